This is an optimization exercise on Yosys and OpenROAD, whose aim is small area and a short achievable clock period, not a production implementation. RTL that was checked went through simulation tests only; none was proved equivalent to the original. Order is by start time. A run may have started before the one above it ended, and the first run may already hold edits. The series may have gaps, and a smaller design here may also do less where the tests do not look. Only the layout flow was run in runs 2 to 4, 8, 10 to 13 and 17; the RTL was not checked for function there. The clock cells of runs 12 to 18 and 20 to 36 come from the design's own scripts or RTL, not from TritonCTS. The clock port is modelled as an ideal driver, which makes a skipped or thinned clock tree look cheaper than it is; a real chip needs a root buffer or a tree. Power figures rest on the tool's default switching activity, not on a simulated workload.

==> design.v <==
`timescale 1ns/1ps
package kgp_pkg;
  typedef enum logic [1:0] {
    kgp_kill    = 2'b00,
    kgp_prop_ba = 2'b01,
    kgp_prop_ab = 2'b10,
    kgp_gen     = 2'b11
  } kgp_e;
  typedef struct packed {
    logic a_bit;
    logic b_bit;
  } kgp_pair_t;
  typedef union packed {
    kgp_pair_t pair;
    kgp_e      code;
  } kgp_sym_u;
  typedef logic [64-1:0]  operand_t;
  typedef logic [32-1:0] half_t;
  typedef logic [64:0]    sum_t;   
  typedef struct packed {
    logic [32-1:0][1:0] grp;   
    half_t                      hsum;
  } half_result_t;
  function automatic logic [1:0] kgp_encode(input logic a_bit, input logic b_bit);
    kgp_encode = {a_bit, b_bit};
  endfunction
  function automatic logic [1:0] kgp_combine(input logic [1:0] upper, input logic [1:0] lower);
    if (upper == 2'b00 || upper == 2'b11) begin   
      kgp_combine = upper;
    end else begin
      kgp_combine = lower;
    end
  endfunction
  function automatic logic kgp_resolve(input logic [1:0] grp, input logic carry_in);
    case (grp)
      2'b11:    kgp_resolve = 1'b1;
      2'b00:    kgp_resolve = 1'b0;
      default:  kgp_resolve = carry_in;
    endcase
  endfunction
endpackage
`timescale 1ns/1ps
module kgp_prefix_tree #(
  parameter int WIDTH = 32
) (
  input  logic                    clk,
  input  logic                    arst_n,
  input  logic [WIDTH-1:0]        a,
  input  logic [WIDTH-1:0]        b,
  output kgp_pkg::half_result_t   result
);
  localparam int LEVELS = $clog2(WIDTH);
  logic [LEVELS:0][WIDTH-1:0][1:0] lvl;   
  logic [WIDTH-1:0] hsum;
  assign hsum = a ^ b;
  for (genvar i = 0; i < WIDTH; i++) begin : g_encode
    assign lvl[0][i] = kgp_pkg::kgp_encode(a[i], b[i]);
  end
  for (genvar k = 0; k < LEVELS; k++) begin : g_level
    localparam int DIST = 1 << k;
    for (genvar i = 0; i < WIDTH; i++) begin : g_bit
      if (i < DIST) begin : g_pass
        assign lvl[k+1][i] = lvl[k][i];   
      end else begin : g_join
        assign lvl[k+1][i] = kgp_pkg::kgp_combine(lvl[k][i], lvl[k][i-DIST]);
      end
    end
  end
  always_ff @(posedge clk or negedge arst_n) begin
    if (!arst_n) begin
      result <= '0;
    end else begin
      result <= {lvl[LEVELS], hsum};   
    end
  end
endmodule
`timescale 1ns/1ps
module carry_merge (
  input  logic                  clk,
  input  logic                  arst_n,
  input  logic                  in_valid,
  input  logic                  cin,
  input  kgp_pkg::half_result_t lo,
  input  kgp_pkg::half_result_t hi,
  output kgp_pkg::sum_t         sum,
  output logic                  out_valid
);
  localparam int HW = 32;
  logic          valid_q;   
  logic          cin_q;
  logic [HW-1:0] lo_carry;
  logic [HW-1:0] hi_carry;
  logic          lo_cout;
  logic          hi_cout;
  kgp_pkg::sum_t sum_d;
  always_ff @(posedge clk or negedge arst_n) begin
    if (!arst_n) begin
      valid_q <= 1'b0;
      cin_q   <= 1'b0;
    end else begin
      valid_q <= in_valid;
      cin_q   <= cin;
    end
  end
  always_comb begin
    lo_carry[0] = cin_q;
    for (int i = 1; i < HW; i++) begin
      lo_carry[i] = kgp_pkg::kgp_resolve(lo.grp[i-1], cin_q);
    end
    lo_cout = kgp_pkg::kgp_resolve(lo.grp[HW-1], cin_q);
  end
  always_comb begin
    hi_carry[0] = lo_cout;
    for (int j = 1; j < HW; j++) begin
      hi_carry[j] = kgp_pkg::kgp_resolve(hi.grp[j-1], lo_cout);
    end
    hi_cout = kgp_pkg::kgp_resolve(hi.grp[HW-1], lo_cout);
  end
  assign sum_d = {hi_cout, hi.hsum ^ hi_carry, lo.hsum ^ lo_carry};
  always_ff @(posedge clk or negedge arst_n) begin
    if (!arst_n) begin
      sum       <= '0;
      out_valid <= 1'b0;
    end else begin
      out_valid <= valid_q;
      if (valid_q) begin
        sum <= sum_d;   
      end
    end
  end
endmodule
`timescale 1ns/1ps
module doubling_adder_top (
  input  logic              clk,
  input  logic              arst_n,
  input  logic              in_valid,
  input  kgp_pkg::operand_t a,
  input  kgp_pkg::operand_t b,
  input  logic              cin,
  output kgp_pkg::sum_t     sum,
  output logic              out_valid
);
  kgp_pkg::half_result_t lo_res;
  kgp_pkg::half_result_t hi_res;
  kgp_prefix_tree #(
    .WIDTH (32)
  ) lo_tree (
    .clk    (clk),
    .arst_n (arst_n),
    .a      (a[32-1:0]),
    .b      (b[32-1:0]),
    .result (lo_res)
  );
  kgp_prefix_tree #(
    .WIDTH (32)
  ) hi_tree (
    .clk    (clk),
    .arst_n (arst_n),
    .a      (a[64-1:32]),
    .b      (b[64-1:32]),
    .result (hi_res)
  );
  carry_merge merge (
    .clk       (clk),
    .arst_n    (arst_n),
    .in_valid  (in_valid),
    .cin       (cin),
    .lo        (lo_res),
    .hi        (hi_res),
    .sum       (sum),
    .out_valid (out_valid)
  );
endmodule
==> run.sh <==
#!/bin/bash
# synth_recipe.tcl (not shown) runs the flow's synth.tcl, then flattens the netlist and writes it again
# the make line also repeats each setting of config.mk as NAME=value (left out here)
make -C /OpenROAD-flow-scripts/flow DESIGN_CONFIG=/design/flow/config.mk WORK_HOME=/design/flow/orfs CLKGATE_MAP_FILE= SYNTH_SCRIPT=/design/flow/synth_recipe.tcl finish
==> config.mk <==
export PLATFORM = sky130hd
export DESIGN_NAME = doubling_adder_top
export DESIGN_NICKNAME = doubling_adder_top
export VERILOG_FILES = /design/flow/design.v
export SDC_FILE = /design/flow/constraint.sdc
export NUM_CORES = 4
export LEC_CHECK = 0
export CAP_MARGIN = 20
export CORE_MARGIN = 2
export CORE_UTILIZATION = 40
export HOLD_SLACK_MARGIN = 0.05
export SETUP_SLACK_MARGIN = 0.1
export SLEW_MARGIN = 20
==> constraint.sdc <==
create_clock -name core_clock -period 3.2 [get_ports {clk}]
set_input_delay 0.6400 -clock core_clock [delete_from_list [all_inputs] [get_ports {clk}]]
set_output_delay 0.6400 -clock core_clock [all_outputs]
set_load 0.01 [all_outputs]
==> impl_metrics.tcl, run 1 <==
set metrics [dict create \
    slew_violations 0 \
    cap_viol_max_count 0 \
    syn_to_final_growth_pct 43.7 \
    ir_drop_mv 0.350 \
    critical_path_class "input port to flop" \
    synth_seq_area_share_pct 35.5 \
    grt_pass1_vias 16400 \
    antenna_found_initial 0 \
    status "timing/DRC/antenna clean" \
    final_common_cell "buf_4" \
    clock_latency_ns 0.55 \
    firstDrtPassIters 5 \
    min_period_over_period_pct 94.5 \
    grt_util_met1_pct 33.0 \
    synth_seq_cells 260 \
    die_h_um 218 \
    dp_hpwl_um 44100 \
    grt.met2_usage_pct 37.3 \
    clock_tree.buffer_depth 3 \
    wl_per_cell_um 17.9 \
    fin_area_um2 26300 \
    synthCells 1863 \
    avgSynthCellArea_um2 9.83 \
    htreeDepth 2 \
    timing.final.crit_period_ns 3.03 \
    ys_warn_count 2 \
    die_area_um2 47500 \
    hold_end "hi_tree.result[13]" \
    numPortBuffers 197 \
    setup_viol 0 \
    grt_max_degree 101 \
    fin_skew_ns 0.0169 \
    drive_gt1_share_pct 32.8 \
    cts_sinks 260 \
    n_antenna_cell 0 \
    cts_buffers 34 \
    first_iter_violations 852 \
    synth_nets 2107 \
    mostFrequentLayoutCells "buf_4 (481), dfrtp_1 (259), maj3_1 (140), clkdlybuf4s50_1 (137), nor2_1 (135)" \
    clkTransAtPathRegs_ns 0.06 \
    grt_pass1_wl_um 87200 \
    die_w_um 218 \
    holdPathStages 2 \
    worstSetupStartpointType "input port" \
    reg2reg_to "merge.sum[39]" \
    drc 0 \
    rr_startpoint "lo_tree.result[94]" \
    fin_ws_ns 0.175 \
    syn_area_um2 18300 \
    post-place-ws_ns -0.709 \
    initial_core_util_pct 40.4 \
    cts-root-buf "clkbuf_16" \
    ant_nets 0 \
    hold_start "a[45]" \
    synth_cell_types 79 \
    max_freq_ghz 0.331 \
    vias 16300 \
    grt_setup_unrepaired "true" \
    route.final.wire_length_um 55800 \
    utilization_pct 58.1 \
    gp_congestion 0.891 \
    tightest_slew_ns 0.931 \
    cp.required_ns 3.61 \
    crit_arrival_ns 3.44 \
    slew_headroom_pct 38.0 \
    grt_usage_pct 23.5 \
    routed_via_density 5.22 \
    met3_usage_pct 3.11 \
    endpoint_kind "flop" \
    nNetsFinal 2739 \
    coreArea_um2 45300 \
    min_path_type "input port to flop" \
    path_max_fanout 4 \
    cts_tree "done" \
    ios 198 \
    postPlaceCellArea_um2 24600 \
    cellLeakagePower_uw 0.0119 \
    ys.flop_type "dfrtp_1" \
    multi_input_area_um2 11900 \
    grt_overflow 0 \
    final_hold_viol_count 0 \
    seq_area_um2 6510 \
    reg2reg_depth 6 \
    synth_edf_count 0 \
    async_flop_share_pct 100 \
    core.rowCount 78 \
    nFillCells 3943 \
    grt-busiest-layer "met2" \
    power_density_nw_per_um2 675 \
    rrSetupSlack_ns 1.11 \
]
==> how the worst max path moves through the flow <==
stage,from,to,cells after the start
5_1_grt,b[6],lo_tree.result[84],8
3_3_place_gp,b[44],hi_tree.result[64],8
3_5_place_dp,a[12],lo_tree.result[67],13
2_1_floorplan,b[13],lo_tree.result[65],12
4_1_cts,a[15],lo_tree.result[67],12
6_report,a[18],lo_tree.result[73],11
==> cell usage after synthesis, drive strengths merged, types with 29 or more instances <==
| cell type | count | share of area [%] |
|---|---|---|
| and2 | 33 | 1.1 |
| clkbuf | 68 | 1.4 |
| maj3 | 212 | 12 |
| a31oi | 40 | 1.4 |
| a21o | 38 | 1.6 |
| xor2 | 65 | 3.2 |
| inv | 64 | 1.3 |
| a21oi | 145 | 4.0 |
| nor2 | 140 | 2.9 |
| o21a | 29 | 1.2 |
| mux2 | 82 | 5.1 |
| o21ai | 87 | 2.4 |
| xnor2 | 84 | 4.1 |
| nand2 | 96 | 2.0 |
| ha | 112 | 7.7 |
| dfrtp | 260 | 36 |
| mux2i | 76 | 4.2 |
==> per-layer routing <==
layer	vias to the layer above	wire (um)
met4	0	1560
met3	83	2300
met2	310	25300
li1	8006	-
met5	-	0
met1	7863	26700
==> sequential cells by signal, indices dropped and copies added, names as in the netlist <==
signal	count
merge.out_valid	1
lo_tree.result	96
merge.cin_q	1
hi_tree.result	96
merge.sum	65
merge.valid_q	1
==> timing repair <==
item	4_1_cts	5_1_grt
setup buffers	6	6
endpoints found under the hold margin	24	0
pin swaps	21	33
gates resized for setup	53	120
hold buffers	1	0
endpoints found under the setup margin	36	52
cloned	0	0
==> worst max-delay path: stages <==
cell,delay (ns)
dlygate4sd2_1,0.25
buf_4,0.15
maj3_2,0.31
maj3_2,0.30
maj3_2,0.35
maj3_2,0.35
ha_4,0.26
inv_4,0.06
mux2_4,0.31
and2_4,0.16
o32a_1,0.29
==> cell families (layout without fill, tap and decap cells) <==
family | Yosys count | count (layout) | synth area share [%]
AOI/OAI and AO/OA | 461 | 461 | 16.0
xor gates and xnor gates | 149 | 149 | 7.21
adders and majority gates | 324 | 324 | 19.5
buffers and inverters | 154 | 806 | 3.44
DFF | 260 | 260 | 35.5
muxes | 158 | 158 | 9.37
and+or+nand+nor | 357 | 357 | 8.91
==> report_power, final <==
group          leakage (uW)  internal [uW]  switching [uW]  total, uW
clock network      0.000536           2280            1550       3840
registers           0.00302           4340             476       4820
logic               0.00835           4680            4420       9090
total                0.0119          11300            6440      17700
==> cell type report <==
| cell class | count | area share (%) |
|---|---|---|
| clock inverter | 11 | 0.533 |
| timing repair buffer | 686 | 21.9 |
| multi-input combinational | 1449 | 45.4 |
| clock buffer | 45 | 3.66 |
| sequential | 260 | 24.7 |
| tap | 600 | 2.85 |
| inverter | 64 | 0.932 |
==> through the flow <==
step	hold WS, ns	setup TNS (ns)	total power, uW	cells
after global placement	0.489	-30.86	13500	3046
after detailed placement	0.495	-34.25	13700	3046
final	0.433	0	17700	3115
after global routing	0.439	0	19000	3115
after floorplan	0.344	-0.103	9930	1863
after CTS	0.501	0	17700	3109
==> run 2: changes to the inputs <==
==> design.v (replaced) <==
`timescale 1ns/1ps
package kgp_pkg;
  typedef enum logic [1:0] {
    kgp_kill    = 2'b00,
    kgp_prop_ba = 2'b01,
    kgp_prop_ab = 2'b10,
    kgp_gen     = 2'b11
  } kgp_e;
  typedef struct packed {
    logic a_bit;
    logic b_bit;
  } kgp_pair_t;
  typedef union packed {
    kgp_pair_t pair;
    kgp_e      code;
  } kgp_sym_u;
  typedef logic [64-1:0]  operand_t;
  typedef logic [32-1:0] half_t;
  typedef logic [64:0]    sum_t;   
  typedef struct packed {
    logic [32-1:0][1:0] grp;   
    half_t                      hsum;
  } half_result_t;
  function automatic logic [1:0] kgp_encode(input logic a_bit, input logic b_bit);
    kgp_encode = {a_bit, b_bit};
  endfunction
  function automatic logic [1:0] kgp_combine(input logic [1:0] upper, input logic [1:0] lower);
    if (upper == 2'b00 || upper == 2'b11) begin   
      kgp_combine = upper;
    end else begin
      kgp_combine = lower;
    end
  endfunction
  function automatic logic kgp_resolve(input logic [1:0] grp, input logic carry_in);
    case (grp)
      2'b11:    kgp_resolve = 1'b1;
      2'b00:    kgp_resolve = 1'b0;
      default:  kgp_resolve = carry_in;
    endcase
  endfunction
endpackage
`timescale 1ns/1ps
module g_aoi21 (input logic a1, input logic a2, input logic b1, output logic y);
  assign y = ~((a1 & a2) | b1);
endmodule
module g_inv (input logic a, output logic y);
  assign y = ~a;
endmodule
module g_maj3 (input logic a, input logic b, input logic c, output logic y);
  assign y = (a & b) | (c & (a | b));
endmodule
module g_nand2 (input logic a, input logic b, output logic y);
  assign y = ~(a & b);
endmodule
module g_nor2 (input logic a, input logic b, output logic y);
  assign y = ~(a | b);
endmodule
module g_oai21 (input logic a1, input logic a2, input logic b1, output logic y);
  assign y = ~((a1 | a2) & b1);
endmodule
module g_xnor2 (input logic a, input logic b, output logic y);
  assign y = ~(a ^ b);
endmodule
module g_xor2 (input logic a, input logic b, output logic y);
  assign y = a ^ b;
endmodule
`timescale 1ns/1ps
module doubling_adder_top (
  input  logic                  clk,
  input  logic                  arst_n,
  input  logic                  in_valid,
  input  logic [64-1:0] a,
  input  logic [64-1:0] b,
  input  logic                  cin,
  output logic [64:0]   sum,
  output logic                  out_valid
);
  localparam int NS = 4;
  logic [64-1:0] s_d, s_q;   
  logic [NS-1:0]         g_d, g_q;   
  logic [NS-1:0]         p_d, p_q;   
  logic [64:0]   sum_d;
  logic                  valid_q;
  logic n1;
  logic n2;
  logic n3;
  logic n4;
  logic n5;
  logic n6;
  logic n7;
  logic n8;
  logic n9;
  logic n10;
  logic n11;
  logic n12;
  logic n13;
  logic n14;
  logic n15;
  logic n16;
  logic n17;
  logic n18;
  logic n19;
  logic n20;
  logic n21;
  logic n22;
  logic n23;
  logic n24;
  logic n25;
  logic n26;
  logic n27;
  logic n28;
  logic n29;
  logic n30;
  logic n31;
  logic n32;
  logic n33;
  logic n34;
  logic n35;
  logic n36;
  logic n37;
  logic n38;
  logic n39;
  logic n40;
  logic n41;
  logic n42;
  logic n43;
  logic n44;
  logic n45;
  logic n46;
  logic n47;
  logic n48;
  logic n49;
  logic n50;
  logic n51;
  logic n52;
  logic n53;
  logic n54;
  logic n55;
  logic n56;
  logic n57;
  logic n58;
  logic n59;
  logic n60;
  logic n61;
  logic n62;
  logic n63;
  logic n64;
  logic n65;
  logic n66;
  logic n67;
  logic n68;
  logic n69;
  logic n70;
  logic n71;
  logic n72;
  logic n73;
  logic n74;
  logic n75;
  logic n76;
  logic n77;
  logic n78;
  logic n79;
  logic n80;
  logic n81;
  logic n82;
  logic n83;
  logic n84;
  logic n85;
  logic n86;
  logic n87;
  logic n88;
  logic n89;
  logic n90;
  logic n91;
  logic n92;
  logic n93;
  logic n94;
  logic n95;
  logic n96;
  logic n97;
  logic n98;
  logic n99;
  logic n100;
  logic n101;
  logic n102;
  logic n103;
  logic n104;
  logic n105;
  logic n106;
  logic n107;
  logic n108;
  logic n109;
  logic n110;
  logic n111;
  logic n112;
  logic n113;
  logic n114;
  logic n115;
  logic n116;
  logic n117;
  logic n118;
  logic n119;
  logic n120;
  logic n121;
  logic n122;
  logic n123;
  logic n124;
  logic n125;
  logic n126;
  logic n127;
  logic n128;
  logic n129;
  logic n130;
  logic n131;
  logic n132;
  logic n133;
  logic n134;
  logic n135;
  logic n136;
  logic n137;
  logic n138;
  logic n139;
  logic n140;
  logic n141;
  logic n142;
  logic n143;
  logic n144;
  logic n145;
  logic n146;
  logic n147;
  logic n148;
  logic n149;
  logic n150;
  logic n151;
  logic n152;
  logic n153;
  logic n154;
  logic n155;
  logic n156;
  logic n157;
  logic n158;
  logic n159;
  logic n160;
  logic n161;
  logic n162;
  logic n163;
  logic n164;
  logic n165;
  logic n166;
  logic n167;
  logic n168;
  logic n169;
  logic n170;
  logic n171;
  logic n172;
  logic n173;
  logic n174;
  logic n175;
  logic n176;
  logic n177;
  logic n178;
  logic n179;
  logic n180;
  logic n181;
  logic n182;
  logic n183;
  logic n184;
  logic n185;
  logic n186;
  logic n187;
  logic n188;
  logic n189;
  logic n190;
  logic n191;
  logic n192;
  logic n193;
  logic n194;
  logic n195;
  logic n196;
  logic n197;
  logic n198;
  logic n199;
  logic n200;
  logic n201;
  logic n202;
  logic n203;
  logic n204;
  logic n205;
  logic n206;
  logic n207;
  logic n208;
  logic n209;
  logic n210;
  logic n211;
  logic n212;
  logic n213;
  logic n214;
  logic n215;
  logic n216;
  logic n217;
  logic n218;
  logic n219;
  logic n220;
  logic n221;
  logic n222;
  logic n223;
  logic n224;
  logic n225;
  logic n226;
  logic n227;
  logic n228;
  logic n229;
  logic n230;
  logic n231;
  logic n232;
  logic n233;
  logic n234;
  logic n235;
  logic n236;
  logic n237;
  logic n238;
  logic n239;
  logic n240;
  logic n241;
  logic n242;
  logic n243;
  logic n244;
  logic n245;
  logic n246;
  logic n247;
  logic n248;
  logic n249;
  logic n250;
  logic n251;
  logic n252;
  logic n253;
  logic n254;
  logic n255;
  logic n256;
  logic n257;
  logic n258;
  logic n259;
  logic n260;
  logic n261;
  logic n262;
  logic n263;
  logic n264;
  logic n265;
  logic n266;
  logic n267;
  logic n268;
  logic n269;
  logic n270;
  logic n271;
  logic n272;
  logic n273;
  logic n274;
  logic n275;
  logic n276;
  logic n277;
  logic n278;
  logic n279;
  logic n280;
  logic n281;
  logic n282;
  logic n283;
  logic n284;
  logic n285;
  logic n286;
  logic n287;
  logic n288;
  logic n289;
  logic n290;
  logic n291;
  logic n292;
  logic n293;
  logic n294;
  logic n295;
  logic n296;
  logic n297;
  logic n298;
  logic n299;
  logic n300;
  logic n301;
  logic n302;
  logic n303;
  logic n304;
  logic n305;
  logic n306;
  logic n307;
  logic n308;
  logic n309;
  logic n310;
  logic n311;
  logic n312;
  logic n313;
  logic n314;
  logic n315;
  logic n316;
  logic n317;
  logic n318;
  logic n319;
  logic n320;
  logic n321;
  logic n322;
  logic n323;
  logic n324;
  logic n325;
  logic n326;
  logic n327;
  logic n328;
  logic n329;
  logic n330;
  logic n331;
  logic n332;
  logic n333;
  logic n334;
  logic n335;
  logic n336;
  logic n337;
  logic n338;
  logic n339;
  logic n340;
  logic n341;
  logic n342;
  logic n343;
  logic n344;
  logic n345;
  logic n346;
  logic n347;
  logic n348;
  logic n349;
  logic n350;
  logic n351;
  logic n352;
  logic n353;
  logic n354;
  logic n355;
  logic n356;
  logic n357;
  logic n358;
  logic n359;
  logic n360;
  logic n361;
  logic n362;
  logic n363;
  logic n364;
  logic n365;
  logic n366;
  logic n367;
  logic n368;
  logic n369;
  logic n370;
  logic n371;
  logic n372;
  logic n373;
  logic n374;
  logic n375;
  logic n376;
  logic n377;
  logic n378;
  logic n379;
  logic n380;
  logic n381;
  logic n382;
  logic n383;
  logic n384;
  logic n385;
  logic n386;
  logic n387;
  logic n388;
  logic n389;
  logic n390;
  logic n391;
  logic n392;
  logic n393;
  logic n394;
  logic n395;
  logic n396;
  logic n397;
  logic n398;
  logic n399;
  logic n400;
  logic n401;
  logic n402;
  logic n403;
  logic n404;
  logic n405;
  logic n406;
  logic n407;
  logic n408;
  logic n409;
  logic n410;
  logic n411;
  logic n412;
  logic n413;
  logic n414;
  logic n415;
  logic n416;
  logic n417;
  logic n418;
  logic n419;
  logic n420;
  logic n421;
  logic n422;
  logic n423;
  logic n424;
  logic n425;
  logic n426;
  logic n427;
  logic n428;
  logic n429;
  logic n430;
  logic n431;
  logic n432;
  logic n433;
  logic n434;
  logic n435;
  logic n436;
  logic n437;
  logic n438;
  logic n439;
  logic n440;
  logic n441;
  logic n442;
  logic n443;
  logic n444;
  logic n445;
  logic n446;
  logic n447;
  logic n448;
  logic n449;
  logic n450;
  logic n451;
  logic n452;
  logic n453;
  logic n454;
  logic n455;
  logic n456;
  logic n457;
  logic n458;
  logic n459;
  logic n460;
  logic n461;
  logic n462;
  logic n463;
  logic n464;
  logic n465;
  logic n466;
  logic n467;
  logic n468;
  logic n469;
  logic n470;
  logic n471;
  logic n472;
  logic n473;
  logic n474;
  logic n475;
  logic n476;
  logic n477;
  logic n478;
  logic n479;
  logic n480;
  logic n481;
  logic n482;
  logic n483;
  logic n484;
  logic n485;
  logic n486;
  logic n487;
  logic n488;
  logic n489;
  logic n490;
  logic n491;
  logic n492;
  logic n493;
  logic n494;
  logic n495;
  logic n496;
  logic n497;
  logic n498;
  logic n499;
  logic n500;
  logic n501;
  logic n502;
  logic n503;
  logic n504;
  logic n505;
  logic n506;
  logic n507;
  logic n508;
  logic n509;
  logic n510;
  logic n511;
  logic n512;
  logic n513;
  logic n514;
  logic n515;
  logic n516;
  logic n517;
  logic n518;
  logic n519;
  logic n520;
  logic n521;
  logic n522;
  logic n523;
  logic n524;
  logic n525;
  logic n526;
  logic n527;
  logic n528;
  logic n529;
  logic n530;
  logic n531;
  logic n532;
  logic n533;
  logic n534;
  logic n535;
  logic n536;
  logic n537;
  logic n538;
  logic n539;
  logic n540;
  logic n541;
  logic n542;
  logic n543;
  logic n544;
  logic n545;
  logic n546;
  logic n547;
  logic n548;
  logic n549;
  logic n550;
  logic n551;
  logic n552;
  logic n553;
  logic n554;
  logic n555;
  logic n556;
  logic n557;
  logic n558;
  logic n559;
  logic n560;
  logic n561;
  logic n562;
  logic n563;
  logic n564;
  logic n565;
  logic n566;
  logic n567;
  logic n568;
  logic n569;
  logic n570;
  logic n571;
  logic n572;
  logic n573;
  logic n574;
  logic n575;
  logic n576;
  logic n577;
  logic n578;
  logic n579;
  logic n580;
  logic n581;
  logic n582;
  logic n583;
  logic n584;
  logic n585;
  logic n586;
  logic n587;
  logic n588;
  logic n589;
  logic n590;
  logic n591;
  logic n592;
  logic n593;
  logic n594;
  logic n595;
  logic n596;
  logic n597;
  logic n598;
  logic n599;
  logic n600;
  logic n601;
  logic n602;
  logic n603;
  logic n604;
  logic n605;
  logic n606;
  logic n607;
  logic n608;
  logic n609;
  logic n610;
  logic n611;
  logic n612;
  logic n613;
  logic n614;
  logic n615;
  logic n616;
  logic n617;
  logic n618;
  logic n619;
  logic n620;
  logic n621;
  logic n622;
  logic n623;
  logic n624;
  logic n625;
  logic n626;
  logic n627;
  logic n628;
  logic n629;
  logic n630;
  logic n631;
  logic n632;
  logic n633;
  logic n634;
  logic n635;
  logic n636;
  logic n637;
  logic n638;
  logic n639;
  logic n640;
  logic n641;
  logic n642;
  logic n643;
  logic n644;
  logic n645;
  logic n646;
  logic n647;
  logic n648;
  logic n649;
  logic n650;
  logic n651;
  logic n652;
  logic n653;
  logic n654;
  logic n655;
  logic n656;
  g_xor2 u1 (.a(a[0]), .b(b[0]), .y(n1));
  g_maj3 u2 (.a(a[0]), .b(b[0]), .c(cin), .y(n2));
  g_xor2 u3 (.a(a[1]), .b(b[1]), .y(n3));
  g_nand2 u4 (.a(a[1]), .b(b[1]), .y(n4));
  g_nor2 u5 (.a(a[1]), .b(b[1]), .y(n5));
  g_xor2 u6 (.a(a[2]), .b(b[2]), .y(n6));
  g_nand2 u7 (.a(a[2]), .b(b[2]), .y(n7));
  g_nor2 u8 (.a(a[2]), .b(b[2]), .y(n8));
  g_xor2 u9 (.a(a[3]), .b(b[3]), .y(n9));
  g_nand2 u10 (.a(a[3]), .b(b[3]), .y(n10));
  g_nor2 u11 (.a(a[3]), .b(b[3]), .y(n11));
  g_xor2 u12 (.a(a[4]), .b(b[4]), .y(n12));
  g_nand2 u13 (.a(a[4]), .b(b[4]), .y(n13));
  g_nor2 u14 (.a(a[4]), .b(b[4]), .y(n14));
  g_xor2 u15 (.a(a[5]), .b(b[5]), .y(n15));
  g_nand2 u16 (.a(a[5]), .b(b[5]), .y(n16));
  g_nor2 u17 (.a(a[5]), .b(b[5]), .y(n17));
  g_xor2 u18 (.a(a[6]), .b(b[6]), .y(n18));
  g_nand2 u19 (.a(a[6]), .b(b[6]), .y(n19));
  g_nor2 u20 (.a(a[6]), .b(b[6]), .y(n20));
  g_xor2 u21 (.a(a[7]), .b(b[7]), .y(n21));
  g_nand2 u22 (.a(a[7]), .b(b[7]), .y(n22));
  g_nor2 u23 (.a(a[7]), .b(b[7]), .y(n23));
  g_xor2 u24 (.a(a[8]), .b(b[8]), .y(n24));
  g_nand2 u25 (.a(a[8]), .b(b[8]), .y(n25));
  g_nor2 u26 (.a(a[8]), .b(b[8]), .y(n26));
  g_xor2 u27 (.a(a[9]), .b(b[9]), .y(n27));
  g_nand2 u28 (.a(a[9]), .b(b[9]), .y(n28));
  g_nor2 u29 (.a(a[9]), .b(b[9]), .y(n29));
  g_xor2 u30 (.a(a[10]), .b(b[10]), .y(n30));
  g_nand2 u31 (.a(a[10]), .b(b[10]), .y(n31));
  g_nor2 u32 (.a(a[10]), .b(b[10]), .y(n32));
  g_xor2 u33 (.a(a[11]), .b(b[11]), .y(n33));
  g_nand2 u34 (.a(a[11]), .b(b[11]), .y(n34));
  g_nor2 u35 (.a(a[11]), .b(b[11]), .y(n35));
  g_xor2 u36 (.a(a[12]), .b(b[12]), .y(n36));
  g_nand2 u37 (.a(a[12]), .b(b[12]), .y(n37));
  g_nor2 u38 (.a(a[12]), .b(b[12]), .y(n38));
  g_xor2 u39 (.a(a[13]), .b(b[13]), .y(n39));
  g_nand2 u40 (.a(a[13]), .b(b[13]), .y(n40));
  g_nor2 u41 (.a(a[13]), .b(b[13]), .y(n41));
  g_xor2 u42 (.a(a[14]), .b(b[14]), .y(n42));
  g_nand2 u43 (.a(a[14]), .b(b[14]), .y(n43));
  g_nor2 u44 (.a(a[14]), .b(b[14]), .y(n44));
  g_xor2 u45 (.a(a[15]), .b(b[15]), .y(n45));
  g_nand2 u46 (.a(a[15]), .b(b[15]), .y(n46));
  g_nor2 u47 (.a(a[15]), .b(b[15]), .y(n47));
  g_inv u48 (.a(n2), .y(n48));
  g_oai21 u49 (.a1(n5), .a2(n48), .b1(n4), .y(n49));
  g_oai21 u50 (.a1(n8), .a2(n4), .b1(n7), .y(n50));
  g_nor2 u51 (.a(n8), .b(n5), .y(n51));
  g_oai21 u52 (.a1(n11), .a2(n7), .b1(n10), .y(n52));
  g_nor2 u53 (.a(n11), .b(n8), .y(n53));
  g_oai21 u54 (.a1(n14), .a2(n10), .b1(n13), .y(n54));
  g_nor2 u55 (.a(n14), .b(n11), .y(n55));
  g_oai21 u56 (.a1(n17), .a2(n13), .b1(n16), .y(n56));
  g_nor2 u57 (.a(n17), .b(n14), .y(n57));
  g_oai21 u58 (.a1(n20), .a2(n16), .b1(n19), .y(n58));
  g_nor2 u59 (.a(n20), .b(n17), .y(n59));
  g_oai21 u60 (.a1(n23), .a2(n19), .b1(n22), .y(n60));
  g_nor2 u61 (.a(n23), .b(n20), .y(n61));
  g_oai21 u62 (.a1(n26), .a2(n22), .b1(n25), .y(n62));
  g_nor2 u63 (.a(n26), .b(n23), .y(n63));
  g_oai21 u64 (.a1(n29), .a2(n25), .b1(n28), .y(n64));
  g_nor2 u65 (.a(n29), .b(n26), .y(n65));
  g_oai21 u66 (.a1(n32), .a2(n28), .b1(n31), .y(n66));
  g_nor2 u67 (.a(n32), .b(n29), .y(n67));
  g_oai21 u68 (.a1(n35), .a2(n31), .b1(n34), .y(n68));
  g_nor2 u69 (.a(n35), .b(n32), .y(n69));
  g_oai21 u70 (.a1(n38), .a2(n34), .b1(n37), .y(n70));
  g_nor2 u71 (.a(n38), .b(n35), .y(n71));
  g_oai21 u72 (.a1(n41), .a2(n37), .b1(n40), .y(n72));
  g_nor2 u73 (.a(n41), .b(n38), .y(n73));
  g_oai21 u74 (.a1(n44), .a2(n40), .b1(n43), .y(n74));
  g_nor2 u75 (.a(n44), .b(n41), .y(n75));
  g_oai21 u76 (.a1(n47), .a2(n43), .b1(n46), .y(n76));
  g_nor2 u77 (.a(n47), .b(n44), .y(n77));
  g_aoi21 u78 (.a1(n51), .a2(n2), .b1(n50), .y(n78));
  g_aoi21 u79 (.a1(n53), .a2(n49), .b1(n52), .y(n79));
  g_aoi21 u80 (.a1(n55), .a2(n50), .b1(n54), .y(n80));
  g_nand2 u81 (.a(n55), .b(n51), .y(n81));
  g_aoi21 u82 (.a1(n57), .a2(n52), .b1(n56), .y(n82));
  g_nand2 u83 (.a(n57), .b(n53), .y(n83));
  g_aoi21 u84 (.a1(n59), .a2(n54), .b1(n58), .y(n84));
  g_nand2 u85 (.a(n59), .b(n55), .y(n85));
  g_aoi21 u86 (.a1(n61), .a2(n56), .b1(n60), .y(n86));
  g_nand2 u87 (.a(n61), .b(n57), .y(n87));
  g_aoi21 u88 (.a1(n63), .a2(n58), .b1(n62), .y(n88));
  g_nand2 u89 (.a(n63), .b(n59), .y(n89));
  g_aoi21 u90 (.a1(n65), .a2(n60), .b1(n64), .y(n90));
  g_nand2 u91 (.a(n65), .b(n61), .y(n91));
  g_aoi21 u92 (.a1(n67), .a2(n62), .b1(n66), .y(n92));
  g_nand2 u93 (.a(n67), .b(n63), .y(n93));
  g_aoi21 u94 (.a1(n69), .a2(n64), .b1(n68), .y(n94));
  g_nand2 u95 (.a(n69), .b(n65), .y(n95));
  g_aoi21 u96 (.a1(n71), .a2(n66), .b1(n70), .y(n96));
  g_nand2 u97 (.a(n71), .b(n67), .y(n97));
  g_aoi21 u98 (.a1(n73), .a2(n68), .b1(n72), .y(n98));
  g_nand2 u99 (.a(n73), .b(n69), .y(n99));
  g_aoi21 u100 (.a1(n75), .a2(n70), .b1(n74), .y(n100));
  g_nand2 u101 (.a(n75), .b(n71), .y(n101));
  g_aoi21 u102 (.a1(n77), .a2(n72), .b1(n76), .y(n102));
  g_nand2 u103 (.a(n77), .b(n73), .y(n103));
  g_inv u104 (.a(n2), .y(n104));
  g_oai21 u105 (.a1(n81), .a2(n104), .b1(n80), .y(n105));
  g_inv u106 (.a(n49), .y(n106));
  g_oai21 u107 (.a1(n83), .a2(n106), .b1(n82), .y(n107));
  g_oai21 u108 (.a1(n85), .a2(n78), .b1(n84), .y(n108));
  g_oai21 u109 (.a1(n87), .a2(n79), .b1(n86), .y(n109));
  g_oai21 u110 (.a1(n89), .a2(n80), .b1(n88), .y(n110));
  g_nor2 u111 (.a(n89), .b(n81), .y(n111));
  g_oai21 u112 (.a1(n91), .a2(n82), .b1(n90), .y(n112));
  g_nor2 u113 (.a(n91), .b(n83), .y(n113));
  g_oai21 u114 (.a1(n93), .a2(n84), .b1(n92), .y(n114));
  g_nor2 u115 (.a(n93), .b(n85), .y(n115));
  g_oai21 u116 (.a1(n95), .a2(n86), .b1(n94), .y(n116));
  g_nor2 u117 (.a(n95), .b(n87), .y(n117));
  g_oai21 u118 (.a1(n97), .a2(n88), .b1(n96), .y(n118));
  g_nor2 u119 (.a(n97), .b(n89), .y(n119));
  g_oai21 u120 (.a1(n99), .a2(n90), .b1(n98), .y(n120));
  g_nor2 u121 (.a(n99), .b(n91), .y(n121));
  g_oai21 u122 (.a1(n101), .a2(n92), .b1(n100), .y(n122));
  g_nor2 u123 (.a(n101), .b(n93), .y(n123));
  g_oai21 u124 (.a1(n103), .a2(n94), .b1(n102), .y(n124));
  g_nor2 u125 (.a(n103), .b(n95), .y(n125));
  g_aoi21 u126 (.a1(n111), .a2(n2), .b1(n110), .y(n126));
  g_aoi21 u127 (.a1(n113), .a2(n49), .b1(n112), .y(n127));
  g_inv u128 (.a(n78), .y(n128));
  g_aoi21 u129 (.a1(n115), .a2(n128), .b1(n114), .y(n129));
  g_inv u130 (.a(n79), .y(n130));
  g_aoi21 u131 (.a1(n117), .a2(n130), .b1(n116), .y(n131));
  g_aoi21 u132 (.a1(n119), .a2(n105), .b1(n118), .y(n132));
  g_aoi21 u133 (.a1(n121), .a2(n107), .b1(n120), .y(n133));
  g_aoi21 u134 (.a1(n123), .a2(n108), .b1(n122), .y(n134));
  g_aoi21 u135 (.a1(n125), .a2(n109), .b1(n124), .y(n135));
  g_xor2 u136 (.a(n1), .b(cin), .y(n136));
  g_xor2 u137 (.a(n3), .b(n2), .y(n137));
  g_xor2 u138 (.a(n6), .b(n49), .y(n138));
  g_xnor2 u139 (.a(n9), .b(n78), .y(n139));
  g_xnor2 u140 (.a(n12), .b(n79), .y(n140));
  g_xor2 u141 (.a(n15), .b(n105), .y(n141));
  g_xor2 u142 (.a(n18), .b(n107), .y(n142));
  g_xor2 u143 (.a(n21), .b(n108), .y(n143));
  g_xor2 u144 (.a(n24), .b(n109), .y(n144));
  g_xnor2 u145 (.a(n27), .b(n126), .y(n145));
  g_xnor2 u146 (.a(n30), .b(n127), .y(n146));
  g_xnor2 u147 (.a(n33), .b(n129), .y(n147));
  g_xnor2 u148 (.a(n36), .b(n131), .y(n148));
  g_xnor2 u149 (.a(n39), .b(n132), .y(n149));
  g_xnor2 u150 (.a(n42), .b(n133), .y(n150));
  g_xnor2 u151 (.a(n45), .b(n134), .y(n151));
  assign s_d[0] = n136;
  assign s_d[1] = n137;
  assign s_d[2] = n138;
  assign s_d[3] = n139;
  assign s_d[4] = n140;
  assign s_d[5] = n141;
  assign s_d[6] = n142;
  assign s_d[7] = n143;
  assign s_d[8] = n144;
  assign s_d[9] = n145;
  assign s_d[10] = n146;
  assign s_d[11] = n147;
  assign s_d[12] = n148;
  assign s_d[13] = n149;
  assign s_d[14] = n150;
  assign s_d[15] = n151;
  g_inv u152 (.a(n135), .y(n152));
  assign g_d[0] = n152;
  g_xor2 u153 (.a(a[16]), .b(b[16]), .y(n153));
  g_nand2 u154 (.a(a[16]), .b(b[16]), .y(n154));
  g_nor2 u155 (.a(a[16]), .b(b[16]), .y(n155));
  g_xor2 u156 (.a(a[17]), .b(b[17]), .y(n156));
  g_nand2 u157 (.a(a[17]), .b(b[17]), .y(n157));
  g_nor2 u158 (.a(a[17]), .b(b[17]), .y(n158));
  g_xor2 u159 (.a(a[18]), .b(b[18]), .y(n159));
  g_nand2 u160 (.a(a[18]), .b(b[18]), .y(n160));
  g_nor2 u161 (.a(a[18]), .b(b[18]), .y(n161));
  g_xor2 u162 (.a(a[19]), .b(b[19]), .y(n162));
  g_nand2 u163 (.a(a[19]), .b(b[19]), .y(n163));
  g_nor2 u164 (.a(a[19]), .b(b[19]), .y(n164));
  g_xor2 u165 (.a(a[20]), .b(b[20]), .y(n165));
  g_nand2 u166 (.a(a[20]), .b(b[20]), .y(n166));
  g_nor2 u167 (.a(a[20]), .b(b[20]), .y(n167));
  g_xor2 u168 (.a(a[21]), .b(b[21]), .y(n168));
  g_nand2 u169 (.a(a[21]), .b(b[21]), .y(n169));
  g_nor2 u170 (.a(a[21]), .b(b[21]), .y(n170));
  g_xor2 u171 (.a(a[22]), .b(b[22]), .y(n171));
  g_nand2 u172 (.a(a[22]), .b(b[22]), .y(n172));
  g_nor2 u173 (.a(a[22]), .b(b[22]), .y(n173));
  g_xor2 u174 (.a(a[23]), .b(b[23]), .y(n174));
  g_nand2 u175 (.a(a[23]), .b(b[23]), .y(n175));
  g_nor2 u176 (.a(a[23]), .b(b[23]), .y(n176));
  g_xor2 u177 (.a(a[24]), .b(b[24]), .y(n177));
  g_nand2 u178 (.a(a[24]), .b(b[24]), .y(n178));
  g_nor2 u179 (.a(a[24]), .b(b[24]), .y(n179));
  g_xor2 u180 (.a(a[25]), .b(b[25]), .y(n180));
  g_nand2 u181 (.a(a[25]), .b(b[25]), .y(n181));
  g_nor2 u182 (.a(a[25]), .b(b[25]), .y(n182));
  g_xor2 u183 (.a(a[26]), .b(b[26]), .y(n183));
  g_nand2 u184 (.a(a[26]), .b(b[26]), .y(n184));
  g_nor2 u185 (.a(a[26]), .b(b[26]), .y(n185));
  g_xor2 u186 (.a(a[27]), .b(b[27]), .y(n186));
  g_nand2 u187 (.a(a[27]), .b(b[27]), .y(n187));
  g_nor2 u188 (.a(a[27]), .b(b[27]), .y(n188));
  g_xor2 u189 (.a(a[28]), .b(b[28]), .y(n189));
  g_nand2 u190 (.a(a[28]), .b(b[28]), .y(n190));
  g_nor2 u191 (.a(a[28]), .b(b[28]), .y(n191));
  g_xor2 u192 (.a(a[29]), .b(b[29]), .y(n192));
  g_nand2 u193 (.a(a[29]), .b(b[29]), .y(n193));
  g_nor2 u194 (.a(a[29]), .b(b[29]), .y(n194));
  g_xor2 u195 (.a(a[30]), .b(b[30]), .y(n195));
  g_nand2 u196 (.a(a[30]), .b(b[30]), .y(n196));
  g_nor2 u197 (.a(a[30]), .b(b[30]), .y(n197));
  g_xor2 u198 (.a(a[31]), .b(b[31]), .y(n198));
  g_nand2 u199 (.a(a[31]), .b(b[31]), .y(n199));
  g_nor2 u200 (.a(a[31]), .b(b[31]), .y(n200));
  g_oai21 u201 (.a1(n158), .a2(n154), .b1(n157), .y(n201));
  g_oai21 u202 (.a1(n161), .a2(n157), .b1(n160), .y(n202));
  g_nor2 u203 (.a(n161), .b(n158), .y(n203));
  g_oai21 u204 (.a1(n164), .a2(n160), .b1(n163), .y(n204));
  g_nor2 u205 (.a(n164), .b(n161), .y(n205));
  g_oai21 u206 (.a1(n167), .a2(n163), .b1(n166), .y(n206));
  g_nor2 u207 (.a(n167), .b(n164), .y(n207));
  g_oai21 u208 (.a1(n170), .a2(n166), .b1(n169), .y(n208));
  g_nor2 u209 (.a(n170), .b(n167), .y(n209));
  g_oai21 u210 (.a1(n173), .a2(n169), .b1(n172), .y(n210));
  g_nor2 u211 (.a(n173), .b(n170), .y(n211));
  g_oai21 u212 (.a1(n176), .a2(n172), .b1(n175), .y(n212));
  g_nor2 u213 (.a(n176), .b(n173), .y(n213));
  g_oai21 u214 (.a1(n179), .a2(n175), .b1(n178), .y(n214));
  g_nor2 u215 (.a(n179), .b(n176), .y(n215));
  g_oai21 u216 (.a1(n182), .a2(n178), .b1(n181), .y(n216));
  g_nor2 u217 (.a(n182), .b(n179), .y(n217));
  g_oai21 u218 (.a1(n185), .a2(n181), .b1(n184), .y(n218));
  g_nor2 u219 (.a(n185), .b(n182), .y(n219));
  g_oai21 u220 (.a1(n188), .a2(n184), .b1(n187), .y(n220));
  g_nor2 u221 (.a(n188), .b(n185), .y(n221));
  g_oai21 u222 (.a1(n191), .a2(n187), .b1(n190), .y(n222));
  g_nor2 u223 (.a(n191), .b(n188), .y(n223));
  g_oai21 u224 (.a1(n194), .a2(n190), .b1(n193), .y(n224));
  g_nor2 u225 (.a(n194), .b(n191), .y(n225));
  g_oai21 u226 (.a1(n197), .a2(n193), .b1(n196), .y(n226));
  g_nor2 u227 (.a(n197), .b(n194), .y(n227));
  g_oai21 u228 (.a1(n200), .a2(n196), .b1(n199), .y(n228));
  g_nor2 u229 (.a(n200), .b(n197), .y(n229));
  g_inv u230 (.a(n154), .y(n230));
  g_aoi21 u231 (.a1(n203), .a2(n230), .b1(n202), .y(n231));
  g_aoi21 u232 (.a1(n205), .a2(n201), .b1(n204), .y(n232));
  g_aoi21 u233 (.a1(n207), .a2(n202), .b1(n206), .y(n233));
  g_nand2 u234 (.a(n207), .b(n203), .y(n234));
  g_aoi21 u235 (.a1(n209), .a2(n204), .b1(n208), .y(n235));
  g_nand2 u236 (.a(n209), .b(n205), .y(n236));
  g_aoi21 u237 (.a1(n211), .a2(n206), .b1(n210), .y(n237));
  g_nand2 u238 (.a(n211), .b(n207), .y(n238));
  g_aoi21 u239 (.a1(n213), .a2(n208), .b1(n212), .y(n239));
  g_nand2 u240 (.a(n213), .b(n209), .y(n240));
  g_aoi21 u241 (.a1(n215), .a2(n210), .b1(n214), .y(n241));
  g_nand2 u242 (.a(n215), .b(n211), .y(n242));
  g_aoi21 u243 (.a1(n217), .a2(n212), .b1(n216), .y(n243));
  g_nand2 u244 (.a(n217), .b(n213), .y(n244));
  g_aoi21 u245 (.a1(n219), .a2(n214), .b1(n218), .y(n245));
  g_nand2 u246 (.a(n219), .b(n215), .y(n246));
  g_aoi21 u247 (.a1(n221), .a2(n216), .b1(n220), .y(n247));
  g_nand2 u248 (.a(n221), .b(n217), .y(n248));
  g_aoi21 u249 (.a1(n223), .a2(n218), .b1(n222), .y(n249));
  g_nand2 u250 (.a(n223), .b(n219), .y(n250));
  g_aoi21 u251 (.a1(n225), .a2(n220), .b1(n224), .y(n251));
  g_nand2 u252 (.a(n225), .b(n221), .y(n252));
  g_aoi21 u253 (.a1(n227), .a2(n222), .b1(n226), .y(n253));
  g_nand2 u254 (.a(n227), .b(n223), .y(n254));
  g_aoi21 u255 (.a1(n229), .a2(n224), .b1(n228), .y(n255));
  g_nand2 u256 (.a(n229), .b(n225), .y(n256));
  g_oai21 u257 (.a1(n234), .a2(n154), .b1(n233), .y(n257));
  g_inv u258 (.a(n201), .y(n258));
  g_oai21 u259 (.a1(n236), .a2(n258), .b1(n235), .y(n259));
  g_oai21 u260 (.a1(n238), .a2(n231), .b1(n237), .y(n260));
  g_oai21 u261 (.a1(n240), .a2(n232), .b1(n239), .y(n261));
  g_oai21 u262 (.a1(n242), .a2(n233), .b1(n241), .y(n262));
  g_nor2 u263 (.a(n242), .b(n234), .y(n263));
  g_oai21 u264 (.a1(n244), .a2(n235), .b1(n243), .y(n264));
  g_nor2 u265 (.a(n244), .b(n236), .y(n265));
  g_oai21 u266 (.a1(n246), .a2(n237), .b1(n245), .y(n266));
  g_nor2 u267 (.a(n246), .b(n238), .y(n267));
  g_oai21 u268 (.a1(n248), .a2(n239), .b1(n247), .y(n268));
  g_nor2 u269 (.a(n248), .b(n240), .y(n269));
  g_oai21 u270 (.a1(n250), .a2(n241), .b1(n249), .y(n270));
  g_nor2 u271 (.a(n250), .b(n242), .y(n271));
  g_oai21 u272 (.a1(n252), .a2(n243), .b1(n251), .y(n272));
  g_nor2 u273 (.a(n252), .b(n244), .y(n273));
  g_oai21 u274 (.a1(n254), .a2(n245), .b1(n253), .y(n274));
  g_nor2 u275 (.a(n254), .b(n246), .y(n275));
  g_oai21 u276 (.a1(n256), .a2(n247), .b1(n255), .y(n276));
  g_nor2 u277 (.a(n256), .b(n248), .y(n277));
  g_inv u278 (.a(n154), .y(n278));
  g_aoi21 u279 (.a1(n263), .a2(n278), .b1(n262), .y(n279));
  g_aoi21 u280 (.a1(n265), .a2(n201), .b1(n264), .y(n280));
  g_inv u281 (.a(n231), .y(n281));
  g_aoi21 u282 (.a1(n267), .a2(n281), .b1(n266), .y(n282));
  g_inv u283 (.a(n232), .y(n283));
  g_aoi21 u284 (.a1(n269), .a2(n283), .b1(n268), .y(n284));
  g_aoi21 u285 (.a1(n271), .a2(n257), .b1(n270), .y(n285));
  g_aoi21 u286 (.a1(n273), .a2(n259), .b1(n272), .y(n286));
  g_aoi21 u287 (.a1(n275), .a2(n260), .b1(n274), .y(n287));
  g_aoi21 u288 (.a1(n277), .a2(n261), .b1(n276), .y(n288));
  g_xnor2 u289 (.a(n156), .b(n154), .y(n289));
  g_xor2 u290 (.a(n159), .b(n201), .y(n290));
  g_xnor2 u291 (.a(n162), .b(n231), .y(n291));
  g_xnor2 u292 (.a(n165), .b(n232), .y(n292));
  g_xor2 u293 (.a(n168), .b(n257), .y(n293));
  g_xor2 u294 (.a(n171), .b(n259), .y(n294));
  g_xor2 u295 (.a(n174), .b(n260), .y(n295));
  g_xor2 u296 (.a(n177), .b(n261), .y(n296));
  g_xnor2 u297 (.a(n180), .b(n279), .y(n297));
  g_xnor2 u298 (.a(n183), .b(n280), .y(n298));
  g_xnor2 u299 (.a(n186), .b(n282), .y(n299));
  g_xnor2 u300 (.a(n189), .b(n284), .y(n300));
  g_xnor2 u301 (.a(n192), .b(n285), .y(n301));
  g_xnor2 u302 (.a(n195), .b(n286), .y(n302));
  g_xnor2 u303 (.a(n198), .b(n287), .y(n303));
  g_nor2 u304 (.a(n155), .b(n158), .y(n304));
  g_nor2 u305 (.a(n161), .b(n164), .y(n305));
  g_nor2 u306 (.a(n167), .b(n170), .y(n306));
  g_nor2 u307 (.a(n173), .b(n176), .y(n307));
  g_nor2 u308 (.a(n179), .b(n182), .y(n308));
  g_nor2 u309 (.a(n185), .b(n188), .y(n309));
  g_nor2 u310 (.a(n191), .b(n194), .y(n310));
  g_nor2 u311 (.a(n197), .b(n200), .y(n311));
  g_nand2 u312 (.a(n304), .b(n305), .y(n312));
  g_nand2 u313 (.a(n306), .b(n307), .y(n313));
  g_nand2 u314 (.a(n308), .b(n309), .y(n314));
  g_nand2 u315 (.a(n310), .b(n311), .y(n315));
  g_nor2 u316 (.a(n312), .b(n313), .y(n316));
  g_nor2 u317 (.a(n314), .b(n315), .y(n317));
  g_nand2 u318 (.a(n316), .b(n317), .y(n318));
  assign s_d[16] = n153;
  assign s_d[17] = n289;
  assign s_d[18] = n290;
  assign s_d[19] = n291;
  assign s_d[20] = n292;
  assign s_d[21] = n293;
  assign s_d[22] = n294;
  assign s_d[23] = n295;
  assign s_d[24] = n296;
  assign s_d[25] = n297;
  assign s_d[26] = n298;
  assign s_d[27] = n299;
  assign s_d[28] = n300;
  assign s_d[29] = n301;
  assign s_d[30] = n302;
  assign s_d[31] = n303;
  g_inv u319 (.a(n288), .y(n319));
  assign g_d[1] = n319;
  g_inv u320 (.a(n318), .y(n320));
  assign p_d[1] = n320;
  g_xor2 u321 (.a(a[32]), .b(b[32]), .y(n321));
  g_nand2 u322 (.a(a[32]), .b(b[32]), .y(n322));
  g_nor2 u323 (.a(a[32]), .b(b[32]), .y(n323));
  g_xor2 u324 (.a(a[33]), .b(b[33]), .y(n324));
  g_nand2 u325 (.a(a[33]), .b(b[33]), .y(n325));
  g_nor2 u326 (.a(a[33]), .b(b[33]), .y(n326));
  g_xor2 u327 (.a(a[34]), .b(b[34]), .y(n327));
  g_nand2 u328 (.a(a[34]), .b(b[34]), .y(n328));
  g_nor2 u329 (.a(a[34]), .b(b[34]), .y(n329));
  g_xor2 u330 (.a(a[35]), .b(b[35]), .y(n330));
  g_nand2 u331 (.a(a[35]), .b(b[35]), .y(n331));
  g_nor2 u332 (.a(a[35]), .b(b[35]), .y(n332));
  g_xor2 u333 (.a(a[36]), .b(b[36]), .y(n333));
  g_nand2 u334 (.a(a[36]), .b(b[36]), .y(n334));
  g_nor2 u335 (.a(a[36]), .b(b[36]), .y(n335));
  g_xor2 u336 (.a(a[37]), .b(b[37]), .y(n336));
  g_nand2 u337 (.a(a[37]), .b(b[37]), .y(n337));
  g_nor2 u338 (.a(a[37]), .b(b[37]), .y(n338));
  g_xor2 u339 (.a(a[38]), .b(b[38]), .y(n339));
  g_nand2 u340 (.a(a[38]), .b(b[38]), .y(n340));
  g_nor2 u341 (.a(a[38]), .b(b[38]), .y(n341));
  g_xor2 u342 (.a(a[39]), .b(b[39]), .y(n342));
  g_nand2 u343 (.a(a[39]), .b(b[39]), .y(n343));
  g_nor2 u344 (.a(a[39]), .b(b[39]), .y(n344));
  g_xor2 u345 (.a(a[40]), .b(b[40]), .y(n345));
  g_nand2 u346 (.a(a[40]), .b(b[40]), .y(n346));
  g_nor2 u347 (.a(a[40]), .b(b[40]), .y(n347));
  g_xor2 u348 (.a(a[41]), .b(b[41]), .y(n348));
  g_nand2 u349 (.a(a[41]), .b(b[41]), .y(n349));
  g_nor2 u350 (.a(a[41]), .b(b[41]), .y(n350));
  g_xor2 u351 (.a(a[42]), .b(b[42]), .y(n351));
  g_nand2 u352 (.a(a[42]), .b(b[42]), .y(n352));
  g_nor2 u353 (.a(a[42]), .b(b[42]), .y(n353));
  g_xor2 u354 (.a(a[43]), .b(b[43]), .y(n354));
  g_nand2 u355 (.a(a[43]), .b(b[43]), .y(n355));
  g_nor2 u356 (.a(a[43]), .b(b[43]), .y(n356));
  g_xor2 u357 (.a(a[44]), .b(b[44]), .y(n357));
  g_nand2 u358 (.a(a[44]), .b(b[44]), .y(n358));
  g_nor2 u359 (.a(a[44]), .b(b[44]), .y(n359));
  g_xor2 u360 (.a(a[45]), .b(b[45]), .y(n360));
  g_nand2 u361 (.a(a[45]), .b(b[45]), .y(n361));
  g_nor2 u362 (.a(a[45]), .b(b[45]), .y(n362));
  g_xor2 u363 (.a(a[46]), .b(b[46]), .y(n363));
  g_nand2 u364 (.a(a[46]), .b(b[46]), .y(n364));
  g_nor2 u365 (.a(a[46]), .b(b[46]), .y(n365));
  g_xor2 u366 (.a(a[47]), .b(b[47]), .y(n366));
  g_nand2 u367 (.a(a[47]), .b(b[47]), .y(n367));
  g_nor2 u368 (.a(a[47]), .b(b[47]), .y(n368));
  g_oai21 u369 (.a1(n326), .a2(n322), .b1(n325), .y(n369));
  g_oai21 u370 (.a1(n329), .a2(n325), .b1(n328), .y(n370));
  g_nor2 u371 (.a(n329), .b(n326), .y(n371));
  g_oai21 u372 (.a1(n332), .a2(n328), .b1(n331), .y(n372));
  g_nor2 u373 (.a(n332), .b(n329), .y(n373));
  g_oai21 u374 (.a1(n335), .a2(n331), .b1(n334), .y(n374));
  g_nor2 u375 (.a(n335), .b(n332), .y(n375));
  g_oai21 u376 (.a1(n338), .a2(n334), .b1(n337), .y(n376));
  g_nor2 u377 (.a(n338), .b(n335), .y(n377));
  g_oai21 u378 (.a1(n341), .a2(n337), .b1(n340), .y(n378));
  g_nor2 u379 (.a(n341), .b(n338), .y(n379));
  g_oai21 u380 (.a1(n344), .a2(n340), .b1(n343), .y(n380));
  g_nor2 u381 (.a(n344), .b(n341), .y(n381));
  g_oai21 u382 (.a1(n347), .a2(n343), .b1(n346), .y(n382));
  g_nor2 u383 (.a(n347), .b(n344), .y(n383));
  g_oai21 u384 (.a1(n350), .a2(n346), .b1(n349), .y(n384));
  g_nor2 u385 (.a(n350), .b(n347), .y(n385));
  g_oai21 u386 (.a1(n353), .a2(n349), .b1(n352), .y(n386));
  g_nor2 u387 (.a(n353), .b(n350), .y(n387));
  g_oai21 u388 (.a1(n356), .a2(n352), .b1(n355), .y(n388));
  g_nor2 u389 (.a(n356), .b(n353), .y(n389));
  g_oai21 u390 (.a1(n359), .a2(n355), .b1(n358), .y(n390));
  g_nor2 u391 (.a(n359), .b(n356), .y(n391));
  g_oai21 u392 (.a1(n362), .a2(n358), .b1(n361), .y(n392));
  g_nor2 u393 (.a(n362), .b(n359), .y(n393));
  g_oai21 u394 (.a1(n365), .a2(n361), .b1(n364), .y(n394));
  g_nor2 u395 (.a(n365), .b(n362), .y(n395));
  g_oai21 u396 (.a1(n368), .a2(n364), .b1(n367), .y(n396));
  g_nor2 u397 (.a(n368), .b(n365), .y(n397));
  g_inv u398 (.a(n322), .y(n398));
  g_aoi21 u399 (.a1(n371), .a2(n398), .b1(n370), .y(n399));
  g_aoi21 u400 (.a1(n373), .a2(n369), .b1(n372), .y(n400));
  g_aoi21 u401 (.a1(n375), .a2(n370), .b1(n374), .y(n401));
  g_nand2 u402 (.a(n375), .b(n371), .y(n402));
  g_aoi21 u403 (.a1(n377), .a2(n372), .b1(n376), .y(n403));
  g_nand2 u404 (.a(n377), .b(n373), .y(n404));
  g_aoi21 u405 (.a1(n379), .a2(n374), .b1(n378), .y(n405));
  g_nand2 u406 (.a(n379), .b(n375), .y(n406));
  g_aoi21 u407 (.a1(n381), .a2(n376), .b1(n380), .y(n407));
  g_nand2 u408 (.a(n381), .b(n377), .y(n408));
  g_aoi21 u409 (.a1(n383), .a2(n378), .b1(n382), .y(n409));
  g_nand2 u410 (.a(n383), .b(n379), .y(n410));
  g_aoi21 u411 (.a1(n385), .a2(n380), .b1(n384), .y(n411));
  g_nand2 u412 (.a(n385), .b(n381), .y(n412));
  g_aoi21 u413 (.a1(n387), .a2(n382), .b1(n386), .y(n413));
  g_nand2 u414 (.a(n387), .b(n383), .y(n414));
  g_aoi21 u415 (.a1(n389), .a2(n384), .b1(n388), .y(n415));
  g_nand2 u416 (.a(n389), .b(n385), .y(n416));
  g_aoi21 u417 (.a1(n391), .a2(n386), .b1(n390), .y(n417));
  g_nand2 u418 (.a(n391), .b(n387), .y(n418));
  g_aoi21 u419 (.a1(n393), .a2(n388), .b1(n392), .y(n419));
  g_nand2 u420 (.a(n393), .b(n389), .y(n420));
  g_aoi21 u421 (.a1(n395), .a2(n390), .b1(n394), .y(n421));
  g_nand2 u422 (.a(n395), .b(n391), .y(n422));
  g_aoi21 u423 (.a1(n397), .a2(n392), .b1(n396), .y(n423));
  g_nand2 u424 (.a(n397), .b(n393), .y(n424));
  g_oai21 u425 (.a1(n402), .a2(n322), .b1(n401), .y(n425));
  g_inv u426 (.a(n369), .y(n426));
  g_oai21 u427 (.a1(n404), .a2(n426), .b1(n403), .y(n427));
  g_oai21 u428 (.a1(n406), .a2(n399), .b1(n405), .y(n428));
  g_oai21 u429 (.a1(n408), .a2(n400), .b1(n407), .y(n429));
  g_oai21 u430 (.a1(n410), .a2(n401), .b1(n409), .y(n430));
  g_nor2 u431 (.a(n410), .b(n402), .y(n431));
  g_oai21 u432 (.a1(n412), .a2(n403), .b1(n411), .y(n432));
  g_nor2 u433 (.a(n412), .b(n404), .y(n433));
  g_oai21 u434 (.a1(n414), .a2(n405), .b1(n413), .y(n434));
  g_nor2 u435 (.a(n414), .b(n406), .y(n435));
  g_oai21 u436 (.a1(n416), .a2(n407), .b1(n415), .y(n436));
  g_nor2 u437 (.a(n416), .b(n408), .y(n437));
  g_oai21 u438 (.a1(n418), .a2(n409), .b1(n417), .y(n438));
  g_nor2 u439 (.a(n418), .b(n410), .y(n439));
  g_oai21 u440 (.a1(n420), .a2(n411), .b1(n419), .y(n440));
  g_nor2 u441 (.a(n420), .b(n412), .y(n441));
  g_oai21 u442 (.a1(n422), .a2(n413), .b1(n421), .y(n442));
  g_nor2 u443 (.a(n422), .b(n414), .y(n443));
  g_oai21 u444 (.a1(n424), .a2(n415), .b1(n423), .y(n444));
  g_nor2 u445 (.a(n424), .b(n416), .y(n445));
  g_inv u446 (.a(n322), .y(n446));
  g_aoi21 u447 (.a1(n431), .a2(n446), .b1(n430), .y(n447));
  g_aoi21 u448 (.a1(n433), .a2(n369), .b1(n432), .y(n448));
  g_inv u449 (.a(n399), .y(n449));
  g_aoi21 u450 (.a1(n435), .a2(n449), .b1(n434), .y(n450));
  g_inv u451 (.a(n400), .y(n451));
  g_aoi21 u452 (.a1(n437), .a2(n451), .b1(n436), .y(n452));
  g_aoi21 u453 (.a1(n439), .a2(n425), .b1(n438), .y(n453));
  g_aoi21 u454 (.a1(n441), .a2(n427), .b1(n440), .y(n454));
  g_aoi21 u455 (.a1(n443), .a2(n428), .b1(n442), .y(n455));
  g_aoi21 u456 (.a1(n445), .a2(n429), .b1(n444), .y(n456));
  g_xnor2 u457 (.a(n324), .b(n322), .y(n457));
  g_xor2 u458 (.a(n327), .b(n369), .y(n458));
  g_xnor2 u459 (.a(n330), .b(n399), .y(n459));
  g_xnor2 u460 (.a(n333), .b(n400), .y(n460));
  g_xor2 u461 (.a(n336), .b(n425), .y(n461));
  g_xor2 u462 (.a(n339), .b(n427), .y(n462));
  g_xor2 u463 (.a(n342), .b(n428), .y(n463));
  g_xor2 u464 (.a(n345), .b(n429), .y(n464));
  g_xnor2 u465 (.a(n348), .b(n447), .y(n465));
  g_xnor2 u466 (.a(n351), .b(n448), .y(n466));
  g_xnor2 u467 (.a(n354), .b(n450), .y(n467));
  g_xnor2 u468 (.a(n357), .b(n452), .y(n468));
  g_xnor2 u469 (.a(n360), .b(n453), .y(n469));
  g_xnor2 u470 (.a(n363), .b(n454), .y(n470));
  g_xnor2 u471 (.a(n366), .b(n455), .y(n471));
  g_nor2 u472 (.a(n323), .b(n326), .y(n472));
  g_nor2 u473 (.a(n329), .b(n332), .y(n473));
  g_nor2 u474 (.a(n335), .b(n338), .y(n474));
  g_nor2 u475 (.a(n341), .b(n344), .y(n475));
  g_nor2 u476 (.a(n347), .b(n350), .y(n476));
  g_nor2 u477 (.a(n353), .b(n356), .y(n477));
  g_nor2 u478 (.a(n359), .b(n362), .y(n478));
  g_nor2 u479 (.a(n365), .b(n368), .y(n479));
  g_nand2 u480 (.a(n472), .b(n473), .y(n480));
  g_nand2 u481 (.a(n474), .b(n475), .y(n481));
  g_nand2 u482 (.a(n476), .b(n477), .y(n482));
  g_nand2 u483 (.a(n478), .b(n479), .y(n483));
  g_nor2 u484 (.a(n480), .b(n481), .y(n484));
  g_nor2 u485 (.a(n482), .b(n483), .y(n485));
  g_nand2 u486 (.a(n484), .b(n485), .y(n486));
  assign s_d[32] = n321;
  assign s_d[33] = n457;
  assign s_d[34] = n458;
  assign s_d[35] = n459;
  assign s_d[36] = n460;
  assign s_d[37] = n461;
  assign s_d[38] = n462;
  assign s_d[39] = n463;
  assign s_d[40] = n464;
  assign s_d[41] = n465;
  assign s_d[42] = n466;
  assign s_d[43] = n467;
  assign s_d[44] = n468;
  assign s_d[45] = n469;
  assign s_d[46] = n470;
  assign s_d[47] = n471;
  g_inv u487 (.a(n456), .y(n487));
  assign g_d[2] = n487;
  g_inv u488 (.a(n486), .y(n488));
  assign p_d[2] = n488;
  g_xor2 u489 (.a(a[48]), .b(b[48]), .y(n489));
  g_nand2 u490 (.a(a[48]), .b(b[48]), .y(n490));
  g_nor2 u491 (.a(a[48]), .b(b[48]), .y(n491));
  g_xor2 u492 (.a(a[49]), .b(b[49]), .y(n492));
  g_nand2 u493 (.a(a[49]), .b(b[49]), .y(n493));
  g_nor2 u494 (.a(a[49]), .b(b[49]), .y(n494));
  g_xor2 u495 (.a(a[50]), .b(b[50]), .y(n495));
  g_nand2 u496 (.a(a[50]), .b(b[50]), .y(n496));
  g_nor2 u497 (.a(a[50]), .b(b[50]), .y(n497));
  g_xor2 u498 (.a(a[51]), .b(b[51]), .y(n498));
  g_nand2 u499 (.a(a[51]), .b(b[51]), .y(n499));
  g_nor2 u500 (.a(a[51]), .b(b[51]), .y(n500));
  g_xor2 u501 (.a(a[52]), .b(b[52]), .y(n501));
  g_nand2 u502 (.a(a[52]), .b(b[52]), .y(n502));
  g_nor2 u503 (.a(a[52]), .b(b[52]), .y(n503));
  g_xor2 u504 (.a(a[53]), .b(b[53]), .y(n504));
  g_nand2 u505 (.a(a[53]), .b(b[53]), .y(n505));
  g_nor2 u506 (.a(a[53]), .b(b[53]), .y(n506));
  g_xor2 u507 (.a(a[54]), .b(b[54]), .y(n507));
  g_nand2 u508 (.a(a[54]), .b(b[54]), .y(n508));
  g_nor2 u509 (.a(a[54]), .b(b[54]), .y(n509));
  g_xor2 u510 (.a(a[55]), .b(b[55]), .y(n510));
  g_nand2 u511 (.a(a[55]), .b(b[55]), .y(n511));
  g_nor2 u512 (.a(a[55]), .b(b[55]), .y(n512));
  g_xor2 u513 (.a(a[56]), .b(b[56]), .y(n513));
  g_nand2 u514 (.a(a[56]), .b(b[56]), .y(n514));
  g_nor2 u515 (.a(a[56]), .b(b[56]), .y(n515));
  g_xor2 u516 (.a(a[57]), .b(b[57]), .y(n516));
  g_nand2 u517 (.a(a[57]), .b(b[57]), .y(n517));
  g_nor2 u518 (.a(a[57]), .b(b[57]), .y(n518));
  g_xor2 u519 (.a(a[58]), .b(b[58]), .y(n519));
  g_nand2 u520 (.a(a[58]), .b(b[58]), .y(n520));
  g_nor2 u521 (.a(a[58]), .b(b[58]), .y(n521));
  g_xor2 u522 (.a(a[59]), .b(b[59]), .y(n522));
  g_nand2 u523 (.a(a[59]), .b(b[59]), .y(n523));
  g_nor2 u524 (.a(a[59]), .b(b[59]), .y(n524));
  g_xor2 u525 (.a(a[60]), .b(b[60]), .y(n525));
  g_nand2 u526 (.a(a[60]), .b(b[60]), .y(n526));
  g_nor2 u527 (.a(a[60]), .b(b[60]), .y(n527));
  g_xor2 u528 (.a(a[61]), .b(b[61]), .y(n528));
  g_nand2 u529 (.a(a[61]), .b(b[61]), .y(n529));
  g_nor2 u530 (.a(a[61]), .b(b[61]), .y(n530));
  g_xor2 u531 (.a(a[62]), .b(b[62]), .y(n531));
  g_nand2 u532 (.a(a[62]), .b(b[62]), .y(n532));
  g_nor2 u533 (.a(a[62]), .b(b[62]), .y(n533));
  g_xor2 u534 (.a(a[63]), .b(b[63]), .y(n534));
  g_nand2 u535 (.a(a[63]), .b(b[63]), .y(n535));
  g_nor2 u536 (.a(a[63]), .b(b[63]), .y(n536));
  g_oai21 u537 (.a1(n494), .a2(n490), .b1(n493), .y(n537));
  g_oai21 u538 (.a1(n497), .a2(n493), .b1(n496), .y(n538));
  g_nor2 u539 (.a(n497), .b(n494), .y(n539));
  g_oai21 u540 (.a1(n500), .a2(n496), .b1(n499), .y(n540));
  g_nor2 u541 (.a(n500), .b(n497), .y(n541));
  g_oai21 u542 (.a1(n503), .a2(n499), .b1(n502), .y(n542));
  g_nor2 u543 (.a(n503), .b(n500), .y(n543));
  g_oai21 u544 (.a1(n506), .a2(n502), .b1(n505), .y(n544));
  g_nor2 u545 (.a(n506), .b(n503), .y(n545));
  g_oai21 u546 (.a1(n509), .a2(n505), .b1(n508), .y(n546));
  g_nor2 u547 (.a(n509), .b(n506), .y(n547));
  g_oai21 u548 (.a1(n512), .a2(n508), .b1(n511), .y(n548));
  g_nor2 u549 (.a(n512), .b(n509), .y(n549));
  g_oai21 u550 (.a1(n515), .a2(n511), .b1(n514), .y(n550));
  g_nor2 u551 (.a(n515), .b(n512), .y(n551));
  g_oai21 u552 (.a1(n518), .a2(n514), .b1(n517), .y(n552));
  g_nor2 u553 (.a(n518), .b(n515), .y(n553));
  g_oai21 u554 (.a1(n521), .a2(n517), .b1(n520), .y(n554));
  g_nor2 u555 (.a(n521), .b(n518), .y(n555));
  g_oai21 u556 (.a1(n524), .a2(n520), .b1(n523), .y(n556));
  g_nor2 u557 (.a(n524), .b(n521), .y(n557));
  g_oai21 u558 (.a1(n527), .a2(n523), .b1(n526), .y(n558));
  g_nor2 u559 (.a(n527), .b(n524), .y(n559));
  g_oai21 u560 (.a1(n530), .a2(n526), .b1(n529), .y(n560));
  g_nor2 u561 (.a(n530), .b(n527), .y(n561));
  g_oai21 u562 (.a1(n533), .a2(n529), .b1(n532), .y(n562));
  g_nor2 u563 (.a(n533), .b(n530), .y(n563));
  g_oai21 u564 (.a1(n536), .a2(n532), .b1(n535), .y(n564));
  g_nor2 u565 (.a(n536), .b(n533), .y(n565));
  g_inv u566 (.a(n490), .y(n566));
  g_aoi21 u567 (.a1(n539), .a2(n566), .b1(n538), .y(n567));
  g_aoi21 u568 (.a1(n541), .a2(n537), .b1(n540), .y(n568));
  g_aoi21 u569 (.a1(n543), .a2(n538), .b1(n542), .y(n569));
  g_nand2 u570 (.a(n543), .b(n539), .y(n570));
  g_aoi21 u571 (.a1(n545), .a2(n540), .b1(n544), .y(n571));
  g_nand2 u572 (.a(n545), .b(n541), .y(n572));
  g_aoi21 u573 (.a1(n547), .a2(n542), .b1(n546), .y(n573));
  g_nand2 u574 (.a(n547), .b(n543), .y(n574));
  g_aoi21 u575 (.a1(n549), .a2(n544), .b1(n548), .y(n575));
  g_nand2 u576 (.a(n549), .b(n545), .y(n576));
  g_aoi21 u577 (.a1(n551), .a2(n546), .b1(n550), .y(n577));
  g_nand2 u578 (.a(n551), .b(n547), .y(n578));
  g_aoi21 u579 (.a1(n553), .a2(n548), .b1(n552), .y(n579));
  g_nand2 u580 (.a(n553), .b(n549), .y(n580));
  g_aoi21 u581 (.a1(n555), .a2(n550), .b1(n554), .y(n581));
  g_nand2 u582 (.a(n555), .b(n551), .y(n582));
  g_aoi21 u583 (.a1(n557), .a2(n552), .b1(n556), .y(n583));
  g_nand2 u584 (.a(n557), .b(n553), .y(n584));
  g_aoi21 u585 (.a1(n559), .a2(n554), .b1(n558), .y(n585));
  g_nand2 u586 (.a(n559), .b(n555), .y(n586));
  g_aoi21 u587 (.a1(n561), .a2(n556), .b1(n560), .y(n587));
  g_nand2 u588 (.a(n561), .b(n557), .y(n588));
  g_aoi21 u589 (.a1(n563), .a2(n558), .b1(n562), .y(n589));
  g_nand2 u590 (.a(n563), .b(n559), .y(n590));
  g_aoi21 u591 (.a1(n565), .a2(n560), .b1(n564), .y(n591));
  g_nand2 u592 (.a(n565), .b(n561), .y(n592));
  g_oai21 u593 (.a1(n570), .a2(n490), .b1(n569), .y(n593));
  g_inv u594 (.a(n537), .y(n594));
  g_oai21 u595 (.a1(n572), .a2(n594), .b1(n571), .y(n595));
  g_oai21 u596 (.a1(n574), .a2(n567), .b1(n573), .y(n596));
  g_oai21 u597 (.a1(n576), .a2(n568), .b1(n575), .y(n597));
  g_oai21 u598 (.a1(n578), .a2(n569), .b1(n577), .y(n598));
  g_nor2 u599 (.a(n578), .b(n570), .y(n599));
  g_oai21 u600 (.a1(n580), .a2(n571), .b1(n579), .y(n600));
  g_nor2 u601 (.a(n580), .b(n572), .y(n601));
  g_oai21 u602 (.a1(n582), .a2(n573), .b1(n581), .y(n602));
  g_nor2 u603 (.a(n582), .b(n574), .y(n603));
  g_oai21 u604 (.a1(n584), .a2(n575), .b1(n583), .y(n604));
  g_nor2 u605 (.a(n584), .b(n576), .y(n605));
  g_oai21 u606 (.a1(n586), .a2(n577), .b1(n585), .y(n606));
  g_nor2 u607 (.a(n586), .b(n578), .y(n607));
  g_oai21 u608 (.a1(n588), .a2(n579), .b1(n587), .y(n608));
  g_nor2 u609 (.a(n588), .b(n580), .y(n609));
  g_oai21 u610 (.a1(n590), .a2(n581), .b1(n589), .y(n610));
  g_nor2 u611 (.a(n590), .b(n582), .y(n611));
  g_oai21 u612 (.a1(n592), .a2(n583), .b1(n591), .y(n612));
  g_nor2 u613 (.a(n592), .b(n584), .y(n613));
  g_inv u614 (.a(n490), .y(n614));
  g_aoi21 u615 (.a1(n599), .a2(n614), .b1(n598), .y(n615));
  g_aoi21 u616 (.a1(n601), .a2(n537), .b1(n600), .y(n616));
  g_inv u617 (.a(n567), .y(n617));
  g_aoi21 u618 (.a1(n603), .a2(n617), .b1(n602), .y(n618));
  g_inv u619 (.a(n568), .y(n619));
  g_aoi21 u620 (.a1(n605), .a2(n619), .b1(n604), .y(n620));
  g_aoi21 u621 (.a1(n607), .a2(n593), .b1(n606), .y(n621));
  g_aoi21 u622 (.a1(n609), .a2(n595), .b1(n608), .y(n622));
  g_aoi21 u623 (.a1(n611), .a2(n596), .b1(n610), .y(n623));
  g_aoi21 u624 (.a1(n613), .a2(n597), .b1(n612), .y(n624));
  g_xnor2 u625 (.a(n492), .b(n490), .y(n625));
  g_xor2 u626 (.a(n495), .b(n537), .y(n626));
  g_xnor2 u627 (.a(n498), .b(n567), .y(n627));
  g_xnor2 u628 (.a(n501), .b(n568), .y(n628));
  g_xor2 u629 (.a(n504), .b(n593), .y(n629));
  g_xor2 u630 (.a(n507), .b(n595), .y(n630));
  g_xor2 u631 (.a(n510), .b(n596), .y(n631));
  g_xor2 u632 (.a(n513), .b(n597), .y(n632));
  g_xnor2 u633 (.a(n516), .b(n615), .y(n633));
  g_xnor2 u634 (.a(n519), .b(n616), .y(n634));
  g_xnor2 u635 (.a(n522), .b(n618), .y(n635));
  g_xnor2 u636 (.a(n525), .b(n620), .y(n636));
  g_xnor2 u637 (.a(n528), .b(n621), .y(n637));
  g_xnor2 u638 (.a(n531), .b(n622), .y(n638));
  g_xnor2 u639 (.a(n534), .b(n623), .y(n639));
  g_nor2 u640 (.a(n491), .b(n494), .y(n640));
  g_nor2 u641 (.a(n497), .b(n500), .y(n641));
  g_nor2 u642 (.a(n503), .b(n506), .y(n642));
  g_nor2 u643 (.a(n509), .b(n512), .y(n643));
  g_nor2 u644 (.a(n515), .b(n518), .y(n644));
  g_nor2 u645 (.a(n521), .b(n524), .y(n645));
  g_nor2 u646 (.a(n527), .b(n530), .y(n646));
  g_nor2 u647 (.a(n533), .b(n536), .y(n647));
  g_nand2 u648 (.a(n640), .b(n641), .y(n648));
  g_nand2 u649 (.a(n642), .b(n643), .y(n649));
  g_nand2 u650 (.a(n644), .b(n645), .y(n650));
  g_nand2 u651 (.a(n646), .b(n647), .y(n651));
  g_nor2 u652 (.a(n648), .b(n649), .y(n652));
  g_nor2 u653 (.a(n650), .b(n651), .y(n653));
  g_nand2 u654 (.a(n652), .b(n653), .y(n654));
  assign s_d[48] = n489;
  assign s_d[49] = n625;
  assign s_d[50] = n626;
  assign s_d[51] = n627;
  assign s_d[52] = n628;
  assign s_d[53] = n629;
  assign s_d[54] = n630;
  assign s_d[55] = n631;
  assign s_d[56] = n632;
  assign s_d[57] = n633;
  assign s_d[58] = n634;
  assign s_d[59] = n635;
  assign s_d[60] = n636;
  assign s_d[61] = n637;
  assign s_d[62] = n638;
  assign s_d[63] = n639;
  g_inv u655 (.a(n624), .y(n655));
  assign g_d[3] = n655;
  g_inv u656 (.a(n654), .y(n656));
  assign p_d[3] = n656;
  assign p_d[0] = 1'b0;
  always_ff @(posedge clk) begin
    s_q <= s_d;
    g_q <= g_d;
    p_q <= p_d;
  end
  logic [NS:0] c;
  always_comb begin
    c[0] = 1'b0;
    for (int j = 0; j < NS; j++) begin
      c[j+1] = g_q[j] | (p_q[j] & c[j]);
    end
  end
  assign sum_d[15:0] = s_q[15:0];
  for (genvar i = 16; i <= 31; i++) begin : g_seg1
    if (i == 16) begin : g_lsb
      assign sum_d[i] = s_q[i] ^ c[1];
    end else begin : g_inc
      assign sum_d[i] = s_q[i] ^ (c[1] & (&s_q[i-1:16]));
    end
  end
  for (genvar i = 32; i <= 47; i++) begin : g_seg2
    if (i == 32) begin : g_lsb
      assign sum_d[i] = s_q[i] ^ c[2];
    end else begin : g_inc
      assign sum_d[i] = s_q[i] ^ (c[2] & (&s_q[i-1:32]));
    end
  end
  for (genvar i = 48; i <= 63; i++) begin : g_seg3
    if (i == 48) begin : g_lsb
      assign sum_d[i] = s_q[i] ^ c[3];
    end else begin : g_inc
      assign sum_d[i] = s_q[i] ^ (c[3] & (&s_q[i-1:48]));
    end
  end
  assign sum_d[64] = c[NS];
  always_ff @(posedge clk or negedge arst_n) begin
    if (!arst_n) begin
      valid_q   <= 1'b0;
      out_valid <= 1'b0;
      sum       <= '0;
    end else begin
      valid_q   <= in_valid;
      out_valid <= valid_q;
      if (valid_q) begin
        sum <= sum_d;   
      end
    end
  end
endmodule
==> flow/run.sh (new file) <==
#!/bin/bash
# Layout flow: the standard flow (standard.sh, unchanged synthesis), with the
# port buffers chosen here instead of by buffer_ports' default pick: small
# buffers on the inputs, a stronger one on the outputs. Every port still gets
# its own buffer, as in the standard flow.
set -euo pipefail
HERE=$(cd "$(dirname "$0")" && pwd)
bash standard.sh finish DONT_BUFFER_PORTS=1 PRE_GLOBAL_PLACE_TCL="$HERE/buffer_ports.tcl" > standard_flow.log 2>&1
==> flow/buffer_ports.tcl (new file) <==
# Sourced by ORFS global_place.tcl before placement (PRE_GLOBAL_PLACE_TCL), in
# place of its own buffer_ports call, which DONT_BUFFER_PORTS=1 turns off.
buffer_ports -inputs -buffer_cell sky130_fd_sc_hd__buf_1
buffer_ports -outputs -buffer_cell sky130_fd_sc_hd__buf_4
==> standard.sh (new file) <==
#!/bin/bash
# synth_recipe.tcl (not shown) runs the flow's synth.tcl, then flattens the netlist and writes it again
# the make line also repeats each setting of config.mk as NAME=value (left out here)
make -C /OpenROAD-flow-scripts/flow DESIGN_CONFIG=/design/flow/config.mk WORK_HOME=/design/flow/orfs CLKGATE_MAP_FILE= SYNTH_SCRIPT=/design/flow/synth_recipe.tcl "${@:-finish}"
--- a/config.mk
+++ b/config.mk
@@ -7,7 +7,9 @@
 export LEC_CHECK = 0
 export CAP_MARGIN = 20
 export CORE_MARGIN = 2
-export CORE_UTILIZATION = 40
+export CORE_UTILIZATION = 50
 export HOLD_SLACK_MARGIN = 0.05
-export SETUP_SLACK_MARGIN = 0.1
+export SETUP_SLACK_MARGIN = 1.6
 export SLEW_MARGIN = 20
+export SYNTH_HIERARCHICAL = 1
+export SYNTH_MINIMUM_KEEP_SIZE = 0
removed: run.sh
==> run 2 against run 1 <==
  * Now fails the layout checks on negative hold slack
  * Power decreased by 68%
  * Hold slack worse by 0.52 ns
  * Sequential share of layout area is 8.4 points higher
  * Largest power group is now sequential cells
  * Cell area is 64% lower
  * Critical path depth is 6 lower
  * Clock skew shrank 0.011 ns
  * Highest routed layer unchanged
  * Critical endpoint is now sum[62]
  * Flip-flop and latch count down 122
  * Register-to-register slack gained 0.50 ns
  * Critical path type is now flop to flop
  * Clock power decreased by 52%
  * Area after synthesis fell by 54%
==> impl_metrics.tcl, run 2 <==
set metrics [dict create \
    status "finished with violations" \
    failed_checks "negative hold slack" \
    cap_viol_max_count 0 \
    synth_common_cells "nor2_1 (232), nand2_1 (136), o21ai_1 (108)" \
    cellLeakagePower_uw 0.00378 \
    synth_cell_types 34 \
    cts-root-buf "clkbuf_16" \
    cts_buffers 17 \
    dp_hpwl_um 15200 \
    largest_register_ffs 65 \
    avgSynthCellArea_um2 7.90 \
    final_hold_viol_count 67 \
    die_area_um2 17800 \
    largestRegisters "sum (65), s_q (64), g_q (4)" \
    htreeDepth 4 \
    final_common_cell "nor2_1" \
    grt_overflow 0 \
    async_flop_share_pct 48.6 \
    drive_gt1_share_pct 18.5 \
    ys_warn_count 7 \
    synth_seq_area_share_pct 37.1 \
    min_path_type "input port to asynchronous set/reset pin" \
    cp.required_ns 3.54 \
    die_h_um 133 \
    numPortBuffers 197 \
    slew_headroom_pct 71.5 \
    synth.largest_area_cell "dfrtp_1" \
    fin_skew_ns 0.00634 \
    nNetsFinal 1221 \
    grt_usage_pct 21.8 \
    syn_area_um2 8350 \
    n_antenna_cell 0 \
    ys.flop_type "dfxtp_1" \
    coreArea_um2 16500 \
    initial_core_util_pct 50.7 \
    critical_path_class "flop to flop" \
    max_freq_ghz 0.628 \
    yosysMostFrequentCell "nor2_1" \
    clkTransAtPathRegs_ns 0.06 \
    slew_violations 0 \
    timing.final.crit_period_ns 1.59 \
    clock_tree.buffer_depth 2 \
    grt_pass1_wl_um 31000 \
    finalPower_uw 5620 \
    synth_top_area_share_pct 20.1 \
    worstSetupStartpointType "flop" \
    grt_pass1_vias 6612 \
    synthCells 1057 \
    gp_congestion 0.874 \
    first_iter_violations 363 \
    firstDrtPassIters 5 \
    grt_setup_unrepaired "true" \
    mostFrequentLayoutCells "nor2_1 (232), nand2_1 (135), o21ai_1 (103), xor2_1 (94), a21oi_2 (88)" \
    route.final.wire_length_um 19500 \
    grt_max_degree 68 \
    die_w_um 133 \
    core.rowCount 47 \
    crit_arrival_ns 1.93 \
    wl_per_cell_um 14.8 \
    path_max_fanout 12 \
    tightest_slew_ns 0.428 \
    synth_edf_count 0 \
    cts_sinks 138 \
    power_density_nw_per_um2 592 \
    endpoint_kind "flop" \
    synth_seq_cells 138 \
    drc 0 \
    ios 198 \
    min_period_over_period_pct 49.8 \
    ant_nets 0 \
    regMostFlops "sum" \
    fin_setup_tns_ns 0 \
    vias 6947 \
    setup_viol 0 \
    synth_nets 1192 \
    antenna_found_initial 0 \
    nFillCells 1604 \
    ir_drop_mv 0.400 \
    holdWs_ns -0.0912 \
    cts_tree "done" \
    clock_latency_ns 0.42 \
    ys_top_cells_by_area "dfrtp_1 (20%), dfxtp_1 (17%), nor2_1 (10%), xor2_1 (10%), a21oi_2 (9.2%)" \
    syn_to_final_growth_pct 13.8 \
    routed_via_density 5.27 \
]
run 2: cell types whose count changed after synthesis, sizes merged, moves of 30 or more:
cell	change
maj3	-211
dfrtp	-193
ha	-109
nor2	+92
mux2i	-76
dfxtp	+71
mux2	-63
clkbuf	-58
nand2	+40
a21o	-37
and2	-32
o21ai	+31
xor2	+30
run 2: worst max-delay path: stages, from the launching register on:
cell     delay, ns
dfxtp_2       0.35
and4_1        0.21
nand4_1       0.11
buf_6         0.16
or4_1         0.50
a31oi_1       0.18
run 2: stage by stage:
step,instance area (um2),instances,setup slack (ns),utilization [%]
after floorplan,8430,1057,1.47,-
after global placement,8660,1264,1.36,52.6
after detailed placement,8660,1264,1.33,52.6
after CTS,9410,1313,1.60,57.2
after global routing,9510,1319,1.52,57.7
final,9510,1319,1.61,57.7
run 2: logic make-up after synthesis:
| logic type | after synthesis | share of synthesized area, % |
|---|---|---|
| buf+inv | 52 | 2.35 |
| flops | 138 | 37.1 |
| compound gates | 263 | 20.3 |
| fa+ha+maj | 4 | 0.584 |
| xor+xnor | 154 | 16.1 |
| simple gates | 427 | 21.0 |
| mux | 19 | 2.56 |
run 2: power by group:
part,switching [uW],internal (uW),leakage (uW)
logic,660,556,0.00215
registers,421,2130,0.00136
clock network,724,1130,0.000278
run 2: repair_timing:
| action | CTS | global route |
|---|---|---|
| endpoints found under the hold margin | 67 | 67 |
| gates resized for setup | 19 | 12 |
| setup buffers | 17 | 6 |
| pin swaps | 8 | 13 |
| cloned | 0 | 0 |
| setup endpoints to repair | 19 | 17 |
run 2: final timing paths:
check | startpoint | slack (ns) | to | cells past startpoint
setup / recovery | s_q[51] | 1.61 | sum[62] | 5
setup reg to reg | s_q[51] | 1.61 | sum[62] | 5
hold / removal | arst_n | -0.09 | sum[3] | 0
max in group asynchronous | arst_n | 3.18 | sum[60] | 0
min in group core_clock | in_valid | 0.24 | valid_q | 0
hold reg to reg | s_q[1] | 0.45 | sum[1] | 1
run 2: layout make-up:
type,instances,area (um2),share of cell area [%]
multi-input combinational,867,5150,54.2
sequential,138,3150,33.1
clock buffer,21,472,4.96
tap,220,275,2.90
timing repair buffer,26,230,2.42
inverter,36,138,1.45
clock inverter,11,93.8,0.987
run 2: routing by layer:
metal / global-route usage [%] / up-vias / share of wire (%)
li1: - / 3645 / -
met1: 26.9 / 3117 / 44
met2: 37.1 / 157 / 49
met3: 5.02 / 28 / 5.3
met4: 8.33 / 0 / 1.8
met5: 0 / - / 0
run 2: per-module statistics from Yosys (local to each module, per instance):
module,cells,times used
doubling_adder_top,401,1
g_xnor2,1,39
g_aoi21,1,88
g_xor2,1,86
g_nand2,1,126
g_nor2,1,181
g_maj3,1,1
g_oai21,1,108
g_inv,1,27
==> run 3: changes to the inputs <==
--- a/config.mk
+++ b/config.mk
@@ -9,7 +9,7 @@
 export CORE_MARGIN = 2
 export CORE_UTILIZATION = 50
 export HOLD_SLACK_MARGIN = 0.05
-export SETUP_SLACK_MARGIN = 1.6
+export SETUP_SLACK_MARGIN = 1.4
 export SLEW_MARGIN = 20
 export SYNTH_HIERARCHICAL = 1
 export SYNTH_MINIMUM_KEEP_SIZE = 0
==> run 3 against run 2 <==
  * The layout still fails its checks (negative hold slack)
  * Sequential power about the same
  * Via count decreased by 1.5%
  * Worst setup slack got worse by 0.12 ns
  * First-iteration DRC count is 4.7% lower
  * Combinational power fell by 7%
  * Critical path depth fell by 1
  * Core utilization decreased by 1.7 points
  * Register-to-register slack worse by 0.12 ns
  * Die area stayed put
  * Synthesized cell count stayed put
  * Flip-flop and latch count unchanged
  * Non-clock buffer count shrank 17
  * Largest power group unchanged
==> impl_metrics.tcl, run 3 <==
set metrics [dict create \
    status "finished with violations" \
    failed_checks "negative hold slack" \
    ys_warn_count 7 \
    highest_layer "met4" \
    wl_met2_um 9570 \
    route.final.wire_length_um 19700 \
    final_common_cell "nor2_1" \
    vias 6846 \
    avgSynthCellArea_um2 7.90 \
    fin_setup_tns_ns 0 \
    clock_latency_ns 0.42 \
    postPlaceCellArea_um2 8590 \
    antenna_found_initial 0 \
    ant_nets 0 \
    synthCells 1057 \
    die_h_um 133 \
    crit_arrival_ns 2.05 \
    wl_met3_um 1270 \
    critical_path_class "flop to flop" \
    die_w_um 133 \
    synth_seq_area_share_pct 37.1 \
    grt_usage_pct 22.1 \
    tightest_slew_ns 0.567 \
    path_max_fanout 6 \
    ys.flop_type "dfxtp_1" \
    timing.final.crit_period_ns 1.72 \
    grt_pass1_vias 6598 \
    slew_violations 0 \
    max_freq_ghz 0.582 \
    clkTransAtPathRegs_ns 0.06 \
    endpoint_kind "flop" \
    cellLeakagePower_uw 0.00367 \
    slew_headroom_pct 62.2 \
    drc 0 \
    mostFrequentLayoutCells "nor2_1 (232), nand2_1 (136), o21ai_1 (107), xor2_1 (95), a21oi_2 (88)" \
    synth_cell_types 34 \
    finalPower_uw 5450 \
    min_period_over_period_pct 53.7 \
    async_flop_share_pct 48.6 \
    largestRegisters "sum (65), s_q (64), g_q (4)" \
    synth_nets 1192 \
    synth_common_cells "nor2_1 (232), nand2_1 (136), o21ai_1 (108)" \
    holdWs_ns -0.0862 \
    nNetsFinal 1204 \
    syn_to_final_growth_pct 10.4 \
    wl_per_cell_um 15.1 \
    min_path_type "input port to asynchronous set/reset pin" \
    ios 198 \
    cts-root-buf "clkbuf_16" \
    cap_viol_max_count 0 \
    htreeDepth 4 \
    synth.largest_area_cell "dfrtp_1" \
    grt_setup_unrepaired "false" \
    dp_hpwl_um 15600 \
    coreArea_um2 16500 \
    regMostFlops "sum" \
    synth_seq_cells 138 \
    ir_drop_mv 0.364 \
    routedLengthMet1_um 8600 \
    worstSetupStartpointType "flop" \
    post-place-ws_ns 1.27 \
    cts_tree "done" \
    synth_edf_count 0 \
    fin_area_um2 9220 \
    drive_gt1_share_pct 14.8 \
    die_area_um2 17800 \
    largest_register_ffs 65 \
    cp.required_ns 3.53 \
    firstDrtPassIters 4 \
    grt_max_degree 84 \
    grt_overflow 0 \
    synth_top_area_share_pct 20.1 \
    core.rowCount 47 \
    setup_viol 0 \
    dp.cells 1263 \
    gp_congestion 0.891 \
    syn_area_um2 8350 \
    fin_skew_ns 0.0124 \
    first_iter_violations 346 \
    n_antenna_cell 0 \
    routed_via_density 5.26 \
    cts_buffers 17 \
    cts_sinks 138 \
    clock_tree.buffer_depth 2 \
    final_hold_viol_count 67 \
    yosysMostFrequentCell "nor2_1" \
    fin_ws_ns 1.48 \
    ys_top_cells_by_area "dfrtp_1 (20%), dfxtp_1 (17%), nor2_1 (10%), xor2_1 (10%), a21oi_2 (9.2%)" \
    grt_pass1_wl_um 31400 \
    power_density_nw_per_um2 592 \
    initial_core_util_pct 50.7 \
    numPortBuffers 197 \
    instances_no_fill 1302 \
]
[run 3: cell types whose count changed in the layout (fill, tap and decap cells not counted), sizes merged]
cell    delta
bufinv     -1
clkbuf     +1
buf       -17
clkinv     -1
inv        +1
[run 3: area by class of cell]
| type | instances | area [um2] |
|---|---|---|
| fillers | 1607 | 7240 |
| multi-input cells | 867 | 5080 |
| repair buffers | 9 | 80.1 |
| clock inverters | 10 | 67.6 |
| clock buffers | 22 | 474 |
| flip-flops and latches | 138 | 3110 |
| well taps | 220 | 275 |
| inverters | 36 | 135 |
[run 3: Yosys stat by module, one instance, submodules excluded, excerpt]
| module | cell area [um2] | cells inside | times used | flip-flops and latches |
|---|---|---|---|---|
| g_nor2 | 3.75 | 1 | 181 | 0 |
| g_maj3 | 11.3 | 1 | 1 | 0 |
| g_aoi21 | 8.76 | 1 | 88 | 0 |
| g_oai21 | 5.00 | 1 | 108 | 0 |
| g_xor2 | 8.76 | 1 | 86 | 0 |
| g_inv | 3.75 | 1 | 27 | 0 |
| g_nand2 | 3.75 | 1 | 126 | 0 |
| doubling_adder_top | 4680 | 401 | 1 | 138 |
[run 3: layer usage]
metal	GRT usage, %	vias to the layer above
met5	0	-
met4	5.73	0
met3	7.34	20
met2	37.2	155
met1	27.2	3064
li1	-	3607
[run 3: metrics by stage]
step / hold slack [ns] / util [%]
after detailed placement: 0.346 / 52.2
after global routing: -0.111 / 56.0
after global placement: 0.346 / 52.2
after CTS: -0.100 / 55.6
final: -0.0862 / 56.0
after floorplan: 0.344 / -
[run 3: cells by family (layout without fill, tap and decap cells)]
group           Yosys count  count (layout)  share of synthesized area, %
simple gates            427             427                          21.0
compound gates          263             263                          20.3
xor+xnor                154             154                          16.1
flops                   138             138                          37.1
buf+inv                  52              77                          2.35
mux                      19              19                          2.56
fa+ha+maj                 4               4                         0.584
[run 3: what timing repair did]
| item | 4_1_cts | 5_1_grt |
|---|---|---|
| setup buffers | 2 | 5 |
| cloned | 0 | 0 |
| endpoints found under the setup margin | 12 | 19 |
| pin swaps | 1 | 2 |
| hold endpoints to repair | 67 | 67 |
| resized for setup | 2 | 8 |
[run 3: critical path, cell delays in order (launching register included)]
cell and delay (ns):
dfxtp_2 0.37, nand4_2 0.16, or4_1 0.59, or3_1 0.33, a31oi_1 0.18
[run 3: path summary, 6_finish.rpt]
check                          from  endpoint  slack, ns  depth (start not counted)
max                         s_q[32]   sum[42]       1.48                          4
min                          arst_n    sum[3]      -0.09                          0
max reg2reg                 s_q[32]   sum[42]       1.48                          4
min reg2reg                 s_q[11]   sum[11]       0.47                          1
max in group asynchronous    arst_n   sum[63]       3.17                          0
min in group core_clock    in_valid   valid_q       0.25                          0
[run 3: report_power, final]
group | internal, uW | switching, uW
Sequential | 2120 | 435
Combinational | 502 | 627
Clock | 1050 | 718
Total | 3670 | 1780
--- run 4: outline of the changes from run 3 ---
design.v: 1516 -> 2195 lines; modules unchanged: 7
  g_mux2: new, 3 lines
  doubling_adder_top: edited, 1449 -> 2128 lines, shown in part
  removed: g_maj3
==> module g_mux2 as of run 4 <==
module g_mux2 (input logic s, input logic a1, input logic a0, output logic y);
  assign y = s ? a1 : a0;
endmodule
==> module doubling_adder_top, changes in run 4, first 113 of 2225 lines <==
@@ -13,6 +13,7 @@
   logic [NS-1:0]         g_d, g_q;   
   logic [NS-1:0]         p_d, p_q;   
   logic [64:0]   sum_d;
+  logic [64:0]   sum_n;       
   logic                  valid_q;
   logic n1;
   logic n2;
@@ -670,769 +671,1449 @@
   logic n654;
   logic n655;
   logic n656;
+  logic n657;
+  logic n658;
+  logic n659;
+  logic n660;
+  logic n661;
+  logic n662;
+  logic n663;
+  logic n664;
+  logic n665;
+  logic n666;
+  logic n667;
+  logic n668;
+  logic n669;
+  logic n670;
+  logic n671;
+  logic n672;
+  logic n673;
+  logic n674;
+  logic n675;
+  logic n676;
+  logic n677;
+  logic n678;
+  logic n679;
+  logic n680;
+  logic n681;
+  logic n682;
+  logic n683;
+  logic n684;
+  logic n685;
+  logic n686;
+  logic n687;
+  logic n688;
+  logic n689;
+  logic n690;
+  logic n691;
+  logic n692;
+  logic n693;
+  logic n694;
+  logic n695;
+  logic n696;
+  logic n697;
+  logic n698;
+  logic n699;
+  logic n700;
+  logic n701;
+  logic n702;
+  logic n703;
+  logic n704;
+  logic n705;
+  logic n706;
+  logic n707;
+  logic n708;
+  logic n709;
+  logic n710;
+  logic n711;
+  logic n712;
+  logic n713;
+  logic n714;
+  logic n715;
+  logic n716;
+  logic n717;
+  logic n718;
+  logic n719;
+  logic n720;
+  logic n721;
+  logic n722;
+  logic n723;
+  logic n724;
+  logic n725;
+  logic n726;
+  logic n727;
+  logic n728;
+  logic n729;
+  logic n730;
+  logic n731;
+  logic n732;
+  logic n733;
+  logic n734;
+  logic n735;
+  logic n736;
+  logic n737;
+  logic n738;
+  logic n739;
+  logic n740;
+  logic n741;
+  logic n742;
+  logic n743;
+  logic n744;
+  logic n745;
+  logic n746;
+  logic n747;
+  logic n748;
+  logic n749;
+  logic n750;
+  logic n751;
+  logic n752;
+  logic n753;
+  logic n754;
+  logic n755;
+  logic n756;
+  logic n757;
removed: flow/buffer_ports.tcl
==> flow/run.sh (replaced) <==
#!/bin/bash
# Layout flow: the standard flow (standard.sh, unchanged synthesis) with the
# port buffers of buffer_ports set to the smallest buffer, which repair_timing
# then sizes up where timing needs it. Every port still gets its own buffer.
set -euo pipefail
bash standard.sh finish BUFFER_PORTS_ARGS="-buffer_cell sky130_fd_sc_hd__buf_1" > standard_flow.log 2>&1
--- a/config.mk
+++ b/config.mk
@@ -9,7 +9,7 @@
 export CORE_MARGIN = 2
 export CORE_UTILIZATION = 50
 export HOLD_SLACK_MARGIN = 0.05
-export SETUP_SLACK_MARGIN = 1.4
+export SETUP_SLACK_MARGIN = 1.6
 export SLEW_MARGIN = 20
 export SYNTH_HIERARCHICAL = 1
 export SYNTH_MINIMUM_KEEP_SIZE = 0
==> run 4 against run 3 <==
  * Now clean on timing, DRC and antenna
  * Flip-flop and latch count is the same
  * Wire length increased by 3.6%
  * Highest routed layer unchanged
  * Hold slack improved by 0.35 ns
  * First-iteration DRC count shrank 8.4%
==> impl_metrics.tcl, run 4 <==
set metrics [dict create \
    n_antenna_cell 0 \
    max_stage_delay_ns 0.41 \
    power_density_nw_per_um2 597 \
    synth_seq_area_share_pct 35.1 \
    firstDrtPassIters 5 \
    first_iter_violations 317 \
    synth.largest_area_cell "dfrtp_1" \
    grt_max_degree 46 \
    htreeDepth 4 \
    synth_edf_count 0 \
    cts_tree "done" \
    crit_buf_inv 1 \
    syn_area_um2 8830 \
    instances_no_fill 1577 \
    syn_to_final_growth_pct 26.2 \
    regMostFlops "sum" \
    async_flop_share_pct 48.6 \
    dp.cells 1509 \
    cts_sinks 138 \
    clock_latency_ns 0.41 \
    die_area_um2 18700 \
    ctsHoldBuffers 0 \
    crit_arrival_ns 0.97 \
    grt_pass1_vias 7064 \
    gp_congestion 0.892 \
    drc 0 \
    ys.flop_type "dfxtp_1" \
    min_period_over_period_pct 50.2 \
    coreArea_um2 17300 \
    slew_headroom_pct 57.2 \
    grt_setup_unrepaired "true" \
    routed_via_density 4.75 \
    final_hold_viol_count 0 \
    intPower_uw 4630 \
    nNetsFinal 1471 \
    critPathSlowestCell "dfrtp_1" \
    ir_drop_mv 0.442 \
    avgSynthCellArea_um2 8.15 \
    min_path_type "input port to asynchronous set/reset pin" \
    p_comb_share_pct 32.5 \
    ys_warn_count 7 \
    tightest_slew_ns 0.642 \
    synth_common_cells "nor2_1 (236), nand2_1 (202), xor2_1 (112)" \
    largestRegisters "sum (65), s_q (64), g_q (4)" \
    utilization_pct 64.5 \
    worstSetupStartpointType "flop" \
    timing.final.crit_period_ns 1.61 \
    synthCells 1084 \
    setup_viol 0 \
    cp.required_ns 2.56 \
    swShare_pct 30.4 \
    cellLeakagePower_uw 0.00507 \
    fin_setup_tns_ns 0 \
    ys_top_cells_by_area "dfrtp_1 (19%), dfxtp_1 (16%), xor2_1 (11%), mux2_4 (11%), nor2_1 (10%)" \
    endpoint_kind "primary output" \
    synth_top_area_share_pct 19.0 \
    path_max_fanout 2 \
    antenna_found_initial 0 \
    route.final.wire_length_um 20400 \
    nFillCells 1549 \
    final_common_cell "nor2_1" \
    ios 198 \
    wl_per_cell_um 12.9 \
    clkTransAtPathRegs_ns 0.06 \
    numPortBuffers 197 \
    slew_violations 0 \
    cts_buffers 17 \
    fin_skew_ns 0.00733 \
    grt_usage_pct 22.0 \
    initial_core_util_pct 51.1 \
    die_h_um 137 \
    synth_seq_cells 138 \
    dp_hpwl_um 16400 \
    vias 7495 \
    critical_path_class "flop to primary output" \
    max_freq_ghz 0.623 \
    core.rowCount 48 \
    fin_area_um2 11200 \
    switchingPower_uw 2020 \
    clock_tree.buffer_depth 2 \
    die_w_um 137 \
    critical_path.top_delay_family "flip-flops" \
    cts-root-buf "clkbuf_16" \
    status "timing/DRC/antenna clean" \
    largest_register_ffs 65 \
    p_seq_share_pct 37.0 \
    cp_cell_sequence "buf_6" \
    grt_overflow 0 \
    grt_pass1_wl_um 32500 \
    mostFrequentLayoutCells "nor2_1 (227), nand2_1 (199), buf_1 (143), xor2_1 (112), o21ai_1 (99)" \
    synth_nets 1216 \
    yosysMostFrequentCell "nor2_1" \
    postPlaceCellArea_um2 9960 \
    clkPwrFrac_pct 30.4 \
    ant_nets 0 \
    drive_gt1_share_pct 22.8 \
    cap_viol_max_count 0 \
    synth_cell_types 10 \
]
[run 4: cell count changes after synthesis, moves of 6 or more]
cell	delta
nand2_1	+66
mux2_4	+65
inv_1	+34
a21oi_1	-32
mux2_2	-19
xor2_1	+17
a31oi_1	-16
nand4_1	-14
nand3_1	-12
clkbuf_1	-10
o21ai_0	-10
or3_1	-9
or4_1	-7
nor4_1	-6
[run 4: repair_timing]
item                                    CTS  global route
endpoints found under the setup margin   67            88
pin swaps                                 2             3
setup buffers                            15            21
resized for setup                        55            57
[run 4: kinds of logic (layout without fill, tap and decap cells)]
group,after synthesis,in the layout,share of synthesized area (%)
and+or+nand+nor,438,438,18.6
AOI/OAI and AO/OA,200,200,15.2
xor gates and xnor gates,173,173,17.2
DFF,138,138,35.1
buffers and inverters,70,338,2.97
muxes,65,65,11.0
[run 4: Yosys stat by module (local to each module, per instance)]
module / cells inside / flops+latches
g_xnor2: 1 / 0
g_mux2: 1 / 0
g_inv: 1 / 0
g_nor2: 1 / 0
g_aoi21: 1 / 0
g_nand2: 1 / 0
g_xor2: 1 / 0
doubling_adder_top: 138 / 138
g_oai21: 1 / 0
[run 4: power groups by stage]
stage,clock network (uW),registers (uW),logic [uW]
6_report,2030,2460,2170
5_1_grt,2140,2510,2380
4_1_cts,2070,2460,2010
3_5_place_dp,0,2490,1830
3_3_place_gp,0,2480,1810
2_1_floorplan,0,2550,1170
[run 4: final timing paths]
path | from | end | slack, ns | cells past startpoint
min reg2reg | s_q[2] | sum[2] | 0.46 | 1
max | sum[34] | sum[34] | 1.59 | 1
max in group asynchronous | arst_n | sum[45] | 2.29 | 2
max reg2reg | g_q[0] | sum[59] | 1.69 | 6
min | arst_n | sum[9] | 0.27 | 1
min in group core_clock | in_valid | valid_q | 0.34 | 1
[run 4: area by class of cell]
type                            count  area [um2]  area share, %
Sequential cell                   138        3110           27.9
Clock inverter                      5        78.8          0.707
Clock buffer                       27         554           4.97
Inverter                           70         263           2.36
Multi-Input combinational cell    876        5630           50.4
Tap cell                          225         282           2.52
Timing Repair Buffer              236        1240           11.1
[run 4: through the flow]
step | hold WS, ns | setup WS, ns | total power, uW
after floorplan | 0.344 | 1.54 | 3720
after global placement | 0.443 | 1.22 | 4290
after detailed placement | 0.448 | 1.20 | 4320
after CTS | 0.286 | 1.58 | 6540
after global routing | 0.326 | 1.55 | 7040
final | 0.268 | 1.59 | 6660
[run 4: routing by layer]
metal / wire length [um] / up-vias / track usage [%]
li1: - / 4019 / -
met3: 913 / 23 / 4.37
met4: 326 / 0 / 7.39
met5: 0 / - / 0
met2: 9580 / 143 / 37.2
met1: 9600 / 3310 / 27.9
==> run 5: changes to the inputs <==
--- a/design.v
+++ b/design.v
@@ -46,9 +46,6 @@
 module g_inv (input logic a, output logic y);
   assign y = ~a;
 endmodule
-module g_mux2 (input logic s, input logic a1, input logic a0, output logic y);
-  assign y = s ? a1 : a0;
-endmodule
 module g_nand2 (input logic a, input logic b, output logic y);
   assign y = ~(a & b);
 endmodule
@@ -80,7 +77,6 @@
   logic [NS-1:0]         g_d, g_q;   
   logic [NS-1:0]         p_d, p_q;   
   logic [64:0]   sum_d;
-  logic [64:0]   sum_n;       
   logic                  valid_q;
   logic n1;
   logic n2;
@@ -741,293 +737,6 @@
   logic n657;
   logic n658;
   logic n659;
-  logic n660;
-  logic n661;
-  logic n662;
-  logic n663;
-  logic n664;
-  logic n665;
-  logic n666;
-  logic n667;
-  logic n668;
-  logic n669;
-  logic n670;
-  logic n671;
-  logic n672;
-  logic n673;
-  logic n674;
-  logic n675;
-  logic n676;
-  logic n677;
-  logic n678;
-  logic n679;
-  logic n680;
-  logic n681;
-  logic n682;
-  logic n683;
-  logic n684;
-  logic n685;
-  logic n686;
-  logic n687;
-  logic n688;
-  logic n689;
-  logic n690;
-  logic n691;
-  logic n692;
-  logic n693;
-  logic n694;
-  logic n695;
-  logic n696;
-  logic n697;
-  logic n698;
-  logic n699;
-  logic n700;
-  logic n701;
-  logic n702;
-  logic n703;
-  logic n704;
-  logic n705;
-  logic n706;
-  logic n707;
-  logic n708;
-  logic n709;
-  logic n710;
-  logic n711;
-  logic n712;
-  logic n713;
-  logic n714;
-  logic n715;
-  logic n716;
-  logic n717;
-  logic n718;
-  logic n719;
-  logic n720;
-  logic n721;
-  logic n722;
-  logic n723;
-  logic n724;
-  logic n725;
-  logic n726;
-  logic n727;
-  logic n728;
-  logic n729;
-  logic n730;
-  logic n731;
-  logic n732;
-  logic n733;
-  logic n734;
-  logic n735;
-  logic n736;
-  logic n737;
-  logic n738;
-  logic n739;
-  logic n740;
-  logic n741;
-  logic n742;
-  logic n743;
-  logic n744;
-  logic n745;
-  logic n746;
-  logic n747;
-  logic n748;
-  logic n749;
-  logic n750;
-  logic n751;
-  logic n752;
-  logic n753;
-  logic n754;
-  logic n755;
-  logic n756;
-  logic n757;
-  logic n758;
-  logic n759;
-  logic n760;
-  logic n761;
-  logic n762;
-  logic n763;
-  logic n764;
-  logic n765;
-  logic n766;
-  logic n767;
-  logic n768;
-  logic n769;
-  logic n770;
-  logic n771;
-  logic n772;
-  logic n773;
-  logic n774;
-  logic n775;
-  logic n776;
-  logic n777;
-  logic n778;
-  logic n779;
-  logic n780;
-  logic n781;
-  logic n782;
-  logic n783;
-  logic n784;
-  logic n785;
-  logic n786;
-  logic n787;
-  logic n788;
-  logic n789;
-  logic n790;
-  logic n791;
-  logic n792;
-  logic n793;
-  logic n794;
-  logic n795;
-  logic n796;
-  logic n797;
-  logic n798;
-  logic n799;
-  logic n800;
-  logic n801;
-  logic n802;
-  logic n803;
-  logic n804;
-  logic n805;
-  logic n806;
-  logic n807;
-  logic n808;
-  logic n809;
-  logic n810;
-  logic n811;
-  logic n812;
-  logic n813;
-  logic n814;
-  logic n815;
-  logic n816;
-  logic n817;
-  logic n818;
-  logic n819;
-  logic n820;
-  logic n821;
-  logic n822;
-  logic n823;
-  logic n824;
-  logic n825;
-  logic n826;
-  logic n827;
-  logic n828;
-  logic n829;
-  logic n830;
-  logic n831;
-  logic n832;
-  logic n833;
-  logic n834;
-  logic n835;
-  logic n836;
-  logic n837;
-  logic n838;
-  logic n839;
-  logic n840;
-  logic n841;
-  logic n842;
-  logic n843;
-  logic n844;
-  logic n845;
-  logic n846;
-  logic n847;
-  logic n848;
-  logic n849;
-  logic n850;
-  logic n851;
-  logic n852;
-  logic n853;
-  logic n854;
-  logic n855;
-  logic n856;
-  logic n857;
-  logic n858;
-  logic n859;
-  logic n860;
-  logic n861;
-  logic n862;
-  logic n863;
-  logic n864;
-  logic n865;
-  logic n866;
-  logic n867;
-  logic n868;
-  logic n869;
-  logic n870;
-  logic n871;
-  logic n872;
-  logic n873;
-  logic n874;
-  logic n875;
-  logic n876;
-  logic n877;
-  logic n878;
-  logic n879;
-  logic n880;
-  logic n881;
-  logic n882;
-  logic n883;
-  logic n884;
-  logic n885;
-  logic n886;
-  logic n887;
-  logic n888;
-  logic n889;
-  logic n890;
-  logic n891;
-  logic n892;
-  logic n893;
-  logic n894;
-  logic n895;
-  logic n896;
-  logic n897;
-  logic n898;
-  logic n899;
-  logic n900;
-  logic n901;
-  logic n902;
-  logic n903;
-  logic n904;
-  logic n905;
-  logic n906;
-  logic n907;
-  logic n908;
-  logic n909;
-  logic n910;
-  logic n911;
-  logic n912;
-  logic n913;
-  logic n914;
-  logic n915;
-  logic n916;
-  logic n917;
-  logic n918;
-  logic n919;
-  logic n920;
-  logic n921;
-  logic n922;
-  logic n923;
-  logic n924;
-  logic n925;
-  logic n926;
-  logic n927;
-  logic n928;
-  logic n929;
-  logic n930;
-  logic n931;
-  logic n932;
-  logic n933;
-  logic n934;
-  logic n935;
-  logic n936;
-  logic n937;
-  logic n938;
-  logic n939;
-  logic n940;
-  logic n941;
-  logic n942;
-  logic n943;
-  logic n944;
-  logic n945;
-  logic n946;
   g_xor2 u1 (.a(a[0]), .b(b[0]), .y(n1));
   g_inv u2 (.a(cin), .y(n2));
   g_nor2 u3 (.a(a[0]), .b(b[0]), .y(n3));
@@ -1759,428 +1468,41 @@
   g_inv u659 (.a(n657), .y(n659));
   assign p_d[3] = n659;
   assign p_d[0] = 1'b0;
-  g_aoi21 u660 (.a1(p_q[1]), .a2(g_q[0]), .b1(g_q[1]), .y(n660));
-  g_inv u661 (.a(p_q[2]), .y(n661));
-  g_inv u662 (.a(g_q[2]), .y(n662));
-  g_oai21 u663 (.a1(n661), .a2(n660), .b1(n662), .y(n663));
-  g_aoi21 u664 (.a1(p_q[3]), .a2(n663), .b1(g_q[3]), .y(n664));
-  g_inv u665 (.a(n664), .y(n665));
-  g_inv u666 (.a(g_q[0]), .y(n666));
-  g_nand2 u667 (.a(s_q[17]), .b(s_q[16]), .y(n667));
-  g_nand2 u668 (.a(s_q[19]), .b(s_q[18]), .y(n668));
-  g_nand2 u669 (.a(s_q[21]), .b(s_q[20]), .y(n669));
-  g_nand2 u670 (.a(s_q[23]), .b(s_q[22]), .y(n670));
-  g_nand2 u671 (.a(s_q[25]), .b(s_q[24]), .y(n671));
-  g_nand2 u672 (.a(s_q[27]), .b(s_q[26]), .y(n672));
-  g_nand2 u673 (.a(s_q[29]), .b(s_q[28]), .y(n673));
-  g_inv u674 (.a(n667), .y(n674));
-  g_nand2 u675 (.a(s_q[18]), .b(n674), .y(n675));
-  g_nor2 u676 (.a(n668), .b(n667), .y(n676));
-  g_inv u677 (.a(n669), .y(n677));
-  g_nand2 u678 (.a(s_q[22]), .b(n677), .y(n678));
-  g_nor2 u679 (.a(n670), .b(n669), .y(n679));
-  g_inv u680 (.a(n671), .y(n680));
-  g_nand2 u681 (.a(s_q[26]), .b(n680), .y(n681));
-  g_nor2 u682 (.a(n672), .b(n671), .y(n682));
-  g_inv u683 (.a(n673), .y(n683));
-  g_nand2 u684 (.a(s_q[30]), .b(n683), .y(n684));
-  g_nand2 u685 (.a(s_q[20]), .b(n676), .y(n685));
-  g_inv u686 (.a(n676), .y(n686));
-  g_nor2 u687 (.a(n669), .b(n686), .y(n687));
-  g_inv u688 (.a(n676), .y(n688));
-  g_nor2 u689 (.a(n678), .b(n688), .y(n689));
-  g_nand2 u690 (.a(n679), .b(n676), .y(n690));
-  g_nand2 u691 (.a(s_q[28]), .b(n682), .y(n691));
-  g_inv u692 (.a(n682), .y(n692));
-  g_nor2 u693 (.a(n673), .b(n692), .y(n693));
-  g_inv u694 (.a(n682), .y(n694));
-  g_nor2 u695 (.a(n684), .b(n694), .y(n695));
-  g_inv u696 (.a(n690), .y(n696));
-  g_nand2 u697 (.a(s_q[24]), .b(n696), .y(n697));
-  g_nor2 u698 (.a(n671), .b(n690), .y(n698));
-  g_nor2 u699 (.a(n681), .b(n690), .y(n699));
-  g_inv u700 (.a(n690), .y(n700));
-  g_nand2 u701 (.a(n682), .b(n700), .y(n701));
-  g_nor2 u702 (.a(n691), .b(n690), .y(n702));
-  g_inv u703 (.a(n690), .y(n703));
-  g_nand2 u704 (.a(n693), .b(n703), .y(n704));
-  g_inv u705 (.a(n690), .y(n705));
-  g_nand2 u706 (.a(n695), .b(n705), .y(n706));
-  g_xor2 u707 (.a(s_q[16]), .b(g_q[0]), .y(n707));
-  g_nand2 u708 (.a(g_q[0]), .b(s_q[16]), .y(n708));
-  g_xnor2 u709 (.a(s_q[17]), .b(n708), .y(n709));
-  g_nor2 u710 (.a(n666), .b(n667), .y(n710));
-  g_xor2 u711 (.a(s_q[18]), .b(n710), .y(n711));
-  g_nor2 u712 (.a(n666), .b(n675), .y(n712));
-  g_xor2 u713 (.a(s_q[19]), .b(n712), .y(n713));
-  g_nand2 u714 (.a(g_q[0]), .b(n676), .y(n714));
-  g_xnor2 u715 (.a(s_q[20]), .b(n714), .y(n715));
-  g_nor2 u716 (.a(n666), .b(n685), .y(n716));
-  g_xor2 u717 (.a(s_q[21]), .b(n716), .y(n717));
-  g_nand2 u718 (.a(g_q[0]), .b(n687), .y(n718));
-  g_xnor2 u719 (.a(s_q[22]), .b(n718), .y(n719));
-  g_nand2 u720 (.a(g_q[0]), .b(n689), .y(n720));
-  g_xnor2 u721 (.a(s_q[23]), .b(n720), .y(n721));
-  g_nor2 u722 (.a(n666), .b(n690), .y(n722));
-  g_xor2 u723 (.a(s_q[24]), .b(n722), .y(n723));
-  g_nor2 u724 (.a(n666), .b(n697), .y(n724));
-  g_xor2 u725 (.a(s_q[25]), .b(n724), .y(n725));
-  g_nand2 u726 (.a(g_q[0]), .b(n698), .y(n726));
-  g_xnor2 u727 (.a(s_q[26]), .b(n726), .y(n727));
-  g_nand2 u728 (.a(g_q[0]), .b(n699), .y(n728));
-  g_xnor2 u729 (.a(s_q[27]), .b(n728), .y(n729));
-  g_nor2 u730 (.a(n666), .b(n701), .y(n730));
-  g_xor2 u731 (.a(s_q[28]), .b(n730), .y(n731));
-  g_nand2 u732 (.a(g_q[0]), .b(n702), .y(n732));
-  g_xnor2 u733 (.a(s_q[29]), .b(n732), .y(n733));
-  g_nor2 u734 (.a(n666), .b(n704), .y(n734));
-  g_xor2 u735 (.a(s_q[30]), .b(n734), .y(n735));
-  g_nor2 u736 (.a(n666), .b(n706), .y(n736));
-  g_xor2 u737 (.a(s_q[31]), .b(n736), .y(n737));
-  g_inv u738 (.a(n660), .y(n738));
-  g_nand2 u739 (.a(s_q[33]), .b(s_q[32]), .y(n739));
-  g_nand2 u740 (.a(s_q[35]), .b(s_q[34]), .y(n740));
-  g_nand2 u741 (.a(s_q[37]), .b(s_q[36]), .y(n741));
-  g_nand2 u742 (.a(s_q[39]), .b(s_q[38]), .y(n742));
-  g_nand2 u743 (.a(s_q[41]), .b(s_q[40]), .y(n743));
-  g_nand2 u744 (.a(s_q[43]), .b(s_q[42]), .y(n744));
-  g_nand2 u745 (.a(s_q[45]), .b(s_q[44]), .y(n745));
-  g_inv u746 (.a(n739), .y(n746));
-  g_nand2 u747 (.a(s_q[34]), .b(n746), .y(n747));
-  g_nor2 u748 (.a(n740), .b(n739), .y(n748));
-  g_inv u749 (.a(n741), .y(n749));
-  g_nand2 u750 (.a(s_q[38]), .b(n749), .y(n750));
-  g_nor2 u751 (.a(n742), .b(n741), .y(n751));
-  g_inv u752 (.a(n743), .y(n752));
-  g_nand2 u753 (.a(s_q[42]), .b(n752), .y(n753));
-  g_nor2 u754 (.a(n744), .b(n743), .y(n754));
-  g_inv u755 (.a(n745), .y(n755));
-  g_nand2 u756 (.a(s_q[46]), .b(n755), .y(n756));
-  g_nand2 u757 (.a(s_q[36]), .b(n748), .y(n757));
-  g_inv u758 (.a(n748), .y(n758));
-  g_nor2 u759 (.a(n741), .b(n758), .y(n759));
-  g_inv u760 (.a(n748), .y(n760));
-  g_nor2 u761 (.a(n750), .b(n760), .y(n761));
-  g_nand2 u762 (.a(n751), .b(n748), .y(n762));
-  g_nand2 u763 (.a(s_q[44]), .b(n754), .y(n763));
-  g_inv u764 (.a(n754), .y(n764));
-  g_nor2 u765 (.a(n745), .b(n764), .y(n765));
-  g_inv u766 (.a(n754), .y(n766));
-  g_nor2 u767 (.a(n756), .b(n766), .y(n767));
-  g_inv u768 (.a(n762), .y(n768));
-  g_nand2 u769 (.a(s_q[40]), .b(n768), .y(n769));
-  g_nor2 u770 (.a(n743), .b(n762), .y(n770));
-  g_nor2 u771 (.a(n753), .b(n762), .y(n771));
-  g_inv u772 (.a(n762), .y(n772));
-  g_nand2 u773 (.a(n754), .b(n772), .y(n773));
-  g_nor2 u774 (.a(n763), .b(n762), .y(n774));
-  g_inv u775 (.a(n762), .y(n775));
-  g_nand2 u776 (.a(n765), .b(n775), .y(n776));
-  g_inv u777 (.a(n762), .y(n777));
-  g_nand2 u778 (.a(n767), .b(n777), .y(n778));
-  g_xnor2 u779 (.a(s_q[32]), .b(n660), .y(n779));
-  g_nand2 u780 (.a(n738), .b(s_q[32]), .y(n780));
-  g_xnor2 u781 (.a(s_q[33]), .b(n780), .y(n781));
-  g_nor2 u782 (.a(n660), .b(n739), .y(n782));
-  g_xor2 u783 (.a(s_q[34]), .b(n782), .y(n783));
-  g_nor2 u784 (.a(n660), .b(n747), .y(n784));
-  g_xor2 u785 (.a(s_q[35]), .b(n784), .y(n785));
-  g_nand2 u786 (.a(n738), .b(n748), .y(n786));
-  g_xnor2 u787 (.a(s_q[36]), .b(n786), .y(n787));
-  g_nor2 u788 (.a(n660), .b(n757), .y(n788));
-  g_xor2 u789 (.a(s_q[37]), .b(n788), .y(n789));
-  g_nand2 u790 (.a(n738), .b(n759), .y(n790));
-  g_xnor2 u791 (.a(s_q[38]), .b(n790), .y(n791));
-  g_nand2 u792 (.a(n738), .b(n761), .y(n792));
-  g_xnor2 u793 (.a(s_q[39]), .b(n792), .y(n793));
-  g_nor2 u794 (.a(n660), .b(n762), .y(n794));
-  g_xor2 u795 (.a(s_q[40]), .b(n794), .y(n795));
-  g_nor2 u796 (.a(n660), .b(n769), .y(n796));
-  g_xor2 u797 (.a(s_q[41]), .b(n796), .y(n797));
-  g_nand2 u798 (.a(n738), .b(n770), .y(n798));
-  g_xnor2 u799 (.a(s_q[42]), .b(n798), .y(n799));
-  g_nand2 u800 (.a(n738), .b(n771), .y(n800));
-  g_xnor2 u801 (.a(s_q[43]), .b(n800), .y(n801));
-  g_nor2 u802 (.a(n660), .b(n773), .y(n802));
-  g_xor2 u803 (.a(s_q[44]), .b(n802), .y(n803));
-  g_nand2 u804 (.a(n738), .b(n774), .y(n804));
-  g_xnor2 u805 (.a(s_q[45]), .b(n804), .y(n805));
-  g_nor2 u806 (.a(n660), .b(n776), .y(n806));
-  g_xor2 u807 (.a(s_q[46]), .b(n806), .y(n807));
-  g_nor2 u808 (.a(n660), .b(n778), .y(n808));
-  g_xor2 u809 (.a(s_q[47]), .b(n808), .y(n809));
-  g_inv u810 (.a(n663), .y(n810));
-  g_nand2 u811 (.a(s_q[49]), .b(s_q[48]), .y(n811));
-  g_nand2 u812 (.a(s_q[51]), .b(s_q[50]), .y(n812));
-  g_nand2 u813 (.a(s_q[53]), .b(s_q[52]), .y(n813));
-  g_nand2 u814 (.a(s_q[55]), .b(s_q[54]), .y(n814));
-  g_nand2 u815 (.a(s_q[57]), .b(s_q[56]), .y(n815));
-  g_nand2 u816 (.a(s_q[59]), .b(s_q[58]), .y(n816));
-  g_nand2 u817 (.a(s_q[61]), .b(s_q[60]), .y(n817));
-  g_inv u818 (.a(n811), .y(n818));
-  g_nand2 u819 (.a(s_q[50]), .b(n818), .y(n819));
-  g_nor2 u820 (.a(n812), .b(n811), .y(n820));
-  g_inv u821 (.a(n813), .y(n821));
-  g_nand2 u822 (.a(s_q[54]), .b(n821), .y(n822));
-  g_nor2 u823 (.a(n814), .b(n813), .y(n823));
-  g_inv u824 (.a(n815), .y(n824));
-  g_nand2 u825 (.a(s_q[58]), .b(n824), .y(n825));
-  g_nor2 u826 (.a(n816), .b(n815), .y(n826));
-  g_inv u827 (.a(n817), .y(n827));
-  g_nand2 u828 (.a(s_q[62]), .b(n827), .y(n828));
-  g_nand2 u829 (.a(s_q[52]), .b(n820), .y(n829));
-  g_inv u830 (.a(n820), .y(n830));
-  g_nor2 u831 (.a(n813), .b(n830), .y(n831));
-  g_inv u832 (.a(n820), .y(n832));
-  g_nor2 u833 (.a(n822), .b(n832), .y(n833));
-  g_nand2 u834 (.a(n823), .b(n820), .y(n834));
-  g_nand2 u835 (.a(s_q[60]), .b(n826), .y(n835));
-  g_inv u836 (.a(n826), .y(n836));
-  g_nor2 u837 (.a(n817), .b(n836), .y(n837));
-  g_inv u838 (.a(n826), .y(n838));
-  g_nor2 u839 (.a(n828), .b(n838), .y(n839));
-  g_inv u840 (.a(n834), .y(n840));
-  g_nand2 u841 (.a(s_q[56]), .b(n840), .y(n841));
-  g_nor2 u842 (.a(n815), .b(n834), .y(n842));
-  g_nor2 u843 (.a(n825), .b(n834), .y(n843));
-  g_inv u844 (.a(n834), .y(n844));
-  g_nand2 u845 (.a(n826), .b(n844), .y(n845));
-  g_nor2 u846 (.a(n835), .b(n834), .y(n846));
-  g_inv u847 (.a(n834), .y(n847));
-  g_nand2 u848 (.a(n837), .b(n847), .y(n848));
-  g_inv u849 (.a(n834), .y(n849));
-  g_nand2 u850 (.a(n839), .b(n849), .y(n850));
-  g_xor2 u851 (.a(s_q[48]), .b(n663), .y(n851));
-  g_nand2 u852 (.a(n663), .b(s_q[48]), .y(n852));
-  g_xnor2 u853 (.a(s_q[49]), .b(n852), .y(n853));
-  g_nor2 u854 (.a(n810), .b(n811), .y(n854));
-  g_xor2 u855 (.a(s_q[50]), .b(n854), .y(n855));
-  g_nor2 u856 (.a(n810), .b(n819), .y(n856));
-  g_xor2 u857 (.a(s_q[51]), .b(n856), .y(n857));
-  g_nand2 u858 (.a(n663), .b(n820), .y(n858));
-  g_xnor2 u859 (.a(s_q[52]), .b(n858), .y(n859));
-  g_nor2 u860 (.a(n810), .b(n829), .y(n860));
-  g_xor2 u861 (.a(s_q[53]), .b(n860), .y(n861));
-  g_nand2 u862 (.a(n663), .b(n831), .y(n862));
-  g_xnor2 u863 (.a(s_q[54]), .b(n862), .y(n863));
-  g_nand2 u864 (.a(n663), .b(n833), .y(n864));
-  g_xnor2 u865 (.a(s_q[55]), .b(n864), .y(n865));
-  g_nor2 u866 (.a(n810), .b(n834), .y(n866));
-  g_xor2 u867 (.a(s_q[56]), .b(n866), .y(n867));
-  g_nor2 u868 (.a(n810), .b(n841), .y(n868));
-  g_xor2 u869 (.a(s_q[57]), .b(n868), .y(n869));
-  g_nand2 u870 (.a(n663), .b(n842), .y(n870));
-  g_xnor2 u871 (.a(s_q[58]), .b(n870), .y(n871));
-  g_nand2 u872 (.a(n663), .b(n843), .y(n872));
-  g_xnor2 u873 (.a(s_q[59]), .b(n872), .y(n873));
-  g_nor2 u874 (.a(n810), .b(n845), .y(n874));
-  g_xor2 u875 (.a(s_q[60]), .b(n874), .y(n875));
-  g_nand2 u876 (.a(n663), .b(n846), .y(n876));
-  g_xnor2 u877 (.a(s_q[61]), .b(n876), .y(n877));
-  g_nor2 u878 (.a(n810), .b(n848), .y(n878));
-  g_xor2 u879 (.a(s_q[62]), .b(n878), .y(n879));
-  g_nor2 u880 (.a(n810), .b(n850), .y(n880));
-  g_xor2 u881 (.a(s_q[63]), .b(n880), .y(n881));
-  g_mux2 u882 (.s(valid_q), .a1(sum_d[0]), .a0(sum[0]), .y(n882));
-  g_mux2 u883 (.s(valid_q), .a1(sum_d[1]), .a0(sum[1]), .y(n883));
-  g_mux2 u884 (.s(valid_q), .a1(sum_d[2]), .a0(sum[2]), .y(n884));
-  g_mux2 u885 (.s(valid_q), .a1(sum_d[3]), .a0(sum[3]), .y(n885));
-  g_mux2 u886 (.s(valid_q), .a1(sum_d[4]), .a0(sum[4]), .y(n886));
-  g_mux2 u887 (.s(valid_q), .a1(sum_d[5]), .a0(sum[5]), .y(n887));
-  g_mux2 u888 (.s(valid_q), .a1(sum_d[6]), .a0(sum[6]), .y(n888));
-  g_mux2 u889 (.s(valid_q), .a1(sum_d[7]), .a0(sum[7]), .y(n889));
-  g_mux2 u890 (.s(valid_q), .a1(sum_d[8]), .a0(sum[8]), .y(n890));
-  g_mux2 u891 (.s(valid_q), .a1(sum_d[9]), .a0(sum[9]), .y(n891));
-  g_mux2 u892 (.s(valid_q), .a1(sum_d[10]), .a0(sum[10]), .y(n892));
-  g_mux2 u893 (.s(valid_q), .a1(sum_d[11]), .a0(sum[11]), .y(n893));
-  g_mux2 u894 (.s(valid_q), .a1(sum_d[12]), .a0(sum[12]), .y(n894));
-  g_mux2 u895 (.s(valid_q), .a1(sum_d[13]), .a0(sum[13]), .y(n895));
-  g_mux2 u896 (.s(valid_q), .a1(sum_d[14]), .a0(sum[14]), .y(n896));
-  g_mux2 u897 (.s(valid_q), .a1(sum_d[15]), .a0(sum[15]), .y(n897));
-  g_mux2 u898 (.s(valid_q), .a1(sum_d[16]), .a0(sum[16]), .y(n898));
-  g_mux2 u899 (.s(valid_q), .a1(sum_d[17]), .a0(sum[17]), .y(n899));
-  g_mux2 u900 (.s(valid_q), .a1(sum_d[18]), .a0(sum[18]), .y(n900));
-  g_mux2 u901 (.s(valid_q), .a1(sum_d[19]), .a0(sum[19]), .y(n901));
-  g_mux2 u902 (.s(valid_q), .a1(sum_d[20]), .a0(sum[20]), .y(n902));
-  g_mux2 u903 (.s(valid_q), .a1(sum_d[21]), .a0(sum[21]), .y(n903));
-  g_mux2 u904 (.s(valid_q), .a1(sum_d[22]), .a0(sum[22]), .y(n904));
-  g_mux2 u905 (.s(valid_q), .a1(sum_d[23]), .a0(sum[23]), .y(n905));
-  g_mux2 u906 (.s(valid_q), .a1(sum_d[24]), .a0(sum[24]), .y(n906));
-  g_mux2 u907 (.s(valid_q), .a1(sum_d[25]), .a0(sum[25]), .y(n907));
-  g_mux2 u908 (.s(valid_q), .a1(sum_d[26]), .a0(sum[26]), .y(n908));
-  g_mux2 u909 (.s(valid_q), .a1(sum_d[27]), .a0(sum[27]), .y(n909));
-  g_mux2 u910 (.s(valid_q), .a1(sum_d[28]), .a0(sum[28]), .y(n910));
-  g_mux2 u911 (.s(valid_q), .a1(sum_d[29]), .a0(sum[29]), .y(n911));
-  g_mux2 u912 (.s(valid_q), .a1(sum_d[30]), .a0(sum[30]), .y(n912));
-  g_mux2 u913 (.s(valid_q), .a1(sum_d[31]), .a0(sum[31]), .y(n913));
-  g_mux2 u914 (.s(valid_q), .a1(sum_d[32]), .a0(sum[32]), .y(n914));
-  g_mux2 u915 (.s(valid_q), .a1(sum_d[33]), .a0(sum[33]), .y(n915));
-  g_mux2 u916 (.s(valid_q), .a1(sum_d[34]), .a0(sum[34]), .y(n916));
-  g_mux2 u917 (.s(valid_q), .a1(sum_d[35]), .a0(sum[35]), .y(n917));
-  g_mux2 u918 (.s(valid_q), .a1(sum_d[36]), .a0(sum[36]), .y(n918));
-  g_mux2 u919 (.s(valid_q), .a1(sum_d[37]), .a0(sum[37]), .y(n919));
-  g_mux2 u920 (.s(valid_q), .a1(sum_d[38]), .a0(sum[38]), .y(n920));
-  g_mux2 u921 (.s(valid_q), .a1(sum_d[39]), .a0(sum[39]), .y(n921));
-  g_mux2 u922 (.s(valid_q), .a1(sum_d[40]), .a0(sum[40]), .y(n922));
-  g_mux2 u923 (.s(valid_q), .a1(sum_d[41]), .a0(sum[41]), .y(n923));
-  g_mux2 u924 (.s(valid_q), .a1(sum_d[42]), .a0(sum[42]), .y(n924));
-  g_mux2 u925 (.s(valid_q), .a1(sum_d[43]), .a0(sum[43]), .y(n925));
-  g_mux2 u926 (.s(valid_q), .a1(sum_d[44]), .a0(sum[44]), .y(n926));
-  g_mux2 u927 (.s(valid_q), .a1(sum_d[45]), .a0(sum[45]), .y(n927));
-  g_mux2 u928 (.s(valid_q), .a1(sum_d[46]), .a0(sum[46]), .y(n928));
-  g_mux2 u929 (.s(valid_q), .a1(sum_d[47]), .a0(sum[47]), .y(n929));
-  g_mux2 u930 (.s(valid_q), .a1(sum_d[48]), .a0(sum[48]), .y(n930));
-  g_mux2 u931 (.s(valid_q), .a1(sum_d[49]), .a0(sum[49]), .y(n931));
-  g_mux2 u932 (.s(valid_q), .a1(sum_d[50]), .a0(sum[50]), .y(n932));
-  g_mux2 u933 (.s(valid_q), .a1(sum_d[51]), .a0(sum[51]), .y(n933));
-  g_mux2 u934 (.s(valid_q), .a1(sum_d[52]), .a0(sum[52]), .y(n934));
-  g_mux2 u935 (.s(valid_q), .a1(sum_d[53]), .a0(sum[53]), .y(n935));
-  g_mux2 u936 (.s(valid_q), .a1(sum_d[54]), .a0(sum[54]), .y(n936));
-  g_mux2 u937 (.s(valid_q), .a1(sum_d[55]), .a0(sum[55]), .y(n937));
-  g_mux2 u938 (.s(valid_q), .a1(sum_d[56]), .a0(sum[56]), .y(n938));
-  g_mux2 u939 (.s(valid_q), .a1(sum_d[57]), .a0(sum[57]), .y(n939));
-  g_mux2 u940 (.s(valid_q), .a1(sum_d[58]), .a0(sum[58]), .y(n940));
-  g_mux2 u941 (.s(valid_q), .a1(sum_d[59]), .a0(sum[59]), .y(n941));
-  g_mux2 u942 (.s(valid_q), .a1(sum_d[60]), .a0(sum[60]), .y(n942));
-  g_mux2 u943 (.s(valid_q), .a1(sum_d[61]), .a0(sum[61]), .y(n943));
-  g_mux2 u944 (.s(valid_q), .a1(sum_d[62]), .a0(sum[62]), .y(n944));
-  g_mux2 u945 (.s(valid_q), .a1(sum_d[63]), .a0(sum[63]), .y(n945));
-  g_mux2 u946 (.s(valid_q), .a1(sum_d[64]), .a0(sum[64]), .y(n946));
   always_ff @(posedge clk) begin
     s_q <= s_d;
     g_q <= g_d;
     p_q <= p_d;
   end
-  assign sum_d[64] = n665;
-  assign sum_d[0] = s_q[0];
-  assign sum_d[1] = s_q[1];
-  assign sum_d[2] = s_q[2];
-  assign sum_d[3] = s_q[3];
-  assign sum_d[4] = s_q[4];
-  assign sum_d[5] = s_q[5];
-  assign sum_d[6] = s_q[6];
-  assign sum_d[7] = s_q[7];
-  assign sum_d[8] = s_q[8];
-  assign sum_d[9] = s_q[9];
-  assign sum_d[10] = s_q[10];
-  assign sum_d[11] = s_q[11];
-  assign sum_d[12] = s_q[12];
-  assign sum_d[13] = s_q[13];
-  assign sum_d[14] = s_q[14];
-  assign sum_d[15] = s_q[15];
-  assign sum_d[16] = n707;
-  assign sum_d[17] = n709;
-  assign sum_d[18] = n711;
-  assign sum_d[19] = n713;
-  assign sum_d[20] = n715;
-  assign sum_d[21] = n717;
-  assign sum_d[22] = n719;
-  assign sum_d[23] = n721;
-  assign sum_d[24] = n723;
-  assign sum_d[25] = n725;
-  assign sum_d[26] = n727;
-  assign sum_d[27] = n729;
-  assign sum_d[28] = n731;
-  assign sum_d[29] = n733;
-  assign sum_d[30] = n735;
-  assign sum_d[31] = n737;
-  assign sum_d[32] = n779;
-  assign sum_d[33] = n781;
-  assign sum_d[34] = n783;
-  assign sum_d[35] = n785;
-  assign sum_d[36] = n787;
-  assign sum_d[37] = n789;
-  assign sum_d[38] = n791;
-  assign sum_d[39] = n793;
-  assign sum_d[40] = n795;
-  assign sum_d[41] = n797;
-  assign sum_d[42] = n799;
-  assign sum_d[43] = n801;
-  assign sum_d[44] = n803;
-  assign sum_d[45] = n805;
-  assign sum_d[46] = n807;
-  assign sum_d[47] = n809;
-  assign sum_d[48] = n851;
-  assign sum_d[49] = n853;
-  assign sum_d[50] = n855;
-  assign sum_d[51] = n857;
-  assign sum_d[52] = n859;
-  assign sum_d[53] = n861;
-  assign sum_d[54] = n863;
-  assign sum_d[55] = n865;
-  assign sum_d[56] = n867;
-  assign sum_d[57] = n869;
-  assign sum_d[58] = n871;
-  assign sum_d[59] = n873;
-  assign sum_d[60] = n875;
-  assign sum_d[61] = n877;
-  assign sum_d[62] = n879;
-  assign sum_d[63] = n881;
-  assign sum_n[0] = n882;
-  assign sum_n[1] = n883;
-  assign sum_n[2] = n884;
-  assign sum_n[3] = n885;
-  assign sum_n[4] = n886;
-  assign sum_n[5] = n887;
-  assign sum_n[6] = n888;
-  assign sum_n[7] = n889;
-  assign sum_n[8] = n890;
-  assign sum_n[9] = n891;
-  assign sum_n[10] = n892;
-  assign sum_n[11] = n893;
-  assign sum_n[12] = n894;
-  assign sum_n[13] = n895;
-  assign sum_n[14] = n896;
-  assign sum_n[15] = n897;
-  assign sum_n[16] = n898;
-  assign sum_n[17] = n899;
-  assign sum_n[18] = n900;
-  assign sum_n[19] = n901;
-  assign sum_n[20] = n902;
-  assign sum_n[21] = n903;
-  assign sum_n[22] = n904;
-  assign sum_n[23] = n905;
-  assign sum_n[24] = n906;
-  assign sum_n[25] = n907;
-  assign sum_n[26] = n908;
-  assign sum_n[27] = n909;
-  assign sum_n[28] = n910;
-  assign sum_n[29] = n911;
-  assign sum_n[30] = n912;
-  assign sum_n[31] = n913;
-  assign sum_n[32] = n914;
-  assign sum_n[33] = n915;
-  assign sum_n[34] = n916;
-  assign sum_n[35] = n917;
-  assign sum_n[36] = n918;
-  assign sum_n[37] = n919;
-  assign sum_n[38] = n920;
-  assign sum_n[39] = n921;
-  assign sum_n[40] = n922;
-  assign sum_n[41] = n923;
-  assign sum_n[42] = n924;
-  assign sum_n[43] = n925;
-  assign sum_n[44] = n926;
-  assign sum_n[45] = n927;
-  assign sum_n[46] = n928;
-  assign sum_n[47] = n929;
-  assign sum_n[48] = n930;
-  assign sum_n[49] = n931;
-  assign sum_n[50] = n932;
-  assign sum_n[51] = n933;
-  assign sum_n[52] = n934;
-  assign sum_n[53] = n935;
-  assign sum_n[54] = n936;
-  assign sum_n[55] = n937;
-  assign sum_n[56] = n938;
-  assign sum_n[57] = n939;
-  assign sum_n[58] = n940;
-  assign sum_n[59] = n941;
-  assign sum_n[60] = n942;
-  assign sum_n[61] = n943;
-  assign sum_n[62] = n944;
-  assign sum_n[63] = n945;
-  assign sum_n[64] = n946;
+  logic [NS:0] c;
+  always_comb begin
+    c[0] = 1'b0;
+    for (int j = 0; j < NS; j++) begin
+      c[j+1] = g_q[j] | (p_q[j] & c[j]);
+    end
+  end
+  assign sum_d[15:0] = s_q[15:0];
+  for (genvar i = 16; i <= 31; i++) begin : g_seg1
+    if (i == 16) begin : g_lsb
+      assign sum_d[i] = s_q[i] ^ c[1];
+    end else begin : g_inc
+      assign sum_d[i] = s_q[i] ^ (c[1] & (&s_q[i-1:16]));
+    end
+  end
+  for (genvar i = 32; i <= 47; i++) begin : g_seg2
+    if (i == 32) begin : g_lsb
+      assign sum_d[i] = s_q[i] ^ c[2];
+    end else begin : g_inc
+      assign sum_d[i] = s_q[i] ^ (c[2] & (&s_q[i-1:32]));
+    end
+  end
+  for (genvar i = 48; i <= 63; i++) begin : g_seg3
+    if (i == 48) begin : g_lsb
+      assign sum_d[i] = s_q[i] ^ c[3];
+    end else begin : g_inc
+      assign sum_d[i] = s_q[i] ^ (c[3] & (&s_q[i-1:48]));
+    end
+  end
+  assign sum_d[64] = c[NS];
   always_ff @(posedge clk or negedge arst_n) begin
     if (!arst_n) begin
       valid_q   <= 1'b0;
@@ -2189,7 +1511,9 @@
     end else begin
       valid_q   <= in_valid;
       out_valid <= valid_q;
-      sum       <= sum_n;   
+      if (valid_q) begin
+        sum <= sum_d;   
+      end
     end
   end
 endmodule
==> run 5 against run 4 <==
  * Clock power is 2% lower
  * Register-to-register slack worse by 0.12 ns
  * Power is 7.4% lower
  * Global-route usage is 0.75 points higher
==> impl_metrics.tcl, run 5 <==
set metrics [dict create \
    antenna_found_initial 0 \
    grt_pass1_wl_um 32500 \
    ios 198 \
    synth_xor_area_share_pct 16.1 \
    drive_gt1_share_pct 20.9 \
    initial_core_util_pct 50.9 \
    synth_edf_count 0 \
    ant_nets 0 \
    synth_top_area_share_pct 20.0 \
    largestRegisters "sum (65), s_q (64), g_q (4)" \
    avgSynthCellArea_um2 7.96 \
    cap_viol_max_count 0 \
    p_seq_share_pct 39.2 \
    fin_ws_ns 1.57 \
    power_density_nw_per_um2 581 \
    muxShareOfSynthArea_pct 2.55 \
    synth_cell_types 36 \
    cts_tree "done" \
    grt_usage_pct 22.7 \
    synth.largest_area_cell "dfrtp_1" \
    syn_area_um2 8380 \
    status "timing/DRC/antenna clean" \
    dp_hpwl_um 15500 \
    slew_headroom_pct 65.0 \
    die_w_um 133 \
    routed_via_density 5.04 \
    clock_tree.buffer_depth 2 \
    cts_buffers 17 \
    grt_pass1_vias 7049 \
    ir_drop_mv 0.400 \
    firstDrtPassIters 5 \
    clock_latency_ns 0.42 \
    fin_skew_ns 0.0140 \
    regMostFlops "sum" \
    ys_warn_count 7 \
    grt_overflow 0 \
    synthCells 1053 \
    first_iter_violations 315 \
    synth_nets 1188 \
    die_h_um 133 \
    slew_violations 0 \
    yosysMostFrequentCell "nor2_1" \
    clkTransAtPathRegs_ns 0.06 \
    switchingPower_uw 1960 \
    post-place-ws_ns 1.20 \
    drc 0 \
    coreArea_um2 16500 \
    mostFrequentLayoutCells "nor2_1 (228), buf_1 (146), nand2_1 (136), xor2_1 (103), o21ai_1 (101)" \
    async_flop_share_pct 48.6 \
    intPower_uw 4210 \
    wl_per_cell_um 13.2 \
    n_antenna_cell 0 \
    route.final.wire_length_um 20100 \
    final_common_cell "nor2_1" \
    min_path_type "input port to asynchronous set/reset pin" \
    grt_setup_unrepaired "true" \
    ys.flop_type "dfxtp_1" \
    grt-busiest-layer "met2" \
    met3_usage_pct 5.56 \
    synth_seq_area_share_pct 37.0 \
    clkPwrFrac_pct 32.2 \
    largest_register_ffs 65 \
    fin_setup_tns_ns 0 \
    endpoint_kind "flop" \
    fin_area_um2 10600 \
    dp.cells 1458 \
    worstSetupStartpointType "flop" \
    synth_compound_area_share_pct 20.4 \
    setup_viol 0 \
    swShare_pct 31.7 \
    die_area_um2 17800 \
    cts-root-buf "clkbuf_16" \
    grt_util_met1_pct 28.9 \
    critical_path_class "flop to flop" \
    vias 7673 \
    htreeDepth 4 \
    grt.met2_usage_pct 38.8 \
    crit_arrival_ns 1.97 \
    synth_common_cells "nor2_1 (229), nand2_1 (138), o21ai_1 (109)" \
    timing.final.crit_period_ns 1.63 \
    numPortBuffers 197 \
    postPlaceCellArea_um2 9430 \
    synthAdderAreaFrac_pct 0.448 \
    min_period_over_period_pct 50.9 \
    gp_congestion 0.890 \
    syn_to_final_growth_pct 26.7 \
    core.rowCount 47 \
    tightest_slew_ns 0.526 \
    ys_top_cells_by_area "dfrtp_1 (20%), dfxtp_1 (17%), xor2_1 (11%), nor2_1 (10%), a21oi_2 (9.2%)" \
    path_max_fanout 3 \
    cts_sinks 138 \
    instances_no_fill 1521 \
    grt_max_degree 40 \
    synth_comb_area_leader "simple AND/OR/NAND/NOR gates" \
    cp.required_ns 3.54 \
    cellLeakagePower_uw 0.00427 \
    synth_seq_cells 138 \
    max_freq_ghz 0.614 \
    p_comb_share_pct 28.6 \
    nNetsFinal 1423 \
    reg2reg_depth 4 \
    yosys.area_share.simple_pct 21.3 \
    final_hold_viol_count 0 \
    utilization_pct 64.4 \
]
run 5: what timing repair did:
item	CTS	global route
pin swaps	3	5
hold buffers	0	0
endpoints found under the setup margin	45	65
setup buffers	11	20
resized for setup	61	66
run 5: layout make-up:
type | count | area (um2)
Fill cell | 1518 | 5850
Clock buffer | 20 | 457
Tap cell | 220 | 275
Timing Repair Buffer | 232 | 1220
Inverter | 34 | 128
Clock inverter | 12 | 149
Multi-Input combinational cell | 865 | 5230
Sequential cell | 138 | 3150
run 5: worst paths after layout:
| kind | start | endpoint | slack, ns |
|---|---|---|---|
| min in group core_clock | in_valid | valid_q | 0.33 |
| max in group asynchronous | arst_n | sum[8] | 2.44 |
| min reg2reg | s_q[10] | sum[10] | 0.46 |
| min | arst_n | sum[15] | 0.13 |
| max reg2reg | s_q[22] | sum[31] | 1.57 |
| max | s_q[22] | sum[31] | 1.57 |
run 5: metrics by stage:
step,power [uW],hold WS [ns]
after floorplan,3400,0.344
after global placement,3920,0.443
after detailed placement,3930,0.448
after CTS,6050,0.132
after global routing,6520,0.143
final,6160,0.127
run 5: modules after synthesis, one instance, submodules excluded:
module	times used	cells	flops+latches
doubling_adder_top	1	394	138
g_inv	28	1	0
g_aoi21	88	1	0
g_oai21	109	1	0
g_xnor2	39	1	0
g_xor2	86	1	0
g_nand2	127	1	0
g_nor2	182	1	0
run 5: critical path, stage by stage (launching register included):
cell and delay (ns):
dfxtp_2 0.35, nand4_4 0.12, or4_4 0.53, or4_4 0.42
a31oi_1 0.13
run 5: kinds of logic after synthesis:
group | Yosys count
AO/OA/AOI/OAI | 264
XOR/XNOR | 154
adder cells (fa/ha/maj) | 3
buffers and inverters | 50
flip-flops | 138
multiplexers | 19
AND/OR/NAND/NOR | 425
run 5: power by group through the flow:
| stage | registers [uW] | clock network [uW] | logic [uW] |
|---|---|---|---|
| after floorplan | 2450 | 0 | 947 |
| after global routing | 2460 | 2100 | 1960 |
| after detailed placement | 2430 | 0 | 1500 |
| final | 2420 | 1990 | 1760 |
| after CTS | 2400 | 2020 | 1620 |
| after global placement | 2420 | 0 | 1500 |
run 5: layer usage:
metal / wire [um] / vias up
met5: 0 / -
li1: - / 4064
met4: 256 / 0
met1: 9200 / 3410
met2: 9610 / 182
met3: 1080 / 17
==> run 6: changes to the inputs <==
==> flow/run.sh (replaced) <==
#!/bin/bash
# Layout flow: the standard flow (standard.sh, unchanged synthesis) with
#  - the port buffers of buffer_ports set to the smallest buffer, which
#    repair_timing then sizes up where timing needs it (every port still gets
#    its own buffer);
#  - power recovery after global routing, which sizes down gates that have
#    timing slack to spare.
set -euo pipefail
bash standard.sh finish BUFFER_PORTS_ARGS="-buffer_cell sky130_fd_sc_hd__buf_1" RECOVER_POWER=100 > standard_flow.log 2>&1
==> run 6 against run 5 <==
  * The layout now fails its checks (max-capacitance violations, max-slew violations)
  * Final cell count unchanged
  * Critical path depth up 5
  * Combinational power down 8%
  * Critical path type is now input port to flop
  * Largest power group unchanged
  * Highest routed layer unchanged
==> impl_metrics.tcl, run 6 <==
set metrics [dict create \
    status "finished with violations" \
    failed_checks "max-capacitance violations, max-slew violations" \
    slew_violations 39 \
    core.rowCount 47 \
    vias 7702 \
    synth_common_cells "nor2_1 (229), nand2_1 (138), o21ai_1 (109)" \
    endpoint_kind "flop" \
    die_w_um 133 \
    initial_core_util_pct 50.9 \
    routed_via_density 5.06 \
    cts_sinks 138 \
    grt_max_degree 40 \
    synth_nets 1188 \
    yosysMostFrequentCell "nor2_1" \
    final_common_cell "nor2_1" \
    syn_to_final_growth_pct 22.8 \
    avgSynthCellArea_um2 7.96 \
    grt_setup_unrepaired "true" \
    ys_top_cells_by_area "dfrtp_1 (20%), dfxtp_1 (17%), xor2_1 (11%), nor2_1 (10%), a21oi_2 (9.2%)" \
    timing.final.crit_period_ns 2.24 \
    drive_gt1_share_pct 15.1 \
    cap_viol_max_count 1 \
    nNetsFinal 1423 \
    grt_pass1_wl_um 32500 \
    utilization_pct 62.5 \
    synth_seq_cells 138 \
    worstSetupStartpointType "input port" \
    regMostFlops "sum" \
    path_max_fanout 5 \
    route.final.wire_length_um 20200 \
    synth_cell_types 36 \
    numPortBuffers 197 \
    grt_overflow 0 \
    cp.required_ns 3.51 \
    die_area_um2 17800 \
    htreeDepth 4 \
    cts_buffers 17 \
    dp_hpwl_um 15500 \
    firstDrtPassIters 5 \
    mostFrequentLayoutCells "nor2_1 (228), buf_1 (146), nand2_1 (136), xor2_1 (103), o21ai_1 (83)" \
    grt_usage_pct 22.7 \
    coreArea_um2 16500 \
    synth.largest_area_cell "dfrtp_1" \
    clkTransAtPathRegs_ns 0.06 \
    synthCells 1053 \
    cts-root-buf "clkbuf_16" \
    synth_seq_area_share_pct 37.0 \
    clock_latency_ns 0.42 \
    setup_viol 0 \
    antenna_found_initial 0 \
    synth_edf_count 0 \
    n_antenna_cell 0 \
    gp_congestion 0.890 \
    largestRegisters "sum (65), s_q (64), g_q (4)" \
    tightest_slew_ns 1.62 \
    cts_tree "done" \
    fin_skew_ns 0.0118 \
    power_density_nw_per_um2 584 \
    grt_pass1_vias 7049 \
    drc 0 \
    ys_warn_count 7 \
    clock_tree.buffer_depth 2 \
    final_hold_viol_count 0 \
    ant_nets 0 \
    critical_path_class "input port to flop" \
    synth_top_area_share_pct 20.0 \
    ys.flop_type "dfxtp_1" \
    min_period_over_period_pct 70.1 \
    ir_drop_mv 0.397 \
    max_freq_ghz 0.446 \
    wl_per_cell_um 13.3 \
    first_iter_violations 329 \
    min_path_type "input port to flop" \
    cellLeakagePower_uw 0.00407 \
    die_h_um 133 \
    largest_register_ffs 65 \
    ios 198 \
    fin_setup_tns_ns 0 \
    slew_headroom_pct -7.91 \
    async_flop_share_pct 48.6 \
    crit_arrival_ns 2.55 \
    syn_area_um2 8380 \
]
[run 6: cell counts after synthesis]
Identical to the previous run, type by type.
[run 6: logic make-up after synthesis]
logic type	share of synthesized area (%)
buf+inv	2.27
flops	37.0
fa+ha+maj	0.448
xor+xnor	16.1
simple gates	21.3
compound gates	20.4
mux	2.55
[run 6: path summary, 6_finish.rpt]
path / start / to / slack [ns] / depth (start not counted)
min in group asynchronous: arst_n / sum[15] / 0.44 / 1
hold / removal: in_valid / valid_q / 0.33 / 1
setup / recovery: a[0] / s_q[14] / 0.96 / 9
max in group asynchronous: arst_n / sum[8] / 1.79 / 2
setup reg to reg: valid_q / sum[46] / 1.04 / 3
hold reg to reg: s_q[10] / sum[10] / 0.46 / 1
[run 6: stage by stage]
step / hold slack, ns / area [um2] / std cells / worst slack (ns) / total power (uW)
2_1_floorplan: 0.344 / 8440 / 1053 / 1.54 / 3400
3_3_place_gp: 0.443 / 9430 / 1458 / 1.20 / 3920
3_5_place_dp: 0.448 / 9430 / 1458 / 1.20 / 3930
4_1_cts: 0.132 / 10300 / 1501 / 1.56 / 6050
5_1_grt: 0.325 / 10300 / 1521 / 0.848 / 6370
6_report: 0.332 / 10300 / 1521 / 0.958 / 6010
[run 6: final cells by class]
cell class                 instances  area [um2]
sequential                       138        3150
clock buffer                      20         457
clock inverter                    12         149
tap                              220         275
timing repair buffer             232        1020
multi-input combinational        865        5110
fill                            1609        6180
inverter                          34         128
[run 6: Yosys stat by module (local to each module, per instance)]
module	cells	flip-flops and latches	area (um2)
g_oai21	1	0	5.00
g_xor2	1	0	8.76
doubling_adder_top	394	138	4700
g_nor2	1	0	3.75
g_inv	1	0	3.75
g_xnor2	1	0	8.76
g_nand2	1	0	3.75
g_aoi21	1	0	8.76
[run 6: report_power, final]
| part | leakage [uW] | internal, uW | switching (uW) |
|---|---|---|---|
| logic | 0.00243 | 687 | 932 |
| registers | 0.00136 | 2130 | 267 |
| clock network | 0.000288 | 1260 | 727 |
| total | 0.00407 | 4080 | 1930 |
[run 6: routing by layer]
layer / wire length (um) / up-vias / GRT usage, %
li1: - / 4061 / -
met1: 9360 / 3437 / 28.9
met2: 9570 / 183 / 38.8
met3: 1010 / 21 / 5.56
met4: 291 / 0 / 5.85
met5: 0 / - / 0
[run 6: worst max-delay path, cell delays in order]
cell and delay, ns:
buf_1 0.19, nor2_4 0.04, o21ai_0 0.54, inv_1 0.10
o21ai_0 0.43, inv_1 0.08, o21ai_0 0.31, a21oi_2 0.11
xnor2_1 0.12
[run 6: timing repair]
action | in CTS | in global routing
gates resized for setup | 61 | 66
pin swaps | 3 | 5
gates cloned | 0 | 0
setup buffers | 11 | 20
setup endpoints to repair | 45 | 65
endpoints found under the hold margin | 0 | 0
hold buffers | 0 | 0
==> run 7: changes to the inputs <==
==> flow/run.sh (replaced) <==
#!/bin/bash
# Layout flow: the standard flow (standard.sh, unchanged synthesis) with
#  - the port buffers of buffer_ports set to the smallest buffer, which
#    repair_timing then sizes up where timing needs it (every port still gets
#    its own buffer);
#  - clock tree synthesis with larger sink clusters, mid-size clock buffers and
#    no dummy loads.
set -euo pipefail
bash standard.sh finish BUFFER_PORTS_ARGS="-buffer_cell sky130_fd_sc_hd__buf_1" \
  CTS_ARGS="-sink_clustering_enable -repair_clock_nets -dont_use_dummy_load -sink_clustering_size 24 -buf_list sky130_fd_sc_hd__clkbuf_8" \
  > standard_flow.log 2>&1
==> run 7 against run 6 <==
  * Now clean on timing, DRC and antenna
  * Die area unchanged
  * Sequential share of layout area down 0.091 points
  * Area after synthesis unchanged
  * Global-route usage down 0.12 points
  * Cell area up 0.50%
  * Largest cell class unchanged
  * Wire length down 1.1%
  * Critical path depth down 5
  * Register-to-register slack better by 0.53 ns
==> impl_metrics.tcl, run 7 <==
set metrics [dict create \
    grt_pass1_wl_um 32400 \
    utilization_pct 62.8 \
    dp_hpwl_um 15500 \
    die_w_um 133 \
    switchingPower_uw 1780 \
    cts_buffers 17 \
    max_stage_delay_ns 0.53 \
    cap_viol_max_count 0 \
    grt_pass1_vias 7031 \
    swShare_pct 34.0 \
    grt_overflow 0 \
    cp_cell_sequence "nand4_4 -> or4_4 -> or4_4 -> a31oi_1" \
    ys_top_cells_by_area "dfrtp_1 (20%), dfxtp_1 (17%), xor2_1 (11%), nor2_1 (10%), a21oi_2 (9.2%)" \
    met3_usage_pct 4.72 \
    ys.flop_type "dfxtp_1" \
    cts_tree "done" \
    power_density_nw_per_um2 508 \
    syn_to_final_growth_pct 23.4 \
    slew_violations 0 \
    synth_top_area_share_pct 20.0 \
    grt.met2_usage_pct 38.2 \
    htreeDepth 4 \
    setup_viol 0 \
    endpoint_kind "flop" \
    drc 0 \
    synth_seq_cells 138 \
    min_path_type "input port to asynchronous set/reset pin" \
    ant_nets 0 \
    numPortBuffers 197 \
    ys_warn_count 7 \
    drive_gt1_share_pct 21.7 \
    fin_skew_ns 0.0220 \
    nFillCells 1579 \
    final_hold_viol_count 0 \
    cts-root-buf "clkbuf_8" \
    route.final.wire_length_um 20000 \
    die_h_um 133 \
    avgSynthCellArea_um2 7.96 \
    synthCells 1053 \
    routed_via_density 5.04 \
    n_antenna_cell 0 \
    p_seq_share_pct 46.1 \
    initial_core_util_pct 50.9 \
    cp.required_ns 3.56 \
    coreArea_um2 16500 \
    syn_area_um2 8380 \
    max_freq_ghz 0.612 \
    ir_drop_mv 0.299 \
    synth.largest_area_cell "dfrtp_1" \
    vias 7653 \
    clkPwrFrac_pct 19.3 \
    final_common_cell "nor2_1" \
    worstSetupStartpointType "flop" \
    path_max_fanout 3 \
    gp_congestion 0.890 \
    fin_setup_tns_ns 0 \
    tightest_slew_ns 0.539 \
    critical_path_class "flop to flop" \
    grt_setup_unrepaired "true" \
    grt_util_met1_pct 29.3 \
    synth_nets 1188 \
    slew_headroom_pct 64.1 \
    status "timing/DRC/antenna clean" \
    synth_edf_count 0 \
    cellLeakagePower_uw 0.00420 \
    timing.final.crit_period_ns 1.63 \
    die_area_um2 17800 \
    cp_common_cell "or4_4" \
    cts_sinks 138 \
    crit_arrival_ns 2.00 \
    clock_tree.buffer_depth 2 \
    async_flop_share_pct 48.6 \
    min_period_over_period_pct 51.1 \
    largestRegisters "sum (65), s_q (64), g_q (4)" \
    grt-busiest-layer "met2" \
    antenna_found_initial 0 \
    largest_register_ffs 65 \
    critPathSlowestCell "or4_4" \
    mostFrequentLayoutCells "nor2_1 (228), nand2_1 (136), buf_1 (134), xor2_1 (103), o21ai_1 (102)" \
    clkTransAtPathRegs_ns 0.07 \
    synth_seq_area_share_pct 37.0 \
    ios 198 \
    p_comb_share_pct 34.6 \
    regMostFlops "sum" \
    grt_usage_pct 22.6 \
    synth_cell_types 36 \
    synth_common_cells "nor2_1 (229), nand2_1 (138), o21ai_1 (109)" \
    nNetsFinal 1434 \
    clock_latency_ns 0.44 \
    yosysMostFrequentCell "nor2_1" \
    grt_max_degree 40 \
    wl_per_cell_um 13.2 \
    core.rowCount 47 \
    ctsHoldBuffers 0 \
    first_iter_violations 369 \
    intPower_uw 3460 \
    firstDrtPassIters 5 \
]
run 7: repair_timing:
action,CTS,global route
setup buffers,22,20
pin swaps,4,7
setup endpoints to repair,75,73
gates resized for setup,88,49
hold endpoints to repair,0,0
run 7: layer usage:
| layer | share of wire, % | up-vias |
|---|---|---|
| met1 | 46 | 3403 |
| met4 | 1.4 | 0 |
| met2 | 48 | 166 |
| met5 | 0 | - |
| met3 | 4.7 | 22 |
| li1 | - | 4062 |
run 7: through the flow:
stage	worst slack, ns	total power, uW	hold WS (ns)	cell area [um2]	std cells
floorplan	1.54	3400	0.344	8440	1053
global placement	1.20	3920	0.443	9430	1458
detailed placement	1.20	3930	0.448	9430	1458
CTS	1.54	5170	0.101	10100	1497
global route	1.49	5600	0.109	10300	1517
finish	1.57	5250	0.115	10300	1517
run 7: power by group through the flow:
stage	sequential [uW]	clock, uW	combinational, uW
2_1_floorplan	2450	0	947
3_3_place_gp	2420	0	1500
3_5_place_dp	2430	0	1500
4_1_cts	2410	1060	1710
5_1_grt	2460	1130	2010
6_report	2420	1010	1820
run 7: per-module statistics from Yosys (local to each module, per instance):
module,cell area (um2),cells,times used
g_nand2,3.75,1,127
g_inv,3.75,1,28
doubling_adder_top,4700,394,1
g_aoi21,8.76,1,88
g_xnor2,8.76,1,39
g_xor2,8.76,1,86
g_nor2,3.75,1,182
g_oai21,5.00,1,109
run 7: final timing paths:
check                               from      end  slack (ns)  cells past startpoint
worst min register to register    s_q[2]   sum[2]        0.45                      1
max in group asynchronous         arst_n   sum[8]        2.44                      2
worst min-delay path              arst_n  sum[15]        0.12                      1
worst max-delay path             s_q[22]  sum[31]        1.57                      4
worst max register to register   s_q[22]  sum[31]        1.57                      4
min in group core_clock         in_valid  valid_q        0.32                      1
run 7: cell families (layout without fill, tap and decap cells):
family	Yosys count	count (layout)	synth area share [%]
fa+ha+maj	3	3	0.448
buf+inv	50	294	2.27
compound gates	264	264	20.4
simple gates	425	425	21.3
flops	138	138	37.0
mux	19	19	2.55
xor+xnor	154	154	16.1
run 7: critical path, delay by kind of cell (launching register included):
family | cells | cell delay, ns
simple gates | 3 | 1.07
flops | 1 | 0.36
compound gates | 1 | 0.13
run 7: layout make-up:
class                           count  area (um2)  area share, %
Multi-Input combinational cell    865        5220           50.5
Timing Repair Buffer              243        1330           12.9
Tap cell                          220         275           2.66
Inverter                           34         128           1.23
Clock buffer                       17         234           2.26
Sequential cell                   138        3150           30.5
==> run 8: changes to the inputs <==
--- a/design.v
+++ b/design.v
@@ -40,6 +40,9 @@
   endfunction
 endpackage
 `timescale 1ns/1ps
+module g_ao22 (input logic a1, input logic a2, input logic b1, input logic b2, output logic y);
+  assign y = (a1 & a2) | (b1 & b2);
+endmodule
 module g_aoi21 (input logic a1, input logic a2, input logic b1, output logic y);
   assign y = ~((a1 & a2) | b1);
 endmodule
@@ -49,6 +52,9 @@
 module g_nand2 (input logic a, input logic b, output logic y);
   assign y = ~(a & b);
 endmodule
+module g_nand2b (input logic an, input logic b, output logic y);
+  assign y = an | ~b;
+endmodule
 module g_nor2 (input logic a, input logic b, output logic y);
   assign y = ~(a | b);
 endmodule
@@ -77,6 +83,7 @@
   logic [NS-1:0]         g_d, g_q;   
   logic [NS-1:0]         p_d, p_q;   
   logic [64:0]   sum_d;
+  logic [64:0]   sum_n;       
   logic                  valid_q;
   logic n1;
   logic n2;
@@ -737,6 +744,258 @@
   logic n657;
   logic n658;
   logic n659;
+  logic n660;
+  logic n661;
+  logic n662;
+  logic n663;
+  logic n664;
+  logic n665;
+  logic n666;
+  logic n667;
+  logic n668;
+  logic n669;
+  logic n670;
+  logic n671;
+  logic n672;
+  logic n673;
+  logic n674;
+  logic n675;
+  logic n676;
+  logic n677;
+  logic n678;
+  logic n679;
+  logic n680;
+  logic n681;
+  logic n682;
+  logic n683;
+  logic n684;
+  logic n685;
+  logic n686;
+  logic n687;
+  logic n688;
+  logic n689;
+  logic n690;
+  logic n691;
+  logic n692;
+  logic n693;
+  logic n694;
+  logic n695;
+  logic n696;
+  logic n697;
+  logic n698;
+  logic n699;
+  logic n700;
+  logic n701;
+  logic n702;
+  logic n703;
+  logic n704;
+  logic n705;
+  logic n706;
+  logic n707;
+  logic n708;
+  logic n709;
+  logic n710;
+  logic n711;
+  logic n712;
+  logic n713;
+  logic n714;
+  logic n715;
+  logic n716;
+  logic n717;
+  logic n718;
+  logic n719;
+  logic n720;
+  logic n721;
+  logic n722;
+  logic n723;
+  logic n724;
+  logic n725;
+  logic n726;
+  logic n727;
+  logic n728;
+  logic n729;
+  logic n730;
+  logic n731;
+  logic n732;
+  logic n733;
+  logic n734;
+  logic n735;
+  logic n736;
+  logic n737;
+  logic n738;
+  logic n739;
+  logic n740;
+  logic n741;
+  logic n742;
+  logic n743;
+  logic n744;
+  logic n745;
+  logic n746;
+  logic n747;
+  logic n748;
+  logic n749;
+  logic n750;
+  logic n751;
+  logic n752;
+  logic n753;
+  logic n754;
+  logic n755;
+  logic n756;
+  logic n757;
+  logic n758;
+  logic n759;
+  logic n760;
+  logic n761;
+  logic n762;
+  logic n763;
+  logic n764;
+  logic n765;
+  logic n766;
+  logic n767;
+  logic n768;
+  logic n769;
+  logic n770;
+  logic n771;
+  logic n772;
+  logic n773;
+  logic n774;
+  logic n775;
+  logic n776;
+  logic n777;
+  logic n778;
+  logic n779;
+  logic n780;
+  logic n781;
+  logic n782;
+  logic n783;
+  logic n784;
+  logic n785;
+  logic n786;
+  logic n787;
+  logic n788;
+  logic n789;
+  logic n790;
+  logic n791;
+  logic n792;
+  logic n793;
+  logic n794;
+  logic n795;
+  logic n796;
+  logic n797;
+  logic n798;
+  logic n799;
+  logic n800;
+  logic n801;
+  logic n802;
+  logic n803;
+  logic n804;
+  logic n805;
+  logic n806;
+  logic n807;
+  logic n808;
+  logic n809;
+  logic n810;
+  logic n811;
+  logic n812;
+  logic n813;
+  logic n814;
+  logic n815;
+  logic n816;
+  logic n817;
+  logic n818;
+  logic n819;
+  logic n820;
+  logic n821;
+  logic n822;
+  logic n823;
+  logic n824;
+  logic n825;
+  logic n826;
+  logic n827;
+  logic n828;
+  logic n829;
+  logic n830;
+  logic n831;
+  logic n832;
+  logic n833;
+  logic n834;
+  logic n835;
+  logic n836;
+  logic n837;
+  logic n838;
+  logic n839;
+  logic n840;
+  logic n841;
+  logic n842;
+  logic n843;
+  logic n844;
+  logic n845;
+  logic n846;
+  logic n847;
+  logic n848;
+  logic n849;
+  logic n850;
+  logic n851;
+  logic n852;
+  logic n853;
+  logic n854;
+  logic n855;
+  logic n856;
+  logic n857;
+  logic n858;
+  logic n859;
+  logic n860;
+  logic n861;
+  logic n862;
+  logic n863;
+  logic n864;
+  logic n865;
+  logic n866;
+  logic n867;
+  logic n868;
+  logic n869;
+  logic n870;
+  logic n871;
+  logic n872;
+  logic n873;
+  logic n874;
+  logic n875;
+  logic n876;
+  logic n877;
+  logic n878;
+  logic n879;
+  logic n880;
+  logic n881;
+  logic n882;
+  logic n883;
+  logic n884;
+  logic n885;
+  logic n886;
+  logic n887;
+  logic n888;
+  logic n889;
+  logic n890;
+  logic n891;
+  logic n892;
+  logic n893;
+  logic n894;
+  logic n895;
+  logic n896;
+  logic n897;
+  logic n898;
+  logic n899;
+  logic n900;
+  logic n901;
+  logic n902;
+  logic n903;
+  logic n904;
+  logic n905;
+  logic n906;
+  logic n907;
+  logic n908;
+  logic n909;
+  logic n910;
+  logic n911;
   g_xor2 u1 (.a(a[0]), .b(b[0]), .y(n1));
   g_inv u2 (.a(cin), .y(n2));
   g_nor2 u3 (.a(a[0]), .b(b[0]), .y(n3));
@@ -1468,41 +1727,393 @@
   g_inv u659 (.a(n657), .y(n659));
   assign p_d[3] = n659;
   assign p_d[0] = 1'b0;
+  g_aoi21 u660 (.a1(p_q[1]), .a2(g_q[0]), .b1(g_q[1]), .y(n660));
+  g_inv u661 (.a(p_q[2]), .y(n661));
+  g_inv u662 (.a(g_q[2]), .y(n662));
+  g_oai21 u663 (.a1(n661), .a2(n660), .b1(n662), .y(n663));
+  g_aoi21 u664 (.a1(p_q[3]), .a2(n663), .b1(g_q[3]), .y(n664));
+  g_inv u665 (.a(n664), .y(n665));
+  g_inv u666 (.a(g_q[0]), .y(n666));
+  g_nand2 u667 (.a(s_q[17]), .b(s_q[16]), .y(n667));
+  g_nand2 u668 (.a(s_q[19]), .b(s_q[18]), .y(n668));
+  g_nand2 u669 (.a(s_q[21]), .b(s_q[20]), .y(n669));
+  g_nand2 u670 (.a(s_q[23]), .b(s_q[22]), .y(n670));
+  g_nand2 u671 (.a(s_q[25]), .b(s_q[24]), .y(n671));
+  g_nand2 u672 (.a(s_q[27]), .b(s_q[26]), .y(n672));
+  g_nand2 u673 (.a(s_q[29]), .b(s_q[28]), .y(n673));
+  g_nand2b u674 (.an(n667), .b(s_q[18]), .y(n674));
+  g_nor2 u675 (.a(n668), .b(n667), .y(n675));
+  g_nand2b u676 (.an(n669), .b(s_q[22]), .y(n676));
+  g_nor2 u677 (.a(n670), .b(n669), .y(n677));
+  g_nand2b u678 (.an(n671), .b(s_q[26]), .y(n678));
+  g_nor2 u679 (.a(n672), .b(n671), .y(n679));
+  g_nand2b u680 (.an(n673), .b(s_q[30]), .y(n680));
+  g_nand2 u681 (.a(s_q[20]), .b(n675), .y(n681));
+  g_nand2b u682 (.an(n669), .b(n675), .y(n682));
+  g_nand2b u683 (.an(n676), .b(n675), .y(n683));
+  g_nand2 u684 (.a(n677), .b(n675), .y(n684));
+  g_nand2 u685 (.a(s_q[28]), .b(n679), .y(n685));
+  g_nand2b u686 (.an(n673), .b(n679), .y(n686));
+  g_nand2b u687 (.an(n680), .b(n679), .y(n687));
+  g_nand2b u688 (.an(n684), .b(s_q[24]), .y(n688));
+  g_nor2 u689 (.a(n671), .b(n684), .y(n689));
+  g_nor2 u690 (.a(n678), .b(n684), .y(n690));
+  g_nand2b u691 (.an(n684), .b(n679), .y(n691));
+  g_nor2 u692 (.a(n685), .b(n684), .y(n692));
+  g_nor2 u693 (.a(n686), .b(n684), .y(n693));
+  g_nor2 u694 (.a(n687), .b(n684), .y(n694));
+  g_xor2 u695 (.a(s_q[16]), .b(g_q[0]), .y(n695));
+  g_nand2 u696 (.a(g_q[0]), .b(s_q[16]), .y(n696));
+  g_xnor2 u697 (.a(s_q[17]), .b(n696), .y(n697));
+  g_nor2 u698 (.a(n666), .b(n667), .y(n698));
+  g_xor2 u699 (.a(s_q[18]), .b(n698), .y(n699));
+  g_nor2 u700 (.a(n666), .b(n674), .y(n700));
+  g_xor2 u701 (.a(s_q[19]), .b(n700), .y(n701));
+  g_nand2 u702 (.a(g_q[0]), .b(n675), .y(n702));
+  g_xnor2 u703 (.a(s_q[20]), .b(n702), .y(n703));
+  g_nor2 u704 (.a(n666), .b(n681), .y(n704));
+  g_xor2 u705 (.a(s_q[21]), .b(n704), .y(n705));
+  g_nor2 u706 (.a(n666), .b(n682), .y(n706));
+  g_xor2 u707 (.a(s_q[22]), .b(n706), .y(n707));
+  g_nor2 u708 (.a(n666), .b(n683), .y(n708));
+  g_xor2 u709 (.a(s_q[23]), .b(n708), .y(n709));
+  g_nor2 u710 (.a(n666), .b(n684), .y(n710));
+  g_xor2 u711 (.a(s_q[24]), .b(n710), .y(n711));
+  g_nor2 u712 (.a(n666), .b(n688), .y(n712));
+  g_xor2 u713 (.a(s_q[25]), .b(n712), .y(n713));
+  g_nand2 u714 (.a(g_q[0]), .b(n689), .y(n714));
+  g_xnor2 u715 (.a(s_q[26]), .b(n714), .y(n715));
+  g_nand2 u716 (.a(g_q[0]), .b(n690), .y(n716));
+  g_xnor2 u717 (.a(s_q[27]), .b(n716), .y(n717));
+  g_nor2 u718 (.a(n666), .b(n691), .y(n718));
+  g_xor2 u719 (.a(s_q[28]), .b(n718), .y(n719));
+  g_nand2 u720 (.a(g_q[0]), .b(n692), .y(n720));
+  g_xnor2 u721 (.a(s_q[29]), .b(n720), .y(n721));
+  g_nand2 u722 (.a(g_q[0]), .b(n693), .y(n722));
+  g_xnor2 u723 (.a(s_q[30]), .b(n722), .y(n723));
+  g_nand2 u724 (.a(g_q[0]), .b(n694), .y(n724));
+  g_xnor2 u725 (.a(s_q[31]), .b(n724), .y(n725));
+  g_inv u726 (.a(n660), .y(n726));
+  g_nand2 u727 (.a(s_q[33]), .b(s_q[32]), .y(n727));
+  g_nand2 u728 (.a(s_q[35]), .b(s_q[34]), .y(n728));
+  g_nand2 u729 (.a(s_q[37]), .b(s_q[36]), .y(n729));
+  g_nand2 u730 (.a(s_q[39]), .b(s_q[38]), .y(n730));
+  g_nand2 u731 (.a(s_q[41]), .b(s_q[40]), .y(n731));
+  g_nand2 u732 (.a(s_q[43]), .b(s_q[42]), .y(n732));
+  g_nand2 u733 (.a(s_q[45]), .b(s_q[44]), .y(n733));
+  g_nand2b u734 (.an(n727), .b(s_q[34]), .y(n734));
+  g_nor2 u735 (.a(n728), .b(n727), .y(n735));
+  g_nand2b u736 (.an(n729), .b(s_q[38]), .y(n736));
+  g_nor2 u737 (.a(n730), .b(n729), .y(n737));
+  g_nand2b u738 (.an(n731), .b(s_q[42]), .y(n738));
+  g_nor2 u739 (.a(n732), .b(n731), .y(n739));
+  g_nand2b u740 (.an(n733), .b(s_q[46]), .y(n740));
+  g_nand2 u741 (.a(s_q[36]), .b(n735), .y(n741));
+  g_nand2b u742 (.an(n729), .b(n735), .y(n742));
+  g_nand2b u743 (.an(n736), .b(n735), .y(n743));
+  g_nand2 u744 (.a(n737), .b(n735), .y(n744));
+  g_nand2 u745 (.a(s_q[44]), .b(n739), .y(n745));
+  g_nand2b u746 (.an(n733), .b(n739), .y(n746));
+  g_nand2b u747 (.an(n740), .b(n739), .y(n747));
+  g_nand2b u748 (.an(n744), .b(s_q[40]), .y(n748));
+  g_nor2 u749 (.a(n731), .b(n744), .y(n749));
+  g_nor2 u750 (.a(n738), .b(n744), .y(n750));
+  g_nand2b u751 (.an(n744), .b(n739), .y(n751));
+  g_nor2 u752 (.a(n745), .b(n744), .y(n752));
+  g_nor2 u753 (.a(n746), .b(n744), .y(n753));
+  g_nor2 u754 (.a(n747), .b(n744), .y(n754));
+  g_xnor2 u755 (.a(s_q[32]), .b(n660), .y(n755));
+  g_nand2 u756 (.a(n726), .b(s_q[32]), .y(n756));
+  g_xnor2 u757 (.a(s_q[33]), .b(n756), .y(n757));
+  g_nor2 u758 (.a(n660), .b(n727), .y(n758));
+  g_xor2 u759 (.a(s_q[34]), .b(n758), .y(n759));
+  g_nor2 u760 (.a(n660), .b(n734), .y(n760));
+  g_xor2 u761 (.a(s_q[35]), .b(n760), .y(n761));
+  g_nand2 u762 (.a(n726), .b(n735), .y(n762));
+  g_xnor2 u763 (.a(s_q[36]), .b(n762), .y(n763));
+  g_nor2 u764 (.a(n660), .b(n741), .y(n764));
+  g_xor2 u765 (.a(s_q[37]), .b(n764), .y(n765));
+  g_nor2 u766 (.a(n660), .b(n742), .y(n766));
+  g_xor2 u767 (.a(s_q[38]), .b(n766), .y(n767));
+  g_nor2 u768 (.a(n660), .b(n743), .y(n768));
+  g_xor2 u769 (.a(s_q[39]), .b(n768), .y(n769));
+  g_nor2 u770 (.a(n660), .b(n744), .y(n770));
+  g_xor2 u771 (.a(s_q[40]), .b(n770), .y(n771));
+  g_nor2 u772 (.a(n660), .b(n748), .y(n772));
+  g_xor2 u773 (.a(s_q[41]), .b(n772), .y(n773));
+  g_nand2 u774 (.a(n726), .b(n749), .y(n774));
+  g_xnor2 u775 (.a(s_q[42]), .b(n774), .y(n775));
+  g_nand2 u776 (.a(n726), .b(n750), .y(n776));
+  g_xnor2 u777 (.a(s_q[43]), .b(n776), .y(n777));
+  g_nor2 u778 (.a(n660), .b(n751), .y(n778));
+  g_xor2 u779 (.a(s_q[44]), .b(n778), .y(n779));
+  g_nand2 u780 (.a(n726), .b(n752), .y(n780));
+  g_xnor2 u781 (.a(s_q[45]), .b(n780), .y(n781));
+  g_nand2 u782 (.a(n726), .b(n753), .y(n782));
+  g_xnor2 u783 (.a(s_q[46]), .b(n782), .y(n783));
+  g_nand2 u784 (.a(n726), .b(n754), .y(n784));
+  g_xnor2 u785 (.a(s_q[47]), .b(n784), .y(n785));
+  g_inv u786 (.a(n663), .y(n786));
+  g_nand2 u787 (.a(s_q[49]), .b(s_q[48]), .y(n787));
+  g_nand2 u788 (.a(s_q[51]), .b(s_q[50]), .y(n788));
+  g_nand2 u789 (.a(s_q[53]), .b(s_q[52]), .y(n789));
+  g_nand2 u790 (.a(s_q[55]), .b(s_q[54]), .y(n790));
+  g_nand2 u791 (.a(s_q[57]), .b(s_q[56]), .y(n791));
+  g_nand2 u792 (.a(s_q[59]), .b(s_q[58]), .y(n792));
+  g_nand2 u793 (.a(s_q[61]), .b(s_q[60]), .y(n793));
+  g_nand2b u794 (.an(n787), .b(s_q[50]), .y(n794));
+  g_nor2 u795 (.a(n788), .b(n787), .y(n795));
+  g_nand2b u796 (.an(n789), .b(s_q[54]), .y(n796));
+  g_nor2 u797 (.a(n790), .b(n789), .y(n797));
+  g_nand2b u798 (.an(n791), .b(s_q[58]), .y(n798));
+  g_nor2 u799 (.a(n792), .b(n791), .y(n799));
+  g_nand2b u800 (.an(n793), .b(s_q[62]), .y(n800));
+  g_nand2 u801 (.a(s_q[52]), .b(n795), .y(n801));
+  g_nand2b u802 (.an(n789), .b(n795), .y(n802));
+  g_nand2b u803 (.an(n796), .b(n795), .y(n803));
+  g_nand2 u804 (.a(n797), .b(n795), .y(n804));
+  g_nand2 u805 (.a(s_q[60]), .b(n799), .y(n805));
+  g_nand2b u806 (.an(n793), .b(n799), .y(n806));
+  g_nand2b u807 (.an(n800), .b(n799), .y(n807));
+  g_nand2b u808 (.an(n804), .b(s_q[56]), .y(n808));
+  g_nor2 u809 (.a(n791), .b(n804), .y(n809));
+  g_nor2 u810 (.a(n798), .b(n804), .y(n810));
+  g_nand2b u811 (.an(n804), .b(n799), .y(n811));
+  g_nor2 u812 (.a(n805), .b(n804), .y(n812));
+  g_nor2 u813 (.a(n806), .b(n804), .y(n813));
+  g_nor2 u814 (.a(n807), .b(n804), .y(n814));
+  g_xor2 u815 (.a(s_q[48]), .b(n663), .y(n815));
+  g_nand2 u816 (.a(n663), .b(s_q[48]), .y(n816));
+  g_xnor2 u817 (.a(s_q[49]), .b(n816), .y(n817));
+  g_nor2 u818 (.a(n786), .b(n787), .y(n818));
+  g_xor2 u819 (.a(s_q[50]), .b(n818), .y(n819));
+  g_nor2 u820 (.a(n786), .b(n794), .y(n820));
+  g_xor2 u821 (.a(s_q[51]), .b(n820), .y(n821));
+  g_nand2 u822 (.a(n663), .b(n795), .y(n822));
+  g_xnor2 u823 (.a(s_q[52]), .b(n822), .y(n823));
+  g_nor2 u824 (.a(n786), .b(n801), .y(n824));
+  g_xor2 u825 (.a(s_q[53]), .b(n824), .y(n825));
+  g_nor2 u826 (.a(n786), .b(n802), .y(n826));
+  g_xor2 u827 (.a(s_q[54]), .b(n826), .y(n827));
+  g_nor2 u828 (.a(n786), .b(n803), .y(n828));
+  g_xor2 u829 (.a(s_q[55]), .b(n828), .y(n829));
+  g_nor2 u830 (.a(n786), .b(n804), .y(n830));
+  g_xor2 u831 (.a(s_q[56]), .b(n830), .y(n831));
+  g_nor2 u832 (.a(n786), .b(n808), .y(n832));
+  g_xor2 u833 (.a(s_q[57]), .b(n832), .y(n833));
+  g_nand2 u834 (.a(n663), .b(n809), .y(n834));
+  g_xnor2 u835 (.a(s_q[58]), .b(n834), .y(n835));
+  g_nand2 u836 (.a(n663), .b(n810), .y(n836));
+  g_xnor2 u837 (.a(s_q[59]), .b(n836), .y(n837));
+  g_nor2 u838 (.a(n786), .b(n811), .y(n838));
+  g_xor2 u839 (.a(s_q[60]), .b(n838), .y(n839));
+  g_nand2 u840 (.a(n663), .b(n812), .y(n840));
+  g_xnor2 u841 (.a(s_q[61]), .b(n840), .y(n841));
+  g_nand2 u842 (.a(n663), .b(n813), .y(n842));
+  g_xnor2 u843 (.a(s_q[62]), .b(n842), .y(n843));
+  g_nand2 u844 (.a(n663), .b(n814), .y(n844));
+  g_xnor2 u845 (.a(s_q[63]), .b(n844), .y(n845));
+  g_inv u846 (.a(valid_q), .y(n846));
+  g_ao22 u847 (.a1(valid_q), .a2(sum_d[0]), .b1(n846), .b2(sum[0]), .y(n847));
+  g_ao22 u848 (.a1(valid_q), .a2(sum_d[1]), .b1(n846), .b2(sum[1]), .y(n848));
+  g_ao22 u849 (.a1(valid_q), .a2(sum_d[2]), .b1(n846), .b2(sum[2]), .y(n849));
+  g_ao22 u850 (.a1(valid_q), .a2(sum_d[3]), .b1(n846), .b2(sum[3]), .y(n850));
+  g_ao22 u851 (.a1(valid_q), .a2(sum_d[4]), .b1(n846), .b2(sum[4]), .y(n851));
+  g_ao22 u852 (.a1(valid_q), .a2(sum_d[5]), .b1(n846), .b2(sum[5]), .y(n852));
+  g_ao22 u853 (.a1(valid_q), .a2(sum_d[6]), .b1(n846), .b2(sum[6]), .y(n853));
+  g_ao22 u854 (.a1(valid_q), .a2(sum_d[7]), .b1(n846), .b2(sum[7]), .y(n854));
+  g_ao22 u855 (.a1(valid_q), .a2(sum_d[8]), .b1(n846), .b2(sum[8]), .y(n855));
+  g_ao22 u856 (.a1(valid_q), .a2(sum_d[9]), .b1(n846), .b2(sum[9]), .y(n856));
+  g_ao22 u857 (.a1(valid_q), .a2(sum_d[10]), .b1(n846), .b2(sum[10]), .y(n857));
+  g_ao22 u858 (.a1(valid_q), .a2(sum_d[11]), .b1(n846), .b2(sum[11]), .y(n858));
+  g_ao22 u859 (.a1(valid_q), .a2(sum_d[12]), .b1(n846), .b2(sum[12]), .y(n859));
+  g_ao22 u860 (.a1(valid_q), .a2(sum_d[13]), .b1(n846), .b2(sum[13]), .y(n860));
+  g_ao22 u861 (.a1(valid_q), .a2(sum_d[14]), .b1(n846), .b2(sum[14]), .y(n861));
+  g_ao22 u862 (.a1(valid_q), .a2(sum_d[15]), .b1(n846), .b2(sum[15]), .y(n862));
+  g_ao22 u863 (.a1(valid_q), .a2(sum_d[16]), .b1(n846), .b2(sum[16]), .y(n863));
+  g_ao22 u864 (.a1(valid_q), .a2(sum_d[17]), .b1(n846), .b2(sum[17]), .y(n864));
+  g_ao22 u865 (.a1(valid_q), .a2(sum_d[18]), .b1(n846), .b2(sum[18]), .y(n865));
+  g_ao22 u866 (.a1(valid_q), .a2(sum_d[19]), .b1(n846), .b2(sum[19]), .y(n866));
+  g_ao22 u867 (.a1(valid_q), .a2(sum_d[20]), .b1(n846), .b2(sum[20]), .y(n867));
+  g_ao22 u868 (.a1(valid_q), .a2(sum_d[21]), .b1(n846), .b2(sum[21]), .y(n868));
+  g_ao22 u869 (.a1(valid_q), .a2(sum_d[22]), .b1(n846), .b2(sum[22]), .y(n869));
+  g_ao22 u870 (.a1(valid_q), .a2(sum_d[23]), .b1(n846), .b2(sum[23]), .y(n870));
+  g_ao22 u871 (.a1(valid_q), .a2(sum_d[24]), .b1(n846), .b2(sum[24]), .y(n871));
+  g_ao22 u872 (.a1(valid_q), .a2(sum_d[25]), .b1(n846), .b2(sum[25]), .y(n872));
+  g_ao22 u873 (.a1(valid_q), .a2(sum_d[26]), .b1(n846), .b2(sum[26]), .y(n873));
+  g_ao22 u874 (.a1(valid_q), .a2(sum_d[27]), .b1(n846), .b2(sum[27]), .y(n874));
+  g_ao22 u875 (.a1(valid_q), .a2(sum_d[28]), .b1(n846), .b2(sum[28]), .y(n875));
+  g_ao22 u876 (.a1(valid_q), .a2(sum_d[29]), .b1(n846), .b2(sum[29]), .y(n876));
+  g_ao22 u877 (.a1(valid_q), .a2(sum_d[30]), .b1(n846), .b2(sum[30]), .y(n877));
+  g_ao22 u878 (.a1(valid_q), .a2(sum_d[31]), .b1(n846), .b2(sum[31]), .y(n878));
+  g_ao22 u879 (.a1(valid_q), .a2(sum_d[32]), .b1(n846), .b2(sum[32]), .y(n879));
+  g_ao22 u880 (.a1(valid_q), .a2(sum_d[33]), .b1(n846), .b2(sum[33]), .y(n880));
+  g_ao22 u881 (.a1(valid_q), .a2(sum_d[34]), .b1(n846), .b2(sum[34]), .y(n881));
+  g_ao22 u882 (.a1(valid_q), .a2(sum_d[35]), .b1(n846), .b2(sum[35]), .y(n882));
+  g_ao22 u883 (.a1(valid_q), .a2(sum_d[36]), .b1(n846), .b2(sum[36]), .y(n883));
+  g_ao22 u884 (.a1(valid_q), .a2(sum_d[37]), .b1(n846), .b2(sum[37]), .y(n884));
+  g_ao22 u885 (.a1(valid_q), .a2(sum_d[38]), .b1(n846), .b2(sum[38]), .y(n885));
+  g_ao22 u886 (.a1(valid_q), .a2(sum_d[39]), .b1(n846), .b2(sum[39]), .y(n886));
+  g_ao22 u887 (.a1(valid_q), .a2(sum_d[40]), .b1(n846), .b2(sum[40]), .y(n887));
+  g_ao22 u888 (.a1(valid_q), .a2(sum_d[41]), .b1(n846), .b2(sum[41]), .y(n888));
+  g_ao22 u889 (.a1(valid_q), .a2(sum_d[42]), .b1(n846), .b2(sum[42]), .y(n889));
+  g_ao22 u890 (.a1(valid_q), .a2(sum_d[43]), .b1(n846), .b2(sum[43]), .y(n890));
+  g_ao22 u891 (.a1(valid_q), .a2(sum_d[44]), .b1(n846), .b2(sum[44]), .y(n891));
+  g_ao22 u892 (.a1(valid_q), .a2(sum_d[45]), .b1(n846), .b2(sum[45]), .y(n892));
+  g_ao22 u893 (.a1(valid_q), .a2(sum_d[46]), .b1(n846), .b2(sum[46]), .y(n893));
+  g_ao22 u894 (.a1(valid_q), .a2(sum_d[47]), .b1(n846), .b2(sum[47]), .y(n894));
+  g_ao22 u895 (.a1(valid_q), .a2(sum_d[48]), .b1(n846), .b2(sum[48]), .y(n895));
+  g_ao22 u896 (.a1(valid_q), .a2(sum_d[49]), .b1(n846), .b2(sum[49]), .y(n896));
+  g_ao22 u897 (.a1(valid_q), .a2(sum_d[50]), .b1(n846), .b2(sum[50]), .y(n897));
+  g_ao22 u898 (.a1(valid_q), .a2(sum_d[51]), .b1(n846), .b2(sum[51]), .y(n898));
+  g_ao22 u899 (.a1(valid_q), .a2(sum_d[52]), .b1(n846), .b2(sum[52]), .y(n899));
+  g_ao22 u900 (.a1(valid_q), .a2(sum_d[53]), .b1(n846), .b2(sum[53]), .y(n900));
+  g_ao22 u901 (.a1(valid_q), .a2(sum_d[54]), .b1(n846), .b2(sum[54]), .y(n901));
+  g_ao22 u902 (.a1(valid_q), .a2(sum_d[55]), .b1(n846), .b2(sum[55]), .y(n902));
+  g_ao22 u903 (.a1(valid_q), .a2(sum_d[56]), .b1(n846), .b2(sum[56]), .y(n903));
+  g_ao22 u904 (.a1(valid_q), .a2(sum_d[57]), .b1(n846), .b2(sum[57]), .y(n904));
+  g_ao22 u905 (.a1(valid_q), .a2(sum_d[58]), .b1(n846), .b2(sum[58]), .y(n905));
+  g_ao22 u906 (.a1(valid_q), .a2(sum_d[59]), .b1(n846), .b2(sum[59]), .y(n906));
+  g_ao22 u907 (.a1(valid_q), .a2(sum_d[60]), .b1(n846), .b2(sum[60]), .y(n907));
+  g_ao22 u908 (.a1(valid_q), .a2(sum_d[61]), .b1(n846), .b2(sum[61]), .y(n908));
+  g_ao22 u909 (.a1(valid_q), .a2(sum_d[62]), .b1(n846), .b2(sum[62]), .y(n909));
+  g_ao22 u910 (.a1(valid_q), .a2(sum_d[63]), .b1(n846), .b2(sum[63]), .y(n910));
+  g_ao22 u911 (.a1(valid_q), .a2(sum_d[64]), .b1(n846), .b2(sum[64]), .y(n911));
   always_ff @(posedge clk) begin
     s_q <= s_d;
     g_q <= g_d;
     p_q <= p_d;
   end
-  logic [NS:0] c;
-  always_comb begin
-    c[0] = 1'b0;
-    for (int j = 0; j < NS; j++) begin
-      c[j+1] = g_q[j] | (p_q[j] & c[j]);
-    end
-  end
-  assign sum_d[15:0] = s_q[15:0];
-  for (genvar i = 16; i <= 31; i++) begin : g_seg1
-    if (i == 16) begin : g_lsb
-      assign sum_d[i] = s_q[i] ^ c[1];
-    end else begin : g_inc
-      assign sum_d[i] = s_q[i] ^ (c[1] & (&s_q[i-1:16]));
-    end
-  end
-  for (genvar i = 32; i <= 47; i++) begin : g_seg2
-    if (i == 32) begin : g_lsb
-      assign sum_d[i] = s_q[i] ^ c[2];
-    end else begin : g_inc
-      assign sum_d[i] = s_q[i] ^ (c[2] & (&s_q[i-1:32]));
-    end
-  end
-  for (genvar i = 48; i <= 63; i++) begin : g_seg3
-    if (i == 48) begin : g_lsb
-      assign sum_d[i] = s_q[i] ^ c[3];
-    end else begin : g_inc
-      assign sum_d[i] = s_q[i] ^ (c[3] & (&s_q[i-1:48]));
-    end
-  end
-  assign sum_d[64] = c[NS];
+  assign sum_d[64] = n665;
+  assign sum_d[0] = s_q[0];
+  assign sum_d[1] = s_q[1];
+  assign sum_d[2] = s_q[2];
+  assign sum_d[3] = s_q[3];
+  assign sum_d[4] = s_q[4];
+  assign sum_d[5] = s_q[5];
+  assign sum_d[6] = s_q[6];
+  assign sum_d[7] = s_q[7];
+  assign sum_d[8] = s_q[8];
+  assign sum_d[9] = s_q[9];
+  assign sum_d[10] = s_q[10];
+  assign sum_d[11] = s_q[11];
+  assign sum_d[12] = s_q[12];
+  assign sum_d[13] = s_q[13];
+  assign sum_d[14] = s_q[14];
+  assign sum_d[15] = s_q[15];
+  assign sum_d[16] = n695;
+  assign sum_d[17] = n697;
+  assign sum_d[18] = n699;
+  assign sum_d[19] = n701;
+  assign sum_d[20] = n703;
+  assign sum_d[21] = n705;
+  assign sum_d[22] = n707;
+  assign sum_d[23] = n709;
+  assign sum_d[24] = n711;
+  assign sum_d[25] = n713;
+  assign sum_d[26] = n715;
+  assign sum_d[27] = n717;
+  assign sum_d[28] = n719;
+  assign sum_d[29] = n721;
+  assign sum_d[30] = n723;
+  assign sum_d[31] = n725;
+  assign sum_d[32] = n755;
+  assign sum_d[33] = n757;
+  assign sum_d[34] = n759;
+  assign sum_d[35] = n761;
+  assign sum_d[36] = n763;
+  assign sum_d[37] = n765;
+  assign sum_d[38] = n767;
+  assign sum_d[39] = n769;
+  assign sum_d[40] = n771;
+  assign sum_d[41] = n773;
+  assign sum_d[42] = n775;
+  assign sum_d[43] = n777;
+  assign sum_d[44] = n779;
+  assign sum_d[45] = n781;
+  assign sum_d[46] = n783;
+  assign sum_d[47] = n785;
+  assign sum_d[48] = n815;
+  assign sum_d[49] = n817;
+  assign sum_d[50] = n819;
+  assign sum_d[51] = n821;
+  assign sum_d[52] = n823;
+  assign sum_d[53] = n825;
+  assign sum_d[54] = n827;
+  assign sum_d[55] = n829;
+  assign sum_d[56] = n831;
+  assign sum_d[57] = n833;
+  assign sum_d[58] = n835;
+  assign sum_d[59] = n837;
+  assign sum_d[60] = n839;
+  assign sum_d[61] = n841;
+  assign sum_d[62] = n843;
+  assign sum_d[63] = n845;
+  assign sum_n[0] = n847;
+  assign sum_n[1] = n848;
+  assign sum_n[2] = n849;
+  assign sum_n[3] = n850;
+  assign sum_n[4] = n851;
+  assign sum_n[5] = n852;
+  assign sum_n[6] = n853;
+  assign sum_n[7] = n854;
+  assign sum_n[8] = n855;
+  assign sum_n[9] = n856;
+  assign sum_n[10] = n857;
+  assign sum_n[11] = n858;
+  assign sum_n[12] = n859;
+  assign sum_n[13] = n860;
+  assign sum_n[14] = n861;
+  assign sum_n[15] = n862;
+  assign sum_n[16] = n863;
+  assign sum_n[17] = n864;
+  assign sum_n[18] = n865;
+  assign sum_n[19] = n866;
+  assign sum_n[20] = n867;
+  assign sum_n[21] = n868;
+  assign sum_n[22] = n869;
+  assign sum_n[23] = n870;
+  assign sum_n[24] = n871;
+  assign sum_n[25] = n872;
+  assign sum_n[26] = n873;
+  assign sum_n[27] = n874;
+  assign sum_n[28] = n875;
+  assign sum_n[29] = n876;
+  assign sum_n[30] = n877;
+  assign sum_n[31] = n878;
+  assign sum_n[32] = n879;
+  assign sum_n[33] = n880;
+  assign sum_n[34] = n881;
+  assign sum_n[35] = n882;
+  assign sum_n[36] = n883;
+  assign sum_n[37] = n884;
+  assign sum_n[38] = n885;
+  assign sum_n[39] = n886;
+  assign sum_n[40] = n887;
+  assign sum_n[41] = n888;
+  assign sum_n[42] = n889;
+  assign sum_n[43] = n890;
+  assign sum_n[44] = n891;
+  assign sum_n[45] = n892;
+  assign sum_n[46] = n893;
+  assign sum_n[47] = n894;
+  assign sum_n[48] = n895;
+  assign sum_n[49] = n896;
+  assign sum_n[50] = n897;
+  assign sum_n[51] = n898;
+  assign sum_n[52] = n899;
+  assign sum_n[53] = n900;
+  assign sum_n[54] = n901;
+  assign sum_n[55] = n902;
+  assign sum_n[56] = n903;
+  assign sum_n[57] = n904;
+  assign sum_n[58] = n905;
+  assign sum_n[59] = n906;
+  assign sum_n[60] = n907;
+  assign sum_n[61] = n908;
+  assign sum_n[62] = n909;
+  assign sum_n[63] = n910;
+  assign sum_n[64] = n911;
   always_ff @(posedge clk or negedge arst_n) begin
     if (!arst_n) begin
       valid_q   <= 1'b0;
@@ -1511,9 +2122,7 @@
     end else begin
       valid_q   <= in_valid;
       out_valid <= valid_q;
-      if (valid_q) begin
-        sum <= sum_d;   
-      end
+      sum       <= sum_n;   
     end
   end
 endmodule
==> run 8 against run 7 <==
  * Flip-flop and latch count did not move
  * Maximum frequency is 0.10% lower
  * Cell area up 1.2%
  * Wire length rose by 2.8%
  * Count of clock-buffer cells in the layout did not move
  * Via count rose by 0.78%
  * Critical path type is now flop to primary output
  * Clock power barely moved
  * Sequential share of layout area is 0.83 points lower
  * Sequential power fell by 3%
==> impl_metrics.tcl, run 8 <==
set metrics [dict create \
    fin_skew_ns 0.0181 \
    cts_sinks 138 \
    dp_hpwl_um 15900 \
    grt_pass1_wl_um 33000 \
    grt_max_degree 67 \
    htreeDepth 4 \
    endpoint_kind "primary output" \
    clock_tree.buffer_depth 2 \
    n_antenna_cell 0 \
    startpoint "sum[45]" \
    die_area_um2 17800 \
    timing.final.crit_period_ns 1.64 \
    ctsHoldBuffers 0 \
    tightest_slew_ns 0.716 \
    switchingPower_uw 1730 \
    fin_setup_tns_ns 0 \
    max_freq_ghz 0.611 \
    largestRegisters "sum (65), s_q (64), g_q (4)" \
    vias 7713 \
    rr_startpoint "g_q[0]" \
    ir_drop_mv 0.231 \
    intPower_uw 3500 \
    crit_buf_inv 1 \
    cellLeakagePower_uw 0.00455 \
    p_seq_share_pct 44.8 \
    final_hold_viol_count 0 \
    avgSynthCellArea_um2 7.98 \
    cp_cell_sequence "buf_2" \
    numPortBuffers 197 \
    slew_violations 0 \
    critical_path.top_delay_family "flip-flops" \
    coreArea_um2 16500 \
    path_max_fanout 2 \
    grt_usage_pct 22.9 \
    slew_headroom_pct 52.2 \
    max_stage_delay_ns 0.42 \
    firstDrtPassIters 5 \
    critPathSlowestCell "dfrtp_1" \
    cts_buffers 17 \
    p_comb_share_pct 36.1 \
    die_h_um 133 \
    synth_top_area_share_pct 20.0 \
    antenna_found_initial 0 \
    synthCells 1049 \
    ys.flop_type "dfxtp_1" \
    largest_register_ffs 65 \
    regMostFlops "sum" \
    drive_gt1_share_pct 19.6 \
    async_flop_share_pct 48.6 \
    ys_warn_count 7 \
    synth_common_cells "nor2_1 (230), nand2_1 (178), xor2_1 (112)" \
    synth_seq_area_share_pct 37.0 \
    cp.required_ns 2.56 \
    nNetsFinal 1464 \
    synth_cell_types 11 \
    swShare_pct 33.1 \
    drc 0 \
    power_density_nw_per_um2 500 \
    mostFrequentLayoutCells "nor2_1 (226), nand2_1 (174), buf_1 (131), xor2_1 (112), o21ai_1 (102)" \
    syn_area_um2 8370 \
    final_common_cell "nor2_1" \
    min_path_type "input port to asynchronous set/reset pin" \
    cts_tree "done" \
    first_iter_violations 416 \
    grt_overflow 0 \
    synth.largest_area_cell "dfrtp_1" \
    utilization_pct 63.5 \
    syn_to_final_growth_pct 24.9 \
    crit_arrival_ns 1.00 \
    clkTransAtPathRegs_ns 0.07 \
    route.final.wire_length_um 20600 \
    setup_viol 0 \
    core.rowCount 47 \
    ios 198 \
    wl_per_cell_um 13.3 \
    worstSetupStartpointType "flop" \
    status "timing/DRC/antenna clean" \
    min_period_over_period_pct 51.1 \
    initial_core_util_pct 50.8 \
    clock_latency_ns 0.43 \
    critical_path_class "flop to primary output" \
    cap_viol_max_count 0 \
    ys_top_cells_by_area "dfrtp_1 (20%), dfxtp_1 (17%), xor2_1 (12%), nor2_1 (10%), a21oi_2 (9.4%)" \
    die_w_um 133 \
    grt_setup_unrepaired "true" \
    grt_pass1_vias 7103 \
    synth_nets 1181 \
    routed_via_density 4.98 \
    clkPwrFrac_pct 19.2 \
    synth_seq_cells 138 \
    gp_congestion 0.901 \
    cts-root-buf "clkbuf_8" \
    yosysMostFrequentCell "nor2_1" \
    synth_edf_count 0 \
    ant_nets 0 \
]
[run 8: changes by cell type after synthesis, moves of 10 or more]
cell      change
nand2b_1     +30
clkbuf_1     -13
nand4_1      -12
nand2_1      +40
a22o_1       +65
xnor2_1      +10
a21oi_1      -31
nand3_1      -12
a31oi_1      -16
mux2_2       -19
[run 8: power groups by stage]
stage | combinational [uW] | clock, uW | sequential, uW
2_1_floorplan | 967 | 0 | 2410
3_3_place_gp | 1510 | 0 | 2370
3_5_place_dp | 1530 | 0 | 2370
4_1_cts | 1710 | 1040 | 2340
5_1_grt | 2080 | 1120 | 2380
6_report | 1890 | 1000 | 2340
[run 8: cell type report]
class / instances / area (um2)
Fill cell: 1523 / 6010
Clock buffer: 17 / 234
Inverter: 35 / 138
Multi-Input combinational cell: 876 / 5250
Timing Repair Buffer: 262 / 1450
Sequential cell: 138 / 3100
Timing Repair inverter: 2 / 12.5
Tap cell: 220 / 275
[run 8: cell families (layout without fill, tap and decap cells)]
| kind of cell | Yosys count | in the layout | share of synthesized area, % |
|---|---|---|---|
| AOI/OAI and AO/OA | 265 | 265 | 22.8 |
| buffers and inverters | 35 | 316 | 1.57 |
| and+or+nand+nor | 438 | 438 | 20.5 |
| xor gates and xnor gates | 173 | 173 | 18.1 |
| DFF | 138 | 138 | 37.0 |
[run 8: timing repair]
item,CTS,global route
pin swaps,2,3
resized for setup,63,43
setup buffers,24,37
endpoints found under the setup margin,120,114
hold endpoints to repair,0,0
gates cloned,1,1
[run 8: path summary, 6_finish.rpt]
kind                       endpoint  depth (start not counted)  slack [ns]
max in group asynchronous   valid_q                          2        2.30
max                         sum[45]                          1        1.56
min                         sum[49]                          1        0.24
min reg2reg                 sum[13]                          1        0.45
min in group core_clock     valid_q                          1        0.30
max reg2reg                 sum[53]                          8        1.66
[run 8: modules after synthesis, one instance, submodules excluded, excerpt]
| module | cells inside | area (um2) | times used | flops+latches |
|---|---|---|---|---|
| g_xor2 | 1 | 8.76 | 112 | 0 |
| g_inv | 1 | 3.75 | 35 | 0 |
| doubling_adder_top | 138 | 3100 | 1 | 138 |
| g_nor2 | 1 | 3.75 | 230 | 0 |
| g_nand2b | 1 | 6.26 | 30 | 0 |
| g_xnor2 | 1 | 8.76 | 61 | 0 |
[run 8: per-stage QoR]
| step | cells | total power, uW | instance area, um2 | hold WS, ns | setup WS (ns) |
|---|---|---|---|---|---|
| finish | 1550 | 5230 | 10500 | 0.237 | 1.56 |
| floorplan | 1049 | 3380 | 8420 | 0.344 | 1.22 |
| global route | 1550 | 5570 | 10500 | 0.259 | 1.53 |
| CTS | 1512 | 5090 | 10100 | 0.214 | 1.52 |
| global placement | 1470 | 3880 | 9480 | 0.435 | 0.964 |
| detailed placement | 1470 | 3900 | 9480 | 0.441 | 0.912 |
[run 8: layer usage]
| metal | wire, um | GRT usage [%] |
|---|---|---|
| met4 | 325 | 7.51 |
| met5 | 0 | 0 |
| met2 | 9570 | 37.6 |
| met1 | 9700 | 30.7 |
| met3 | 969 | 4.19 |
==> run 9: changes to the inputs <==
==> design.v: back to that of run 5 <==
--- a/config.mk
+++ b/config.mk
@@ -9,7 +9,7 @@
 export CORE_MARGIN = 2
 export CORE_UTILIZATION = 50
 export HOLD_SLACK_MARGIN = 0.05
-export SETUP_SLACK_MARGIN = 1.6
+export SETUP_SLACK_MARGIN = 1.7
 export SLEW_MARGIN = 20
 export SYNTH_HIERARCHICAL = 1
 export SYNTH_MINIMUM_KEEP_SIZE = 0
==> run 9 against run 8 <==
  * Count of clock-buffer cells in the layout is the same
  * Global-route usage shrank 0.059 points
  * Worst setup slack lost 0.015 ns
  * Die area is essentially flat
  * Hold slack lost 0.0082 ns
  * Clock power is essentially flat
  * Wire length grew 0.77%
==> impl_metrics.tcl, run 9 <==
set metrics [dict create \
    p_comb_share_pct 35.1 \
    grt_pass1_wl_um 32900 \
    cp.required_ns 2.56 \
    critical_path_class "flop to primary output" \
    final_hold_viol_count 0 \
    fin_skew_ns 0.0268 \
    crit_buf_inv 1 \
    slew_violations 0 \
    switchingPower_uw 1820 \
    gp_congestion 0.920 \
    yosysMostFrequentCell "nor2_1" \
    path_max_fanout 2 \
    syn_area_um2 8380 \
    synth_top_area_share_pct 20.0 \
    numPortBuffers 197 \
    clkTransAtPathRegs_ns 0.08 \
    grt_usage_pct 22.9 \
    clkPwrFrac_pct 19.2 \
    max_stage_delay_ns 0.42 \
    cts_buffers 17 \
    critPathSlowestCell "dfrtp_1" \
    status "timing/DRC/antenna clean" \
    clock_latency_ns 0.45 \
    cts-root-buf "clkbuf_8" \
    synth_seq_cells 138 \
    endpoint_kind "primary output" \
    intPower_uw 3490 \
    wl_per_cell_um 13.5 \
    nNetsFinal 1447 \
    antenna_found_initial 0 \
    startpoint "sum[49]" \
    coreArea_um2 16500 \
    path_depth 1 \
    timing.final.crit_period_ns 1.65 \
    synth_common_cells "nor2_1 (229), nand2_1 (138), o21ai_1 (109)" \
    largest_register_ffs 65 \
    drive_gt1_share_pct 25.3 \
    p_seq_share_pct 45.7 \
    slew_headroom_pct 55.6 \
    worstSetupStartpointType "flop" \
    routed_via_density 5.08 \
    ir_drop_mv 0.248 \
    grt_setup_unrepaired "true" \
    ctsHoldBuffers 0 \
    syn_to_final_growth_pct 25.9 \
    min_period_over_period_pct 51.6 \
    n_antenna_cell 0 \
    firstDrtPassIters 5 \
    grt_max_degree 41 \
    avgSynthCellArea_um2 7.96 \
    synth.largest_area_cell "dfrtp_1" \
    ant_nets 0 \
    critical_path.top_delay_family "flip-flops" \
    first_iter_violations 391 \
    reg2reg_depth 4 \
    power_density_nw_per_um2 503 \
    min_path_type "input port to asynchronous set/reset pin" \
    reg2reg_to "sum[31]" \
    regMostFlops "sum" \
    htreeDepth 4 \
    cap_viol_max_count 0 \
    ios 198 \
    vias 7769 \
    synthCells 1053 \
    synth_seq_area_share_pct 37.0 \
    grt_pass1_vias 7211 \
    finalPower_uw 5300 \
    cts_sinks 138 \
    cts_tree "done" \
    die_area_um2 17800 \
    crit_arrival_ns 1.01 \
    grt_overflow 0 \
    holdWs_ns 0.229 \
    rrSetupSlack_ns 1.56 \
    cellLeakagePower_uw 0.00430 \
    route.final.wire_length_um 20700 \
    max_freq_ghz 0.606 \
    drc 0 \
    ys_warn_count 7 \
    rr_startpoint "s_q[23]" \
    nFillCells 1580 \
    largestRegisters "sum (65), s_q (64), g_q (4)" \
    core.rowCount 47 \
    die_w_um 133 \
    clock_tree.buffer_depth 2 \
    tightest_slew_ns 0.666 \
    initial_core_util_pct 50.9 \
    synth_nets 1188 \
    async_flop_share_pct 48.6 \
    mostFrequentLayoutCells "nor2_1 (217), nand2_1 (135), buf_1 (128), xor2_1 (103), o21ai_1 (90)" \
    ys.flop_type "dfxtp_1" \
    dp_hpwl_um 15800 \
    synth_cell_types 36 \
    synth_edf_count 0 \
    critPathCapture "sum[49]" \
    ys_top_cells_by_area "dfrtp_1 (20%), dfxtp_1 (17%), xor2_1 (11%), nor2_1 (10%), a21oi_2 (9.2%)" \
    swShare_pct 34.3 \
    die_h_um 133 \
    setup_viol 0 \
    final_common_cell "nor2_1" \
    fin_setup_tns_ns 0 \
    cp_cell_sequence "clkbuf_2" \
]
[run 9: worst min path at each step]
stage,to,depth (start not counted)
floorplan,out_valid,0
global route,sum[54],1
detailed placement,sum[13],1
finish,sum[54],1
CTS,sum[54],1
global placement,sum[5],1
[run 9: cell type report]
cell class | instances | area, um2 | share of cell area (%)
inverters | 34 | 128 | 1.21
flip-flops and latches | 138 | 3150 | 29.9
multi-input cells | 867 | 5340 | 50.6
repair buffers | 254 | 1420 | 13.5
clock buffers | 17 | 234 | 2.22
well taps | 220 | 275 | 2.61
[run 9: stage by stage]
step / util [%] / cell area, um2 / instances / worst slack, ns
2_1_floorplan: - / 8530 / 1053 / 1.54
3_3_place_gp: 57.8 / 9510 / 1457 / 1.21
3_5_place_dp: 57.8 / 9510 / 1457 / 1.16
4_1_cts: 61.5 / 10100 / 1494 / 1.50
5_1_grt: 64.1 / 10500 / 1530 / 1.49
6_report: 64.1 / 10500 / 1530 / 1.55
[run 9: power groups by stage]
stage	Sequential, uW	Clock, uW	Combinational [uW]
finish	2420	1020	1860
global route	2470	1110	2050
CTS	2410	1050	1710
detailed placement	2430	0	1520
global placement	2420	0	1510
floorplan	2450	0	967
[run 9: modules after synthesis, one instance, submodules excluded]
module	flip-flops and latches	cells inside
g_aoi21	0	1
g_inv	0	1
g_xor2	0	1
g_nor2	0	1
g_oai21	0	1
doubling_adder_top	138	394
g_xnor2	0	1
g_nand2	0	1
[run 9: kinds of logic (layout without fill, tap and decap cells)]
| kind of cell | after synthesis | count (layout) | synth area share (%) |
|---|---|---|---|
| adders and majority gates | 3 | 3 | 0.448 |
| DFF | 138 | 138 | 37.0 |
| xor gates and xnor gates | 154 | 154 | 16.1 |
| muxes | 19 | 19 | 2.55 |
| and+or+nand+nor | 425 | 426 | 21.3 |
| AOI/OAI and AO/OA | 264 | 265 | 20.4 |
| buffers and inverters | 50 | 305 | 2.27 |
[run 9: repair_timing]
action	4_1_cts	5_1_grt
gates resized for setup	81	63
setup endpoints to repair	95	89
setup buffers	20	34
pin swaps	5	19
hold endpoints to repair	0	0
cloned	0	2
[run 9: metal layers]
metal / up-vias / share of wire (%) / wire length [um] / GRT usage [%]
met5: - / 0 / 0 / 0
met1: 3501 / 46 / 9480 / 29.4
met2: 177 / 48 / 10000 / 38.9
li1: 4075 / - / - / -
met4: 0 / 1.5 / 302 / 7.33
met3: 16 / 4.5 / 928 / 4.34
## Run 10: large edit since run 9, in outline
design.v: 1519 -> 1858 lines; modules unchanged: 7
  g_ao22: new, 3 lines
  g_nand2b: new, 3 lines
  doubling_adder_top: edited, 1455 -> 1788 lines, shown in part
==> module g_ao22 as of run 10 <==
module g_ao22 (input logic a1, input logic a2, input logic b1, input logic b2, output logic y);
  assign y = (a1 & a2) | (b1 & b2);
endmodule
==> module g_nand2b as of run 10 <==
module g_nand2b (input logic an, input logic b, output logic y);
  assign y = an | ~b;
endmodule
==> module doubling_adder_top, changes in run 10, first 113 of 1789 lines <==
@@ -13,6 +13,7 @@
   logic [NS-1:0]         g_d, g_q;   
   logic [NS-1:0]         p_d, p_q;   
   logic [64:0]   sum_d;
+  logic [64:0]   sum_n;       
   logic                  valid_q;
   logic n1;
   logic n2;
@@ -673,6 +674,123 @@
   logic n657;
   logic n658;
   logic n659;
+  logic n660;
+  logic n661;
+  logic n662;
+  logic n663;
+  logic n664;
+  logic n665;
+  logic n666;
+  logic n667;
+  logic n668;
+  logic n669;
+  logic n670;
+  logic n671;
+  logic n672;
+  logic n673;
+  logic n674;
+  logic n675;
+  logic n676;
+  logic n677;
+  logic n678;
+  logic n679;
+  logic n680;
+  logic n681;
+  logic n682;
+  logic n683;
+  logic n684;
+  logic n685;
+  logic n686;
+  logic n687;
+  logic n688;
+  logic n689;
+  logic n690;
+  logic n691;
+  logic n692;
+  logic n693;
+  logic n694;
+  logic n695;
+  logic n696;
+  logic n697;
+  logic n698;
+  logic n699;
+  logic n700;
+  logic n701;
+  logic n702;
+  logic n703;
+  logic n704;
+  logic n705;
+  logic n706;
+  logic n707;
+  logic n708;
+  logic n709;
+  logic n710;
+  logic n711;
+  logic n712;
+  logic n713;
+  logic n714;
+  logic n715;
+  logic n716;
+  logic n717;
+  logic n718;
+  logic n719;
+  logic n720;
+  logic n721;
+  logic n722;
+  logic n723;
+  logic n724;
+  logic n725;
+  logic n726;
+  logic n727;
+  logic n728;
+  logic n729;
+  logic n730;
+  logic n731;
+  logic n732;
+  logic n733;
+  logic n734;
+  logic n735;
+  logic n736;
+  logic n737;
+  logic n738;
+  logic n739;
+  logic n740;
+  logic n741;
+  logic n742;
+  logic n743;
+  logic n744;
+  logic n745;
+  logic n746;
+  logic n747;
+  logic n748;
+  logic n749;
+  logic n750;
+  logic n751;
+  logic n752;
+  logic n753;
+  logic n754;
+  logic n755;
+  logic n756;
+  logic n757;
+  logic n758;
+  logic n759;
+  logic n760;
--- a/config.mk
+++ b/config.mk
@@ -7,9 +7,9 @@
 export LEC_CHECK = 0
 export CAP_MARGIN = 20
 export CORE_MARGIN = 2
-export CORE_UTILIZATION = 50
+export CORE_UTILIZATION = 65
 export HOLD_SLACK_MARGIN = 0.05
-export SETUP_SLACK_MARGIN = 1.7
+export SETUP_SLACK_MARGIN = 1.6
 export SLEW_MARGIN = 20
 export SYNTH_HIERARCHICAL = 1
 export SYNTH_MINIMUM_KEEP_SIZE = 0
==> run 10 against run 9 <==
  * Still clean
  * Via count down 7.3%
  * Core utilization increased by 22 points
  * Hold slack got worse by 0.031 ns
  * Highest routed layer unchanged
==> impl_metrics.tcl, run 10 <==
set metrics [dict create \
    cp_cell_sequence "buf_2" \
    synthCells 914 \
    yosys.area_share.simple_pct 19.2 \
    slew_headroom_pct 50.6 \
    coreArea_um2 11400 \
    ant_nets 0 \
    grt_pass1_wl_um 29300 \
    synth_seq_area_share_pct 40.7 \
    grt_usage_pct 28.4 \
    synth_xor_area_share_pct 19.9 \
    fin_skew_ns 0.0206 \
    worstSetupStartpointType "flop" \
    n_antenna_cell 0 \
    wl_per_cell_um 14.1 \
    grt_pass1_vias 6646 \
    fin_setup_tns_ns 0 \
    cap_viol_max_count 0 \
    firstDrtPassIters 5 \
    synth.largest_area_cell "dfrtp_1" \
    numPortBuffers 197 \
    die_h_um 112 \
    muxShareOfSynthArea_pct 0 \
    clock_latency_ns 0.43 \
    synth_seq_cells 138 \
    endpoint_kind "primary output" \
    ys_warn_count 7 \
    ys_top_cells_by_area "dfrtp_1 (22%), dfxtp_1 (19%), xor2_1 (15%), nor2_1 (9.2%), nand2_1 (7.6%)" \
    ctsHoldBuffers 0 \
    initial_core_util_pct 66.7 \
    ys.flop_type "dfxtp_1" \
    cts_buffers 17 \
    cts-root-buf "clkbuf_8" \
    grt_overflow 0 \
    synth_cell_types 11 \
    yosysMostFrequentCell "nor2_1" \
    synth_nets 1046 \
    routed_via_density 5.35 \
    final_common_cell "nand2_1" \
    cellLeakagePower_uw 0.00441 \
    holdWs_ns 0.198 \
    mostFrequentLayoutCells "nand2_1 (147), nor2_1 (146), xor2_1 (132), buf_1 (127), buf_4 (74)" \
    ir_drop_mv 0.441 \
    seq_area_um2 3100 \
    critPathSlowestCell "dfrtp_1" \
    antenna_found_initial 0 \
    tightest_slew_ns 0.740 \
    synth_common_cells "nor2_1 (186), nand2_1 (154), xor2_1 (132)" \
    grt_setup_unrepaired "true" \
    grt_max_degree 67 \
    final_hold_viol_count 0 \
    synth_comb_area_leader "XOR/XNOR gates" \
    cp.required_ns 2.56 \
    vias 7202 \
    cts_tree "done" \
    nFillCells 655 \
    route.final.wire_length_um 19000 \
    clkTransAtPathRegs_ns 0.07 \
    synth_edf_count 0 \
    htreeDepth 4 \
    first_iter_violations 587 \
    ios 198 \
    largest_register_ffs 65 \
    status "timing/DRC/antenna clean" \
    largestRegisters "sum (65), s_q (64), g_q (4)" \
    synth_compound_area_share_pct 18.4 \
    die_w_um 112 \
    path_max_fanout 2 \
    crit_buf_inv 1 \
    multi_input_area_um2 4780 \
    dp_hpwl_um 13000 \
    max_stage_delay_ns 0.41 \
    slew_violations 0 \
    cts_sinks 138 \
    gp_congestion 0.903 \
    finalPower_uw 5110 \
    min_path_type "input port to asynchronous set/reset pin" \
    die_area_um2 12600 \
    regMostFlops "sum" \
    setup_viol 0 \
    syn_area_um2 7610 \
    critical_path_class "flop to primary output" \
    crit_arrival_ns 0.99 \
    drc 0 \
    power_density_nw_per_um2 518 \
    syn_to_final_growth_pct 29.4 \
    core.rowCount 39 \
    dp.cells 1259 \
    drive_gt1_share_pct 23.5 \
    max_freq_ghz 0.612 \
    avgSynthCellArea_um2 8.33 \
    timing.final.crit_period_ns 1.63 \
    critical_path.top_delay_family "flip-flops" \
    instances_no_fill 1345 \
    clock_tree.buffer_depth 2 \
    nNetsFinal 1336 \
    async_flop_share_pct 48.6 \
    synth_top_area_share_pct 22.0 \
    min_period_over_period_pct 51.1 \
    synthAdderAreaFrac_pct 0 \
]
[run 10: kinds of logic (layout without fill, tap and decap cells)]
group,Yosys count,after routing
AND/OR/NAND/NOR,370,370
AO/OA/AOI/OAI,197,197
XOR/XNOR,173,173
flip-flops,138,138
buffers and inverters,36,324
[run 10: routing by layer]
layer,wire [um],global-route usage [%],up-vias
met1,8010,35.9,3316
li1,-,-,3573
met3,1250,6.64,38
met5,0,0,-
met2,9280,48.1,275
met4,425,10.0,0
[run 10: final timing paths]
check | startpoint | endpoint | slack (ns) | cells past startpoint
setup / recovery | sum[46] | sum[46] | 1.57 | 1
hold / removal | arst_n | sum[20] | 0.20 | 1
setup reg to reg | s_q[16] | sum[31] | 1.68 | 7
hold reg to reg | s_q[14] | sum[14] | 0.45 | 1
max in group asynchronous | arst_n | sum[26] | 2.27 | 2
min in group core_clock | in_valid | valid_q | 0.35 | 1
[run 10: repair_timing]
action,CTS,global route
pin swaps,3,13
setup endpoints to repair,83,97
setup buffers,34,35
endpoints found under the hold margin,0,0
cloned,0,0
gates resized for setup,53,62
[run 10: report_power, final]
part           internal [uW]  leakage [uW]  switching [uW]  total (uW)
clock network            467      0.000122             544        1010
logic                    850       0.00287             888        1740
registers               2100       0.00141             259        2360
total                   3420       0.00441            1690        5110
[run 10: stage by stage]
step	worst slack (ns)	util, %	cell area, um2
2_1_floorplan	1.22	-	7880
3_3_place_gp	0.906	77.4	8830
3_5_place_dp	0.857	77.4	8830
4_1_cts	1.54	82.7	9440
5_1_grt	1.52	86.3	9860
6_report	1.57	86.3	9860
[run 10: area by class of cell]
cell class                      instances  share of cell area (%)
Timing Repair Buffer                  271                    14.4
Sequential cell                       138                    31.5
Tap cell                              143                    1.82
Clock buffer                           17                    2.37
Inverter                               36                    1.41
Multi-Input combinational cell        740                    48.5
[run 10: per-module statistics from Yosys (local to each module, per instance)]
module / flip-flops and latches / copies in the design
doubling_adder_top: 138 / 1
g_ao22: 0 / 65
g_aoi21: 0 / 46
g_xnor2: 0 / 41
g_xor2: 0 / 132
g_nand2b: 0 / 30
g_oai21: 0 / 86
g_inv: 0 / 36
g_nand2: 0 / 154
g_nor2: 0 / 186
==> run 11: changes to the inputs <==
==> design.v: back to that of run 8 <==
==> run 11 against run 10 <==
  * Global-route usage rose by 2.0 points
  * Flip-flop and latch count did not move
  * Count of clock-buffer cells in the layout did not move
  * Clock power barely moved
  * Power rose by 3.6%
  * Final cell count rose by 11%
  * Critical endpoint is now out_valid
  * Largest cell class unchanged
  * Largest power group unchanged
==> impl_metrics.tcl, run 11 <==
set metrics [dict create \
    cts-root-buf "clkbuf_8" \
    numPortBuffers 197 \
    largestRegisters "sum (65), s_q (64), g_q (4)" \
    vias 8243 \
    die_area_um2 13800 \
    tightest_slew_ns 0.730 \
    route.final.wire_length_um 22500 \
    synth_compound_area_share_pct 22.8 \
    grt_setup_unrepaired "true" \
    cellLeakagePower_uw 0.00449 \
    ctsHoldBuffers 0 \
    ant_nets 0 \
    endpoint_kind "primary output" \
    setup_viol 0 \
    critPathSlowestCell "dfrtp_1" \
    grt_usage_pct 30.5 \
    max_freq_ghz 0.608 \
    synth_common_cells "nor2_1 (230), nand2_1 (178), xor2_1 (112)" \
    grt_pass1_vias 7784 \
    cap_viol_max_count 0 \
    cp.required_ns 2.56 \
    min_period_over_period_pct 51.4 \
    htreeDepth 4 \
    clkTransAtPathRegs_ns 0.08 \
    avgSynthCellArea_um2 7.98 \
    worstSetupStartpointType "flop" \
    synthCells 1049 \
    syn_to_final_growth_pct 23.1 \
    swShare_pct 34.5 \
    p_seq_share_pct 44.9 \
    drive_gt1_share_pct 19.2 \
    n_antenna_cell 0 \
    post-place-ws_ns 0.711 \
    yosysMostFrequentCell "nor2_1" \
    clkPwrFrac_pct 19.4 \
    synth_top_area_share_pct 20.0 \
    ir_drop_mv 0.303 \
    critical_path_class "flop to primary output" \
    async_flop_share_pct 48.6 \
    regMostFlops "sum" \
    synth_edf_count 0 \
    synth_cell_types 11 \
    ys.flop_type "dfxtp_1" \
    syn_area_um2 8370 \
    mostFrequentLayoutCells "nor2_1 (223), nand2_1 (174), buf_1 (135), xor2_1 (112), o21ai_1 (99)" \
    clock_tree.buffer_depth 2 \
    p_comb_share_pct 35.7 \
    die_w_um 117 \
    antenna_found_initial 0 \
    synth.largest_area_cell "dfrtp_1" \
    grt_pass1_wl_um 34300 \
    power_density_nw_per_um2 514 \
    fin_ws_ns 1.55 \
    routed_via_density 5.52 \
    slew_violations 0 \
    drc 0 \
    synth_seq_area_share_pct 37.0 \
    status "timing/DRC/antenna clean" \
    die_h_um 117 \
    dp_hpwl_um 16200 \
    fin_skew_ns 0.0260 \
    final_common_cell "nor2_1" \
    timing.final.crit_period_ns 1.65 \
    nFillCells 831 \
    yosys.area_share.simple_pct 20.5 \
    first_iter_violations 636 \
    firstDrtPassIters 6 \
    grt_overflow 0 \
    max_stage_delay_ns 0.38 \
    nNetsFinal 1454 \
    initial_core_util_pct 66.3 \
    crit_buf_inv 1 \
    ys_top_cells_by_area "dfrtp_1 (20%), dfxtp_1 (17%), xor2_1 (12%), nor2_1 (10%), a21oi_2 (9.4%)" \
    ys_warn_count 7 \
    synth_xor_area_share_pct 18.1 \
    synth_comb_area_leader "compound AO/OA/AOI/OAI gates" \
    cp_cell_sequence "buf_1" \
    muxShareOfSynthArea_pct 0 \
    cts_buffers 17 \
    ios 198 \
    synthAdderAreaFrac_pct 0 \
    grt_max_degree 41 \
    cts_sinks 138 \
    clock_latency_ns 0.44 \
    fin_setup_tns_ns 0 \
    slew_headroom_pct 51.3 \
    crit_arrival_ns 1.01 \
    cts_tree "done" \
    gp_congestion 0.967 \
    final_hold_viol_count 0 \
    synth_nets 1181 \
    switchingPower_uw 1830 \
    core.rowCount 41 \
    wl_per_cell_um 15.1 \
    largest_register_ffs 65 \
    intPower_uw 3470 \
    coreArea_um2 12600 \
    critical_path.top_delay_family "flip-flops" \
    path_max_fanout 1 \
    min_path_type "input port to asynchronous set/reset pin" \
    synth_seq_cells 138 \
]
## run 11: cell types whose count changed after synthesis, sizes merged
cell	change
xnor2	+20
xor2	-20
inv	-1
a21oi	+44
nand2	+24
o21ai	+24
nor2	+44
## run 11: through the flow
stage / cell area (um2) / total power [uW] / utilization (%) / hold slack (ns) / cells
3_5_place_dp: 9420 / 3900 / 74.6 / 0.441 / 1422
2_1_floorplan: 8420 / 3380 / - / 0.344 / 1049
5_1_grt: 10300 / 5570 / 81.6 / 0.274 / 1492
6_report: 10300 / 5290 / 81.6 / 0.254 / 1492
4_1_cts: 9950 / 5060 / 78.9 / 0.253 / 1460
3_3_place_gp: 9420 / 3850 / 74.6 / 0.435 / 1422
## run 11: per-layer routing
layer	GRT usage (%)	vias to the layer above	part of all wire, %
met5	0	-	0
met4	13.5	0	3.5
met3	6.25	74	5.8
met2	53.2	318	49
met1	36.3	3809	41
li1	-	4042	-
## run 11: power by group through the flow
stage	Combinational, uW	Clock, uW	Sequential, uW
after floorplan	967	0	2410
after global placement	1480	0	2370
after detailed placement	1520	0	2380
after CTS	1680	1030	2350
after global routing	2050	1120	2400
final	1890	1030	2380
## run 11: what timing repair did
action / 4_1_cts / 5_1_grt
setup buffers: 21 / 32
resized for setup: 52 / 51
endpoints found under the setup margin: 82 / 93
pin swaps: 2 / 2
## run 11: cells by family (layout without fill, tap and decap cells)
family,after synthesis,in the layout
AND/OR/NAND/NOR,438,438
AO/OA/AOI/OAI,265,265
XOR/XNOR,173,173
flip-flops,138,138
buffers and inverters,35,306
## run 11: path summary, 6_finish.rpt
| check | startpoint | endpoint | slack (ns) | depth (start not counted) |
|---|---|---|---|---|
| hold reg to reg | s_q[8] | sum[8] | 0.46 | 1 |
| setup reg to reg | s_q[16] | sum[25] | 1.63 | 7 |
| min in group core_clock | in_valid | valid_q | 0.32 | 1 |
| max in group asynchronous | arst_n | valid_q | 2.26 | 2 |
| hold / removal | arst_n | out_valid | 0.25 | 1 |
| setup / recovery | out_valid | out_valid | 1.55 | 1 |
## run 11: cell type report
| class | count | area (um2) | share of cell area [%] |
|---|---|---|---|
| Sequential cell | 138 | 3110 | 30.1 |
| Inverter | 35 | 135 | 1.31 |
| Timing Repair Buffer | 254 | 1350 | 13.1 |
| Multi-Input combinational cell | 876 | 5270 | 51.1 |
| Clock buffer | 17 | 234 | 2.27 |
| Tap cell | 172 | 215 | 2.09 |
## run 11: per-module statistics from Yosys, one instance, submodules excluded
module / copies in the design / flops+latches / cells inside / area (um2)
g_oai21: 110 / 0 / 1 / 5.00
g_nand2b: 30 / 0 / 1 / 6.26
g_inv: 35 / 0 / 1 / 3.75
g_ao22: 65 / 0 / 1 / 8.76
g_aoi21: 90 / 0 / 1 / 8.76
g_nand2: 178 / 0 / 1 / 3.75
g_nor2: 230 / 0 / 1 / 3.75
g_xnor2: 61 / 0 / 1 / 8.76
doubling_adder_top: 1 / 138 / 138 / 3100
g_xor2: 112 / 0 / 1 / 8.76
==> run 12: too many edits to list; what changed since run 11 <==
design.v: 2128 -> 1922 lines; modules unchanged: 9
  doubling_adder_top: edited, 2058 -> 1852 lines, shown in part
==> module doubling_adder_top as of run 12, first 57 of 1852 lines <==
module doubling_adder_top (
  input  logic                  clk,
  input  logic                  arst_n,
  input  logic                  in_valid,
  input  logic [64-1:0] a,
  input  logic [64-1:0] b,
  input  logic                  cin,
  output logic [64:0]   sum,
  output logic                  out_valid
);
  localparam int NS = 8;
  logic [64-1:0] s_d, s_q;   
  logic [NS-1:0]         g_d, g_q;   
  logic [NS-1:0]         p_d, p_q;   
  logic [64:0]   sum_d;
  logic [64:0]   sum_n;       
  logic                  valid_q;
  logic n1;
  logic n2;
  logic n3;
  logic n4;
  logic n5;
  logic n6;
  logic n7;
  logic n8;
  logic n9;
  logic n10;
  logic n11;
  logic n12;
  logic n13;
  logic n14;
  logic n15;
  logic n16;
  logic n17;
  logic n18;
  logic n19;
  logic n20;
  logic n21;
  logic n22;
  logic n23;
  logic n24;
  logic n25;
  logic n26;
  logic n27;
  logic n28;
  logic n29;
  logic n30;
  logic n31;
  logic n32;
  logic n33;
  logic n34;
  logic n35;
  logic n36;
  logic n37;
  logic n38;
  logic n39;
  logic n40;
==> flow/run.sh (replaced) <==
#!/bin/bash
# Layout flow: the standard flow (standard.sh, unchanged synthesis) with
#  - the port buffers of buffer_ports set to the smallest buffer, which
#    repair_timing then sizes up where timing needs it (every port still gets
#    its own buffer);
#  - a one-level clock tree (cts_tree.tcl) in place of TritonCTS: the clock
#    port drives four clock buffers, each driving a quarter of the flip-flops.
set -euo pipefail
HERE=$(cd "$(dirname "$0")" && pwd)
bash standard.sh finish BUFFER_PORTS_ARGS="-buffer_cell sky130_fd_sc_hd__buf_1" \
  PRE_CTS_TCL="$HERE/cts_tree.tcl" > standard_flow.log 2>&1
==> flow/cts_tree.tcl (new file) <==
# Sourced by ORFS cts.tcl before it builds the clock tree (PRE_CTS_TCL).
# Replaces clock_tree_synthesis with a one-level tree: the flip-flops are split
# into NUM_CLK_BUFS groups of equal size by position (halves in x, then halves
# in y), and each group gets one clock buffer at its centre, driven by the
# clock port. Every flip-flop sees the same buffer type and depth, so the clock
# reaches all of them through exactly one buffer with no deliberate skew.
set ::cts_tree_bufs [expr {[info exists ::env(NUM_CLK_BUFS)] ? $::env(NUM_CLK_BUFS) : 4}]
set ::cts_tree_cell [expr {[info exists ::env(CLK_BUF_CELL)] ? $::env(CLK_BUF_CELL) : "sky130_fd_sc_hd__clkbuf_16"}]

proc cts_tree_split {items axis} {
  # items: list of {iterm x y}; returns two halves split at the median of axis
  set idx [expr {$axis eq "x" ? 1 : 2}]
  set sorted [lsort -real -index $idx $items]
  set half [expr {[llength $sorted] / 2}]
  return [list [lrange $sorted 0 [expr {$half - 1}]] [lrange $sorted $half end]]
}

proc clock_tree_synthesis {args} {
  puts "cts_tree: one-level clock tree with $::cts_tree_bufs x $::cts_tree_cell (replaces clock_tree_synthesis $args)"
  set block [ord::get_db_block]
  set clk_port [lindex [get_ports -quiet clk] 0]
  set clk_net [$block findNet clk]
  set items {}
  foreach it [$clk_net getITerms] {
    set inst [$it getInst]
    lassign [$inst getLocation] x y
    set m [$inst getMaster]
    set x [expr {$x + [$m getWidth] / 2}]
    set y [expr {$y + [$m getHeight] / 2}]
    lappend items [list $it $x $y]
  }
  set groups [list $items]
  set axis x
  while {[llength $groups] < $::cts_tree_bufs} {
    set next {}
    foreach g $groups { lappend next {*}[cts_tree_split $g $axis] }
    set groups $next
    set axis [expr {$axis eq "x" ? "y" : "x"}]
  }
  set master [[ord::get_db] findMaster $::cts_tree_cell]
  set k 0
  foreach g $groups {
    set inst [odb::dbInst_create $block $master "clkbuf_tree_$k"]
    set net [odb::dbNet_create $block "clknet_tree_$k"]
    $net setSigType CLOCK
    set sx 0; set sy 0
    foreach item $g {
      lassign $item it x y
      $it disconnect
      $it connect $net
      set sx [expr {$sx + $x}]; set sy [expr {$sy + $y}]
    }
    set n [llength $g]
    set cx [expr {int($sx / $n) - [$master getWidth] / 2}]
    set cy [expr {int($sy / $n) - [$master getHeight] / 2}]
    $inst setLocation $cx $cy
    $inst setPlacementStatus PLACED
    [$inst findITerm A] connect $clk_net
    [$inst findITerm X] connect $net
    puts "cts_tree: clkbuf_tree_$k drives $n sinks at ($cx, $cy)"
    incr k
  }
  $clk_net setSigType CLOCK
  set_propagated_clock [all_clocks]
}
--- a/config.mk
+++ b/config.mk
@@ -9,7 +9,7 @@
 export CORE_MARGIN = 2
 export CORE_UTILIZATION = 65
 export HOLD_SLACK_MARGIN = 0.05
-export SETUP_SLACK_MARGIN = 1.6
+export SETUP_SLACK_MARGIN = 1.8
 export SLEW_MARGIN = 20
 export SYNTH_HIERARCHICAL = 1
 export SYNTH_MINIMUM_KEEP_SIZE = 0
==> run 12 against run 11 <==
  * Sequential share of layout area rose by 0.92 points
  * Register-to-register slack improved by 0.06 ns
  * Still clean on timing, DRC and antenna
  * Clock skew fell by 0.019 ns
  * Clock power fell by 35%
  * Largest power group unchanged
  * Core utilization rose by 6.5 points
  * Maximum frequency rose by 9.0%
  * Via count fell by 7.6%
  * Sequential power rose by 3%
  * Worst setup slack improved by 0.14 ns
==> impl_metrics.tcl, run 12 <==
set metrics [dict create \
    slew_violations 0 \
    initial_core_util_pct 66.4 \
    drc 0 \
    grt_overflow 0 \
    p_comb_share_pct 36.8 \
    reg2reg_to "sum[60]" \
    cp_cell_sequence "nand2_1 -> nor2_2 -> a21oi_4 -> buf_12 -> inv_2 -> nand2_2 -> xnor2_1 -> a22o_1" \
    fin_area_um2 10600 \
    avgSynthCellArea_um2 8.39 \
    critPathSlowestCell "dfxtp_4" \
    ys_top_cells_by_area "dfrtp_1 (21%), dfxtp_1 (20%), xor2_1 (15%), nor2_1 (9.1%), nand2_1 (7.4%)" \
    largestRegisters "sum (65), s_q (64), g_q (8)" \
    largest_register_ffs 65 \
    core.rowCount 40 \
    clkPwrFrac_pct 13.5 \
    final_hold_viol_count 0 \
    synthCells 950 \
    holdWs_ns 0.412 \
    routed_via_density 5.59 \
    critical_path.top_delay_family "flip-flops" \
    cp.required_ns 3.29 \
    final_common_cell "nand2_1" \
    critical_path_class "flop to flop" \
    regMostFlops "sum" \
    max_stage_delay_ns 0.39 \
    yosysMostFrequentCell "nor2_1" \
    fin_setup_tns_ns 0 \
    fin_skew_ns 0.00702 \
    clock_latency_ns 0.18 \
    die_area_um2 13200 \
    switchingPower_uw 1670 \
    synth_nets 1082 \
    min_period_over_period_pct 47.2 \
    p_seq_share_pct 49.7 \
    status "timing/DRC/antenna clean" \
    cap_viol_max_count 0 \
    endpoint_kind "flop" \
    worstSetupStartpointType "flop" \
    n_antenna_cell 0 \
    synth_common_cells "nor2_1 (193), nand2_1 (158), xor2_1 (136)" \
    routedLengthMet1_um 8860 \
    ys.flop_type "dfxtp_1" \
    postPlaceCellArea_um2 8980 \
    ant_nets 0 \
    highest_layer "met4" \
    syn_area_um2 7970 \
    ir_drop_mv 0.353 \
    intPower_uw 3290 \
    reg2reg_depth 8 \
    synth_cell_types 11 \
    synth_top_area_share_pct 21.0 \
    clkTransAtPathRegs_ns 0.12 \
    rr_startpoint "p_q[4]" \
    setup_viol 0 \
    startpoint "p_q[4]" \
    drive_gt1_share_pct 35.2 \
    ys_warn_count 7 \
    mostFrequentLayoutCells "nand2_1 (137), xor2_1 (135), clkbuf_2 (96), nor2_1 (94), buf_1 (91)" \
    crit_buf_inv 2 \
    route.final.wire_length_um 21100 \
    cellLeakagePower_uw 0.00465 \
    coreArea_um2 12000 \
    swShare_pct 33.7 \
    grt_pass1_wl_um 29200 \
    dp_hpwl_um 13300 \
    async_flop_share_pct 45.9 \
    ios 198 \
    timing.final.crit_period_ns 1.51 \
    nNetsFinal 1350 \
    grt_pass1_vias 6561 \
    first_iter_violations 509 \
    path_max_fanout 7 \
    rrSetupSlack_ns 1.69 \
    crit_arrival_ns 1.60 \
    wl_met2_um 10500 \
    gp_congestion 0.885 \
    synth.largest_area_cell "dfrtp_1" \
    tightest_slew_ns 0.720 \
    vias 7614 \
    min_path_type "input port to asynchronous set/reset pin" \
    grt_usage_pct 26.6 \
    die_h_um 115 \
    synth_seq_cells 146 \
    numPortBuffers 197 \
    die_w_um 115 \
    wl_met3_um 1190 \
    nFillCells 627 \
    slew_headroom_pct 52.0 \
    synth_seq_area_share_pct 40.9 \
    power_density_nw_per_um2 468 \
    ctsHoldBuffers 0 \
    grt_setup_unrepaired "true" \
    max_freq_ghz 0.663 \
    synth_edf_count 0 \
    antenna_found_initial 0 \
    wl_per_cell_um 15.4 \
    syn_to_final_growth_pct 32.9 \
    firstDrtPassIters 6 \
    grt_max_degree 67 \
]
## run 12: cell types whose count changed after synthesis, moves of 6 or more
cell,previous run,this run
nor2_1,230,193
a21oi_2,90,59
xor2_1,112,136
nand2_1,178,158
xnor2_1,61,41
o21ai_1,110,95
dfxtp_1,71,79
inv_1,35,29
## run 12: final cells by class
type | count | area [um2] | share of cell area (%)
plain buffers | 4 | 100 | 0.945
inverters | 29 | 115 | 1.09
multi-input cells | 775 | 5460 | 51.5
flip-flops and latches | 146 | 3290 | 31.1
well taps | 147 | 184 | 1.74
repair buffers | 261 | 1440 | 13.6
repair inverters | 1 | 7.51 | 0.0709
## run 12: kinds of logic after synthesis
kind of cell | after synthesis | synth area share [%]
compound gates | 219 | 19.6
xor+xnor | 177 | 19.4
buf+inv | 29 | 1.37
flops | 146 | 40.9
simple gates | 379 | 18.7
## run 12: timing repair
action / in CTS / in global routing
gates cloned: 1 / 0
setup buffers: 21 / 38
pin swaps: 55 / 64
endpoints found under the setup margin: 78 / 170
resized for setup: 106 / 267
## run 12: worst register-to-register path, stage by stage (launching register included)
cell	delay, ns
dfxtp_4	0.39
nand2_1	0.14
nor2_2	0.18
a21oi_4	0.09
buf_12	0.15
inv_2	0.07
nand2_2	0.06
xnor2_1	0.14
a22o_1	0.21
## run 12: routing by layer
metal  track usage [%]  vias up
li1                  -     3682
met1              35.4     3612
met2              47.7      276
met3              3.00       44
met4              4.74        0
met5                 0        -
## run 12: Yosys stat by module (local to each module, per instance), excerpt
| module | cells inside | copies in the design | area (um2) |
|---|---|---|---|
| doubling_adder_top | 146 | 1 | 3260 |
| g_xnor2 | 1 | 41 | 8.76 |
| g_xor2 | 1 | 136 | 8.76 |
| g_aoi21 | 1 | 59 | 8.76 |
| g_ao22 | 1 | 65 | 8.76 |
| g_oai21 | 1 | 95 | 5.00 |
| g_nand2 | 1 | 158 | 3.75 |
| g_inv | 1 | 29 | 3.75 |
| g_nor2 | 1 | 193 | 3.75 |
## run 12: power groups by stage
| stage | clock (uW) | sequential, uW | combinational [uW] |
|---|---|---|---|
| final | 671 | 2460 | 1820 |
| after global routing | 749 | 2500 | 1970 |
| after CTS | 681 | 2450 | 1490 |
| after detailed placement | 0 | 2480 | 1370 |
| after global placement | 0 | 2480 | 1330 |
| after floorplan | 0 | 2520 | 844 |
## run 12: worst max-delay path by stage
stage / end / slack, ns / cells past startpoint
2_1_floorplan: sum[0] / 1.22 / 2
3_3_place_gp: sum[39] / 1.37 / 6
3_5_place_dp: sum[38] / 1.33 / 6
4_1_cts: sum[53] / 1.70 / 6
5_1_grt: sum[60] / 1.65 / 8
6_report: sum[60] / 1.69 / 8
## run 12: per-stage QoR
step / utilization [%] / instances / setup slack [ns] / total power, uW
finish: 88.2 / 1363 / 1.69 / 4960
global route: 88.2 / 1363 / 1.65 / 5220
CTS: 79.7 / 1325 / 1.70 / 4620
detailed placement: 74.8 / 1299 / 1.33 / 3850
global placement: 74.8 / 1299 / 1.37 / 3820
floorplan: - / 950 / 1.22 / 3370
## Run 13: large edit since run 12, in outline
design.v: 1922 -> 1871 lines; modules unchanged: 9
  g_nand3: new, 3 lines, not shown
  g_nand3b: new, 3 lines, not shown
  doubling_adder_top: edited, 1852 -> 1795 lines, not shown
==> flow/run.sh (replaced) <==
#!/bin/bash
# Layout flow: the standard flow (standard.sh, unchanged synthesis) with
#  - the port buffers of buffer_ports set to the smallest buffer, which
#    repair_timing then sizes up where timing needs it (every port still gets
#    its own buffer);
#  - a small balanced clock tree (cts_tree.tcl) in place of TritonCTS: the clock
#    port drives four clock buffers, each driving two leaf clock buffers, each
#    leaf driving an eighth of the flip-flops.
set -euo pipefail
HERE=$(cd "$(dirname "$0")" && pwd)
bash standard.sh finish BUFFER_PORTS_ARGS="-buffer_cell sky130_fd_sc_hd__buf_1" \
  PRE_CTS_TCL="$HERE/cts_tree.tcl" CTS_TOP_BUFS=4 CTS_LEAF_BUFS=2 \
  CTS_TOP_CELL=sky130_fd_sc_hd__clkbuf_8 CTS_LEAF_CELL=sky130_fd_sc_hd__clkbuf_16 \
  > standard_flow.log 2>&1
==> flow/cts_tree.tcl (replaced) <==
# Sourced by ORFS cts.tcl before it builds the clock tree (PRE_CTS_TCL).
# Replaces clock_tree_synthesis with a small balanced tree: the clock port
# drives CTS_TOP_BUFS buffers, each of which drives CTS_LEAF_BUFS leaf buffers
# (or the flip-flops directly when CTS_LEAF_BUFS is 0). The flip-flops are split
# into groups of equal size by position (halves in x, then halves in y, ...),
# one group per leaf buffer, placed at the group's centre. Every flip-flop sees
# the same number and type of buffers, with no deliberate skew.
set ::cts_top  [expr {[info exists ::env(CTS_TOP_BUFS)]  ? $::env(CTS_TOP_BUFS)  : 4}]
set ::cts_leaf [expr {[info exists ::env(CTS_LEAF_BUFS)] ? $::env(CTS_LEAF_BUFS) : 2}]
set ::cts_top_cell  [expr {[info exists ::env(CTS_TOP_CELL)]  ? $::env(CTS_TOP_CELL)  : "sky130_fd_sc_hd__clkbuf_8"}]
set ::cts_leaf_cell [expr {[info exists ::env(CTS_LEAF_CELL)] ? $::env(CTS_LEAF_CELL) : "sky130_fd_sc_hd__clkbuf_16"}]

# items: list of {object x y}; split into n groups (n a power of two) of equal
# size by recursive bisection at the median, alternating between x and y.
proc cts_tree_split {items n axis} {
  if {$n <= 1} { return [list $items] }
  set idx [expr {$axis eq "x" ? 1 : 2}]
  set sorted [lsort -real -index $idx $items]
  set half [expr {[llength $sorted] / 2}]
  set other [expr {$axis eq "x" ? "y" : "x"}]
  return [concat [cts_tree_split [lrange $sorted 0 [expr {$half - 1}]] [expr {$n / 2}] $other] \
                 [cts_tree_split [lrange $sorted $half end] [expr {$n / 2}] $other]]
}

# Creates a buffer of cell $cell named $name driving the iterms of $items from
# net $in_net, placed at the centre of the items; returns {iterm x y} of its input.
proc cts_tree_buffer {name cell in_net items} {
  set block [ord::get_db_block]
  set master [[ord::get_db] findMaster $cell]
  set inst [odb::dbInst_create $block $master $name]
  set net [odb::dbNet_create $block "net_$name"]
  $net setSigType CLOCK
  set sx 0; set sy 0
  foreach item $items {
    lassign $item it x y
    $it disconnect
    $it connect $net
    set sx [expr {$sx + $x}]; set sy [expr {$sy + $y}]
  }
  set n [llength $items]
  set cx [expr {int($sx / $n)}]
  set cy [expr {int($sy / $n)}]
  $inst setLocation [expr {$cx - [$master getWidth] / 2}] [expr {$cy - [$master getHeight] / 2}]
  $inst setPlacementStatus PLACED
  set a [$inst findITerm A]
  $a connect $in_net
  [$inst findITerm X] connect $net
  puts "cts_tree: $name ($cell) drives $n loads at ($cx, $cy)"
  return [list $a $cx $cy]
}

proc clock_tree_synthesis {args} {
  puts "cts_tree: $::cts_top x $::cts_top_cell, each driving $::cts_leaf x $::cts_leaf_cell (replaces clock_tree_synthesis $args)"
  set block [ord::get_db_block]
  set clk_net [$block findNet clk]
  set items {}
  foreach it [$clk_net getITerms] {
    set inst [$it getInst]
    lassign [$inst getLocation] x y
    set m [$inst getMaster]
    lappend items [list $it [expr {$x + [$m getWidth] / 2}] [expr {$y + [$m getHeight] / 2}]]
  }
  set t 0
  foreach top_group [cts_tree_split $items $::cts_top x] {
    if {$::cts_leaf > 0} {
      set leaves {}
      set l 0
      foreach leaf_group [cts_tree_split $top_group $::cts_leaf [expr {$::cts_top % 2 ? "x" : "y"}]] {
        set tmp [odb::dbNet_create $block "net_tmp_${t}_$l"]
        lappend leaves [cts_tree_buffer "clkbuf_leaf_${t}_$l" $::cts_leaf_cell $tmp $leaf_group]
        incr l
      }
      set top_in [cts_tree_buffer "clkbuf_top_$t" $::cts_top_cell $clk_net $leaves]
      foreach l [$block getNets] { if {[string match "net_tmp_*" [$l getName]] && [llength [$l getITerms]] == 0} { odb::dbNet_destroy $l } }
    } else {
      cts_tree_buffer "clkbuf_top_$t" $::cts_top_cell $clk_net $top_group
    }
    incr t
  }
  $clk_net setSigType CLOCK
  set_propagated_clock [all_clocks]
}
--- a/config.mk
+++ b/config.mk
@@ -9,7 +9,7 @@
 export CORE_MARGIN = 2
 export CORE_UTILIZATION = 65
 export HOLD_SLACK_MARGIN = 0.05
-export SETUP_SLACK_MARGIN = 1.8
+export SETUP_SLACK_MARGIN = 1.75
 export SLEW_MARGIN = 20
 export SYNTH_HIERARCHICAL = 1
 export SYNTH_MINIMUM_KEEP_SIZE = 0
==> run 13 against run 12 <==
  * Still clean on timing, DRC and antenna
  * Area after synthesis rose by 2.1%
  * Worst setup slack improved by 0.032 ns
  * Cell area fell by 3.0%
  * Power rose by 9.8%
  * Via count fell by 0.88%
  * Flip-flop and latch count did not move
  * First-iteration DRC count fell by 19%
  * Critical path type is now flop to primary output
  * Critical endpoint is now sum[33]
  * Highest routed layer unchanged
==> impl_metrics.tcl, run 13 <==
set metrics [dict create \
    syn_area_um2 8140 \
    max_stage_delay_ns 0.41 \
    ir_drop_mv 0.291 \
    coreArea_um2 12100 \
    largestRegisters "sum (65), s_q (64), g_q (8)" \
    die_w_um 116 \
    p_comb_share_pct 34.4 \
    max_freq_ghz 0.677 \
    switchingPower_uw 1710 \
    synth_seq_area_share_pct 40.0 \
    ys_warn_count 7 \
    avgSynthCellArea_um2 8.53 \
    clock_latency_ns 0.29 \
    dp_hpwl_um 13600 \
    post-place-ws_ns 1.21 \
    synth.largest_area_cell "dfrtp_1" \
    initial_core_util_pct 67.2 \
    setup_viol 0 \
    grt_max_degree 58 \
    synth_edf_count 0 \
    firstDrtPassIters 5 \
    clkTransAtPathRegs_ns 0.08 \
    worstSetupStartpointType "flop" \
    grt_usage_pct 26.3 \
    cap_viol_max_count 0 \
    critPathSlowestCell "dfrtp_1" \
    numPortBuffers 197 \
    synth_cell_types 13 \
    instances_no_fill 1402 \
    fin_setup_tns_ns 0 \
    grt_setup_unrepaired "true" \
    crit_buf_inv 1 \
    fin_skew_ns 0.0175 \
    synth_nets 1086 \
    die_h_um 116 \
    swShare_pct 31.5 \
    drive_gt1_share_pct 20.1 \
    nFillCells 797 \
    slew_headroom_pct 49.8 \
    antenna_found_initial 0 \
    ys_top_cells_by_area "dfrtp_1 (21%), dfxtp_1 (19%), xor2_1 (11%), xnor2_1 (8.5%), nor2_1 (7.3%)" \
    ys.flop_type "dfxtp_1" \
    tightest_slew_ns 0.753 \
    route.final.wire_length_um 19900 \
    mostFrequentLayoutCells "nand2_1 (150), nor2_1 (140), buf_1 (130), xor2_1 (98)" \
    path_max_fanout 2 \
    largest_register_ffs 65 \
    crit_arrival_ns 0.84 \
    core.rowCount 40 \
    cp.required_ns 2.56 \
    status "timing/DRC/antenna clean" \
    routed_via_density 5.38 \
    fin_ws_ns 1.72 \
    gp_congestion 0.906 \
    grt_pass1_wl_um 29300 \
    regMostFlops "sum" \
    synth_common_cells "nor2_1 (158), nand2_1 (151), xor2_1 (98)" \
    first_iter_violations 410 \
    min_path_type "input port to asynchronous set/reset pin" \
    critical_path.top_delay_family "flip-flops" \
    grt_overflow 0 \
    slew_violations 0 \
    drc 0 \
    yosysMostFrequentCell "nor2_1" \
    synthCells 954 \
    vias 7547 \
    cp_cell_sequence "buf_2" \
    wl_per_cell_um 14.2 \
    die_area_um2 13400 \
    nNetsFinal 1368 \
    syn_to_final_growth_pct 26.3 \
    clkPwrFrac_pct 20.3 \
    timing.final.crit_period_ns 1.48 \
    min_period_over_period_pct 46.2 \
    endpoint_kind "primary output" \
    synth_top_area_share_pct 20.6 \
    async_flop_share_pct 45.9 \
    synth_seq_cells 146 \
    critical_path_class "flop to primary output" \
    cellLeakagePower_uw 0.00438 \
    p_seq_share_pct 45.2 \
    dp.cells 1324 \
    ctsHoldBuffers 0 \
    n_antenna_cell 0 \
    ios 198 \
    holdWs_ns 0.427 \
    fin_area_um2 10300 \
    power_density_nw_per_um2 530 \
    postPlaceCellArea_um2 9150 \
    grt_pass1_vias 6708 \
    ant_nets 0 \
    final_common_cell "nand2_1" \
    intPower_uw 3730 \
    final_hold_viol_count 0 \
]
[run 13: cell families (layout without fill, tap and decap cells)]
logic type	Yosys count	in the layout	synth area share (%)
simple gates	386	386	20.5
compound gates	219	219	19.2
xor+xnor	177	177	19.1
flops	146	146	40.0
buf+inv	26	306	1.20
[run 13: repair_timing]
item / 4_1_cts / 5_1_grt
setup buffers: 25 / 41
setup endpoints to repair: 107 / 97
resized for setup: 45 / 89
pin swaps: 1 / 6
[run 13: final cells by class]
cell class	count	area, um2	area share (%)
buffer	12	255	2.49
tap	168	210	2.05
timing repair buffer	268	1520	14.8
sequential	146	3270	31.8
multi-input combinational	782	4910	47.8
inverter	26	103	0.999
[run 13: per-layer routing]
metal | GRT usage, % | wire length [um]
met3 | 2.98 | 1110
met5 | 0 | 0
met2 | 48.3 | 10000
met1 | 33.5 | 8400
met4 | 5.48 | 354
[run 13: Yosys stat by module, one instance, submodules excluded]
module	area, um2	flip-flops and latches	cells	copies in the design
g_ao22	8.76	0	1	65
g_oai21	5.00	0	1	95
g_xnor2	8.76	0	1	79
g_nand2b	6.26	0	1	28
g_xor2	8.76	0	1	98
g_aoi21	8.76	0	1	59
g_nor2	3.75	0	1	158
g_nand3b	7.51	0	1	35
g_inv	3.75	0	1	26
g_nand2	3.75	0	1	151
g_nand3	5.00	0	1	14
doubling_adder_top	3260	146	146	1
[run 13: final timing paths]
kind	startpoint	end	slack, ns	depth (start not counted)
setup / recovery	sum[33]	sum[33]	1.72	1
hold / removal	arst_n	sum[47]	0.43	1
setup reg to reg	valid_q	sum[8]	1.80	4
hold reg to reg	s_q[3]	sum[3]	0.46	1
max in group asynchronous	arst_n	sum[12]	2.13	2
min in group core_clock	s_q[3]	sum[3]	0.46	1
[run 13: power groups by stage]
stage	clock [uW]	sequential [uW]	combinational, uW
5_1_grt	1190	2500	2040
3_3_place_gp	0	2490	1380
4_1_cts	1100	2450	1600
2_1_floorplan	0	2540	876
3_5_place_dp	0	2490	1420
6_report	1110	2460	1870
[run 13: stage by stage]
stage               power [uW]  util [%]
floorplan                 3410         -
global placement          3880      75.6
detailed placement        3910      75.6
CTS                       5140      80.5
global route              5720      84.8
finish                    5440      84.8
## Run 14: large edit since run 13, in outline
design.v: 1871 -> 1891 lines; modules unchanged: 9
  doubling_adder_top: edited, 1795 -> 1821 lines, shown in part
  removed: g_nand3, g_nand3b
==> module doubling_adder_top, changes in run 14, first 50 of 1799 lines <==
@@ -823,6 +823,16 @@
   logic n806;
   logic n807;
   logic n808;
+  logic n809;
+  logic n810;
+  logic n811;
+  logic n812;
+  logic n813;
+  logic n814;
+  logic n815;
+  logic n816;
+  logic n817;
+  logic n818;
   g_xor2 u1 (.a(a[0]), .b(b[0]), .y(n1));
   g_inv u2 (.a(cin), .y(n2));
   g_nor2 u3 (.a(a[0]), .b(b[0]), .y(n3));
@@ -895,892 +905,908 @@
   assign s_d[5] = n62;
   assign s_d[6] = n63;
   assign s_d[7] = n64;
-  assign g_d[0] = n56;
-  g_xor2 u65 (.a(a[8]), .b(b[8]), .y(n65));
-  g_nand2 u66 (.a(a[8]), .b(b[8]), .y(n66));
-  g_nor2 u67 (.a(a[8]), .b(b[8]), .y(n67));
-  g_xor2 u68 (.a(a[9]), .b(b[9]), .y(n68));
-  g_nand2 u69 (.a(a[9]), .b(b[9]), .y(n69));
-  g_nor2 u70 (.a(a[9]), .b(b[9]), .y(n70));
-  g_xor2 u71 (.a(a[10]), .b(b[10]), .y(n71));
-  g_nand2 u72 (.a(a[10]), .b(b[10]), .y(n72));
-  g_nor2 u73 (.a(a[10]), .b(b[10]), .y(n73));
-  g_xor2 u74 (.a(a[11]), .b(b[11]), .y(n74));
-  g_nand2 u75 (.a(a[11]), .b(b[11]), .y(n75));
-  g_nor2 u76 (.a(a[11]), .b(b[11]), .y(n76));
-  g_xor2 u77 (.a(a[12]), .b(b[12]), .y(n77));
-  g_nand2 u78 (.a(a[12]), .b(b[12]), .y(n78));
-  g_nor2 u79 (.a(a[12]), .b(b[12]), .y(n79));
-  g_xor2 u80 (.a(a[13]), .b(b[13]), .y(n80));
-  g_nand2 u81 (.a(a[13]), .b(b[13]), .y(n81));
-  g_nor2 u82 (.a(a[13]), .b(b[13]), .y(n82));
-  g_xor2 u83 (.a(a[14]), .b(b[14]), .y(n83));
-  g_nand2 u84 (.a(a[14]), .b(b[14]), .y(n84));
-  g_nor2 u85 (.a(a[14]), .b(b[14]), .y(n85));
-  g_xor2 u86 (.a(a[15]), .b(b[15]), .y(n86));
-  g_nand2 u87 (.a(a[15]), .b(b[15]), .y(n87));
-  g_nor2 u88 (.a(a[15]), .b(b[15]), .y(n88));
-  g_oai21 u89 (.a1(n70), .a2(n66), .b1(n69), .y(n89));
-  g_oai21 u90 (.a1(n73), .a2(n69), .b1(n72), .y(n90));
-  g_nor2 u91 (.a(n73), .b(n70), .y(n91));
-  g_oai21 u92 (.a1(n76), .a2(n72), .b1(n75), .y(n92));
==> run 14 against run 13 <==
  * Cell area fell by 0.50%
  * Global-route usage up 0.27 points
  * Hold slack worse by 0.050 ns
  * Core utilization is 0.42 points lower
  * Flip-flop and latch count is the same
  * Maximum frequency decreased by 0.45%
  * Worst setup slack got worse by 0.0067 ns
  * Sequential power is essentially flat
  * Combinational power shrank 3%
  * Sequential share of layout area up 0.53 points
  * Area after synthesis increased by 0.15%
  * Via count fell by 1.2%
==> impl_metrics.tcl, run 14 <==
set metrics [dict create \
    slew_headroom_pct 58.6 \
    critical_path.top_delay_family "flip-flops" \
    critical_path_class "flop to primary output" \
    die_w_um 116 \
    rrSetupSlack_ns 1.81 \
    routedLengthMet1_um 8020 \
    dp.cells 1332 \
    ys.flop_type "dfrtp_1" \
    endpoint_kind "primary output" \
    grt_pass1_wl_um 29600 \
    synth_common_cells "nand2_1 (166), nor2_1 (158), xor2_1 (105)" \
    yosysMostFrequentCell "nand2_1" \
    worstSetupStartpointType "flop" \
    grt_setup_unrepaired "true" \
    multi_input_area_um2 4890 \
    grt_usage_pct 26.6 \
    wl_per_cell_um 13.8 \
    syn_to_final_growth_pct 25.4 \
    final_common_cell "nand2_1" \
    regMostFlops "sum" \
    initial_core_util_pct 67.3 \
    crit_buf_inv 1 \
    core.rowCount 40 \
    fin_setup_tns_ns 0 \
    synthCells 963 \
    startpoint "sum[12]" \
    wl_met3_um 946 \
    path_max_fanout 2 \
    firstDrtPassIters 5 \
    grt_max_degree 42 \
    reg2reg_depth 6 \
    cap_viol_max_count 0 \
    avgSynthCellArea_um2 8.46 \
    dp_hpwl_um 13800 \
    reg2reg_to "sum[46]" \
    ir_drop_mv 0.279 \
    antenna_found_initial 0 \
    synth_top_area_share_pct 23.0 \
    coreArea_um2 12100 \
    finalPower_uw 5380 \
    instances_no_fill 1401 \
    ys_warn_count 7 \
    synth_edf_count 0 \
    clock_latency_ns 0.28 \
    drive_gt1_share_pct 19.9 \
    ys_top_cells_by_area "dfrtp_1 (23%), dfxtp_1 (17%), xor2_1 (11%), xnor2_1 (7.7%), nand2_1 (7.6%)" \
    gp_congestion 0.924 \
    ant_nets 0 \
    first_iter_violations 438 \
    slew_violations 0 \
    min_path_type "input port to asynchronous set/reset pin" \
    vias 7453 \
    clkTransAtPathRegs_ns 0.08 \
    syn_area_um2 8150 \
    wl_met2_um 9990 \
    min_period_over_period_pct 46.4 \
    crit_arrival_ns 0.84 \
    grt_overflow 0 \
    critPathSlowestCell "dfrtp_1" \
    cellLeakagePower_uw 0.00447 \
    highest_layer "met4" \
    die_h_um 116 \
    nNetsFinal 1367 \
    n_antenna_cell 0 \
    drc 0 \
    mostFrequentLayoutCells "nand2_1 (165), nor2_1 (141), buf_1 (126), xor2_1 (105), o21ai_1 (77)" \
    synth_nets 1095 \
    async_flop_share_pct 51.4 \
    setup_viol 0 \
    ios 198 \
    nFillCells 766 \
    route.final.wire_length_um 19300 \
    power_density_nw_per_um2 526 \
    grt_pass1_vias 6840 \
    seq_area_um2 3300 \
    cp_cell_sequence "clkbuf_2" \
    synth_seq_cells 146 \
    utilization_pct 84.4 \
    status "timing/DRC/antenna clean" \
    largest_register_ffs 65 \
    max_freq_ghz 0.674 \
    max_stage_delay_ns 0.42 \
    die_area_um2 13400 \
    tightest_slew_ns 0.621 \
    numPortBuffers 197 \
    synth_cell_types 11 \
    timing.final.crit_period_ns 1.48 \
    fin_skew_ns 0.00603 \
    routed_via_density 5.32 \
    synth_seq_area_share_pct 40.5 \
    cp.required_ns 2.56 \
    final_hold_viol_count 0 \
    largestRegisters "sum (65), s_q (64), g_q (8)" \
    rr_startpoint "p_q[2]" \
    synth.largest_area_cell "dfrtp_1" \
]
-- run 14: cell count changes in the layout (fill, tap and decap cells not counted), sizes merged, moves of 7 or more --
| cell | change |
|---|---|
| nand2 | +15 |
| xor2 | +7 |
| nand3 | -14 |
| dfxtp | -8 |
| buf | -16 |
| xnor2 | -7 |
| dfrtp | +8 |
| inv | +7 |
| nand3b | -35 |
| nand2b | +35 |
-- run 14: worst max-delay path by stage --
stage                    to  slack (ns)  depth (start not counted)
floorplan           sum[32]        1.08                          3
global placement    sum[60]        1.29                          6
detailed placement  sum[57]        1.27                          6
CTS                 sum[46]        1.72                          1
global route        s_q[54]        1.68                          6
finish              sum[12]        1.72                          1
-- run 14: logic make-up (layout without fill, tap and decap cells) --
family                 after synthesis  after routing  share of synthesized area (%)
AND/OR/NAND/NOR                    387            387                           19.8
AO/OA/AOI/OAI                      219            219                           19.2
XOR/XNOR                           177            177                           19.0
flip-flops                         146            146                           40.5
buffers and inverters               34            304                           1.57
-- run 14: cell type report --
| type | count | share of cell area, % |
|---|---|---|
| multi-input cells | 783 | 47.9 |
| flip-flops and latches | 146 | 32.3 |
| repair buffers | 258 | 14.0 |
| inverters | 34 | 1.29 |
| plain buffers | 12 | 2.50 |
| well taps | 168 | 2.06 |
-- run 14: per-stage QoR --
stage	setup slack (ns)	instance area, um2	hold WS, ns
2_1_floorplan	1.08	8180	0.344
3_3_place_gp	1.29	9170	0.434
3_5_place_dp	1.27	9170	0.442
4_1_cts	1.72	9690	0.408
5_1_grt	1.68	10200	0.419
6_report	1.72	10200	0.377
-- run 14: power breakdown --
| group | switching (uW) | internal [uW] |
|---|---|---|
| sequential | 249 | 2210 |
| combinational | 891 | 931 |
| clock | 537 | 560 |
| total | 1680 | 3700 |
-- run 14: layer usage --
| metal | vias up | global-route usage [%] |
|---|---|---|
| li1 | 3720 | - |
| met1 | 3485 | 33.2 |
| met2 | 212 | 50.4 |
| met3 | 36 | 2.30 |
| met4 | 0 | 5.00 |
| met5 | - | 0 |
-- run 14: Yosys stat by module (local to each module, per instance), a selection --
module   times used  area [um2]  flops+latches  cells inside
g_xor2          105        8.76              0             1
g_nor2          158        3.75              0             1
g_ao22           65        8.76              0             1
g_nand2         166        3.75              0             1
g_aoi21          59        8.76              0             1
g_inv            34        3.75              0             1
-- run 14: timing repair --
| item | 4_1_cts | 5_1_grt |
|---|---|---|
| pin swaps | 4 | 7 |
| setup buffers | 20 | 37 |
| cloned | 0 | 0 |
| hold buffers | 0 | 0 |
| resized for setup | 44 | 92 |
| setup endpoints to repair | 99 | 107 |
==> run 15: changes to the inputs <==
--- a/config.mk
+++ b/config.mk
@@ -9,7 +9,7 @@
 export CORE_MARGIN = 2
 export CORE_UTILIZATION = 65
 export HOLD_SLACK_MARGIN = 0.05
-export SETUP_SLACK_MARGIN = 1.75
+export SETUP_SLACK_MARGIN = 1.65
 export SLEW_MARGIN = 20
 export SYNTH_HIERARCHICAL = 1
 export SYNTH_MINIMUM_KEEP_SIZE = 0
==> run 15 against run 14 <==
  * Highest routed layer unchanged
  * Die area unchanged
  * Core utilization decreased by 5.6 points
  * Area after synthesis unchanged
  * Wire length decreased by 7.8%
  * Power decreased by 7.1%
  * Still clean
  * Largest cell class unchanged
  * Register-to-register slack got worse by 0.08 ns
  * Maximum frequency decreased by 1.6%
  * Synthesized cell count unchanged
  * Flip-flop and latch count unchanged
==> impl_metrics.tcl, run 15 <==
set metrics [dict create \
    cp_common_cell "o21ai_2" \
    muxShareOfSynthArea_pct 0 \
    mostFrequentLayoutCells "buf_1 (194), nand2_1 (165), nor2_1 (158), xor2_1 (105), o21ai_1 (83)" \
    cp_cell_sequence "clkbuf_2 -> nor2_1 -> o21ai_2 -> inv_1 -> o21ai_2 -> a21oi_2 -> o21ai_2 -> nand2_1 -> inv_1" \
    min_period_over_period_pct 47.1 \
    max_stage_delay_ns 0.21 \
    yosys.area_share.simple_pct 19.8 \
    slew_headroom_pct 58.5 \
    cp.required_ns 3.41 \
    core.rowCount 40 \
    die_h_um 116 \
    synth.largest_area_cell "dfrtp_1" \
    final_hold_viol_count 0 \
    die_area_um2 13400 \
    utilization_pct 78.8 \
    wl_per_cell_um 13.2 \
    grt_pass1_vias 6621 \
    cellLeakagePower_uw 0.00397 \
    final_common_cell "buf_1" \
    nNetsFinal 1320 \
    gp_congestion 0.893 \
    ios 198 \
    synth_edf_count 0 \
    timing.final.crit_period_ns 1.51 \
    avgSynthCellArea_um2 8.46 \
    synthCells 963 \
    vias 7076 \
    syn_area_um2 8150 \
    regMostFlops "sum" \
    largest_register_ffs 65 \
    ys.flop_type "dfrtp_1" \
    synth_xor_area_share_pct 19.0 \
    nFillCells 897 \
    synth_seq_area_share_pct 40.5 \
    route.final.wire_length_um 17800 \
    clkTransAtPathRegs_ns 0.07 \
    antenna_found_initial 0 \
    grt_setup_unrepaired "true" \
    critPathSlowestCell "o21ai_2" \
    synth_seq_cells 146 \
    critical_path.top_delay_family "compound AO/OA/AOI/OAI gates" \
    synth_compound_area_share_pct 19.2 \
    yosysMostFrequentCell "nand2_1" \
    routed_via_density 5.23 \
    synth_nets 1095 \
    grt_max_degree 67 \
    ys_warn_count 7 \
    coreArea_um2 12100 \
    synth_comb_area_leader "simple AND/OR/NAND/NOR gates" \
    ant_nets 0 \
    fin_setup_tns_ns 0 \
    n_antenna_cell 0 \
    synth_top_area_share_pct 23.0 \
    status "timing/DRC/antenna clean" \
    max_freq_ghz 0.663 \
    setup_viol 0 \
    cap_viol_max_count 0 \
    tightest_slew_ns 0.622 \
    fin_skew_ns 0.0135 \
    worstSetupStartpointType "input port" \
    endpoint_kind "flop" \
    clock_latency_ns 0.28 \
    min_path_type "input port to asynchronous set/reset pin" \
    ys_top_cells_by_area "dfrtp_1 (23%), dfxtp_1 (17%), xor2_1 (11%), xnor2_1 (7.7%), nand2_1 (7.6%)" \
    grt_overflow 0 \
    async_flop_share_pct 51.4 \
    grt_usage_pct 25.5 \
    ctsHoldBuffers 0 \
    critical_path_class "input port to flop" \
    initial_core_util_pct 67.3 \
    ir_drop_mv 0.265 \
    grt_pass1_wl_um 28500 \
    synth_cell_types 11 \
    first_iter_violations 392 \
    slew_violations 0 \
    firstDrtPassIters 5 \
    crit_buf_inv 3 \
    synthAdderAreaFrac_pct 0 \
    largestRegisters "sum (65), s_q (64), g_q (8)" \
    synth_common_cells "nand2_1 (166), nor2_1 (158), xor2_1 (105)" \
    drive_gt1_share_pct 8.85 \
    path_max_fanout 4 \
    numPortBuffers 197 \
    dp_hpwl_um 13500 \
    drc 0 \
    crit_arrival_ns 1.72 \
    power_density_nw_per_um2 524 \
    die_w_um 116 \
    syn_to_final_growth_pct 17.1 \
]
-- run 15: cell counts after synthesis --
Identical to the previous run, type by type.
-- run 15: repair_timing --
action | CTS | global route
gates resized for setup | 7 | 13
setup buffers | 4 | 3
pin swaps | 1 | 4
gates cloned | 2 | 0
setup endpoints to repair | 67 | 30
-- run 15: cell families after synthesis --
| logic type | after synthesis |
|---|---|
| simple gates | 387 |
| xor+xnor | 177 |
| buf+inv | 34 |
| compound gates | 219 |
| flops | 146 |
-- run 15: where the power goes --
part           total [uW]  internal [uW]  switching (uW)
clock                1100            560             539
combinational        1440            631             813
sequential           2450           2210             239
total                5000           3400            1590
-- run 15: path summary, 6_finish.rpt --
check	from	end	slack (ns)	cells after the start
min reg2reg	s_q[7]	sum[7]	0.46	1
max	b[0]	g_q[0]	1.69	9
max in group asynchronous	arst_n	g_q[0]	2.10	2
max reg2reg	valid_q	sum[60]	1.73	3
min in group core_clock	s_q[7]	sum[7]	0.46	1
min	arst_n	sum[22]	0.39	1
-- run 15: area by class of cell --
cell class,instances,area (um2),area share (%)
flip-flops and latches,146,3300,34.6
inverters,34,131,1.38
well taps,168,210,2.20
repair buffers,209,840,8.80
plain buffers,12,255,2.68
multi-input cells,783,4780,50.2
repair inverters,2,15.0,0.157
-- run 15: routing by layer --
metal | share of wire [%] | global-route usage (%)
met5 | 0 | 0
met4 | 1.7 | 5.32
met1 | 43 | 32.5
met2 | 49 | 46.9
met3 | 5.7 | 2.88
-- run 15: worst register-to-register path, delay by kind of cell (launching register included) --
kind            cells  cell delay, ns
compound gates      1            0.36
xor+xnor            1            0.12
buf+inv             1            0.40
flops               1            0.48
-- run 15: per-stage QoR --
step / cells / hold slack, ns / total power (uW) / worst slack [ns] / instance area [um2]
2_1_floorplan: 963 / 0.344 / 3400 / 1.08 / 8160
3_3_place_gp: 1333 / 0.434 / 3850 / 1.28 / 9150
3_5_place_dp: 1333 / 0.448 / 3890 / 1.21 / 9150
4_1_cts: 1351 / 0.423 / 4990 / 1.65 / 9470
5_1_grt: 1354 / 0.434 / 5280 / 1.55 / 9540
6_report: 1354 / 0.389 / 5000 / 1.69 / 9540
-- run 15: per-module statistics from Yosys, one instance, submodules excluded --
module / cells / cell area (um2)
doubling_adder_top: 146 / 3300
g_xor2: 1 / 8.76
g_oai21: 1 / 5.00
g_ao22: 1 / 8.76
g_aoi21: 1 / 8.76
g_nand2: 1 / 3.75
g_inv: 1 / 3.75
g_xnor2: 1 / 8.76
g_nor2: 1 / 3.75
g_nand2b: 1 / 6.26
==> run 16: changes to the inputs <==
==> flow/run.sh (replaced) <==
#!/bin/bash
# Layout flow: the standard flow (standard.sh, unchanged synthesis) with
#  - the port buffers of buffer_ports set to sky130_fd_sc_hd__buf_2, which
#    repair_timing sizes up where timing needs it (every port still gets its
#    own buffer);
#  - a small balanced clock tree (cts_tree.tcl) in place of TritonCTS: the clock
#    port drives four clock buffers, each driving two leaf clock buffers, each
#    leaf driving an eighth of the flip-flops;
#  - the output register's flip-flops one drive strength up (same cell type).
set -euo pipefail
HERE=$(cd "$(dirname "$0")" && pwd)
bash standard.sh finish BUFFER_PORTS_ARGS="-buffer_cell sky130_fd_sc_hd__buf_2" \
  PRE_CTS_TCL="$HERE/cts_tree.tcl" CTS_TOP_BUFS=4 CTS_LEAF_BUFS=2 \
  CTS_TOP_CELL=sky130_fd_sc_hd__clkbuf_16 CTS_LEAF_CELL=sky130_fd_sc_hd__clkbuf_16 \
  OUT_FLOP_CELL=sky130_fd_sc_hd__dfrtp_2 \
  > standard_flow.log 2>&1
--- a/flow/cts_tree.tcl
+++ b/flow/cts_tree.tcl
@@ -50,6 +50,18 @@
 }
 
 proc clock_tree_synthesis {args} {
+  # The output register drives the output port's buffer: give it more drive.
+  if {[info exists ::env(OUT_FLOP_CELL)] && $::env(OUT_FLOP_CELL) ne ""} {
+    set n 0
+    set master [[ord::get_db] findMaster $::env(OUT_FLOP_CELL)]
+    foreach inst [[ord::get_db_block] getInsts] {
+      if {[string match "sum*" [$inst getName]] && [[$inst getMaster] getName] eq "sky130_fd_sc_hd__dfrtp_1"} {
+        $inst swapMaster $master
+        incr n
+      }
+    }
+    puts "cts_tree: $n output flip-flops set to $::env(OUT_FLOP_CELL)"
+  }
   puts "cts_tree: $::cts_top x $::cts_top_cell, each driving $::cts_leaf x $::cts_leaf_cell (replaces clock_tree_synthesis $args)"
   set block [ord::get_db_block]
   set clk_net [$block findNet clk]
--- a/config.mk
+++ b/config.mk
@@ -9,7 +9,7 @@
 export CORE_MARGIN = 2
 export CORE_UTILIZATION = 65
 export HOLD_SLACK_MARGIN = 0.05
-export SETUP_SLACK_MARGIN = 1.65
+export SETUP_SLACK_MARGIN = 1.7
 export SLEW_MARGIN = 20
 export SYNTH_HIERARCHICAL = 1
 export SYNTH_MINIMUM_KEEP_SIZE = 0
==> run 16 against run 15 <==
  * Still clean
  * Combinational power is 7% higher
  * Global-route usage is 1.5 points higher
  * Critical path depth is 8 lower
  * Hold slack worse by 0.044 ns
  * Area after synthesis stayed put
  * Sequential share of layout area is 0.62 points lower
  * Die area stayed put
  * Flip-flop and latch count stayed put
  * Critical path type is now flop to primary output
  * Critical endpoint is now sum[14]
  * Largest cell class unchanged
  * Largest power group unchanged
  * Highest routed layer unchanged
==> impl_metrics.tcl, run 16 <==
set metrics [dict create \
    utilization_pct 82.2 \
    critPathSlowestCell "dfrtp_2" \
    yosysMostFrequentCell "nand2_1" \
    status "timing/DRC/antenna clean" \
    rr_startpoint "valid_q" \
    firstDrtPassIters 6 \
    clkTransAtPathRegs_ns 0.08 \
    path_max_fanout 2 \
    reg2reg_depth 4 \
    synth_cell_types 11 \
    wl_met3_um 1020 \
    ir_drop_mv 0.269 \
    highest_layer "met4" \
    synth_seq_area_share_pct 40.5 \
    max_freq_ghz 0.671 \
    dp.cells 1332 \
    tightest_slew_ns 0.568 \
    regMostFlops "sum" \
    synthCells 963 \
    min_path_type "input port to asynchronous set/reset pin" \
    intPower_uw 3640 \
    die_area_um2 13400 \
    reg2reg_to "sum[29]" \
    final_common_cell "buf_2" \
    vias 7177 \
    syn_area_um2 8150 \
    fin_setup_tns_ns 0 \
    syn_to_final_growth_pct 22.1 \
    ys.flop_type "dfrtp_1" \
    cap_viol_max_count 0 \
    die_h_um 116 \
    synth.largest_area_cell "dfrtp_1" \
    dp_hpwl_um 13700 \
    grt_pass1_vias 6891 \
    synth_seq_cells 146 \
    cellLeakagePower_uw 0.00448 \
    critical_path.top_delay_family "flip-flops" \
    max_stage_delay_ns 0.43 \
    synth_nets 1095 \
    grt_pass1_wl_um 30100 \
    cp.required_ns 2.56 \
    slew_violations 0 \
    setup_viol 0 \
    initial_core_util_pct 67.3 \
    synth_common_cells "nand2_1 (166), nor2_1 (158), xor2_1 (105)" \
    clkPwrFrac_pct 23.2 \
    route.final.wire_length_um 18800 \
    synth_edf_count 0 \
    nNetsFinal 1319 \
    post-place-ws_ns 1.19 \
    avgSynthCellArea_um2 8.46 \
    switchingPower_uw 1610 \
    grt_overflow 0 \
    cp_cell_sequence "buf_2" \
    wl_per_cell_um 13.9 \
    crit_arrival_ns 0.85 \
    critical_path_class "flop to primary output" \
    rrSetupSlack_ns 1.82 \
    grt_max_degree 46 \
    power_density_nw_per_um2 528 \
    wl_met2_um 9300 \
    gp_congestion 0.944 \
    timing.final.crit_period_ns 1.49 \
    routed_via_density 5.30 \
    n_antenna_cell 0 \
    routedLengthMet1_um 8060 \
    first_iter_violations 424 \
    synth_top_area_share_pct 23.0 \
    grt_usage_pct 27.0 \
    grt_setup_unrepaired "true" \
    numPortBuffers 197 \
    antenna_found_initial 0 \
    async_flop_share_pct 51.4 \
    coreArea_um2 12100 \
    core.rowCount 40 \
    p_comb_share_pct 29.4 \
    drc 0 \
    ios 198 \
    min_period_over_period_pct 46.6 \
    nFillCells 853 \
    drive_gt1_share_pct 31.2 \
    crit_buf_inv 1 \
    fin_skew_ns 0.0106 \
    largest_register_ffs 65 \
    swShare_pct 30.7 \
    ys_warn_count 7 \
    endpoint_kind "primary output" \
    final_hold_viol_count 0 \
    instances_no_fill 1353 \
    p_seq_share_pct 47.4 \
    mostFrequentLayoutCells "buf_2 (194), nand2_1 (166), nor2_1 (150), xor2_1 (105), o21ai_1 (84)" \
    die_w_um 116 \
    slew_headroom_pct 62.1 \
    largestRegisters "sum (65), s_q (64), g_q (8)" \
    holdWs_ns 0.345 \
    clock_latency_ns 0.27 \
    worstSetupStartpointType "flop" \
    ys_top_cells_by_area "dfrtp_1 (23%), dfxtp_1 (17%), xor2_1 (11%), xnor2_1 (7.7%), nand2_1 (7.6%)" \
    startpoint "sum[14]" \
    fin_ws_ns 1.71 \
    ant_nets 0 \
]
## run 16: cell count changes in the layout (fill, tap and decap cells not counted), sizes merged
cell      delta
buf          +4
clkbuf       -3
clkinvlp     -2
## run 16: area by class of cell
class	instances	area, um2	area share, %
buffer	12	300	3.02
inverter	34	131	1.32
multi-input combinational	783	4810	48.3
sequential	146	3380	34.0
tap	168	210	2.11
timing repair buffer	210	1120	11.2
## run 16: layer usage
metal | up-vias | global-route usage [%]
met5 | - | 0
met4 | 0 | 5.87
met3 | 34 | 3.50
met2 | 198 | 50.1
met1 | 3306 | 33.7
li1 | 3639 | -
## run 16: how the worst max path moves through the flow
stage | endpoint | slack [ns] | cells past startpoint
after floorplan | sum[32] | 1.08 | 3
after global placement | sum[63] | 1.26 | 6
after detailed placement | sum[58] | 1.19 | 6
after CTS | g_q[0] | 1.70 | 9
after global routing | s_q[62] | 1.66 | 6
final | sum[14] | 1.71 | 1
## run 16: timing repair
action                                  4_1_cts  5_1_grt
setup buffers                                 5        4
hold buffers                                  0        0
endpoints found under the setup margin       65       39
resized for setup                             5       21
pin swaps                                     1        3
## run 16: kinds of logic (layout without fill, tap and decap cells)
| kind of cell | count (synthesis) | count (layout) | synth area share [%] |
|---|---|---|---|
| flip-flops | 146 | 146 | 40.5 |
| XOR/XNOR | 177 | 177 | 19.0 |
| AO/OA/AOI/OAI | 219 | 219 | 19.2 |
| buffers and inverters | 34 | 256 | 1.57 |
| AND/OR/NAND/NOR | 387 | 387 | 19.8 |
## run 16: through the flow
step                      cell area, um2  power [uW]
after floorplan                     8170        3400
after global placement              9390        3920
after detailed placement            9390        3970
after CTS                           9860        5220
after global routing                9950        5530
final                               9950        5250
## run 16: power by group through the flow
stage | clock [uW] | combinational (uW) | sequential, uW
floorplan | 0 | 865 | 2530
detailed placement | 0 | 1480 | 2490
global placement | 0 | 1430 | 2490
global route | 1290 | 1710 | 2530
finish | 1220 | 1540 | 2490
CTS | 1210 | 1520 | 2480
## run 16: Yosys stat by module, one instance, submodules excluded
| module | copies in the design | flops+latches | area (um2) |
|---|---|---|---|
| g_nor2 | 158 | 0 | 3.75 |
| doubling_adder_top | 1 | 146 | 3300 |
| g_ao22 | 65 | 0 | 8.76 |
| g_inv | 34 | 0 | 3.75 |
| g_oai21 | 95 | 0 | 5.00 |
| g_nand2 | 166 | 0 | 3.75 |
| g_xor2 | 105 | 0 | 8.76 |
| g_nand2b | 63 | 0 | 6.26 |
| g_aoi21 | 59 | 0 | 8.76 |
| g_xnor2 | 72 | 0 | 8.76 |
--- run 17: outline of the changes from run 16 ---
design.v: 1891 -> 1905 lines; modules unchanged: 9
  doubling_adder_top: edited, 1821 -> 1835 lines, shown in part
==> module doubling_adder_top, changes in run 17, first 40 of 557 lines <==
@@ -833,6 +833,13 @@
   logic n816;
   logic n817;
   logic n818;
+  logic n819;
+  logic n820;
+  logic n821;
+  logic n822;
+  logic n823;
+  logic n824;
+  logic n825;
   g_xor2 u1 (.a(a[0]), .b(b[0]), .y(n1));
   g_inv u2 (.a(cin), .y(n2));
   g_nor2 u3 (.a(a[0]), .b(b[0]), .y(n3));
@@ -1522,215 +1529,222 @@
   g_nand2 u607 (.a(g_q[0]), .b(s_q[8]), .y(n607));
   g_xnor2 u608 (.a(n606), .b(n607), .y(n608));
   g_ao22 u609 (.a1(valid_q), .a2(s_q[10]), .b1(n580), .b2(sum[10]), .y(n609));
-  g_nand2b u610 (.an(n595), .b(g_q[0]), .y(n610));
-  g_xnor2 u611 (.a(n609), .b(n610), .y(n611));
-  g_ao22 u612 (.a1(valid_q), .a2(s_q[11]), .b1(n580), .b2(sum[11]), .y(n612));
-  g_nand2b u613 (.an(n598), .b(g_q[0]), .y(n613));
-  g_xnor2 u614 (.a(n612), .b(n613), .y(n614));
-  g_ao22 u615 (.a1(valid_q), .a2(s_q[12]), .b1(n580), .b2(sum[12]), .y(n615));
-  g_nand2 u616 (.a(g_q[0]), .b(n599), .y(n616));
-  g_xnor2 u617 (.a(n615), .b(n616), .y(n617));
-  g_ao22 u618 (.a1(valid_q), .a2(s_q[13]), .b1(n580), .b2(sum[13]), .y(n618));
-  g_nand2b u619 (.an(n601), .b(g_q[0]), .y(n619));
-  g_xnor2 u620 (.a(n618), .b(n619), .y(n620));
-  g_ao22 u621 (.a1(valid_q), .a2(s_q[14]), .b1(n580), .b2(sum[14]), .y(n621));
-  g_nand2b u622 (.an(n602), .b(g_q[0]), .y(n622));
-  g_xnor2 u623 (.a(n621), .b(n622), .y(n623));
-  g_ao22 u624 (.a1(valid_q), .a2(s_q[15]), .b1(n580), .b2(sum[15]), .y(n624));
-  g_nand2b u625 (.an(n603), .b(g_q[0]), .y(n625));
-  g_xnor2 u626 (.a(n624), .b(n625), .y(n626));
-  g_nand2 u627 (.a(s_q[17]), .b(s_q[16]), .y(n627));
-  g_nand2 u628 (.a(s_q[19]), .b(s_q[18]), .y(n628));
-  g_nand2 u629 (.a(s_q[21]), .b(s_q[20]), .y(n629));
-  g_nand2b u630 (.an(n627), .b(s_q[18]), .y(n630));
-  g_nor2 u631 (.a(n628), .b(n627), .y(n631));
==> flow/run.sh (replaced) <==
#!/bin/bash
# Layout flow: the standard flow (standard.sh, unchanged synthesis) with
#  - the port buffers of buffer_ports set to the smallest buffer, which
#    repair_timing then sizes up where timing needs it (every port still gets
#    its own buffer);
#  - a small balanced clock tree (cts_tree.tcl) in place of TritonCTS: the clock
#    port drives four clock buffers, each driving two leaf clock buffers, each
#    leaf driving an eighth of the flip-flops.
set -euo pipefail
HERE=$(cd "$(dirname "$0")" && pwd)
bash standard.sh finish BUFFER_PORTS_ARGS="-buffer_cell sky130_fd_sc_hd__buf_1" \
  PRE_CTS_TCL="$HERE/cts_tree.tcl" CTS_TOP_BUFS=4 CTS_LEAF_BUFS=2 \
  CTS_TOP_CELL=sky130_fd_sc_hd__clkbuf_8 CTS_LEAF_CELL=sky130_fd_sc_hd__clkbuf_16 \
  > standard_flow.log 2>&1
--- a/flow/cts_tree.tcl
+++ b/flow/cts_tree.tcl
@@ -50,18 +50,6 @@
 }
 
 proc clock_tree_synthesis {args} {
-  # The output register drives the output port's buffer: give it more drive.
-  if {[info exists ::env(OUT_FLOP_CELL)] && $::env(OUT_FLOP_CELL) ne ""} {
-    set n 0
-    set master [[ord::get_db] findMaster $::env(OUT_FLOP_CELL)]
-    foreach inst [[ord::get_db_block] getInsts] {
-      if {[string match "sum*" [$inst getName]] && [[$inst getMaster] getName] eq "sky130_fd_sc_hd__dfrtp_1"} {
-        $inst swapMaster $master
-        incr n
-      }
-    }
-    puts "cts_tree: $n output flip-flops set to $::env(OUT_FLOP_CELL)"
-  }
   puts "cts_tree: $::cts_top x $::cts_top_cell, each driving $::cts_leaf x $::cts_leaf_cell (replaces clock_tree_synthesis $args)"
   set block [ord::get_db_block]
   set clk_net [$block findNet clk]
==> run 17 against run 16 <==
  * Still clean on timing, DRC and antenna
  * Flip-flop and latch count unchanged
  * Core utilization decreased by 2.4 points
  * First-iteration DRC count down 19%
  * Worst setup slack worse by 0.0084 ns
  * Hold slack improved by 0.080 ns
  * Cell area is 3.4% lower
  * Combinational power decreased by 5%
  * Die area down 0.72%
  * Global-route usage rose by 0.12 points
  * Maximum frequency fell by 0.56%
  * Clock skew increased by 0.0016 ns
  * Largest cell class unchanged
  * Largest power group unchanged
==> impl_metrics.tcl, run 17 <==
set metrics [dict create \
    yosys.area_share.simple_pct 18.8 \
    clkPwrFrac_pct 22.0 \
    cp_cell_sequence "buf_1" \
    max_stage_delay_ns 0.37 \
    grt_max_degree 67 \
    ys_warn_count 7 \
    status "timing/DRC/antenna clean" \
    synth_edf_count 0 \
    grt_usage_pct 27.2 \
    p_seq_share_pct 48.8 \
    fin_skew_ns 0.0122 \
    crit_arrival_ns 0.86 \
    grt_util_met1_pct 33.6 \
    synth_common_cells "nor2_1 (193), nand2_1 (166), xor2_1 (140)" \
    syn_area_um2 8090 \
    mostFrequentLayoutCells "nor2_1 (186), buf_1 (174), nand2_1 (165), xor2_1 (140), o21ai_1 (83)" \
    yosysMostFrequentCell "nor2_1" \
    synth_xor_area_share_pct 19.2 \
    clock_latency_ns 0.29 \
    grt_setup_unrepaired "false" \
    grt_overflow 0 \
    slew_headroom_pct 51.3 \
    cap_viol_max_count 0 \
    core.rowCount 40 \
    route.final.wire_length_um 18800 \
    min_period_over_period_pct 46.8 \
    critPathSlowestCell "dfrtp_1" \
    switchingPower_uw 1630 \
    path_depth 1 \
    instances_no_fill 1365 \
    setup_viol 0 \
    synth_cell_types 11 \
    min_path_type "input port to asynchronous set/reset pin" \
    grt_pass1_vias 6819 \
    fin_ws_ns 1.70 \
    synth_top_area_share_pct 23.2 \
    final_hold_viol_count 0 \
    synthAdderAreaFrac_pct 0 \
    numPortBuffers 197 \
    die_h_um 116 \
    crit_buf_inv 1 \
    vias 7206 \
    met3_usage_pct 3.82 \
    reg2reg_depth 7 \
    die_area_um2 13300 \
    utilization_pct 79.7 \
    first_iter_violations 343 \
    synth_compound_area_share_pct 19.3 \
    grt.met2_usage_pct 50.0 \
    swShare_pct 32.3 \
    largest_register_ffs 65 \
    intPower_uw 3410 \
    holdWs_ns 0.425 \
    slew_violations 0 \
    synthCells 970 \
    largestRegisters "sum (65), s_q (64), g_q (8)" \
    ctsHoldBuffers 0 \
    synth_seq_cells 146 \
    drive_gt1_share_pct 11.6 \
    drc 0 \
    ys.flop_type "dfrtp_1" \
    max_freq_ghz 0.667 \
    p_comb_share_pct 29.2 \
    path_max_fanout 2 \
    n_antenna_cell 0 \
    routed_via_density 5.28 \
    ir_drop_mv 0.338 \
    ant_nets 0 \
    tightest_slew_ns 0.731 \
    syn_to_final_growth_pct 18.9 \
    wl_per_cell_um 13.8 \
    muxShareOfSynthArea_pct 0 \
    synth_nets 1102 \
    worstSetupStartpointType "flop" \
    power_density_nw_per_um2 523 \
    gp_congestion 0.889 \
    firstDrtPassIters 5 \
    dp.cells 1338 \
    timing.final.crit_period_ns 1.50 \
    antenna_found_initial 0 \
    fin_setup_tns_ns 0 \
    final_common_cell "nor2_1" \
    ios 198 \
    nNetsFinal 1331 \
    critical_path_class "flop to primary output" \
    critical_path.top_delay_family "flip-flops" \
    endpoint_kind "primary output" \
    synth.largest_area_cell "dfrtp_1" \
    coreArea_um2 12100 \
    synth_seq_area_share_pct 40.8 \
    die_w_um 116 \
    avgSynthCellArea_um2 8.34 \
    regMostFlops "sum" \
    async_flop_share_pct 51.4 \
    dp_hpwl_um 13500 \
    clkTransAtPathRegs_ns 0.08 \
    ys_top_cells_by_area "dfrtp_1 (23%), dfxtp_1 (18%), xor2_1 (15%), nor2_1 (9.0%), nand2_1 (7.7%)" \
    post-place-ws_ns 1.17 \
    cellLeakagePower_uw 0.00425 \
    initial_core_util_pct 67.0 \
    cp.required_ns 2.56 \
    grt_pass1_wl_um 30100 \
    synth_comb_area_leader "compound AO/OA/AOI/OAI gates" \
    grt-busiest-layer "met2" \
]
run 17: final cells by class:
| cell class | instances | area (um2) |
|---|---|---|
| buffer | 12 | 255 |
| fill | 846 | 2450 |
| inverter | 41 | 158 |
| multi-input combinational | 783 | 4740 |
| sequential | 146 | 3300 |
| tap | 168 | 210 |
| timing repair buffer | 212 | 928 |
| timing repair inverter | 3 | 22.5 |
run 17: cells by family (layout without fill, tap and decap cells):
family / count (synthesis) / in the layout
compound gates: 219 / 219
xor+xnor: 177 / 177
buf+inv: 41 / 268
flops: 146 / 146
simple gates: 387 / 387
run 17: stage by stage:
step | power, uW | area, um2
CTS | 4960 | 9400
finish | 5030 | 9620
detailed placement | 3870 | 9090
global route | 5320 | 9620
global placement | 3820 | 9090
floorplan | 3370 | 8100
run 17: what timing repair did:
action | in CTS | in global routing
cloned | 3 | 0
endpoints found under the setup margin | 69 | 82
pin swaps | 1 | 9
setup buffers | 1 | 11
gates resized for setup | 10 | 45
run 17: metal layers:
| layer | vias up | share of wire, % | wire, um |
|---|---|---|---|
| met5 | - | 0 | 0 |
| met4 | 0 | 2.2 | 408 |
| met3 | 34 | 5.2 | 975 |
| met2 | 185 | 50 | 9390 |
| met1 | 3338 | 43 | 8070 |
| li1 | 3649 | - | - |
run 17: final timing paths:
path / from / end / slack, ns
setup / recovery: sum[8] / sum[8] / 1.70
hold / removal: arst_n / sum[39] / 0.43
setup reg to reg: g_q[1] / sum[58] / 1.71
hold reg to reg: s_q[0] / sum[0] / 0.45
max in group asynchronous: arst_n / sum[17] / 2.16
min in group core_clock: s_q[0] / sum[0] / 0.45
run 17: per-module statistics from Yosys, one instance, submodules excluded:
module              cells inside  flops+latches
doubling_adder_top           146            146
g_ao22                         1              0
g_aoi21                        1              0
g_inv                          1              0
g_nand2                        1              0
g_nand2b                       1              0
g_nor2                         1              0
g_oai21                        1              0
g_xnor2                        1              0
g_xor2                         1              0
run 17: power groups by stage:
stage                     clock [uW]  sequential, uW  combinational (uW)
after floorplan                    0            2530                 837
after global placement             0            2470                1350
after detailed placement           0            2480                1390
after CTS                       1110            2450                1410
after global routing            1190            2490                1640
final                           1110            2460                1470
==> run 18: changes to the inputs <==
==> design.v: back to that of run 14 <==
==> flow/run.sh (replaced) <==
#!/bin/bash
# Layout flow: the standard flow (standard.sh, unchanged synthesis) with
#  - the port buffers of buffer_ports set to sky130_fd_sc_hd__buf_2, which
#    repair_timing sizes up where timing needs it (every port still gets its
#    own buffer);
#  - a small balanced clock tree (cts_tree.tcl) in place of TritonCTS: the clock
#    port drives four clock inverters, each driving two leaf clock inverters,
#    each leaf driving an eighth of the flip-flops (two inversions on every
#    path, so each acts as a buffer).
set -euo pipefail
HERE=$(cd "$(dirname "$0")" && pwd)
bash standard.sh finish BUFFER_PORTS_ARGS="-buffer_cell sky130_fd_sc_hd__buf_2" \
  PRE_CTS_TCL="$HERE/cts_tree.tcl" CTS_TOP_BUFS=4 CTS_LEAF_BUFS=2 \
  CTS_TOP_CELL=sky130_fd_sc_hd__clkinv_8 CTS_LEAF_CELL=sky130_fd_sc_hd__clkinv_8 \
  > standard_flow.log 2>&1
--- a/flow/cts_tree.tcl
+++ b/flow/cts_tree.tcl
@@ -1,7 +1,9 @@
 # Sourced by ORFS cts.tcl before it builds the clock tree (PRE_CTS_TCL).
 # Replaces clock_tree_synthesis with a small balanced tree: the clock port
-# drives CTS_TOP_BUFS buffers, each of which drives CTS_LEAF_BUFS leaf buffers
-# (or the flip-flops directly when CTS_LEAF_BUFS is 0). The flip-flops are split
+# drives CTS_TOP_BUFS cells, each of which drives CTS_LEAF_BUFS leaf cells (or
+# the flip-flops directly when CTS_LEAF_BUFS is 0). The cells may be buffers or
+# inverters; with inverters both levels invert, so every flip-flop still sees
+# the clock's rising edge through two inversions, like a buffer. The flip-flops are split
 # into groups of equal size by position (halves in x, then halves in y, ...),
 # one group per leaf buffer, placed at the group's centre. Every flip-flop sees
 # the same number and type of buffers, with no deliberate skew.
@@ -44,7 +46,9 @@
   $inst setPlacementStatus PLACED
   set a [$inst findITerm A]
   $a connect $in_net
-  [$inst findITerm X] connect $net
+  foreach it [$inst getITerms] {
+    if {[$it isOutputSignal]} { $it connect $net }
+  }
   puts "cts_tree: $name ($cell) drives $n loads at ($cx, $cy)"
   return [list $a $cx $cy]
 }
--- a/config.mk
+++ b/config.mk
@@ -9,7 +9,7 @@
 export CORE_MARGIN = 2
 export CORE_UTILIZATION = 65
 export HOLD_SLACK_MARGIN = 0.05
-export SETUP_SLACK_MARGIN = 1.7
+export SETUP_SLACK_MARGIN = 1.8
 export SLEW_MARGIN = 20
 export SYNTH_HIERARCHICAL = 1
 export SYNTH_MINIMUM_KEEP_SIZE = 0
==> run 18 against run 17 <==
  * Still clean
  * Maximum frequency decreased by 3.5%
  * Wire length increased by 40%
  * Flip-flop and latch count unchanged
  * Worst setup slack got worse by 0.055 ns
  * Area after synthesis increased by 0.76%
  * Synthesized cell count decreased by 0.72%
  * Clock skew increased by 0.0038 ns
  * Power increased by 3.0%
  * Critical path depth increased by 5
  * Critical path type is now input port to flop
  * Largest cell class unchanged
  * Highest routed layer unchanged
==> impl_metrics.tcl, run 18 <==
set metrics [dict create \
    setup_viol 0 \
    synth.largest_area_cell "dfrtp_1" \
    syn_area_um2 8150 \
    synth_seq_area_share_pct 40.5 \
    die_area_um2 13400 \
    synth_cell_types 11 \
    die_h_um 116 \
    cellLeakagePower_uw 0.00486 \
    grt_usage_pct 28.4 \
    syn_to_final_growth_pct 35.8 \
    grt_pass1_vias 7076 \
    path_max_fanout 4 \
    swShare_pct 37.9 \
    ys_warn_count 7 \
    timing.final.crit_period_ns 1.55 \
    postPlaceCellArea_um2 9430 \
    intPower_uw 3220 \
    yosysMostFrequentCell "nand2_1" \
    ir_drop_mv 0.225 \
    crit_arrival_ns 1.61 \
    grt_max_degree 67 \
    async_flop_share_pct 51.4 \
    clkTransAtPathRegs_ns 0.06 \
    status "timing/DRC/antenna clean" \
    min_period_over_period_pct 48.5 \
    p_seq_share_pct 47.7 \
    drive_gt1_share_pct 39.4 \
    power_density_nw_per_um2 468 \
    slew_violations 0 \
    fin_area_um2 11100 \
    antenna_found_initial 0 \
    final_hold_viol_count 0 \
    n_antenna_cell 0 \
    numPortBuffers 197 \
    fin_ws_ns 1.65 \
    clock_latency_ns 0.14 \
    synthCells 963 \
    hold_start "s_q[0]" \
    post-place-ws_ns 1.22 \
    rr_startpoint "s_q[8]" \
    grt_pass1_wl_um 31600 \
    final_common_cell "buf_2" \
    ys_top_cells_by_area "dfrtp_1 (23%), dfxtp_1 (17%), xor2_1 (11%), xnor2_1 (7.7%), nand2_1 (7.6%)" \
    die_w_um 116 \
    routed_via_density 6.06 \
    avgSynthCellArea_um2 8.46 \
    fin_skew_ns 0.0161 \
    worstSetupStartpointType "input port" \
    nNetsFinal 1341 \
    ys.flop_type "dfrtp_1" \
    grt_overflow 0 \
    synth_common_cells "nand2_1 (166), nor2_1 (158), xor2_1 (105)" \
    first_iter_violations 847 \
    finalPower_uw 5180 \
    vias 8335 \
    cap_viol_max_count 0 \
    switchingPower_uw 1970 \
    core.rowCount 40 \
    slew_headroom_pct 61.7 \
    ant_nets 0 \
    utilization_pct 91.3 \
    largestRegisters "sum (65), s_q (64), g_q (8)" \
    drc 0 \
    clkPwrFrac_pct 16.2 \
    max_freq_ghz 0.644 \
    ios 198 \
    gp_congestion 0.903 \
    cp.required_ns 3.25 \
    min_path_type "flop to flop" \
    synth_top_area_share_pct 23.0 \
    synth_edf_count 0 \
    synth_nets 1095 \
    firstDrtPassIters 6 \
    regMostFlops "sum" \
    tightest_slew_ns 0.574 \
    route.final.wire_length_um 26400 \
    grt_setup_unrepaired "true" \
    largest_register_ffs 65 \
    startpoint "b[37]" \
    critical_path_class "input port to flop" \
    coreArea_um2 12100 \
    initial_core_util_pct 67.3 \
    endpoint_kind "flop" \
    mostFrequentLayoutCells "buf_2 (159), nand2_1 (148), xor2_1 (105), nor2_1 (77), dfrtp_1 (73)" \
    synth_seq_cells 146 \
    ctsHoldBuffers 0 \
    dp_hpwl_um 14400 \
    wl_per_cell_um 19.2 \
    p_comb_share_pct 36.0 \
    fin_setup_tns_ns 0 \
]
run 18: cells by family after synthesis:
kind of cell           share of synthesized area [%]
AO/OA/AOI/OAI                                   19.2
XOR/XNOR                                        19.0
buffers and inverters                           1.57
flip-flops                                      40.5
AND/OR/NAND/NOR                                 19.8
run 18: worst paths after layout:
path                       slack [ns]       to  cells after the start
max                              1.65  s_q[39]                      6
min in group asynchronous        0.49  sum[14]                      1
min reg2reg                      0.46   sum[0]                      1
min                              0.46   sum[0]                      1
max reg2reg                      1.75  sum[14]                      5
max in group asynchronous        2.03  sum[41]                      2
run 18: area by class of cell:
class	count	area, um2
Timing Repair Buffer	232	1510
Multi-Input combinational cell	783	5710
Fill cell	529	1050
Tap cell	168	210
Inverter	46	329
Sequential cell	146	3300
run 18: layer usage:
layer | part of all wire, % | up-vias | track usage, %
li1 | - | 3695 | -
met1 | 36 | 4015 | 36.0
met2 | 52 | 507 | 52.4
met3 | 7.5 | 118 | 2.98
met4 | 3.9 | 0 | 6.27
met5 | 0 | - | 0
run 18: critical path, stage by stage:
cell and delay, ns:
buf_2 0.15, nor2_4 0.07, nor2_1 0.24, nand2_1 0.14, o21ai_1 0.19, xor2_1 0.18
run 18: power groups by stage:
stage	clock [uW]	combinational [uW]	sequential [uW]
after CTS	822	1600	2450
after detailed placement	0	1510	2480
after floorplan	0	868	2530
after global routing	911	2000	2500
after global placement	0	1460	2470
final	841	1870	2470
run 18: metrics by stage:
step / hold slack [ns] / std cells
2_1_floorplan: 0.344 / 963
3_3_place_gp: 0.435 / 1333
3_5_place_dp: 0.453 / 1333
4_1_cts: 0.457 / 1357
5_1_grt: 0.461 / 1375
6_report: 0.459 / 1375
run 18: repair_timing:
action,CTS,global route
pin swaps,33,92
cloned,0,0
resized for setup,126,204
setup endpoints to repair,95,66
hold endpoints to repair,0,0
setup buffers,12,18
run 18: modules after synthesis, one instance, submodules excluded:
module | cells inside | copies in the design
g_nand2b | 1 | 63
g_aoi21 | 1 | 59
g_nand2 | 1 | 166
doubling_adder_top | 146 | 1
g_inv | 1 | 34
g_oai21 | 1 | 95
g_nor2 | 1 | 158
g_xor2 | 1 | 105
g_ao22 | 1 | 65
g_xnor2 | 1 | 72
==> run 19: changes to the inputs <==
--- a/config.mk
+++ b/config.mk
@@ -9,7 +9,7 @@
 export CORE_MARGIN = 2
 export CORE_UTILIZATION = 65
 export HOLD_SLACK_MARGIN = 0.05
-export SETUP_SLACK_MARGIN = 1.8
+export SETUP_SLACK_MARGIN = 1.88
 export SLEW_MARGIN = 20
 export SYNTH_HIERARCHICAL = 1
 export SYNTH_MINIMUM_KEEP_SIZE = 0
==> run 19 against run 18 <==
  * The flow now stops in global routing (5_1_grt)
  * Synthesized cell count unchanged
  * Area after synthesis unchanged
==> impl_metrics.tcl, run 19 <==
set metrics [dict create \
    status "aborted with a tool error" \
    lastStage "global routing (5_1_grt)" \
    firstError "[ERROR DPL-0038] Utilization greater than 100%, impossible to legalize" \
    async_flop_share_pct 51.4 \
    syn_area_um2 8150 \
    grt_max_degree 42 \
    ios 198 \
    synth_edf_count 0 \
    initial_core_util_pct 67.3 \
    die_h_um 116 \
    synth_top_area_share_pct 23.0 \
    ys_top_cells_by_area "dfrtp_1 (23%), dfxtp_1 (17%), xor2_1 (11%), xnor2_1 (7.7%), nand2_1 (7.6%)" \
    synth.largest_area_cell "dfrtp_1" \
    gp_congestion 0.977 \
    synth_cell_types 11 \
    dp_hpwl_um 14700 \
    avgSynthCellArea_um2 8.46 \
    yosysMostFrequentCell "nand2_1" \
    synth_common_cells "nand2_1 (166), nor2_1 (158), xor2_1 (105)" \
    numPortBuffers 197 \
    ys_warn_count 7 \
    synth_nets 1095 \
    ctsHoldBuffers 0 \
    die_w_um 116 \
    worst_endpoint_kind "register input" \
    ys.flop_type "dfrtp_1" \
    synth_seq_cells 146 \
    synth_seq_area_share_pct 40.5 \
    postGrtWorstEndpoint "s_q[15]$_DFF_P_/D" \
    core.rowCount 40 \
    synthCells 963 \
]
## run 19: logic make-up after synthesis
group | synth area share, %
compound gates | 19.2
xor+xnor | 19.0
buf+inv | 1.57
flops | 40.5
simple gates | 19.8
## run 19: metrics by stage
step	hold WS [ns]	cells	area (um2)	worst slack, ns
after CTS	0.449	1403	11500	1.73
after detailed placement	0.440	1332	9850	1.18
after global placement	0.437	1332	9850	1.27
after floorplan	0.344	963	8620	1.08
## run 19: worst max path at each step
stage          cells past startpoint     from      end
2_1_floorplan                      3  valid_q  sum[32]
3_3_place_gp                       4  valid_q  sum[32]
3_5_place_dp                       6   g_q[0]  sum[62]
4_1_cts                            9      cin   g_q[0]
## run 19: power groups by stage
| stage | registers, uW | logic (uW) | clock network, uW |
|---|---|---|---|
| 2_1_floorplan | 2530 | 908 | 0 |
| 3_3_place_gp | 2500 | 1500 | 0 |
| 3_5_place_dp | 2500 | 1550 | 0 |
| 4_1_cts | 2450 | 1830 | 810 |
## run 19: repair_timing
action / 4_1_cts
pin swaps: 131
resized for setup: 273
endpoints found under the setup margin: 119
setup buffers: 59
## run 19: Yosys stat by module, one instance, submodules excluded, a selection
| module | cells | area, um2 | copies in the design | flip-flops and latches |
|---|---|---|---|---|
| g_aoi21 | 1 | 8.76 | 59 | 0 |
| g_xnor2 | 1 | 8.76 | 72 | 0 |
| g_xor2 | 1 | 8.76 | 105 | 0 |
| doubling_adder_top | 146 | 3300 | 1 | 146 |
| g_oai21 | 1 | 5.00 | 95 | 0 |
| g_nand2b | 1 | 6.26 | 63 | 0 |
| g_ao22 | 1 | 8.76 | 65 | 0 |
==> run 20: changes to the inputs <==
==> flow/run.sh (replaced) <==
#!/bin/bash
# Layout flow: the standard flow (standard.sh, unchanged synthesis) with
#  - the port buffers of buffer_ports set to the smallest buffer, which
#    repair_timing then sizes up where timing needs it (every port still gets
#    its own buffer);
#  - a small balanced clock tree (cts_tree.tcl) in place of TritonCTS: the clock
#    port drives four clock buffers, each driving two leaf clock buffers, each
#    leaf driving an eighth of the flip-flops.
set -euo pipefail
HERE=$(cd "$(dirname "$0")" && pwd)
bash standard.sh finish BUFFER_PORTS_ARGS="-buffer_cell sky130_fd_sc_hd__buf_1" \
  PRE_CTS_TCL="$HERE/cts_tree.tcl" CTS_TOP_BUFS=4 CTS_LEAF_BUFS=2 \
  CTS_TOP_CELL=sky130_fd_sc_hd__clkbuf_8 CTS_LEAF_CELL=sky130_fd_sc_hd__clkbuf_16 \
  > standard_flow.log 2>&1
--- a/flow/cts_tree.tcl
+++ b/flow/cts_tree.tcl
@@ -1,9 +1,7 @@
 # Sourced by ORFS cts.tcl before it builds the clock tree (PRE_CTS_TCL).
 # Replaces clock_tree_synthesis with a small balanced tree: the clock port
-# drives CTS_TOP_BUFS cells, each of which drives CTS_LEAF_BUFS leaf cells (or
-# the flip-flops directly when CTS_LEAF_BUFS is 0). The cells may be buffers or
-# inverters; with inverters both levels invert, so every flip-flop still sees
-# the clock's rising edge through two inversions, like a buffer. The flip-flops are split
+# drives CTS_TOP_BUFS buffers, each of which drives CTS_LEAF_BUFS leaf buffers
+# (or the flip-flops directly when CTS_LEAF_BUFS is 0). The flip-flops are split
 # into groups of equal size by position (halves in x, then halves in y, ...),
 # one group per leaf buffer, placed at the group's centre. Every flip-flop sees
 # the same number and type of buffers, with no deliberate skew.
@@ -46,9 +44,7 @@
   $inst setPlacementStatus PLACED
   set a [$inst findITerm A]
   $a connect $in_net
-  foreach it [$inst getITerms] {
-    if {[$it isOutputSignal]} { $it connect $net }
-  }
+  [$inst findITerm X] connect $net
   puts "cts_tree: $name ($cell) drives $n loads at ($cx, $cy)"
   return [list $a $cx $cy]
 }
--- a/config.mk
+++ b/config.mk
@@ -9,7 +9,7 @@
 export CORE_MARGIN = 2
 export CORE_UTILIZATION = 65
 export HOLD_SLACK_MARGIN = 0.05
-export SETUP_SLACK_MARGIN = 1.88
+export SETUP_SLACK_MARGIN = 1.7
 export SLEW_MARGIN = 20
 export SYNTH_HIERARCHICAL = 1
 export SYNTH_MINIMUM_KEEP_SIZE = 0
==> run 20 against run 19 <==
  * Now clean on timing, DRC and antenna
  * Synthesized cell count unchanged
  * Area after synthesis did not move
==> impl_metrics.tcl, run 20 <==
set metrics [dict create \
    status "timing/DRC/antenna clean" \
    clock_latency_ns 0.28 \
    grt_max_degree 53 \
    slew_violations 0 \
    grt_pass1_vias 6659 \
    firstDrtPassIters 5 \
    synth_common_cells "nand2_1 (166), nor2_1 (158), xor2_1 (105)" \
    drc 0 \
    min_path_type "input port to asynchronous set/reset pin" \
    wl_per_cell_um 13.5 \
    path_max_fanout 2 \
    max_freq_ghz 0.677 \
    critical_path.top_delay_family "flip-flops" \
    clkTransAtPathRegs_ns 0.08 \
    power_density_nw_per_um2 521 \
    cp_cell_sequence "buf_1" \
    n_antenna_cell 0 \
    largestRegisters "sum (65), s_q (64), g_q (8)" \
    synth_seq_cells 146 \
    endpoint_kind "primary output" \
    crit_arrival_ns 0.84 \
    nNetsFinal 1318 \
    syn_to_final_growth_pct 18.0 \
    numPortBuffers 197 \
    synth_cell_types 11 \
    rrSetupSlack_ns 1.79 \
    synth.largest_area_cell "dfrtp_1" \
    synth_edf_count 0 \
    setup_viol 0 \
    ys.flop_type "dfrtp_1" \
    route.final.wire_length_um 18200 \
    cellLeakagePower_uw 0.00402 \
    syn_area_um2 8150 \
    die_w_um 116 \
    crit_buf_inv 1 \
    holdWs_ns 0.422 \
    synthCells 963 \
    yosysMostFrequentCell "nand2_1" \
    ant_nets 0 \
    grt_setup_unrepaired "true" \
    synth_seq_area_share_pct 40.5 \
    largest_register_ffs 65 \
    final_common_cell "buf_1" \
    slew_headroom_pct 51.4 \
    grt_usage_pct 26.3 \
    critical_path_class "flop to primary output" \
    max_stage_delay_ns 0.39 \
    ys_warn_count 7 \
    async_flop_share_pct 51.4 \
    synth_nets 1095 \
    first_iter_violations 332 \
    gp_congestion 0.898 \
    routed_via_density 5.27 \
    die_h_um 116 \
    initial_core_util_pct 67.3 \
    antenna_found_initial 0 \
    mostFrequentLayoutCells "buf_1 (181), nand2_1 (165), nor2_1 (148), xor2_1 (105), o21ai_1 (84)" \
    grt_pass1_wl_um 29200 \
    final_hold_viol_count 0 \
    critPathSlowestCell "dfrtp_1" \
    fin_skew_ns 0.0126 \
    coreArea_um2 12100 \
    avgSynthCellArea_um2 8.46 \
    regMostFlops "sum" \
    cp.required_ns 2.56 \
    ios 198 \
    drive_gt1_share_pct 10.6 \
    synth_top_area_share_pct 23.0 \
    die_area_um2 13400 \
    tightest_slew_ns 0.729 \
    dp_hpwl_um 13400 \
    ir_drop_mv 0.249 \
    cap_viol_max_count 0 \
    fin_setup_tns_ns 0 \
    worstSetupStartpointType "flop" \
    core.rowCount 40 \
    ys_top_cells_by_area "dfrtp_1 (23%), dfxtp_1 (17%), xor2_1 (11%), xnor2_1 (7.7%), nand2_1 (7.6%)" \
    grt_overflow 0 \
    min_period_over_period_pct 46.2 \
    timing.final.crit_period_ns 1.48 \
    vias 7130 \
]
-- run 20: cells by family after synthesis --
group / share of synthesized area, %
AOI/OAI and AO/OA: 19.2
xor gates and xnor gates: 19.0
buffers and inverters: 1.57
DFF: 40.5
and+or+nand+nor: 19.8
-- run 20: final cells by class --
| class | count | area [um2] |
|---|---|---|
| buffer | 12 | 255 |
| inverter | 34 | 131 |
| sequential | 146 | 3300 |
| timing repair buffer | 209 | 885 |
| tap | 168 | 210 |
| multi-input combinational | 783 | 4830 |
| fill | 895 | 2500 |
-- run 20: Yosys stat by module (local to each module, per instance), a selection --
module              area (um2)  copies in the design
doubling_adder_top        3300                     1
g_aoi21                   8.76                    59
g_ao22                    8.76                    65
g_xor2                    8.76                   105
g_xnor2                   8.76                    72
g_nand2b                  6.26                    63
g_oai21                   5.00                    95
g_nor2                    3.75                   158
g_nand2                   3.75                   166
-- run 20: metal layers --
layer | global-route usage, % | up-vias | share of wire, %
met5 | 0 | - | 0
met4 | 6.43 | 0 | 2.1
met3 | 2.62 | 33 | 5.3
met2 | 49.0 | 226 | 50
met1 | 32.8 | 3235 | 43
li1 | - | 3636 | -
-- run 20: power by group --
group	switching, uW	total (uW)	internal (uW)
clock network	537	1100	560
registers	243	2460	2210
logic	811	1460	648
total	1590	5010	3420
-- run 20: final timing paths --
path                         start  endpoint  cells past startpoint
max                        sum[44]   sum[44]                      1
min                         arst_n   sum[23]                      1
max reg2reg                 g_q[0]   sum[52]                      6
min reg2reg                 s_q[7]    sum[7]                      1
max in group asynchronous   arst_n    g_q[0]                      2
min in group core_clock     s_q[7]    sum[7]                      1
-- run 20: per-stage QoR --
step | utilization (%) | instances | setup slack, ns | total power [uW] | area (um2)
global placement | 75.6 | 1331 | 1.22 | 3850 | 9150
detailed placement | 75.6 | 1331 | 1.22 | 3890 | 9150
floorplan | - | 963 | 1.08 | 3400 | 8170
finish | 79.4 | 1352 | 1.72 | 5010 | 9610
global route | 79.4 | 1352 | 1.69 | 5280 | 9610
CTS | 78.5 | 1349 | 1.70 | 4990 | 9510
-- run 20: what timing repair did --
action | CTS | global route
endpoints found under the setup margin | 69 | 51
pin swaps | 2 | 5
setup buffers | 6 | 3
gates resized for setup | 7 | 34
hold buffers | 0 | 0
==> run 21: changes to the inputs <==
==> flow/run.sh (replaced) <==
#!/bin/bash
# Layout flow: the standard flow (standard.sh, unchanged synthesis) with
#  - the port buffers of buffer_ports set to sky130_fd_sc_hd__buf_2, which
#    repair_timing sizes up where timing needs it (every port still gets its
#    own buffer);
#  - a small balanced clock tree (cts_tree.tcl) in place of TritonCTS: the clock
#    port drives four clock inverters, each driving two leaf clock inverters,
#    each leaf driving an eighth of the flip-flops (two inversions on every
#    path, so each acts as a buffer).
set -euo pipefail
HERE=$(cd "$(dirname "$0")" && pwd)
bash standard.sh finish BUFFER_PORTS_ARGS="-buffer_cell sky130_fd_sc_hd__buf_2" \
  PRE_CTS_TCL="$HERE/cts_tree.tcl" CTS_TOP_BUFS=4 CTS_LEAF_BUFS=2 \
  CTS_TOP_CELL=sky130_fd_sc_hd__clkinv_2 CTS_LEAF_CELL=sky130_fd_sc_hd__clkinv_8 \
  > standard_flow.log 2>&1
--- a/flow/cts_tree.tcl
+++ b/flow/cts_tree.tcl
@@ -1,7 +1,9 @@
 # Sourced by ORFS cts.tcl before it builds the clock tree (PRE_CTS_TCL).
 # Replaces clock_tree_synthesis with a small balanced tree: the clock port
-# drives CTS_TOP_BUFS buffers, each of which drives CTS_LEAF_BUFS leaf buffers
-# (or the flip-flops directly when CTS_LEAF_BUFS is 0). The flip-flops are split
+# drives CTS_TOP_BUFS cells, each of which drives CTS_LEAF_BUFS leaf cells (or
+# the flip-flops directly when CTS_LEAF_BUFS is 0). The cells may be buffers or
+# inverters; with inverters both levels invert, so every flip-flop still sees
+# the clock's rising edge through two inversions, like a buffer. The flip-flops are split
 # into groups of equal size by position (halves in x, then halves in y, ...),
 # one group per leaf buffer, placed at the group's centre. Every flip-flop sees
 # the same number and type of buffers, with no deliberate skew.
@@ -44,7 +46,9 @@
   $inst setPlacementStatus PLACED
   set a [$inst findITerm A]
   $a connect $in_net
-  [$inst findITerm X] connect $net
+  foreach it [$inst getITerms] {
+    if {[$it isOutputSignal]} { $it connect $net }
+  }
   puts "cts_tree: $name ($cell) drives $n loads at ($cx, $cy)"
   return [list $a $cx $cy]
 }
--- a/config.mk
+++ b/config.mk
@@ -9,7 +9,7 @@
 export CORE_MARGIN = 2
 export CORE_UTILIZATION = 65
 export HOLD_SLACK_MARGIN = 0.05
-export SETUP_SLACK_MARGIN = 1.7
+export SETUP_SLACK_MARGIN = 1.72
 export SLEW_MARGIN = 20
 export SYNTH_HIERARCHICAL = 1
 export SYNTH_MINIMUM_KEEP_SIZE = 0
==> run 21 against run 20 <==
  * Register-to-register slack worse by 0.03 ns
  * Sequential share of layout area is 1.1 points lower
  * Highest routed layer unchanged
  * Via count is 2.1% higher
  * Flip-flop and latch count stayed put
  * Still clean
  * Largest power group unchanged
  * Worst setup slack lost 0.030 ns
  * Final cell count is 1.9% higher
  * Combinational power grew 13%
  * Global-route usage shrank 0.35 points
  * Sequential power hardly changed
==> impl_metrics.tcl, run 21 <==
set metrics [dict create \
    ys_warn_count 7 \
    tightest_slew_ns 0.640 \
    grt_overflow 0 \
    critical_path.top_delay_family "flip-flops" \
    fin_area_um2 9930 \
    rr_startpoint "p_q[2]" \
    setup_viol 0 \
    postPlaceCellArea_um2 9410 \
    slew_headroom_pct 57.3 \
    first_iter_violations 382 \
    fin_setup_tns_ns 0 \
    grt_pass1_vias 6686 \
    reg2reg_to "sum[47]" \
    ios 198 \
    grt_util_met1_pct 32.6 \
    drive_gt1_share_pct 27.2 \
    final_hold_viol_count 0 \
    n_antenna_cell 0 \
    coreArea_um2 12100 \
    path_max_fanout 2 \
    rrSetupSlack_ns 1.76 \
    avgSynthCellArea_um2 8.46 \
    vias 7283 \
    initial_core_util_pct 67.3 \
    wl_per_cell_um 13.4 \
    routed_via_density 5.29 \
    min_period_over_period_pct 47.1 \
    yosysMostFrequentCell "nand2_1" \
    fin_skew_ns 0.0262 \
    met3_usage_pct 2.82 \
    synth_nets 1095 \
    die_w_um 116 \
    grt_setup_unrepaired "true" \
    max_freq_ghz 0.663 \
    final_common_cell "buf_2" \
    numPortBuffers 197 \
    cellLeakagePower_uw 0.00460 \
    regMostFlops "sum" \
    worstSetupStartpointType "flop" \
    cp_cell_sequence "buf_2" \
    max_stage_delay_ns 0.43 \
    dp_hpwl_um 13700 \
    synth_top_area_share_pct 23.0 \
    syn_area_um2 8150 \
    syn_to_final_growth_pct 21.9 \
    ant_nets 0 \
    ys_top_cells_by_area "dfrtp_1 (23%), dfxtp_1 (17%), xor2_1 (11%), xnor2_1 (7.7%), nand2_1 (7.6%)" \
    min_path_type "input port to asynchronous set/reset pin" \
    synthCells 963 \
    ys.flop_type "dfrtp_1" \
    cp.required_ns 2.56 \
    cap_viol_max_count 0 \
    die_area_um2 13400 \
    synth.largest_area_cell "dfrtp_1" \
    drc 0 \
    synth_seq_area_share_pct 40.5 \
    critical_path_class "flop to primary output" \
    grt.met2_usage_pct 47.6 \
    core.rowCount 40 \
    timing.final.crit_period_ns 1.51 \
    grt-busiest-layer "met2" \
    power_density_nw_per_um2 489 \
    ctsHoldBuffers 0 \
    critPathSlowestCell "dfrtp_1" \
    ir_drop_mv 0.201 \
    grt_usage_pct 26.0 \
    clock_latency_ns 0.28 \
    antenna_found_initial 0 \
    largestRegisters "sum (65), s_q (64), g_q (8)" \
    reg2reg_depth 6 \
    firstDrtPassIters 5 \
    largest_register_ffs 65 \
    endpoint_kind "primary output" \
    synth_edf_count 0 \
    gp_congestion 0.906 \
    nNetsFinal 1344 \
    mostFrequentLayoutCells "buf_2 (192), nand2_1 (166), nor2_1 (150), xor2_1 (105), o21ai_1 (85)" \
    status "timing/DRC/antenna clean" \
    slew_violations 0 \
    route.final.wire_length_um 18400 \
    synth_cell_types 11 \
    async_flop_share_pct 51.4 \
    clkTransAtPathRegs_ns 0.09 \
    grt_max_degree 51 \
    holdWs_ns 0.367 \
    die_h_um 116 \
    synth_common_cells "nand2_1 (166), nor2_1 (158), xor2_1 (105)" \
    crit_arrival_ns 0.87 \
    synth_seq_cells 146 \
    crit_buf_inv 1 \
    grt_pass1_wl_um 29000 \
]
==> run 21: cell counts after synthesis <==
Identical to the previous run, type by type.
==> run 21: timing repair <==
item                       CTS  global route
setup buffers                8            26
resized for setup            7            18
pin swaps                    3             4
hold endpoints to repair     0             0
setup endpoints to repair   70            60
==> run 21: power by group <==
part / switching [uW] / internal (uW)
logic: 837 / 813
clock network: 645 / 110
registers: 239 / 2210
==> run 21: metrics by stage <==
step / worst slack (ns) / power, uW / utilization [%] / cells
after floorplan: 1.08 / 3400 / - / 963
after CTS: 1.71 / 4740 / 79.8 / 1352
after global routing: 1.68 / 5140 / 82.0 / 1378
after detailed placement: 1.22 / 3970 / 77.7 / 1332
after global placement: 1.28 / 3920 / 77.7 / 1332
final: 1.69 / 4860 / 82.0 / 1378
==> run 21: final cells by class <==
type / count / area, um2
Sequential cell: 146 / 3300
Multi-Input combinational cell: 783 / 4810
Timing Repair Buffer: 235 / 1320
Fill cell: 869 / 2180
Inverter: 46 / 282
Tap cell: 168 / 210
==> run 21: kinds of logic after synthesis <==
kind of cell / count (synthesis) / synth area share, %
AO/OA/AOI/OAI: 219 / 19.2
AND/OR/NAND/NOR: 387 / 19.8
buffers and inverters: 34 / 1.57
flip-flops: 146 / 40.5
XOR/XNOR: 177 / 19.0
==> run 21: worst register-to-register path, delay by kind of cell, from the launching register on <==
family | cells | cell delay (ns)
and+or+nand+nor | 3 | 0.47
DFF | 1 | 0.42
buffers and inverters | 1 | 0.21
xor gates and xnor gates | 1 | 0.15
AOI/OAI and AO/OA | 1 | 0.08
==> run 21: how the worst max path moves through the flow <==
stage             from  endpoint  slack (ns)  cells past startpoint
5_1_grt         sum[8]    sum[8]        1.68                      1
3_3_place_gp    g_q[0]   sum[63]        1.28                      6
2_1_floorplan  valid_q   sum[32]        1.08                      3
4_1_cts         sum[8]    sum[8]        1.71                      1
6_report        sum[8]    sum[8]        1.69                      1
3_5_place_dp    g_q[0]   sum[60]        1.22                      6
==> run 21: routing by layer <==
metal	part of all wire, %	wire [um]
met1	43	7840
met2	49	9060
met3	5.2	961
met4	3.0	546
met5	0	0
==> run 21: modules after synthesis (local to each module, per instance) <==
module	cells	times used	area (um2)
doubling_adder_top	146	1	3300
g_ao22	1	65	8.76
g_aoi21	1	59	8.76
g_inv	1	34	3.75
g_nand2	1	166	3.75
g_nand2b	1	63	6.26
g_nor2	1	158	3.75
g_oai21	1	95	5.00
g_xnor2	1	72	8.76
g_xor2	1	105	8.76
==> run 22: changes to the inputs <==
--- a/flow/run.sh
+++ b/flow/run.sh
@@ -11,5 +11,5 @@
 HERE=$(cd "$(dirname "$0")" && pwd)
 bash standard.sh finish BUFFER_PORTS_ARGS="-buffer_cell sky130_fd_sc_hd__buf_2" \
   PRE_CTS_TCL="$HERE/cts_tree.tcl" CTS_TOP_BUFS=4 CTS_LEAF_BUFS=2 \
-  CTS_TOP_CELL=sky130_fd_sc_hd__clkinv_2 CTS_LEAF_CELL=sky130_fd_sc_hd__clkinv_8 \
+  CTS_TOP_CELL=sky130_fd_sc_hd__clkinv_4 CTS_LEAF_CELL=sky130_fd_sc_hd__clkinv_8 \
   > standard_flow.log 2>&1
==> run 22 against run 21 <==
  * Clock skew is 0.014 ns lower
  * Power is 1.2% lower
  * Via count is 0.26% higher
  * Core utilization is 0.20 points higher
  * Sequential power hardly changed
  * Die area stayed put
  * Flip-flop and latch count stayed put
==> impl_metrics.tcl, run 22 <==
set metrics [dict create \
    ir_drop_mv 0.202 \
    grt_setup_unrepaired "true" \
    gp_congestion 0.906 \
    drc 0 \
    routed_via_density 5.37 \
    nNetsFinal 1325 \
    fin_skew_ns 0.0123 \
    cp_cell_sequence "buf_2 -> nor2_2 -> nor2_1 -> a21oi_2 -> o21ai_1 -> xor2_1" \
    numPortBuffers 197 \
    ctsHoldBuffers 0 \
    drive_gt1_share_pct 29.7 \
    firstDrtPassIters 6 \
    tightest_slew_ns 0.631 \
    power_density_nw_per_um2 482 \
    grt_overflow 0 \
    clock_latency_ns 0.18 \
    setup_viol 0 \
    antenna_found_initial 0 \
    min_path_type "flop to flop" \
    ant_nets 0 \
    synthCells 963 \
    initial_core_util_pct 67.3 \
    synth_seq_area_share_pct 40.5 \
    async_flop_share_pct 51.4 \
    slew_violations 0 \
    finalPower_uw 4790 \
    clkTransAtPathRegs_ns 0.08 \
    wl_per_cell_um 13.8 \
    regMostFlops "sum" \
    wl_met3_um 972 \
    max_stage_delay_ns 0.21 \
    synth_cell_types 11 \
    synth.largest_area_cell "dfrtp_1" \
    fin_setup_tns_ns 0 \
    first_iter_violations 367 \
    yosysMostFrequentCell "nand2_1" \
    grt_pass1_wl_um 29200 \
    n_antenna_cell 0 \
    utilization_pct 82.2 \
    avgSynthCellArea_um2 8.46 \
    syn_to_final_growth_pct 22.1 \
    ys_top_cells_by_area "dfrtp_1 (23%), dfxtp_1 (17%), xor2_1 (11%), xnor2_1 (7.7%), nand2_1 (7.6%)" \
    wl_met2_um 9220 \
    highest_layer "met4" \
    max_freq_ghz 0.686 \
    synth_seq_cells 146 \
    route.final.wire_length_um 18700 \
    ys_warn_count 7 \
    ys.flop_type "dfrtp_1" \
    synth_common_cells "nand2_1 (166), nor2_1 (158), xor2_1 (105)" \
    path_max_fanout 3 \
    critical_path_class "input port to flop" \
    synth_top_area_share_pct 23.0 \
    synth_edf_count 0 \
    endpoint_kind "flop" \
    min_period_over_period_pct 45.6 \
    slew_headroom_pct 57.9 \
    die_area_um2 13400 \
    critPathSlowestCell "a21oi_2" \
    final_common_cell "buf_2" \
    largestRegisters "sum (65), s_q (64), g_q (8)" \
    timing.final.crit_period_ns 1.46 \
    vias 7302 \
    worstSetupStartpointType "input port" \
    grt_usage_pct 26.2 \
    die_w_um 116 \
    synth_nets 1095 \
    ios 198 \
    largest_register_ffs 65 \
    grt_max_degree 51 \
    cap_viol_max_count 0 \
    crit_arrival_ns 1.53 \
    dp_hpwl_um 13700 \
    die_h_um 116 \
    syn_area_um2 8150 \
    mostFrequentLayoutCells "buf_2 (194), nand2_1 (165), nor2_1 (115), xor2_1 (105), o21ai_1 (78)" \
    cellLeakagePower_uw 0.00452 \
    coreArea_um2 12100 \
    core.rowCount 40 \
    routedLengthMet1_um 7960 \
    status "timing/DRC/antenna clean" \
    grt_pass1_vias 6684 \
    cp.required_ns 3.27 \
    final_hold_viol_count 0 \
]
run 22: cell counts after synthesis:
Identical to the previous run, type by type.
run 22: metal layers:
metal | global-route usage (%) | up-vias
li1 | - | 3647
met2 | 48.0 | 243
met5 | 0 | -
met1 | 33.0 | 3359
met4 | 7.38 | 0
met3 | 2.35 | 53
run 22: final cells by class:
class,count,area [um2]
Sequential cell,146,3300
Multi-Input combinational cell,783,4990
Timing Repair Buffer,216,1160
Fill cell,849,2160
Inverter,46,297
Tap cell,168,210
run 22: final timing paths:
kind	slack (ns)	start	cells after the start	to
setup / recovery	1.74	b[49]	6	s_q[55]
hold / removal	0.45	s_q[6]	1	sum[6]
setup reg to reg	1.80	valid_q	4	sum[63]
hold reg to reg	0.45	s_q[6]	1	sum[6]
max in group asynchronous	2.04	arst_n	2	g_q[0]
min in group asynchronous	0.47	arst_n	1	sum[23]
run 22: what timing repair did:
item,4_1_cts,5_1_grt
setup buffers,6,9
pin swaps,4,12
resized for setup,22,55
setup endpoints to repair,79,49
run 22: critical path: cells and delay by family:
kind,cells,cell delay [ns]
XOR/XNOR,1,0.16
AO/OA/AOI/OAI,2,0.33
buffers and inverters,1,0.13
AND/OR/NAND/NOR,2,0.27
run 22: logic make-up after synthesis:
| logic type | Yosys count | share of synthesized area (%) |
|---|---|---|
| buffers and inverters | 34 | 1.57 |
| xor gates and xnor gates | 177 | 19.0 |
| DFF | 146 | 40.5 |
| AOI/OAI and AO/OA | 219 | 19.2 |
| and+or+nand+nor | 387 | 19.8 |
run 22: per-module statistics from Yosys (local to each module, per instance), excerpt:
module              area [um2]  cells  flip-flops and latches
g_aoi21                   8.76      1                       0
g_nand2b                  6.26      1                       0
doubling_adder_top        3300    146                     146
g_nand2                   3.75      1                       0
g_xor2                    8.76      1                       0
g_oai21                   5.00      1                       0
g_ao22                    8.76      1                       0
g_xnor2                   8.76      1                       0
run 22: per-stage QoR:
stage               setup WS (ns)  cells  instance area, um2  hold slack, ns
floorplan                    1.08    963                8180           0.344
global placement             1.28   1332                9410           0.435
detailed placement           1.22   1332                9410           0.442
CTS                          1.72   1350                9710           0.453
global route                 1.67   1359                9950           0.477
finish                       1.74   1359                9950           0.454
run 22: where the power goes:
| group | switching [uW] | total (uW) | internal (uW) |
|---|---|---|---|
| clock | 642 | 774 | 132 |
| sequential | 241 | 2450 | 2210 |
| combinational | 834 | 1570 | 734 |
## Run 23: large edit since run 22, in outline
design.v: 1891 -> 1835 lines; modules unchanged: 9
  doubling_adder_top: edited, 1821 -> 1765 lines, shown in part
==> module doubling_adder_top as of run 23, first 115 of 1765 lines <==
module doubling_adder_top (
  input  logic                  clk,
  input  logic                  arst_n,
  input  logic                  in_valid,
  input  logic [64-1:0] a,
  input  logic [64-1:0] b,
  input  logic                  cin,
  output logic [64:0]   sum,
  output logic                  out_valid
);
  localparam int NS = 8;
  logic [64-1:0] s_d, s_q;   
  logic [NS-1:0]         g_d, g_q;   
  logic [NS-1:0]         p_d, p_q;   
  logic [64:0]   sum_d;
  logic [64:0]   sum_n;       
  logic                  valid_q;
  logic n1;
  logic n2;
  logic n3;
  logic n4;
  logic n5;
  logic n6;
  logic n7;
  logic n8;
  logic n9;
  logic n10;
  logic n11;
  logic n12;
  logic n13;
  logic n14;
  logic n15;
  logic n16;
  logic n17;
  logic n18;
  logic n19;
  logic n20;
  logic n21;
  logic n22;
  logic n23;
  logic n24;
  logic n25;
  logic n26;
  logic n27;
  logic n28;
  logic n29;
  logic n30;
  logic n31;
  logic n32;
  logic n33;
  logic n34;
  logic n35;
  logic n36;
  logic n37;
  logic n38;
  logic n39;
  logic n40;
  logic n41;
  logic n42;
  logic n43;
  logic n44;
  logic n45;
  logic n46;
  logic n47;
  logic n48;
  logic n49;
  logic n50;
  logic n51;
  logic n52;
  logic n53;
  logic n54;
  logic n55;
  logic n56;
  logic n57;
  logic n58;
  logic n59;
  logic n60;
  logic n61;
  logic n62;
  logic n63;
  logic n64;
  logic n65;
  logic n66;
  logic n67;
  logic n68;
  logic n69;
  logic n70;
  logic n71;
  logic n72;
  logic n73;
  logic n74;
  logic n75;
  logic n76;
  logic n77;
  logic n78;
  logic n79;
  logic n80;
  logic n81;
  logic n82;
  logic n83;
  logic n84;
  logic n85;
  logic n86;
  logic n87;
  logic n88;
  logic n89;
  logic n90;
  logic n91;
  logic n92;
  logic n93;
  logic n94;
  logic n95;
  logic n96;
  logic n97;
  logic n98;
==> flow/run.sh (replaced) <==
#!/bin/bash
# Layout flow: the standard flow (standard.sh, unchanged synthesis) with
#  - the port buffers of buffer_ports set to the smallest buffer, which
#    repair_timing then sizes up where timing needs it (every port still gets
#    its own buffer);
#  - a small balanced clock tree (cts_tree.tcl) in place of TritonCTS: the clock
#    port drives four clock buffers, each driving two leaf clock buffers, each
#    leaf driving an eighth of the flip-flops.
set -euo pipefail
HERE=$(cd "$(dirname "$0")" && pwd)
bash standard.sh finish BUFFER_PORTS_ARGS="-buffer_cell sky130_fd_sc_hd__buf_1" \
  PRE_CTS_TCL="$HERE/cts_tree.tcl" CTS_TOP_BUFS=4 CTS_LEAF_BUFS=2 \
  CTS_TOP_CELL=sky130_fd_sc_hd__clkbuf_8 CTS_LEAF_CELL=sky130_fd_sc_hd__clkbuf_16 \
  > standard_flow.log 2>&1
--- a/flow/cts_tree.tcl
+++ b/flow/cts_tree.tcl
@@ -1,9 +1,7 @@
 # Sourced by ORFS cts.tcl before it builds the clock tree (PRE_CTS_TCL).
 # Replaces clock_tree_synthesis with a small balanced tree: the clock port
-# drives CTS_TOP_BUFS cells, each of which drives CTS_LEAF_BUFS leaf cells (or
-# the flip-flops directly when CTS_LEAF_BUFS is 0). The cells may be buffers or
-# inverters; with inverters both levels invert, so every flip-flop still sees
-# the clock's rising edge through two inversions, like a buffer. The flip-flops are split
+# drives CTS_TOP_BUFS buffers, each of which drives CTS_LEAF_BUFS leaf buffers
+# (or the flip-flops directly when CTS_LEAF_BUFS is 0). The flip-flops are split
 # into groups of equal size by position (halves in x, then halves in y, ...),
 # one group per leaf buffer, placed at the group's centre. Every flip-flop sees
 # the same number and type of buffers, with no deliberate skew.
@@ -46,9 +44,7 @@
   $inst setPlacementStatus PLACED
   set a [$inst findITerm A]
   $a connect $in_net
-  foreach it [$inst getITerms] {
-    if {[$it isOutputSignal]} { $it connect $net }
-  }
+  [$inst findITerm X] connect $net
   puts "cts_tree: $name ($cell) drives $n loads at ($cx, $cy)"
   return [list $a $cx $cy]
 }
--- a/config.mk
+++ b/config.mk
@@ -9,7 +9,7 @@
 export CORE_MARGIN = 2
 export CORE_UTILIZATION = 65
 export HOLD_SLACK_MARGIN = 0.05
-export SETUP_SLACK_MARGIN = 1.72
+export SETUP_SLACK_MARGIN = 1.7
 export SLEW_MARGIN = 20
 export SYNTH_HIERARCHICAL = 1
 export SYNTH_MINIMUM_KEEP_SIZE = 0
==> run 23 against run 22 <==
  * Core utilization down 4.1 points
  * Wire length down 6.3%
  * Area after synthesis down 1.3%
  * Clock power up 42%
  * Via count down 4.5%
  * Clock skew down 0.00071 ns
  * Combinational power down 9.6%
  * Cell area down 5.4%
  * Power up 4.0%
  * Critical path type is now flop to primary output
  * Highest routed layer unchanged
==> impl_metrics.tcl, run 23 <==
set metrics [dict create \
    status "timing/DRC/antenna clean" \
    max_stage_delay_ns 0.36 \
    ctsHoldBuffers 0 \
    critical_path.top_delay_family "flip-flops" \
    synth_seq_cells 146 \
    die_area_um2 13300 \
    cp.required_ns 2.56 \
    synth_edf_count 0 \
    async_flop_share_pct 51.4 \
    setup_viol 0 \
    die_h_um 115 \
    vias 6977 \
    ir_drop_mv 0.291 \
    die_w_um 115 \
    grt_max_degree 67 \
    largest_register_ffs 65 \
    gp_congestion 0.886 \
    firstDrtPassIters 7 \
    antenna_found_initial 0 \
    path_max_fanout 2 \
    numPortBuffers 197 \
    ios 198 \
    cp_cell_sequence "buf_1" \
    critPathSlowestCell "dfrtp_1" \
    power_density_nw_per_um2 529 \
    holdWs_ns 0.406 \
    synthCells 935 \
    crit_arrival_ns 0.84 \
    cap_viol_max_count 0 \
    coreArea_um2 12100 \
    grt_overflow 0 \
    worstSetupStartpointType "flop" \
    initial_core_util_pct 66.7 \
    endpoint_kind "primary output" \
    grt_pass1_wl_um 28300 \
    synth_seq_area_share_pct 41.0 \
    first_iter_violations 392 \
    syn_to_final_growth_pct 17.1 \
    route.final.wire_length_um 17500 \
    drive_gt1_share_pct 9.45 \
    synth.largest_area_cell "dfrtp_1" \
    min_path_type "input port to asynchronous set/reset pin" \
    slew_violations 0 \
    final_hold_viol_count 0 \
    nFillCells 895 \
    postPlaceCellArea_um2 9050 \
    critical_path_class "flop to primary output" \
    syn_area_um2 8040 \
    fin_area_um2 9410 \
    dp_hpwl_um 13400 \
    utilization_pct 78.0 \
    n_antenna_cell 0 \
    fin_skew_ns 0.0116 \
    fin_setup_tns_ns 0 \
    clock_latency_ns 0.28 \
    routed_via_density 5.28 \
    nNetsFinal 1287 \
    cellLeakagePower_uw 0.00393 \
    ys.flop_type "dfrtp_1" \
    grt_pass1_vias 6513 \
    drc 0 \
    synth_common_cells "nand2_1 (159), nor2_1 (137), xor2_1 (105)" \
    largestRegisters "sum (65), s_q (64), g_q (8)" \
    mostFrequentLayoutCells "buf_1 (184), nand2_1 (159), nor2_1 (136), xor2_1 (105), o21ai_1 (86)" \
    crit_buf_inv 1 \
    timing.final.crit_period_ns 1.48 \
    ys_warn_count 7 \
    synth_top_area_share_pct 23.3 \
    final_common_cell "buf_1" \
    ys_top_cells_by_area "dfrtp_1 (23%), dfxtp_1 (18%), xor2_1 (11%), xnor2_1 (7.8%), nand2_1 (7.4%)" \
    ant_nets 0 \
    grt_usage_pct 25.5 \
    avgSynthCellArea_um2 8.60 \
    tightest_slew_ns 0.668 \
    synth_cell_types 11 \
    regMostFlops "sum" \
    grt_setup_unrepaired "true" \
    wl_per_cell_um 13.3 \
    synth_nets 1067 \
    slew_headroom_pct 55.5 \
    min_period_over_period_pct 46.3 \
    clkTransAtPathRegs_ns 0.08 \
    max_freq_ghz 0.675 \
    core.rowCount 40 \
    yosysMostFrequentCell "nand2_1" \
]
[run 23: changes by cell type in the layout (fill, tap and decap cells not counted), moves of 9 or more]
cell | previous run | this run
nor2_1 | 115 | 136
buf_4 | 20 | 7
buf_1 | 0 | 184
nor2_2 | 34 | 1
buf_2 | 194 | 1
clkbuf_2 | 0 | 11
nor2_4 | 9 | 0
[run 23: cell families (layout without fill, tap and decap cells)]
logic type             count (synthesis)  in the layout  share of synthesized area (%)
flip-flops                           146            146                           41.0
AND/OR/NAND/NOR                      359            359                           18.7
AO/OA/AOI/OAI                        219            219                           19.4
buffers and inverters                 34            252                           1.59
XOR/XNOR                             177            177                           19.3
[run 23: metrics by stage]
step | setup WS (ns) | instances | power [uW]
final | 1.72 | 1321 | 4980
after global placement | 1.35 | 1305 | 3840
after CTS | 1.71 | 1319 | 4960
after detailed placement | 1.29 | 1305 | 3880
after global routing | 1.69 | 1321 | 5260
after floorplan | 1.08 | 935 | 3380
[run 23: final timing paths]
check | startpoint | to | slack [ns] | depth (start not counted)
hold reg to reg | s_q[6] | sum[6] | 0.45 | 1
max in group asynchronous | arst_n | g_q[0] | 2.07 | 2
min in group core_clock | s_q[6] | sum[6] | 0.45 | 1
setup / recovery | sum[62] | sum[62] | 1.72 | 1
setup reg to reg | valid_q | sum[56] | 1.77 | 3
hold / removal | arst_n | sum[22] | 0.41 | 1
[run 23: where the power goes]
group / total, uW / internal, uW / switching, uW
clock network: 1100 / 560 / 539
logic: 1420 / 634 / 789
registers: 2460 / 2210 / 250
[run 23: timing repair]
item | 4_1_cts | 5_1_grt
resized for setup | 7 | 23
setup buffers | 2 | 2
pin swaps | 2 | 4
hold endpoints to repair | 0 | 0
endpoints found under the setup margin | 31 | 34
[run 23: final cells by class]
class	instances	area [um2]	area share, %
Tap cell	168	210	2.23
Timing Repair Buffer	206	838	8.90
Multi-Input combinational cell	755	4680	49.7
Buffer	12	255	2.71
Sequential cell	146	3300	35.1
Inverter	34	131	1.40
[run 23: modules after synthesis (local to each module, per instance)]
module / flip-flops and latches / cells inside
g_nor2: 0 / 1
g_nand2b: 0 / 1
g_xnor2: 0 / 1
g_oai21: 0 / 1
doubling_adder_top: 146 / 146
g_xor2: 0 / 1
g_inv: 0 / 1
g_aoi21: 0 / 1
g_ao22: 0 / 1
g_nand2: 0 / 1
[run 23: routing by layer]
| layer | vias to the layer above | global-route usage [%] | part of all wire [%] |
|---|---|---|---|
| li1 | 3531 | - | - |
| met2 | 204 | 47.1 | 49 |
| met3 | 32 | 2.74 | 5.2 |
| met1 | 3210 | 32.8 | 44 |
| met4 | 0 | 4.58 | 1.7 |
| met5 | - | 0 | 0 |
==> run 24: changes to the inputs <==
==> flow/run.sh (replaced) <==
#!/bin/bash
# Layout flow: the standard flow (standard.sh, unchanged synthesis) with
#  - the port buffers of buffer_ports set to the smallest buffer, which
#    repair_timing then sizes up where timing needs it (every port still gets
#    its own buffer);
#  - a small balanced clock tree (cts_tree.tcl) in place of TritonCTS: the clock
#    port drives four clock inverters, each driving two leaf clock inverters,
#    each leaf driving an eighth of the flip-flops (two inversions on every
#    path, so each acts as a buffer).
set -euo pipefail
HERE=$(cd "$(dirname "$0")" && pwd)
bash standard.sh finish BUFFER_PORTS_ARGS="-buffer_cell sky130_fd_sc_hd__buf_1" \
  PRE_CTS_TCL="$HERE/cts_tree.tcl" CTS_TOP_BUFS=4 CTS_LEAF_BUFS=2 \
  CTS_TOP_CELL=sky130_fd_sc_hd__clkinv_2 CTS_LEAF_CELL=sky130_fd_sc_hd__clkinv_4 \
  > standard_flow.log 2>&1
--- a/flow/cts_tree.tcl
+++ b/flow/cts_tree.tcl
@@ -1,7 +1,9 @@
 # Sourced by ORFS cts.tcl before it builds the clock tree (PRE_CTS_TCL).
 # Replaces clock_tree_synthesis with a small balanced tree: the clock port
-# drives CTS_TOP_BUFS buffers, each of which drives CTS_LEAF_BUFS leaf buffers
-# (or the flip-flops directly when CTS_LEAF_BUFS is 0). The flip-flops are split
+# drives CTS_TOP_BUFS cells, each of which drives CTS_LEAF_BUFS leaf cells (or
+# the flip-flops directly when CTS_LEAF_BUFS is 0). The cells may be buffers or
+# inverters; with inverters both levels invert, so every flip-flop still sees
+# the clock's rising edge through two inversions, like a buffer. The flip-flops are split
 # into groups of equal size by position (halves in x, then halves in y, ...),
 # one group per leaf buffer, placed at the group's centre. Every flip-flop sees
 # the same number and type of buffers, with no deliberate skew.
@@ -44,7 +46,9 @@
   $inst setPlacementStatus PLACED
   set a [$inst findITerm A]
   $a connect $in_net
-  [$inst findITerm X] connect $net
+  foreach it [$inst getITerms] {
+    if {[$it isOutputSignal]} { $it connect $net }
+  }
   puts "cts_tree: $name ($cell) drives $n loads at ($cx, $cy)"
   return [list $a $cx $cy]
 }
==> run 24 against run 23 <==
  * Synthesized cell count unchanged
  * Critical endpoint is now s_q[55]
  * Flip-flop and latch count is the same
  * Critical path type is now input port to flop
  * Cell area down 1.6%
  * Clock skew rose by 0.016 ns
  * Sequential share of layout area increased by 0.56 points
  * Still clean on timing, DRC and antenna
  * Core utilization fell by 1.2 points
  * Via count decreased by 0.92%
  * Worst setup slack improved by 0.014 ns
  * Sequential power about the same
  * Hold slack improved by 0.039 ns
==> impl_metrics.tcl, run 24 <==
set metrics [dict create \
    slew_headroom_pct 55.9 \
    wl_per_cell_um 13.2 \
    grt_overflow 0 \
    vias 6913 \
    intPower_uw 2910 \
    clock_latency_ns 0.23 \
    critical_path_class "input port to flop" \
    nNetsFinal 1287 \
    crit_arrival_ns 1.60 \
    ant_nets 0 \
    drive_gt1_share_pct 9.11 \
    die_w_um 115 \
    yosysMostFrequentCell "nand2_1" \
    synth_xor_area_share_pct 19.3 \
    synth_compound_area_share_pct 19.4 \
    endpoint_kind "flop" \
    tightest_slew_ns 0.661 \
    clkPwrFrac_pct 13.9 \
    firstDrtPassIters 5 \
    cap_viol_max_count 0 \
    synthCells 935 \
    setup_viol 0 \
    grt_max_degree 67 \
    avgSynthCellArea_um2 8.60 \
    clkTransAtPathRegs_ns 0.12 \
    crit_buf_inv 1 \
    regMostFlops "sum" \
    syn_area_um2 8040 \
    cp_cell_sequence "buf_1 -> nor2_1 -> nor2_1 -> a21oi_2 -> o21ai_1 -> xor2_1" \
    fin_setup_tns_ns 0 \
    ir_drop_mv 0.259 \
    reg2reg_depth 3 \
    power_density_nw_per_um2 486 \
    largest_register_ffs 65 \
    utilization_pct 76.8 \
    dp_hpwl_um 13400 \
    critical_path.top_delay_family "simple AND/OR/NAND/NOR gates" \
    yosys.area_share.simple_pct 18.7 \
    path_max_fanout 3 \
    synth_comb_area_leader "compound AO/OA/AOI/OAI gates" \
    status "timing/DRC/antenna clean" \
    grt_pass1_wl_um 28200 \
    route.final.wire_length_um 17500 \
    synth_common_cells "nand2_1 (159), nor2_1 (137), xor2_1 (105)" \
    ys_top_cells_by_area "dfrtp_1 (23%), dfxtp_1 (18%), xor2_1 (11%), xnor2_1 (7.8%), nand2_1 (7.4%)" \
    synth_seq_cells 146 \
    fin_skew_ns 0.0272 \
    async_flop_share_pct 51.4 \
    timing.final.crit_period_ns 1.47 \
    muxShareOfSynthArea_pct 0 \
    ctsHoldBuffers 0 \
    switchingPower_uw 1590 \
    max_freq_ghz 0.681 \
    gp_congestion 0.886 \
    critPathSlowestCell "nor2_1" \
    final_hold_viol_count 0 \
    min_period_over_period_pct 45.9 \
    grt_pass1_vias 6462 \
    first_iter_violations 347 \
    p_comb_share_pct 31.5 \
    coreArea_um2 12100 \
    p_seq_share_pct 54.6 \
    max_stage_delay_ns 0.26 \
    syn_to_final_growth_pct 15.2 \
    n_antenna_cell 0 \
    ys_warn_count 7 \
    slew_violations 0 \
    core.rowCount 40 \
    synth_seq_area_share_pct 41.0 \
    drc 0 \
    postPlaceCellArea_um2 9050 \
    final_common_cell "buf_1" \
    nFillCells 921 \
    worstSetupStartpointType "input port" \
    synth.largest_area_cell "dfrtp_1" \
    cp_common_cell "nor2_1" \
    min_path_type "input port to asynchronous set/reset pin" \
    synth_nets 1067 \
    grt_usage_pct 25.5 \
    initial_core_util_pct 66.7 \
    swShare_pct 35.4 \
    ys.flop_type "dfrtp_1" \
    largestRegisters "sum (65), s_q (64), g_q (8)" \
    mostFrequentLayoutCells "buf_1 (193), nand2_1 (158), nor2_1 (135), xor2_1 (105), o21ai_1 (83)" \
    grt_setup_unrepaired "true" \
    synth_cell_types 11 \
    cellLeakagePower_uw 0.00383 \
    fin_area_um2 9270 \
    ios 198 \
    path_depth 6 \
    synth_top_area_share_pct 23.3 \
    die_area_um2 13300 \
    numPortBuffers 197 \
    synth_edf_count 0 \
    synthAdderAreaFrac_pct 0 \
    die_h_um 115 \
    routed_via_density 5.23 \
    antenna_found_initial 0 \
    cp.required_ns 3.33 \
]
run 24: cell types whose count changed in the layout (fill, tap and decap cells not counted), sizes merged:
cell / previous run / this run
buf: 192 / 202
clkbuf: 26 / 4
clkinv: 0 / 12
run 24: cell type report:
cell class	count	area [um2]	share of cell area, %
Tap cell	168	210	2.27
Timing Repair Buffer	206	832	8.98
Inverter	46	221	2.39
Multi-Input combinational cell	755	4700	50.7
Sequential cell	146	3300	35.6
run 24: metal layers:
metal | up-vias | part of all wire, % | GRT usage [%]
met2 | 188 | 49 | 46.9
met5 | - | 0 | 0
met1 | 3177 | 45 | 33.0
li1 | 3529 | - | -
met3 | 19 | 4.9 | 2.69
met4 | 0 | 1.2 | 3.94
run 24: power by group through the flow:
| stage | sequential, uW | combinational, uW | clock, uW |
|---|---|---|---|
| after global placement | 2480 | 1360 | 0 |
| after CTS | 2460 | 1410 | 634 |
| after floorplan | 2530 | 852 | 0 |
| final | 2460 | 1420 | 624 |
| after global routing | 2500 | 1580 | 708 |
| after detailed placement | 2490 | 1400 | 0 |
run 24: metrics by stage:
step	total power [uW]	instances	hold WS, ns	setup slack [ns]
3_3_place_gp	3840	1305	0.435	1.35
3_5_place_dp	3880	1305	0.453	1.29
4_1_cts	4500	1319	0.468	1.70
2_1_floorplan	3380	935	0.344	1.08
6_report	4500	1321	0.446	1.73
5_1_grt	4790	1321	0.477	1.66
run 24: cell families after synthesis:
| kind of cell | after synthesis |
|---|---|
| xor+xnor | 177 |
| flops | 146 |
| compound gates | 219 |
| buf+inv | 34 |
| simple gates | 359 |
run 24: what timing repair did:
item,4_1_cts,5_1_grt
pin swaps,2,8
setup buffers,2,2
gates resized for setup,6,25
setup endpoints to repair,31,35
run 24: worst paths after layout:
path	startpoint	to	slack [ns]
worst max-delay path	b[49]	s_q[55]	1.73
worst min-delay path	arst_n	sum[22]	0.45
worst max register to register	valid_q	sum[56]	1.76
worst min register to register	s_q[6]	sum[6]	0.46
max in group asynchronous	arst_n	g_q[0]	2.01
min in group core_clock	s_q[6]	sum[6]	0.46
run 24: modules after synthesis, one instance, submodules excluded:
| module | area [um2] | times used | cells inside | flops+latches |
|---|---|---|---|---|
| g_nand2 | 3.75 | 159 | 1 | 0 |
| g_nand2b | 6.26 | 63 | 1 | 0 |
| g_oai21 | 5.00 | 95 | 1 | 0 |
| g_aoi21 | 8.76 | 59 | 1 | 0 |
| g_xnor2 | 8.76 | 72 | 1 | 0 |
| g_inv | 3.75 | 34 | 1 | 0 |
| doubling_adder_top | 3300 | 1 | 146 | 146 |
| g_xor2 | 8.76 | 105 | 1 | 0 |
| g_ao22 | 8.76 | 65 | 1 | 0 |
| g_nor2 | 3.75 | 137 | 1 | 0 |
==> run 25: changes to the inputs <==
--- a/flow/run.sh
+++ b/flow/run.sh
@@ -11,5 +11,5 @@
 HERE=$(cd "$(dirname "$0")" && pwd)
 bash standard.sh finish BUFFER_PORTS_ARGS="-buffer_cell sky130_fd_sc_hd__buf_1" \
   PRE_CTS_TCL="$HERE/cts_tree.tcl" CTS_TOP_BUFS=4 CTS_LEAF_BUFS=2 \
-  CTS_TOP_CELL=sky130_fd_sc_hd__clkinv_2 CTS_LEAF_CELL=sky130_fd_sc_hd__clkinv_4 \
+  CTS_TOP_CELL=sky130_fd_sc_hd__clkinv_2 CTS_LEAF_CELL=sky130_fd_sc_hd__clkinv_8 \
   > standard_flow.log 2>&1
--- a/config.mk
+++ b/config.mk
@@ -7,9 +7,9 @@
 export LEC_CHECK = 0
 export CAP_MARGIN = 20
 export CORE_MARGIN = 2
-export CORE_UTILIZATION = 65
+export CORE_UTILIZATION = 75
 export HOLD_SLACK_MARGIN = 0.05
-export SETUP_SLACK_MARGIN = 1.7
+export SETUP_SLACK_MARGIN = 1.72
 export SLEW_MARGIN = 20
 export SYNTH_HIERARCHICAL = 1
 export SYNTH_MINIMUM_KEEP_SIZE = 0
==> run 25 against run 24 <==
  * Final cell count fell by 1.4%
  * Largest power group unchanged
  * Highest routed layer unchanged
  * Combinational power rose by 15%
  * Flip-flop and latch count did not move
  * Still clean on timing, DRC and antenna
  * Sequential power barely moved
  * Register-to-register slack barely moved
  * Area after synthesis did not move
  * First-iteration DRC count rose to 2.7 times the previous value
  * Cell area rose by 3.4%
  * Largest cell class unchanged
  * Via count rose by 14%
==> impl_metrics.tcl, run 25 <==
set metrics [dict create \
    grt_overflow 0 \
    async_flop_share_pct 51.4 \
    post-place-ws_ns 1.19 \
    route.final.wire_length_um 23500 \
    drc 0 \
    path_max_fanout 3 \
    syn_to_final_growth_pct 19.2 \
    setup_viol 0 \
    reg2reg_to "sum[17]" \
    worstSetupStartpointType "input port" \
    drive_gt1_share_pct 16.1 \
    cellLeakagePower_uw 0.00409 \
    clkTransAtPathRegs_ns 0.10 \
    firstDrtPassIters 5 \
    ios 198 \
    die_w_um 108 \
    tightest_slew_ns 0.718 \
    grt_pass1_wl_um 31100 \
    final_hold_viol_count 0 \
    grt_max_degree 54 \
    first_iter_violations 946 \
    fin_skew_ns 0.0460 \
    routed_via_density 6.06 \
    synth_seq_area_share_pct 41.0 \
    initial_core_util_pct 77.6 \
    grt_pass1_vias 7093 \
    die_area_um2 11600 \
    crit_arrival_ns 2.15 \
    nNetsFinal 1300 \
    grt_setup_unrepaired "true" \
    synth_nets 1067 \
    synthCells 935 \
    utilization_pct 92.4 \
    die_h_um 108 \
    ant_nets 0 \
    ys_warn_count 7 \
    ir_drop_mv 0.271 \
    critPathCapture "s_q[63]" \
    synth_common_cells "nand2_1 (159), nor2_1 (137), xor2_1 (105)" \
    regMostFlops "sum" \
    critical_path_class "input port to flop" \
    timing.final.crit_period_ns 1.94 \
    ctsHoldBuffers 0 \
    rrSetupSlack_ns 1.75 \
    slew_headroom_pct 52.1 \
    endpoint_kind "flop" \
    wl_per_cell_um 18.1 \
    core.rowCount 37 \
    vias 7896 \
    ys_top_cells_by_area "dfrtp_1 (23%), dfxtp_1 (18%), xor2_1 (11%), xnor2_1 (7.8%), nand2_1 (7.4%)" \
    largest_register_ffs 65 \
    reg2reg_depth 4 \
    largestRegisters "sum (65), s_q (64), g_q (8)" \
    min_period_over_period_pct 60.6 \
    mostFrequentLayoutCells "nand2_1 (153), buf_1 (147), nor2_1 (122), xor2_1 (105), o21ai_1 (76)" \
    gp_congestion 0.952 \
    final_common_cell "nand2_1" \
    rr_startpoint "valid_q" \
    slew_violations 0 \
    dp_hpwl_um 14500 \
    power_density_nw_per_um2 511 \
    synth_top_area_share_pct 23.3 \
    synth.largest_area_cell "dfrtp_1" \
    status "timing/DRC/antenna clean" \
    numPortBuffers 197 \
    startpoint "a[60]" \
    ys.flop_type "dfrtp_1" \
    fin_ws_ns 1.26 \
    antenna_found_initial 0 \
    max_freq_ghz 0.516 \
    syn_area_um2 8040 \
    cap_viol_max_count 0 \
    fin_setup_tns_ns 0 \
    cp.required_ns 3.42 \
    synth_cell_types 11 \
    clock_latency_ns 0.31 \
    min_path_type "input port to asynchronous set/reset pin" \
    synth_seq_cells 146 \
    grt_usage_pct 32.8 \
    synth_edf_count 0 \
    n_antenna_cell 0 \
    coreArea_um2 10400 \
    avgSynthCellArea_um2 8.60 \
    yosysMostFrequentCell "nand2_1" \
]
## run 25: cell count changes in the layout (fill, tap and decap cells not counted), moves of 6 or more
cell | previous run | this run
buf_6 | 0 | 6
nor2_1 | 135 | 122
buf_4 | 9 | 19
clkinv_4 | 8 | 0
clkbuf_2 | 1 | 42
buf_1 | 193 | 147
clkinv_8 | 0 | 8
o21ai_1 | 83 | 76
nor2_2 | 2 | 13
## run 25: layout make-up
cell class	count	area [um2]
fill	418	786
inverter	46	282
multi-input combinational	755	4800
sequential	146	3300
tap	136	170
timing repair buffer	219	1020
## run 25: modules after synthesis (local to each module, per instance)
module | cell area [um2] | cells inside | times used
doubling_adder_top | 3300 | 146 | 1
g_ao22 | 8.76 | 1 | 65
g_aoi21 | 8.76 | 1 | 59
g_xnor2 | 8.76 | 1 | 72
g_xor2 | 8.76 | 1 | 105
g_nand2b | 6.26 | 1 | 63
g_oai21 | 5.00 | 1 | 95
g_inv | 3.75 | 1 | 34
g_nand2 | 3.75 | 1 | 159
g_nor2 | 3.75 | 1 | 137
## run 25: where the power goes
| group | internal [uW] | switching [uW] | total [uW] |
|---|---|---|---|
| clock | 109 | 674 | 784 |
| combinational | 712 | 914 | 1630 |
| sequential | 2210 | 274 | 2490 |
| total | 3030 | 1860 | 4900 |
## run 25: critical path: stages
cell and delay [ns]:
buf_1 0.33, nor2_2 0.15, nor2_2 0.23, nand2_1 0.10
o21ai_1 0.41, xor2_1 0.28
## run 25: per-stage QoR
step | cells | power, uW | hold slack (ns) | cell area (um2)
6_report | 1302 | 4900 | 0.411 | 9580
5_1_grt | 1302 | 5110 | 0.460 | 9580
4_1_cts | 1291 | 4660 | 0.455 | 9300
3_5_place_dp | 1272 | 3890 | 0.454 | 9020
3_3_place_gp | 1272 | 3820 | 0.435 | 9020
2_1_floorplan | 935 | 3380 | 0.344 | 8070
## run 25: routing by layer
| metal | vias to the layer above | GRT usage [%] | routed length [um] |
|---|---|---|---|
| met4 | 0 | 14.4 | 1410 |
| met5 | - | 0 | 0 |
| li1 | 3569 | - | - |
| met3 | 149 | 4.66 | 2080 |
| met1 | 3692 | 37.6 | 8370 |
| met2 | 486 | 60.5 | 11700 |
## run 25: timing repair
item / in CTS / in global routing
cloned: 0 / 0
endpoints found under the setup margin: 80 / 76
resized for setup: 17 / 90
pin swaps: 6 / 7
setup buffers: 7 / 11
## run 25: how the worst min path moves through the flow
stage | depth (start not counted) | end | start
after floorplan | 0 | g_q[0] | arst_n
after global placement | 1 | sum[5] | s_q[5]
after detailed placement | 1 | sum[3] | s_q[3]
after CTS | 1 | sum[29] | arst_n
after global routing | 1 | g_q[7] | arst_n
final | 1 | g_q[7] | arst_n
## run 25: cell families after synthesis
family                    count (synthesis)  share of synthesized area, %
DFF                                     146                          41.0
and+or+nand+nor                         359                          18.7
xor gates and xnor gates                177                          19.3
AOI/OAI and AO/OA                       219                          19.4
buffers and inverters                    34                          1.59
==> run 26: changes to the inputs <==
--- a/config.mk
+++ b/config.mk
@@ -7,9 +7,9 @@
 export LEC_CHECK = 0
 export CAP_MARGIN = 20
 export CORE_MARGIN = 2
-export CORE_UTILIZATION = 75
+export CORE_UTILIZATION = 65
 export HOLD_SLACK_MARGIN = 0.05
-export SETUP_SLACK_MARGIN = 1.72
+export SETUP_SLACK_MARGIN = 1.7
 export SLEW_MARGIN = 20
 export SYNTH_HIERARCHICAL = 1
 export SYNTH_MINIMUM_KEEP_SIZE = 0
==> run 26 against run 25 <==
  * Flip-flop and latch count stayed put
  * Area after synthesis stayed put
  * Sequential share of layout area is 1.0 points higher
  * Register-to-register slack hardly changed
  * Maximum frequency is 32% higher
  * Still clean on timing, DRC and antenna
  * Hold slack better by 0.0026 ns
  * Global-route usage is 7.4 points lower
  * Die area is 15% higher
  * Final cell count is 1.5% higher
==> impl_metrics.tcl, run 26 <==
set metrics [dict create \
    status "timing/DRC/antenna clean" \
    synth_seq_cells 146 \
    syn_to_final_growth_pct 15.7 \
    rrSetupSlack_ns 1.76 \
    tightest_slew_ns 0.676 \
    async_flop_share_pct 51.4 \
    rr_startpoint "valid_q" \
    grt_overflow 0 \
    drc 0 \
    slew_headroom_pct 54.9 \
    holdWs_ns 0.413 \
    clock_latency_ns 0.27 \
    drive_gt1_share_pct 8.93 \
    grt_max_degree 67 \
    synth_seq_area_share_pct 41.0 \
    startpoint "sum[56]" \
    min_path_type "input port to asynchronous set/reset pin" \
    crit_buf_inv 1 \
    ios 198 \
    route.final.wire_length_um 17400 \
    numPortBuffers 197 \
    ys.flop_type "dfrtp_1" \
    syn_area_um2 8040 \
    synth_edf_count 0 \
    power_density_nw_per_um2 497 \
    max_stage_delay_ns 0.42 \
    ir_drop_mv 0.258 \
    die_area_um2 13300 \
    fin_setup_tns_ns 0 \
    final_common_cell "buf_1" \
    firstDrtPassIters 5 \
    grt_pass1_wl_um 28100 \
    dp_hpwl_um 13400 \
    first_iter_violations 393 \
    fin_area_um2 9310 \
    reg2reg_to "sum[56]" \
    cellLeakagePower_uw 0.00386 \
    core.rowCount 40 \
    mostFrequentLayoutCells "buf_1 (190), nand2_1 (159), nor2_1 (136), xor2_1 (105), o21ai_1 (85)" \
    synth_nets 1067 \
    cp_cell_sequence "clkbuf_2" \
    finalPower_uw 4620 \
    synth_common_cells "nand2_1 (159), nor2_1 (137), xor2_1 (105)" \
    yosysMostFrequentCell "nand2_1" \
    largestRegisters "sum (65), s_q (64), g_q (8)" \
    routed_via_density 5.25 \
    n_antenna_cell 0 \
    endpoint_kind "primary output" \
    worstSetupStartpointType "flop" \
    antenna_found_initial 0 \
    final_hold_viol_count 0 \
    ys_warn_count 7 \
    ys_top_cells_by_area "dfrtp_1 (23%), dfxtp_1 (18%), xor2_1 (11%), xnor2_1 (7.8%), nand2_1 (7.4%)" \
    gp_congestion 0.886 \
    avgSynthCellArea_um2 8.60 \
    die_h_um 115 \
    wl_per_cell_um 13.2 \
    synth.largest_area_cell "dfrtp_1" \
    critical_path.top_delay_family "flip-flops" \
    postPlaceCellArea_um2 9050 \
    grt_usage_pct 25.4 \
    ctsHoldBuffers 0 \
    path_max_fanout 2 \
    cap_viol_max_count 0 \
    coreArea_um2 12100 \
    critical_path_class "flop to primary output" \
    initial_core_util_pct 66.7 \
    setup_viol 0 \
    fin_skew_ns 0.0126 \
    min_period_over_period_pct 46.0 \
    critPathSlowestCell "dfrtp_1" \
    path_depth 1 \
    regMostFlops "sum" \
    nNetsFinal 1287 \
    ant_nets 0 \
    synth_cell_types 11 \
    clkTransAtPathRegs_ns 0.08 \
    reg2reg_depth 3 \
    synthCells 935 \
    crit_arrival_ns 0.83 \
    max_freq_ghz 0.680 \
    slew_violations 0 \
    synth_top_area_share_pct 23.3 \
    cp.required_ns 2.56 \
    timing.final.crit_period_ns 1.47 \
    die_w_um 115 \
    largest_register_ffs 65 \
    grt_setup_unrepaired "false" \
    grt_pass1_vias 6469 \
    vias 6929 \
]
==> run 26: cells by family (layout without fill, tap and decap cells) <==
logic type,count (synthesis),after routing,share of synthesized area (%)
XOR/XNOR,177,177,19.3
AO/OA/AOI/OAI,219,219,19.4
AND/OR/NAND/NOR,359,359,18.7
buffers and inverters,34,252,1.59
flip-flops,146,146,41.0
==> run 26: how the worst max path moves through the flow <==
stage	endpoint	slack, ns
floorplan	sum[32]	1.08
global placement	sum[60]	1.35
detailed placement	sum[63]	1.29
CTS	sum[56]	1.70
global route	sum[63]	1.68
finish	sum[56]	1.73
==> run 26: repair_timing <==
item | CTS | global route
resized for setup | 6 | 18
setup endpoints to repair | 30 | 36
pin swaps | 2 | 6
setup buffers | 2 | 2
==> run 26: power by group <==
group | switching, uW | leakage, uW | internal (uW)
Clock | 635 | 0.0000708 | 110
Combinational | 791 | 0.00228 | 627
Sequential | 247 | 0.00151 | 2210
==> run 26: through the flow <==
stage	instances	setup WS, ns	util (%)
floorplan	935	1.08	-
global placement	1305	1.35	75.0
detailed placement	1305	1.29	75.0
CTS	1319	1.70	76.6
global route	1321	1.68	77.1
finish	1321	1.73	77.1
==> run 26: area by class of cell <==
type                       count  area (um2)
fill                         905        2760
timing repair buffer         206         831
sequential                   146        3300
multi-input combinational    755        4680
inverter                      46         282
tap                          168         210
==> run 26: routing by layer <==
| layer | vias up | track usage [%] | wire length, um |
|---|---|---|---|
| met3 | 19 | 2.42 | 891 |
| li1 | 3533 | - | - |
| met1 | 3193 | 32.9 | 7700 |
| met4 | 0 | 4.18 | 223 |
| met5 | - | 0 | 0 |
| met2 | 184 | 46.9 | 8630 |
==> run 26: modules after synthesis, one instance, submodules excluded, excerpt <==
| module | flip-flops and latches | copies in the design | area, um2 | cells inside |
|---|---|---|---|---|
| doubling_adder_top | 146 | 1 | 3300 | 146 |
| g_nand2 | 0 | 159 | 3.75 | 1 |
| g_xor2 | 0 | 105 | 8.76 | 1 |
| g_xnor2 | 0 | 72 | 8.76 | 1 |
| g_nand2b | 0 | 63 | 6.26 | 1 |
| g_ao22 | 0 | 65 | 8.76 | 1 |
| g_nor2 | 0 | 137 | 3.75 | 1 |
| g_aoi21 | 0 | 59 | 8.76 | 1 |
==> run 27: changes to the inputs <==
--- a/config.mk
+++ b/config.mk
@@ -9,7 +9,7 @@
 export CORE_MARGIN = 2
 export CORE_UTILIZATION = 65
 export HOLD_SLACK_MARGIN = 0.05
-export SETUP_SLACK_MARGIN = 1.7
+export SETUP_SLACK_MARGIN = 1.69
 export SLEW_MARGIN = 20
 export SYNTH_HIERARCHICAL = 1
 export SYNTH_MINIMUM_KEEP_SIZE = 0
==> run 27 against run 26 <==
  * Clock skew is 0.0031 ns lower
  * Clock power hardly changed
  * Sequential share of layout area grew 0.053 points
  * Synthesized cell count unchanged
  * Power decreased by 0.20%
  * Cell area decreased by 0.15%
  * Worst setup slack got worse by 0.017 ns
  * Via count increased by 0.22%
  * Maximum frequency fell by 1.1%
  * Flip-flop and latch count unchanged
  * Die area is the same
  * Combinational power about the same
==> impl_metrics.tcl, run 27 <==
set metrics [dict create \
    status "timing/DRC/antenna clean" \
    ios 198 \
    mostFrequentLayoutCells "buf_1 (193), nand2_1 (159), nor2_1 (137), xor2_1 (105), o21ai_1 (84)" \
    final_hold_viol_count 0 \
    synthCells 935 \
    syn_area_um2 8040 \
    avgSynthCellArea_um2 8.60 \
    endpoint_kind "primary output" \
    synth.largest_area_cell "dfrtp_1" \
    async_flop_share_pct 51.4 \
    clock_latency_ns 0.27 \
    synth_nets 1067 \
    n_antenna_cell 0 \
    grt_max_degree 50 \
    grt_overflow 0 \
    path_max_fanout 2 \
    initial_core_util_pct 66.7 \
    numPortBuffers 197 \
    crit_buf_inv 1 \
    antenna_found_initial 0 \
    syn_to_final_growth_pct 15.5 \
    critical_path.top_delay_family "flip-flops" \
    setup_viol 0 \
    cap_viol_max_count 0 \
    drc 0 \
    grt_setup_unrepaired "true" \
    slew_violations 0 \
    synth_top_area_share_pct 23.3 \
    cp_cell_sequence "buf_1" \
    cellLeakagePower_uw 0.00384 \
    ir_drop_mv 0.256 \
    critical_path_class "flop to primary output" \
    core.rowCount 40 \
    slew_headroom_pct 52.1 \
    fin_ws_ns 1.71 \
    ys.flop_type "dfrtp_1" \
    coreArea_um2 12100 \
    yosysMostFrequentCell "nand2_1" \
    fin_setup_tns_ns 0 \
    vias 6944 \
    synth_edf_count 0 \
    max_freq_ghz 0.672 \
    nNetsFinal 1285 \
    timing.final.crit_period_ns 1.49 \
    tightest_slew_ns 0.718 \
    critPathSlowestCell "dfrtp_1" \
    route.final.wire_length_um 17300 \
    largest_register_ffs 65 \
    post-place-ws_ns 1.25 \
    first_iter_violations 314 \
    ant_nets 0 \
    die_h_um 115 \
    crit_arrival_ns 0.85 \
    synth_seq_area_share_pct 41.0 \
    synth_seq_cells 146 \
    fin_skew_ns 0.00955 \
    grt_pass1_vias 6400 \
    ys_warn_count 7 \
    drive_gt1_share_pct 8.51 \
    power_density_nw_per_um2 496 \
    dp_hpwl_um 13300 \
    regMostFlops "sum" \
    grt_pass1_wl_um 28300 \
    cp.required_ns 2.56 \
    clkTransAtPathRegs_ns 0.08 \
    synth_common_cells "nand2_1 (159), nor2_1 (137), xor2_1 (105)" \
    ctsHoldBuffers 0 \
    wl_per_cell_um 13.1 \
    ys_top_cells_by_area "dfrtp_1 (23%), dfxtp_1 (18%), xor2_1 (11%), xnor2_1 (7.8%), nand2_1 (7.4%)" \
    min_period_over_period_pct 46.5 \
    routed_via_density 5.26 \
    final_common_cell "buf_1" \
    max_stage_delay_ns 0.35 \
    min_path_type "input port to asynchronous set/reset pin" \
    firstDrtPassIters 5 \
    die_w_um 115 \
    worstSetupStartpointType "flop" \
    largestRegisters "sum (65), s_q (64), g_q (8)" \
    grt_usage_pct 25.6 \
    synth_cell_types 11 \
    gp_congestion 0.892 \
    die_area_um2 13300 \
    finalPower_uw 4610 \
]
## run 27: logic make-up (layout without fill, tap and decap cells)
logic type,after synthesis,after routing,share of synthesized area (%)
AOI/OAI and AO/OA,219,219,19.4
xor gates and xnor gates,177,177,19.3
buffers and inverters,34,250,1.59
DFF,146,146,41.0
and+or+nand+nor,359,359,18.7
## run 27: routing by layer
metal	vias to the layer above	GRT usage (%)	wire length, um
li1	3542	-	-
met1	3200	34.4	7790
met2	177	45.1	8340
met3	25	2.74	875
met4	0	4.74	308
met5	-	0	0
## run 27: per-stage QoR
| step | cell area, um2 | util (%) | hold WS (ns) | cells |
|---|---|---|---|---|
| 2_1_floorplan | 8060 | - | 0.344 | 935 |
| 3_3_place_gp | 9050 | 75.1 | 0.434 | 1304 |
| 3_5_place_dp | 9050 | 75.1 | 0.452 | 1304 |
| 4_1_cts | 9240 | 76.6 | 0.460 | 1318 |
| 5_1_grt | 9290 | 77.0 | 0.470 | 1319 |
| 6_report | 9290 | 77.0 | 0.441 | 1319 |
## run 27: worst paths after layout
| check | startpoint | to | slack [ns] | cells past startpoint |
|---|---|---|---|---|
| max | sum[60] | sum[60] | 1.71 | 1 |
| min in group core_clock | s_q[6] | sum[6] | 0.46 | 1 |
| min reg2reg | s_q[6] | sum[6] | 0.46 | 1 |
| max in group asynchronous | arst_n | sum[40] | 2.15 | 2 |
| min | arst_n | sum[22] | 0.44 | 1 |
| max reg2reg | valid_q | sum[63] | 1.76 | 4 |
## run 27: repair_timing
item / CTS / global route
pin swaps: 1 / 2
setup endpoints to repair: 58 / 50
gates cloned: 0 / 0
setup buffers: 2 / 1
resized for setup: 6 / 14
hold endpoints to repair: 0 / 0
## run 27: final cells by class
class / instances / area (um2)
Inverter: 46 / 282
Sequential cell: 146 / 3300
Multi-Input combinational cell: 755 / 4670
Tap cell: 168 / 210
Fill cell: 931 / 2770
Timing Repair Buffer: 204 / 823
## run 27: per-module statistics from Yosys (local to each module, per instance), a selection
module / copies in the design / flip-flops and latches / cells inside / cell area [um2]
g_nor2: 137 / 0 / 1 / 3.75
doubling_adder_top: 1 / 146 / 146 / 3300
g_aoi21: 59 / 0 / 1 / 8.76
g_xor2: 105 / 0 / 1 / 8.76
g_oai21: 95 / 0 / 1 / 5.00
g_ao22: 65 / 0 / 1 / 8.76
## run 27: where the power goes
group          switching (uW)  internal (uW)  leakage (uW)  total (uW)
Clock                     635            110     0.0000708         745
Combinational             788            623       0.00226        1410
Sequential                245           2210       0.00151        2460
Total                    1670           2940       0.00384        4610
## run 27: worst register-to-register path, stage by stage (launching register included)
cell and delay, ns:
dfrtp_4 0.56, clkinvlp_4 0.16, buf_6 0.22, a22o_1 0.26
xnor2_1 0.13
==> run 28: changes to the inputs <==
--- a/config.mk
+++ b/config.mk
@@ -9,7 +9,7 @@
 export CORE_MARGIN = 2
 export CORE_UTILIZATION = 65
 export HOLD_SLACK_MARGIN = 0.05
-export SETUP_SLACK_MARGIN = 1.69
+export SETUP_SLACK_MARGIN = 1.75
 export SLEW_MARGIN = 20
 export SYNTH_HIERARCHICAL = 1
 export SYNTH_MINIMUM_KEEP_SIZE = 0
==> run 28 against run 27 <==
  * Still clean on timing, DRC and antenna
  * Via count up 3.9%
  * Combinational power up 22%
  * Cell area up 6.4%
  * Clock power about the same
==> impl_metrics.tcl, run 28 <==
set metrics [dict create \
    ys_top_cells_by_area "dfrtp_1 (23%), dfxtp_1 (18%), xor2_1 (11%), xnor2_1 (7.8%), nand2_1 (7.4%)" \
    syn_area_um2 8040 \
    crit_buf_inv 1 \
    drive_gt1_share_pct 19.5 \
    core.rowCount 40 \
    avgSynthCellArea_um2 8.60 \
    synth_seq_cells 146 \
    regMostFlops "sum" \
    swShare_pct 35.4 \
    routed_via_density 5.26 \
    critPathSlowestCell "dfrtp_1" \
    grt_overflow 0 \
    gp_congestion 0.887 \
    synth_top_area_share_pct 23.3 \
    synthCells 935 \
    cp_cell_sequence "clkbuf_2" \
    mostFrequentLayoutCells "nand2_1 (157), buf_1 (129), nor2_1 (124), xor2_1 (105), o21ai_1 (81)" \
    min_path_type "input port to asynchronous set/reset pin" \
    synth_edf_count 0 \
    critical_path_class "flop to primary output" \
    largestRegisters "sum (65), s_q (64), g_q (8)" \
    critical_path.top_delay_family "flip-flops" \
    grt_max_degree 67 \
    max_freq_ghz 0.681 \
    first_iter_violations 407 \
    coreArea_um2 12100 \
    ant_nets 0 \
    status "timing/DRC/antenna clean" \
    ios 198 \
    drc 0 \
    final_common_cell "nand2_1" \
    route.final.wire_length_um 18300 \
    yosysMostFrequentCell "nand2_1" \
    final_hold_viol_count 0 \
    max_stage_delay_ns 0.41 \
    synth_seq_area_share_pct 41.0 \
    n_antenna_cell 0 \
    fin_setup_tns_ns 0 \
    ys.flop_type "dfrtp_1" \
    tightest_slew_ns 0.689 \
    die_area_um2 13300 \
    slew_violations 0 \
    p_comb_share_pct 34.9 \
    dp_hpwl_um 13300 \
    async_flop_share_pct 51.4 \
    timing.final.crit_period_ns 1.47 \
    grt_usage_pct 25.1 \
    clkPwrFrac_pct 15.2 \
    ctsHoldBuffers 0 \
    syn_to_final_growth_pct 22.9 \
    min_period_over_period_pct 45.9 \
    cap_viol_max_count 0 \
    clock_latency_ns 0.27 \
    path_max_fanout 2 \
    firstDrtPassIters 5 \
    p_seq_share_pct 49.9 \
    power_density_nw_per_um2 498 \
    endpoint_kind "primary output" \
    die_w_um 115 \
    crit_arrival_ns 0.83 \
    synth.largest_area_cell "dfrtp_1" \
    vias 7218 \
    synth_nets 1067 \
    antenna_found_initial 0 \
    ys_warn_count 7 \
    worstSetupStartpointType "flop" \
    slew_headroom_pct 54.1 \
    nFillCells 838 \
    cp.required_ns 2.56 \
    grt_setup_unrepaired "true" \
    grt_pass1_wl_um 27900 \
    synth_cell_types 11 \
    nNetsFinal 1337 \
    intPower_uw 3190 \
    initial_core_util_pct 66.7 \
    setup_viol 0 \
    ir_drop_mv 0.271 \
    largest_register_ffs 65 \
    grt_pass1_vias 6418 \
    numPortBuffers 197 \
    wl_per_cell_um 13.3 \
    die_h_um 115 \
    synth_common_cells "nand2_1 (159), nor2_1 (137), xor2_1 (105)" \
    clkTransAtPathRegs_ns 0.09 \
    holdWs_ns 0.421 \
    cellLeakagePower_uw 0.00431 \
    switchingPower_uw 1740 \
    fin_skew_ns 0.0164 \
]
-- run 28: cell counts after synthesis --
Identical to the previous run, type by type.
-- run 28: per-module statistics from Yosys, one instance, submodules excluded --
module / copies in the design / cells inside / cell area, um2
g_ao22: 65 / 1 / 8.76
g_xor2: 105 / 1 / 8.76
g_oai21: 95 / 1 / 5.00
doubling_adder_top: 1 / 146 / 3300
g_nor2: 137 / 1 / 3.75
g_aoi21: 59 / 1 / 8.76
g_nand2: 159 / 1 / 3.75
g_inv: 34 / 1 / 3.75
g_nand2b: 63 / 1 / 6.26
g_xnor2: 72 / 1 / 8.76
-- run 28: path summary, 6_finish.rpt --
path	startpoint	end	slack, ns	cells after the start
setup / recovery	sum[58]	sum[58]	1.73	1
hold / removal	arst_n	sum[22]	0.42	1
setup reg to reg	valid_q	sum[16]	1.86	4
hold reg to reg	s_q[1]	sum[1]	0.47	1
max in group asynchronous	arst_n	sum[41]	2.13	2
min in group core_clock	s_q[1]	sum[1]	0.47	1
-- run 28: area by class of cell --
| cell class | instances | area [um2] | area share, % |
|---|---|---|---|
| Inverter | 46 | 282 | 2.85 |
| Multi-Input combinational cell | 755 | 4760 | 48.2 |
| Timing Repair Buffer | 256 | 1330 | 13.5 |
| Sequential cell | 146 | 3300 | 33.4 |
| Tap cell | 168 | 210 | 2.13 |
-- run 28: cells by family after synthesis --
family,count (synthesis),synth area share [%]
buffers and inverters,34,1.59
AO/OA/AOI/OAI,219,19.4
AND/OR/NAND/NOR,359,18.7
flip-flops,146,41.0
XOR/XNOR,177,19.3
-- run 28: power groups by stage --
| stage | sequential (uW) | combinational (uW) | clock, uW |
|---|---|---|---|
| 6_report | 2460 | 1720 | 747 |
| 5_1_grt | 2490 | 1890 | 846 |
| 4_1_cts | 2450 | 1460 | 758 |
| 3_5_place_dp | 2480 | 1400 | 0 |
| 3_3_place_gp | 2480 | 1360 | 0 |
| 2_1_floorplan | 2530 | 854 | 0 |
-- run 28: routing by layer --
| metal | GRT usage (%) | share of wire, % | up-vias |
|---|---|---|---|
| met2 | 45.8 | 51 | 236 |
| li1 | - | - | 3643 |
| met5 | 0 | 0 | - |
| met4 | 3.94 | 1.3 | 0 |
| met3 | 2.74 | 6.0 | 27 |
| met1 | 32.9 | 42 | 3312 |
-- run 28: repair_timing --
item / in CTS / in global routing
setup buffers: 9 / 44
endpoints found under the setup margin: 83 / 127
pin swaps: 4 / 6
resized for setup: 25 / 96
-- run 28: through the flow --
stage | setup WS (ns) | utilization [%] | instances | instance area [um2] | power, uW
after global routing | 1.66 | 82.0 | 1371 | 9890 | 5230
after detailed placement | 1.30 | 75.2 | 1306 | 9070 | 3880
after CTS | 1.73 | 77.4 | 1327 | 9340 | 4660
final | 1.73 | 82.0 | 1371 | 9890 | 4930
after global placement | 1.34 | 75.2 | 1306 | 9070 | 3840
after floorplan | 1.08 | - | 935 | 8070 | 3380
==> run 29: too many edits to list; what changed since run 28 <==
design.v: 1835 -> 1829 lines; modules unchanged: 9
  doubling_adder_top: edited, 1765 -> 1759 lines, shown in part
==> module doubling_adder_top as of run 29, first 114 of 1759 lines <==
module doubling_adder_top (
  input  logic                  clk,
  input  logic                  arst_n,
  input  logic                  in_valid,
  input  logic [64-1:0] a,
  input  logic [64-1:0] b,
  input  logic                  cin,
  output logic [64:0]   sum,
  output logic                  out_valid
);
  localparam int NS = 8;
  logic [64-1:0] s_d, s_q;   
  logic [NS-1:0]         gn_d, gn_q;   
  logic [NS-1:0]         pn_d, pn_q;   
  logic [64:0]   sum_d;
  logic [64:0]   sum_n;       
  logic                  valid_q;
  logic n1;
  logic n2;
  logic n3;
  logic n4;
  logic n5;
  logic n6;
  logic n7;
  logic n8;
  logic n9;
  logic n10;
  logic n11;
  logic n12;
  logic n13;
  logic n14;
  logic n15;
  logic n16;
  logic n17;
  logic n18;
  logic n19;
  logic n20;
  logic n21;
  logic n22;
  logic n23;
  logic n24;
  logic n25;
  logic n26;
  logic n27;
  logic n28;
  logic n29;
  logic n30;
  logic n31;
  logic n32;
  logic n33;
  logic n34;
  logic n35;
  logic n36;
  logic n37;
  logic n38;
  logic n39;
  logic n40;
  logic n41;
  logic n42;
  logic n43;
  logic n44;
  logic n45;
  logic n46;
  logic n47;
  logic n48;
  logic n49;
  logic n50;
  logic n51;
  logic n52;
  logic n53;
  logic n54;
  logic n55;
  logic n56;
  logic n57;
  logic n58;
  logic n59;
  logic n60;
  logic n61;
  logic n62;
  logic n63;
  logic n64;
  logic n65;
  logic n66;
  logic n67;
  logic n68;
  logic n69;
  logic n70;
  logic n71;
  logic n72;
  logic n73;
  logic n74;
  logic n75;
  logic n76;
  logic n77;
  logic n78;
  logic n79;
  logic n80;
  logic n81;
  logic n82;
  logic n83;
  logic n84;
  logic n85;
  logic n86;
  logic n87;
  logic n88;
  logic n89;
  logic n90;
  logic n91;
  logic n92;
  logic n93;
  logic n94;
  logic n95;
  logic n96;
  logic n97;
--- a/config.mk
+++ b/config.mk
@@ -9,7 +9,7 @@
 export CORE_MARGIN = 2
 export CORE_UTILIZATION = 65
 export HOLD_SLACK_MARGIN = 0.05
-export SETUP_SLACK_MARGIN = 1.75
+export SETUP_SLACK_MARGIN = 1.7
 export SLEW_MARGIN = 20
 export SYNTH_HIERARCHICAL = 1
 export SYNTH_MINIMUM_KEEP_SIZE = 0
==> run 29 against run 28 <==
  * Still clean
  * Worst setup slack gained 0.00087 ns
  * Cell area shrank 6.4%
  * Sequential share of layout area grew 2.4 points
  * Die area shrank 0.24%
  * Synthesized cell count shrank 0.32%
  * Power shrank 6.1%
  * Sequential power is essentially flat
  * First-iteration DRC count shrank 18%
  * Flip-flop and latch count is the same
  * Hold slack lost 0.0065 ns
==> impl_metrics.tcl, run 29 <==
set metrics [dict create \
    instances_no_fill 1297 \
    critPathSlowestCell "nor2_1" \
    ctsHoldBuffers 0 \
    fin_setup_tns_ns 0 \
    ys.flop_type "dfxtp_1" \
    ir_drop_mv 0.209 \
    async_flop_share_pct 51.4 \
    n_antenna_cell 0 \
    critical_path_class "input port to flop" \
    slew_headroom_pct 56.7 \
    synth_edf_count 0 \
    utilization_pct 77.1 \
    syn_area_um2 8020 \
    max_freq_ghz 0.681 \
    final_common_cell "buf_1" \
    fin_skew_ns 0.0151 \
    grt.met2_usage_pct 46.9 \
    yosysMostFrequentCell "nand2_1" \
    holdWs_ns 0.415 \
    ys_warn_count 7 \
    clock_latency_ns 0.27 \
    first_iter_violations 335 \
    cap_viol_max_count 0 \
    slew_violations 0 \
    antenna_found_initial 0 \
    ant_nets 0 \
    power_density_nw_per_um2 500 \
    synthCells 932 \
    clkTransAtPathRegs_ns 0.08 \
    yosys.area_share.simple_pct 18.8 \
    initial_core_util_pct 66.8 \
    cp_cell_sequence "buf_1 -> nor2_1 -> nor2_1 -> a21oi_2 -> o21ai_1 -> xor2_1" \
    mostFrequentLayoutCells "buf_1 (187), nand2_1 (157), nor2_1 (138), xor2_1 (105), o21ai_1 (90)" \
    cp.required_ns 3.35 \
    firstDrtPassIters 4 \
    cp_common_cell "nor2_1" \
    muxShareOfSynthArea_pct 0 \
    avgSynthCellArea_um2 8.61 \
    largest_register_ffs 65 \
    grt_pass1_wl_um 27800 \
    cellLeakagePower_uw 0.00379 \
    grt_pass1_vias 6512 \
    grt_setup_unrepaired "true" \
    min_period_over_period_pct 45.9 \
    crit_arrival_ns 1.62 \
    drive_gt1_share_pct 9.30 \
    synth_nets 1064 \
    die_w_um 115 \
    synth_cell_types 12 \
    setup_viol 0 \
    max_stage_delay_ns 0.26 \
    ys_top_cells_by_area "dfrtp_1 (21%), dfxtp_1 (18%), xor2_1 (11%), xnor2_1 (7.9%), nand2_1 (7.3%)" \
    die_h_um 115 \
    ios 198 \
    synth_compound_area_share_pct 19.2 \
    largestRegisters "sum (65), s_q (64), gn_q (8)" \
    routed_via_density 5.30 \
    syn_to_final_growth_pct 15.4 \
    dp_hpwl_um 13400 \
    vias 6878 \
    numPortBuffers 197 \
    gp_congestion 0.909 \
    synth_xor_area_share_pct 19.3 \
    grt_overflow 0 \
    met3_usage_pct 2.79 \
    drc 0 \
    regMostFlops "sum" \
    wl_per_cell_um 13.2 \
    nNetsFinal 1284 \
    grt_max_degree 67 \
    synthAdderAreaFrac_pct 0 \
    synth_top_area_share_pct 20.9 \
    synth_seq_area_share_pct 41.2 \
    synth_seq_cells 146 \
    grt_util_met1_pct 31.4 \
    grt_usage_pct 25.2 \
    worstSetupStartpointType "input port" \
    core.rowCount 40 \
    synth_common_cells "nand2_1 (157), nor2_1 (139), xor2_1 (105)" \
    tightest_slew_ns 0.649 \
    coreArea_um2 12000 \
    route.final.wire_length_um 17200 \
    nFillCells 898 \
    dp.cells 1282 \
    min_path_type "input port to asynchronous set/reset pin" \
    grt-busiest-layer "met2" \
    die_area_um2 13200 \
    synth.largest_area_cell "dfrtp_1" \
    timing.final.crit_period_ns 1.47 \
    final_hold_viol_count 0 \
    endpoint_kind "flop" \
    status "timing/DRC/antenna clean" \
    synth_comb_area_leader "XOR/XNOR gates" \
    path_max_fanout 3 \
]
==> run 29: changes by cell type after synthesis <==
cell	before	now
o21ai_1	95	100
nor2_1	137	139
dfrtp_1	75	67
inv_1	34	31
dfstp_2	0	8
a21oi_2	59	54
nand2_1	159	157
==> run 29: cell type report <==
| type | instances | area (um2) | area share (%) |
|---|---|---|---|
| inverter | 43 | 270 | 2.92 |
| multi-input combinational | 755 | 4670 | 50.4 |
| sequential | 146 | 3310 | 35.8 |
| tap | 147 | 184 | 1.99 |
| timing repair buffer | 206 | 826 | 8.92 |
==> run 29: kinds of logic (layout without fill, tap and decap cells) <==
kind of cell | count (synthesis) | in the layout
AND/OR/NAND/NOR | 359 | 359
AO/OA/AOI/OAI | 219 | 219
XOR/XNOR | 177 | 177
flip-flops | 146 | 146
buffers and inverters | 31 | 249
==> run 29: per-module statistics from Yosys, one instance, submodules excluded, a selection <==
| module | area, um2 | cells inside | flops+latches | times used |
|---|---|---|---|---|
| doubling_adder_top | 3310 | 146 | 146 | 1 |
| g_ao22 | 8.76 | 1 | 0 | 65 |
| g_xnor2 | 8.76 | 1 | 0 | 72 |
| g_aoi21 | 8.76 | 1 | 0 | 54 |
| g_xor2 | 8.76 | 1 | 0 | 105 |
| g_nand2b | 6.26 | 1 | 0 | 63 |
| g_oai21 | 5.00 | 1 | 0 | 100 |
| g_nand2 | 3.75 | 1 | 0 | 157 |
| g_nor2 | 3.75 | 1 | 0 | 139 |
==> run 29: critical path: cells and delay by family <==
kind,cells,cell delay [ns]
xor gates and xnor gates,1,0.16
and+or+nand+nor,2,0.39
buffers and inverters,1,0.11
AOI/OAI and AO/OA,2,0.31
==> run 29: final timing paths <==
kind,startpoint,end,slack (ns),cells after the start
max reg2reg,gn_q[2],sum[30],1.76,5
min in group core_clock,s_q[1],sum[1],0.46,1
min,arst_n,sum[47],0.41,1
max,b[1],s_q[7],1.73,6
min reg2reg,s_q[1],sum[1],0.46,1
max in group asynchronous,arst_n,gn_q[3],2.03,2
==> run 29: power by group <==
part	switching (uW)	leakage (uW)	internal (uW)
registers	235	0.00149	2220
logic	794	0.00222	630
clock network	640	0.0000708	110
total	1670	0.00379	2960
==> run 29: stage by stage <==
stage / total power, uW / worst slack, ns / instance area (um2)
floorplan: 3380 / 1.07 / 8040
global placement: 3840 / 1.47 / 9010
detailed placement: 3880 / 1.43 / 9010
CTS: 4620 / 1.71 / 9180
global route: 4930 / 1.65 / 9260
finish: 4630 / 1.73 / 9260
==> run 29: metal layers <==
layer	routed length [um]	vias up	share of wire, %
li1	-	3532	-
met1	7340	3132	43
met2	8570	187	50
met3	964	27	5.6
met4	291	0	1.7
met5	0	-	0
==> run 29: repair_timing <==
item / CTS / global route
setup buffers: 0 / 3
endpoints found under the setup margin: 44 / 44
pin swaps: 0 / 1
gates resized for setup: 5 / 18
==> run 30: changes to the inputs <==
--- a/config.mk
+++ b/config.mk
@@ -7,9 +7,9 @@
 export LEC_CHECK = 0
 export CAP_MARGIN = 20
 export CORE_MARGIN = 2
-export CORE_UTILIZATION = 65
+export CORE_UTILIZATION = 70
 export HOLD_SLACK_MARGIN = 0.05
-export SETUP_SLACK_MARGIN = 1.7
+export SETUP_SLACK_MARGIN = 1.72
 export SLEW_MARGIN = 20
 export SYNTH_HIERARCHICAL = 1
 export SYNTH_MINIMUM_KEEP_SIZE = 0
==> run 30 against run 29 <==
  * First-iteration DRC count is 46% higher
  * Critical path depth is 5 lower
  * Global-route usage is 2.5 points higher
  * Area after synthesis stayed put
  * Sequential share of layout area is 0.91 points lower
  * Die area is 6.9% lower
  * Highest routed layer unchanged
==> impl_metrics.tcl, run 30 <==
set metrics [dict create \
    max_stage_delay_ns 0.43 \
    numPortBuffers 197 \
    switchingPower_uw 1720 \
    final_common_cell "buf_1" \
    slew_violations 0 \
    ys_warn_count 7 \
    coreArea_um2 11300 \
    startpoint "sum[25]" \
    synth_nets 1064 \
    firstDrtPassIters 7 \
    path_max_fanout 2 \
    intPower_uw 3030 \
    first_iter_violations 488 \
    synth_seq_cells 146 \
    synth_top_area_share_pct 20.9 \
    grt_pass1_vias 6689 \
    clock_latency_ns 0.27 \
    antenna_found_initial 0 \
    reg2reg_to "sum[50]" \
    avgSynthCellArea_um2 8.61 \
    dp_hpwl_um 13100 \
    ctsHoldBuffers 0 \
    status "timing/DRC/antenna clean" \
    yosysMostFrequentCell "nand2_1" \
    crit_buf_inv 1 \
    grt_setup_unrepaired "true" \
    synth_edf_count 0 \
    critical_path.top_delay_family "flip-flops" \
    cp_cell_sequence "clkbuf_2" \
    cap_viol_max_count 0 \
    syn_area_um2 8020 \
    synth.largest_area_cell "dfrtp_1" \
    wl_per_cell_um 13.9 \
    slew_headroom_pct 50.2 \
    die_area_um2 12300 \
    die_h_um 111 \
    holdWs_ns 0.456 \
    cellLeakagePower_uw 0.00393 \
    ys_top_cells_by_area "dfrtp_1 (21%), dfxtp_1 (18%), xor2_1 (11%), xnor2_1 (7.9%), nand2_1 (7.3%)" \
    synth_common_cells "nand2_1 (157), nor2_1 (139), xor2_1 (105)" \
    final_hold_viol_count 0 \
    setup_viol 0 \
    nNetsFinal 1295 \
    ir_drop_mv 0.381 \
    drive_gt1_share_pct 13.6 \
    fin_skew_ns 0.0222 \
    grt_pass1_wl_um 29100 \
    regMostFlops "sum" \
    initial_core_util_pct 70.9 \
    largestRegisters "sum (65), s_q (64), gn_q (8)" \
    fin_setup_tns_ns 0 \
    mostFrequentLayoutCells "buf_1 (167), nand2_1 (156), nor2_1 (128), xor2_1 (105), o21ai_1 (83)" \
    timing.final.crit_period_ns 1.49 \
    synth_cell_types 12 \
    grt_overflow 0 \
    vias 7095 \
    grt_usage_pct 27.6 \
    synthCells 932 \
    die_w_um 111 \
    drc 0 \
    min_path_type "input port to asynchronous set/reset pin" \
    power_density_nw_per_um2 500 \
    reg2reg_depth 5 \
    p_seq_share_pct 51.9 \
    gp_congestion 0.946 \
    tightest_slew_ns 0.747 \
    p_comb_share_pct 32.2 \
    route.final.wire_length_um 18100 \
    rrSetupSlack_ns 1.77 \
    critPathCapture "sum[25]" \
    grt_max_degree 54 \
    core.rowCount 39 \
    n_antenna_cell 0 \
    ant_nets 0 \
    cp.required_ns 2.56 \
    crit_arrival_ns 0.85 \
    ys.flop_type "dfxtp_1" \
    synth_seq_area_share_pct 41.2 \
    clkPwrFrac_pct 15.9 \
    clkTransAtPathRegs_ns 0.08 \
    ios 198 \
    endpoint_kind "primary output" \
    path_depth 1 \
    critical_path_class "flop to primary output" \
    syn_to_final_growth_pct 18.4 \
    min_period_over_period_pct 46.5 \
    rr_startpoint "pn_q[4]" \
    critPathSlowestCell "dfrtp_1" \
    async_flop_share_pct 51.4 \
    routed_via_density 5.44 \
    worstSetupStartpointType "flop" \
    swShare_pct 36.1 \
    largest_register_ffs 65 \
    max_freq_ghz 0.672 \
]
-- run 30: logic make-up (layout without fill, tap and decap cells) --
logic type | count (synthesis) | after routing | synth area share, %
XOR/XNOR | 177 | 177 | 19.3
AND/OR/NAND/NOR | 359 | 359 | 18.8
flip-flops | 146 | 146 | 41.2
AO/OA/AOI/OAI | 219 | 219 | 19.2
buffers and inverters | 31 | 260 | 1.45
-- run 30: through the flow --
step	std cells	util, %	worst slack (ns)	power, uW	area [um2]
final	1304	83.9	1.71	4750	9500
after global routing	1304	83.9	1.66	5010	9500
after CTS	1292	81.7	1.71	4630	9250
after detailed placement	1276	79.7	1.24	3880	9020
after global placement	1276	79.7	1.31	3830	9020
after floorplan	932	-	1.07	3380	8050
-- run 30: worst min-delay path by stage --
stage                     slack [ns]   endpoint
final                           0.46    sum[46]
after global routing            0.48     sum[1]
after CTS                       0.46     sum[2]
after detailed placement        0.45     sum[4]
after global placement          0.43     sum[2]
after floorplan                 0.34  out_valid
-- run 30: what timing repair did --
| action | in CTS | in global routing |
|---|---|---|
| cloned | 0 | 0 |
| pin swaps | 0 | 6 |
| endpoints found under the setup margin | 70 | 77 |
| setup buffers | 4 | 12 |
| resized for setup | 10 | 66 |
-- run 30: per-layer routing --
layer  routed length, um  global-route usage (%)  vias up  share of wire (%)
met5                   0                       0        -                  0
met2                9280                    51.6      231                 51
li1                    -                       -     3560                  -
met3                 987                    2.84       44                5.5
met1                7340                    34.2     3260                 41
met4                 466                    7.41        0                2.6
-- run 30: power by group through the flow --
| stage | Combinational, uW | Sequential [uW] | Clock, uW |
|---|---|---|---|
| 3_5_place_dp | 1390 | 2490 | 0 |
| 5_1_grt | 1680 | 2500 | 836 |
| 3_3_place_gp | 1340 | 2500 | 0 |
| 6_report | 1530 | 2470 | 754 |
| 2_1_floorplan | 853 | 2530 | 0 |
| 4_1_cts | 1420 | 2450 | 760 |
-- run 30: layout make-up --
type / count / area (um2)
Multi-Input combinational cell: 755 / 4740
Fill cell: 734 / 1820
Timing Repair Buffer: 217 / 1000
Inverter: 43 / 270
Sequential cell: 146 / 3310
Tap cell: 143 / 179
-- run 30: Yosys stat by module, one instance, submodules excluded, a selection --
module,cell area (um2),flip-flops and latches
doubling_adder_top,3310,146
g_ao22,8.76,0
g_aoi21,8.76,0
g_inv,3.75,0
g_nand2,3.75,0
g_nor2,3.75,0
g_oai21,5.00,0
g_xnor2,8.76,0
g_xor2,8.76,0
==> run 31: changes to the inputs <==
--- a/config.mk
+++ b/config.mk
@@ -7,8 +7,9 @@
 export LEC_CHECK = 0
 export CAP_MARGIN = 20
 export CORE_MARGIN = 2
-export CORE_UTILIZATION = 70
+export CORE_UTILIZATION = 65
 export HOLD_SLACK_MARGIN = 0.05
+export PLACE_DENSITY = 0.72
 export SETUP_SLACK_MARGIN = 1.72
 export SLEW_MARGIN = 20
 export SYNTH_HIERARCHICAL = 1
==> run 31 against run 30 <==
  * Die area grew 7.4%
  * Clock skew is 0.0064 ns lower
  * Area after synthesis unchanged
  * Clock power fell by 1%
  * First-iteration DRC count is 21% lower
  * Wire length fell by 4.5%
  * Largest power group unchanged
  * Sequential power about the same
==> impl_metrics.tcl, run 31 <==
set metrics [dict create \
    status "timing/DRC/antenna clean" \
    grt_pass1_wl_um 28200 \
    slew_headroom_pct 58.5 \
    route.final.wire_length_um 17300 \
    ios 198 \
    clkTransAtPathRegs_ns 0.08 \
    cp_cell_sequence "clkbuf_2" \
    synthCells 932 \
    crit_buf_inv 1 \
    power_density_nw_per_um2 498 \
    grt_max_degree 67 \
    synth_top_area_share_pct 20.9 \
    final_hold_viol_count 0 \
    ant_nets 0 \
    grt_pass1_vias 6443 \
    drc 0 \
    critical_path_class "flop to primary output" \
    synth.largest_area_cell "dfrtp_1" \
    synth_edf_count 0 \
    ys_warn_count 7 \
    synth_seq_area_share_pct 41.2 \
    critical_path.top_delay_family "flip-flops" \
    rrSetupSlack_ns 1.78 \
    critPathSlowestCell "dfrtp_1" \
    ctsHoldBuffers 0 \
    drive_gt1_share_pct 11.8 \
    ys_top_cells_by_area "dfrtp_1 (21%), dfxtp_1 (18%), xor2_1 (11%), xnor2_1 (7.9%), nand2_1 (7.3%)" \
    slew_violations 0 \
    timing.final.crit_period_ns 1.46 \
    endpoint_kind "primary output" \
    cellLeakagePower_uw 0.00387 \
    core.rowCount 40 \
    holdWs_ns 0.396 \
    routed_via_density 5.32 \
    grt_usage_pct 25.3 \
    cp.required_ns 2.56 \
    initial_core_util_pct 66.8 \
    setup_viol 0 \
    nNetsFinal 1288 \
    mostFrequentLayoutCells "buf_1 (167), nand2_1 (157), nor2_1 (136), xor2_1 (105), o21ai_1 (87)" \
    firstDrtPassIters 4 \
    max_stage_delay_ns 0.41 \
    min_period_over_period_pct 45.5 \
    fin_skew_ns 0.0157 \
    n_antenna_cell 0 \
    wl_per_cell_um 13.3 \
    cap_viol_max_count 0 \
    syn_area_um2 8020 \
    largest_register_ffs 65 \
    antenna_found_initial 0 \
    first_iter_violations 387 \
    min_path_type "input port to asynchronous set/reset pin" \
    die_area_um2 13200 \
    reg2reg_depth 6 \
    die_h_um 115 \
    largestRegisters "sum (65), s_q (64), gn_q (8)" \
    synth_common_cells "nand2_1 (157), nor2_1 (139), xor2_1 (105)" \
    rr_startpoint "gn_q[0]" \
    coreArea_um2 12000 \
    avgSynthCellArea_um2 8.61 \
    synth_nets 1064 \
    synth_cell_types 12 \
    tightest_slew_ns 0.623 \
    grt_overflow 0 \
    ir_drop_mv 0.208 \
    ys.flop_type "dfxtp_1" \
    worstSetupStartpointType "flop" \
    numPortBuffers 197 \
    vias 6927 \
    async_flop_share_pct 51.4 \
    dp_hpwl_um 13300 \
    reg2reg_to "sum[52]" \
    yosysMostFrequentCell "nand2_1" \
    synth_seq_cells 146 \
    max_freq_ghz 0.687 \
    final_common_cell "buf_1" \
    path_max_fanout 2 \
    crit_arrival_ns 0.82 \
    fin_setup_tns_ns 0 \
    regMostFlops "sum" \
    syn_to_final_growth_pct 16.5 \
    gp_congestion 0.884 \
    die_w_um 115 \
    clock_latency_ns 0.27 \
    grt_setup_unrepaired "true" \
]
==> run 31: cell counts after synthesis <==
Identical to the previous run, type by type.
==> run 31: worst max-delay path by stage <==
stage	from	to	slack, ns	cells past startpoint
floorplan	valid_q	sum[16]	1.07	3
global placement	valid_q	sum[56]	1.37	4
detailed placement	valid_q	sum[56]	1.33	4
CTS	sum[14]	sum[14]	1.72	1
global route	gn_q[0]	sum[52]	1.63	6
finish	sum[17]	sum[17]	1.74	1
==> run 31: per-stage QoR <==
step,util (%),power [uW],area (um2),setup slack (ns),instances
after global routing,77.8,4970,9350,1.63,1301
after floorplan,-,3380,8050,1.07,932
after global placement,75.1,3840,9020,1.37,1281
after CTS,76.7,4620,9210,1.72,1295
after detailed placement,75.1,3880,9020,1.33,1281
final,77.8,4660,9350,1.74,1301
==> run 31: cell type report <==
| class | count | area (um2) |
|---|---|---|
| multi-input combinational | 755 | 4690 |
| timing repair inverter | 1 | 7.51 |
| timing repair buffer | 209 | 883 |
| fill | 893 | 2670 |
| tap | 147 | 184 |
| inverter | 43 | 270 |
| sequential | 146 | 3310 |
==> run 31: per-module statistics from Yosys (local to each module, per instance) <==
module	cell area, um2	flip-flops and latches	cells	copies in the design
g_nand2b	6.26	0	1	63
g_xor2	8.76	0	1	105
g_nand2	3.75	0	1	157
doubling_adder_top	3310	146	146	1
g_ao22	8.76	0	1	65
g_oai21	5.00	0	1	100
g_inv	3.75	0	1	31
g_xnor2	8.76	0	1	72
g_aoi21	8.76	0	1	54
g_nor2	3.75	0	1	139
==> run 31: worst register-to-register path, stage by stage (launching register included) <==
cell,delay (ns)
dfstp_2,0.41
o21ai_1,0.16
buf_4,0.15
inv_1,0.06
o21ai_4,0.26
nand2_1,0.13
xnor2_1,0.15
==> run 31: layer usage <==
metal	share of wire [%]	vias to the layer above	track usage (%)
met2	49	182	46.0
met1	43	3168	32.6
li1	-	3548	-
met4	1.7	0	4.34
met3	5.5	29	3.43
met5	0	-	0
==> run 31: timing repair <==
item	in CTS	in global routing
setup buffers	1	6
resized for setup	8	45
pin swaps	1	6
setup endpoints to repair	59	73
cloned	1	0
==> run 31: power by group <==
group / switching, uW / internal, uW / leakage (uW)
registers: 234 / 2220 / 0.00149
logic: 802 / 659 / 0.00231
clock network: 634 / 110 / 0.0000708
total: 1670 / 2990 / 0.00387
==> run 31: cell families (layout without fill, tap and decap cells) <==
group | count (synthesis) | after routing | share of synthesized area (%)
buf+inv | 31 | 253 | 1.45
xor+xnor | 177 | 177 | 19.3
flops | 146 | 146 | 41.2
simple gates | 359 | 359 | 18.8
compound gates | 219 | 219 | 19.2
==> run 32: changes to the inputs <==
--- a/config.mk
+++ b/config.mk
@@ -9,7 +9,7 @@
 export CORE_MARGIN = 2
 export CORE_UTILIZATION = 65
 export HOLD_SLACK_MARGIN = 0.05
-export PLACE_DENSITY = 0.72
+export PLACE_DENSITY = 0.8
 export SETUP_SLACK_MARGIN = 1.72
 export SLEW_MARGIN = 20
 export SYNTH_HIERARCHICAL = 1
==> run 32 against run 31 <==
  * Hold slack better by 0.025 ns
  * Register-to-register slack better by 0.03 ns
  * Critical path depth is the same
  * Core utilization is 0.36 points higher
==> impl_metrics.tcl, run 32 <==
set metrics [dict create \
    status "timing/DRC/antenna clean" \
    grt_pass1_wl_um 28200 \
    wl_per_cell_um 13.3 \
    grt_pass1_vias 6577 \
    antenna_found_initial 0 \
    critical_path_class "flop to primary output" \
    die_area_um2 13200 \
    ant_nets 0 \
    final_hold_viol_count 0 \
    slew_violations 0 \
    drive_gt1_share_pct 12.7 \
    vias 6961 \
    dp_hpwl_um 13500 \
    async_flop_share_pct 51.4 \
    clock_latency_ns 0.27 \
    crit_buf_inv 1 \
    cellLeakagePower_uw 0.00390 \
    clkPwrFrac_pct 16.1 \
    clkTransAtPathRegs_ns 0.09 \
    p_seq_share_pct 52.3 \
    drc 0 \
    max_stage_delay_ns 0.42 \
    critPathSlowestCell "dfrtp_1" \
    crit_arrival_ns 0.83 \
    first_iter_violations 362 \
    firstDrtPassIters 5 \
    gp_congestion 0.909 \
    avgSynthCellArea_um2 8.61 \
    p_comb_share_pct 31.6 \
    syn_to_final_growth_pct 17.0 \
    fin_setup_tns_ns 0 \
    cap_viol_max_count 0 \
    largestRegisters "sum (65), s_q (64), gn_q (8)" \
    ys_top_cells_by_area "dfrtp_1 (21%), dfxtp_1 (18%), xor2_1 (11%), xnor2_1 (7.9%), nand2_1 (7.3%)" \
    n_antenna_cell 0 \
    largest_register_ffs 65 \
    mostFrequentLayoutCells "buf_1 (164), nand2_1 (157), nor2_1 (132), xor2_1 (105), o21ai_1 (85)" \
    critical_path.top_delay_family "flip-flops" \
    finalPower_uw 4690 \
    grt_max_degree 67 \
    yosysMostFrequentCell "nand2_1" \
    path_max_fanout 2 \
    intPower_uw 3000 \
    ios 198 \
    initial_core_util_pct 66.8 \
    endpoint_kind "primary output" \
    synth_edf_count 0 \
    final_common_cell "buf_1" \
    fin_ws_ns 1.73 \
    reg2reg_depth 3 \
    nNetsFinal 1290 \
    grt_overflow 0 \
    switchingPower_uw 1690 \
    synth_common_cells "nand2_1 (157), nor2_1 (139), xor2_1 (105)" \
    syn_area_um2 8020 \
    synth_top_area_share_pct 20.9 \
    synth_cell_types 12 \
    slew_headroom_pct 52.9 \
    cp_cell_sequence "clkbuf_2" \
    ir_drop_mv 0.227 \
    route.final.wire_length_um 17400 \
    die_h_um 115 \
    setup_viol 0 \
    numPortBuffers 197 \
    tightest_slew_ns 0.707 \
    path_depth 1 \
    synth.largest_area_cell "dfrtp_1" \
    timing.final.crit_period_ns 1.47 \
    core.rowCount 40 \
    ys.flop_type "dfxtp_1" \
    synth_seq_cells 146 \
    min_period_over_period_pct 45.8 \
    grt_usage_pct 25.5 \
    instances_no_fill 1303 \
    dp.cells 1281 \
    power_density_nw_per_um2 500 \
    worstSetupStartpointType "flop" \
    synthCells 932 \
    swShare_pct 36.0 \
    fin_skew_ns 0.0171 \
    regMostFlops "sum" \
    min_path_type "input port to asynchronous set/reset pin" \
    coreArea_um2 12000 \
    ctsHoldBuffers 0 \
    post-place-ws_ns 1.11 \
    cp.required_ns 2.56 \
    max_freq_ghz 0.682 \
    ys_warn_count 7 \
    routed_via_density 5.34 \
    synth_nets 1064 \
    grt_setup_unrepaired "true" \
    die_w_um 115 \
    synth_seq_area_share_pct 41.2 \
]
## run 32: Yosys stat by module, one instance, submodules excluded
| module | cells inside | times used |
|---|---|---|
| g_ao22 | 1 | 65 |
| g_xnor2 | 1 | 72 |
| g_oai21 | 1 | 100 |
| g_aoi21 | 1 | 54 |
| g_nand2 | 1 | 157 |
| g_xor2 | 1 | 105 |
| g_nand2b | 1 | 63 |
| g_inv | 1 | 31 |
| doubling_adder_top | 146 | 1 |
| g_nor2 | 1 | 139 |
## run 32: what timing repair did
item | CTS | global route
endpoints found under the hold margin | 0 | 0
setup buffers | 0 | 10
endpoints found under the setup margin | 60 | 90
pin swaps | 0 | 5
gates resized for setup | 12 | 49
## run 32: per-layer routing
metal	up-vias	GRT usage [%]	share of wire (%)
met4	0	5.06	1.5
li1	3545	-	-
met3	23	3.85	5.9
met2	172	47.5	50
met1	3221	31.3	43
met5	-	0	0
## run 32: layout make-up
class,count,area [um2]
fill,925,2620
inverter,43,270
multi-input combinational,755,4710
sequential,146,3310
tap,147,184
timing repair buffer,212,910
## run 32: power groups by stage
stage | clock network (uW) | registers [uW] | logic [uW]
final | 756 | 2460 | 1480
after global routing | 842 | 2490 | 1640
after CTS | 763 | 2450 | 1420
after detailed placement | 0 | 2480 | 1410
after global placement | 0 | 2480 | 1360
after floorplan | 0 | 2530 | 853
## run 32: logic make-up after synthesis
| group | after synthesis | synth area share, % |
|---|---|---|
| XOR/XNOR | 177 | 19.3 |
| AO/OA/AOI/OAI | 219 | 19.2 |
| AND/OR/NAND/NOR | 359 | 18.8 |
| buffers and inverters | 31 | 1.45 |
| flip-flops | 146 | 41.2 |
## run 32: path summary, 6_finish.rpt
check | startpoint | to | slack [ns]
min reg2reg | s_q[0] | sum[0] | 0.46
min | arst_n | sum[14] | 0.42
min in group core_clock | s_q[0] | sum[0] | 0.46
max in group asynchronous | arst_n | sum[24] | 2.09
max reg2reg | valid_q | sum[40] | 1.81
max | sum[20] | sum[20] | 1.73
## run 32: metrics by stage
step / utilization (%) / hold WS (ns) / area [um2]
after floorplan: - / 0.344 / 8050
after global placement: 75.1 / 0.434 / 9020
after detailed placement: 75.1 / 0.445 / 9020
after CTS: 76.8 / 0.463 / 9220
after global routing: 78.2 / 0.475 / 9390
final: 78.2 / 0.421 / 9390
## run 32: worst register-to-register path: stages, from the launching register on
cell and delay (ns):
dfrtp_4 0.43, buf_6 0.45, a22o_1 0.28, xor2_1 0.16
==> run 33: changes to the inputs <==
--- a/config.mk
+++ b/config.mk
@@ -7,9 +7,9 @@
 export LEC_CHECK = 0
 export CAP_MARGIN = 20
 export CORE_MARGIN = 2
-export CORE_UTILIZATION = 65
+export CORE_UTILIZATION = 60
 export HOLD_SLACK_MARGIN = 0.05
-export PLACE_DENSITY = 0.8
+export PLACE_DENSITY = 0.72
 export SETUP_SLACK_MARGIN = 1.72
 export SLEW_MARGIN = 20
 export SYNTH_HIERARCHICAL = 1
==> run 33 against run 32 <==
  * Hold slack got worse by 0.034 ns
  * Global-route usage shrank 1.6 points
  * First-iteration DRC count rose by 0.83%
  * Combinational power about the same
  * Area after synthesis unchanged
  * Critical path depth unchanged
  * Flip-flop and latch count stayed put
  * Sequential share of layout area fell by 0.39 points
  * Core utilization decreased by 5.9 points
  * Critical endpoint is now sum[14]
  * Largest cell class unchanged
  * Highest routed layer unchanged
==> impl_metrics.tcl, run 33 <==
set metrics [dict create \
    avgSynthCellArea_um2 8.61 \
    min_path_type "input port to asynchronous set/reset pin" \
    switchingPower_uw 1680 \
    synth_nets 1064 \
    gp_congestion 0.893 \
    grt_usage_pct 23.8 \
    first_iter_violations 365 \
    instances_no_fill 1337 \
    status "timing/DRC/antenna clean" \
    tightest_slew_ns 0.585 \
    max_stage_delay_ns 0.42 \
    path_depth 1 \
    cp_cell_sequence "clkbuf_2" \
    cap_viol_max_count 0 \
    endpoint_kind "primary output" \
    power_density_nw_per_um2 496 \
    route.final.wire_length_um 17500 \
    fin_setup_tns_ns 0 \
    die_area_um2 14300 \
    p_seq_share_pct 51.9 \
    wl_per_cell_um 13.1 \
    path_max_fanout 2 \
    slew_headroom_pct 61.0 \
    synth_seq_area_share_pct 41.2 \
    swShare_pct 35.7 \
    grt_max_degree 67 \
    async_flop_share_pct 51.4 \
    ir_drop_mv 0.224 \
    mostFrequentLayoutCells "buf_1 (158), nand2_1 (157), nor2_1 (137), xor2_1 (105), o21ai_1 (87)" \
    core.rowCount 42 \
    synth.largest_area_cell "dfrtp_1" \
    drive_gt1_share_pct 13.2 \
    synth_top_area_share_pct 20.9 \
    max_freq_ghz 0.687 \
    critical_path.top_delay_family "flip-flops" \
    cellLeakagePower_uw 0.00393 \
    rr_startpoint "gn_q[0]" \
    die_h_um 120 \
    final_hold_viol_count 0 \
    routed_via_density 5.13 \
    ctsHoldBuffers 0 \
    synth_edf_count 0 \
    intPower_uw 3030 \
    worstSetupStartpointType "flop" \
    firstDrtPassIters 5 \
    grt_overflow 0 \
    grt_pass1_wl_um 28600 \
    min_period_over_period_pct 45.5 \
    nNetsFinal 1295 \
    largestRegisters "sum (65), s_q (64), gn_q (8)" \
    coreArea_um2 13100 \
    critPathCapture "sum[14]" \
    vias 6859 \
    reg2reg_to "sum[39]" \
    ys_top_cells_by_area "dfrtp_1 (21%), dfxtp_1 (18%), xor2_1 (11%), xnor2_1 (7.9%), nand2_1 (7.3%)" \
    drc 0 \
    initial_core_util_pct 61.1 \
    p_comb_share_pct 32.1 \
    dp.cells 1310 \
    ant_nets 0 \
    clkTransAtPathRegs_ns 0.08 \
    slew_violations 0 \
    holdWs_ns 0.387 \
    cp.required_ns 2.56 \
    clock_latency_ns 0.27 \
    fin_skew_ns 0.0132 \
    syn_to_final_growth_pct 18.4 \
    crit_buf_inv 1 \
    n_antenna_cell 0 \
    critPathSlowestCell "dfrtp_1" \
    timing.final.crit_period_ns 1.46 \
    ys.flop_type "dfxtp_1" \
    grt_setup_unrepaired "true" \
    startpoint "sum[14]" \
    reg2reg_depth 6 \
    synthCells 932 \
    ys_warn_count 7 \
    crit_arrival_ns 0.82 \
    largest_register_ffs 65 \
    setup_viol 0 \
    grt_pass1_vias 6398 \
    synth_common_cells "nand2_1 (157), nor2_1 (139), xor2_1 (105)" \
    syn_area_um2 8020 \
    critical_path_class "flop to primary output" \
    antenna_found_initial 0 \
    synth_seq_cells 146 \
    dp_hpwl_um 13000 \
    die_w_um 120 \
    regMostFlops "sum" \
    rrSetupSlack_ns 1.81 \
    clkPwrFrac_pct 16.0 \
    numPortBuffers 197 \
    ios 198 \
    yosysMostFrequentCell "nand2_1" \
    synth_cell_types 12 \
    final_common_cell "buf_1" \
    finalPower_uw 4710 \
]
-- run 33: how the worst min path moves through the flow --
stage                           end  slack (ns)
after CTS                   sum[46]        0.41
final                       sum[47]        0.39
after detailed placement     sum[3]        0.44
after floorplan           out_valid        0.34
after global routing        sum[46]        0.42
after global placement       sum[4]        0.43
-- run 33: cell families (layout without fill, tap and decap cells) --
kind of cell,count (synthesis),after routing,synth area share [%]
AND/OR/NAND/NOR,359,359,18.8
XOR/XNOR,177,177,19.3
flip-flops,146,146,41.2
buffers and inverters,31,260,1.45
AO/OA/AOI/OAI,219,219,19.2
-- run 33: timing repair --
item                                    CTS  global route
cloned                                    3             0
resized for setup                        12            64
pin swaps                                 0             3
setup buffers                             2            10
endpoints found under the setup margin   69            90
-- run 33: area by class of cell --
| type | instances | area, um2 |
|---|---|---|
| multi-input cells | 755 | 4700 |
| fillers | 1079 | 3640 |
| flip-flops and latches | 146 | 3310 |
| repair buffers | 214 | 970 |
| inverters | 43 | 270 |
| well taps | 176 | 220 |
| repair inverters | 3 | 22.5 |
-- run 33: per-stage QoR --
step	area, um2	worst slack [ns]	util (%)
after floorplan	8050	1.07	-
after global placement	9070	1.24	69.0
after detailed placement	9070	1.21	69.0
after CTS	9280	1.72	70.7
after global routing	9500	1.68	72.3
final	9500	1.74	72.3
-- run 33: power groups by stage --
stage / Sequential (uW) / Combinational (uW) / Clock, uW
6_report: 2440 / 1510 / 754
5_1_grt: 2490 / 1670 / 865
4_1_cts: 2440 / 1420 / 773
3_5_place_dp: 2460 / 1410 / 0
3_3_place_gp: 2470 / 1380 / 0
2_1_floorplan: 2530 / 853 / 0
-- run 33: modules after synthesis, one instance, submodules excluded --
module / cells inside / area, um2 / flops+latches / times used
g_inv: 1 / 3.75 / 0 / 31
g_nand2: 1 / 3.75 / 0 / 157
g_aoi21: 1 / 8.76 / 0 / 54
g_oai21: 1 / 5.00 / 0 / 100
g_ao22: 1 / 8.76 / 0 / 65
g_nand2b: 1 / 6.26 / 0 / 63
g_xor2: 1 / 8.76 / 0 / 105
g_xnor2: 1 / 8.76 / 0 / 72
g_nor2: 1 / 3.75 / 0 / 139
doubling_adder_top: 146 / 3310 / 146 / 1
-- run 33: per-layer routing --
layer	vias to the layer above	global-route usage [%]	part of all wire, %
met5	-	0	0
li1	3548	-	-
met3	26	2.42	5.2
met2	171	42.6	48
met4	0	5.51	2.1
met1	3114	31.2	44
==> run 34: changes to the inputs <==
--- a/config.mk
+++ b/config.mk
@@ -7,10 +7,10 @@
 export LEC_CHECK = 0
 export CAP_MARGIN = 20
 export CORE_MARGIN = 2
-export CORE_UTILIZATION = 60
+export CORE_UTILIZATION = 65
 export HOLD_SLACK_MARGIN = 0.05
 export PLACE_DENSITY = 0.72
-export SETUP_SLACK_MARGIN = 1.72
+export SETUP_SLACK_MARGIN = 1.7
 export SLEW_MARGIN = 20
 export SYNTH_HIERARCHICAL = 1
 export SYNTH_MINIMUM_KEEP_SIZE = 0
==> run 34 against run 33 <==
  * Critical path type is now input port to flop
  * Clock skew increased by 0.0018 ns
  * Combinational power decreased by 6%
  * Die area decreased by 7.4%
  * Wire length decreased by 2.1%
  * Clock power decreased by 0.5%
  * Sequential share of layout area increased by 0.89 points
  * Worst setup slack got worse by 0.012 ns
  * Synthesized cell count unchanged
  * Critical path depth increased by 5
  * Largest cell class unchanged
  * Largest power group unchanged
  * First-iteration DRC count decreased by 8.2%
  * Cell area decreased by 2.5%
  * Via count increased by 0.28%
==> impl_metrics.tcl, run 34 <==
set metrics [dict create \
    worstSetupStartpointType "input port" \
    die_h_um 115 \
    synth_xor_area_share_pct 19.3 \
    min_period_over_period_pct 45.9 \
    synth_common_cells "nand2_1 (157), nor2_1 (139), xor2_1 (105)" \
    ir_drop_mv 0.209 \
    p_comb_share_pct 30.8 \
    cp_cell_sequence "buf_1 -> nor2_1 -> nor2_1 -> a21oi_2 -> o21ai_1 -> xor2_1" \
    p_seq_share_pct 53.0 \
    synth_nets 1064 \
    die_w_um 115 \
    ios 198 \
    path_max_fanout 3 \
    swShare_pct 36.1 \
    avgSynthCellArea_um2 8.61 \
    slew_violations 0 \
    status "timing/DRC/antenna clean" \
    final_hold_viol_count 0 \
    n_antenna_cell 0 \
    core.rowCount 40 \
    timing.final.crit_period_ns 1.47 \
    cellLeakagePower_uw 0.00379 \
    max_stage_delay_ns 0.26 \
    async_flop_share_pct 51.4 \
    vias 6878 \
    initial_core_util_pct 66.8 \
    setup_viol 0 \
    coreArea_um2 12000 \
    dp_hpwl_um 13400 \
    slew_headroom_pct 56.7 \
    die_area_um2 13200 \
    critPathSlowestCell "nor2_1" \
    clkPwrFrac_pct 16.2 \
    ys.flop_type "dfxtp_1" \
    synth_seq_area_share_pct 41.2 \
    fin_skew_ns 0.0151 \
    largestRegisters "sum (65), s_q (64), gn_q (8)" \
    gp_congestion 0.909 \
    drive_gt1_share_pct 9.30 \
    power_density_nw_per_um2 500 \
    grt_pass1_vias 6512 \
    grt_max_degree 67 \
    grt_pass1_wl_um 27800 \
    muxShareOfSynthArea_pct 0 \
    max_freq_ghz 0.681 \
    yosys.area_share.simple_pct 18.8 \
    grt_usage_pct 25.2 \
    min_path_type "input port to asynchronous set/reset pin" \
    cp.required_ns 3.35 \
    synth_comb_area_leader "XOR/XNOR gates" \
    ys_top_cells_by_area "dfrtp_1 (21%), dfxtp_1 (18%), xor2_1 (11%), xnor2_1 (7.9%), nand2_1 (7.3%)" \
    route.final.wire_length_um 17200 \
    grt_setup_unrepaired "true" \
    cp_common_cell "nor2_1" \
    drc 0 \
    critical_path_class "input port to flop" \
    regMostFlops "sum" \
    yosysMostFrequentCell "nand2_1" \
    ctsHoldBuffers 0 \
    crit_arrival_ns 1.62 \
    critical_path.top_delay_family "simple AND/OR/NAND/NOR gates" \
    synth_top_area_share_pct 20.9 \
    nNetsFinal 1284 \
    synth.largest_area_cell "dfrtp_1" \
    synthAdderAreaFrac_pct 0 \
    clock_latency_ns 0.27 \
    ant_nets 0 \
    cap_viol_max_count 0 \
    nFillCells 898 \
    dp.cells 1282 \
    grt_overflow 0 \
    ys_warn_count 7 \
    fin_setup_tns_ns 0 \
    synthCells 932 \
    synth_cell_types 12 \
    endpoint_kind "flop" \
    numPortBuffers 197 \
    wl_per_cell_um 13.2 \
    final_common_cell "buf_1" \
    firstDrtPassIters 4 \
    antenna_found_initial 0 \
    tightest_slew_ns 0.649 \
    syn_area_um2 8020 \
    switchingPower_uw 1670 \
    intPower_uw 2960 \
    mostFrequentLayoutCells "buf_1 (187), nand2_1 (157), nor2_1 (138), xor2_1 (105), o21ai_1 (90)" \
    routed_via_density 5.30 \
    largest_register_ffs 65 \
    syn_to_final_growth_pct 15.4 \
    crit_buf_inv 1 \
    first_iter_violations 335 \
    synth_compound_area_share_pct 19.2 \
    synth_seq_cells 146 \
    instances_no_fill 1297 \
    clkTransAtPathRegs_ns 0.08 \
    synth_edf_count 0 \
]
==> run 34: cell counts after synthesis <==
No cell type changed its count.
==> run 34: layout make-up <==
type	instances	area [um2]	share of cell area, %
Inverter	43	270	2.92
Sequential cell	146	3310	35.8
Timing Repair Buffer	206	826	8.92
Tap cell	147	184	1.99
Multi-Input combinational cell	755	4670	50.4
==> run 34: routing by layer <==
layer	GRT usage (%)	vias up	share of wire [%]
met5	0	-	0
met4	5.54	0	1.7
met3	2.79	27	5.6
met2	46.9	187	50
met1	31.4	3132	43
li1	-	3532	-
==> run 34: worst paths after layout <==
check | from | end | slack (ns) | cells after the start
setup / recovery | b[1] | s_q[7] | 1.73 | 6
hold / removal | arst_n | sum[47] | 0.41 | 1
setup reg to reg | gn_q[2] | sum[30] | 1.76 | 5
hold reg to reg | s_q[1] | sum[1] | 0.46 | 1
max in group asynchronous | arst_n | gn_q[3] | 2.03 | 2
min in group core_clock | s_q[1] | sum[1] | 0.46 | 1
==> run 34: modules after synthesis, one instance, submodules excluded <==
module | area [um2] | flip-flops and latches | cells inside | copies in the design
g_nand2 | 3.75 | 0 | 1 | 157
g_oai21 | 5.00 | 0 | 1 | 100
g_inv | 3.75 | 0 | 1 | 31
doubling_adder_top | 3310 | 146 | 146 | 1
g_aoi21 | 8.76 | 0 | 1 | 54
g_nor2 | 3.75 | 0 | 1 | 139
g_nand2b | 6.26 | 0 | 1 | 63
g_xor2 | 8.76 | 0 | 1 | 105
g_ao22 | 8.76 | 0 | 1 | 65
g_xnor2 | 8.76 | 0 | 1 | 72
==> run 34: kinds of logic after synthesis <==
group	count (synthesis)
AOI/OAI and AO/OA	219
xor gates and xnor gates	177
buffers and inverters	31
DFF	146
and+or+nand+nor	359
==> run 34: worst reg2reg max path, cell delays in order (launching register included) <==
cell      delay, ns
dfstp_2        0.56
o21ai_1        0.12
a21oi_2        0.21
inv_1          0.19
nand2b_1       0.13
xnor2_1        0.14
==> run 34: power groups by stage <==
stage          sequential (uW)  clock, uW  combinational [uW]
5_1_grt                   2490        848                1590
6_report                  2450        750                1420
4_1_cts                   2450        763                1410
2_1_floorplan             2530          0                 852
3_3_place_gp              2480          0                1360
3_5_place_dp              2480          0                1400
==> run 34: per-stage QoR <==
stage | util (%) | hold slack [ns] | cell area [um2] | worst slack, ns | power (uW)
floorplan | - | 0.344 | 8040 | 1.07 | 3380
global placement | 75.0 | 0.434 | 9010 | 1.47 | 3840
detailed placement | 75.0 | 0.450 | 9010 | 1.43 | 3880
CTS | 76.4 | 0.442 | 9180 | 1.71 | 4620
global route | 77.1 | 0.452 | 9260 | 1.65 | 4930
finish | 77.1 | 0.415 | 9260 | 1.73 | 4630
==> run 34: what timing repair did <==
item                                    4_1_cts  5_1_grt
gates resized for setup                       5       18
endpoints found under the setup margin       44       44
pin swaps                                     0        1
setup buffers                                 0        3
==> run 35: changes to the inputs <==
--- a/config.mk
+++ b/config.mk
@@ -10,7 +10,8 @@
 export CORE_UTILIZATION = 65
 export HOLD_SLACK_MARGIN = 0.05
 export PLACE_DENSITY = 0.72
-export SETUP_SLACK_MARGIN = 1.7
+export SETUP_SLACK_MARGIN = 1.72
 export SLEW_MARGIN = 20
 export SYNTH_HIERARCHICAL = 1
 export SYNTH_MINIMUM_KEEP_SIZE = 0
+export TNS_END_PERCENT = 10
==> run 35 against run 34 <==
  * First-iteration DRC count decreased by 3.0%
  * Flip-flop and latch count unchanged
  * Cell area decreased by 0.76%
  * Clock power decreased by 2%
  * Wire length decreased by 0.96%
  * Area after synthesis unchanged
  * Critical path depth decreased by 1
  * Final cell count decreased by 0.31%
  * Die area unchanged
  * Critical path type is now flop to flop
  * Critical endpoint is now sum[58]
==> impl_metrics.tcl, run 35 <==
set metrics [dict create \
    nNetsFinal 1280 \
    grt_setup_unrepaired "true" \
    synth_nets 1064 \
    synthCells 932 \
    die_w_um 115 \
    timing.final.crit_period_ns 1.47 \
    slew_violations 0 \
    critical_path_class "flop to flop" \
    finalPower_uw 4590 \
    slew_headroom_pct 49.4 \
    ios 198 \
    nFillCells 951 \
    max_freq_ghz 0.679 \
    dp_hpwl_um 13500 \
    dp.cells 1281 \
    synth_edf_count 0 \
    min_period_over_period_pct 46.0 \
    largest_register_ffs 65 \
    ys.flop_type "dfxtp_1" \
    avgSynthCellArea_um2 8.61 \
    clkTransAtPathRegs_ns 0.08 \
    drc 0 \
    grt_usage_pct 25.6 \
    worstSetupStartpointType "flop" \
    n_antenna_cell 0 \
    firstDrtPassIters 5 \
    fin_area_um2 9190 \
    syn_area_um2 8020 \
    core.rowCount 40 \
    ys_top_cells_by_area "dfrtp_1 (21%), dfxtp_1 (18%), xor2_1 (11%), xnor2_1 (7.9%), nand2_1 (7.3%)" \
    mostFrequentLayoutCells "buf_1 (194), nand2_1 (157), nor2_1 (139), xor2_1 (105), o21ai_1 (95)" \
    async_flop_share_pct 51.4 \
    first_iter_violations 325 \
    routed_via_density 5.31 \
    grt_max_degree 67 \
    largestRegisters "sum (65), s_q (64), gn_q (8)" \
    ant_nets 0 \
    status "timing/DRC/antenna clean" \
    fin_setup_tns_ns 0 \
    synth_seq_area_share_pct 41.2 \
    power_density_nw_per_um2 500 \
    instances_no_fill 1293 \
    post-place-ws_ns 1.29 \
    clock_latency_ns 0.26 \
    route.final.wire_length_um 17000 \
    final_common_cell "buf_1" \
    antenna_found_initial 0 \
    synth_top_area_share_pct 20.9 \
    fin_skew_ns 0.00998 \
    postPlaceCellArea_um2 9010 \
    die_area_um2 13200 \
    synth_cell_types 12 \
    syn_to_final_growth_pct 14.6 \
    drive_gt1_share_pct 7.94 \
    cp.required_ns 3.36 \
    crit_arrival_ns 1.63 \
    yosysMostFrequentCell "nand2_1" \
    min_path_type "input port to asynchronous set/reset pin" \
    grt_pass1_wl_um 28400 \
    final_hold_viol_count 0 \
    endpoint_kind "flop" \
    coreArea_um2 12000 \
    cellLeakagePower_uw 0.00374 \
    regMostFlops "sum" \
    ctsHoldBuffers 0 \
    synth_common_cells "nand2_1 (157), nor2_1 (139), xor2_1 (105)" \
    synth.largest_area_cell "dfrtp_1" \
    wl_per_cell_um 13.1 \
    ir_drop_mv 0.200 \
    cts_setup_buffers 0 \
    synth_seq_cells 146 \
    cap_viol_max_count 0 \
    grt_pass1_vias 6535 \
    grt_overflow 0 \
    initial_core_util_pct 66.8 \
    vias 6872 \
    gp_congestion 0.912 \
    path_max_fanout 8 \
    setup_viol 0 \
    numPortBuffers 197 \
    tightest_slew_ns 0.759 \
    die_h_um 115 \
    fin_ws_ns 1.73 \
    ys_warn_count 7 \
]
[run 35: cell counts after synthesis]
No cell type changed its count.
[run 35: Yosys stat by module (local to each module, per instance)]
module              times used  cell area (um2)
g_oai21                    100             5.00
g_nand2b                    63             6.26
g_xnor2                     72             8.76
g_nand2                    157             3.75
doubling_adder_top           1             3310
g_ao22                      65             8.76
g_inv                       31             3.75
g_aoi21                     54             8.76
g_xor2                     105             8.76
g_nor2                     139             3.75
[run 35: final cells by class]
class	instances	area, um2	share of cell area, %
repair buffers	202	800	8.70
well taps	147	184	2.00
inverters	43	270	2.94
flip-flops and latches	146	3310	36.0
multi-input cells	755	4620	50.3
[run 35: per-stage QoR]
step                hold slack, ns  util (%)
floorplan                    0.344         -
global placement             0.436      75.0
detailed placement           0.445      75.0
CTS                          0.464      76.3
global route                 0.477      76.5
finish                       0.460      76.5
[run 35: timing repair]
action                     CTS  global route
resized for setup            2             9
hold endpoints to repair     0             0
setup endpoints to repair   37           102
pin swaps                    0             2
[run 35: critical path, stage by stage, from the launching register on]
cell	delay [ns]
dfstp_2	0.37
o21ai_1	0.24
a21oi_2	0.08
o21ai_2	0.39
nand2b_1	0.13
xnor2_1	0.14
[run 35: cells by family after synthesis]
kind of cell | count (synthesis) | share of synthesized area [%]
compound gates | 219 | 19.2
buf+inv | 31 | 1.45
simple gates | 359 | 18.8
xor+xnor | 177 | 19.3
flops | 146 | 41.2
[run 35: metal layers]
layer	vias up	share of wire [%]	GRT usage [%]
li1	3531	-	-
met1	3156	44	32.4
met2	172	50	47.5
met3	13	5.5	3.53
met4	0	1.1	3.78
met5	-	0	0
[run 35: path summary, 6_finish.rpt]
kind                          from       to  slack, ns  cells after the start
min                         arst_n  sum[46]       0.46                      1
max                        gn_q[1]  sum[58]       1.73                      5
max reg2reg                gn_q[1]  sum[58]       1.73                      5
min reg2reg                 s_q[2]   sum[2]       0.46                      1
max in group asynchronous   arst_n  valid_q       2.15                      1
min in group core_clock     s_q[2]   sum[2]       0.46                      1
[run 35: report_power, final]
group,total [uW],switching (uW),internal (uW)
Clock,738,628,110
Sequential,2450,235,2220
Combinational,1400,785,615
==> run 36: changes to the inputs <==
--- a/config.mk
+++ b/config.mk
@@ -14,4 +14,4 @@
 export SLEW_MARGIN = 20
 export SYNTH_HIERARCHICAL = 1
 export SYNTH_MINIMUM_KEEP_SIZE = 0
-export TNS_END_PERCENT = 10
+export TNS_END_PERCENT = 40
==> run 36 against run 35 <==
  * Critical path depth fell by 4
  * Area after synthesis stayed put
  * Largest cell class unchanged
  * Highest routed layer unchanged
  * Sequential share of layout area is 0.31 points lower
  * Wire length decreased by 0.80%
  * Sequential power about the same
  * Register-to-register slack barely moved
  * Clock power grew 0.7%
==> impl_metrics.tcl, run 36 <==
set metrics [dict create \
    synth_xor_area_share_pct 19.3 \
    endpoint_kind "primary output" \
    rrSetupSlack_ns 1.73 \
    die_h_um 115 \
    reg2reg_to "sum[64]" \
    vias 6828 \
    muxShareOfSynthArea_pct 0 \
    routed_via_density 5.26 \
    nNetsFinal 1284 \
    fin_setup_tns_ns 0 \
    antenna_found_initial 0 \
    slew_violations 0 \
    max_stage_delay_ns 0.38 \
    cp.required_ns 2.56 \
    regMostFlops "sum" \
    grt_pass1_wl_um 27000 \
    async_flop_share_pct 51.4 \
    min_path_type "input port to asynchronous set/reset pin" \
    drive_gt1_share_pct 8.70 \
    yosys.area_share.simple_pct 18.8 \
    max_freq_ghz 0.671 \
    switchingPower_uw 1660 \
    timing.final.crit_period_ns 1.49 \
    clkPwrFrac_pct 16.1 \
    largestRegisters "sum (65), s_q (64), gn_q (8)" \
    p_seq_share_pct 53.2 \
    p_comb_share_pct 30.7 \
    status "timing/DRC/antenna clean" \
    critical_path.top_delay_family "flip-flops" \
    coreArea_um2 12000 \
    synth_seq_cells 146 \
    ctsHoldBuffers 0 \
    clkTransAtPathRegs_ns 0.08 \
    ys_warn_count 7 \
    dp_hpwl_um 13000 \
    ir_drop_mv 0.220 \
    core.rowCount 40 \
    post-place-ws_ns 1.29 \
    grt_pass1_vias 6116 \
    fin_skew_ns 0.0208 \
    avgSynthCellArea_um2 8.61 \
    tightest_slew_ns 0.580 \
    numPortBuffers 197 \
    drc 0 \
    ant_nets 0 \
    initial_core_util_pct 66.8 \
    synthCells 932 \
    final_common_cell "buf_1" \
    grt_overflow 0 \
    rr_startpoint "gn_q[0]" \
    gp_congestion 0.881 \
    path_max_fanout 2 \
    grt_max_degree 67 \
    firstDrtPassIters 5 \
    n_antenna_cell 0 \
    cap_viol_max_count 0 \
    die_area_um2 13200 \
    die_w_um 115 \
    holdWs_ns 0.356 \
    synth_nets 1064 \
    synth_comb_area_leader "XOR/XNOR gates" \
    syn_area_um2 8020 \
    critPathSlowestCell "dfrtp_1" \
    synth_cell_types 12 \
    intPower_uw 2960 \
    cp_cell_sequence "buf_1" \
    mostFrequentLayoutCells "buf_1 (192), nand2_1 (157), nor2_1 (138), xor2_1 (105), o21ai_1 (92)" \
    swShare_pct 36.0 \
    clock_latency_ns 0.27 \
    synth_seq_area_share_pct 41.2 \
    synth_common_cells "nand2_1 (157), nor2_1 (139), xor2_1 (105)" \
    synth.largest_area_cell "dfrtp_1" \
    slew_headroom_pct 61.4 \
    fin_ws_ns 1.71 \
    synth_edf_count 0 \
    largest_register_ffs 65 \
    min_period_over_period_pct 46.6 \
    synthAdderAreaFrac_pct 0 \
    synth_compound_area_share_pct 19.2 \
    yosysMostFrequentCell "nand2_1" \
    ios 198 \
    route.final.wire_length_um 16900 \
    reg2reg_depth 5 \
    grt_usage_pct 24.5 \
    crit_arrival_ns 0.85 \
    final_hold_viol_count 0 \
    wl_per_cell_um 13.0 \
    critical_path_class "flop to primary output" \
    grt_setup_unrepaired "true" \
    setup_viol 0 \
    first_iter_violations 322 \
    synth_top_area_share_pct 20.9 \
    ys.flop_type "dfxtp_1" \
    cellLeakagePower_uw 0.00377 \
    power_density_nw_per_um2 498 \
    ys_top_cells_by_area "dfrtp_1 (21%), dfxtp_1 (18%), xor2_1 (11%), xnor2_1 (7.9%), nand2_1 (7.3%)" \
    crit_buf_inv 1 \
    worstSetupStartpointType "flop" \
    syn_to_final_growth_pct 15.5 \
]
## run 36: cell counts after synthesis
No cell type changed its count.
## run 36: repair_timing
action,4_1_cts,5_1_grt
pin swaps,0,7
gates resized for setup,6,21
endpoints found under the setup margin,51,71
gates cloned,0,0
setup buffers,0,2
## run 36: logic make-up (layout without fill, tap and decap cells)
| kind of cell | Yosys count | after routing |
|---|---|---|
| buffers and inverters | 31 | 249 |
| AOI/OAI and AO/OA | 219 | 219 |
| DFF | 146 | 146 |
| and+or+nand+nor | 359 | 359 |
| xor gates and xnor gates | 177 | 177 |
## run 36: worst reg2reg max path, delay by kind of cell, from the launching register on
family	cells	cell delay [ns]
AO/OA/AOI/OAI	4	0.61
buffers and inverters	1	0.16
flip-flops	1	0.59
## run 36: worst max-delay path by stage
| stage | startpoint | end | slack (ns) | cells after the start |
|---|---|---|---|---|
| detailed placement | b[0] | s_q[6] | 1.29 | 8 |
| finish | sum[26] | sum[26] | 1.71 | 1 |
| global placement | b[0] | s_q[6] | 1.32 | 8 |
| floorplan | valid_q | sum[16] | 1.07 | 3 |
| CTS | gn_q[0] | sum[37] | 1.69 | 6 |
| global route | gn_q[0] | sum[64] | 1.68 | 5 |
## run 36: through the flow
step	cell area, um2	cells	total power (uW)	util [%]
after detailed placement	9010	1283	3870	75.0
final	9270	1297	4620	77.2
after floorplan	8030	932	3380	-
after global placement	9010	1283	3840	75.0
after CTS	9180	1295	4610	76.4
after global routing	9270	1297	4910	77.2
## run 36: area by class of cell
| cell class | instances | area (um2) |
|---|---|---|
| Sequential cell | 146 | 3310 |
| Fill cell | 928 | 2740 |
| Inverter | 43 | 273 |
| Multi-Input combinational cell | 755 | 4670 |
| Tap cell | 147 | 184 |
| Timing Repair Buffer | 206 | 832 |
## run 36: per-layer routing
layer  track usage (%)  vias to the layer above  part of all wire [%]
li1                  -                     3532                     -
met1              31.3                     3138                    44
met4              4.18                        0                   1.3
met3              3.69                       18                   4.7
met2              44.5                      140                    50
met5                 0                        -                     0
## run 36: modules after synthesis, one instance, submodules excluded, excerpt
module	flip-flops and latches	cell area (um2)	copies in the design	cells
doubling_adder_top	146	3310	1	146
g_ao22	0	8.76	65	1
g_aoi21	0	8.76	54	1
g_inv	0	3.75	31	1
g_nand2	0	3.75	157	1
g_nand2b	0	6.26	63	1
g_nor2	0	3.75	139	1
g_xnor2	0	8.76	72	1
g_xor2	0	8.76	105	1
## run 36: power groups by stage
stage	Combinational, uW	Clock, uW	Sequential, uW
after floorplan	850	0	2530
after global placement	1370	0	2480
after detailed placement	1400	0	2480
after CTS	1410	753	2450
after global routing	1580	836	2490
final	1420	743	2450

static timing again, ports no longer ideal:
No port has a modelled driver above. Below, the same layouts with a new extraction and two added sets of constraints. Step 1 (the two cells are an assumption about what drives the block):
set clk [get_ports {clk}]
set_driving_cell -lib_cell sky130_fd_sc_hd__clkbuf_16 $clk
set_driving_cell -lib_cell sky130_fd_sc_hd__buf_2 [delete_from_list [all_inputs] $clk]
Step 2 moves the port delays by t, midway between the first and last clock arrival at a register: inputs arrive t later, outputs are due t later. That takes back most of the time a late clock gives input paths. a / b / c = ideal ports / drivers / drivers and shift; a / b = the first two.
run	shift t [ns]	setup slack, ns	worst hold slack (ns)	max-slew violations	capacitance violations	pins driven straight from the clock port
run 1	0.592	0.175 / 0.196 / -0.396	0.433 / 0.401 / 0.501	0 / 0	0 / 0	1
run 2	0.456	1.607 / 1.605 / 1.149	-0.091 / 0.230 / 0.454	0 / 68	0 / 1	1
run 3	0.455	1.483 / 1.483 / 1.155	-0.086 / 0.238 / 0.466	0 / 68	0 / 1	1
run 4	0.452	1.594 / 1.552 / 1.231	0.268 / 0.250 / 0.456	0 / 0	0 / 0	1
run 5	0.458	1.571 / 1.558 / 1.231	0.127 / 0.110 / 0.455	0 / 0	0 / 0	1
run 6	0.458	0.958 / 0.975 / 0.518	0.332 / 0.319 / 0.457	39 / 39	1 / 1	1
run 7	0.466	1.566 / 1.549 / 1.218	0.115 / 0.104 / 0.446	0 / 0	0 / 0	1
run 8	0.457	1.564 / 1.529 / 1.234	0.237 / 0.225 / 0.452	0 / 0	0 / 0	1
run 9	0.473	1.549 / 1.512 / 1.291	0.229 / 0.213 / 0.449	0 / 0	0 / 0	1
run 10	0.454	1.566 / 1.532 / 1.119	0.198 / 0.186 / 0.450	0 / 0	0 / 0	1
run 11	0.464	1.554 / 1.518 / 1.178	0.254 / 0.240 / 0.459	0 / 0	0 / 0	1
run 12	0.269	1.691 / 1.691 / 1.512	0.412 / 0.348 / 0.470	0 / 0	0 / 0	4
run 13	0.352	1.723 / 1.648 / 1.451	0.427 / 0.378 / 0.458	0 / 0	0 / 0	4
run 14	0.349	1.716 / 1.645 / 1.460	0.377 / 0.331 / 0.456	0 / 0	0 / 0	4
run 15	0.345	1.692 / 1.636 / 1.391	0.389 / 0.348 / 0.455	0 / 0	0 / 0	4
run 16	0.352	1.710 / 1.626 / 1.466	0.345 / 0.288 / 0.461	0 / 0	0 / 0	4
run 17	0.351	1.701 / 1.630 / 1.442	0.425 / 0.381 / 0.454	0 / 0	0 / 0	4
run 18	0.280	1.647 / 1.685 / 1.492	0.459 / 0.370 / 0.459	0 / 0	0 / 0	4
run 20	0.348	1.723 / 1.651 / 1.482	0.422 / 0.377 / 0.458	0 / 0	0 / 0	4
run 21	0.345	1.692 / 1.619 / 1.468	0.367 / 0.319 / 0.456	0 / 0	0 / 0	4
run 22	0.273	1.742 / 1.707 / 1.548	0.454 / 0.396 / 0.454	0 / 0	0 / 0	4
run 23	0.347	1.718 / 1.649 / 1.461	0.406 / 0.363 / 0.455	0 / 0	0 / 0	4
run 24	0.291	1.732 / 1.664 / 1.485	0.446 / 0.398 / 0.465	0 / 0	0 / 0	4
run 25	0.366	1.262 / 1.296 / 0.930	0.411 / 0.356 / 0.461	0 / 0	0 / 0	4
run 26	0.336	1.729 / 1.656 / 1.459	0.413 / 0.366 / 0.459	0 / 0	0 / 0	4
run 27	0.337	1.712 / 1.637 / 1.449	0.441 / 0.392 / 0.459	0 / 0	0 / 0	4
run 28	0.334	1.732 / 1.658 / 1.493	0.421 / 0.373 / 0.469	0 / 0	0 / 0	4
run 29	0.340	1.732 / 1.655 / 1.452	0.415 / 0.361 / 0.457	0 / 0	0 / 0	4
run 30	0.339	1.712 / 1.636 / 1.453	0.456 / 0.403 / 0.463	0 / 0	0 / 0	4
run 31	0.335	1.743 / 1.668 / 1.470	0.396 / 0.351 / 0.459	0 / 0	0 / 0	4
run 32	0.338	1.733 / 1.658 / 1.473	0.421 / 0.371 / 0.460	0 / 0	0 / 0	4
run 33	0.337	1.744 / 1.666 / 1.479	0.387 / 0.337 / 0.460	0 / 0	0 / 0	4
run 34	0.340	1.732 / 1.655 / 1.452	0.415 / 0.361 / 0.457	0 / 0	0 / 0	4
run 35	0.338	1.728 / 1.654 / 1.448	0.460 / 0.408 / 0.460	0 / 0	0 / 0	4
run 36	0.338	1.709 / 1.633 / 1.457	0.356 / 0.307 / 0.460	0 / 0	0 / 0	4
Met with ideal ports but missed after step 2: setup timing in run 1. The drivers bring new slew violations in run 2 and run 3. The drivers bring new capacitance violations in run 2 and run 3. For run 1, which loses most, drivers alone change the setup slack by +0.021 ns; drivers and shift together by -0.571 ns. The worst setup slack also covers recovery checks on asynchronous resets.
